Background: an optimization exercise with open tools, aiming at a short achievable clock period and few clock cycles per item. Do not read the settings as production practice. The RTL was checked by simulation tests, not by an equivalence proof against the original design. Runs are listed by start time; runs that overlapped did not see each other's results, and the first one shown may already differ from the original design. Some runs may be left out. An edit can pass the tests and still lose a function that they never use. The clock cells of runs 10 to 35 come from the design's own scripts or RTL, not from TritonCTS. The clock input has no modelled driver; a real chip could not lean on it and would need a root buffer or a full tree. Power is estimated from default activity; no workload was simulated.

==> flow/run.sh <==
#!/bin/bash
# synth_recipe.tcl (not shown) runs the flow's synth.tcl, then flattens the netlist and writes it again
# the make line also repeats each setting of config.mk as NAME=value (left out here)
make -C /OpenROAD-flow-scripts/flow DESIGN_CONFIG=/design/flow/config.mk WORK_HOME=/design/flow/orfs CLKGATE_MAP_FILE= SYNTH_SCRIPT=/design/flow/synth_recipe.tcl finish
==> flow/design.v <==
module mem_issue_sched #(
  parameter int NLD = 4,
  parameter int NST = 4
) (
  input  logic        clock,
  input  logic        resetn,
  input  logic        alloc_valid,
  input  logic        alloc_store,
  input  logic [31:0] alloc_address,
  input  logic [31:0] alloc_data,
  input  logic [4:0]  alloc_dst,
  output logic        rs_lok,
  output logic        rs_sok,
  output logic        rs_free,
  output logic        mem_req,
  output logic        mem_we,
  output logic [31:0] mem_addr,
  output logic [31:0] mem_wdata,
  input  logic        mem_ack,
  input  logic [31:0] mem_rdata,
  output logic [63:0] out_databus,
  output logic        write_databus,
  output logic [4:0]  out_dst,
  output logic [31:0] out_dst_data,
  output logic        write_dst
);
  typedef enum logic [1:0] {S_IDLE, S_REQ, S_DONE} state_t;
  state_t      state_q, state_d;
  logic [3:0]  seq_q, seq_d;
  logic [NLD-1:0] ld_busy_q, ld_busy_d;
  logic [31:0]    ld_addr_q [NLD];
  logic [31:0]    ld_addr_d [NLD];
  logic [4:0]     ld_dst_q  [NLD];
  logic [4:0]     ld_dst_d  [NLD];
  logic [3:0]     ld_seq_q  [NLD];
  logic [3:0]     ld_seq_d  [NLD];
  logic [NST-1:0] st_busy_q, st_busy_d;
  logic [31:0]    st_addr_q [NST];
  logic [31:0]    st_addr_d [NST];
  logic [31:0]    st_data_q [NST];
  logic [31:0]    st_data_d [NST];
  logic [3:0]     st_seq_q  [NST];
  logic [3:0]     st_seq_d  [NST];
  logic        cur_store_q, cur_store_d;
  logic [1:0]  cur_idx_q, cur_idx_d;
  logic        mem_req_q, mem_req_d;
  logic        mem_we_q, mem_we_d;
  logic [31:0] mem_addr_q, mem_addr_d;
  logic [31:0] mem_wdata_q, mem_wdata_d;
  logic        write_databus_q, write_databus_d;
  logic [63:0] out_databus_q, out_databus_d;
  logic        write_dst_q, write_dst_d;
  logic [4:0]  out_dst_q, out_dst_d;
  logic [31:0] out_dst_data_q, out_dst_data_d;
  logic        rs_lok_q, rs_lok_d;
  logic        rs_sok_q, rs_sok_d;
  logic        rs_free_q, rs_free_d;
  function automatic logic older(input logic [3:0] a, input logic [3:0] b);
    logic [3:0] diff;
    diff = b - a;
    older = (diff != 4'd0) && !diff[3];
  endfunction
  logic [NLD-1:0] ld_elig;
  logic           ld_ok, st_ok, ld_free_ok, st_free_ok, first, pick_store;
  logic [1:0]     ld_pick, st_pick, ld_free_idx, st_free_idx;
  always_comb begin
    st_ok   = 1'b0;
    st_pick = 2'd0;
    for (int i = 0; i < NST; i++) begin
      first = st_busy_q[i];
      for (int j = 0; j < NST; j++)
        if (j != i && st_busy_q[j] && !older(st_seq_q[i], st_seq_q[j])) first = 1'b0;
      if (first) begin
        st_ok   = 1'b1;
        st_pick = 2'(i);
      end
    end
    for (int i = 0; i < NLD; i++) begin
      ld_elig[i] = ld_busy_q[i];
      for (int j = 0; j < NST; j++)
        if (st_busy_q[j] && st_addr_q[j] == ld_addr_q[i] && older(st_seq_q[j], ld_seq_q[i]))
          ld_elig[i] = 1'b0;
    end
    ld_ok   = 1'b0;
    ld_pick = 2'd0;
    for (int i = 0; i < NLD; i++) begin
      first = ld_elig[i];
      for (int j = 0; j < NLD; j++)
        if (j != i && ld_elig[j] && !older(ld_seq_q[i], ld_seq_q[j])) first = 1'b0;
      if (first) begin
        ld_ok   = 1'b1;
        ld_pick = 2'(i);
      end
    end
    ld_free_ok  = 1'b0;
    ld_free_idx = 2'd0;
    for (int i = NLD - 1; i >= 0; i--)
      if (!ld_busy_q[i]) begin
        ld_free_ok  = 1'b1;
        ld_free_idx = 2'(i);
      end
    st_free_ok  = 1'b0;
    st_free_idx = 2'd0;
    for (int i = NST - 1; i >= 0; i--)
      if (!st_busy_q[i]) begin
        st_free_ok  = 1'b1;
        st_free_idx = 2'(i);
      end
    pick_store = st_ok && (!ld_ok || older(st_seq_q[st_pick], ld_seq_q[ld_pick]));
  end
  always_comb begin
    state_d         = state_q;
    seq_d           = seq_q;
    ld_busy_d       = ld_busy_q;
    for (int i = 0; i < NLD; i++) begin
      ld_addr_d[i]  = ld_addr_q[i];
      ld_dst_d[i]   = ld_dst_q[i];
      ld_seq_d[i]   = ld_seq_q[i];
    end
    st_busy_d       = st_busy_q;
    for (int i = 0; i < NST; i++) begin
      st_addr_d[i]  = st_addr_q[i];
      st_data_d[i]  = st_data_q[i];
      st_seq_d[i]   = st_seq_q[i];
    end
    cur_store_d     = cur_store_q;
    cur_idx_d       = cur_idx_q;
    mem_req_d       = mem_req_q;
    mem_we_d        = mem_we_q;
    mem_addr_d      = mem_addr_q;
    mem_wdata_d     = mem_wdata_q;
    write_databus_d = write_databus_q;
    out_databus_d   = out_databus_q;
    write_dst_d     = write_dst_q;
    out_dst_d       = out_dst_q;
    out_dst_data_d  = out_dst_data_q;
    if (alloc_valid) begin
      if (alloc_store && st_free_ok) begin
        st_busy_d[st_free_idx] = 1'b1;
        st_addr_d[st_free_idx] = alloc_address;
        st_data_d[st_free_idx] = alloc_data;
        st_seq_d[st_free_idx]  = seq_q;
        seq_d                  = seq_q + 4'd1;
      end else if (!alloc_store && ld_free_ok) begin
        ld_busy_d[ld_free_idx] = 1'b1;
        ld_addr_d[ld_free_idx] = alloc_address;
        ld_dst_d[ld_free_idx]  = alloc_dst;
        ld_seq_d[ld_free_idx]  = seq_q;
        seq_d                  = seq_q + 4'd1;
      end
    end
    case (state_q)
      S_IDLE: begin
        if (st_ok || ld_ok) begin
          cur_store_d = pick_store;
          cur_idx_d   = pick_store ? st_pick : ld_pick;
          mem_req_d   = 1'b1;
          mem_we_d    = pick_store;
          mem_addr_d  = pick_store ? st_addr_q[st_pick] : ld_addr_q[ld_pick];
          mem_wdata_d = pick_store ? st_data_q[st_pick] : 32'h0;
          state_d     = S_REQ;
        end
      end
      S_REQ: begin
        if (mem_ack) begin
          mem_req_d       = 1'b0;
          write_databus_d = 1'b1;
          out_databus_d   = {(cur_store_q ? 16'h0002 : 16'h0001), 16'h0000, mem_addr_q};
          if (!cur_store_q) begin
            write_dst_d    = 1'b1;
            out_dst_d      = ld_dst_q[cur_idx_q];
            out_dst_data_d = mem_rdata;
          end
          state_d = S_DONE;
        end
      end
      default: begin
        write_databus_d = 1'b0;
        write_dst_d     = 1'b0;
        if (cur_store_q) st_busy_d[cur_idx_q] = 1'b0;
        else             ld_busy_d[cur_idx_q] = 1'b0;
        state_d = S_IDLE;
      end
    endcase
    rs_lok_d  = ~&ld_busy_d;
    rs_sok_d  = ~&st_busy_d;
    rs_free_d = ~|ld_busy_d && ~|st_busy_d && (state_d == S_IDLE);
  end
  always_ff @(posedge clock) begin
    if (!resetn) begin
      state_q         <= S_IDLE;
      seq_q           <= 4'd0;
      ld_busy_q       <= '0;
      for (int i = 0; i < NLD; i++) begin
        ld_addr_q[i]  <= '0;
        ld_dst_q[i]   <= '0;
        ld_seq_q[i]   <= '0;
      end
      st_busy_q       <= '0;
      for (int i = 0; i < NST; i++) begin
        st_addr_q[i]  <= '0;
        st_data_q[i]  <= '0;
        st_seq_q[i]   <= '0;
      end
      cur_store_q     <= 1'b0;
      cur_idx_q       <= 2'd0;
      mem_req_q       <= 1'b0;
      mem_we_q        <= 1'b0;
      mem_addr_q      <= 32'h0;
      mem_wdata_q     <= 32'h0;
      write_databus_q <= 1'b0;
      out_databus_q   <= 64'h0;
      write_dst_q     <= 1'b0;
      out_dst_q       <= 5'd0;
      out_dst_data_q  <= 32'h0;
      rs_lok_q        <= 1'b1;
      rs_sok_q        <= 1'b1;
      rs_free_q       <= 1'b1;
    end else begin
      state_q         <= state_d;
      seq_q           <= seq_d;
      ld_busy_q       <= ld_busy_d;
      for (int i = 0; i < NLD; i++) begin
        ld_addr_q[i]  <= ld_addr_d[i];
        ld_dst_q[i]   <= ld_dst_d[i];
        ld_seq_q[i]   <= ld_seq_d[i];
      end
      st_busy_q       <= st_busy_d;
      for (int i = 0; i < NST; i++) begin
        st_addr_q[i]  <= st_addr_d[i];
        st_data_q[i]  <= st_data_d[i];
        st_seq_q[i]   <= st_seq_d[i];
      end
      cur_store_q     <= cur_store_d;
      cur_idx_q       <= cur_idx_d;
      mem_req_q       <= mem_req_d;
      mem_we_q        <= mem_we_d;
      mem_addr_q      <= mem_addr_d;
      mem_wdata_q     <= mem_wdata_d;
      write_databus_q <= write_databus_d;
      out_databus_q   <= out_databus_d;
      write_dst_q     <= write_dst_d;
      out_dst_q       <= out_dst_d;
      out_dst_data_q  <= out_dst_data_d;
      rs_lok_q        <= rs_lok_d;
      rs_sok_q        <= rs_sok_d;
      rs_free_q       <= rs_free_d;
    end
  end
  assign rs_lok        = rs_lok_q;
  assign rs_sok        = rs_sok_q;
  assign rs_free       = rs_free_q;
  assign mem_req       = mem_req_q;
  assign mem_we        = mem_we_q;
  assign mem_addr      = mem_addr_q;
  assign mem_wdata     = mem_wdata_q;
  assign write_databus = write_databus_q;
  assign out_databus   = out_databus_q;
  assign write_dst     = write_dst_q;
  assign out_dst       = out_dst_q;
  assign out_dst_data  = out_dst_data_q;
endmodule
==> flow/constraint.sdc <==
create_clock -name core_clock -period 6.5 [get_ports {clock}]
set_input_delay 1.3000 -clock core_clock [delete_from_list [all_inputs] [get_ports {clock}]]
set_output_delay 1.3000 -clock core_clock [all_outputs]
set_load 0.01 [all_outputs]
==> flow/config.mk <==
export PLATFORM = sky130hd
export DESIGN_NAME = mem_issue_sched
export DESIGN_NICKNAME = mem_issue_sched
export VERILOG_FILES = /design/flow/design.v
export SDC_FILE = /design/flow/constraint.sdc
export NUM_CORES = 4
export LEC_CHECK = 0
export CAP_MARGIN = 20
export CORE_MARGIN = 2
export CORE_UTILIZATION = 40
export SLEW_MARGIN = 20
==> summary.txt, run 1 <==
Synth
  – Synth top area share: 32.8%
  – Mapped Cells: 4,741
  – Synthesis Warnings: 13
  – Top cell type by total area after synthesis: dfxtp_1
  – Syn_area_per_cell: 7.64 um^2
  – Cell variety after synth: 78
  – Post-synth EDFFs: 0
  – Post-synthesis instance area: 36,200 um^2
  – Area contributors post-synth: dfxtp_1 (33%), nand2_1 (11%), xor2_1 (9.7%), a21oi_1 (8.6%), xnor2_1 (5.0%)
  – Seq/Total Area, Yosys: 32.8%
  – Post-synth top flop: dfxtp_1
  – Flops & latches, synth: 594
  – Asr flop ratio synth: 0%

Floorplanning
  – Core area: 89,900 um^2
  – Die Span X: 305 um
  – Die H: 305 um
  – Initial Utilization: 40.3%
  – Top Ports: 278
  – Row count: 110
  – Die area: 92,900 um^2

Placement
  – Dpl hpwl: 134,000 um
  – Post-DP Area: 40,100 um^2
  – RePlAce Congestion: 1.09
  – I/O Buffers: 247
  – Setup WS pre-CTS: 0.167 ns

Worst setup path
  – Critical Path AT: 6.87 ns
  – Worst Path Max Fanout: 34
  – CP max stage delay: 0.74 ns
  – Reg2reg path depth: 23
  – WP data required: 7.05 ns
  – Slowest CP cell: dfxtp_1
  – Worst Setup End Kind: flip-flop
  – CP Launch Type: flip-flop
  – Kind of critical path: flip-flop to flip-flop
  – Crit-path cells: xor2_1 -> nor4_1 -> buf_4 -> o2111ai_1 -> or4_1 -> nand2_1 -> nor3_1 -> nor4b_4 -> nand2_1 -> nor2_1 -> a21oi_1 -> o221ai_1 -> ha_1 -> inv_1 -> a21o_1 -> a21o_1 -> xnor2_1 -> and4_1 -> o31a_1 -> o211a_2 -> or3_2 -> buf_12 -> o311ai_1

Timing
  – Setup TNS: 0 ns
  – Max_slew headroom: 21.7%
  – Final Max Slew Viols: 0
  – Worst Max-Slew Pin Slew: 1.17 ns
  – Fin crit share: 97.2%
  – Minimum clock period after layout: 6.32 ns
  – Final WS setup: 0.181 ns
  – Maximum clock frequency: 158 MHz
  – Final Skew: 0.0292 ns
  – Final hold vios: 0
  – Final setup vio count: 0

Clock tree
  – Hold buffers post-CTS: 0
  – Clk sinks: 594
  – Root Driver: clkbuf_16
  – Max clock buf depth: 3
  – Latest clock arrival within the worst-skew pair: 0.67 ns
  – TritonCTS clock tree: done
  – CTS clk-pin slew, worst paths: 0.06 ns
  – CTS HTree Levels: 3
  – Num CTS Buffers: 70

Power and ir drop
  – Worst vdd ir: 0.183 mV
  – Lkg Pwr: 17.2 nW
  – Pwr dens: 218 nW/um^2

Final layout
  – Layout cell share with drive strength beyond 1: 9.73%
  – Final instance area: 42,600 um^2
  – Layout area overhead: 17.7%
  – Post-layout util: 47.4%
  – Final nets: 5,015

Global routing
  – Antenna violations before repair: 16
  – Gr usage total: 38.1%
  – Global-route wire length before repair: 255,000 um
  – Gr ovfl total: 0
  – Vias in the first global route: 32,500
  – Largest net degree at the start of global routing: 156

Hold path
  – HP Class: flip-flop to flip-flop
  – Hold path cells: 2

Detailed routing
  – Iteration-0 DRC Markers: 4,242
  – Vias per cell: 5.86
  – DRC: 0
  – Number of antenna-violating nets in the routed design: 0
  – DR pass1 iterations: 8
  – Avg WL per Cell: 30.4 um
  – Vias post-DR: 35,100
  – DRT Wirelength: 182,000 um

Flow run
  – Max cap viols: 0

Status
  – Run status: timing/DRC/antenna clean
-- sequential cells by signal, indices dropped and copies added, names as in the netlist --
register	cells
out_dst_data_q	32
st_addr_q	128
out_databus_q	34
ld_busy_q	4
mem_wdata_q	32
ld_addr_q	128
cur_idx_q	2
seq_q	4
st_seq_q	16
rs_free_q	1
write_databus_q	1
mem_addr_q	32
st_data_q	128
state_q	2
rs_sok_q	1
mem_req_q	1
write_dst_q	1
ld_dst_q	20
rs_lok_q	1
out_dst_q	5
cur_store_q	1
ld_seq_q	16
st_busy_q	4
-- path summary, 6_finish.rpt --
| check | end | start | slack, ns |
|---|---|---|---|
| worst min-delay path | ld_dst_q[1][0]$_SDFFE_PN0P_ | ld_dst_q[1][0]$_SDFFE_PN0P_ | 0.45 |
| worst min register to register | ld_dst_q[1][0]$_SDFFE_PN0P_ | ld_dst_q[1][0]$_SDFFE_PN0P_ | 0.45 |
| worst max register to register | mem_addr_q[7]$_SDFFE_PN0P_ | ld_addr_q[2][2]$_SDFFE_PN0P_ | 0.18 |
| worst max-delay path | mem_addr_q[7]$_SDFFE_PN0P_ | ld_addr_q[2][2]$_SDFFE_PN0P_ | 0.18 |
-- cell type report --
type / count / area, um^2
well taps: 1176 / 1470
multi-input cells: 3484 / 21800
clock buffers: 100 / 2040
diodes: 8 / 20.0
flip-flops and latches: 594 / 11900
clock inverters: 26 / 439
fillers: 8947 / 47200
repair buffers: 526 / 4700
inverters: 80 / 315
-- cells in the mapped netlist (all sizes together), types with 38 or more instances --
library cell  instances
nor4                 88
nand3                71
o21ai                38
mux2i                48
xor2                401
inv                  80
o31ai                64
ha                  124
a21oi               621
buf                 140
xnor2               206
nor2                132
nand2              1080
nand4                57
o311ai               42
nor3                 70
dfxtp               594
clkbuf              472
-- metal layers --
layer	part of all wire, %	global-route usage [%]	vias to the layer above
li1	-	-	15800
met2	45	59.4	1698
met5	0.060	0	-
met3	7.9	6.15	383
met4	5.8	19.5	16
met1	42	50.7	17200
-- layout by cell type, fill, tap and decap left out, drive strengths merged, types with 19 or more instances in the layout --
master / synthesis / routed
a211o: 24 / 24
a211oi: 37 / 37
a21o: 29 / 29
a21oi: 621 / 621
a22o: 36 / 36
a311oi: 32 / 32
and3: 21 / 21
buf: 140 / 280
clkbuf: 472 / 100
clkdlybuf4s50: 0 / 246
conb: 1 / 30
dfxtp: 594 / 594
fa: 29 / 29
ha: 124 / 124
inv: 80 / 80
mux2i: 48 / 48
nand2: 1080 / 1080
nand3: 71 / 71
nand4: 57 / 57
nor2: 132 / 132
nor2b: 19 / 19
nor3: 70 / 70
nor4: 88 / 88
o21ai: 38 / 38
o22ai: 37 / 37
o311ai: 42 / 42
o31ai: 64 / 64
xnor2: 206 / 206
xor2: 401 / 401
-- metrics by stage --
step | hold WS, ns | power (mW) | std cells
5_1_grt | 0.469 | 9.55 | 5986
3_3_place_gp | 0.441 | 5.05 | 5855
4_1_cts | 0.454 | 9.32 | 5981
2_1_floorplan | 0.433 | 4.45 | 4770
6_report | 0.451 | 9.32 | 5994
3_5_place_dp | 0.446 | 5.05 | 5855
-- power breakdown --
group	internal (mW)	switching, mW
Combinational	0.406	0.784
Sequential	3.71	0.115
Clock	2.53	1.77
Total	6.65	2.67
-- what timing repair did --
action / 4_1_cts / 5_1_grt
resized for setup: 0 / 11
setup buffers: 0 / 5
endpoints found under the setup margin: 0 / 67
-- critical path, delay by kind of cell, from the launching register on --
kind | cells | cell delay (ns)
AO/OA/AOI/OAI | 8 | 1.56
XOR/XNOR | 2 | 0.32
adder cells (fa/ha/maj) | 1 | 0.18
buffers and inverters | 3 | 0.51
flip-flops | 1 | 0.74
AND/OR/NAND/NOR | 9 | 2.88
-- kinds of logic after synthesis --
group                    after synthesis  synth area share [%]
AND/OR/NAND/NOR                     1619                  19.3
AO/OA/AOI/OAI                       1022                  17.7
buffers and inverters                692                  7.90
XOR/XNOR                             607                  14.7
flip-flops                           594                  32.8
adder cells (fa/ha/maj)              153                  5.89
multiplexers                          53                  1.64
other                                  1                0.0104
Testbench counts, summed over its fixed seeds: cycles 9,608, items 3,200.
==> inputs of run 2 (changes only) <==
==> flow/design.v (replaced) <==
module mem_issue_sched #(
  parameter int NLD = 4,
  parameter int NST = 4
) (
  input  logic        clock,
  input  logic        resetn,
  input  logic        alloc_valid,
  input  logic        alloc_store,
  input  logic [31:0] alloc_address,
  input  logic [31:0] alloc_data,
  input  logic [4:0]  alloc_dst,
  output logic        rs_lok,
  output logic        rs_sok,
  output logic        rs_free,
  output logic        mem_req,
  output logic        mem_we,
  output logic [31:0] mem_addr,
  output logic [31:0] mem_wdata,
  input  logic        mem_ack,
  input  logic [31:0] mem_rdata,
  output logic [63:0] out_databus,
  output logic        write_databus,
  output logic [4:0]  out_dst,
  output logic [31:0] out_dst_data,
  output logic        write_dst
);
  localparam int NQ = NLD + NST + 1;   
  localparam int NU = NLD + NST;
  logic        q_st   [NQ];
  logic [31:0] q_addr [NQ];
  logic [31:0] q_data [NQ];
  logic [4:0]  q_dst  [NQ];
  logic [NQ-1:0] wp_q, rp_q;           
  logic [NU-1:0]  u_q, u_d;
  logic [NLD-1:0] ld_q, ld_d;
  logic [NST-1:0] st_q, st_d;
  logic        mem_req_q, mem_we_q;
  logic [31:0] mem_addr_q, mem_wdata_q;
  logic [4:0]  hd_dst_q;
  logic        write_databus_q, write_dst_q, comp_st_q;
  logic        cmp_st_q;
  logic [31:0] cmp_addr_q, out_dst_data_q;
  logic [4:0]  out_dst_q;
  logic        rs_lok_q, rs_sok_q, rs_free_q;
  logic acc, acc_ld, acc_st, xfer, load_hd;
  logic inc_u, dec_u, inc_ld, dec_ld, inc_st, dec_st;
  logic        nx_st;
  logic [31:0] nx_addr, nx_data;
  logic [4:0]  nx_dst;
  always_comb begin
    acc    = alloc_valid & (alloc_store ? rs_sok_q : rs_lok_q);
    acc_ld = alloc_valid & ~alloc_store & rs_lok_q;
    acc_st = alloc_valid & alloc_store & rs_sok_q;
    xfer   = mem_req_q & mem_ack;
    load_hd = ~mem_req_q | mem_ack;
    inc_u  = acc & ~xfer;
    dec_u  = xfer & ~acc;
    inc_ld = acc_ld & ~write_dst_q;
    dec_ld = write_dst_q & ~acc_ld;
    inc_st = acc_st & ~comp_st_q;
    dec_st = comp_st_q & ~acc_st;
    for (int k = 0; k < NU; k++)
      u_d[k] = inc_u ? ((k == 0) ? 1'b1 : u_q[k-1])
             : dec_u ? ((k == NU - 1) ? 1'b0 : u_q[k+1])
             : u_q[k];
    for (int k = 0; k < NLD; k++)
      ld_d[k] = inc_ld ? ((k == 0) ? 1'b1 : ld_q[k-1])
              : dec_ld ? ((k == NLD - 1) ? 1'b0 : ld_q[k+1])
              : ld_q[k];
    for (int k = 0; k < NST; k++)
      st_d[k] = inc_st ? ((k == 0) ? 1'b1 : st_q[k-1])
              : dec_st ? ((k == NST - 1) ? 1'b0 : st_q[k+1])
              : st_q[k];
    nx_st   = 1'b0;
    nx_addr = '0;
    nx_data = '0;
    nx_dst  = '0;
    for (int i = 0; i < NQ; i++)
      if (rp_q[(i + NQ - 1) % NQ]) begin
        nx_st   = nx_st   | q_st[i];
        nx_addr = nx_addr | q_addr[i];
        nx_data = nx_data | q_data[i];
        nx_dst  = nx_dst  | q_dst[i];
      end
  end
  always_ff @(posedge clock) begin
    for (int i = 0; i < NQ; i++)
      if (wp_q[i]) begin
        q_st[i]   <= alloc_store;
        q_addr[i] <= alloc_address;
        q_data[i] <= alloc_data;
        q_dst[i]  <= alloc_dst;
      end
  end
  always_ff @(posedge clock) begin
    if (load_hd) begin
      if (u_q[1]) begin
        mem_we_q    <= nx_st;
        mem_addr_q  <= nx_addr;
        mem_wdata_q <= nx_data;
        hd_dst_q    <= nx_dst;
      end else begin
        mem_we_q    <= alloc_store;
        mem_addr_q  <= alloc_address;
        mem_wdata_q <= alloc_data;
        hd_dst_q    <= alloc_dst;
      end
    end
    cmp_st_q       <= mem_we_q;
    cmp_addr_q     <= mem_addr_q;
    out_dst_q      <= hd_dst_q;
    out_dst_data_q <= mem_rdata;
  end
  always_ff @(posedge clock) begin
    if (!resetn) begin
      wp_q            <= NQ'(1);
      rp_q            <= NQ'(1);
      u_q             <= '0;
      ld_q            <= '0;
      st_q            <= '0;
      mem_req_q       <= 1'b0;
      write_databus_q <= 1'b0;
      write_dst_q     <= 1'b0;
      comp_st_q       <= 1'b0;
      rs_lok_q        <= 1'b1;
      rs_sok_q        <= 1'b1;
      rs_free_q       <= 1'b1;
    end else begin
      if (acc)  wp_q <= {wp_q[NQ-2:0], wp_q[NQ-1]};
      if (xfer) rp_q <= {rp_q[NQ-2:0], rp_q[NQ-1]};
      u_q             <= u_d;
      ld_q            <= ld_d;
      st_q            <= st_d;
      mem_req_q       <= u_d[0];
      write_databus_q <= xfer;
      write_dst_q     <= xfer & ~mem_we_q;
      comp_st_q       <= xfer & mem_we_q;
      rs_lok_q        <= ~ld_d[NLD-1];
      rs_sok_q        <= ~st_d[NST-1];
      rs_free_q       <= ~ld_d[0] & ~st_d[0];
    end
  end
  assign rs_lok        = rs_lok_q;
  assign rs_sok        = rs_sok_q;
  assign rs_free       = rs_free_q;
  assign mem_req       = mem_req_q;
  assign mem_we        = mem_we_q;
  assign mem_addr      = mem_addr_q;
  assign mem_wdata     = mem_wdata_q;
  assign write_databus = write_databus_q;
  assign out_databus   = {14'h0, cmp_st_q, ~cmp_st_q, 16'h0, cmp_addr_q};
  assign write_dst     = write_dst_q;
  assign out_dst       = out_dst_q;
  assign out_dst_data  = out_dst_data_q;
endmodule
==> run 2 against run 1 <==
Core utilization grew 1.6 points. Clock skew fell by 0.0078 ns. Cell count fell by 53%.
==> summary.txt, run 2 <==
Detailed routing
  – DRC: 0 (unchanged)
  – Met1 WL: 31,100 um (-59%)
  – DR pass1 iterations: 5 (-3)
  – Met2 WL: 34,600 um (-57%)
  – Avg WL per Cell: 25.1 um (-18%)
  – DRT Wirelength: 71,200 um (-61%)
  – Iteration-0 DRC Markers: 1,110 (-74%)
  – Vias per cell: 5.46 (-6.9%)
  – Vias post-DR: 15,500 (-56%)
  – DR WL met3: 3990 um (-72%)
  – Top Layer Used: met5
  – Number of antenna-violating nets in the routed design: 0 (unchanged)

Final layout
  – Post-layout util: 49.0% (+1.6 points)
  – Diode count: 0 (-8)
  – Filler cells: 5,891 (-34%)
  – FF+latch area: 23,300 um^2 (+96%)
  – Layout area overhead: 21.1%
  – Layout cell share with drive strength beyond 1: 14.1% (+4.4 points)
  – Final nets: 1,928 (-62%)
  – Footprint of the multi-input gates: 4990 um^2 (-77%)
  – Commonest non-fill, non-tap cell in the layout: edfxtp_1
  – Most frequent cells in the layout: edfxtp_1 (700), clkdlybuf4s50_1 (247), a22o_1 (140)
  – Final instance area: 35,000 um^2 (-18%)
  – Largest registers: q_addr: 288 flops, q_data: 288 flops, q_dst: 45 flops

Timing
  – Hold WS: 0.345 ns (-0.106 ns)
  – Final Max Slew Viols: 0 (unchanged)
  – Final WS setup: 3.45 ns (+3.27 ns)
  – Minimum clock period after layout: 3.05 ns (-3.27 ns)
  – Final hold vios: 0 (unchanged)
  – Worst Max-Slew Pin Slew: 1.09 ns (-0.0787 ns)
  – Maximum clock frequency: 328 MHz (+110%)
  – Final setup vio count: 0 (unchanged)
  – Fin crit share: 47.0% (-50 points)
  – RSZ-0062 raised after global routing: false
  – Setup TNS: 0 ns (unchanged)
  – Max_slew headroom: 27.1% (+5.4 points)
  – Final Skew: 0.0215 ns (-0.00775 ns)

Clock tree
  – CTS resizes: 0 (unchanged)
  – Hold buffers post-CTS: 0 (unchanged)
  – CTS clk-pin slew, worst paths: 0.06 ns (about the same)
  – Latest clock arrival within the worst-skew pair: 0.65 ns (-0.02 ns)
  – Num CTS Buffers: 86 (+23%)
  – Max clock buf depth: 3 (unchanged)
  – TritonCTS clock tree: done
  – Clk sinks: 810 (+36%)
  – Post-CTS setup buffer count: 0 (unchanged)
  – CTS HTree Levels: 3 (unchanged)
  – Root Driver: clkbuf_16

Status
  – Run status: timing/DRC/antenna clean

Floorplanning
  – Initial Utilization: 40.4% (+0.15 points)
  – Row count: 98 (-11%)
  – Die area: 74,400 um^2 (-20%)
  – Core area: 71,500 um^2 (-20%)
  – Top Ports: 278 (unchanged)
  – Die H: 273 um (-11%)
  – Die Span X: 273 um (-11%)

Global routing
  – Gr usage total: 19.0% (-19 points)
  – Vias in the first global route: 16,000 (-51%)
  – Largest net degree at the start of global routing: 59 (-62%)
  – Global-route wire length before repair: 105,000 um (-59%)
  – Gr ovfl total: 0 (unchanged)
  – Antenna violations before repair: 8 (-8)

Synth
  – Synth cell count leaders: edfxtp_1 (700), a22o_1 (140), dfxtp_1 (110), nand2_1 (94), a221oi_2 (85)
  – Mapped Cells: 1,559 (-67%)
  – Synth top area share: 72.7% (+40 points)
  – Cell variety after synth: 28 (-64%)
  – Top cell type by total area after synthesis: edfxtp_1
  – Post-synth EDFFs: 700 (+700)
  – Post-synth top flop: edfxtp_1
  – Seq/Total Area, Yosys: 80.3% (+47 points)
  – Flops & latches, synth: 810 (+36%)
  – Cell with the most instances after synthesis: edfxtp_1
  – Area contributors post-synth: edfxtp_1 (73%), dfxtp_1 (7.6%), a221oi_2 (4.4%), a22o_1 (4.2%), a41oi_1 (2.1%)
  – Synthesis Warnings: 5 (-8)
  – Syn_area_per_cell: 18.5 um^2 (+140%)
  – Asr flop ratio synth: 0% (unchanged)
  – Post-synthesis instance area: 28,900 um^2 (-20%)

Placement
  – Dpl hpwl: 35,300 um (-74%)
  – Post-DP Area: 32,100 um^2 (-20%)
  – I/O Buffers: 247 (unchanged)
  – RePlAce Congestion: 0.733 (-33%)
  – Setup WS pre-CTS: 2.82 ns (+2.65 ns)

Worst setup path
  – Buffers and inverters on the worst path: 1 (-2)
  – WP data required: 6.97 ns (-0.08 ns)
  – Crit-path cells: clkdlybuf4s50_1 -> mux2i_2 -> nor2_1 -> ha_1 -> mux2i_1 -> nor2_1
  – Kind of critical path: primary input to flip-flop
  – Worst Path Max Fanout: 14 (-59%)
  – Critical Path AT: 3.52 ns (-3.35 ns)
  – CP startpoint: alloc_store
  – CP max stage delay: 0.81 ns (+0.07 ns)
  – Top Family by Delay on Critical Path: buffers and inverters
  – Crit Reg-Reg Startpoint: rp_q[4]$_SDFFE_PN0P_
  – Worst Setup End Kind: flip-flop
  – CP most frequent cell: nor2_1
  – CP Launch Type: primary input
  – Slowest CP cell: clkdlybuf4s50_1

Hold path
  – Worst Min Path Start: hd_dst_q[1]$_DFFE_PP_
  – HP Class: flip-flop to flip-flop

Power and ir drop
  – Worst vdd ir: 0.214 mV (+16%)
  – Pwr dens: 326 nW/um^2 (+49%)
  – Lkg Pwr: 11.3 nW (-34%)

Flow run
  – Max cap viols: 0 (unchanged)
-- run 2: layer usage --
metal | global-route usage, % | up-vias
met5 | 0 | -
met4 | 5.02 | 14
met3 | 3.85 | 120
met2 | 31.4 | 476
met1 | 25.6 | 8048
li1 | - | 6850
-- run 2: kinds of logic after synthesis --
| logic type | count (synthesis) | share of synthesized area [%] |
|---|---|---|
| flops | 810 | 80.3 |
| mux | 24 | 0.892 |
| fa+ha+maj | 5 | 0.216 |
| compound gates | 380 | 13.0 |
| buf+inv | 137 | 2.81 |
| other cells | 1 | 0.0130 |
| simple gates | 202 | 2.78 |
-- run 2: worst paths after layout --
kind / end / slack, ns / depth (start not counted)
hold / removal: out_dst_q[1]$_DFF_P_ / 0.35 / 0
setup / recovery: u_q[1]$_SDFFE_PN0P_ / 3.45 / 6
setup reg to reg: mem_addr_q[30]$_DFFE_PP_ / 4.01 / 4
hold reg to reg: out_dst_q[1]$_DFF_P_ / 0.35 / 0
-- run 2: power by group --
group | leakage, nW | switching [mW] | internal (mW) | total [mW]
logic | 2.48 | 0.271 | 0.269 | 0.540
registers | 7.42 | 0.107 | 5.83 | 5.93
clock network | 1.42 | 2.02 | 2.91 | 4.93
total | 11.3 | 2.40 | 9.00 | 11.4
-- run 2: final cells by class --
class	instances	share of cell area (%)
Sequential cell	810	66.5
Multi-Input combinational cell	641	14.3
Timing Repair Buffer	268	7.51
Clock buffer	113	6.79
Tap cell	950	3.39
Clock inverter	48	1.44
Inverter	10	0.107
-- run 2: worst reg2reg max path, stage by stage (launching register included) --
cell	delay [ns]
dfxtp_4	1.00
buf_4	0.64
a22o_1	0.24
a221oi_1	0.05
a41oi_1	0.36
-- run 2: stage by stage --
step | std cells | power, mW
finish | 2840 | 11.4
global placement | 2679 | 6.58
detailed placement | 2679 | 6.59
floorplan | 1588 | 6.23
global route | 2840 | 11.8
CTS | 2840 | 11.5
Testbench counts for the RTL of run 2, summed over its fixed seeds: cycles 3,216, items 3,200.
==> inputs of run 3 (changes only) <==
--- a/flow/config.mk
+++ b/flow/config.mk
@@ -7,2 +7,3 @@
 export LEC_CHECK = 0
+export ABC_CLOCK_PERIOD_IN_PS = 1500
 export CAP_MARGIN = 20
@@ -10,2 +11,3 @@
 export CORE_UTILIZATION = 40
+export SETUP_SLACK_MARGIN = 5
 export SLEW_MARGIN = 20
==> run 3 against run 2 <==
Still clean on timing, DRC and antenna. Clock-buffer cell count fell by 10. Worst setup slack better by 0.38 ns. Total power hardly changed. Fmax is 14% higher. Global-route usage rose by 3.7 points. Synthesized cell count did not move. Cell area increased by 11%. Flip-flop and latch count did not move. First-iteration DRC count rose by 38%. Clock skew grew 0.014 ns. Synthesized area unchanged. Worst hold slack gained 0.00071 ns. Critical endpoint is now mem_we. Highest routed layer unchanged.
==> summary.txt, run 3 <==
Timing
  – Setup TNS: 0 ns (unchanged)
  – Minimum clock period after layout: 2.67 ns (-0.384 ns)
  – Final Max Slew Viols: 0 (unchanged)
  – Worst Max-Slew Pin Slew: 0.528 ns (-0.565 ns)
  – Final setup vio count: 0 (unchanged)
  – Fin crit share: 41.0% (-5.9 points)
  – Final hold vios: 0 (unchanged)
  – Final WS setup: 3.83 ns (+0.384 ns)
  – Final Skew: 0.0352 ns (+0.0138 ns)
  – Max_slew headroom: 64.8% (+38 points)
  – RSZ-0062 raised after global routing: true
  – Hold WS: 0.346 ns (+0.000715 ns)
  – Maximum clock frequency: 375 MHz (+14%)

Detailed routing
  – Vias post-DR: 16,900 (+9.2%)
  – DRT Wirelength: 87,100 um (+22%)
  – Iteration-0 DRC Markers: 1,537 (+38%)
  – DR pass1 iterations: 5 (unchanged)
  – Number of antenna-violating nets in the routed design: 0 (unchanged)
  – Avg WL per Cell: 29.3 um (+17%)
  – Vias per cell: 5.69 (+4.2%)
  – DRC: 0 (unchanged)

Synth
  – Post-synthesis instance area: 28,900 um^2 (unchanged)
  – XOR/XNOR Fraction of Synth Area: 0% (unchanged)
  – Flops & latches, synth: 810 (unchanged)
  – Asr flop ratio synth: 0% (unchanged)
  – Post-synth EDFFs: 700 (unchanged)
  – Area contributors post-synth: edfxtp_1 (73%), dfxtp_1 (7.6%), a221oi_2 (4.4%), a22o_1 (4.2%), a41oi_1 (2.1%)
  – Seq/Total Area, Yosys: 80.3% (unchanged)
  – Post-synth top flop: edfxtp_1
  – Synthesis Warnings: 5 (unchanged)
  – Synth top area share: 72.7% (unchanged)
  – Cell variety after synth: 28 (unchanged)
  – Multiplexer share of the synthesized area: 0.892% (unchanged)
  – Simple-gate share of the synthesized area: 2.78% (unchanged)
  – Mapped Cells: 1,559 (unchanged)
  – Syn_area_per_cell: 18.5 um^2 (unchanged)
  – Top cell type by total area after synthesis: edfxtp_1
  – Synth cell count leaders: edfxtp_1 (700), a22o_1 (140), dfxtp_1 (110), nand2_1 (94), a221oi_2 (85)
  – Compound-Gate Fraction of Synth Area: 13.0% (unchanged)
  – Cell with the most instances after synthesis: edfxtp_1
  – Largest family of logic cells by synthesized area: compound AO/OA/AOI/OAI gates
  – Adder-cell share of the synthesized area: 0.216% (unchanged)

Global routing
  – Largest net degree at the start of global routing: 57 (-3.4%)
  – Gr ovfl total: 0 (unchanged)
  – Gr usage total: 22.6% (+3.7 points)
  – Antenna violations before repair: 17 (+9)
  – Global-route wire length before repair: 121,000 um (+15%)
  – Vias in the first global route: 16,800 (+5.1%)

Final layout
  – Layout cell share with drive strength beyond 1: 41.6% (+27 points)
  – Commonest non-fill, non-tap cell in the layout: edfxtp_1
  – Footprint of the multi-input gates: 6450 um^2 (+29%)
  – Filler cells: 5,547 (-5.8%)
  – Post-layout util: 54.4% (+5.4 points)
  – Final nets: 2,063 (+7.0%)
  – Most frequent cells in the layout: edfxtp_1 (700), a22o_1 (140), a221oi_2 (138)
  – Largest registers: q_addr: 288 flops, q_data: 288 flops, q_dst: 45 flops
  – Layout area overhead: 34.4%
  – FF+latch area: 23,400 um^2 (+0.45%)

Worst setup path
  – Slowest CP cell: edfxtp_1
  – Kind of critical path: flip-flop to output pin
  – CP max stage delay: 0.52 ns (-0.29 ns)
  – Worst Setup End Kind: output pin
  – Buffers and inverters on the worst path: 1 (unchanged)
  – Top Family by Delay on Critical Path: flip-flops
  – Crit-path cells: buf_2
  – CP Launch Type: flip-flop
  – Critical Path AT: 1.37 ns (-2.15 ns)
  – WP data required: 5.20 ns (-1.77 ns)
  – Worst Path Max Fanout: 4 (-10)

Placement
  – RePlAce Congestion: 0.725 (-1.0%)
  – Setup WS pre-CTS: 2.90 ns (+0.0826 ns)
  – Dpl hpwl: 35,400 um (+0.28%)
  – I/O Buffers: 247 (unchanged)

Flow run
  – Max cap viols: 0 (unchanged)

Power and ir drop
  – Pwr dens: 294 nW/um^2 (-9.8%)
  – Lkg Pwr: 13.0 nW (+15%)
  – Worst vdd ir: 0.190 mV (-11%)

Floorplanning
  – Row count: 98 (unchanged)
  – Die Span X: 273 um (unchanged)
  – Top Ports: 278 (unchanged)
  – Die area: 74,400 um^2 (unchanged)
  – Initial Utilization: 40.4% (unchanged)
  – Die H: 273 um (unchanged)
  – Core area: 71,500 um^2 (unchanged)

Clock tree
  – Root Driver: clkbuf_16
  – TritonCTS clock tree: done
  – Hold buffers post-CTS: 0 (unchanged)
  – Clk sinks: 810 (unchanged)
  – Latest clock arrival within the worst-skew pair: 0.64 ns (about the same)
  – Max clock buf depth: 3 (unchanged)
  – CTS HTree Levels: 3 (unchanged)
  – CTS clk-pin slew, worst paths: 0.06 ns (about the same)
  – Num CTS Buffers: 85 (-1.2%)

Hold path
  – HP Class: flip-flop to flip-flop

Status
  – Run status: timing/DRC/antenna clean
[run 3: cell counts after synthesis]
Identical to the previous run, type by type.
[run 3: cell families (layout without fill, tap and decap cells)]
| kind of cell | Yosys count | in the layout |
|---|---|---|
| DFF | 810 | 810 |
| other | 1 | 33 |
| AOI/OAI and AO/OA | 380 | 380 |
| and+or+nand+nor | 202 | 203 |
| adders and majority gates | 5 | 5 |
| buffers and inverters | 137 | 569 |
| muxes | 24 | 25 |
[run 3: worst paths after layout]
check	from	end	slack (ns)	cells past startpoint
worst max-delay path	mem_we_q$_DFFE_PP_	mem_we	3.83	1
worst min-delay path	hd_dst_q[1]$_DFFE_PP_	out_dst_q[1]$_DFF_P_	0.35	0
worst max register to register	rp_q[6]$_SDFFE_PN0P_	mem_wdata_q[14]$_DFFE_PP_	4.80	6
worst min register to register	hd_dst_q[1]$_DFFE_PP_	out_dst_q[1]$_DFF_P_	0.35	0
[run 3: final cells by class]
| type | instances | area share (%) |
|---|---|---|
| sequential | 810 | 60.2 |
| multi-input combinational | 643 | 16.6 |
| timing repair buffer | 401 | 12.9 |
| clock buffer | 103 | 5.86 |
| tap | 950 | 3.06 |
| clock inverter | 54 | 1.23 |
| inverter | 10 | 0.126 |
| timing repair inverter | 1 | 0.0193 |
| antenna | 3 | 0.0193 |
[run 3: worst register-to-register path, delay by kind of cell, from the launching register on]
| family | cells | cell delay, ns |
|---|---|---|
| buffers and inverters | 3 | 0.42 |
| DFF | 1 | 0.40 |
| AOI/OAI and AO/OA | 3 | 0.60 |
[run 3: power by group]
part / internal, mW / total (mW) / switching (mW) / leakage (nW)
Sequential: 5.83 / 5.93 / 0.0972 / 7.42
Combinational: 0.336 / 0.723 / 0.387 / 4.27
Clock: 2.71 / 4.76 / 2.05 / 1.35
[run 3: layer usage]
metal	part of all wire, %	vias up	GRT usage [%]
met2	48	733	35.9
met3	7.8	123	5.04
met1	42	8876	31.4
met5	0.078	-	0.834
li1	-	7186	-
met4	2.0	10	6.32
[run 3: stage by stage]
step	instance area, um^2	cells	total power, mW
after floorplan	29900	1588	6.27
after global placement	32900	2679	6.63
after detailed placement	32900	2679	6.65
after CTS	38300	2952	11.5
after global routing	38900	2973	11.8
final	38900	2975	11.4
[run 3: what timing repair did]
item | 4_1_cts | 5_1_grt
resized for setup | 977 | 58
setup buffers | 88 | 14
endpoints found under the setup margin | 1327 | 275
pin swaps | 118 | 91
gates cloned | 28 | 6
==> inputs of run 4 (changes only) <==
--- a/flow/config.mk
+++ b/flow/config.mk
@@ -11,3 +11,3 @@
 export CORE_UTILIZATION = 40
-export SETUP_SLACK_MARGIN = 5
+export SETUP_SLACK_MARGIN = 4
 export SLEW_MARGIN = 20
==> run 4 against run 3 <==
Worst hold slack better by 0.017 ns. Core utilization down 6.1 points. Non-clock buffer count down 127. Critical path depth unchanged. First-iteration DRC count down 16%. Still clean on timing, DRC and antenna. Worst setup slack better by 0.0011 ns. Via count down 7.9%. Largest power group unchanged. Sequential power about the same. Flip-flop and latch count unchanged. Register-to-register slack worse by 0.70 ns. Synthesized area unchanged. Clock skew down 0.0097 ns.
==> summary.txt, run 4 <==
Status
  – Run status: timing/DRC/antenna clean

Synth
  – Mapped Cells: 1,559 (unchanged)
  – Post-synth top flop: edfxtp_1
  – Synth cell count leaders: edfxtp_1 (700), a22o_1 (140), dfxtp_1 (110), nand2_1 (94), a221oi_2 (85)
  – Top cell type by total area after synthesis: edfxtp_1
  – Synth top area share: 72.7% (unchanged)
  – Asr flop ratio synth: 0% (unchanged)
  – Cell with the most instances after synthesis: edfxtp_1
  – Area contributors post-synth: edfxtp_1 (73%), dfxtp_1 (7.6%), a221oi_2 (4.4%), a22o_1 (4.2%), a41oi_1 (2.1%)
  – Post-synthesis instance area: 28,900 um^2 (unchanged)
  – Synthesis Warnings: 5 (unchanged)
  – Seq/Total Area, Yosys: 80.3% (unchanged)
  – Cell variety after synth: 28 (unchanged)
  – Flops & latches, synth: 810 (unchanged)
  – Post-synth EDFFs: 700 (unchanged)
  – Syn_area_per_cell: 18.5 um^2 (unchanged)

Detailed routing
  – DRC: 0 (unchanged)
  – Number of antenna-violating nets in the routed design: 0 (unchanged)
  – Vias per cell: 5.48 (-3.7%)
  – Avg WL per Cell: 25.3 um (-14%)
  – Iteration-0 DRC Markers: 1,285 (-16%)
  – Vias post-DR: 15,600 (-7.9%)
  – DR pass1 iterations: 5 (unchanged)
  – DRT Wirelength: 71,800 um (-18%)

Worst setup path
  – Slowest CP cell: edfxtp_1
  – Critical Path AT: 1.37 ns (about the same)
  – Worst Setup End Kind: output pin
  – Kind of critical path: flip-flop to output pin
  – CP max stage delay: 0.52 ns (about the same)
  – Crit-path cells: buf_2
  – WP data required: 5.20 ns (about the same)
  – Buffers and inverters on the worst path: 1 (unchanged)
  – CP Launch Type: flip-flop
  – Worst Path Max Fanout: 2 (-2)
  – Top Family by Delay on Critical Path: flip-flops

Final layout
  – Commonest non-fill, non-tap cell in the layout: edfxtp_1
  – Layout cell share with drive strength beyond 1: 22.2% (-19 points)
  – Layout area overhead: 19.4%
  – Largest registers: q_addr: 288 flops, q_data: 288 flops, q_dst: 45 flops
  – Filler cells: 5,939 (+7.1%)
  – Post-layout util: 48.3% (-6.1 points)
  – Final nets: 1,935 (-6.2%)
  – Most frequent cells in the layout: edfxtp_1 (700), a22o_1 (140), clkdlybuf4s50_1 (102)

Clock tree
  – CTS HTree Levels: 3 (unchanged)
  – Hold buffers post-CTS: 0 (unchanged)
  – TritonCTS clock tree: done
  – Latest clock arrival within the worst-skew pair: 0.65 ns (about the same)
  – Root Driver: clkbuf_16
  – Num CTS Buffers: 85 (unchanged)
  – Max clock buf depth: 3 (unchanged)
  – CTS clk-pin slew, worst paths: 0.06 ns (about the same)
  – Clk sinks: 810 (unchanged)

Timing
  – Hold WS: 0.363 ns (+0.0174 ns)
  – Fin crit share: 41.0% (about the same)
  – Final setup vio count: 0 (unchanged)
  – Final Max Slew Viols: 0 (unchanged)
  – Minimum clock period after layout: 2.67 ns (-0.00111 ns)
  – Final hold vios: 0 (unchanged)
  – Setup TNS: 0 ns (unchanged)
  – Final Skew: 0.0256 ns (-0.00966 ns)
  – Max_slew headroom: 27.0% (-38 points)
  – Worst Max-Slew Pin Slew: 1.09 ns (+0.566 ns)
  – Maximum clock frequency: 375 MHz (about the same)
  – RSZ-0062 raised after global routing: true

Floorplanning
  – Die H: 273 um (unchanged)
  – Die area: 74,400 um^2 (unchanged)
  – Core area: 71,500 um^2 (unchanged)
  – Initial Utilization: 40.4% (unchanged)
  – Row count: 98 (unchanged)
  – Die Span X: 273 um (unchanged)
  – Top Ports: 278 (unchanged)

Placement
  – I/O Buffers: 247 (unchanged)
  – Dpl hpwl: 34,700 um (-1.8%)
  – RePlAce Congestion: 0.728 (+0.37%)

Hold path
  – HP Class: flip-flop to flip-flop

Global routing
  – Gr usage total: 18.9% (-3.7 points)
  – Largest net degree at the start of global routing: 59 (+3.5%)
  – Antenna violations before repair: 7 (-10)
  – Gr ovfl total: 0 (unchanged)
  – Global-route wire length before repair: 103,000 um (-14%)
  – Vias in the first global route: 15,700 (-6.6%)

Flow run
  – Max cap viols: 0 (unchanged)

Power and ir drop
  – Lkg Pwr: 11.3 nW (-13%)
  – Overall power: 11.2 mW (-1.8%)
  – Worst vdd ir: 0.165 mV (-13%)
  – Pwr dens: 325 nW/um^2 (+11%)
## run 4: cell type report
type | instances | area (um^2) | area share [%]
well taps | 950 | 1190 | 3.44
inverters | 10 | 37.5 | 0.109
repair buffers | 274 | 2180 | 6.32
multi-input cells | 643 | 5030 | 14.6
clock inverters | 35 | 387 | 1.12
flip-flops and latches | 810 | 23300 | 67.5
clock buffers | 121 | 2380 | 6.90
diodes | 2 | 5.00 | 0.0145
## run 4: worst paths after layout
kind                            slack [ns]  cells after the start                startpoint                        to
worst max-delay path                  3.83                      1  mem_addr_q[31]$_DFFE_PP_              mem_addr[31]
worst min-delay path                  0.36                      0     hd_dst_q[1]$_DFFE_PP_      out_dst_q[1]$_DFF_P_
worst max register to register        4.10                      3      rp_q[0]$_SDFFE_PN1P_  mem_wdata_q[0]$_DFFE_PP_
worst min register to register        0.36                      0     hd_dst_q[1]$_DFFE_PP_      out_dst_q[1]$_DFF_P_
## run 4: cells by family (layout without fill, tap and decap cells)
kind of cell,Yosys count,after routing,share of synthesized area [%]
fa+ha+maj,5,5,0.216
flops,810,810,80.3
mux,24,24,0.892
compound gates,380,380,13.0
simple gates,202,204,2.78
other cells,1,32,0.0130
buf+inv,137,440,2.81
## run 4: stage by stage
stage                     setup WS, ns  instances  cell area [um^2]
after floorplan                   3.99       1588             29100
after global placement            3.00       2678             32200
after detailed placement          2.97       2678             32200
after CTS                         3.83       2842             34600
after global routing              3.83       2845             34500
final                             3.83       2845             34500
## run 4: where the power goes
group / internal (mW) / switching [mW]
logic: 0.206 / 0.274
clock network: 2.80 / 1.99
registers: 5.82 / 0.111
total: 8.83 / 2.37
## run 4: timing repair
action / in CTS / in global routing
setup endpoints to repair: 188 / 75
setup buffers: 6 / 1
gates cloned: 2 / 0
resized for setup: 524 / 21
## run 4: metal layers
layer	up-vias	part of all wire (%)	global-route usage [%]
met1	8037	44	26.2
li1	6861	-	-
met4	10	1.9	5.16
met5	-	0.084	0
met2	572	48	30.7
met3	104	6.4	3.66
==> inputs of run 5 (changes only) <==
--- a/flow/design.v
+++ b/flow/design.v
@@ -46,5 +46,5 @@
   logic inc_u, dec_u, inc_ld, dec_ld, inc_st, dec_st;
-  logic        nx_st;
-  logic [31:0] nx_addr, nx_data;
-  logic [4:0]  nx_dst;
+  logic        cu_st, nx_st;
+  logic [31:0] cu_addr, cu_data, nx_addr, nx_data;
+  logic [4:0]  cu_dst, nx_dst;
   always_comb begin
@@ -73,2 +73,6 @@
               : st_q[k];
+    cu_st   = 1'b0;
+    cu_addr = '0;
+    cu_data = '0;
+    cu_dst  = '0;
     nx_st   = 1'b0;
@@ -77,3 +81,9 @@
     nx_dst  = '0;
-    for (int i = 0; i < NQ; i++)
+    for (int i = 0; i < NQ; i++) begin
+      if (rp_q[i]) begin
+        cu_st   = cu_st   | q_st[i];
+        cu_addr = cu_addr | q_addr[i];
+        cu_data = cu_data | q_data[i];
+        cu_dst  = cu_dst  | q_dst[i];
+      end
       if (rp_q[(i + NQ - 1) % NQ]) begin
@@ -84,2 +94,3 @@
       end
+    end
   end
@@ -95,3 +106,8 @@
   always_ff @(posedge clock) begin
-    if (load_hd) begin
+    if (!load_hd) begin
+      mem_we_q    <= cu_st;
+      mem_addr_q  <= cu_addr;
+      mem_wdata_q <= cu_data;
+      hd_dst_q    <= cu_dst;
+    end else begin
       if (u_q[1]) begin
--- a/flow/config.mk
+++ b/flow/config.mk
@@ -11,3 +11,3 @@
 export CORE_UTILIZATION = 40
-export SETUP_SLACK_MARGIN = 4
+export SETUP_SLACK_MARGIN = 5
 export SLEW_MARGIN = 20
==> run 5 against run 4 <==
Clock skew is 0.026 ns higher. Non-clock buffer count is 224 higher. Combinational power up 150%. Clock power grew 7.3%. Die area increased by 10%. Flip-flop and latch count stayed put. Critical endpoint is now mem_addr[11]. Core utilization grew 6.0 points. First-iteration DRC count rose to 3.3 times the previous value. Sequential power barely moved. Synthesized cell count grew 41%. Register-to-register slack gained 0.54 ns. Critical path depth is the same. Critical path type unchanged.
==> summary.txt, run 5 <==
Floorplanning
  – Top Ports: 278 (unchanged)
  – Initial Utilization: 40.4% (-0.081 points)
  – Die Span X: 286 um (+4.9%)
  – Core area: 78,900 um^2 (+10%)
  – Row count: 103 (+5.1%)
  – Die H: 286 um (+4.9%)
  – Die area: 81,900 um^2 (+10%)

Synth
  – Synth top area share: 59.4% (-13 points)
  – Mapped Cells: 2,198 (+41%)
  – Area contributors post-synth: edfxtp_1 (59%), dfxtp_1 (11%), a22oi_1 (9.9%), a221oi_2 (3.3%), a222oi_1 (2.2%)
  – Synthesis Warnings: 5 (unchanged)
  – Cell with the most instances after synthesis: edfxtp_1
  – Post-synth EDFFs: 630 (-10%)
  – Top cell type by total area after synthesis: edfxtp_1
  – Post-synth top flop: edfxtp_1
  – Post-synthesis instance area: 31,800 um^2 (+10%)
  – Syn_area_per_cell: 14.5 um^2 (-22%)
  – Cell variety after synth: 30 (+7.1%)
  – Seq/Total Area, Yosys: 70.7% (-9.6 points)
  – Asr flop ratio synth: 0% (unchanged)
  – Flops & latches, synth: 810 (unchanged)
  – Synth cell count leaders: edfxtp_1 (630), a22oi_1 (420), dfxtp_1 (180), nand2_1 (175), buf_2 (94)

Placement
  – Dpl hpwl: 44,000 um (+27%)
  – RePlAce Congestion: 0.785 (+7.8%)
  – I/O Buffers: 247 (unchanged)

Clock tree
  – CTS HTree Levels: 3 (unchanged)
  – Num CTS Buffers: 87 (+2.4%)
  – Root Driver: clkbuf_16
  – TritonCTS clock tree: done
  – CTS clk-pin slew, worst paths: 0.07 ns (about the same)
  – Max clock buf depth: 3 (unchanged)
  – Clk sinks: 810 (unchanged)
  – Latest clock arrival within the worst-skew pair: 0.69 ns (+0.04 ns)

Status
  – Run status: timing/DRC/antenna clean

Final layout
  – Commonest non-fill, non-tap cell in the layout: edfxtp_1
  – Largest registers: q_addr: 288 flops, q_data: 288 flops, q_dst: 45 flops
  – Layout area overhead: 34.6%
  – Final nets: 2,721 (+41%)
  – Post-layout util: 54.3% (+6.0 points)
  – Layout cell share with drive strength beyond 1: 31.5% (+9.3 points)
  – Most frequent cells in the layout: edfxtp_1 (630), a22oi_1 (383), nand2_1 (171)

Timing
  – Worst Max-Slew Pin Slew: 0.557 ns (-0.537 ns)
  – Final Max Slew Viols: 0 (unchanged)
  – Fin crit share: 38.3% (-2.8 points)
  – Final hold vios: 0 (unchanged)
  – Minimum clock period after layout: 2.49 ns (-0.181 ns)
  – Final Skew: 0.0516 ns (+0.0260 ns)
  – Max_slew headroom: 62.8% (+36 points)
  – RSZ-0062 raised after global routing: true
  – Final setup vio count: 0 (unchanged)
  – Maximum clock frequency: 402 MHz (+7.3%)
  – Setup TNS: 0 ns (unchanged)

Worst setup path
  – R2R Path End: mem_addr_q[30]$_DFF_P_
  – Reg2reg path depth: 7 (+4)
  – Critical Path AT: 1.19 ns (-0.18 ns)
  – Slowest CP cell: dfxtp_4
  – Worst Path Max Fanout: 2 (unchanged)
  – Critical path depth: 1 (unchanged)
  – Top Family by Delay on Critical Path: flip-flops
  – Worst Setup End Kind: output pin
  – Crit Reg-Reg Startpoint: rp_q[1]$_SDFFE_PN0P_
  – WP data required: 5.20 ns (about the same)
  – Kind of critical path: flip-flop to output pin
  – Worst reg-to-reg setup slack: 4.64 ns (+0.54 ns)
  – CP max stage delay: 0.39 ns (-0.13 ns)
  – Crit-path cells: buf_6
  – CP Launch Type: flip-flop
  – Buffers and inverters on the worst path: 1 (unchanged)

Power and ir drop
  – Pwr dens: 287 nW/um^2 (-12%)
  – Worst vdd ir: 0.195 mV (+18%)
  – Overall power: 12.3 mW (+9.8%)
  – Lkg Pwr: 14.5 nW (+28%)

Global routing
  – Largest net degree at the start of global routing: 72 (+22%)
  – Global-route wire length before repair: 170,000 um (+64%)
  – Gr usage total: 28.7% (+9.7 points)
  – Gr ovfl total: 0 (unchanged)
  – Vias in the first global route: 23,900 (+53%)
  – Antenna violations before repair: 17 (+10)

Detailed routing
  – DRC: 0 (unchanged)
  – DR pass1 iterations: 8 (+3)
  – Iteration-0 DRC Markers: 4,299 (+230%)
  – Number of antenna-violating nets in the routed design: 0 (unchanged)
  – Vias per cell: 6.58 (+20%)
  – Avg WL per Cell: 33.2 um (+31%)
  – Vias post-DR: 24,600 (+58%)
  – DRT Wirelength: 124,000 um (+73%)

Hold path
  – Hold path cells: 0 (unchanged)
  – HP Class: flip-flop to flip-flop
  – Worst Min Path Start: hd_dst_q[2]$_DFF_P_
  – Worst min-delay path endpoint: out_dst_q[2]$_DFF_P_

Flow run
  – Max cap viols: 0 (unchanged)
[run 5: cell count changes after synthesis, sizes merged, moves of 56 or more]
cell / change
a22oi: +420
a22o: -140
nand2: +82
o21ai: +72
a221oi: -70
a222oi: +70
a41oi: -70
dfxtp: +70
edfxtp: -70
nand4: +70
o22ai: +70
nand3: +60
buf: +56
[run 5: metal layers]
layer  track usage, %  vias up  part of all wire, %
li1                 -     9805                    -
met1             35.5    12200                   35
met2             46.2     2154                   47
met3             6.28      468                   12
met4             17.1       10                  6.0
met5                0        -                0.059
[run 5: kinds of logic (layout without fill, tap and decap cells)]
| family | count (synthesis) | count (layout) | synth area share, % |
|---|---|---|---|
| compound gates | 724 | 724 | 18.4 |
| mux | 21 | 21 | 0.668 |
| other cells | 1 | 38 | 0.0118 |
| fa+ha+maj | 5 | 5 | 0.197 |
| buf+inv | 220 | 668 | 4.04 |
| simple gates | 417 | 425 | 5.98 |
| flops | 810 | 810 | 70.7 |
[run 5: through the flow]
stage / worst slack, ns / hold slack [ns] / instances / area, um^2
after CTS: 4.02 / 0.330 / 3657 / 41700
after global placement: 2.57 / 0.318 / 3335 / 35000
after floorplan: 4.04 / 0.310 / 2227 / 32400
after detailed placement: 2.49 / 0.318 / 3335 / 35000
final: 4.01 / 0.328 / 3741 / 42800
after global routing: 4.00 / 0.341 / 3737 / 42800
[run 5: area by class of cell]
class / count / area, um^2
inverter: 8 / 47.5
tap: 1050 / 1310
clock buffer: 117 / 2380
multi-input combinational: 1205 / 8620
sequential: 810 / 22800
fill: 6133 / 36000
antenna: 8 / 20.0
timing repair buffer: 498 / 7040
clock inverter: 45 / 597
[run 5: worst max path at each step]
stage	end	start
floorplan	u_q[1]$_SDFFE_PN0P_	alloc_store
global placement	mem_addr_q[27]$_DFF_P_	mem_ack
detailed placement	mem_addr_q[11]$_DFF_P_	mem_ack
CTS	mem_addr[30]	mem_addr_q[30]$_DFF_P_
global route	mem_addr[11]	mem_addr_q[11]$_DFF_P_
finish	mem_addr[11]	mem_addr_q[11]$_DFF_P_
[run 5: what timing repair did]
item,CTS,global route
pin swaps,134,174
hold endpoints to repair,0,0
setup buffers,107,65
hold buffers,0,0
cloned,53,11
setup endpoints to repair,1012,268
gates resized for setup,1007,81
[run 5: worst register-to-register path: stages (launching register included)]
cell and delay [ns]:
dfxtp_4 0.36, buf_6 0.12, buf_12 0.15, buf_12 0.16, a222oi_1 0.42, nand3_1 0.18, a221oi_2 0.23, o22ai_1 0.13
[run 5: report_power, final]
| part | total, mW | switching [mW] | internal (mW) |
|---|---|---|---|
| combinational | 1.20 | 0.594 | 0.604 |
| sequential | 5.97 | 0.158 | 5.81 |
| clock | 5.14 | 2.17 | 2.97 |
| total | 12.3 | 2.93 | 9.38 |
Testbench counts for the RTL of run 5, summed over its fixed seeds: cycles 3,216, items 3,200.
==> inputs of run 6 (changes only) <==
--- a/flow/design.v
+++ b/flow/design.v
@@ -38,3 +38,2 @@
   logic [31:0] mem_addr_q, mem_wdata_q;
-  logic [4:0]  hd_dst_q;
   logic        write_databus_q, write_dst_q, comp_st_q;
@@ -110,3 +109,2 @@
       mem_wdata_q <= cu_data;
-      hd_dst_q    <= cu_dst;
     end else begin
@@ -116,3 +114,2 @@
         mem_wdata_q <= nx_data;
-        hd_dst_q    <= nx_dst;
       end else begin
@@ -121,8 +118,7 @@
         mem_wdata_q <= alloc_data;
-        hd_dst_q    <= alloc_dst;
       end
     end
-    cmp_st_q       <= mem_we_q;
-    cmp_addr_q     <= mem_addr_q;
-    out_dst_q      <= hd_dst_q;
+    cmp_st_q       <= cu_st;
+    cmp_addr_q     <= cu_addr;
+    out_dst_q      <= cu_dst;
     out_dst_data_q <= mem_rdata;
@@ -151,4 +147,4 @@
       write_databus_q <= xfer;
-      write_dst_q     <= xfer & ~mem_we_q;
-      comp_st_q       <= xfer & mem_we_q;
+      write_dst_q     <= xfer & ~cu_st;
+      comp_st_q       <= xfer & cu_st;
       rs_lok_q        <= ~ld_d[NLD-1];
==> run 6 against run 5 <==
Still clean. Wire length shrank 11%. Fmax decreased by 1.9%. Global-route usage decreased by 2.3 points. Total power down 3.4%. Synthesized cell count is 5.6% lower. Sequential power shrank 0.8%. Critical path depth increased by 1. Cell area shrank 6.6%. Cell count fell by 6.7%. Clock-buffer cell count down 8. Critical endpoint is now mem_req. Largest cell class unchanged. Highest routed layer unchanged.
==> summary.txt, run 6 <==
Status
  – Run status: timing/DRC/antenna clean

Synth
  – Adder-cell share of the synthesized area: 0.203% (+0.0060 points)
  – Post-synth top flop: edfxtp_1
  – Seq/Total Area, Yosys: 72.6% (+1.8 points)
  – XOR/XNOR Fraction of Synth Area: 0% (unchanged)
  – Asr flop ratio synth: 0% (unchanged)
  – Cell variety after synth: 36 (+20%)
  – Synth top area share: 61.3% (+1.8 points)
  – Area contributors post-synth: edfxtp_1 (61%), dfxtp_1 (11%), a22oi_1 (6.5%), a221oi_1 (2.9%), a222oi_1 (2.3%)
  – Largest family of logic cells by synthesized area: compound AO/OA/AOI/OAI gates
  – Post-synthesis instance area: 30,900 um^2 (-3.0%)
  – Post-synth EDFFs: 630 (unchanged)
  – Synth cell count leaders: edfxtp_1 (630), a22oi_1 (267), dfxtp_1 (175), nand2_1 (103), a221oi_1 (101)
  – Mapped Cells: 2,074 (-5.6%)
  – Cell with the most instances after synthesis: edfxtp_1
  – Syn_area_per_cell: 14.9 um^2 (+2.8%)
  – Synthesis Warnings: 5 (unchanged)
  – Multiplexer share of the synthesized area: 0.689% (+0.020 points)
  – Compound-Gate Fraction of Synth Area: 19.2% (+0.85 points)
  – Top cell type by total area after synthesis: edfxtp_1
  – Simple-gate share of the synthesized area: 4.03% (-1.9 points)
  – Flops & latches, synth: 805 (-0.62%)

Final layout
  – Filler cells: 6,160 (+0.44%)
  – Layout area overhead: 29.6%
  – Layout cell share with drive strength beyond 1: 25.8% (-5.8 points)
  – Largest registers: q_addr: 288 flops, q_data: 288 flops, q_dst: 45 flops
  – Final nets: 2,487 (-8.6%)
  – Commonest non-fill, non-tap cell in the layout: edfxtp_1
  – Non-filler cells, final: 3,489 (-6.7%)
  – Most frequent cells in the layout: edfxtp_1 (630), a22oi_1 (260), buf_6 (154)

Floorplanning
  – Core area: 76,200 um^2 (-3.4%)
  – Row count: 101 (-1.9%)
  – Die Span X: 282 um (-1.5%)
  – Initial Utilization: 40.5% (+0.17 points)
  – Die area: 79,500 um^2 (-2.9%)
  – Top Ports: 278 (unchanged)
  – Die H: 282 um (-1.5%)

Clock tree
  – Clk sinks: 805 (-0.62%)
  – Root Driver: clkbuf_16
  – Latest clock arrival within the worst-skew pair: 0.65 ns (-0.04 ns)
  – Max clock buf depth: 3 (unchanged)
  – CTS HTree Levels: 3 (unchanged)
  – CTS clk-pin slew, worst paths: 0.06 ns (about the same)
  – TritonCTS clock tree: done
  – Num CTS Buffers: 85 (-2.3%)

Hold path
  – HP Class: flip-flop to flip-flop
  – Worst Min Path Start: q_dst[3][2]$_DFFE_PP_

Timing
  – Fin crit share: 39.0% (+0.74 points)
  – Final setup vio count: 0 (unchanged)
  – RSZ-0062 raised after global routing: true
  – Final Max Slew Viols: 0 (unchanged)
  – Minimum clock period after layout: 2.53 ns (+0.0479 ns)
  – Maximum clock frequency: 395 MHz (-1.9%)
  – Final hold vios: 0 (unchanged)
  – Final WS setup: 3.97 ns (-0.0479 ns)
  – Worst Max-Slew Pin Slew: 0.688 ns (+0.131 ns)
  – Setup TNS: 0 ns (unchanged)
  – Max_slew headroom: 54.1% (-8.7 points)
  – Final Skew: 0.0335 ns (-0.0182 ns)

Detailed routing
  – DRT Wirelength: 111,000 um (-11%)
  – Vias per cell: 6.50 (-1.3%)
  – Avg WL per Cell: 31.7 um (-4.5%)
  – DRC: 0 (unchanged)
  – Number of antenna-violating nets in the routed design: 0 (unchanged)
  – Vias post-DR: 22,700 (-7.9%)
  – DR pass1 iterations: 9 (+1)
  – Iteration-0 DRC Markers: 4,064 (-5.5%)

Worst setup path
  – Crit-path cells: buf_12 -> buf_6
  – CP Launch Type: flip-flop
  – CP max stage delay: 0.35 ns (-0.04 ns)
  – Crit Reg-Reg Startpoint: mem_req_q$_SDFFE_PN0P_
  – Critical Path AT: 1.23 ns (+0.04 ns)
  – WP data required: 5.20 ns (about the same)
  – Worst Setup End Kind: output pin
  – Worst reg-to-reg setup slack: 4.24 ns (-0.40 ns)
  – Worst Path Max Fanout: 2 (unchanged)
  – Slowest CP cell: dfxtp_4
  – Buffers and inverters on the worst path: 2 (+1)
  – Kind of critical path: flip-flop to output pin
  – CP startpoint: mem_req_q$_SDFFE_PN0P_
  – Top Family by Delay on Critical Path: flip-flops

Placement
  – RePlAce Congestion: 0.789 (+0.59%)
  – Setup WS pre-CTS: 2.78 ns (+0.292 ns)
  – I/O Buffers: 247 (unchanged)
  – Dpl hpwl: 41,700 um (-5.2%)
  – Placed Cells: 3,199 (-4.1%)

Global routing
  – Vias in the first global route: 21,900 (-8.6%)
  – Largest net degree at the start of global routing: 70 (-2.8%)
  – Global-route wire length before repair: 151,000 um (-11%)
  – Gr ovfl total: 0 (unchanged)
  – Antenna violations before repair: 20 (+3)
  – Gr usage total: 26.4% (-2.3 points)

Flow run
  – Max cap viols: 0 (unchanged)

Power and ir drop
  – Worst vdd ir: 0.242 mV (+24%)
  – Overall power: 11.9 mW (-3.4%)
  – Lkg Pwr: 13.5 nW (-6.7%)
  – Pwr dens: 297 nW/um^2 (+3.4%)
## run 6: changes by cell type in the layout (fill, tap and decap cells not counted), sizes merged, moves of 35 or more
cell	delta
a22oi	-153
o22ai	-37
nand4	-37
nand2	-73
a22o	+69
nor2	-35
buf	-107
## run 6: layout make-up
type | count | area, um^2 | area share (%)
Multi-Input combinational cell | 1086 | 7890 | 19.7
Clock inverter | 51 | 578 | 1.44
Clock buffer | 109 | 2280 | 5.70
Timing Repair Buffer | 387 | 5230 | 13.1
Antenna cell | 10 | 25.0 | 0.0625
Sequential cell | 805 | 22700 | 56.7
Tap cell | 1030 | 1290 | 3.22
Inverter | 11 | 53.8 | 0.134
## run 6: routing by layer
metal / vias to the layer above / wire length [um] / global-route usage (%)
met5: - / 107 / 0
met4: 18 / 4380 / 10.4
met3: 324 / 13000 / 5.95
met2: 1724 / 51600 / 42.3
met1: 11400 / 41400 / 34.9
li1: 9213 / - / -
## run 6: power by group
group	total (mW)	internal, mW	switching [mW]
Clock	4.94	2.83	2.10
Sequential	5.92	5.77	0.146
Combinational	1.03	0.504	0.525
## run 6: logic make-up after synthesis
family                     after synthesis
DFF                                    805
AOI/OAI and AO/OA                      758
and+or+nand+nor                        269
buffers and inverters                  215
muxes                                   21
adders and majority gates                5
other                                    1
## run 6: worst register-to-register path: stages (launching register included)
cell	delay [ns]
dfxtp_4	0.36
buf_12	0.10
buf_4	0.45
and2_4	0.42
clkinv_4	0.17
ha_4	0.38
o21ai_0	0.11
and2_1	0.16
## run 6: worst paths after layout
kind	endpoint	cells after the start
max	mem_req	2
min	out_dst_q[2]$_DFF_P_	2
max reg2reg	u_q[4]$_SDFFE_PN0P_	7
min reg2reg	out_dst_q[2]$_DFF_P_	2
## run 6: timing repair
item / 4_1_cts / 5_1_grt
hold buffers: 0 / 0
setup buffers: 64 / 24
pin swaps: 14 / 22
resized for setup: 898 / 69
endpoints found under the setup margin: 1033 / 577
cloned: 19 / 13
## run 6: stage by stage
| step | hold WS (ns) | utilization, % | cell area, um^2 |
|---|---|---|---|
| after floorplan | 0.438 | - | 31400 |
| after detailed placement | 0.458 | 45.0 | 34300 |
| after global placement | 0.459 | 45.0 | 34300 |
| after global routing | 0.521 | 52.5 | 40000 |
| after CTS | 0.470 | 51.5 | 39200 |
| final | 0.469 | 52.5 | 40000 |
Testbench counts for the RTL of run 6, summed over its fixed seeds: cycles 3,216, items 3,200.
==> inputs of run 7 (changes only) <==
--- a/flow/config.mk
+++ b/flow/config.mk
@@ -11,2 +11,4 @@
 export CORE_UTILIZATION = 40
+export CTS_CLUSTER_DIAMETER = 60
+export CTS_CLUSTER_SIZE = 30
 export SETUP_SLACK_MARGIN = 5
==> run 7 against run 6 <==
Still clean. Synthesized area stayed put. Via count is 0.93% lower. Clock-buffer cell count shrank 37. Largest cell class unchanged.
==> summary.txt, run 7 <==
Synth
  – Synthesis Warnings: 5 (unchanged)
  – Post-synth EDFFs: 630 (unchanged)
  – Area contributors post-synth: edfxtp_1 (61%), dfxtp_1 (11%), a22oi_1 (6.5%), a221oi_1 (2.9%), a222oi_1 (2.3%)
  – Mapped Cells: 2,074 (unchanged)
  – Flops & latches, synth: 805 (unchanged)
  – Synth cell count leaders: edfxtp_1 (630), a22oi_1 (267), dfxtp_1 (175), nand2_1 (103), a221oi_1 (101)
  – Synth top area share: 61.3% (unchanged)
  – Post-synthesis instance area: 30,900 um^2 (unchanged)
  – Syn_area_per_cell: 14.9 um^2 (unchanged)
  – Seq/Total Area, Yosys: 72.6% (unchanged)
  – Post-synth top flop: edfxtp_1
  – Asr flop ratio synth: 0% (unchanged)
  – Cell variety after synth: 36 (unchanged)
  – Cell with the most instances after synthesis: edfxtp_1
  – Top cell type by total area after synthesis: edfxtp_1

Timing
  – Final setup vio count: 0 (unchanged)
  – Fin crit share: 39.0% (about the same)
  – Final Max Slew Viols: 0 (unchanged)
  – Final Skew: 0.0518 ns (+0.0184 ns)
  – Worst Max-Slew Pin Slew: 0.645 ns (-0.0437 ns)
  – Max_slew headroom: 57.0% (+2.9 points)
  – Final WS setup: 3.97 ns (-0.000150 ns)
  – Maximum clock frequency: 395 MHz (about the same)
  – Setup TNS: 0 ns (unchanged)
  – RSZ-0062 raised after global routing: true
  – Minimum clock period after layout: 2.53 ns (+0.000150 ns)
  – Final hold vios: 0 (unchanged)

Final layout
  – Final instance area: 39,700 um^2 (-0.89%)
  – Filler cells: 6,190 (+0.49%)
  – Layout area overhead: 28.4%
  – Largest registers: q_addr: 288 flops, q_data: 288 flops, q_dst: 45 flops
  – Layout cell share with drive strength beyond 1: 26.5% (+0.69 points)
  – Commonest non-fill, non-tap cell in the layout: edfxtp_1
  – Most frequent cells in the layout: edfxtp_1 (630), a22oi_1 (260), buf_6 (157)
  – Post-layout util: 52.1% (-0.47 points)
  – Final nets: 2,487 (unchanged)

Clock tree
  – Num CTS Buffers: 66 (-22%)
  – Clk sinks: 805 (unchanged)
  – TritonCTS clock tree: done
  – Max clock buf depth: 3 (unchanged)
  – Latest clock arrival within the worst-skew pair: 0.64 ns (about the same)
  – Root Driver: clkbuf_16
  – CTS clk-pin slew, worst paths: 0.10 ns (+0.04 ns)
  – CTS HTree Levels: 3 (unchanged)

Placement
  – Setup WS pre-CTS: 2.78 ns (unchanged)
  – I/O Buffers: 247 (unchanged)
  – Post-DP Area: 34,300 um^2 (unchanged)
  – RePlAce Congestion: 0.789 (unchanged)
  – Dpl hpwl: 41,700 um (unchanged)

Power and ir drop
  – Overall power: 11.3 mW (-5.0%)
  – Worst vdd ir: 0.218 mV (-9.8%)
  – Int Power: 8.49 mW (-6.8%)
  – Psw: 2.81 mW (+1.2%)
  – Clock share of power: 38.4% (-3.1 points)
  – Lkg Pwr: 13.3 nW (-1.5%)
  – Comb power frac: 9.3% (+0.6 points)
  – Flop pwr share: 52.3% (+2.5 points)
  – Pwr dens: 285 nW/um^2 (-4.1%)
  – Net Sw Frac: 24.9% (+1.5 points)

Worst setup path
  – CP Launch Type: flip-flop
  – Slowest CP cell: dfxtp_4
  – Buffers and inverters on the worst path: 2 (unchanged)
  – Worst Setup End Kind: output pin
  – Critical Path AT: 1.23 ns (about the same)
  – Worst Path Max Fanout: 2 (unchanged)
  – Crit-path cells: buf_12 -> buf_6
  – Kind of critical path: flip-flop to output pin
  – Top Family by Delay on Critical Path: flip-flops
  – CP max stage delay: 0.36 ns (about the same)
  – WP data required: 5.20 ns (about the same)

Global routing
  – Global-route wire length before repair: 150,000 um (-0.56%)
  – Vias in the first global route: 21,600 (-1.3%)
  – Gr ovfl total: 0 (unchanged)
  – Gr usage total: 26.2% (-0.15 points)
  – Largest net degree at the start of global routing: 71 (+1.4%)
  – Antenna violations before repair: 18 (-10%)

Hold path
  – HP Class: flip-flop to flip-flop

Detailed routing
  – Vias post-DR: 22,500 (-0.93%)
  – Avg WL per Cell: 31.4 um (-0.73%)
  – DRT Wirelength: 109,000 um (-1.4%)
  – DRC: 0 (unchanged)
  – Iteration-0 DRC Markers: 3,571 (-12%)
  – Vias per cell: 6.48 (-0.24%)
  – Number of antenna-violating nets in the routed design: 0 (unchanged)
  – DR pass1 iterations: 10 (+1)

Floorplanning
  – Die H: 282 um (unchanged)
  – Top Ports: 278 (unchanged)
  – Row count: 101 (unchanged)
  – Initial Utilization: 40.5% (unchanged)
  – Core area: 76,200 um^2 (unchanged)
  – Die Span X: 282 um (unchanged)
  – Die area: 79,500 um^2 (unchanged)

Flow run
  – Max cap viols: 0 (unchanged)

Status
  – Run status: timing/DRC/antenna clean
==> run 7: changes by cell type in the layout (fill, tap and decap cells not counted), moves of 7 or more <==
cell,delta
clkinv_2,-13
dlygate4sd2_1,+16
clkinv_1,-11
buf_4,+19
clkbuf_16,-19
clkbuf_1,-15
clkinv_8,+9
a221oi_1,-7
dlymetal6s2s_1,-14
==> run 7: cells by family after synthesis <==
family                     share of synthesized area (%)
DFF                                                 72.6
AOI/OAI and AO/OA                                   19.2
and+or+nand+nor                                     4.03
buffers and inverters                               3.26
muxes                                              0.689
adders and majority gates                          0.203
other                                             0.0121
==> run 7: stage by stage <==
step,std cells,hold WS (ns)
6_report,3465,0.472
4_1_cts,3412,0.474
3_5_place_dp,3199,0.458
5_1_grt,3459,0.518
3_3_place_gp,3199,0.459
2_1_floorplan,2103,0.438
==> run 7: layer usage <==
layer	track usage [%]	vias to the layer above	part of all wire [%]
li1	-	9194	-
met1	34.5	11300	37
met2	42.2	1659	47
met3	6.05	336	12
met4	10.3	14	4.4
met5	0	-	0.077
==> run 7: power groups by stage <==
stage | clock network, mW | registers, mW | logic, mW
2_1_floorplan | 0 | 6.02 | 0.384
3_3_place_gp | 0 | 6.04 | 0.814
3_5_place_dp | 0 | 6.04 | 0.829
4_1_cts | 4.40 | 5.90 | 1.01
5_1_grt | 4.60 | 5.92 | 1.12
6_report | 4.34 | 5.90 | 1.05
==> run 7: worst paths after layout <==
check / startpoint / to / slack [ns] / cells past startpoint
max reg2reg: mem_req_q$_SDFFE_PN0P_ / mem_req_q$_SDFFE_PN0P_ / 4.17 / 7
min reg2reg: q_dst[3][2]$_DFFE_PP_ / out_dst_q[2]$_DFF_P_ / 0.47 / 2
min: q_dst[3][2]$_DFFE_PP_ / out_dst_q[2]$_DFF_P_ / 0.47 / 2
max: mem_req_q$_SDFFE_PN0P_ / mem_req / 3.97 / 2
==> run 7: worst min-delay path: cells and delay by family (launching register included) <==
kind	cells	cell delay, ns
and+or+nand+nor	1	0.06
DFF	1	0.32
AOI/OAI and AO/OA	1	0.06
==> run 7: layout make-up <==
cell class	instances	area, um^2	area share, %
clock buffers	72	1740	4.38
multi-input cells	1086	7950	20.0
clock inverters	47	628	1.58
diodes	8	20.0	0.0505
well taps	1030	1290	3.25
inverters	11	51.3	0.129
repair buffers	406	5310	13.4
flip-flops and latches	805	22700	57.2
==> run 7: repair_timing <==
action	4_1_cts	5_1_grt
gates cloned	22	9
resized for setup	929	53
setup endpoints to repair	1182	328
hold buffers	0	0
pin swaps	25	41
setup buffers	72	36
==> inputs of run 8 (changes only) <==
--- a/flow/design.v
+++ b/flow/design.v
@@ -33,8 +33,11 @@
   logic [NQ-1:0] wp_q, rp_q;           
-  logic [NU-1:0]  u_q, u_d;
+  logic           hvn_q;
+  logic [NU-1:1]  u_q;
+  logic [NU-1:0]  u, u_d;
   logic [NLD-1:0] ld_q, ld_d;
   logic [NST-1:0] st_q, st_d;
+  logic           cln_q, cst_q;
   logic        mem_req_q, mem_we_q;
   logic [31:0] mem_addr_q, mem_wdata_q;
-  logic        write_databus_q, write_dst_q, comp_st_q;
+  logic        write_databus_q, write_dst_q;
   logic        cmp_st_q;
@@ -43,4 +46,3 @@
   logic        rs_lok_q, rs_sok_q, rs_free_q;
-  logic acc, acc_ld, acc_st, xfer, load_hd;
-  logic inc_u, dec_u, inc_ld, dec_ld, inc_st, dec_st;
+  logic acc, acc_ld, acc_st, xfer;
   logic        cu_st, nx_st;
@@ -48,26 +50,19 @@
   logic [4:0]  cu_dst, nx_dst;
+  logic        tk_st, ht_st;
+  logic [31:0] tk_addr, tk_data, ht_addr, ht_data;
   always_comb begin
-    acc    = alloc_valid & (alloc_store ? rs_sok_q : rs_lok_q);
-    acc_ld = alloc_valid & ~alloc_store & rs_lok_q;
-    acc_st = alloc_valid & alloc_store & rs_sok_q;
-    xfer   = mem_req_q & mem_ack;
-    load_hd = ~mem_req_q | mem_ack;
-    inc_u  = acc & ~xfer;
-    dec_u  = xfer & ~acc;
-    inc_ld = acc_ld & ~write_dst_q;
-    dec_ld = write_dst_q & ~acc_ld;
-    inc_st = acc_st & ~comp_st_q;
-    dec_st = comp_st_q & ~acc_st;
+    acc_ld = alloc_valid & ~alloc_store & ~ld_q[NLD-1];
+    acc_st = alloc_valid & alloc_store & ~st_q[NST-1];
+    acc    = alloc_valid & (alloc_store ? ~st_q[NST-1] : ~ld_q[NLD-1]);
+    u      = {u_q, ~hvn_q};
+    xfer   = u[0] & mem_ack;
     for (int k = 0; k < NU; k++)
-      u_d[k] = inc_u ? ((k == 0) ? 1'b1 : u_q[k-1])
-             : dec_u ? ((k == NU - 1) ? 1'b0 : u_q[k+1])
-             : u_q[k];
+      u_d[k] = acc ? ((k == 0) ? 1'b1 : (mem_ack ? u[k] : u[k-1]))
+                   : (mem_ack ? ((k == NU - 1) ? 1'b0 : u[k+1]) : u[k]);
     for (int k = 0; k < NLD; k++)
-      ld_d[k] = inc_ld ? ((k == 0) ? 1'b1 : ld_q[k-1])
-              : dec_ld ? ((k == NLD - 1) ? 1'b0 : ld_q[k+1])
-              : ld_q[k];
+      ld_d[k] = acc_ld ? (!cln_q ? ld_q[k] : ((k == 0) ? 1'b1 : ld_q[k-1]))
+                       : (!cln_q ? ((k == NLD - 1) ? 1'b0 : ld_q[k+1]) : ld_q[k]);
     for (int k = 0; k < NST; k++)
-      st_d[k] = inc_st ? ((k == 0) ? 1'b1 : st_q[k-1])
-              : dec_st ? ((k == NST - 1) ? 1'b0 : st_q[k+1])
-              : st_q[k];
+      st_d[k] = acc_st ? (cst_q ? st_q[k] : ((k == 0) ? 1'b1 : st_q[k-1]))
+                       : (cst_q ? ((k == NST - 1) ? 1'b0 : st_q[k+1]) : st_q[k]);
     cu_st   = 1'b0;
@@ -94,2 +89,8 @@
     end
+    tk_st   = u[1] ? nx_st   : alloc_store;
+    tk_addr = u[1] ? nx_addr : alloc_address;
+    tk_data = u[1] ? nx_data : alloc_data;
+    ht_st   = u[0] ? cu_st   : alloc_store;
+    ht_addr = u[0] ? cu_addr : alloc_address;
+    ht_data = u[0] ? cu_data : alloc_data;
   end
@@ -105,17 +106,5 @@
   always_ff @(posedge clock) begin
-    if (!load_hd) begin
-      mem_we_q    <= cu_st;
-      mem_addr_q  <= cu_addr;
-      mem_wdata_q <= cu_data;
-    end else begin
-      if (u_q[1]) begin
-        mem_we_q    <= nx_st;
-        mem_addr_q  <= nx_addr;
-        mem_wdata_q <= nx_data;
-      end else begin
-        mem_we_q    <= alloc_store;
-        mem_addr_q  <= alloc_address;
-        mem_wdata_q <= alloc_data;
-      end
-    end
+    mem_we_q       <= mem_ack ? tk_st   : ht_st;
+    mem_addr_q     <= mem_ack ? tk_addr : ht_addr;
+    mem_wdata_q    <= mem_ack ? tk_data : ht_data;
     cmp_st_q       <= cu_st;
@@ -129,2 +118,3 @@
       rp_q            <= NQ'(1);
+      hvn_q           <= 1'b1;
       u_q             <= '0;
@@ -132,2 +122,4 @@
       st_q            <= '0;
+      cln_q           <= 1'b1;
+      cst_q           <= 1'b0;
       mem_req_q       <= 1'b0;
@@ -135,3 +127,2 @@
       write_dst_q     <= 1'b0;
-      comp_st_q       <= 1'b0;
       rs_lok_q        <= 1'b1;
@@ -142,5 +133,8 @@
       if (xfer) rp_q <= {rp_q[NQ-2:0], rp_q[NQ-1]};
-      u_q             <= u_d;
+      hvn_q           <= ~u_d[0];
+      u_q             <= u_d[NU-1:1];
       ld_q            <= ld_d;
       st_q            <= st_d;
+      cln_q           <= ~(xfer & ~cu_st);
+      cst_q           <= xfer & cu_st;
       mem_req_q       <= u_d[0];
@@ -148,3 +142,2 @@
       write_dst_q     <= xfer & ~cu_st;
-      comp_st_q       <= xfer & cu_st;
       rs_lok_q        <= ~ld_d[NLD-1];
--- a/flow/config.mk
+++ b/flow/config.mk
@@ -10,5 +10,3 @@
 export CORE_MARGIN = 2
-export CORE_UTILIZATION = 40
-export CTS_CLUSTER_DIAMETER = 60
-export CTS_CLUSTER_SIZE = 30
+export CORE_UTILIZATION = 65
 export SETUP_SLACK_MARGIN = 5
==> run 8 against run 7 <==
Sequential power barely moved. Global-route usage rose by 18 points. Largest power group unchanged. Core utilization rose by 35 points. Critical path type unchanged. Still clean. Non-clock buffer count rose by 59.
==> summary.txt, run 8 <==
Synth
  – Asr flop ratio synth: 0% (unchanged)
  – Post-synth top flop: edfxtp_1
  – Flops & latches, synth: 807 (+0.25%)
  – Seq/Total Area, Yosys: 71.2% (-1.3 points)
  – Post-synth EDFFs: 630 (unchanged)
  – Cell variety after synth: 46 (+28%)
  – Top cell type by total area after synthesis: edfxtp_1
  – Synthesis Warnings: 5 (unchanged)
  – Area contributors post-synth: edfxtp_1 (60%), a22oi_1 (12%), dfxtp_1 (11%), nand4_1 (2.5%), nand2_1 (2.1%)
  – Synth cell count leaders: edfxtp_1 (630), a22oi_1 (489), dfxtp_1 (177), nand2_1 (176), nand4_1 (128)
  – Syn_area_per_cell: 14.1 um^2 (-5.5%)
  – Post-synthesis instance area: 31,500 um^2 (+2.1%)
  – Synth top area share: 60.0% (-1.2 points)
  – Cell with the most instances after synthesis: edfxtp_1
  – Mapped Cells: 2,240 (+8.0%)

Clock tree
  – Max clock buf depth: 3 (unchanged)
  – Num CTS Buffers: 81 (+23%)
  – Hold buffers post-CTS: 0 (unchanged)
  – CTS HTree Levels: 3 (unchanged)
  – Latest clock arrival within the worst-skew pair: 0.65 ns (about the same)
  – Root Driver: clkbuf_16
  – TritonCTS clock tree: done
  – CTS clk-pin slew, worst paths: 0.07 ns (-0.03 ns)
  – Clk sinks: 807 (+0.25%)

Timing
  – Worst Max-Slew Pin Slew: 0.777 ns (+0.132 ns)
  – Minimum clock period after layout: 2.43 ns (-0.101 ns)
  – Fin crit share: 37.4% (-1.5 points)
  – Max_slew headroom: 48.2% (-8.8 points)
  – RSZ-0062 raised after global routing: true
  – Final hold vios: 0 (unchanged)
  – Final Max Slew Viols: 0 (unchanged)
  – Final WS setup: 4.07 ns (+0.101 ns)
  – Final setup vio count: 0 (unchanged)
  – Setup TNS: 0 ns (unchanged)
  – Maximum clock frequency: 411 MHz (+4.1%)
  – Final Skew: 0.0320 ns (-0.0198 ns)

Detailed routing
  – Number of antenna-violating nets in the routed design: 0 (unchanged)
  – Vias post-DR: 25,900 (+15%)
  – DR pass1 iterations: 10 (unchanged)
  – DRC: 0 (unchanged)
  – Vias per cell: 7.86 (+21%)
  – DRT Wirelength: 120,000 um (+9.9%)
  – Iteration-0 DRC Markers: 5,507 (+54%)
  – Avg WL per Cell: 36.3 um (+16%)

Worst setup path
  – CP startpoint: mem_we_q$_DFF_P_
  – Capture point of the critical path: mem_we
  – Worst reg-to-reg setup slack: 4.37 ns (+0.20 ns)
  – Critical path depth: 1 (-1)
  – Buffers and inverters on the worst path: 1 (-1)
  – Critical Path AT: 1.13 ns (-0.10 ns)
  – Kind of critical path: flip-flop to output pin
  – Reg2reg path depth: 8 (+1)
  – Slowest CP cell: dfxtp_2
  – WP data required: 5.20 ns (about the same)
  – Top Family by Delay on Critical Path: flip-flops
  – CP Launch Type: flip-flop
  – CP max stage delay: 0.34 ns (-0.02 ns)
  – Crit-path cells: buf_8
  – R2R Path End: mem_wdata_q[2]$_DFF_P_
  – Crit Reg-Reg Startpoint: rp_q[0]$_SDFFE_PN1P_
  – Worst Path Max Fanout: 1 (-1)
  – Worst Setup End Kind: output pin

Floorplanning
  – Initial Utilization: 65.9% (+25 points)
  – Die Span X: 224 um (-20%)
  – Die area: 50,300 um^2 (-37%)
  – Top Ports: 278 (unchanged)
  – Row count: 80 (-21%)
  – Core area: 47,800 um^2 (-37%)
  – Die H: 224 um (-20%)

Final layout
  – Commonest non-fill, non-tap cell in the layout: edfxtp_1
  – Most frequent cells in the layout: edfxtp_1 (630), a22oi_1 (415), buf_6 (176)
  – Layout area overhead: 32.6%
  – Filler cells: 1,966 (-68%)
  – Layout cell share with drive strength beyond 1: 32.3% (+5.8 points)
  – Final nets: 2,708 (+8.9%)
  – Largest registers: q_addr: 288 flops, q_data: 288 flops, q_dst: 45 flops

Power and ir drop
  – Overall power: 11.7 mW (+3.7%)
  – Lkg Pwr: 14.3 nW (+7.5%)
  – Pwr dens: 280 nW/um^2 (-1.6%)
  – Worst vdd ir: 0.287 mV (+31%)

Global routing
  – Largest net degree at the start of global routing: 78 (+9.9%)
  – Gr ovfl total: 0 (unchanged)
  – Global-route wire length before repair: 160,000 um (+6.2%)
  – Antenna violations before repair: 13 (-5)
  – Gr usage total: 43.9% (+18 points)
  – Vias in the first global route: 25,000 (+16%)

Status
  – Run status: timing/DRC/antenna clean

Placement
  – Setup WS pre-CTS: 2.82 ns (+0.0355 ns)
  – I/O Buffers: 247 (unchanged)
  – RePlAce Congestion: 0.810 (+2.7%)
  – Dpl hpwl: 41,700 um (about the same)

Flow run
  – Max cap viols: 0 (unchanged)

Hold path
  – HP Class: flip-flop to flip-flop
run 8: changes by cell type after synthesis, sizes merged, moves of 62 or more:
| cell | delta |
|---|---|
| nand3 | -62 |
| a22o | -62 |
| nand2 | +73 |
| nand4 | +95 |
| a221oi | -95 |
| a22oi | +222 |
run 8: metrics by stage:
step / util (%) / std cells / hold slack (ns) / instance area (um^2)
after floorplan: - / 2269 / 0.435 / 32400
after detailed placement: 72.3 / 2943 / 0.455 / 34600
after global placement: 72.3 / 2943 / 0.451 / 34600
after global routing: 87.4 / 3288 / 0.495 / 41800
final: 87.4 / 3294 / 0.469 / 41800
after CTS: 85.2 / 3240 / 0.468 / 40800
run 8: per-layer routing:
layer / up-vias / track usage (%) / wire length [um]
met5: - / 0 / 50
met4: 8 / 31.3 / 10100
met3: 772 / 12.7 / 19100
met2: 3021 / 67.0 / 53300
met1: 12200 / 54.3 / 37200
li1: 9836 / - / -
run 8: cells by family (layout without fill, tap and decap cells):
logic type	Yosys count	after routing	synth area share, %
AO/OA/AOI/OAI	739	739	17.4
AND/OR/NAND/NOR	424	425	6.53
multiplexers	41	41	1.30
buffers and inverters	225	624	3.43
other	1	40	0.0119
flip-flops	807	807	71.2
XOR/XNOR	3	3	0.0834
run 8: cell type report:
class | instances | area (um^2) | area share, %
clock inverter | 25 | 236 | 0.566
antenna | 10 | 25.0 | 0.0598
inverter | 9 | 33.8 | 0.0808
multi-input combinational | 1238 | 9290 | 22.2
sequential | 807 | 22700 | 54.3
timing repair buffer | 465 | 6350 | 15.2
tap | 615 | 769 | 1.84
clock buffer | 125 | 2400 | 5.74
run 8: how the worst min path moves through the flow:
stage,cells past startpoint,slack [ns],endpoint,startpoint
after floorplan,2,0.44,u_q[7]$_SDFFE_PN0P_,u_q[7]$_SDFFE_PN0P_
after global placement,2,0.45,ld_q[1]$_SDFF_PN0_,ld_q[0]$_SDFF_PN0_
after detailed placement,2,0.45,out_dst_q[1]$_DFF_P_,q_dst[3][1]$_DFFE_PP_
after CTS,2,0.47,u_q[7]$_SDFFE_PN0P_,u_q[7]$_SDFFE_PN0P_
after global routing,2,0.50,out_dst_q[1]$_DFF_P_,q_dst[3][1]$_DFFE_PP_
final,2,0.47,out_dst_q[1]$_DFF_P_,q_dst[3][1]$_DFFE_PP_
run 8: report_power, final:
group          internal [mW]  switching (mW)
clock                   2.70            2.00
sequential              5.76           0.136
combinational          0.537           0.570
total                   9.00            2.71
run 8: repair_timing:
action / in CTS / in global routing
pin swaps: 168 / 107
setup buffers: 108 / 35
cloned: 39 / 9
resized for setup: 1122 / 114
hold endpoints to repair: 0 / 0
endpoints found under the setup margin: 1306 / 385
Testbench counts for the RTL of run 8, summed over its fixed seeds: cycles 3,216, items 3,200.
==> inputs of run 9 (changes only) <==
--- a/flow/config.mk
+++ b/flow/config.mk
@@ -10,3 +10,3 @@
 export CORE_MARGIN = 2
-export CORE_UTILIZATION = 65
+export CORE_UTILIZATION = 40
 export SETUP_SLACK_MARGIN = 5
==> run 9 against run 8 <==
Synthesized cell count unchanged. Synthesized area did not move. Global-route usage down 15 points. Sequential power hardly changed. Fmax is essentially flat. Wire length grew 4.2%. Cell area grew 3.0%. Critical endpoint unchanged.
==> summary.txt, run 9 <==
Status
  – Run status: timing/DRC/antenna clean

Final layout
  – Commonest non-fill, non-tap cell in the layout: edfxtp_1
  – Most frequent cells in the layout: edfxtp_1 (630), a22oi_1 (412), buf_6 (183)
  – Post-layout util: 55.4% (-32 points)
  – Final nets: 2,738 (+1.1%)
  – Layout area overhead: 36.7%
  – Layout cell share with drive strength beyond 1: 33.1% (+0.78 points)
  – Largest registers: q_addr: 288 flops, q_data: 288 flops, q_dst: 45 flops

Worst setup path
  – Buffers and inverters on the worst path: 1 (unchanged)
  – Kind of critical path: flip-flop to output pin
  – Slowest CP cell: dfxtp_4
  – Critical Path AT: 1.14 ns (about the same)
  – Worst Path Max Fanout: 1 (unchanged)
  – Top Family by Delay on Critical Path: flip-flops
  – Worst Setup End Kind: output pin
  – CP Launch Type: flip-flop
  – CP max stage delay: 0.39 ns (+0.05 ns)
  – WP data required: 5.20 ns (about the same)
  – Crit-path cells: buf_6

Floorplanning
  – Die Span X: 285 um (+27%)
  – Die area: 81,100 um^2 (+61%)
  – Die H: 285 um (+27%)
  – Top Ports: 278 (unchanged)
  – Row count: 102 (+28%)
  – Initial Utilization: 40.6% (-25 points)
  – Core area: 77,700 um^2 (+62%)

Detailed routing
  – DR pass1 iterations: 6 (-4)
  – Number of antenna-violating nets in the routed design: 0 (unchanged)
  – Vias post-DR: 24,500 (-5.5%)
  – DRT Wirelength: 125,000 um (+4.2%)
  – Vias per cell: 6.53 (-17%)
  – Avg WL per Cell: 33.3 um (-8.4%)
  – DRC: 0 (unchanged)
  – Iteration-0 DRC Markers: 4,050 (-26%)

Flow run
  – Max cap viols: 0 (unchanged)

Clock tree
  – Hold buffers post-CTS: 0 (unchanged)
  – TritonCTS clock tree: done
  – CTS HTree Levels: 3 (unchanged)
  – Max clock buf depth: 3 (unchanged)
  – CTS clk-pin slew, worst paths: 0.06 ns (about the same)
  – Root Driver: clkbuf_16
  – Clk sinks: 807 (unchanged)
  – Latest clock arrival within the worst-skew pair: 0.64 ns (about the same)
  – Num CTS Buffers: 87 (+7.4%)

Synth
  – Post-synth EDFFs: 630 (unchanged)
  – Seq/Total Area, Yosys: 71.2% (unchanged)
  – Synthesis Warnings: 5 (unchanged)
  – Mapped Cells: 2,240 (unchanged)
  – Syn_area_per_cell: 14.1 um^2 (unchanged)
  – Cell variety after synth: 46 (unchanged)
  – Cell with the most instances after synthesis: edfxtp_1
  – Synth cell count leaders: edfxtp_1 (630), a22oi_1 (489), dfxtp_1 (177), nand2_1 (176), nand4_1 (128)
  – Post-synthesis instance area: 31,500 um^2 (unchanged)
  – Post-synth top flop: edfxtp_1
  – Top cell type by total area after synthesis: edfxtp_1
  – Area contributors post-synth: edfxtp_1 (60%), a22oi_1 (12%), dfxtp_1 (11%), nand4_1 (2.5%), nand2_1 (2.1%)
  – Asr flop ratio synth: 0% (unchanged)
  – Flops & latches, synth: 807 (unchanged)
  – Synth top area share: 60.0% (unchanged)

Timing
  – Final Skew: 0.0348 ns (+0.00279 ns)
  – RSZ-0062 raised after global routing: true
  – Final hold vios: 0 (unchanged)
  – Worst Max-Slew Pin Slew: 0.525 ns (-0.252 ns)
  – Setup TNS: 0 ns (unchanged)
  – Maximum clock frequency: 411 MHz (about the same)
  – Minimum clock period after layout: 2.44 ns (+0.00184 ns)
  – Fin crit share: 37.5% (about the same)
  – Max_slew headroom: 65.0% (+17 points)
  – Final setup vio count: 0 (unchanged)
  – Final Max Slew Viols: 0 (unchanged)

Power and ir drop
  – Pwr dens: 280 nW/um^2 (+0.16%)
  – Overall power: 12.1 mW (+3.2%)
  – Worst vdd ir: 0.204 mV (-29%)
  – Lkg Pwr: 14.7 nW (+2.8%)

Global routing
  – Grt met3 use: 7.12% (-5.6 points)
  – Antenna violations before repair: 12 (-1)
  – Grt peak-use layer: met2
  – Global-route wire length before repair: 170,000 um (+6.4%)
  – Largest net degree at the start of global routing: 51 (-35%)
  – Gr usage total: 28.7% (-15 points)
  – Grt met1 use: 36.5% (-18 points)
  – Met2 Use GR: 46.3% (-21 points)
  – Gr ovfl total: 0 (unchanged)
  – Vias in the first global route: 24,100 (-3.5%)

Placement
  – I/O Buffers: 247 (unchanged)
  – RePlAce Congestion: 0.772 (-4.7%)
  – Dpl hpwl: 45,400 um (+8.9%)

Hold path
  – HP Class: flip-flop to flip-flop
==> run 9: worst reg2reg max path, stage by stage, from the launching register on <==
cell and delay [ns]:
dfxtp_4 0.36, buf_12 0.15, buf_6 0.13, buf_16 0.14
buf_12 0.14, buf_4 0.13, buf_4 0.13, a22oi_2 0.15
nand4_1 0.12, nor2_2 0.16, o22ai_1 0.08
==> run 9: repair_timing <==
action / 4_1_cts / 5_1_grt
pin swaps: 108 / 147
hold endpoints to repair: 0 / 0
gates resized for setup: 1071 / 150
setup buffers: 114 / 47
gates cloned: 38 / 17
endpoints found under the setup margin: 1289 / 309
==> run 9: logic make-up after synthesis <==
logic type	after synthesis	share of synthesized area, %
muxes	41	1.30
AOI/OAI and AO/OA	739	17.4
DFF	807	71.2
and+or+nand+nor	424	6.53
other	1	0.0119
xor gates and xnor gates	3	0.0834
buffers and inverters	225	3.43
==> run 9: routing by layer <==
layer / wire [um] / share of wire, %
met5: 82 / 0.066
met4: 5910 / 4.7
met1: 45600 / 37
met2: 58600 / 47
met3: 14600 / 12
==> run 9: cell type report <==
type / instances / area, um^2
Clock buffer: 116 / 2400
Timing Repair Buffer: 489 / 6840
Tap cell: 1040 / 1300
Multi-Input combinational cell: 1238 / 9230
Fill cell: 5969 / 34600
Antenna cell: 3 / 7.51
Sequential cell: 807 / 22700
Inverter: 9 / 33.8
Clock inverter: 47 / 528
==> run 9: final timing paths <==
check,cells past startpoint,slack [ns],startpoint,to
worst max-delay path,1,4.06,mem_we_q$_DFF_P_,mem_we
worst min-delay path,2,0.47,q_dst[3][3]$_DFFE_PP_,out_dst_q[3]$_DFF_P_
worst max register to register,10,4.67,rp_q[0]$_SDFFE_PN1P_,mem_addr_q[22]$_DFF_P_
worst min register to register,2,0.47,q_dst[3][3]$_DFFE_PP_,out_dst_q[3]$_DFF_P_
==> run 9: power breakdown <==
part	switching, mW	total [mW]	internal, mW
clock	2.06	5.10	3.04
sequential	0.131	5.89	5.76
combinational	0.552	1.09	0.534
==> run 9: metrics by stage <==
step	cell area, um^2	worst slack [ns]	cells	hold WS (ns)
global placement	35200	2.88	3367	0.449
global route	43100	4.04	3747	0.510
CTS	41600	4.04	3682	0.474
finish	43100	4.06	3749	0.471
floorplan	32400	4.22	2269	0.435
detailed placement	35200	2.78	3367	0.473
==> inputs of run 10 (changes only) <==
==> flow/flow/run.sh (new file) <==
#!/bin/bash
# Standard ORFS layout, except that the clock tree is built by flow/pre_cts.tcl (a shallow,
# balanced two-level tree) instead of TritonCTS. make's output goes to standard.log; each ORFS
# step keeps its own log under orfs/logs.
set -euo pipefail
here=$(pwd)
bash standard.sh PRE_CTS_TCL="$here/flow/pre_cts.tcl" finish > "$here/standard.log" 2>&1
==> flow/flow/mktree.tcl (new file) <==
# Manual two-level clock tree: clock port -> NROOT root buffers -> leaf buffers -> flip-flops.
# Leaves come from recursive bisection of the flip-flops by location, roots from bisection of leaves.
proc ct_bisect {items maxn} {
  # items: list of {x y payload}; returns list of groups
  if {[llength $items] <= $maxn} { return [list $items] }
  set xs [lmap it $items {lindex $it 0}]
  set ys [lmap it $items {lindex $it 1}]
  set dx [expr {[tcl::mathfunc::max {*}$xs] - [tcl::mathfunc::min {*}$xs]}]
  set dy [expr {[tcl::mathfunc::max {*}$ys] - [tcl::mathfunc::min {*}$ys]}]
  set idx [expr {$dx >= $dy ? 0 : 1}]
  set s [lsort -real -index $idx $items]
  set h [expr {[llength $s] / 2}]
  return [concat [ct_bisect [lrange $s 0 [expr {$h - 1}]] $maxn] [ct_bisect [lrange $s $h end] $maxn]]
}
proc ct_split {items n} {
  # split into exactly n groups (n power of two) by bisection
  if {$n <= 1} { return [list $items] }
  set xs [lmap it $items {lindex $it 0}]
  set ys [lmap it $items {lindex $it 1}]
  set dx [expr {[tcl::mathfunc::max {*}$xs] - [tcl::mathfunc::min {*}$xs]}]
  set dy [expr {[tcl::mathfunc::max {*}$ys] - [tcl::mathfunc::min {*}$ys]}]
  set idx [expr {$dx >= $dy ? 0 : 1}]
  set s [lsort -real -index $idx $items]
  set h [expr {[llength $s] / 2}]
  set m [expr {$n / 2}]
  return [concat [ct_split [lrange $s 0 [expr {$h - 1}]] $m] [ct_split [lrange $s $h end] $m]]
}
proc ct_centroid {items} {
  set sx 0; set sy 0
  foreach it $items { set sx [expr {$sx + [lindex $it 0]}]; set sy [expr {$sy + [lindex $it 1]}] }
  set n [llength $items]
  return [list [expr {int($sx / $n)}] [expr {int($sy / $n)}]]
}
proc ct_build {leafmax nroot leafcell rootcell} {
  set block [ord::get_db_block]
  set db [ord::get_db]
  set clknet [$block findNet clock]
  set sinks {}
  foreach it [$clknet getITerms] {
    set inst [$it getInst]
    set bb [$inst getBBox]
    lappend sinks [list [expr {([$bb xMin] + [$bb xMax]) / 2}] [expr {([$bb yMin] + [$bb yMax]) / 2}] $it]
  }
  puts "CT sinks [llength $sinks]"
  set lmaster [$db findMaster $leafcell]
  set rmaster [$db findMaster $rootcell]
  set groups [ct_bisect $sinks $leafmax]
  puts "CT leaves [llength $groups]"
  set leaves {}
  set i 0
  foreach g $groups {
    set c [ct_centroid $g]
    set inst [odb::dbInst_create $block $lmaster "ctleaf_$i"]
    set w [$lmaster getWidth]
    $inst setLocation [expr {[lindex $c 0] - $w / 2}] [lindex $c 1]
    $inst setPlacementStatus PLACED
    set net [odb::dbNet_create $block "ctleafnet_$i"]
    $net setSigType CLOCK
    foreach s $g { set it [lindex $s 2]; $it disconnect; $it connect $net }
    [$inst findITerm X] connect $net
    lappend leaves [list [lindex $c 0] [lindex $c 1] [$inst findITerm A]]
    incr i
  }
  set rgroups [ct_split $leaves $nroot]
  set j 0
  foreach g $rgroups {
    set c [ct_centroid $g]
    set inst [odb::dbInst_create $block $rmaster "ctroot_$j"]
    $inst setLocation [expr {[lindex $c 0] - [$rmaster getWidth] / 2}] [lindex $c 1]
    $inst setPlacementStatus PLACED
    set net [odb::dbNet_create $block "ctrootnet_$j"]
    $net setSigType CLOCK
    foreach s $g { [lindex $s 2] connect $net }
    [$inst findITerm X] connect $net
    [$inst findITerm A] connect $clknet
    incr j
  }
  $clknet setSigType CLOCK
  puts "CT roots $j"
}
==> flow/flow/pre_cts.tcl (new file) <==
# Runs before ORFS's CTS step: builds a two-level clock tree by hand (clock port -> 4 root
# buffers -> leaf buffers of at most 26 flip-flops each) and turns ORFS's call to
# clock_tree_synthesis into a no-op, so the rest of the step (legalisation, timing repair) runs
# as usual on this tree.
source [file join [file dirname [info script]] mktree.tcl]
ct_build 26 4 sky130_fd_sc_hd__clkbuf_16 sky130_fd_sc_hd__clkbuf_16
proc clock_tree_synthesis {args} { puts "clock_tree_synthesis skipped: manual clock tree built" }
==> flow/standard.sh (new file) <==
#!/bin/bash
# synth_recipe.tcl (not shown) runs the flow's synth.tcl, then flattens the netlist and writes it again
# the make line also repeats each setting of config.mk as NAME=value (left out here)
make -C /OpenROAD-flow-scripts/flow DESIGN_CONFIG=/design/flow/config.mk WORK_HOME=/design/flow/orfs CLKGATE_MAP_FILE= SYNTH_SCRIPT=/design/flow/synth_recipe.tcl "${@:-finish}"
removed: flow/run.sh
==> run 10 against run 9 <==
Clock skew is 0.013 ns lower. Still clean. Total power is 20% lower. Via count is 0.87% lower. Wire length is 0.72% lower. Synthesized cell count stayed put. Largest cell class unchanged. Clock power is 51% lower. Core utilization is 0.57 points higher. First-iteration DRC count is 0.99% lower.
==> summary.txt, run 10 <==
Floorplanning
  – Die H: 285 um (unchanged)
  – Die area: 81,100 um^2 (unchanged)
  – Row count: 102 (unchanged)
  – Top Ports: 278 (unchanged)
  – Die Span X: 285 um (unchanged)
  – Core area: 77,700 um^2 (unchanged)
  – Initial Utilization: 40.6% (unchanged)

Synth
  – Asr flop ratio synth: 0% (unchanged)
  – Synthesis Warnings: 5 (unchanged)
  – Post-synth EDFFs: 630 (unchanged)
  – Synth cell count leaders: edfxtp_1 (630), a22oi_1 (489), dfxtp_1 (177), nand2_1 (176), nand4_1 (128)
  – Syn_area_per_cell: 14.1 um^2 (unchanged)
  – Cell with the most instances after synthesis: edfxtp_1
  – Post-synth top flop: edfxtp_1
  – Compound-Gate Fraction of Synth Area: 17.4% (unchanged)
  – Seq/Total Area, Yosys: 71.2% (unchanged)
  – Largest family of logic cells by synthesized area: compound AO/OA/AOI/OAI gates
  – Adder-cell share of the synthesized area: 0% (unchanged)
  – Synth top area share: 60.0% (unchanged)
  – Top cell type by total area after synthesis: edfxtp_1
  – XOR/XNOR Fraction of Synth Area: 0.0833% (unchanged)
  – Cell variety after synth: 46 (unchanged)
  – Multiplexer share of the synthesized area: 1.30% (unchanged)
  – Area contributors post-synth: edfxtp_1 (60%), a22oi_1 (12%), dfxtp_1 (11%), nand4_1 (2.5%), nand2_1 (2.1%)
  – Simple-gate share of the synthesized area: 6.53% (unchanged)
  – Mapped Cells: 2,240 (unchanged)
  – Post-synthesis instance area: 31,500 um^2 (unchanged)
  – Flops & latches, synth: 807 (unchanged)

Timing
  – Maximum clock frequency: 452 MHz (+10%)
  – Final Max Slew Viols: 0 (unchanged)
  – Final setup vio count: 0 (unchanged)
  – RSZ-0062 raised after global routing: true
  – Final Skew: 0.0217 ns (-0.0131 ns)
  – Minimum clock period after layout: 2.21 ns (-0.223 ns)
  – Fin crit share: 34.0% (-3.4 points)
  – Final hold vios: 0 (unchanged)
  – Setup TNS: 0 ns (unchanged)

Detailed routing
  – DRC: 0 (unchanged)
  – Avg WL per Cell: 33.8 um (+1.6%)
  – DRT Wirelength: 124,000 um (-0.72%)
  – Number of antenna-violating nets in the routed design: 0 (unchanged)
  – Vias per cell: 6.62 (+1.5%)
  – DR pass1 iterations: 9 (+3)
  – Iteration-0 DRC Markers: 4,010 (-0.99%)
  – Vias post-DR: 24,300 (-0.87%)

Global routing
  – Antenna violations before repair: 0 (-12)
  – Gr ovfl total: 0 (unchanged)
  – Gr usage total: 27.7% (-0.98 points)
  – Global-route wire length before repair: 166,000 um (-2.0%)
  – Largest net degree at the start of global routing: 74 (+45%)
  – Vias in the first global route: 23,600 (-2.2%)

Final layout
  – Most frequent cells in the layout: edfxtp_1 (630), a22oi_1 (445), buf_6 (198)
  – Final instance area: 43,500 um^2 (+1.0%)
  – Largest registers: q_addr: 288 flops, q_data: 288 flops, q_dst: 45 flops
  – Commonest non-fill, non-tap cell in the layout: edfxtp_1
  – Layout area overhead: 38.1%
  – Final nets: 2,729 (-0.33%)
  – Filler cells: 5,955 (-0.23%)
  – Layout cell share with drive strength beyond 1: 37.5% (+4.4 points)

Worst setup path
  – CP Launch Type: flip-flop
  – Worst Setup End Kind: output pin
  – Kind of critical path: flip-flop to output pin
  – Worst Path Max Fanout: 2 (+1)
  – WP data required: 5.20 ns (about the same)
  – Critical Path AT: 0.91 ns (-0.23 ns)

Power and ir drop
  – Lkg Pwr: 14.8 nW (+0.94%)
  – Pwr dens: 223 nW/um^2 (-21%)
  – Worst vdd ir: 0.144 mV (-29%)
  – Overall power: 9.70 mW (-20%)

Flow run
  – Max cap viols: 0 (unchanged)

Placement
  – RePlAce Congestion: 0.772 (unchanged)
  – Dpl hpwl: 45,400 um (unchanged)
  – Post-DP Area: 35,200 um^2 (unchanged)
  – I/O Buffers: 247 (unchanged)

Hold path
  – HP Class: flip-flop to flip-flop

Clock tree
  – Latest clock arrival within the worst-skew pair: 0.40 ns (-0.24 ns)
  – Hold buffers post-CTS: 0 (unchanged)
  – CTS clk-pin slew, worst paths: 0.10 ns (+0.04 ns)

Status
  – Run status: timing/DRC/antenna clean
-- run 10: stage by stage --
step	utilization, %	setup WS (ns)	hold slack (ns)	cells
floorplan	-	4.22	0.435	2269
global placement	45.3	2.88	0.449	3367
detailed placement	45.3	2.78	0.473	3367
CTS	53.3	4.05	0.458	3569
global route	56.0	4.25	0.520	3661
finish	56.0	4.29	0.503	3662
-- run 10: final timing paths --
path                          from                      to  slack [ns]  cells past startpoint
min          q_dst[8][1]$_DFFE_PP_    out_dst_q[1]$_DFF_P_        0.50                      2
max               cmp_st_q$_DFF_P_         out_databus[48]        4.29                      2
min reg2reg  q_dst[8][1]$_DFFE_PP_    out_dst_q[1]$_DFF_P_        0.50                      2
max reg2reg   rp_q[0]$_SDFFE_PN1P_  mem_addr_q[10]$_DFF_P_        4.70                      8
-- run 10: layout make-up --
type / instances / area, um^2 / share of cell area (%)
antenna: 1 / 2.50 / 0.00575
timing repair buffer: 531 / 9000 / 20.7
tap: 1040 / 1300 / 2.99
inverter: 9 / 33.8 / 0.0776
buffer: 36 / 901 / 2.07
sequential: 807 / 22700 / 52.3
multi-input combinational: 1238 / 9550 / 21.9
-- run 10: timing repair --
| item | CTS | global route |
|---|---|---|
| setup buffers | 71 | 76 |
| hold endpoints to repair | 0 | 0 |
| resized for setup | 1816 | 207 |
| pin swaps | 64 | 155 |
| endpoints found under the setup margin | 1357 | 475 |
| cloned | 95 | 16 |
-- run 10: logic make-up (layout without fill, tap and decap cells) --
kind of cell           after synthesis  after routing
flip-flops                         807            807
multiplexers                        41             41
buffers and inverters              225            576
AO/OA/AOI/OAI                      739            739
AND/OR/NAND/NOR                    424            425
XOR/XNOR                             3              3
other                                1             31
-- run 10: routing by layer --
metal | GRT usage [%] | vias to the layer above | wire [um]
met5 | 0 | - | 0
met4 | 11.9 | 0 | 6370
met1 | 36.2 | 12300 | 45500
met2 | 45.4 | 1835 | 57600
li1 | - | 9794 | -
met3 | 5.22 | 325 | 14400
-- run 10: critical path, stage by stage (launching register included) --
cell	delay, ns
dfxtp_2	0.37
inv_2	0.04
buf_6	0.11
-- run 10: power by group --
part	internal [mW]	switching (mW)	total, mW
Sequential	5.75	0.130	5.88
Combinational	0.724	0.592	1.32
Clock	1.00	1.50	2.50
==> inputs of run 11 (changes only) <==
--- a/flow/design.v
+++ b/flow/design.v
@@ -32,9 +32,13 @@
   logic [4:0]  q_dst  [NQ];
-  logic [NQ-1:0] wp_q, rp_q;           
-  logic           hvn_q;
-  logic [NU-1:1]  u_q;
-  logic [NU-1:0]  u, u_d;
-  logic [NLD-1:0] ld_q, ld_d;
-  logic [NST-1:0] st_q, st_d;
-  logic           cln_q, cst_q;
+  logic [NQ-1:0]  wp_l, rp_l;          
+  logic [NU-1:0]  u_l;                 
+  logic [NLD-1:0] ld_l;                
+  logic [NST-1:0] st_l;                
+  logic           acc_q, acc_ld_q, acc_st_q, xfer_q, clp_q, csp_q;
+  logic [NQ-1:0]  wp, rp;
+  logic [NU-1:0]  u;
+  logic [NLD-1:0] ld;
+  logic [NST-1:0] st;
+  logic           lokn_q, sokn_q;      
+  logic           cln_q, cs_q;         
   logic        mem_req_q, mem_we_q;
@@ -42,3 +46,3 @@
   logic        write_databus_q, write_dst_q;
-  logic        cmp_st_q;
+  logic        cmp_st_q, cmp_ld_q;
   logic [31:0] cmp_addr_q, out_dst_data_q;
@@ -46,3 +50,4 @@
   logic        rs_lok_q, rs_sok_q, rs_free_q;
-  logic acc, acc_ld, acc_st, xfer;
+  logic acc, acc_ld, acc_st, xfer, comp;
+  logic ld_full, st_full, free_if_idle;
   logic        cu_st, nx_st;
@@ -53,16 +58,24 @@
   always_comb begin
-    acc_ld = alloc_valid & ~alloc_store & ~ld_q[NLD-1];
-    acc_st = alloc_valid & alloc_store & ~st_q[NST-1];
-    acc    = alloc_valid & (alloc_store ? ~st_q[NST-1] : ~ld_q[NLD-1]);
-    u      = {u_q, ~hvn_q};
+    wp = acc_q  ? {wp_l[NQ-2:0], wp_l[NQ-1]} : wp_l;
+    rp = xfer_q ? {rp_l[NQ-2:0], rp_l[NQ-1]} : rp_l;
+    for (int k = 0; k < NU; k++)
+      u[k] = (acc_q && !xfer_q) ? ((k == 0) ? 1'b1 : u_l[k-1])
+           : (xfer_q && !acc_q) ? ((k == NU - 1) ? 1'b0 : u_l[k+1])
+           : u_l[k];
+    for (int k = 0; k < NLD; k++)
+      ld[k] = (acc_ld_q && !clp_q) ? ((k == 0) ? 1'b1 : ld_l[k-1])
+            : (clp_q && !acc_ld_q) ? ((k == NLD - 1) ? 1'b0 : ld_l[k+1])
+            : ld_l[k];
+    for (int k = 0; k < NST; k++)
+      st[k] = (acc_st_q && !csp_q) ? ((k == 0) ? 1'b1 : st_l[k-1])
+            : (csp_q && !acc_st_q) ? ((k == NST - 1) ? 1'b0 : st_l[k+1])
+            : st_l[k];
+    acc_ld = alloc_valid & ~alloc_store & ~lokn_q;
+    acc_st = alloc_valid & alloc_store & ~sokn_q;
+    acc    = alloc_valid & (alloc_store ? ~sokn_q : ~lokn_q);
     xfer   = u[0] & mem_ack;
-    for (int k = 0; k < NU; k++)
-      u_d[k] = acc ? ((k == 0) ? 1'b1 : (mem_ack ? u[k] : u[k-1]))
-                   : (mem_ack ? ((k == NU - 1) ? 1'b0 : u[k+1]) : u[k]);
-    for (int k = 0; k < NLD; k++)
-      ld_d[k] = acc_ld ? (!cln_q ? ld_q[k] : ((k == 0) ? 1'b1 : ld_q[k-1]))
-                       : (!cln_q ? ((k == NLD - 1) ? 1'b0 : ld_q[k+1]) : ld_q[k]);
-    for (int k = 0; k < NST; k++)
-      st_d[k] = acc_st ? (cst_q ? st_q[k] : ((k == 0) ? 1'b1 : st_q[k-1]))
-                       : (cst_q ? ((k == NST - 1) ? 1'b0 : st_q[k+1]) : st_q[k]);
+    comp   = ~cln_q | cs_q;
+    ld_full = (ld[NLD-1] | (ld[NLD-2] & acc_ld)) & cln_q;
+    st_full = (st[NST-1] | (st[NST-2] & acc_st)) & ~cs_q;
+    free_if_idle = (~ld[0] & ~st[0]) | (comp & ~ld[1] & ~st[1] & (ld[0] ^ st[0]));
     cu_st   = 1'b0;
@@ -76,3 +89,3 @@
     for (int i = 0; i < NQ; i++) begin
-      if (rp_q[i]) begin
+      if (rp[i]) begin
         cu_st   = cu_st   | q_st[i];
@@ -82,3 +95,3 @@
       end
-      if (rp_q[(i + NQ - 1) % NQ]) begin
+      if (rp[(i + NQ - 1) % NQ]) begin
         nx_st   = nx_st   | q_st[i];
@@ -98,3 +111,3 @@
     for (int i = 0; i < NQ; i++)
-      if (wp_q[i]) begin
+      if (wp[i]) begin
         q_st[i]   <= alloc_store;
@@ -110,2 +123,3 @@
     cmp_st_q       <= cu_st;
+    cmp_ld_q       <= ~cu_st;
     cmp_addr_q     <= cu_addr;
@@ -116,10 +130,17 @@
     if (!resetn) begin
-      wp_q            <= NQ'(1);
-      rp_q            <= NQ'(1);
-      hvn_q           <= 1'b1;
-      u_q             <= '0;
-      ld_q            <= '0;
-      st_q            <= '0;
+      wp_l            <= NQ'(1);
+      rp_l            <= NQ'(1);
+      u_l             <= '0;
+      ld_l            <= '0;
+      st_l            <= '0;
+      acc_q           <= 1'b0;
+      acc_ld_q        <= 1'b0;
+      acc_st_q        <= 1'b0;
+      xfer_q          <= 1'b0;
+      clp_q           <= 1'b0;
+      csp_q           <= 1'b0;
+      lokn_q          <= 1'b0;
+      sokn_q          <= 1'b0;
       cln_q           <= 1'b1;
-      cst_q           <= 1'b0;
+      cs_q            <= 1'b0;
       mem_req_q       <= 1'b0;
@@ -131,16 +152,23 @@
     end else begin
-      if (acc)  wp_q <= {wp_q[NQ-2:0], wp_q[NQ-1]};
-      if (xfer) rp_q <= {rp_q[NQ-2:0], rp_q[NQ-1]};
-      hvn_q           <= ~u_d[0];
-      u_q             <= u_d[NU-1:1];
-      ld_q            <= ld_d;
-      st_q            <= st_d;
+      wp_l            <= wp;
+      rp_l            <= rp;
+      u_l             <= u;
+      ld_l            <= ld;
+      st_l            <= st;
+      acc_q           <= acc;
+      acc_ld_q        <= acc_ld;
+      acc_st_q        <= acc_st;
+      xfer_q          <= xfer;
+      clp_q           <= ~cln_q;
+      csp_q           <= cs_q;
+      lokn_q          <= ld_full;
+      sokn_q          <= st_full;
       cln_q           <= ~(xfer & ~cu_st);
-      cst_q           <= xfer & cu_st;
-      mem_req_q       <= u_d[0];
+      cs_q            <= xfer & cu_st;
+      mem_req_q       <= acc | u[1] | (u[0] & ~mem_ack);
       write_databus_q <= xfer;
       write_dst_q     <= xfer & ~cu_st;
-      rs_lok_q        <= ~ld_d[NLD-1];
-      rs_sok_q        <= ~st_d[NST-1];
-      rs_free_q       <= ~ld_d[0] & ~st_d[0];
+      rs_lok_q        <= ~ld_full;
+      rs_sok_q        <= ~st_full;
+      rs_free_q       <= ~acc & free_if_idle;
     end
@@ -155,3 +183,3 @@
   assign write_databus = write_databus_q;
-  assign out_databus   = {14'h0, cmp_st_q, ~cmp_st_q, 16'h0, cmp_addr_q};
+  assign out_databus   = {14'h0, cmp_st_q, cmp_ld_q, 16'h0, cmp_addr_q};
   assign write_dst     = write_dst_q;
==> run 11 against run 10 <==
Cell area rose by 13%. Wire length rose by 45%. Clock skew rose by 0.015 ns. Cell count rose by 13%. Worst setup slack got worse by 0.52 ns. Worst hold slack got worse by 0.00098 ns. Fmax fell by 19%. Combinational power rose by 53%. First-iteration DRC count rose by 97%. Critical path depth rose by 8. Sequential share of layout area fell by 5.7 points. Flip-flop and latch count rose by 8.
==> summary.txt, run 11 <==
Floorplanning
  – Die H: 292 um (+2.7%)
  – Core area: 82,200 um^2 (+5.8%)
  – Top Ports: 278 (unchanged)
  – Die Span X: 292 um (+2.7%)
  – Initial Utilization: 40.5% (-0.11 points)
  – Die area: 85,500 um^2 (+5.4%)
  – Row count: 105 (+2.9%)

Timing
  – Final hold vios: 0 (unchanged)
  – Setup TNS: 0 ns (unchanged)
  – Final setup vio count: 0 (unchanged)
  – Final WS setup: 3.77 ns (-0.519 ns)
  – Final Max Slew Viols: 0 (unchanged)
  – Fin crit share: 42.0% (+8.0 points)
  – RSZ-0062 raised after global routing: true
  – Minimum clock period after layout: 2.73 ns (+0.519 ns)
  – Maximum clock frequency: 366 MHz (-19%)
  – Max_slew headroom: 45.8%
  – Final Skew: 0.0371 ns (+0.0155 ns)
  – Worst Max-Slew Pin Slew: 0.813 ns

Power and ir drop
  – Overall power: 10.7 mW (+10%)
  – Pwr dens: 217 nW/um^2 (-2.4%)
  – Lkg Pwr: 17.4 nW (+17%)
  – Worst vdd ir: 0.166 mV (+16%)

Final layout
  – Final instance area: 49,300 um^2 (+13%)
  – Layout area overhead: 48.1%
  – Largest registers: q_addr: 288 flops, q_data: 288 flops, q_dst: 45 flops
  – Non-filler cells, final: 4,141 (+13%)
  – Layout cell share with drive strength beyond 1: 40.2% (+2.7 points)
  – Final nets: 3,166 (+16%)
  – Most frequent cells in the layout: edfxtp_1 (630), a22oi_1 (270), buf_6 (230)
  – Commonest non-fill, non-tap cell in the layout: edfxtp_1

Synth
  – Synth top area share: 56.9% (-3.1 points)
  – Asr flop ratio synth: 0% (unchanged)
  – Top cell type by total area after synthesis: edfxtp_1
  – Synthesis Warnings: 5 (unchanged)
  – Cell with the most instances after synthesis: edfxtp_1
  – Area contributors post-synth: edfxtp_1 (57%), dfxtp_1 (11%), a22oi_1 (6.8%), a221oi_1 (3.6%), a222oi_1 (3.1%)
  – Post-synthesis instance area: 33,300 um^2 (+5.5%)
  – Cell variety after synth: 44 (-4.3%)
  – Post-synth EDFFs: 630 (unchanged)
  – Seq/Total Area, Yosys: 68.0% (-3.3 points)
  – Synth cell count leaders: edfxtp_1 (630), a22oi_1 (303), dfxtp_1 (185), a221oi_1 (135), nor2_1 (112)
  – Syn_area_per_cell: 13.7 um^2 (-2.6%)
  – Post-synth top flop: edfxtp_1
  – Mapped Cells: 2,427 (+8.3%)
  – Flops & latches, synth: 815 (+0.99%)

Global routing
  – Gr usage total: 37.7% (+10 points)
  – Gr ovfl total: 0 (unchanged)
  – Global-route wire length before repair: 229,000 um (+37%)
  – Largest net degree at the start of global routing: 85 (+15%)
  – Vias in the first global route: 29,400 (+25%)
  – Antenna violations before repair: 14 (+14)

Clock tree
  – Latest clock arrival within the worst-skew pair: 0.42 ns (+0.02 ns)
  – Hold buffers post-CTS: 0 (unchanged)
  – CTS clk-pin slew, worst paths: 0.12 ns (+0.02 ns)

Hold path
  – HP Class: flip-flop to flip-flop
  – Hold path cells: 2 (unchanged)
  – Worst min-delay path endpoint: out_dst_q[3]$_DFF_P_
  – Worst Min Path Start: q_dst[0][3]$_DFFE_PP_

Placement
  – I/O Buffers: 247 (unchanged)
  – Placed Cells: 3,546 (+5.3%)
  – Post-DP Area: 36,900 um^2 (+4.8%)
  – RePlAce Congestion: 0.829 (+7.4%)
  – Setup WS pre-CTS: 2.50 ns (-0.282 ns)
  – Dpl hpwl: 53,200 um (+17%)

Worst setup path
  – Buffers and inverters on the worst path: 5 (+3)
  – CP Launch Type: flip-flop
  – Crit Reg-Reg Startpoint: write_databus_q$_SDFF_PN0_
  – Worst reg-to-reg setup slack: 3.77 ns (-0.93 ns)
  – WP data required: 6.80 ns (+1.60 ns)
  – Crit-path cells: buf_12 -> buf_4 -> buf_16 -> buf_12 -> mux2_8 -> buf_16 -> a222oi_1 -> o211ai_1 -> nor2_1 -> o32ai_1
  – Critical Path AT: 3.03 ns (+2.12 ns)
  – Kind of critical path: flip-flop to flip-flop
  – Worst Path Max Fanout: 8 (+6)
  – Slowest CP cell: a222oi_1
  – Top Family by Delay on Critical Path: compound AO/OA/AOI/OAI gates
  – Reg2reg path depth: 10 (+2)
  – R2R Path End: mem_addr_q[6]$_DFF_P_
  – Worst Setup End Kind: flip-flop
  – CP max stage delay: 0.46 ns (+0.09 ns)

Detailed routing
  – Vias post-DR: 32,500 (+34%)
  – DR pass1 iterations: 14 (+5)
  – DRC: 0 (unchanged)
  – Iteration-0 DRC Markers: 7,903 (+97%)
  – Number of antenna-violating nets in the routed design: 0 (unchanged)
  – Vias per cell: 7.85 (+19%)
  – Avg WL per Cell: 43.5 um (+29%)
  – DRT Wirelength: 180,000 um (+45%)

Status
  – Run status: timing/DRC/antenna clean

Flow run
  – Max cap viols: 0 (unchanged)
## run 11: cell types whose count changed after synthesis, moves of 28 or more
cell,before,now
a211oi_1,32,4
a21oi_1,2,39
a221oi_1,7,135
a222oi_1,38,103
a22o_1,7,84
a22oi_1,489,303
and3_1,1,82
mux2i_1,41,12
nand2_1,176,87
nand3_1,10,89
nand4_1,128,46
nor2_1,67,112
nor2b_1,32,1
o22ai_1,38,2
## run 11: per-stage QoR
step,hold slack (ns),util [%]
2_1_floorplan,0.380,-
3_3_place_gp,0.443,44.8
3_5_place_dp,0.453,44.8
4_1_cts,0.452,57.3
5_1_grt,0.520,59.9
6_report,0.502,59.9
## run 11: timing repair
action | in CTS | in global routing
setup buffers | 219 | 84
cloned | 214 | 26
pin swaps | 124 | 134
resized for setup | 1930 | 186
endpoints found under the setup margin | 1587 | 924
## run 11: worst max path at each step
stage / slack (ns) / startpoint / endpoint / depth (start not counted)
2_1_floorplan: 4.24 / write_databus_q$_SDFF_PN0_ / mem_addr_q[31]$_DFF_P_ / 13
3_3_place_gp: 2.54 / write_databus_q$_SDFF_PN0_ / mem_addr_q[2]$_DFF_P_ / 8
3_5_place_dp: 2.50 / write_databus_q$_SDFF_PN0_ / mem_wdata_q[11]$_DFF_P_ / 8
4_1_cts: 4.19 / resetn / mem_req_q$_SDFF_PN0_ / 6
5_1_grt: 3.80 / write_databus_q$_SDFF_PN0_ / mem_addr_q[6]$_DFF_P_ / 10
6_report: 3.77 / write_databus_q$_SDFF_PN0_ / mem_addr_q[6]$_DFF_P_ / 10
## run 11: cell type report
type                            count  area, um^2
Timing Repair Buffer              681       10800
Antenna cell                       16        40.0
Buffer                             36         901
Inverter                           11        75.1
Fill cell                        5712       33000
Tap cell                         1070        1340
Timing Repair inverter              2        20.0
Multi-Input combinational cell   1510       13200
Sequential cell                   815       22900
## run 11: metal layers
metal  part of all wire, %  GRT usage (%)  wire length [um]  up-vias
met1                    30           43.8             53300    15400
li1                      -              -                 -    11500
met5                  0.28           1.08               498        -
met3                    20           19.0             35200     1449
met2                    40           54.8             72100     4127
met4                    11           24.7             19000       18
## run 11: cell families (layout without fill, tap and decap cells)
group / Yosys count / count (layout) / synth area share, %
xor+xnor: 1 / 1 / 0.0263
simple gates: 448 / 448 / 6.59
flops: 815 / 815 / 68.0
fa+ha+maj: 3 / 3 / 0.113
buf+inv: 264 / 730 / 3.79
other cells: 1 / 46 / 0.0113
compound gates: 865 / 871 / 20.5
mux: 30 / 157 / 1.02
## run 11: worst register-to-register path: cells and delay by family, from the launching register on
kind	cells	cell delay, ns
AO/OA/AOI/OAI	3	0.88
buffers and inverters	5	0.73
multiplexers	1	0.44
flip-flops	1	0.40
AND/OR/NAND/NOR	1	0.16
## run 11: power by group
part           total, mW  leakage, nW  switching [mW]  internal (mW)
clock network       2.61        0.444            1.60           1.00
registers           6.09         7.34           0.217           5.87
logic               2.02         9.61            1.03          0.985
total               10.7         17.4            2.85           7.86
Testbench counts for the RTL of run 11, summed over its fixed seeds: cycles 3,216, items 3,200.
==> inputs of run 12 (changes only) <==
--- a/flow/design.v
+++ b/flow/design.v
@@ -32,3 +32,3 @@
   logic [4:0]  q_dst  [NQ];
-  logic [NQ-1:0]  wp_l, rp_l;          
+  logic [NQ-1:0]  wp_q, rp_q;          
   logic [NU-1:0]  u_l;                 
@@ -36,4 +36,3 @@
   logic [NST-1:0] st_l;                
-  logic           acc_q, acc_ld_q, acc_st_q, xfer_q, clp_q, csp_q;
-  logic [NQ-1:0]  wp, rp;
+  logic           acc_q, acc_ld_q, acc_st_q, xfern_q, clp_q, csp_q;
   logic [NU-1:0]  u;
@@ -58,7 +57,5 @@
   always_comb begin
-    wp = acc_q  ? {wp_l[NQ-2:0], wp_l[NQ-1]} : wp_l;
-    rp = xfer_q ? {rp_l[NQ-2:0], rp_l[NQ-1]} : rp_l;
     for (int k = 0; k < NU; k++)
-      u[k] = (acc_q && !xfer_q) ? ((k == 0) ? 1'b1 : u_l[k-1])
-           : (xfer_q && !acc_q) ? ((k == NU - 1) ? 1'b0 : u_l[k+1])
+      u[k] = (acc_q && xfern_q) ? ((k == 0) ? 1'b1 : u_l[k-1])
+           : (!xfern_q && !acc_q) ? ((k == NU - 1) ? 1'b0 : u_l[k+1])
            : u_l[k];
@@ -89,3 +86,3 @@
     for (int i = 0; i < NQ; i++) begin
-      if (rp[i]) begin
+      if (rp_q[i]) begin
         cu_st   = cu_st   | q_st[i];
@@ -95,3 +92,3 @@
       end
-      if (rp[(i + NQ - 1) % NQ]) begin
+      if (rp_q[(i + NQ - 1) % NQ]) begin
         nx_st   = nx_st   | q_st[i];
@@ -111,3 +108,3 @@
     for (int i = 0; i < NQ; i++)
-      if (wp[i]) begin
+      if (wp_q[i]) begin
         q_st[i]   <= alloc_store;
@@ -130,4 +127,4 @@
     if (!resetn) begin
-      wp_l            <= NQ'(1);
-      rp_l            <= NQ'(1);
+      wp_q            <= NQ'(1);
+      rp_q            <= NQ'(1);
       u_l             <= '0;
@@ -138,3 +135,3 @@
       acc_st_q        <= 1'b0;
-      xfer_q          <= 1'b0;
+      xfern_q         <= 1'b1;
       clp_q           <= 1'b0;
@@ -152,4 +149,4 @@
     end else begin
-      wp_l            <= wp;
-      rp_l            <= rp;
+      if (acc)  wp_q  <= {wp_q[NQ-2:0], wp_q[NQ-1]};
+      if (xfer) rp_q  <= {rp_q[NQ-2:0], rp_q[NQ-1]};
       u_l             <= u;
@@ -160,3 +157,3 @@
       acc_st_q        <= acc_st;
-      xfer_q          <= xfer;
+      xfern_q         <= ~xfer;
       clp_q           <= ~cln_q;
--- a/flow/flow/mktree.tcl
+++ b/flow/flow/mktree.tcl
@@ -15,3 +15,3 @@
 proc ct_split {items n} {
-  # split into exactly n groups (n power of two) by bisection
+  # split into exactly n groups of near-equal size by recursive cuts across the longer side
   if {$n <= 1} { return [list $items] }
@@ -23,5 +23,5 @@
   set s [lsort -real -index $idx $items]
-  set h [expr {[llength $s] / 2}]
   set m [expr {$n / 2}]
-  return [concat [ct_split [lrange $s 0 [expr {$h - 1}]] $m] [ct_split [lrange $s $h end] $m]]
+  set h [expr {int(round(double([llength $s]) * $m / $n))}]
+  return [concat [ct_split [lrange $s 0 [expr {$h - 1}]] $m] [ct_split [lrange $s $h end] [expr {$n - $m}]]]
 }
@@ -46,3 +46,3 @@
   set rmaster [$db findMaster $rootcell]
-  set groups [ct_bisect $sinks $leafmax]
+  set groups [ct_split $sinks [expr {([llength $sinks] + $leafmax - 1) / $leafmax}]]
   puts "CT leaves [llength $groups]"
==> flow/flow/pre_cts.tcl (replaced) <==
# Runs before ORFS's CTS step: builds a two-level clock tree by hand (clock port -> 4 root
# buffers -> leaf buffers of at most 20 flip-flops each) and turns ORFS's call to
# clock_tree_synthesis into a no-op, so the rest of the step (legalisation, timing repair) runs
# as usual on this tree.
source [file join [file dirname [info script]] mktree.tcl]
ct_build 20 4 sky130_fd_sc_hd__clkbuf_16 sky130_fd_sc_hd__clkbuf_16
proc clock_tree_synthesis {args} { puts "clock_tree_synthesis skipped: manual clock tree built" }
==> run 12 against run 11 <==
Synthesized area down 3.2%. Global-route usage decreased by 10 points. Critical path depth fell by 9. First-iteration DRC count fell by 47%. Sequential power decreased by 2%. Flip-flop and latch count increased by 1. Register-to-register slack improved by 0.67 ns. Worst hold slack lost 0.045 ns. Die area decreased by 3.2%. Critical path type is now flip-flop to output pin.
==> summary.txt, run 12 <==
Status
  – Run status: timing/DRC/antenna clean

Detailed routing
  – Avg WL per Cell: 34.1 um (-22%)
  – Iteration-0 DRC Markers: 4,222 (-47%)
  – Vias per cell: 6.80 (-13%)
  – Number of antenna-violating nets in the routed design: 0 (unchanged)
  – DR pass1 iterations: 12 (-2)
  – DRT Wirelength: 122,000 um (-32%)
  – Vias post-DR: 24,300 (-25%)
  – DRC: 0 (unchanged)

Synth
  – Area contributors post-synth: edfxtp_1 (59%), dfxtp_1 (12%), a22oi_1 (4.7%), a222oi_1 (4.2%), a22o_1 (2.8%)
  – Mapped Cells: 2,115 (-13%)
  – Top cell type by total area after synthesis: edfxtp_1
  – Post-synth top flop: edfxtp_1
  – Synth cell count leaders: edfxtp_1 (630), a22oi_1 (203), dfxtp_1 (186), a222oi_1 (134), nor2_1 (108)
  – Flops & latches, synth: 816 (+0.12%)
  – Post-synth EDFFs: 630 (unchanged)
  – Syn_area_per_cell: 15.2 um^2 (+11%)
  – Synth top area share: 58.8% (+1.9 points)
  – Cell variety after synth: 45 (+2.3%)
  – Post-synthesis instance area: 32,200 um^2 (-3.2%)
  – Synthesis Warnings: 5 (unchanged)
  – Cell with the most instances after synthesis: edfxtp_1
  – Seq/Total Area, Yosys: 70.3% (+2.3 points)
  – Asr flop ratio synth: 0% (unchanged)

Timing
  – Final Max Slew Viols: 0 (unchanged)
  – Max_slew headroom: 62.8% (+17 points)
  – Worst Max-Slew Pin Slew: 0.558 ns (-0.254 ns)
  – Setup TNS: 0 ns (unchanged)
  – Maximum clock frequency: 447 MHz (+22%)
  – Minimum clock period after layout: 2.24 ns (-0.495 ns)
  – Fin crit share: 34.4% (-7.6 points)
  – Final hold vios: 0 (unchanged)
  – Final Skew: 0.0345 ns (-0.00263 ns)
  – RSZ-0062 raised after global routing: true
  – Final setup vio count: 0 (unchanged)

Final layout
  – Final instance area: 44,000 um^2 (-11%)
  – Layout cell share with drive strength beyond 1: 38.3% (-1.9 points)
  – Commonest non-fill, non-tap cell in the layout: edfxtp_1
  – Filler cells: 6,101 (+6.8%)
  – Diode count: 0 (-16)
  – Layout area overhead: 36.7%
  – Most frequent cells in the layout: edfxtp_1 (630), a22oi_1 (198), buf_6 (197)
  – Final nets: 2,617 (-17%)
  – Largest registers: q_addr: 288 flops, q_data: 288 flops, q_dst: 45 flops

Hold path
  – HP Class: flip-flop to flip-flop
  – Hold path cells: 1 (-1)
  – Worst Min Path Start: cln_q$_SDFF_PN1_
  – Worst min-delay path endpoint: rs_lok_q$_SDFF_PN1_

Worst setup path
  – CP max stage delay: 0.40 ns (-0.06 ns)
  – WP data required: 5.20 ns (-1.60 ns)
  – Crit Reg-Reg Startpoint: acc_q$_SDFF_PN0_
  – CP Launch Type: flip-flop
  – R2R Path End: mem_addr_q[30]$_DFF_P_
  – Critical Path AT: 0.94 ns (-2.09 ns)
  – Kind of critical path: flip-flop to output pin
  – Buffers and inverters on the worst path: 1 (-4)
  – Slowest CP cell: dfxtp_4
  – CP startpoint: mem_wdata_q[27]$_DFF_P_
  – Top Family by Delay on Critical Path: flip-flops
  – Worst reg-to-reg setup slack: 4.44 ns (+0.67 ns)
  – Worst Path Max Fanout: 1 (-7)
  – Crit-path cells: buf_6
  – Reg2reg path depth: 8 (-2)
  – Worst Setup End Kind: output pin

Placement
  – I/O Buffers: 247 (unchanged)
  – RePlAce Congestion: 0.769 (-7.2%)
  – Dpl hpwl: 45,500 um (-14%)
  – Post-DP Area: 35,900 um^2 (-2.8%)

Floorplanning
  – Top Ports: 278 (unchanged)
  – Die H: 288 um (-1.6%)
  – Initial Utilization: 40.2% (-0.28 points)
  – Die Span X: 288 um (-1.6%)
  – Row count: 104 (-0.95%)
  – Core area: 80,200 um^2 (-2.5%)
  – Die area: 82,800 um^2 (-3.2%)

Global routing
  – Largest net degree at the start of global routing: 77 (-9.4%)
  – Vias in the first global route: 23,600 (-20%)
  – Antenna violations before repair: 4 (-10)
  – Gr usage total: 27.4% (-10 points)
  – Global-route wire length before repair: 166,000 um (-27%)
  – Gr ovfl total: 0 (unchanged)

Power and ir drop
  – Net Sw Frac: 23.7% (-2.9 points)
  – Flop pwr share: 57.0% (+0.2 points)
  – Clock share of power: 26.8% (+2.5 points)
  – Int Power: 8.00 mW (+1.7%)
  – Worst vdd ir: 0.156 mV (-6.1%)
  – Lkg Pwr: 14.9 nW (-14%)
  – Pwr dens: 238 nW/um^2 (+9.5%)
  – Psw: 2.49 mW (-13%)
  – Comb power frac: 16.1% (-2.8 points)

Flow run
  – Max cap viols: 0 (unchanged)

Clock tree
  – Latest clock arrival within the worst-skew pair: 0.43 ns (about the same)
  – CTS clk-pin slew, worst paths: 0.09 ns (-0.03 ns)
run 12: changes by cell type after synthesis, moves of 44 or more:
cell / delta
o32ai_2: +44
nand3_1: -78
nand4_1: -46
nand2_1: -45
a22oi_1: -100
and4_1: +91
run 12: through the flow:
stage / worst slack [ns] / power [mW] / util (%) / instances / hold WS (ns)
final: 4.26 / 10.5 / 54.9 / 3566 / 0.456
after floorplan: 4.37 / 6.61 / - / 2144 / 0.390
after CTS: 4.20 / 9.79 / 53.5 / 3509 / 0.439
after global placement: 3.27 / 7.08 / 44.7 / 3261 / 0.428
after global routing: 4.25 / 10.8 / 54.9 / 3566 / 0.479
after detailed placement: 3.22 / 7.10 / 44.7 / 3261 / 0.423
run 12: worst max path at each step:
stage | to | depth (start not counted)
floorplan | mem_req_q$_SDFF_PN0_ | 4
global placement | rp_q[0]$_SDFFE_PN1P_ | 5
detailed placement | write_dst_q$_SDFF_PN0_ | 6
CTS | mem_req_q$_SDFF_PN0_ | 5
global route | mem_wdata[27] | 1
finish | mem_wdata[27] | 1
run 12: logic make-up after synthesis:
| group | count (synthesis) | synth area share [%] |
|---|---|---|
| AO/OA/AOI/OAI | 695 | 18.7 |
| buffers and inverters | 229 | 3.40 |
| flip-flops | 816 | 70.3 |
| adder cells (fa/ha/maj) | 3 | 0.117 |
| XOR/XNOR | 1 | 0.0272 |
| other | 1 | 0.0116 |
| AND/OR/NAND/NOR | 340 | 6.46 |
| multiplexers | 30 | 0.956 |
run 12: layer usage:
metal  up-vias  part of all wire, %  global-route usage [%]
met5         -                0.011                       0
met4         2                  5.4                    12.3
met3       394                   13                    5.40
met2      2076                   46                    45.3
met1     12100                   35                    34.9
li1       9701                    -                       -
run 12: what timing repair did:
| item | CTS | global route |
|---|---|---|
| pin swaps | 93 | 88 |
| hold buffers | 0 | 0 |
| gates cloned | 110 | 16 |
| setup buffers | 93 | 41 |
| setup endpoints to repair | 1366 | 506 |
| gates resized for setup | 1859 | 97 |
run 12: cell type report:
| cell class | instances | area, um^2 | area share [%] |
|---|---|---|---|
| buffer | 45 | 1130 | 2.56 |
| inverter | 10 | 53.8 | 0.122 |
| multi-input combinational | 1108 | 9480 | 21.5 |
| sequential | 816 | 22900 | 52.0 |
| tap | 1060 | 1330 | 3.01 |
| timing repair buffer | 525 | 9110 | 20.7 |
| timing repair inverter | 2 | 22.5 | 0.0512 |
run 12: power by group through the flow:
stage | logic (mW) | clock network (mW) | registers (mW)
final | 1.69 | 2.81 | 5.98
after floorplan | 0.512 | 0 | 6.10
after global routing | 1.75 | 3.02 | 5.99
after global placement | 0.983 | 0 | 6.09
after detailed placement | 1.00 | 0 | 6.09
after CTS | 1.54 | 2.15 | 6.10
Testbench counts for the RTL of run 12, summed over its fixed seeds: cycles 3,216, items 3,200.
==> inputs of run 13 (changes only) <==
--- a/flow/config.mk
+++ b/flow/config.mk
@@ -10,3 +10,3 @@
 export CORE_MARGIN = 2
-export CORE_UTILIZATION = 40
+export CORE_UTILIZATION = 33
 export SETUP_SLACK_MARGIN = 5
==> run 13 against run 12 <==
Still clean on timing, DRC and antenna. Combinational power barely moved. Synthesized area stayed put. Total power rose by 0.60%. Synthesized cell count unchanged. Sequential power is essentially flat. Clock power about the same. Sequential share of layout area down 0.53 points. First-iteration DRC count grew 10%. Global-route usage down 4.4 points. Cell area up 1.2%. Register-to-register slack about the same. Critical endpoint is now mem_wdata[29]. Largest power group unchanged.
==> summary.txt, run 13 <==
Floorplanning
  – Die H: 316 um (+10%)
  – Core area: 96,700 um^2 (+21%)
  – Row count: 114 (+9.6%)
  – Die area: 100,000 um^2 (+21%)
  – Die Span X: 316 um (+10%)
  – Initial Utilization: 33.3% (-6.9 points)
  – Top Ports: 278 (unchanged)

Detailed routing
  – DRT Wirelength: 125,000 um (+3.1%)
  – Iteration-0 DRC Markers: 4,663 (+10%)
  – DR pass1 iterations: 13 (+1)
  – Number of antenna-violating nets in the routed design: 0 (unchanged)
  – DRC: 0 (unchanged)
  – Vias post-DR: 24,100 (-0.64%)
  – Vias per cell: 6.38 (-6.2%)
  – Avg WL per Cell: 33.2 um (-2.6%)

Final layout
  – Layout area overhead: 38.3%
  – Commonest non-fill, non-tap cell in the layout: edfxtp_1
  – Final instance area: 44,500 um^2 (+1.2%)
  – Filler cells: 8,127 (+33%)
  – Most frequent cells in the layout: edfxtp_1 (630), a22oi_1 (201), buf_6 (199)
  – Largest registers: q_addr: 288 flops, q_data: 288 flops, q_dst: 45 flops
  – Final nets: 2,611 (-0.23%)
  – Layout cell share with drive strength beyond 1: 39.1% (+0.81 points)

Global routing
  – Vias in the first global route: 24,000 (+1.5%)
  – Gr ovfl total: 0 (unchanged)
  – Antenna violations before repair: 2 (-2)
  – Largest net degree at the start of global routing: 76 (-1.3%)
  – Global-route wire length before repair: 170,000 um (+2.4%)
  – Gr usage total: 23.0% (-4.4 points)

Synth
  – Post-synthesis instance area: 32,200 um^2 (unchanged)
  – Syn_area_per_cell: 15.2 um^2 (unchanged)
  – Asr flop ratio synth: 0% (unchanged)
  – Mapped Cells: 2,115 (unchanged)
  – Area contributors post-synth: edfxtp_1 (59%), dfxtp_1 (12%), a22oi_1 (4.7%), a222oi_1 (4.2%), a22o_1 (2.8%)
  – Seq/Total Area, Yosys: 70.3% (unchanged)
  – Synth top area share: 58.8% (unchanged)
  – Cell with the most instances after synthesis: edfxtp_1
  – Top cell type by total area after synthesis: edfxtp_1
  – Post-synth top flop: edfxtp_1
  – Cell variety after synth: 45 (unchanged)
  – Synthesis Warnings: 5 (unchanged)
  – Post-synth EDFFs: 630 (unchanged)
  – Synth cell count leaders: edfxtp_1 (630), a22oi_1 (203), dfxtp_1 (186), a222oi_1 (134), nor2_1 (108)
  – Flops & latches, synth: 816 (unchanged)

Placement
  – Post-DP Area: 36,100 um^2 (+0.77%)
  – Dpl hpwl: 48,800 um (+7.2%)
  – I/O Buffers: 247 (unchanged)
  – RePlAce Congestion: 0.781 (+1.5%)

Worst setup path
  – Crit-path cells: buf_6
  – Top Family by Delay on Critical Path: flip-flops
  – CP max stage delay: 0.37 ns (-0.03 ns)
  – Worst Setup End Kind: output pin
  – Slowest CP cell: dfxtp_4
  – Worst Path Max Fanout: 1 (unchanged)
  – Critical Path AT: 0.93 ns (about the same)
  – WP data required: 5.20 ns (about the same)
  – Buffers and inverters on the worst path: 1 (unchanged)
  – Kind of critical path: flip-flop to output pin
  – CP Launch Type: flip-flop

Power and ir drop
  – Pwr dens: 237 nW/um^2 (-0.55%)
  – Lkg Pwr: 14.9 nW (about the same)
  – Worst vdd ir: 0.165 mV (+5.6%)

Timing
  – Setup TNS: 0 ns (unchanged)
  – Final hold vios: 0 (unchanged)
  – Final Max Slew Viols: 0 (unchanged)
  – RSZ-0062 raised after global routing: true
  – Fin crit share: 34.3% (-0.082 points)
  – Final setup vio count: 0 (unchanged)
  – Max_slew headroom: 58.7% (-4.1 points)
  – Minimum clock period after layout: 2.23 ns (-0.00532 ns)
  – Final Skew: 0.0372 ns (+0.00273 ns)
  – Maximum clock frequency: 448 MHz (+0.24%)
  – Worst Max-Slew Pin Slew: 0.620 ns (+0.0618 ns)

Hold path
  – HP Class: flip-flop to flip-flop

Status
  – Run status: timing/DRC/antenna clean

Clock tree
  – Latest clock arrival within the worst-skew pair: 0.43 ns (about the same)
  – Hold buffers post-CTS: 0 (unchanged)
  – CTS clk-pin slew, worst paths: 0.09 ns (about the same)

Flow run
  – Max cap viols: 0 (unchanged)
==> run 13: cell counts after synthesis <==
Identical to the previous run, type by type.
==> run 13: cells by family (layout without fill, tap and decap cells) <==
family | Yosys count | in the layout | share of synthesized area (%)
compound gates | 695 | 696 | 18.7
xor+xnor | 1 | 1 | 0.0272
fa+ha+maj | 3 | 3 | 0.117
simple gates | 340 | 348 | 6.46
flops | 816 | 816 | 70.3
mux | 30 | 30 | 0.956
buf+inv | 229 | 576 | 3.40
other cells | 1 | 31 | 0.0116
==> run 13: metal layers <==
metal / vias up / track usage [%] / wire [um]
met5: - / 0 / 0
met2: 1958 / 37.6 / 58500
met4: 0 / 10.7 / 6490
met3: 384 / 5.00 / 15100
li1: 9706 / - / -
met1: 12100 / 29.3 / 45300
==> run 13: metrics by stage <==
stage                     setup slack [ns]  hold WS (ns)  total power [mW]  instances  util [%]
after floorplan                       4.37         0.390              6.61       2144         -
after global placement                3.23         0.445              7.09       3478      37.4
after detailed placement              3.23         0.447              7.11       3478      37.4
after CTS                             4.23         0.465              9.88       3737      45.1
after global routing                  4.24         0.499              10.8       3776      46.1
final                                 4.27         0.469              10.5       3777      46.1
==> run 13: power breakdown <==
part           switching [mW]  internal (mW)  total [mW]
clock                    1.59           1.23        2.82
sequential              0.161           5.84        6.00
combinational           0.784          0.939        1.72
total                    2.54           8.01        10.5
==> run 13: path summary, 6_finish.rpt <==
| check | from | to | slack [ns] | cells past startpoint |
|---|---|---|---|---|
| setup / recovery | mem_wdata_q[29]$_DFF_P_ | mem_wdata[29] | 4.27 | 1 |
| hold reg to reg | q_dst[6][1]$_DFFE_PP_ | out_dst_q[1]$_DFF_P_ | 0.47 | 2 |
| setup reg to reg | acc_q$_SDFF_PN0_ | mem_wdata_q[26]$_DFF_P_ | 4.43 | 8 |
| hold / removal | q_dst[6][1]$_DFFE_PP_ | out_dst_q[1]$_DFF_P_ | 0.47 | 2 |
==> run 13: final cells by class <==
class                           count  area [um^2]  area share (%)
Buffer                             45         1130            2.53
Timing Repair Buffer              519         9090            20.4
Inverter                           10         61.3           0.138
Sequential cell                   816        22900            51.5
Antenna cell                        1         2.50         0.00562
Timing Repair inverter              2         27.5          0.0618
Multi-Input combinational cell   1108         9690            21.8
Tap cell                         1276         1600            3.58
==> run 13: what timing repair did <==
action,CTS,global route
gates cloned,108,20
gates resized for setup,1931,56
setup endpoints to repair,1320,375
pin swaps,68,72
setup buffers,106,19
==> inputs of run 14 (changes only) <==
--- a/flow/design.v
+++ b/flow/design.v
@@ -51,7 +51,11 @@
   logic ld_full, st_full, free_if_idle;
-  logic        cu_st, nx_st;
-  logic [31:0] cu_addr, cu_data, nx_addr, nx_data;
-  logic [4:0]  cu_dst, nx_dst;
-  logic        tk_st, ht_st;
+  logic        hn_st;
+  logic [31:0] hn_addr, hn_data;
+  logic [4:0]  hd_dst;
+  logic        nx_st_q, r1_st, r2_st;
+  logic [31:0] nx_addr_q, nx_data_q, r1_addr, r1_data, r2_addr, r2_data;
+  logic [4:0]  nx_dst_q, r1_dst, r2_dst;
+  logic        tk_st, ht_st, cu_st;
   logic [31:0] tk_addr, tk_data, ht_addr, ht_data;
+  logic [4:0]  tk_dst, ht_dst;
   always_comb begin
@@ -77,30 +81,33 @@
     free_if_idle = (~ld[0] & ~st[0]) | (comp & ~ld[1] & ~st[1] & (ld[0] ^ st[0]));
-    cu_st   = 1'b0;
-    cu_addr = '0;
-    cu_data = '0;
-    cu_dst  = '0;
-    nx_st   = 1'b0;
-    nx_addr = '0;
-    nx_data = '0;
-    nx_dst  = '0;
+    r1_st   = 1'b0;
+    r1_addr = '0;
+    r1_data = '0;
+    r1_dst  = '0;
+    r2_st   = 1'b0;
+    r2_addr = '0;
+    r2_data = '0;
+    r2_dst  = '0;
     for (int i = 0; i < NQ; i++) begin
-      if (rp_q[i]) begin
-        cu_st   = cu_st   | q_st[i];
-        cu_addr = cu_addr | q_addr[i];
-        cu_data = cu_data | q_data[i];
-        cu_dst  = cu_dst  | q_dst[i];
+      if (rp_q[(i + NQ - 1) % NQ]) begin
+        r1_st   = r1_st   | q_st[i];
+        r1_addr = r1_addr | q_addr[i];
+        r1_data = r1_data | q_data[i];
+        r1_dst  = r1_dst  | q_dst[i];
       end
-      if (rp_q[(i + NQ - 1) % NQ]) begin
-        nx_st   = nx_st   | q_st[i];
-        nx_addr = nx_addr | q_addr[i];
-        nx_data = nx_data | q_data[i];
-        nx_dst  = nx_dst  | q_dst[i];
+      if (rp_q[(i + NQ - 2) % NQ]) begin
+        r2_st   = r2_st   | q_st[i];
+        r2_addr = r2_addr | q_addr[i];
+        r2_data = r2_data | q_data[i];
+        r2_dst  = r2_dst  | q_dst[i];
       end
     end
-    tk_st   = u[1] ? nx_st   : alloc_store;
-    tk_addr = u[1] ? nx_addr : alloc_address;
-    tk_data = u[1] ? nx_data : alloc_data;
-    ht_st   = u[0] ? cu_st   : alloc_store;
-    ht_addr = u[0] ? cu_addr : alloc_address;
-    ht_data = u[0] ? cu_data : alloc_data;
+    cu_st = ~hn_st;
+    tk_st   = u[1] ? nx_st_q   : alloc_store;
+    tk_addr = u[1] ? nx_addr_q : alloc_address;
+    tk_data = u[1] ? nx_data_q : alloc_data;
+    tk_dst  = u[1] ? nx_dst_q  : alloc_dst;
+    ht_st   = u[0] ? ~hn_st   : alloc_store;
+    ht_addr = u[0] ? ~hn_addr : alloc_address;
+    ht_data = u[0] ? ~hn_data : alloc_data;
+    ht_dst  = u[0] ? hd_dst   : alloc_dst;
   end
@@ -119,6 +126,21 @@
     mem_wdata_q    <= mem_ack ? tk_data : ht_data;
+    hn_st          <= ~(mem_ack ? tk_st   : ht_st);
+    hn_addr        <= ~(mem_ack ? tk_addr : ht_addr);
+    hn_data        <= ~(mem_ack ? tk_data : ht_data);
+    hd_dst         <= mem_ack ? tk_dst : ht_dst;
+    if (u[0] & mem_ack) begin
+      nx_st_q   <= (u[1] & ~u[2]) ? alloc_store   : r2_st;
+      nx_addr_q <= (u[1] & ~u[2]) ? alloc_address : r2_addr;
+      nx_data_q <= (u[1] & ~u[2]) ? alloc_data    : r2_data;
+      nx_dst_q  <= (u[1] & ~u[2]) ? alloc_dst     : r2_dst;
+    end else begin
+      nx_st_q   <= (u[0] & ~u[1]) ? alloc_store   : r1_st;
+      nx_addr_q <= (u[0] & ~u[1]) ? alloc_address : r1_addr;
+      nx_data_q <= (u[0] & ~u[1]) ? alloc_data    : r1_data;
+      nx_dst_q  <= (u[0] & ~u[1]) ? alloc_dst     : r1_dst;
+    end
     cmp_st_q       <= cu_st;
-    cmp_ld_q       <= ~cu_st;
-    cmp_addr_q     <= cu_addr;
-    out_dst_q      <= cu_dst;
+    cmp_ld_q       <= hn_st;
+    cmp_addr_q     <= ~hn_addr;
+    out_dst_q      <= hd_dst;
     out_dst_data_q <= mem_rdata;
--- a/flow/config.mk
+++ b/flow/config.mk
@@ -10,3 +10,3 @@
 export CORE_MARGIN = 2
-export CORE_UTILIZATION = 33
+export CORE_UTILIZATION = 40
 export SETUP_SLACK_MARGIN = 5
==> run 14 against run 13 <==
Still clean on timing, DRC and antenna. Sequential power is 19% higher. Flip-flop and latch count rose by 140. Die area down 7.6%. Register-to-register slack got worse by 0.21 ns. Critical path type is now primary input to flip-flop. Critical endpoint is now nx_addr_q[10]$_DFF_P_. Highest routed layer unchanged.
==> summary.txt, run 14 <==
Status
  – Run status: timing/DRC/antenna clean

Global routing
  – Gr usage total: 24.5% (+1.4 points)
  – Global-route wire length before repair: 171,000 um (+0.74%)
  – Largest net degree at the start of global routing: 77 (+1.3%)
  – Vias in the first global route: 25,700 (+7.3%)
  – Gr ovfl total: 0 (unchanged)
  – Antenna violations before repair: 0 (-2)

Timing
  – Hold WS: 0.351 ns (-0.118 ns)
  – Final Skew: 0.0176 ns (-0.0196 ns)
  – Maximum clock frequency: 416 MHz (-7.2%)
  – Minimum clock period after layout: 2.40 ns (+0.172 ns)
  – Worst Max-Slew Pin Slew: 0.809 ns (+0.189 ns)
  – Fin crit share: 37.0% (+2.7 points)
  – Max_slew headroom: 46.1% (-13 points)
  – Final setup vio count: 0 (unchanged)
  – Final Max Slew Viols: 0 (unchanged)
  – RSZ-0062 raised after global routing: true
  – Final hold vios: 0 (unchanged)
  – Setup TNS: 0 ns (unchanged)

Detailed routing
  – DR pass1 iterations: 12 (-1)
  – Iteration-0 DRC Markers: 4,790 (+2.7%)
  – Vias post-DR: 26,300 (+9.0%)
  – Avg WL per Cell: 32.8 um (-1.3%)
  – DRT Wirelength: 128,000 um (+1.9%)
  – DRC: 0 (unchanged)
  – Number of antenna-violating nets in the routed design: 0 (unchanged)
  – Vias per cell: 6.73 (+5.5%)

Synth
  – Post-synth top flop: edfxtp_1
  – Syn_area_per_cell: 14.8 um^2 (-2.5%)
  – Top cell type by total area after synthesis: edfxtp_1
  – Post-synth EDFFs: 635 (+0.79%)
  – Cell with the most instances after synthesis: edfxtp_1
  – Post-synthesis instance area: 36,000 um^2 (+12%)
  – Cell variety after synth: 48 (+6.7%)
  – Seq/Total Area, Yosys: 70.8% (+0.45 points)
  – Area contributors post-synth: edfxtp_1 (53%), dfxtp_1 (18%), a222oi_1 (5.8%), a22oi_1 (5.8%), a221oi_1 (3.4%)
  – Flops & latches, synth: 956 (+17%)
  – Mapped Cells: 2,428 (+15%)
  – Synth cell count leaders: edfxtp_1 (635), dfxtp_1 (321), a22oi_1 (280), a222oi_1 (210), nand3_1 (145)
  – Asr flop ratio synth: 0% (unchanged)
  – Synthesis Warnings: 5 (unchanged)
  – Synth top area share: 52.9% (-5.8 points)

Floorplanning
  – Die Span X: 304 um (-3.9%)
  – Row count: 110 (-3.5%)
  – Die H: 304 um (-3.9%)
  – Core area: 89,600 um^2 (-7.4%)
  – Top Ports: 278 (unchanged)
  – Die area: 92,500 um^2 (-7.6%)
  – Initial Utilization: 40.2% (+6.9 points)

Worst setup path
  – Kind of critical path: primary input to flip-flop
  – Critical Path AT: 2.74 ns (+1.81 ns)
  – WP data required: 6.84 ns (+1.64 ns)
  – Worst Setup End Kind: flip-flop
  – CP Launch Type: primary input
  – Worst reg-to-reg setup slack: 4.22 ns (-0.21 ns)
  – Worst Path Max Fanout: 7 (+6)

Placement
  – Post-DP Area: 39,400 um^2 (+9.2%)
  – I/O Buffers: 247 (unchanged)
  – Dpl hpwl: 51,300 um (+5.2%)
  – RePlAce Congestion: 0.765 (-2.1%)

Hold path
  – HP Class: flip-flop to flip-flop

Final layout
  – Most frequent cells in the layout: edfxtp_1 (635), a22oi_1 (280), a222oi_1 (210)
  – Layout cell share with drive strength beyond 1: 31.7% (-7.4 points)
  – Filler cells: 7,226 (-11%)
  – Layout area overhead: 28.0%
  – Commonest non-fill, non-tap cell in the layout: edfxtp_1
  – Largest registers: q_addr: 288 flops, q_data: 288 flops, q_dst: 45 flops
  – Diode count: 0 (-1)
  – FF+latch area: 25,800 um^2 (+12%)
  – Final nets: 2,836 (+8.6%)
  – Footprint of the multi-input gates: 10,200 um^2 (+5.2%)
  – Final instance area: 46,100 um^2 (+3.6%)

Clock tree
  – CTS clk-pin slew, worst paths: 0.09 ns (about the same)
  – Latest clock arrival within the worst-skew pair: 0.44 ns (about the same)
  – Hold buffers post-CTS: 0 (unchanged)

Power and ir drop
  – Worst vdd ir: 0.187 mV (+13%)
  – Pwr dens: 265 nW/um^2 (+12%)
  – Lkg Pwr: 16.1 nW (+8.0%)

Flow run
  – Max cap viols: 0 (unchanged)
-- run 14: changes by cell type in the layout (fill, tap and decap cells not counted), moves of 67 or more --
| cell | delta |
|---|---|
| a22oi_1 | +79 |
| a222oi_1 | +76 |
| buf_16 | -67 |
| and4_1 | -87 |
| dfxtp_1 | +133 |
| inv_1 | +100 |
| a22o_1 | -103 |
| nand3_1 | +135 |
-- run 14: area by class of cell --
cell class / count / share of cell area, %
plain buffers: 52 / 2.82
inverters: 112 / 0.947
multi-input cells: 1153 / 22.1
flip-flops and latches: 956 / 55.9
well taps: 1176 / 3.19
repair buffers: 452 / 15.0
-- run 14: worst paths after layout --
path,cells after the start,startpoint,to
worst min register to register,0,hd_dst[2]$_DFFE_PN_,out_dst_q[2]$_DFF_P_
worst max register to register,5,rp_q[0]$_SDFFE_PN1P_,nx_dst_q[4]$_DFF_P_
worst max-delay path,8,mem_ack,nx_addr_q[10]$_DFF_P_
worst min-delay path,0,hd_dst[2]$_DFFE_PN_,out_dst_q[2]$_DFF_P_
-- run 14: through the flow --
stage	setup slack (ns)	power [mW]	utilization, %	std cells
after floorplan	4.00	7.79	-	2457
after global placement	2.11	8.33	44.0	3664
after detailed placement	2.01	8.36	44.0	3664
after CTS	3.72	11.4	50.0	3855
after global routing	4.08	12.6	51.5	3901
final	4.10	12.2	51.5	3901
-- run 14: kinds of logic (layout without fill, tap and decap cells) --
kind of cell | after synthesis | after routing | share of synthesized area, %
buf+inv | 358 | 616 | 4.79
flops | 956 | 956 | 70.8
mux | 51 | 51 | 1.46
simple gates | 277 | 284 | 3.79
fa+ha+maj | 3 | 3 | 0.104
other cells | 1 | 30 | 0.0104
compound gates | 782 | 785 | 19.1
-- run 14: metal layers --
metal	wire length, um	up-vias	share of wire (%)	GRT usage, %
li1	-	10700	-	-
met1	47600	13300	37	33.3
met3	15900	293	12	3.88
met4	5870	0	4.6	9.38
met5	0	-	0	0
met2	58400	1970	46	39.5
-- run 14: worst max-delay path: stages --
cell and delay [ns]:
buf_16 0.11, nor2b_4 0.05, o221a_4 0.28, or2_4 0.29, buf_12 0.16, buf_12 0.13
clkbuf_16 0.16, a222oi_1 0.23
-- run 14: power breakdown --
part	internal, mW	switching (mW)	leakage (nW)
Clock	1.42	1.82	0.641
Combinational	0.941	0.888	6.96
Sequential	6.86	0.283	8.53
Total	9.22	2.99	16.1
-- run 14: timing repair --
| action | CTS | global route |
|---|---|---|
| endpoints found under the setup margin | 1471 | 687 |
| setup buffers | 95 | 37 |
| gates cloned | 44 | 9 |
| pin swaps | 89 | 120 |
| resized for setup | 1727 | 122 |
Testbench counts for the RTL of run 14, summed over its fixed seeds: cycles 3,216, items 3,200.
==> inputs of run 15 (changes only) <==
==> flow/flow/mvbuf.tcl (new file) <==
# Move each output port's buffer next to the flip-flop that drives it, so the flip-flop drives a
# short wire and the (stronger) buffer drives the long wire to the pin. Detailed placement
# legalises the moved buffers afterwards.
proc ob_move {} {
  set block [ord::get_db_block]
  set n 0
  foreach bt [$block getBTerms] {
    if {[$bt getIoType] ne "OUTPUT"} continue
    set net [$bt getNet]
    if {$net eq "NULL"} continue
    set drv ""
    foreach it [$net getITerms] { if {[$it isOutputSignal]} { set drv $it } }
    if {$drv eq ""} continue
    set buf [$drv getInst]
    set in ""
    foreach it [$buf getITerms] { if {[$it isInputSignal]} { set in $it } }
    if {$in eq ""} continue
    set n2 [$in getNet]
    if {$n2 eq "NULL" || [llength [$n2 getITerms]] != 2} continue
    set src ""
    foreach it [$n2 getITerms] { if {[$it isOutputSignal]} { set src $it } }
    if {$src eq ""} continue
    set ff [$src getInst]
    set loc [$ff getLocation]
    $buf setLocation [expr {[lindex $loc 0] + [[$ff getMaster] getWidth]}] [lindex $loc 1]
    incr n
  }
  puts "moved $n output buffers next to their drivers"
}
==> flow/flow/pre_cts.tcl (replaced) <==
# Runs before ORFS's CTS step: builds a two-level clock tree by hand (clock port -> 4 root
# buffers -> leaf buffers of at most 26 flip-flops each), moves each output port's buffer next
# to the flip-flop driving it, and turns ORFS's call to clock_tree_synthesis into a no-op, so the
# rest of the step (legalisation, timing repair) runs as usual.
source [file join [file dirname [info script]] mktree.tcl]
source [file join [file dirname [info script]] mvbuf.tcl]
ct_build 26 4 sky130_fd_sc_hd__clkbuf_16 sky130_fd_sc_hd__buf_16
ob_move
proc clock_tree_synthesis {args} { puts "clock_tree_synthesis skipped: manual clock tree built" }
==> run 15 against run 14 <==
Synthesized area unchanged. Clock power down 9.9%. Critical path depth up 1. Via count down 0.75%. Die area unchanged. Register-to-register slack worse by 0.06 ns. Flip-flop and latch count unchanged. Global-route usage up 0.61 points. Total power down 2.4%. Critical path type unchanged. Wire length down 0.64%. Still clean. Worst hold slack better by 0.0062 ns. Highest routed layer unchanged. Largest cell class unchanged.
==> summary.txt, run 15 <==
Clock tree
  – Latest clock arrival within the worst-skew pair: 0.42 ns (-0.02 ns)
  – Hold buffers post-CTS: 0 (unchanged)
  – CTS clk-pin slew, worst paths: 0.10 ns (about the same)

Power and ir drop
  – Lkg Pwr: 16.1 nW (-0.45%)
  – Worst vdd ir: 0.167 mV (-11%)
  – Pwr dens: 259 nW/um^2 (-2.1%)

Detailed routing
  – Vias per cell: 6.70 (-0.57%)
  – Number of antenna-violating nets in the routed design: 0 (unchanged)
  – DR pass1 iterations: 9 (-3)
  – DRC: 0 (unchanged)
  – Avg WL per Cell: 32.6 um (-0.46%)
  – DRT Wirelength: 127,000 um (-0.64%)
  – Iteration-0 DRC Markers: 5,081 (+6.1%)
  – Vias post-DR: 26,100 (-0.75%)

Worst setup path
  – Worst Path Max Fanout: 8 (+1)
  – CP most frequent cell: buf_12
  – Crit Reg-Reg Startpoint: xfern_q$_SDFF_PN1_
  – Kind of critical path: primary input to flip-flop
  – CP max stage delay: 0.19 ns (-0.10 ns)
  – CP Launch Type: primary input
  – Worst Setup End Kind: flip-flop
  – Critical Path AT: 2.72 ns (-0.02 ns)
  – Crit-path cells: buf_16 -> buf_4 -> buf_8 -> o21ai_4 -> buf_12 -> buf_12 -> buf_12 -> buf_16 -> o221a_1
  – Worst reg-to-reg setup slack: 4.16 ns (-0.06 ns)
  – CP startpoint: mem_ack
  – WP data required: 6.82 ns (-0.02 ns)
  – Slowest CP cell: o221a_1

Timing
  – Max_slew headroom: 46.0% (-0.051 points)
  – Minimum clock period after layout: 2.40 ns (-0.00743 ns)
  – Worst Max-Slew Pin Slew: 0.810 ns (+0.000762 ns)
  – RSZ-0062 raised after global routing: true
  – Setup TNS: 0 ns (unchanged)
  – Final hold vios: 0 (unchanged)
  – Maximum clock frequency: 417 MHz (+0.31%)
  – Fin crit share: 36.9% (-0.11 points)
  – Final Skew: 0.0473 ns (+0.0297 ns)
  – Final setup vio count: 0 (unchanged)
  – Final Max Slew Viols: 0 (unchanged)

Global routing
  – Largest net degree at the start of global routing: 77 (unchanged)
  – Antenna violations before repair: 1 (+1)
  – Vias in the first global route: 25,400 (-1.5%)
  – Gr usage total: 25.1% (+0.61 points)
  – Gr ovfl total: 0 (unchanged)
  – Global-route wire length before repair: 174,000 um (+1.9%)

Synth
  – Post-synthesis instance area: 36,000 um^2 (unchanged)
  – Post-synth top flop: edfxtp_1
  – Top cell type by total area after synthesis: edfxtp_1
  – Synth cell count leaders: edfxtp_1 (635), dfxtp_1 (321), a22oi_1 (280), a222oi_1 (210), nand3_1 (145)
  – Synthesis Warnings: 5 (unchanged)
  – Area contributors post-synth: edfxtp_1 (53%), dfxtp_1 (18%), a222oi_1 (5.8%), a22oi_1 (5.8%), a221oi_1 (3.4%)
  – Syn_area_per_cell: 14.8 um^2 (unchanged)
  – Synth top area share: 52.9% (unchanged)
  – Seq/Total Area, Yosys: 70.8% (unchanged)
  – Cell with the most instances after synthesis: edfxtp_1
  – Flops & latches, synth: 956 (unchanged)
  – Post-synth EDFFs: 635 (unchanged)
  – Cell variety after synth: 48 (unchanged)
  – Mapped Cells: 2,428 (unchanged)
  – Asr flop ratio synth: 0% (unchanged)

Floorplanning
  – Die area: 92,500 um^2 (unchanged)
  – Die H: 304 um (unchanged)
  – Initial Utilization: 40.2% (unchanged)
  – Row count: 110 (unchanged)
  – Top Ports: 278 (unchanged)
  – Core area: 89,600 um^2 (unchanged)
  – Die Span X: 304 um (unchanged)

Placement
  – Post-DP Area: 39,400 um^2 (unchanged)
  – I/O Buffers: 247 (unchanged)
  – Dpl hpwl: 51,300 um (unchanged)
  – RePlAce Congestion: 0.765 (unchanged)

Final layout
  – Final instance area: 46,000 um^2 (-0.31%)
  – Footprint of the multi-input gates: 10,100 um^2 (-0.57%)
  – Final nets: 2,828 (-0.28%)
  – Filler cells: 7,192 (-0.47%)
  – Largest registers: q_addr: 288 flops, q_data: 288 flops, q_dst: 45 flops
  – Most frequent cells in the layout: edfxtp_1 (635), a22oi_1 (280), a222oi_1 (210)
  – FF+latch area: 25,700 um^2 (-0.17%)
  – Commonest non-fill, non-tap cell in the layout: edfxtp_1
  – Layout cell share with drive strength beyond 1: 31.0% (-0.72 points)
  – Layout area overhead: 27.6%

Status
  – Run status: timing/DRC/antenna clean

Hold path
  – HP Class: flip-flop to flip-flop
  – Worst Min Path Start: hd_dst[4]$_DFFE_PN_

Flow run
  – Max cap viols: 0 (unchanged)
## run 15: per-layer routing
layer | vias to the layer above | global-route usage, % | routed length (um)
li1 | 10700 | - | -
met1 | 13200 | 33.8 | 46800
met2 | 1895 | 39.8 | 57900
met3 | 311 | 4.94 | 15900
met4 | 0 | 10.2 | 6470
met5 | - | 0 | 0
## run 15: cells by family (layout without fill, tap and decap cells)
group,Yosys count,in the layout,share of synthesized area (%)
other,1,31,0.0104
AO/OA/AOI/OAI,782,786,19.1
buffers and inverters,358,608,4.79
multiplexers,51,51,1.46
AND/OR/NAND/NOR,277,283,3.79
adder cells (fa/ha/maj),3,3,0.104
flip-flops,956,956,70.8
## run 15: layout make-up
| type | instances | area share, % |
|---|---|---|
| Timing Repair Buffer | 455 | 15.6 |
| Sequential cell | 956 | 56.0 |
| Antenna cell | 1 | 0.00544 |
| Tap cell | 1176 | 3.20 |
| Buffer | 41 | 2.25 |
| Multi-Input combinational cell | 1153 | 22.0 |
| Inverter | 112 | 0.944 |
## run 15: metrics by stage
step	power, mW	setup WS [ns]	utilization (%)	cells	hold WS, ns
after detailed placement	8.36	2.01	44.0	3664	0.331
after global routing	12.3	4.07	51.3	3894	0.364
after global placement	8.33	2.11	44.0	3664	0.334
after CTS	11.2	3.70	50.3	3859	0.331
final	11.9	4.10	51.3	3894	0.357
after floorplan	7.79	4.00	-	2457	0.323
## run 15: timing repair
| item | 4_1_cts | 5_1_grt |
|---|---|---|
| pin swaps | 107 | 104 |
| setup buffers | 98 | 30 |
| gates resized for setup | 1795 | 80 |
| gates cloned | 56 | 4 |
| endpoints found under the setup margin | 1471 | 680 |
## run 15: worst max-delay path, delay by kind of cell
| family | cells | cell delay (ns) |
|---|---|---|
| compound gates | 2 | 0.37 |
| buf+inv | 7 | 1.02 |
## run 15: final timing paths
kind	end	depth (start not counted)
worst max-delay path	mem_addr_q[1]$_DFF_P_	9
worst min-delay path	out_dst_q[4]$_DFF_P_	0
worst max register to register	mem_addr_q[1]$_DFF_P_	9
worst min register to register	out_dst_q[4]$_DFF_P_	0
## run 15: power breakdown
part           switching [mW]  internal, mW  total [mW]
Sequential              0.249          6.86        7.11
Clock                    1.74          1.16        2.91
Combinational           0.927         0.975        1.90
Total                    2.92          9.00        11.9
==> inputs of run 16 (changes only) <==
==> flow/design.v: back to that of run 12 <==
==> run 16 against run 15 <==
Still clean. Via count is 7.8% lower. Register-to-register slack better by 0.19 ns. Sequential power is 16% lower.
==> summary.txt, run 16 <==
Status
  – Run status: timing/DRC/antenna clean

Detailed routing
  – Avg WL per Cell: 34.2 um (+4.9%)
  – DR pass1 iterations: 10 (+1)
  – Number of antenna-violating nets in the routed design: 0 (unchanged)
  – Iteration-0 DRC Markers: 4,404 (-13%)
  – Vias post-DR: 24,000 (-7.8%)
  – Vias per cell: 6.75 (+0.80%)
  – DRC: 0 (unchanged)
  – DRT Wirelength: 122,000 um (-4.1%)

Synth
  – Post-synth top flop: edfxtp_1
  – Area contributors post-synth: edfxtp_1 (59%), dfxtp_1 (12%), a22oi_1 (4.7%), a222oi_1 (4.2%), a22o_1 (2.8%)
  – Synthesis Warnings: 5 (unchanged)
  – Seq/Total Area, Yosys: 70.3% (-0.45 points)
  – Post-synth EDFFs: 630 (-0.79%)
  – Mapped Cells: 2,115 (-13%)
  – Top cell type by total area after synthesis: edfxtp_1
  – Flops & latches, synth: 816 (-15%)
  – Asr flop ratio synth: 0% (unchanged)
  – Post-synthesis instance area: 32,200 um^2 (-11%)
  – Cell with the most instances after synthesis: edfxtp_1
  – Synth top area share: 58.8% (+5.8 points)
  – Cell variety after synth: 45 (-6.3%)
  – Synth cell count leaders: edfxtp_1 (630), a22oi_1 (203), dfxtp_1 (186), a222oi_1 (134), nor2_1 (108)
  – Syn_area_per_cell: 15.2 um^2 (+2.6%)

Worst setup path
  – Worst Path Max Fanout: 7 (-1)
  – Critical path depth: 8 (-1)
  – CP max stage delay: 0.37 ns (+0.18 ns)
  – WP data required: 6.78 ns (-0.04 ns)
  – Critical Path AT: 2.43 ns (-0.29 ns)
  – Kind of critical path: flip-flop to flip-flop
  – Reg2reg path depth: 8 (-1)
  – CP Launch Type: flip-flop
  – Buffers and inverters on the worst path: 3 (-4)
  – Crit-path cells: inv_2 -> ha_4 -> mux2_4 -> or2_4 -> buf_12 -> buf_16 -> and3_4 -> o32ai_2
  – Worst Setup End Kind: flip-flop
  – Top Family by Delay on Critical Path: simple AND/OR/NAND/NOR gates
  – Slowest CP cell: dfxtp_2

Hold path
  – Hold path cells: 1 (+1)
  – HP Class: flip-flop to flip-flop

Timing
  – Final Max Slew Viols: 0 (unchanged)
  – Max_slew headroom: 64.0% (+18 points)
  – Setup TNS: 0 ns (unchanged)
  – Worst Max-Slew Pin Slew: 0.541 ns (-0.269 ns)
  – Maximum clock frequency: 466 MHz (+12%)
  – Fin crit share: 33.0% (-3.8 points)
  – Minimum clock period after layout: 2.15 ns (-0.248 ns)
  – Final Skew: 0.0215 ns (-0.0258 ns)
  – Final setup vio count: 0 (unchanged)
  – RSZ-0062 raised after global routing: true
  – Final hold vios: 0 (unchanged)

Final layout
  – Most frequent cells in the layout: edfxtp_1 (630), a22oi_1 (199), buf_6 (198)
  – Commonest non-fill, non-tap cell in the layout: edfxtp_1
  – Non-filler cells, final: 3,561 (-8.6%)
  – Largest registers: q_addr: 288 flops, q_data: 288 flops, q_dst: 45 flops
  – Layout area overhead: 36.2%
  – Post-layout util: 54.7% (+3.4 points)
  – Final instance area: 43,800 um^2 (-4.6%)
  – Layout cell share with drive strength beyond 1: 38.4% (+7.4 points)
  – Final nets: 2,611 (-7.7%)

Floorplanning
  – Die area: 82,800 um^2 (-10%)
  – Die Span X: 288 um (-5.4%)
  – Die H: 288 um (-5.4%)
  – Top Ports: 278 (unchanged)
  – Initial Utilization: 40.2% (about the same)
  – Row count: 104 (-5.5%)
  – Core area: 80,200 um^2 (-11%)

Global routing
  – Gr ovfl total: 0 (unchanged)
  – Global-route wire length before repair: 164,000 um (-6.0%)
  – Vias in the first global route: 23,200 (-8.6%)
  – Gr usage total: 27.0% (+1.9 points)
  – Largest net degree at the start of global routing: 77 (unchanged)
  – Antenna violations before repair: 2 (+1)

Flow run
  – Max cap viols: 0 (unchanged)

Placement
  – Post-DP Area: 35,900 um^2 (-9.1%)
  – Dpl hpwl: 45,500 um (-11%)
  – Placed Cells: 3,261 (-11%)
  – RePlAce Congestion: 0.769 (+0.61%)
  – I/O Buffers: 247 (unchanged)

Power and ir drop
  – Lkg Pwr: 14.8 nW (-7.7%)
  – Worst vdd ir: 0.172 mV (+2.8%)
  – Pwr dens: 233 nW/um^2 (-10%)

Clock tree
  – Latest clock arrival within the worst-skew pair: 0.38 ns (-0.04 ns)
  – Hold buffers post-CTS: 0 (unchanged)
  – CTS clk-pin slew, worst paths: 0.10 ns (about the same)
-- run 16: cell count changes after synthesis, moves of 92 or more --
cell | before | now
inv_1 | 111 | 10
nand3_1 | 145 | 11
a22o_1 | 0 | 103
dfxtp_1 | 321 | 186
nor2_1 | 4 | 108
and4_1 | 0 | 92
-- run 16: cells by family after synthesis --
family,share of synthesized area (%)
AND/OR/NAND/NOR,6.46
adder cells (fa/ha/maj),0.117
other,0.0116
XOR/XNOR,0.0272
flip-flops,70.3
AO/OA/AOI/OAI,18.7
buffers and inverters,3.40
multiplexers,0.956
-- run 16: worst reg2reg max path, stage by stage (launching register included) --
cell and delay, ns:
dfxtp_2 0.37, inv_2 0.06, ha_4 0.17, mux2_4 0.33
or2_4 0.36, buf_12 0.20, buf_16 0.15, and3_4 0.18
o32ai_2 0.24
-- run 16: metal layers --
layer	wire, um	share of wire, %	GRT usage [%]
met1	42900	35	34.7
met2	56700	47	44.4
met3	15500	13	5.42
met4	6670	5.5	11.6
met5	0	0	0
-- run 16: repair_timing --
action	in CTS	in global routing
setup buffers	89	48
endpoints found under the setup margin	1366	499
cloned	106	20
pin swaps	88	90
gates resized for setup	1896	109
-- run 16: through the flow --
step                      worst slack [ns]  hold WS, ns  total power, mW
final                                 4.35        0.465             10.2
after floorplan                       4.37        0.390             6.61
after global routing                  4.32        0.482             10.5
after detailed placement              3.22        0.423             7.10
after CTS                             4.20        0.439             9.53
after global placement                3.27        0.428             7.08
-- run 16: path summary, 6_finish.rpt --
kind,from,end,slack (ns)
max,acc_q$_SDFF_PN0_,mem_addr_q[25]$_DFF_P_,4.35
min,cln_q$_SDFF_PN1_,rs_lok_q$_SDFF_PN1_,0.47
max reg2reg,acc_q$_SDFF_PN0_,mem_addr_q[25]$_DFF_P_,4.35
min reg2reg,cln_q$_SDFF_PN1_,rs_lok_q$_SDFF_PN1_,0.47
-- run 16: power breakdown --
group	internal (mW)	leakage, nW	total [mW]	switching (mW)
Clock	1.03	0.445	2.55	1.52
Sequential	5.83	7.34	5.95	0.114
Combinational	0.936	7.05	1.74	0.800
Total	7.80	14.8	10.2	2.43
-- run 16: layout make-up --
class                   instances  area, um^2
fillers                      6073       36300
flip-flops and latches        816       22900
multi-input cells            1109        9510
repair buffers                527        9130
well taps                    1060        1330
plain buffers                  36         911
inverters                      10        53.8
repair inverters                2        32.5
diodes                          1        2.50
Testbench counts for the RTL of run 16, summed over its fixed seeds: cycles 3,216, items 3,200.
==> inputs of run 17 (changes only) <==
--- a/flow/design.v
+++ b/flow/design.v
@@ -41,2 +41,3 @@
   logic           lokn_q, sokn_q;      
+  logic           hvn_q, ge2_q;        
   logic           cln_q, cs_q;         
@@ -72,3 +73,3 @@
     acc    = alloc_valid & (alloc_store ? ~sokn_q : ~lokn_q);
-    xfer   = u[0] & mem_ack;
+    xfer   = ~hvn_q & mem_ack;
     comp   = ~cln_q | cs_q;
@@ -99,8 +100,8 @@
     end
-    tk_st   = u[1] ? nx_st   : alloc_store;
-    tk_addr = u[1] ? nx_addr : alloc_address;
-    tk_data = u[1] ? nx_data : alloc_data;
-    ht_st   = u[0] ? cu_st   : alloc_store;
-    ht_addr = u[0] ? cu_addr : alloc_address;
-    ht_data = u[0] ? cu_data : alloc_data;
+    tk_st   = ge2_q ? nx_st   : alloc_store;
+    tk_addr = ge2_q ? nx_addr : alloc_address;
+    tk_data = ge2_q ? nx_data : alloc_data;
+    ht_st   = ~hvn_q ? cu_st   : alloc_store;
+    ht_addr = ~hvn_q ? cu_addr : alloc_address;
+    ht_data = ~hvn_q ? cu_data : alloc_data;
   end
@@ -140,2 +141,4 @@
       sokn_q          <= 1'b0;
+      hvn_q           <= 1'b1;
+      ge2_q           <= 1'b0;
       cln_q           <= 1'b1;
@@ -162,2 +165,4 @@
       sokn_q          <= st_full;
+      hvn_q           <= ~(acc | u[1] | (u[0] & ~mem_ack));
+      ge2_q           <= u[2] | (u[1] & (acc | ~mem_ack)) | (u[0] & acc & ~mem_ack);
       cln_q           <= ~(xfer & ~cu_st);
==> run 17 against run 16 <==
Clock power barely moved. First-iteration DRC count fell by 18%. Still clean. Worst setup slack improved by 0.0072 ns. Synthesized cell count rose by 12%. Worst hold slack improved by 0.0040 ns. Critical path type is now flip-flop to output pin. Wire length fell by 0.67%. Critical path depth fell by 7. Sequential share of layout area fell by 0.12 points. Critical endpoint is now mem_we.
==> summary.txt, run 17 <==
Timing
  – Max_slew headroom: 61.2% (-2.7 points)
  – Maximum clock frequency: 467 MHz (+0.34%)
  – Setup TNS: 0 ns (unchanged)
  – Final hold vios: 0 (unchanged)
  – Fin crit share: 32.9% (-0.11 points)
  – RSZ-0062 raised after global routing: true
  – Final setup vio count: 0 (unchanged)
  – Final Skew: 0.0184 ns (-0.00319 ns)
  – Minimum clock period after layout: 2.14 ns (-0.00721 ns)
  – Final WS setup: 4.36 ns (+0.00721 ns)
  – Worst Max-Slew Pin Slew: 0.578 ns (+0.0374 ns)
  – Final Max Slew Viols: 0 (unchanged)
  – Hold WS: 0.469 ns (+0.00401 ns)

Final layout
  – Diode count: 0 (-1)
  – Commonest non-fill, non-tap cell in the layout: edfxtp_1
  – Post-layout util: 54.9% (+0.16 points)
  – Non-filler cells, final: 3,783 (+6.2%)
  – Largest registers: q_addr: 288 flops, q_data: 288 flops, q_dst: 45 flops
  – Final instance area: 44,000 um^2 (+0.46%)
  – Layout cell share with drive strength beyond 1: 34.5% (-3.8 points)
  – Final nets: 2,834 (+8.5%)
  – Most frequent cells in the layout: edfxtp_1 (630), a22oi_1 (454), buf_6 (213)
  – Layout area overhead: 36.1% (about the same)

Detailed routing
  – DR pass1 iterations: 9 (-1)
  – Iteration-0 DRC Markers: 3,613 (-18%)
  – DRT Wirelength: 121,000 um (-0.67%)
  – DRC: 0 (unchanged)
  – Vias per cell: 6.52 (-3.4%)
  – Number of antenna-violating nets in the routed design: 0 (unchanged)
  – Avg WL per Cell: 32.0 um (-6.5%)
  – Vias post-DR: 24,700 (+2.6%)

Floorplanning
  – Initial Utilization: 40.3% (+0.15 points)
  – Die Span X: 288 um (+0.26%)
  – Core area: 80,300 um^2 (+0.16%)
  – Die area: 83,200 um^2 (+0.53%)
  – Row count: 104 (unchanged)
  – Top Ports: 278 (unchanged)
  – Die H: 288 um (+0.26%)

Synth
  – Cell variety after synth: 43 (-4.4%)
  – Seq/Total Area, Yosys: 70.1% (-0.25 points)
  – Synth cell count leaders: edfxtp_1 (630), a22oi_1 (461), dfxtp_1 (188), nand2_1 (175), buf_2 (112)
  – Syn_area_per_cell: 13.7 um^2 (-10%)
  – Top cell type by total area after synthesis: edfxtp_1
  – Post-synth top flop: edfxtp_1
  – Post-synthesis instance area: 32,400 um^2 (+0.53%)
  – Cell with the most instances after synthesis: edfxtp_1
  – Area contributors post-synth: edfxtp_1 (58%), dfxtp_1 (12%), a22oi_1 (11%), nand2_1 (2.0%), nand4_1 (1.9%)
  – Flops & latches, synth: 818 (+0.25%)
  – Mapped Cells: 2,366 (+12%)
  – Post-synth EDFFs: 630 (unchanged)
  – Synth top area share: 58.4% (-0.31 points)
  – Synthesis Warnings: 5 (unchanged)
  – Asr flop ratio synth: 0% (unchanged)

Global routing
  – Antenna violations before repair: 1 (-1)
  – Gr usage total: 26.5% (-0.43 points)
  – Gr ovfl total: 0 (unchanged)
  – Global-route wire length before repair: 162,000 um (-0.85%)
  – Largest net degree at the start of global routing: 72 (-6.5%)
  – Vias in the first global route: 23,700 (+2.4%)

Worst setup path
  – Crit Reg-Reg Startpoint: rp_q[0]$_SDFFE_PN1P_
  – Kind of critical path: flip-flop to output pin
  – Buffers and inverters on the worst path: 1 (-2)
  – Worst reg-to-reg setup slack: 4.71 ns (+0.36 ns)
  – R2R Path End: mem_addr_q[9]$_DFF_P_
  – Reg2reg path depth: 6 (-2)
  – WP data required: 5.20 ns (-1.58 ns)
  – Top Family by Delay on Critical Path: flip-flops
  – Crit-path cells: buf_6
  – Worst Setup End Kind: output pin
  – Critical Path AT: 0.84 ns (-1.59 ns)
  – Worst Path Max Fanout: 1 (-6)
  – CP max stage delay: 0.34 ns (-0.03 ns)
  – CP Launch Type: flip-flop
  – Slowest CP cell: dfxtp_2

Clock tree
  – CTS clk-pin slew, worst paths: 0.10 ns (about the same)
  – Hold buffers post-CTS: 0 (unchanged)
  – Latest clock arrival within the worst-skew pair: 0.38 ns (about the same)

Flow run
  – Max cap viols: 0 (unchanged)

Hold path
  – Hold path cells: 1 (unchanged)
  – HP Class: flip-flop to flip-flop
  – Worst min-delay path endpoint: rs_lok_q$_SDFF_PN1_
  – Worst Min Path Start: cln_q$_SDFF_PN1_

Placement
  – Post-DP Area: 36,200 um^2 (+0.90%)
  – Placed Cells: 3,508 (+7.6%)
  – I/O Buffers: 247 (unchanged)
  – RePlAce Congestion: 0.802 (+4.2%)
  – Dpl hpwl: 46,800 um (+2.9%)
  – Setup WS pre-CTS: 3.34 ns (+0.120 ns)

Power and ir drop
  – Pwr dens: 223 nW/um^2 (-4.5%)
  – Overall power: 9.82 mW (-4.0%)
  – Worst vdd ir: 0.195 mV (+14%)
  – Lkg Pwr: 14.6 nW (-1.6%)

Status
  – Run status: timing/DRC/antenna clean
## run 17: cell types whose count changed after synthesis, moves of 65 or more
cell and change:
nor2b_1 +65, a222oi_1 -97, a221oi_1 -96, nand2_1 +133
a22oi_1 +258, nand4_1 +98, and4_1 -92, a22o_1 -66
## run 17: kinds of logic after synthesis
family                     after synthesis  share of synthesized area, %
buffers and inverters                  235                          3.73
and+or+nand+nor                        548                          8.33
adders and majority gates                3                         0.116
DFF                                    818                          70.1
muxes                                   16                         0.499
other                                    1                        0.0116
AOI/OAI and AO/OA                      745                          17.3
## run 17: worst max-delay path by stage
| stage | end | slack, ns | cells after the start | start |
|---|---|---|---|---|
| global route | mem_addr[1] | 4.33 | 1 | mem_addr_q[1]$_DFF_P_ |
| detailed placement | ge2_q$_SDFF_PN0_ | 3.34 | 4 | resetn |
| finish | mem_we | 4.36 | 1 | mem_we_q$_DFF_P_ |
| floorplan | ge2_q$_SDFF_PN0_ | 4.28 | 5 | alloc_store |
| global placement | ge2_q$_SDFF_PN0_ | 3.38 | 6 | alloc_store |
| CTS | ge2_q$_SDFF_PN0_ | 4.23 | 6 | alloc_store |
## run 17: layer usage
layer  GRT usage (%)  part of all wire (%)  up-vias
met4            11.1                   5.0        2
met2            44.5                    47     1922
li1                -                     -    10100
met1            33.9                    36    12300
met3            4.69                    12      346
met5               0                 0.011        -
## run 17: layout make-up
type                    count  area, um^2
flip-flops and latches    818       22900
inverters                  11        57.6
repair buffers            514        8670
repair inverters            2        32.5
well taps                1060        1330
plain buffers              36         911
fillers                  6159       36200
multi-input cells        1342       10100
## run 17: what timing repair did
| item | 4_1_cts | 5_1_grt |
|---|---|---|
| pin swaps | 53 | 69 |
| gates cloned | 93 | 10 |
| setup buffers | 82 | 54 |
| gates resized for setup | 1871 | 147 |
| endpoints found under the setup margin | 1329 | 425 |
## run 17: power by group
group / internal (mW) / switching [mW] / total [mW]
combinational: 0.732 / 0.635 / 1.37
clock: 1.03 / 1.51 / 2.54
sequential: 5.81 / 0.0996 / 5.91
Testbench counts for the RTL of run 17, summed over its fixed seeds: cycles 3,216, items 3,200.
==> inputs of run 18 (changes only) <==
--- a/flow/config.mk
+++ b/flow/config.mk
@@ -10,3 +10,3 @@
 export CORE_MARGIN = 2
-export CORE_UTILIZATION = 40
+export CORE_UTILIZATION = 50
 export SETUP_SLACK_MARGIN = 5
==> run 18 against run 17 <==
Still clean. Worst hold slack lost 0.016 ns. Core utilization grew 14 points. Flip-flop and latch count did not move. Cell count fell by 5.2%. Register-to-register slack got worse by 0.05 ns. Total power hardly changed. Cell area barely moved. Critical path depth is the same. Die area fell by 20%. Largest power group unchanged. Highest routed layer is now met4.
==> summary.txt, run 18 <==
Placement
  – Placed Cells: 3,305 (-5.8%)
  – RePlAce Congestion: 0.812 (+1.2%)
  – Dpl hpwl: 44,700 um (-4.4%)
  – I/O Buffers: 247 (unchanged)
  – Setup WS pre-CTS: 3.37 ns (+0.0247 ns)

Worst setup path
  – CP Launch Type: flip-flop
  – WP data required: 5.20 ns (about the same)
  – Buffers and inverters on the worst path: 1 (unchanged)
  – Slowest CP cell: dfxtp_2
  – CP max stage delay: 0.36 ns (+0.02 ns)
  – Top Family by Delay on Critical Path: flip-flops
  – Worst Setup End Kind: output pin
  – Critical Path AT: 0.86 ns (+0.02 ns)
  – Kind of critical path: flip-flop to output pin
  – Worst Path Max Fanout: 1 (unchanged)
  – Crit-path cells: buf_6

Power and ir drop
  – Worst vdd ir: 0.161 mV (-17%)
  – Lkg Pwr: 14.7 nW (+1.1%)
  – Pwr dens: 223 nW/um^2 (about the same)

Floorplanning
  – Die H: 258 um (-10%)
  – Initial Utilization: 50.4% (+10 points)
  – Core area: 64,200 um^2 (-20%)
  – Top Ports: 278 (unchanged)
  – Die area: 66,800 um^2 (-20%)
  – Die Span X: 258 um (-10%)
  – Row count: 93 (-11%)

Status
  – Run status: timing/DRC/antenna clean

Detailed routing
  – Iteration-0 DRC Markers: 3,601 (-0.33%)
  – DRC: 0 (unchanged)
  – Avg WL per Cell: 33.0 um (+3.1%)
  – Vias per cell: 6.87 (+5.4%)
  – DR pass1 iterations: 7 (-2)
  – Vias post-DR: 24,600 (-0.15%)
  – DRT Wirelength: 118,000 um (-2.3%)
  – Number of antenna-violating nets in the routed design: 0 (unchanged)

Timing
  – Setup TNS: 0 ns (unchanged)
  – RSZ-0062 raised after global routing: true
  – Final Skew: 0.0198 ns (+0.00145 ns)
  – Final WS setup: 4.34 ns (-0.0235 ns)
  – Fin crit share: 33.3% (+0.36 points)
  – Worst Max-Slew Pin Slew: 0.674 ns (+0.0957 ns)
  – Final Max Slew Viols: 0 (unchanged)
  – Max_slew headroom: 55.1% (-6.1 points)
  – Final hold vios: 0 (unchanged)
  – Minimum clock period after layout: 2.16 ns (+0.0235 ns)
  – Final setup vio count: 0 (unchanged)
  – Maximum clock frequency: 462 MHz (-1.1%)

Final layout
  – Final nets: 2,839 (+0.18%)
  – Layout cell share with drive strength beyond 1: 35.9% (+1.4 points)
  – Non-filler cells, final: 3,585 (-5.2%)
  – Layout area overhead: 36.0% (about the same)
  – Commonest non-fill, non-tap cell in the layout: edfxtp_1
  – Most frequent cells in the layout: edfxtp_1 (630), a22oi_1 (434), buf_6 (208)
  – Largest registers: q_addr: 288 flops, q_data: 288 flops, q_dst: 45 flops

Synth
  – Post-synthesis instance area: 32,400 um^2 (unchanged)
  – Syn_area_per_cell: 13.7 um^2 (unchanged)
  – Cell variety after synth: 43 (unchanged)
  – Seq/Total Area, Yosys: 70.1% (unchanged)
  – Post-synth EDFFs: 630 (unchanged)
  – Flops & latches, synth: 818 (unchanged)
  – Synth top area share: 58.4% (unchanged)
  – Area contributors post-synth: edfxtp_1 (58%), dfxtp_1 (12%), a22oi_1 (11%), nand2_1 (2.0%), nand4_1 (1.9%)
  – Cell with the most instances after synthesis: edfxtp_1
  – Top cell type by total area after synthesis: edfxtp_1
  – Mapped Cells: 2,366 (unchanged)
  – Synth cell count leaders: edfxtp_1 (630), a22oi_1 (461), dfxtp_1 (188), nand2_1 (175), buf_2 (112)
  – Post-synth top flop: edfxtp_1
  – Asr flop ratio synth: 0% (unchanged)
  – Synthesis Warnings: 5 (unchanged)

Hold path
  – HP Class: flip-flop to flip-flop

Clock tree
  – CTS clk-pin slew, worst paths: 0.11 ns (about the same)
  – Latest clock arrival within the worst-skew pair: 0.38 ns (about the same)

Global routing
  – Gr usage total: 32.2% (+5.6 points)
  – Antenna violations before repair: 0 (-1)
  – Global-route wire length before repair: 159,000 um (-2.1%)
  – Vias in the first global route: 23,500 (-1.1%)
  – Gr ovfl total: 0 (unchanged)
  – Largest net degree at the start of global routing: 75 (+4.2%)

Flow run
  – Max cap viols: 0 (unchanged)
## run 18: cell counts after synthesis
Identical to the previous run, type by type.
## run 18: layer usage
layer / vias up / GRT usage (%) / routed length, um
met5: - / 0 / 0
met4: 0 / 11.2 / 4630
met3: 295 / 5.13 / 12800
met2: 1737 / 53.4 / 56800
met1: 12400 / 43.2 / 43900
li1: 10200 / - / -
## run 18: timing repair
item	CTS	global route
pin swaps	65	87
endpoints found under the hold margin	0	0
setup buffers	86	49
gates resized for setup	1855	201
endpoints found under the setup margin	1359	367
hold buffers	0	0
cloned	90	17
## run 18: area by class of cell
cell class | instances | area [um^2]
sequential | 818 | 22900
fill | 4220 | 20200
tap | 855 | 1070
multi-input combinational | 1342 | 10200
inverter | 11 | 57.6
antenna | 2 | 5.00
timing repair inverter | 2 | 32.5
timing repair buffer | 519 | 8820
buffer | 36 | 911
## run 18: cell families (layout without fill, tap and decap cells)
group / after synthesis / in the layout / synth area share [%]
adder cells (fa/ha/maj): 3 / 3 / 0.116
other: 1 / 32 / 0.0116
AO/OA/AOI/OAI: 745 / 745 / 17.3
flip-flops: 818 / 818 / 70.1
AND/OR/NAND/NOR: 548 / 548 / 8.33
multiplexers: 16 / 16 / 0.499
buffers and inverters: 235 / 568 / 3.73
## run 18: path summary, 6_finish.rpt
check	from	to	slack, ns	depth (start not counted)
setup / recovery	mem_req_q$_SDFF_PN0_	mem_req	4.34	1
hold reg to reg	cln_q$_SDFF_PN1_	rs_lok_q$_SDFF_PN1_	0.45	1
setup reg to reg	rp_q[0]$_SDFFE_PN1P_	mem_addr_q[27]$_DFF_P_	4.66	6
hold / removal	cln_q$_SDFF_PN1_	rs_lok_q$_SDFF_PN1_	0.45	1
## run 18: power by group
| part | switching [mW] | internal (mW) | total, mW |
|---|---|---|---|
| Clock | 1.50 | 1.03 | 2.53 |
| Combinational | 0.631 | 0.737 | 1.37 |
| Sequential | 0.102 | 5.82 | 5.92 |
## run 18: metrics by stage
step | hold slack (ns) | instance area [um^2] | power [mW] | util (%)
after floorplan | 0.390 | 33500 | 6.48 | -
after global placement | 0.423 | 35900 | 6.87 | 55.9
after detailed placement | 0.431 | 35900 | 6.89 | 55.9
after CTS | 0.427 | 42300 | 9.16 | 65.9
after global routing | 0.469 | 44000 | 10.1 | 68.6
final | 0.453 | 44000 | 9.82 | 68.6
==> inputs of run 19 (changes only) <==
--- a/flow/flow/mktree.tcl
+++ b/flow/flow/mktree.tcl
@@ -33,2 +33,10 @@
 }
+proc ct_out {inst} {
+  foreach it [$inst getITerms] { if {[$it isOutputSignal]} { return $it } }
+  error "no output on [$inst getName]"
+}
+proc ct_in {inst} {
+  foreach it [$inst getITerms] { if {[$it isInputSignal]} { return $it } }
+  error "no input on [$inst getName]"
+}
 proc ct_build {leafmax nroot leafcell rootcell} {
@@ -59,4 +67,4 @@
     foreach s $g { set it [lindex $s 2]; $it disconnect; $it connect $net }
-    [$inst findITerm X] connect $net
-    lappend leaves [list [lindex $c 0] [lindex $c 1] [$inst findITerm A]]
+    [ct_out $inst] connect $net
+    lappend leaves [list [lindex $c 0] [lindex $c 1] [ct_in $inst]]
     incr i
@@ -73,4 +81,4 @@
     foreach s $g { [lindex $s 2] connect $net }
-    [$inst findITerm X] connect $net
-    [$inst findITerm A] connect $clknet
+    [ct_out $inst] connect $net
+    [ct_in $inst] connect $clknet
     incr j
==> flow/flow/pre_cts.tcl (replaced) <==
# Runs before ORFS's CTS step: builds a two-level clock tree by hand (clock port -> 4 root
# inverters -> leaf inverters of at most 26 flip-flops each; two inversions, so the flip-flops
# see the clock's own polarity), moves each output port's buffer next to the flip-flop driving
# it, and turns ORFS's calls to repair_clock_inverters and clock_tree_synthesis into no-ops (the
# first would clone the leaf inverters per flip-flop), so the rest of the step (legalisation,
# timing repair) runs as usual.
source [file join [file dirname [info script]] mktree.tcl]
source [file join [file dirname [info script]] mvbuf.tcl]
ct_build 26 4 sky130_fd_sc_hd__inv_16 sky130_fd_sc_hd__inv_16
ob_move
proc repair_clock_inverters {args} { puts "repair_clock_inverters skipped: manual clock tree built" }
proc clock_tree_synthesis {args} { puts "clock_tree_synthesis skipped: manual clock tree built" }
--- a/flow/config.mk
+++ b/flow/config.mk
@@ -10,3 +10,3 @@
 export CORE_MARGIN = 2
-export CORE_UTILIZATION = 50
+export CORE_UTILIZATION = 40
 export SETUP_SLACK_MARGIN = 5
==> run 19 against run 18 <==
Global-route usage decreased by 5.4 points. Cell count up 5.0%. Highest routed layer unchanged. First-iteration DRC count fell by 4.6%. Worst setup slack better by 0.096 ns. Critical path depth increased by 5. Flip-flop and latch count did not move.
==> summary.txt, run 19 <==
Worst setup path
  – Worst reg-to-reg setup slack: 4.60 ns (-0.06 ns)
  – R2R Path End: mem_addr_q[25]$_DFF_P_
  – Critical Path AT: 2.20 ns (+1.34 ns)
  – CP Launch Type: primary input
  – Slowest CP cell: a311o_1
  – Crit-path cells: buf_12 -> nor2b_4 -> o21ai_1 -> buf_4 -> o21bai_1 -> a311o_1
  – WP data required: 6.63 ns (+1.43 ns)
  – Worst Setup End Kind: flip-flop
  – Kind of critical path: primary input to flip-flop
  – Crit Reg-Reg Startpoint: rp_q[0]$_SDFFE_PN1P_
  – Reg2reg path depth: 6 (unchanged)
  – Top Family by Delay on Critical Path: compound AO/OA/AOI/OAI gates
  – Buffers and inverters on the worst path: 2 (+1)
  – CP max stage delay: 0.29 ns (-0.07 ns)
  – Worst Path Max Fanout: 4 (+3)

Global routing
  – Gr ovfl total: 0 (unchanged)
  – Largest net degree at the start of global routing: 72 (-4.0%)
  – Gr usage total: 26.8% (-5.4 points)
  – Global-route wire length before repair: 164,000 um (+3.1%)
  – Vias in the first global route: 23,800 (+1.4%)
  – Antenna violations before repair: 0 (unchanged)

Synth
  – Flops & latches, synth: 818 (unchanged)
  – Post-synth top flop: edfxtp_1
  – Area contributors post-synth: edfxtp_1 (58%), dfxtp_1 (12%), a22oi_1 (11%), nand2_1 (2.0%), nand4_1 (1.9%)
  – Asr flop ratio synth: 0% (unchanged)
  – Synthesis Warnings: 5 (unchanged)
  – Seq/Total Area, Yosys: 70.1% (unchanged)
  – Top cell type by total area after synthesis: edfxtp_1
  – Synth cell count leaders: edfxtp_1 (630), a22oi_1 (461), dfxtp_1 (188), nand2_1 (175), buf_2 (112)
  – Syn_area_per_cell: 13.7 um^2 (unchanged)
  – Cell with the most instances after synthesis: edfxtp_1
  – Synth top area share: 58.4% (unchanged)
  – Cell variety after synth: 43 (unchanged)
  – Post-synthesis instance area: 32,400 um^2 (unchanged)
  – Mapped Cells: 2,366 (unchanged)
  – Post-synth EDFFs: 630 (unchanged)

Clock tree
  – CTS clk-pin slew, worst paths: 0.09 ns (-0.02 ns)
  – Latest clock arrival within the worst-skew pair: 0.23 ns (-0.15 ns)

Status
  – Run status: timing/DRC/antenna clean

Timing
  – Max_slew headroom: 61.5% (+6.4 points)
  – Final hold vios: 0 (unchanged)
  – Final Skew: 0.0123 ns (-0.00752 ns)
  – Worst Max-Slew Pin Slew: 0.574 ns (-0.100 ns)
  – Maximum clock frequency: 483 MHz (+4.6%)
  – Final Max Slew Viols: 0 (unchanged)
  – Fin crit share: 31.8% (-1.5 points)
  – Setup TNS: 0 ns (unchanged)
  – RSZ-0062 raised after global routing: true
  – Final WS setup: 4.43 ns (+0.0955 ns)
  – Minimum clock period after layout: 2.07 ns (-0.0955 ns)
  – Final setup vio count: 0 (unchanged)

Detailed routing
  – Number of antenna-violating nets in the routed design: 0 (unchanged)
  – DR pass1 iterations: 9 (+2)
  – Iteration-0 DRC Markers: 3,434 (-4.6%)
  – Vias per cell: 6.49 (-5.5%)
  – DRT Wirelength: 121,000 um (+2.2%)
  – DRC: 0 (unchanged)
  – Vias post-DR: 24,500 (-0.70%)
  – Avg WL per Cell: 32.1 um (-2.7%)

Final layout
  – Final nets: 2,817 (-0.77%)
  – Diode count: 0 (-2)
  – Footprint of the multi-input gates: 10,200 um^2 (+0.12%)
  – Largest registers: q_addr: 288 flops, q_data: 288 flops, q_dst: 45 flops
  – Commonest non-fill, non-tap cell in the layout: edfxtp_1
  – FF+latch area: 22,900 um^2 (about the same)
  – Layout area overhead: 35.8%
  – Most frequent cells in the layout: edfxtp_1 (630), a22oi_1 (449), buf_6 (197)
  – Filler cells: 6,126 (+45%)
  – Layout cell share with drive strength beyond 1: 34.5% (-1.4 points)

Hold path
  – Worst Min Path Start: cln_q$_SDFF_PN1_
  – HP Class: flip-flop to flip-flop
  – Worst min-delay path endpoint: rs_lok_q$_SDFF_PN1_
  – Hold path cells: 1 (unchanged)

Flow run
  – Max cap viols: 0 (unchanged)

Power and ir drop
  – Worst vdd ir: 0.268 mV (+66%)
  – Overall power: 9.61 mW (-2.1%)
  – Lkg Pwr: 14.6 nW (-1.2%)
  – Pwr dens: 219 nW/um^2 (-1.9%)

Placement
  – I/O Buffers: 247 (unchanged)
  – Setup WS pre-CTS: 3.34 ns (-0.0247 ns)
  – Dpl hpwl: 46,800 um (+4.7%)
  – RePlAce Congestion: 0.802 (-1.2%)

Floorplanning
  – Die area: 83,200 um^2 (+25%)
  – Initial Utilization: 40.3% (-10 points)
  – Row count: 104 (+12%)
  – Die H: 288 um (+12%)
  – Core area: 80,300 um^2 (+25%)
  – Die Span X: 288 um (+12%)
  – Top Ports: 278 (unchanged)
==> run 19: cell counts after synthesis <==
Identical to the previous run, type by type.
==> run 19: per-layer routing <==
| metal | GRT usage (%) | routed length [um] | part of all wire, % | vias up |
|---|---|---|---|---|
| met4 | 9.97 | 5650 | 4.7 | 0 |
| met1 | 34.5 | 43800 | 36 | 12300 |
| met5 | 0 | 0 | 0 | - |
| met3 | 4.90 | 14300 | 12 | 346 |
| met2 | 45.1 | 57000 | 47 | 1722 |
| li1 | - | - | - | 10100 |
==> run 19: kinds of logic (layout without fill, tap and decap cells) <==
logic type      after synthesis  count (layout)  share of synthesized area, %
flops                       818             818                          70.1
compound gates              745             745                          17.3
simple gates                548             549                          8.33
buf+inv                     235             545                          3.73
mux                          16              16                         0.499
fa+ha+maj                     3               3                         0.116
other cells                   1              30                        0.0116
==> run 19: where the power goes <==
part	switching, mW	internal (mW)
combinational	0.652	0.749
clock	1.93	0.361
sequential	0.101	5.82
total	2.68	6.93
==> run 19: worst max-delay path by stage <==
| stage | from | to | depth (start not counted) |
|---|---|---|---|
| 2_1_floorplan | alloc_store | ge2_q$_SDFF_PN0_ | 5 |
| 3_3_place_gp | alloc_store | ge2_q$_SDFF_PN0_ | 6 |
| 3_5_place_dp | resetn | ge2_q$_SDFF_PN0_ | 4 |
| 4_1_cts | alloc_store | ge2_q$_SDFF_PN0_ | 6 |
| 5_1_grt | alloc_store | ge2_q$_SDFF_PN0_ | 6 |
| 6_report | alloc_store | ge2_q$_SDFF_PN0_ | 6 |
==> run 19: cell type report <==
type / count / area share, %
timing repair buffer: 496 / 19.7
sequential: 818 / 52.2
multi-input combinational: 1343 / 23.3
tap: 1060 / 3.02
timing repair inverter: 2 / 0.0740
inverter: 47 / 1.77
==> run 19: stage by stage <==
| step | std cells | area [um^2] | hold slack (ns) | util, % |
|---|---|---|---|---|
| after floorplan | 2395 | 33500 | 0.390 | - |
| after global placement | 3508 | 36200 | 0.447 | 45.1 |
| after detailed placement | 3508 | 36200 | 0.437 | 45.1 |
| after CTS | 3724 | 42500 | 0.452 | 52.9 |
| after global routing | 3766 | 44000 | 0.484 | 54.7 |
| final | 3766 | 44000 | 0.468 | 54.7 |
==> run 19: worst reg2reg max path, stage by stage, from the launching register on <==
cell	delay, ns
dfxtp_4	0.43
buf_6	0.15
buf_8	0.14
a222oi_1	0.36
nand3_1	0.19
nor3_1	0.36
o32ai_4	0.14
==> run 19: timing repair <==
action / CTS / global route
hold buffers: 0 / 0
resized for setup: 1856 / 179
setup buffers: 78 / 31
pin swaps: 61 / 98
endpoints found under the hold margin: 0 / 0
endpoints found under the setup margin: 1329 / 445
gates cloned: 102 / 11
==> inputs of run 20 (changes only) <==
--- a/flow/design.v
+++ b/flow/design.v
@@ -32,3 +32,4 @@
   logic [4:0]  q_dst  [NQ];
-  logic [NQ-1:0]  wp_q, rp_q;          
+  logic [NQ-1:0]  rp_q;                
+  logic [NQ-1:0]  wp_l;                
   logic [NU-1:0]  u_l;                 
@@ -37,2 +38,3 @@
   logic           acc_q, acc_ld_q, acc_st_q, xfern_q, clp_q, csp_q;
+  logic [NQ-1:0]  wp;
   logic [NU-1:0]  u;
@@ -58,2 +60,3 @@
   always_comb begin
+    wp = acc_q ? {wp_l[NQ-2:0], wp_l[NQ-1]} : wp_l;
     for (int k = 0; k < NU; k++)
@@ -109,3 +112,3 @@
     for (int i = 0; i < NQ; i++)
-      if (wp_q[i]) begin
+      if (wp[i]) begin
         q_st[i]   <= alloc_store;
@@ -128,3 +131,3 @@
     if (!resetn) begin
-      wp_q            <= NQ'(1);
+      wp_l            <= NQ'(1);
       rp_q            <= NQ'(1);
@@ -152,3 +155,3 @@
     end else begin
-      if (acc)  wp_q  <= {wp_q[NQ-2:0], wp_q[NQ-1]};
+      wp_l            <= wp;
       if (xfer) rp_q  <= {rp_q[NQ-2:0], rp_q[NQ-1]};
==> run 20 against run 19 <==
Highest routed layer is now met5. Via count is 8.0% higher. Flip-flop and latch count stayed put. Cell count is 2.8% higher. First-iteration DRC count increased by 39%. Largest power group unchanged. Worst setup slack better by 0.067 ns. Combinational power increased by 29%. Synthesized cell count is 0.38% lower. Critical path type is now flip-flop to output pin. Critical endpoint is now out_databus[30]. Core utilization rose by 2.3 points.
==> summary.txt, run 20 <==
Status
  – Run status: timing/DRC/antenna clean

Clock tree
  – Hold buffers post-CTS: 0 (unchanged)
  – CTS clk-pin slew, worst paths: 0.09 ns (about the same)
  – Latest clock arrival within the worst-skew pair: 0.24 ns (about the same)

Timing
  – RSZ-0062 raised after global routing: true
  – Final Max Slew Viols: 0 (unchanged)
  – Maximum clock frequency: 500 MHz (+3.3%)
  – Max_slew headroom: 58.6% (-2.9 points)
  – Fin crit share: 30.8% (-1.0 points)
  – Setup TNS: 0 ns (unchanged)
  – Final hold vios: 0 (unchanged)
  – Final Skew: 0.0143 ns (+0.00204 ns)
  – Worst Max-Slew Pin Slew: 0.620 ns (+0.0465 ns)
  – Minimum clock period after layout: 2.00 ns (-0.0670 ns)
  – Final setup vio count: 0 (unchanged)
  – Hold WS: 0.492 ns (+0.0242 ns)

Worst setup path
  – Crit-path cells: buf_6
  – Worst reg-to-reg setup slack: 4.67 ns (+0.07 ns)
  – Buffers and inverters on the worst path: 1 (-1)
  – CP max stage delay: 0.34 ns (+0.05 ns)
  – Worst Path Max Fanout: 1 (-3)
  – Kind of critical path: flip-flop to output pin
  – Top Family by Delay on Critical Path: flip-flops
  – Critical Path AT: 0.70 ns (-1.50 ns)
  – Worst Setup End Kind: output pin
  – Slowest CP cell: dfxtp_2
  – CP Launch Type: flip-flop
  – WP data required: 5.20 ns (-1.43 ns)

Synth
  – Compound-Gate Fraction of Synth Area: 17.1% (-0.11 points)
  – Post-synth EDFFs: 630 (unchanged)
  – Largest family of logic cells by synthesized area: compound AO/OA/AOI/OAI gates
  – Simple-gate share of the synthesized area: 8.22% (-0.11 points)
  – Post-synthesis instance area: 32,400 um^2 (+0.18%)
  – Synth top area share: 58.3% (-0.10 points)
  – Cell variety after synth: 42 (-2.3%)
  – Seq/Total Area, Yosys: 69.9% (-0.12 points)
  – XOR/XNOR Fraction of Synth Area: 0% (unchanged)
  – Syn_area_per_cell: 13.8 um^2 (+0.56%)
  – Area contributors post-synth: edfxtp_1 (58%), dfxtp_1 (12%), a22oi_1 (11%), nand4_1 (1.9%), nand2_1 (1.8%)
  – Multiplexer share of the synthesized area: 0.868% (+0.37 points)
  – Top cell type by total area after synthesis: edfxtp_1
  – Asr flop ratio synth: 0% (unchanged)
  – Flops & latches, synth: 818 (unchanged)
  – Synth cell count leaders: edfxtp_1 (630), a22oi_1 (461), dfxtp_1 (188), nand2_1 (156), buf_2 (107)
  – Adder-cell share of the synthesized area: 0.116% (-0.00021 points)
  – Post-synth top flop: edfxtp_1
  – Synthesis Warnings: 5 (unchanged)
  – Mapped Cells: 2,357 (-0.38%)
  – Cell with the most instances after synthesis: edfxtp_1

Floorplanning
  – Die area: 83,400 um^2 (+0.17%)
  – Row count: 104 (unchanged)
  – Die Span X: 289 um (about the same)
  – Die H: 289 um (about the same)
  – Core area: 80,400 um^2 (+0.16%)
  – Initial Utilization: 40.3% (about the same)
  – Top Ports: 278 (unchanged)

Final layout
  – Layout area overhead: 41.5%
  – Most frequent cells in the layout: edfxtp_1 (630), a22oi_1 (434), buf_6 (202)
  – Commonest non-fill, non-tap cell in the layout: edfxtp_1
  – Footprint of the multi-input gates: 10,800 um^2 (+6.0%)
  – Layout cell share with drive strength beyond 1: 38.5% (+4.0 points)
  – Largest registers: q_addr: 288 flops, q_data: 288 flops, q_dst: 45 flops
  – Final nets: 2,921 (+3.7%)
  – FF+latch area: 22,900 um^2 (-0.13%)
  – Filler cells: 5,958 (-2.7%)
  – Non-filler cells, final: 3,870 (+2.8%)
  – Diode count: 0 (unchanged)

Global routing
  – Gr ovfl total: 0 (unchanged)
  – Antenna violations before repair: 1 (+1)
  – Global-route wire length before repair: 179,000 um (+9.0%)
  – Vias in the first global route: 24,900 (+4.7%)
  – Largest net degree at the start of global routing: 71 (-1.4%)
  – Gr usage total: 29.5% (+2.7 points)

Detailed routing
  – Vias post-DR: 26,400 (+8.0%)
  – Number of antenna-violating nets in the routed design: 0 (unchanged)
  – Vias per cell: 6.83 (+5.1%)
  – DRC: 0 (unchanged)
  – Iteration-0 DRC Markers: 4,769 (+39%)
  – Avg WL per Cell: 36.1 um (+13%)
  – DR pass1 iterations: 8 (-1)
  – DRT Wirelength: 140,000 um (+16%)

Power and ir drop
  – Lkg Pwr: 15.5 nW (+6.1%)
  – Pwr dens: 221 nW/um^2 (+0.99%)
  – Worst vdd ir: 0.256 mV (-4.3%)

Placement
  – Placed Cells: 3,492 (-0.46%)
  – Dpl hpwl: 45,100 um (-3.7%)
  – RePlAce Congestion: 0.791 (-1.4%)
  – I/O Buffers: 247 (unchanged)

Hold path
  – HP Class: flip-flop to flip-flop

Flow run
  – Max cap viols: 0 (unchanged)
[run 20: cell families after synthesis]
| family | count (synthesis) |
|---|---|
| DFF | 818 |
| AOI/OAI and AO/OA | 738 |
| and+or+nand+nor | 539 |
| muxes | 26 |
| adders and majority gates | 3 |
| other | 1 |
| buffers and inverters | 232 |
[run 20: through the flow]
step                area [um^2]  total power [mW]  setup WS, ns  util (%)
CTS                       43500              9.45          4.35      54.0
global placement          35900              7.10          3.56      44.6
floorplan                 33100              6.62          4.48         -
global route              45900              10.4          4.49      57.1
finish                    45900              10.1          4.50      57.1
detailed placement        35900              7.13          3.53      44.6
[run 20: area by class of cell]
class | count | area share, %
inverter | 46 | 1.69
multi-input combinational | 1363 | 23.6
sequential | 818 | 49.9
tap | 1060 | 2.89
timing repair buffer | 581 | 21.9
timing repair inverter | 2 | 0.0709
[run 20: routing by layer]
layer	up-vias	wire (um)	GRT usage (%)
met4	2	9580	15.6
met5	-	14	0
met3	572	20400	7.50
met1	12900	47000	37.5
met2	2556	62700	46.5
li1	10400	-	-
[run 20: where the power goes]
group	internal (mW)	total (mW)	switching [mW]	leakage (nW)
Sequential	5.87	6.00	0.127	7.36
Combinational	0.931	1.80	0.873	7.75
Clock	0.362	2.33	1.97	0.352
Total	7.17	10.1	2.97	15.5
[run 20: repair_timing]
item	CTS	global route
gates resized for setup	1920	253
pin swaps	94	113
setup endpoints to repair	1590	619
setup buffers	117	51
gates cloned	130	44
[run 20: path summary, 6_finish.rpt]
path | from | to | cells after the start
worst min register to register | q_dst[3][0]$_DFFE_PP_ | out_dst_q[0]$_DFF_P_ | 2
worst max register to register | rp_q[0]$_SDFFE_PN1P_ | mem_addr_q[18]$_DFF_P_ | 6
worst min-delay path | q_dst[3][0]$_DFFE_PP_ | out_dst_q[0]$_DFF_P_ | 2
worst max-delay path | cmp_addr_q[30]$_DFF_P_ | out_databus[30] | 1
Testbench counts for the RTL of run 20, summed over its fixed seeds: cycles 3,216, items 3,200.
==> inputs of run 21 (changes only) <==
--- a/flow/config.mk
+++ b/flow/config.mk
@@ -11,3 +11,3 @@
 export CORE_UTILIZATION = 40
-export SETUP_SLACK_MARGIN = 5
+export SETUP_SLACK_MARGIN = 4.5
 export SLEW_MARGIN = 20
==> run 21 against run 20 <==
Combinational power fell by 37%. Sequential share of layout area grew 10 points. Die area is the same. Total power fell by 7.3%. Fmax fell by 2.5%. Sequential power is essentially flat. Synthesized area unchanged. Via count is 14% lower. Cell count shrank 7.1%. Register-to-register slack got worse by 0.13 ns. Critical endpoint is now mem_wdata[28]. Largest power group unchanged.
==> summary.txt, run 21 <==
Status
  – Run status: timing/DRC/antenna clean

Detailed routing
  – DRC: 0 (unchanged)
  – Vias per cell: 6.31 (-7.5%)
  – Iteration-0 DRC Markers: 3,062 (-36%)
  – DRT Wirelength: 103,000 um (-27%)
  – Avg WL per Cell: 28.5 um (-21%)
  – DR pass1 iterations: 7 (-1)
  – Number of antenna-violating nets in the routed design: 0 (unchanged)
  – Vias post-DR: 22,700 (-14%)

Floorplanning
  – Top Ports: 278 (unchanged)
  – Die Span X: 289 um (unchanged)
  – Die H: 289 um (unchanged)
  – Core area: 80,400 um^2 (unchanged)
  – Die area: 83,400 um^2 (unchanged)
  – Row count: 104 (unchanged)
  – Initial Utilization: 40.3% (unchanged)

Timing
  – Final Max Slew Viols: 0 (unchanged)
  – Minimum clock period after layout: 2.05 ns (+0.0515 ns)
  – Final WS setup: 4.45 ns (-0.0515 ns)
  – Maximum clock frequency: 487 MHz (-2.5%)
  – Worst Max-Slew Pin Slew: 0.726 ns (+0.106 ns)
  – RSZ-0062 raised after global routing: true
  – Hold WS: 0.468 ns (-0.0235 ns)
  – Fin crit share: 31.6% (+0.79 points)
  – Final setup vio count: 0 (unchanged)
  – Final hold vios: 0 (unchanged)
  – Final Skew: 0.0156 ns (+0.00123 ns)
  – Max_slew headroom: 51.6% (-7.1 points)
  – Setup TNS: 0 ns (unchanged)

Synth
  – Post-synth EDFFs: 630 (unchanged)
  – Post-synthesis instance area: 32,400 um^2 (unchanged)
  – Top cell type by total area after synthesis: edfxtp_1
  – Synth cell count leaders: edfxtp_1 (630), a22oi_1 (461), dfxtp_1 (188), nand2_1 (156), buf_2 (107)
  – Synthesis Warnings: 5 (unchanged)
  – Syn_area_per_cell: 13.8 um^2 (unchanged)
  – Cell variety after synth: 42 (unchanged)
  – Seq/Total Area, Yosys: 69.9% (unchanged)
  – Cell with the most instances after synthesis: edfxtp_1
  – Area contributors post-synth: edfxtp_1 (58%), dfxtp_1 (12%), a22oi_1 (11%), nand4_1 (1.9%), nand2_1 (1.8%)
  – Post-synth top flop: edfxtp_1
  – Asr flop ratio synth: 0% (unchanged)
  – Flops & latches, synth: 818 (unchanged)
  – Mapped Cells: 2,357 (unchanged)
  – Synth top area share: 58.3% (unchanged)

Final layout
  – Largest registers: q_addr: 288 flops, q_data: 288 flops, q_dst: 45 flops
  – Filler cells: 6,849 (+15%)
  – Non-filler cells, final: 3,597 (-7.1%)
  – Final instance area: 37,800 um^2 (-18%)
  – Commonest non-fill, non-tap cell in the layout: edfxtp_1
  – Final nets: 2,645 (-9.4%)
  – Layout area overhead: 16.4%
  – Layout cell share with drive strength beyond 1: 20.0% (-18 points)
  – Most frequent cells in the layout: edfxtp_1 (630), a22oi_1 (461), nand2_1 (153)

Worst setup path
  – Critical path depth: 1 (unchanged)
  – Worst Setup End Kind: output pin
  – Worst Path Max Fanout: 1 (unchanged)
  – CP max stage delay: 0.31 ns (-0.03 ns)
  – Crit-path cells: clkbuf_2
  – Kind of critical path: flip-flop to output pin
  – Crit Reg-Reg Startpoint: rp_q[6]$_SDFFE_PN0P_
  – Top Family by Delay on Critical Path: flip-flops
  – Reg2reg path depth: 5 (-1)
  – CP Launch Type: flip-flop
  – Buffers and inverters on the worst path: 1 (unchanged)
  – Slowest CP cell: dfxtp_1
  – WP data required: 5.20 ns (about the same)
  – Critical Path AT: 0.75 ns (+0.05 ns)
  – CP startpoint: mem_wdata_q[28]$_DFF_P_

Placement
  – I/O Buffers: 247 (unchanged)
  – Setup WS pre-CTS: 3.29 ns (-0.246 ns)
  – Dpl hpwl: 47,400 um (+5.1%)
  – RePlAce Congestion: 0.786 (-0.64%)
  – Placed Cells: 3,500 (+0.23%)
  – Post-DP Area: 35,800 um^2 (-0.18%)

Clock tree
  – CTS clk-pin slew, worst paths: 0.09 ns (about the same)
  – Latest clock arrival within the worst-skew pair: 0.24 ns (about the same)

Global routing
  – Gr usage total: 23.0% (-6.4 points)
  – Global-route wire length before repair: 144,000 um (-19%)
  – Largest net degree at the start of global routing: 89 (+25%)
  – Vias in the first global route: 22,200 (-11%)
  – Antenna violations before repair: 13 (+12)
  – Gr ovfl total: 0 (unchanged)

Hold path
  – Worst Min Path Start: cln_q$_SDFF_PN1_
  – Hold path cells: 1 (-1)
  – HP Class: flip-flop to flip-flop

Power and ir drop
  – Lkg Pwr: 12.0 nW (-22%)
  – Worst vdd ir: 0.295 mV (+15%)
  – Pwr dens: 249 nW/um^2 (+13%)

Flow run
  – Max cap viols: 0 (unchanged)
[run 21: final cells by class]
class	instances	area, um^2	share of cell area (%)
antenna	3	7.51	0.0199
timing repair inverter	1	7.51	0.0199
sequential	818	22800	60.4
tap	1060	1330	3.51
timing repair buffer	332	3440	9.11
multi-input combinational	1337	9420	25.0
inverter	46	762	2.02
[run 21: cell families after synthesis]
| logic type | Yosys count | synth area share [%] |
|---|---|---|
| compound gates | 738 | 17.1 |
| mux | 26 | 0.868 |
| simple gates | 539 | 8.22 |
| flops | 818 | 69.9 |
| fa+ha+maj | 3 | 0.116 |
| buf+inv | 232 | 3.70 |
| other cells | 1 | 0.0116 |
[run 21: path summary, 6_finish.rpt]
check	endpoint	slack, ns
worst max-delay path	mem_wdata[28]	4.45
worst min-delay path	rs_lok_q$_SDFF_PN1_	0.47
worst max register to register	mem_we_q$_DFF_P_	4.54
worst min register to register	rs_lok_q$_SDFF_PN1_	0.47
[run 21: what timing repair did]
action / CTS / global route
hold buffers: 0 / 0
setup buffers: 31 / 13
cloned: 13 / 1
pin swaps: 19 / 1
resized for setup: 644 / 578
setup endpoints to repair: 1313 / 444
[run 21: stage by stage]
| step | power, mW | util, % |
|---|---|---|
| 2_1_floorplan | 6.62 | - |
| 5_1_grt | 9.74 | 46.9 |
| 4_1_cts | 8.94 | 46.7 |
| 3_5_place_dp | 7.13 | 44.5 |
| 3_3_place_gp | 7.11 | 44.5 |
| 6_report | 9.39 | 47.0 |
[run 21: power breakdown]
group          switching, mW  internal, mW  total [mW]
combinational          0.644         0.491        1.14
clock                   1.91         0.361        2.27
sequential             0.122          5.86        5.98
total                   2.68          6.71        9.39
[run 21: routing by layer]
metal,up-vias,global-route usage (%),share of wire (%)
met5,-,0,0.054
met2,1374,39.3,49
met1,11400,30.0,39
met4,10,7.96,3.6
met3,237,3.48,9.2
li1,9704,-,-
==> inputs of run 22 (changes only) <==
--- a/flow/config.mk
+++ b/flow/config.mk
@@ -10,4 +10,4 @@
 export CORE_MARGIN = 2
-export CORE_UTILIZATION = 40
-export SETUP_SLACK_MARGIN = 4.5
+export CORE_UTILIZATION = 48
+export SETUP_SLACK_MARGIN = 5
 export SLEW_MARGIN = 20
==> run 22 against run 21 <==
Sequential share of layout area shrank 10 points. Global-route usage grew 12 points. Critical path depth is the same. Clock power grew 2%. Synthesized area is the same. Register-to-register slack gained 0.04 ns. Worst setup slack gained 0.050 ns. First-iteration DRC count grew 60%. Highest routed layer is now met4.
==> summary.txt, run 22 <==
Timing
  – Worst Max-Slew Pin Slew: 0.672 ns (-0.0540 ns)
  – Final hold vios: 0 (unchanged)
  – Setup TNS: 0 ns (unchanged)
  – Minimum clock period after layout: 2.00 ns (-0.0501 ns)
  – Hold WS: 0.485 ns (+0.0170 ns)
  – Final Skew: 0.0178 ns (+0.00224 ns)
  – Max_slew headroom: 54.8% (+3.2 points)
  – Final setup vio count: 0 (unchanged)
  – Final Max Slew Viols: 0 (unchanged)
  – RSZ-0062 raised after global routing: true
  – Fin crit share: 30.8% (-0.77 points)
  – Maximum clock frequency: 499 MHz (+2.5%)

Synth
  – Synthesis Warnings: 5 (unchanged)
  – Post-synth EDFFs: 630 (unchanged)
  – Post-synth top flop: edfxtp_1
  – Synth top area share: 58.3% (unchanged)
  – Asr flop ratio synth: 0% (unchanged)
  – Seq/Total Area, Yosys: 69.9% (unchanged)
  – Top cell type by total area after synthesis: edfxtp_1
  – Cell with the most instances after synthesis: edfxtp_1
  – Syn_area_per_cell: 13.8 um^2 (unchanged)
  – Cell variety after synth: 42 (unchanged)
  – Synth cell count leaders: edfxtp_1 (630), a22oi_1 (461), dfxtp_1 (188), nand2_1 (156), buf_2 (107)
  – Area contributors post-synth: edfxtp_1 (58%), dfxtp_1 (12%), a22oi_1 (11%), nand4_1 (1.9%), nand2_1 (1.8%)
  – Flops & latches, synth: 818 (unchanged)
  – Mapped Cells: 2,357 (unchanged)
  – Post-synthesis instance area: 32,400 um^2 (unchanged)

Worst setup path
  – CP max stage delay: 0.34 ns (+0.03 ns)
  – R2R Path End: rs_free_q$_SDFF_PN1_
  – Crit-path cells: buf_6
  – Crit Reg-Reg Startpoint: acc_ld_q$_SDFF_PN0_
  – Worst Setup End Kind: output pin
  – CP Launch Type: flip-flop
  – CP startpoint: mem_wdata_q[14]$_DFF_P_
  – Buffers and inverters on the worst path: 1 (unchanged)
  – Worst Path Max Fanout: 1 (unchanged)
  – Reg2reg path depth: 5 (unchanged)
  – Top Family by Delay on Critical Path: flip-flops
  – WP data required: 5.20 ns (about the same)
  – Critical path depth: 1 (unchanged)
  – Kind of critical path: flip-flop to output pin
  – Slowest CP cell: dfxtp_2
  – Worst reg-to-reg setup slack: 4.58 ns (+0.04 ns)
  – Critical Path AT: 0.70 ns (-0.05 ns)

Final layout
  – Layout cell share with drive strength beyond 1: 40.5% (+20 points)
  – Commonest non-fill, non-tap cell in the layout: edfxtp_1
  – Most frequent cells in the layout: edfxtp_1 (630), a22oi_1 (404), buf_6 (194)
  – Filler cells: 4,322 (-37%)
  – Post-layout util: 68.0% (+21 points)
  – Footprint of the multi-input gates: 11,200 um^2 (+19%)
  – FF+latch area: 22,900 um^2 (+0.52%)
  – Final instance area: 45,600 um^2 (+21%)
  – Largest registers: q_addr: 288 flops, q_data: 288 flops, q_dst: 45 flops
  – Layout area overhead: 40.6%
  – Final nets: 2,902 (+9.7%)

Clock tree
  – Latest clock arrival within the worst-skew pair: 0.24 ns (about the same)
  – CTS clk-pin slew, worst paths: 0.09 ns (about the same)

Hold path
  – Worst min-delay path endpoint: out_dst_q[3]$_DFF_P_
  – Worst Min Path Start: q_dst[4][3]$_DFFE_PP_
  – HP Class: flip-flop to flip-flop
  – Hold path cells: 2 (+1)

Global routing
  – Gr usage total: 34.8% (+12 points)
  – Global-route wire length before repair: 176,000 um (+22%)
  – Largest net degree at the start of global routing: 67 (-25%)
  – Gr ovfl total: 0 (unchanged)
  – Vias in the first global route: 24,800 (+12%)
  – Antenna violations before repair: 2 (-11)

Detailed routing
  – DR pass1 iterations: 9 (+2)
  – Vias per cell: 7.19 (+14%)
  – Vias post-DR: 26,400 (+16%)
  – Avg WL per Cell: 37.4 um (+31%)
  – DRT Wirelength: 137,000 um (+34%)
  – DRC: 0 (unchanged)
  – Number of antenna-violating nets in the routed design: 0 (unchanged)
  – Iteration-0 DRC Markers: 4,887 (+60%)

Floorplanning
  – Row count: 95 (-8.7%)
  – Core area: 67,000 um^2 (-17%)
  – Initial Utilization: 48.4% (+8.0 points)
  – Die H: 264 um (-8.6%)
  – Top Ports: 278 (unchanged)
  – Die Span X: 264 um (-8.6%)
  – Die area: 69,700 um^2 (-16%)

Placement
  – I/O Buffers: 247 (unchanged)
  – RePlAce Congestion: 0.795 (+1.2%)
  – Dpl hpwl: 43,500 um (-8.2%)
  – Post-DP Area: 35,600 um^2 (-0.57%)

Status
  – Run status: timing/DRC/antenna clean

Power and ir drop
  – Worst vdd ir: 0.283 mV (-4.0%)
  – Pwr dens: 222 nW/um^2 (-11%)
  – Lkg Pwr: 15.4 nW (+28%)

Flow run
  – Max cap viols: 0 (unchanged)
run 22: changes by cell type in the layout (fill, tap and decap cells not counted), moves of 32 or more:
cell / before / now
a22oi_1: 461 / 404
a22oi_2: 0 / 57
buf_12: 28 / 124
buf_16: 18 / 126
buf_2: 84 / 12
buf_4: 24 / 60
buf_6: 82 / 194
clkbuf_2: 33 / 0
clkdlybuf4s50_1: 32 / 0
dfxtp_1: 125 / 40
dfxtp_2: 51 / 131
run 22: logic make-up (layout without fill, tap and decap cells):
logic type               count (synthesis)  after routing  synth area share (%)
other                                    1             32                0.0116
flip-flops                             818            818                  69.9
buffers and inverters                  232            607                  3.70
multiplexers                            26             56                 0.868
AND/OR/NAND/NOR                        539            539                  8.22
AO/OA/AOI/OAI                          738            738                  17.1
adder cells (fa/ha/maj)                  3              3                 0.116
run 22: worst max-delay path by stage:
| stage | endpoint | slack (ns) |
|---|---|---|
| final | mem_wdata[14] | 4.50 |
| after global routing | lokn_q$_SDFF_PN0_ | 4.48 |
| after CTS | rs_free_q$_SDFF_PN1_ | 4.35 |
| after detailed placement | mem_addr_q[29]$_DFF_P_ | 3.34 |
| after global placement | mem_wdata_q[10]$_DFF_P_ | 3.37 |
| after floorplan | mem_addr_q[12]$_DFF_P_ | 4.48 |
run 22: timing repair:
item	CTS	global route
hold buffers	0	0
setup buffers	99	58
gates resized for setup	1978	270
gates cloned	134	29
pin swaps	95	112
endpoints found under the setup margin	1587	643
run 22: layout make-up:
cell class                 count  share of cell area [%]
sequential                   818                    50.2
tap                          873                    2.39
inverter                      46                    1.70
antenna                        2                  0.0110
timing repair inverter         2                  0.0713
multi-input combinational   1366                    24.6
timing repair buffer         559                    21.0
run 22: power by group:
| part | switching, mW | internal (mW) |
|---|---|---|
| clock network | 1.96 | 0.362 |
| logic | 0.889 | 0.928 |
| registers | 0.124 | 5.87 |
| total | 2.97 | 7.16 |
run 22: metrics by stage:
| step | setup WS [ns] | std cells | power, mW |
|---|---|---|---|
| 2_1_floorplan | 4.48 | 2386 | 6.62 |
| 3_3_place_gp | 3.37 | 3308 | 7.09 |
| 3_5_place_dp | 3.34 | 3308 | 7.11 |
| 4_1_cts | 4.35 | 3577 | 9.46 |
| 5_1_grt | 4.48 | 3664 | 10.4 |
| 6_report | 4.50 | 3666 | 10.1 |
run 22: metal layers:
metal,vias up,share of wire [%],global-route usage [%]
met5,-,0,0
li1,10300,-,-
met4,0,7.7,21.0
met3,591,14,9.05
met2,2385,45,54.4
met1,13000,33,43.8
==> inputs of run 23 (changes only) <==
--- a/flow/flow/pre_cts.tcl
+++ b/flow/flow/pre_cts.tcl
@@ -8,3 +8,3 @@
 source [file join [file dirname [info script]] mvbuf.tcl]
-ct_build 26 4 sky130_fd_sc_hd__inv_16 sky130_fd_sc_hd__inv_16
+ct_build 26 4 sky130_fd_sc_hd__inv_12 sky130_fd_sc_hd__inv_16
 ob_move
--- a/flow/config.mk
+++ b/flow/config.mk
@@ -10,3 +10,3 @@
 export CORE_MARGIN = 2
-export CORE_UTILIZATION = 48
+export CORE_UTILIZATION = 40
 export SETUP_SLACK_MARGIN = 5
==> run 23 against run 22 <==
Worst hold slack improved by 0.0018 ns. Global-route usage fell by 5.4 points. Cell count rose by 5.3%. Sequential power barely moved. Wire length rose by 1.0%.
==> summary.txt, run 23 <==
Detailed routing
  – Avg WL per Cell: 35.9 um (-4.1%)
  – Vias post-DR: 26,500 (+0.38%)
  – Number of antenna-violating nets in the routed design: 0 (unchanged)
  – DRT Wirelength: 139,000 um (+1.0%)
  – Vias per cell: 6.85 (-4.7%)
  – Iteration-0 DRC Markers: 4,819 (-1.4%)
  – DR pass1 iterations: 12 (+3)
  – DRC: 0 (unchanged)

Worst setup path
  – Worst reg-to-reg setup slack: 4.68 ns (+0.10 ns)
  – Slowest CP cell: nor2b_4
  – Worst Setup End Kind: flip-flop
  – Crit Reg-Reg Startpoint: acc_q$_SDFF_PN0_
  – Kind of critical path: primary input to flip-flop
  – Critical Path AT: 2.14 ns (+1.44 ns)
  – Reg2reg path depth: 7 (+2)
  – R2R Path End: ge2_q$_SDFF_PN0_
  – Worst Path Max Fanout: 8 (+7)
  – CP max stage delay: 0.29 ns (-0.05 ns)
  – WP data required: 6.65 ns (+1.45 ns)
  – Crit-path cells: buf_16 -> nor2b_4 -> buf_6 -> nand2_4 -> a21oi_4
  – CP Launch Type: primary input

Global routing
  – Largest net degree at the start of global routing: 71 (+6.0%)
  – Gr ovfl total: 0 (unchanged)
  – Gr usage total: 29.5% (-5.4 points)
  – Vias in the first global route: 24,900 (+0.29%)
  – Antenna violations before repair: 3 (+1)
  – Global-route wire length before repair: 178,000 um (+1.2%)

Final layout
  – Most frequent cells in the layout: edfxtp_1 (630), a22oi_1 (437), buf_6 (198)
  – Final nets: 2,912 (+0.34%)
  – Layout cell share with drive strength beyond 1: 38.2% (-2.3 points)
  – Post-layout util: 56.7% (-11 points)
  – Layout area overhead: 40.6% (about the same)
  – Commonest non-fill, non-tap cell in the layout: edfxtp_1
  – Largest registers: q_addr: 288 flops, q_data: 288 flops, q_dst: 45 flops
  – Non-filler cells, final: 3,862 (+5.3%)

Floorplanning
  – Die Span X: 289 um (+9.4%)
  – Row count: 104 (+9.5%)
  – Initial Utilization: 40.3% (-8.0 points)
  – Die H: 289 um (+9.4%)
  – Die area: 83,400 um^2 (+20%)
  – Top Ports: 278 (unchanged)
  – Core area: 80,400 um^2 (+20%)

Timing
  – Fin crit share: 30.6% (-0.17 points)
  – Hold WS: 0.487 ns (+0.00180 ns)
  – Final Skew: 0.0202 ns (+0.00240 ns)
  – Minimum clock period after layout: 1.99 ns (-0.0112 ns)
  – RSZ-0062 raised after global routing: true
  – Final Max Slew Viols: 0 (unchanged)
  – Maximum clock frequency: 502 MHz (+0.56%)
  – Worst Max-Slew Pin Slew: 0.668 ns (-0.00469 ns)
  – Max_slew headroom: 55.5% (+0.70 points)
  – Final setup vio count: 0 (unchanged)
  – Setup TNS: 0 ns (unchanged)
  – Final hold vios: 0 (unchanged)

Hold path
  – HP Class: flip-flop to flip-flop
  – Worst Min Path Start: cln_q$_SDFF_PN1_
  – Hold path cells: 1 (-1)
  – Worst min-delay path endpoint: rs_lok_q$_SDFF_PN1_

Clock tree
  – Latest clock arrival within the worst-skew pair: 0.23 ns (about the same)
  – Hold buffers post-CTS: 0 (unchanged)
  – CTS clk-pin slew, worst paths: 0.10 ns (about the same)

Synth
  – Synthesis Warnings: 5 (unchanged)
  – Synth cell count leaders: edfxtp_1 (630), a22oi_1 (461), dfxtp_1 (188), nand2_1 (156), buf_2 (107)
  – Post-synth EDFFs: 630 (unchanged)
  – Area contributors post-synth: edfxtp_1 (58%), dfxtp_1 (12%), a22oi_1 (11%), nand4_1 (1.9%), nand2_1 (1.8%)
  – Cell with the most instances after synthesis: edfxtp_1
  – Flops & latches, synth: 818 (unchanged)
  – Mapped Cells: 2,357 (unchanged)
  – Cell variety after synth: 42 (unchanged)
  – Post-synthesis instance area: 32,400 um^2 (unchanged)
  – Top cell type by total area after synthesis: edfxtp_1
  – Seq/Total Area, Yosys: 69.9% (unchanged)
  – Synth top area share: 58.3% (unchanged)
  – Asr flop ratio synth: 0% (unchanged)
  – Post-synth top flop: edfxtp_1
  – Syn_area_per_cell: 13.8 um^2 (unchanged)

Power and ir drop
  – Psw: 2.83 mW (-4.8%)
  – Pwr dens: 218 nW/um^2 (-2.0%)
  – Comb power frac: 18.0% (about the same)
  – Worst vdd ir: 0.211 mV (-25%)
  – Net Sw Frac: 28.5% (-0.83 points)
  – Flop pwr share: 60.5% (+1.3 points)
  – Overall power: 9.93 mW (-2.0%)
  – Int Power: 7.10 mW (-0.88%)
  – Clock share of power: 21.5% (-1.4 points)
  – Lkg Pwr: 15.3 nW (-0.52%)

Placement
  – RePlAce Congestion: 0.791 (-0.57%)
  – I/O Buffers: 247 (unchanged)
  – Placed Cells: 3,492 (+5.6%)
  – Dpl hpwl: 45,100 um (+3.7%)

Status
  – Run status: timing/DRC/antenna clean

Flow run
  – Max cap viols: 0 (unchanged)
-- run 23: cell counts after synthesis --
Identical to the previous run, type by type.
-- run 23: layout make-up --
type                            instances  area [um^2]
Multi-Input combinational cell       1361        10800
Antenna cell                            1         2.50
Sequential cell                       818        22900
Timing Repair inverter                  2         32.5
Tap cell                             1060         1330
Timing Repair Buffer                  574         9920
Inverter                               46          654
Fill cell                            6024        34800
-- run 23: per-stage QoR --
| stage | setup slack [ns] | cell area (um^2) |
|---|---|---|
| after floorplan | 4.48 | 33100 |
| after global placement | 3.56 | 35900 |
| after detailed placement | 3.53 | 35900 |
| after CTS | 4.35 | 43300 |
| after global routing | 4.50 | 45600 |
| final | 4.51 | 45600 |
-- run 23: how the worst max path moves through the flow --
stage	cells after the start	slack [ns]	start	end
2_1_floorplan	4	4.48	mem_ack	mem_addr_q[12]$_DFF_P_
3_3_place_gp	4	3.56	mem_ack	mem_addr_q[20]$_DFF_P_
3_5_place_dp	4	3.53	mem_ack	mem_addr_q[18]$_DFF_P_
4_1_cts	5	4.35	resetn	rs_free_q$_SDFF_PN1_
5_1_grt	1	4.50	out_dst_q[3]$_DFF_P_	out_dst[3]
6_report	5	4.51	mem_ack	rp_q[2]$_SDFFE_PN0P_
-- run 23: repair_timing --
action                                 4_1_cts  5_1_grt
endpoints found under the hold margin        0        0
setup endpoints to repair                 1590      615
resized for setup                         1920      249
setup buffers                              117       48
gates cloned                               130       38
pin swaps                                   94      109
-- run 23: logic make-up after synthesis --
group | Yosys count | synth area share, %
mux | 26 | 0.868
simple gates | 539 | 8.22
other cells | 1 | 0.0116
buf+inv | 232 | 3.70
compound gates | 738 | 17.1
fa+ha+maj | 3 | 0.116
flops | 818 | 69.9
-- run 23: critical path, delay by kind of cell --
kind	cells	cell delay (ns)
buffers and inverters	2	0.28
and+or+nand+nor	2	0.35
AOI/OAI and AO/OA	1	0.19
-- run 23: per-layer routing --
layer / routed length, um / GRT usage, % / up-vias / part of all wire [%]
met4: 9410 / 14.9 / 4 / 6.8
met5: 29 / 0 / - / 0.021
li1: - / - / 10300 / -
met3: 19800 / 7.14 / 559 / 14
met2: 62900 / 46.5 / 2503 / 45
met1: 46400 / 37.9 / 13100 / 33
-- run 23: power groups by stage --
| stage | Sequential, mW | Combinational (mW) | Clock (mW) |
|---|---|---|---|
| 6_report | 6.00 | 1.79 | 2.14 |
| 3_5_place_dp | 6.16 | 0.968 | 0 |
| 3_3_place_gp | 6.15 | 0.950 | 0 |
| 2_1_floorplan | 6.11 | 0.511 | 0 |
| 4_1_cts | 6.11 | 1.56 | 1.57 |
| 5_1_grt | 6.02 | 1.84 | 2.31 |
==> inputs of run 24 (changes only) <==
--- a/flow/flow/mvbuf.tcl
+++ b/flow/flow/mvbuf.tcl
@@ -1,5 +1,6 @@
-# Move each output port's buffer next to the flip-flop that drives it, so the flip-flop drives a
-# short wire and the (stronger) buffer drives the long wire to the pin. Detailed placement
-# legalises the moved buffers afterwards.
-proc ob_move {} {
+# Move each output port's flip-flop and buffer part of the way towards the port's pin, with the
+# buffer right next to the flip-flop: the flip-flop drives a short wire, the (stronger) buffer the
+# rest of the way to the pin, and the flip-flop's own input wire grows only by the distance moved.
+# Detailed placement legalises the moved cells afterwards.
+proc ob_move {frac} {
   set block [ord::get_db_block]
@@ -23,7 +24,13 @@
     set ff [$src getInst]
+    set bb [$bt getBBox]
+    set px [expr {([$bb xMin] + [$bb xMax]) / 2}]
+    set py [expr {([$bb yMin] + [$bb yMax]) / 2}]
     set loc [$ff getLocation]
-    $buf setLocation [expr {[lindex $loc 0] + [[$ff getMaster] getWidth]}] [lindex $loc 1]
+    set fx [expr {int([lindex $loc 0] + $frac * ($px - [lindex $loc 0]))}]
+    set fy [expr {int([lindex $loc 1] + $frac * ($py - [lindex $loc 1]))}]
+    $ff setLocation $fx $fy
+    $buf setLocation [expr {$fx + [[$ff getMaster] getWidth]}] $fy
     incr n
   }
-  puts "moved $n output buffers next to their drivers"
+  puts "moved $n output flip-flops and buffers"
 }
==> flow/flow/pre_cts.tcl (replaced) <==
# Runs before ORFS's CTS step: moves each output port's flip-flop half way towards its pin with
# the port's buffer next to it; builds a two-level clock tree by hand (clock port -> 4 root
# inverters -> leaf inverters of at most 26 flip-flops each; two inversions, so the flip-flops
# see the clock's own polarity); and turns ORFS's calls to repair_clock_inverters and
# clock_tree_synthesis into no-ops (the first would clone the leaf inverters per flip-flop), so
# the rest of the step (legalisation, timing repair) runs as usual.
source [file join [file dirname [info script]] mktree.tcl]
source [file join [file dirname [info script]] mvbuf.tcl]
ob_move 0.5
ct_build 26 4 sky130_fd_sc_hd__inv_12 sky130_fd_sc_hd__inv_16
proc repair_clock_inverters {args} { puts "repair_clock_inverters skipped: manual clock tree built" }
proc clock_tree_synthesis {args} { puts "clock_tree_synthesis skipped: manual clock tree built" }
==> run 24 against run 23 <==
First-iteration DRC count up 1.4%. Flip-flop and latch count unchanged. Clock skew down 0.0024 ns. Via count up 0.33%.
==> summary.txt, run 24 <==
Synth
  – Syn_area_per_cell: 13.8 um^2 (unchanged)
  – Cell with the most instances after synthesis: edfxtp_1
  – Synth cell count leaders: edfxtp_1 (630), a22oi_1 (461), dfxtp_1 (188), nand2_1 (156), buf_2 (107)
  – Synthesis Warnings: 5 (unchanged)
  – Asr flop ratio synth: 0% (unchanged)
  – Seq/Total Area, Yosys: 69.9% (unchanged)
  – Top cell type by total area after synthesis: edfxtp_1
  – Cell variety after synth: 42 (unchanged)
  – Post-synthesis instance area: 32,400 um^2 (unchanged)
  – Mapped Cells: 2,357 (unchanged)
  – Area contributors post-synth: edfxtp_1 (58%), dfxtp_1 (12%), a22oi_1 (11%), nand4_1 (1.9%), nand2_1 (1.8%)
  – Post-synth EDFFs: 630 (unchanged)
  – Synth top area share: 58.3% (unchanged)
  – Flops & latches, synth: 818 (unchanged)
  – Post-synth top flop: edfxtp_1

Detailed routing
  – Met1 WL: 47,800 um (+3.2%)
  – Top Layer Used: met4
  – DRT Wirelength: 140,000 um (+0.73%)
  – Iteration-0 DRC Markers: 4,886 (+1.4%)
  – DRC: 0 (unchanged)
  – DR pass1 iterations: 6 (-6)
  – Vias per cell: 6.83 (-0.26%)
  – Avg WL per Cell: 35.9 um (+0.13%)
  – Vias post-DR: 26,500 (+0.33%)
  – Number of antenna-violating nets in the routed design: 0 (unchanged)
  – DR WL met3: 19,700 um (-0.80%)
  – Met2 WL: 63,600 um (+1.1%)

Timing
  – Max_slew headroom: 57.9% (+2.4 points)
  – Final Skew: 0.0178 ns (-0.00241 ns)
  – Fin crit share: 30.5% (-0.17 points)
  – Minimum clock period after layout: 1.98 ns (-0.0110 ns)
  – RSZ-0062 raised after global routing: true
  – Final hold vios: 0 (unchanged)
  – Final Max Slew Viols: 0 (unchanged)
  – Final setup vio count: 0 (unchanged)
  – Setup TNS: 0 ns (unchanged)
  – Worst Max-Slew Pin Slew: 0.631 ns (-0.0370 ns)
  – Final WS setup: 4.52 ns (+0.0110 ns)
  – Maximum clock frequency: 505 MHz (+0.56%)

Worst setup path
  – Slowest CP cell: dfxtp_2
  – Kind of critical path: flip-flop to output pin
  – Critical Path AT: 0.68 ns (-1.46 ns)
  – WP data required: 5.20 ns (-1.45 ns)
  – CP max stage delay: 0.34 ns (+0.05 ns)
  – Top Family by Delay on Critical Path: flip-flops
  – CP Launch Type: flip-flop
  – Crit-path cells: buf_6
  – Worst Setup End Kind: output pin
  – Buffers and inverters on the worst path: 1 (-1)
  – Worst Path Max Fanout: 1 (-7)

Clock tree
  – CTS clk-pin slew, worst paths: 0.10 ns (about the same)
  – Latest clock arrival within the worst-skew pair: 0.23 ns (about the same)

Power and ir drop
  – Pwr dens: 215 nW/um^2 (-1.3%)
  – Lkg Pwr: 15.5 nW (+1.1%)
  – Worst vdd ir: 0.211 mV (-0.13%)

Final layout
  – FF+latch area: 22,900 um^2 (unchanged)
  – Most frequent cells in the layout: edfxtp_1 (630), a22oi_1 (442), buf_6 (220)
  – Filler cells: 5,912 (-1.9%)
  – Final nets: 2,934 (+0.76%)
  – Non-filler cells, final: 3,885 (+0.60%)
  – Largest registers: q_addr: 288 flops, q_data: 288 flops, q_dst: 45 flops
  – Footprint of the multi-input gates: 11,700 um^2 (+8.9%)
  – Layout area overhead: 43.3%
  – Post-layout util: 57.8% (+1.1 points)
  – Commonest non-fill, non-tap cell in the layout: edfxtp_1
  – Layout cell share with drive strength beyond 1: 39.6% (+1.5 points)

Floorplanning
  – Die Span X: 289 um (unchanged)
  – Core area: 80,400 um^2 (unchanged)
  – Die area: 83,400 um^2 (unchanged)
  – Top Ports: 278 (unchanged)
  – Initial Utilization: 40.3% (unchanged)
  – Die H: 289 um (unchanged)
  – Row count: 104 (unchanged)

Status
  – Run status: timing/DRC/antenna clean

Hold path
  – HP Class: flip-flop to flip-flop

Global routing
  – Antenna violations before repair: 2 (-1)
  – Gr usage total: 28.9% (-0.60 points)
  – Vias in the first global route: 25,100 (+0.80%)
  – Gr ovfl total: 0 (unchanged)
  – Global-route wire length before repair: 176,000 um (-1.2%)
  – Largest net degree at the start of global routing: 71 (unchanged)

Placement
  – I/O Buffers: 247 (unchanged)
  – Setup WS pre-CTS: 3.53 ns (unchanged)
  – RePlAce Congestion: 0.791 (unchanged)
  – Dpl hpwl: 45,100 um (unchanged)
  – Placed Cells: 3,492 (unchanged)

Flow run
  – Max cap viols: 0 (unchanged)
[run 24: cell counts after synthesis]
No cell type changed its count.
[run 24: metrics by stage]
step | power (mW) | hold slack, ns | cell area (um^2)
finish | 9.99 | 0.518 | 46500
global placement | 7.10 | 0.466 | 35900
floorplan | 6.62 | 0.404 | 33100
CTS | 9.27 | 0.487 | 43500
detailed placement | 7.13 | 0.474 | 35900
global route | 10.2 | 0.536 | 46500
[run 24: timing repair]
| action | in CTS | in global routing |
|---|---|---|
| setup endpoints to repair | 1590 | 909 |
| pin swaps | 93 | 112 |
| gates resized for setup | 1997 | 260 |
| cloned | 101 | 62 |
| setup buffers | 133 | 59 |
| hold buffers | 0 | 0 |
[run 24: path summary, 6_finish.rpt]
path | slack [ns] | cells past startpoint | from | endpoint
min | 0.52 | 2 | q_dst[4][1]$_DFFE_PP_ | out_dst_q[1]$_DFF_P_
min reg2reg | 0.52 | 2 | q_dst[4][1]$_DFFE_PP_ | out_dst_q[1]$_DFF_P_
max reg2reg | 4.60 | 6 | rp_q[0]$_SDFFE_PN1P_ | mem_addr_q[18]$_DFF_P_
max | 4.52 | 1 | mem_wdata_q[5]$_DFF_P_ | mem_wdata[5]
[run 24: cell type report]
class	count	share of cell area (%)
timing repair buffer	584	21.1
antenna	2	0.0108
inverter	46	1.41
tap	1060	2.85
multi-input combinational	1373	25.2
timing repair inverter	2	0.0700
sequential	818	49.3
[run 24: metal layers]
layer  vias to the layer above  track usage [%]
met3                       495             6.45
met5                         -                0
met2                      2495             46.5
met4                         0             13.0
li1                      10400                -
met1                     13200             37.4
[run 24: cell families after synthesis]
group | after synthesis | share of synthesized area [%]
multiplexers | 26 | 0.868
AO/OA/AOI/OAI | 738 | 17.1
adder cells (fa/ha/maj) | 3 | 0.116
other | 1 | 0.0116
AND/OR/NAND/NOR | 539 | 8.22
flip-flops | 818 | 69.9
buffers and inverters | 232 | 3.70
[run 24: where the power goes]
part | total, mW | internal (mW) | switching (mW)
Combinational | 1.84 | 0.933 | 0.904
Sequential | 6.01 | 5.87 | 0.136
Clock | 2.14 | 0.300 | 1.84
[run 24: worst reg2reg max path: cells and delay by family, from the launching register on]
family	cells	cell delay (ns)
buffers and inverters	2	0.29
and+or+nand+nor	2	0.49
DFF	1	0.39
AOI/OAI and AO/OA	2	0.59
==> inputs of run 25 (changes only) <==
--- a/flow/design.v
+++ b/flow/design.v
@@ -32,3 +32,3 @@
   logic [4:0]  q_dst  [NQ];
-  logic [NQ-1:0]  rp_q;                
+  logic [NQ-1:0]  rp_l;                
   logic [NQ-1:0]  wp_l;                
@@ -38,2 +38,3 @@
   logic           acc_q, acc_ld_q, acc_st_q, xfern_q, clp_q, csp_q;
+  logic [NQ-1:0]  rp;
   logic [NQ-1:0]  wp;
@@ -56,3 +57,6 @@
   logic [31:0] cu_addr, cu_data, nx_addr, nx_data;
-  logic [4:0]  cu_dst, nx_dst;
+  logic [4:0]  cu_dst;
+  logic        m0_st, m1_st, m2_st;
+  logic [31:0] m0_addr, m0_data, m1_addr, m1_data, m2_addr, m2_data;
+  logic [4:0]  m0_dst, m1_dst;
   logic        tk_st, ht_st;
@@ -81,24 +85,40 @@
     free_if_idle = (~ld[0] & ~st[0]) | (comp & ~ld[1] & ~st[1] & (ld[0] ^ st[0]));
-    cu_st   = 1'b0;
-    cu_addr = '0;
-    cu_data = '0;
-    cu_dst  = '0;
-    nx_st   = 1'b0;
-    nx_addr = '0;
-    nx_data = '0;
-    nx_dst  = '0;
+    rp = xfern_q ? rp_l : {rp_l[NQ-2:0], rp_l[NQ-1]};
+    m0_st   = 1'b0;
+    m0_addr = '0;
+    m0_data = '0;
+    m0_dst  = '0;
+    m1_st   = 1'b0;
+    m1_addr = '0;
+    m1_data = '0;
+    m1_dst  = '0;
+    m2_st   = 1'b0;
+    m2_addr = '0;
+    m2_data = '0;
     for (int i = 0; i < NQ; i++) begin
-      if (rp_q[i]) begin
-        cu_st   = cu_st   | q_st[i];
-        cu_addr = cu_addr | q_addr[i];
-        cu_data = cu_data | q_data[i];
-        cu_dst  = cu_dst  | q_dst[i];
-      end
-      if (rp_q[(i + NQ - 1) % NQ]) begin
-        nx_st   = nx_st   | q_st[i];
-        nx_addr = nx_addr | q_addr[i];
-        nx_data = nx_data | q_data[i];
-        nx_dst  = nx_dst  | q_dst[i];
+      if (rp_l[i]) begin
+        m0_st   = m0_st   | q_st[i];
+        m0_addr = m0_addr | q_addr[i];
+        m0_data = m0_data | q_data[i];
+        m0_dst  = m0_dst  | q_dst[i];
+      end
+      if (rp_l[(i + NQ - 1) % NQ]) begin
+        m1_st   = m1_st   | q_st[i];
+        m1_addr = m1_addr | q_addr[i];
+        m1_data = m1_data | q_data[i];
+        m1_dst  = m1_dst  | q_dst[i];
+      end
+      if (rp_l[(i + NQ - 2) % NQ]) begin
+        m2_st   = m2_st   | q_st[i];
+        m2_addr = m2_addr | q_addr[i];
+        m2_data = m2_data | q_data[i];
       end
     end
+    cu_st   = xfern_q ? m0_st   : m1_st;
+    cu_addr = xfern_q ? m0_addr : m1_addr;
+    cu_data = xfern_q ? m0_data : m1_data;
+    cu_dst  = xfern_q ? m0_dst  : m1_dst;
+    nx_st   = xfern_q ? m1_st   : m2_st;
+    nx_addr = xfern_q ? m1_addr : m2_addr;
+    nx_data = xfern_q ? m1_data : m2_data;
     tk_st   = ge2_q ? nx_st   : alloc_store;
@@ -132,3 +152,3 @@
       wp_l            <= NQ'(1);
-      rp_q            <= NQ'(1);
+      rp_l            <= NQ'(1);
       u_l             <= '0;
@@ -156,3 +176,3 @@
       wp_l            <= wp;
-      if (xfer) rp_q  <= {rp_q[NQ-2:0], rp_q[NQ-1]};
+      rp_l            <= rp;
       u_l             <= u;
==> flow/flow/mvbuf.tcl (replaced) <==
# Move each output port's buffer next to the flip-flop that drives it, so the flip-flop drives a
# short wire and the (stronger) buffer drives the long wire to the pin. Detailed placement
# legalises the moved buffers afterwards.
proc ob_move {} {
  set block [ord::get_db_block]
  set n 0
  foreach bt [$block getBTerms] {
    if {[$bt getIoType] ne "OUTPUT"} continue
    set net [$bt getNet]
    if {$net eq "NULL"} continue
    set drv ""
    foreach it [$net getITerms] { if {[$it isOutputSignal]} { set drv $it } }
    if {$drv eq ""} continue
    set buf [$drv getInst]
    set in ""
    foreach it [$buf getITerms] { if {[$it isInputSignal]} { set in $it } }
    if {$in eq ""} continue
    set n2 [$in getNet]
    if {$n2 eq "NULL" || [llength [$n2 getITerms]] != 2} continue
    set src ""
    foreach it [$n2 getITerms] { if {[$it isOutputSignal]} { set src $it } }
    if {$src eq ""} continue
    set ff [$src getInst]
    set loc [$ff getLocation]
    $buf setLocation [expr {[lindex $loc 0] + [[$ff getMaster] getWidth]}] [lindex $loc 1]
    incr n
  }
  puts "moved $n output buffers next to their drivers"
}
==> flow/flow/pre_cts.tcl (replaced) <==
# Runs before ORFS's CTS step: builds a two-level clock tree by hand (clock port -> 4 root
# inverters -> leaf inverters of at most 26 flip-flops each; two inversions, so the flip-flops
# see the clock's own polarity), moves each output port's buffer next to the flip-flop driving
# it, and turns ORFS's calls to repair_clock_inverters and clock_tree_synthesis into no-ops (the
# first would clone the leaf inverters per flip-flop), so the rest of the step (legalisation,
# timing repair) runs as usual.
source [file join [file dirname [info script]] mktree.tcl]
source [file join [file dirname [info script]] mvbuf.tcl]
ct_build 26 4 sky130_fd_sc_hd__inv_12 sky130_fd_sc_hd__inv_16
ob_move
proc repair_clock_inverters {args} { puts "repair_clock_inverters skipped: manual clock tree built" }
proc clock_tree_synthesis {args} { puts "clock_tree_synthesis skipped: manual clock tree built" }
==> run 25 against run 24 <==
Synthesized area up 12%. Sequential power grew 0.7%. Critical path type is now primary input to flip-flop. First-iteration DRC count grew 73%. Global-route usage increased by 5.3 points. Largest cell class unchanged. Total power is 1.3% higher. Clock skew rose by 0.0039 ns. Fmax shrank 18%. Wire length up 28%. Highest routed layer is now met5. Flip-flop and latch count did not move. Core utilization is 1.3 points lower.
==> summary.txt, run 25 <==
Status
  – Run status: timing/DRC/antenna clean

Worst setup path
  – WP data required: 6.66 ns (+1.46 ns)
  – Slowest CP cell: o21ai_2
  – Critical Path AT: 2.56 ns (+1.88 ns)
  – Worst Path Max Fanout: 10 (+9)
  – Top Family by Delay on Critical Path: compound AO/OA/AOI/OAI gates
  – CP Launch Type: primary input
  – Kind of critical path: primary input to flip-flop
  – CP max stage delay: 0.70 ns (+0.36 ns)
  – Crit-path cells: buf_16 -> o21ai_2 -> a2bb2oi_1 -> o311a_1
  – Worst Setup End Kind: flip-flop
  – Buffers and inverters on the worst path: 1 (unchanged)

Timing
  – Final Skew: 0.0217 ns (+0.00388 ns)
  – Final hold vios: 0 (unchanged)
  – Final setup vio count: 0 (unchanged)
  – Max_slew headroom: 41.2% (-17 points)
  – Minimum clock period after layout: 2.41 ns (+0.429 ns)
  – RSZ-0062 raised after global routing: true
  – Worst Max-Slew Pin Slew: 0.881 ns (+0.251 ns)
  – Maximum clock frequency: 415 MHz (-18%)
  – Setup TNS: 0 ns (unchanged)
  – Final Max Slew Viols: 0 (unchanged)
  – Fin crit share: 37.1% (+6.6 points)

Placement
  – RePlAce Congestion: 0.862 (+9.0%)
  – I/O Buffers: 247 (unchanged)
  – Dpl hpwl: 55,800 um (+24%)

Hold path
  – HP Class: flip-flop to flip-flop

Synth
  – XOR/XNOR Fraction of Synth Area: 0% (unchanged)
  – Asr flop ratio synth: 0% (unchanged)
  – Cell with the most instances after synthesis: edfxtp_1
  – Largest family of logic cells by synthesized area: compound AO/OA/AOI/OAI gates
  – Syn_area_per_cell: 13.2 um^2 (-4.1%)
  – Post-synth EDFFs: 630 (unchanged)
  – Compound-Gate Fraction of Synth Area: 25.9% (+8.7 points)
  – Synthesis Warnings: 5 (unchanged)
  – Simple-gate share of the synthesized area: 5.38% (-2.8 points)
  – Mapped Cells: 2,752 (+17%)
  – Synth top area share: 52.1% (-6.2 points)
  – Top cell type by total area after synthesis: edfxtp_1
  – Cell variety after synth: 55 (+31%)
  – Multiplexer share of the synthesized area: 1.06% (+0.19 points)
  – Adder-cell share of the synthesized area: 0.103% (-0.012 points)
  – Area contributors post-synth: edfxtp_1 (52%), dfxtp_1 (10%), a22oi_1 (8.7%), a222oi_1 (3.7%), a22o_1 (3.4%)
  – Post-synthesis instance area: 36,300 um^2 (+12%)
  – Flops & latches, synth: 818 (unchanged)
  – Seq/Total Area, Yosys: 62.5% (-7.5 points)
  – Synth cell count leaders: edfxtp_1 (630), a22oi_1 (419), dfxtp_1 (188), buf_2 (157), a22o_1 (142)
  – Post-synth top flop: edfxtp_1

Power and ir drop
  – Int Power: 7.16 mW (+0.76%)
  – Clock share of power: 21.2% (-0.3 points)
  – Flop pwr share: 59.9% (-0.2 points)
  – Net Sw Frac: 29.2% (+0.35 points)
  – Overall power: 10.1 mW (+1.3%)
  – Lkg Pwr: 17.3 nW (+12%)
  – Psw: 2.95 mW (+2.5%)
  – Pwr dens: 199 nW/um^2 (-7.4%)
  – Worst vdd ir: 0.244 mV (+16%)
  – Comb power frac: 18.9% (+0.5 points)

Floorplanning
  – Die Span X: 305 um (+5.7%)
  – Initial Utilization: 40.3% (about the same)
  – Core area: 90,000 um^2 (+12%)
  – Top Ports: 278 (unchanged)
  – Row count: 110 (+5.8%)
  – Die area: 93,200 um^2 (+12%)
  – Die H: 305 um (+5.7%)

Global routing
  – Global-route wire length before repair: 232,000 um (+32%)
  – Gr usage total: 34.2% (+5.3 points)
  – Vias in the first global route: 31,700 (+26%)
  – Largest net degree at the start of global routing: 88 (+24%)
  – Gr ovfl total: 0 (unchanged)
  – Antenna violations before repair: 9 (+7)

Final layout
  – Layout area overhead: 40.0%
  – Largest registers: q_addr: 288 flops, q_data: 288 flops, q_dst: 45 flops
  – Most frequent cells in the layout: edfxtp_1 (630), a22oi_1 (398), buf_6 (215)
  – Layout cell share with drive strength beyond 1: 36.1% (-3.5 points)
  – Final nets: 3,359 (+14%)
  – Commonest non-fill, non-tap cell in the layout: edfxtp_1
  – Filler cells: 6,723 (+14%)

Detailed routing
  – Vias per cell: 7.75 (+13%)
  – DR pass1 iterations: 14 (+8)
  – Iteration-0 DRC Markers: 8,474 (+73%)
  – Avg WL per Cell: 40.4 um (+12%)
  – DRC: 0 (unchanged)
  – Vias post-DR: 34,300 (+29%)
  – Number of antenna-violating nets in the routed design: 0 (unchanged)
  – DRT Wirelength: 179,000 um (+28%)

Clock tree
  – Latest clock arrival within the worst-skew pair: 0.23 ns (about the same)
  – Hold buffers post-CTS: 0 (unchanged)
  – CTS clk-pin slew, worst paths: 0.10 ns (about the same)

Flow run
  – Max cap viols: 0 (unchanged)
## run 25: changes by cell type after synthesis, sizes merged, moves of 65 or more
cell    before  now
a22o        37  142
a222oi      37  135
buf        156  232
a221oi       5  130
o32ai       66    0
a21oi       19   95
nand4       98   33
## run 25: final timing paths
check | from | endpoint | slack [ns] | depth (start not counted)
max reg2reg | hvn_q$_SDFF_PN1_ | mem_wdata_q[31]$_DFF_P_ | 4.19 | 5
min reg2reg | cln_q$_SDFF_PN1_ | rs_lok_q$_SDFF_PN1_ | 0.46 | 1
min | cln_q$_SDFF_PN1_ | rs_lok_q$_SDFF_PN1_ | 0.46 | 1
max | mem_ack | mem_addr_q[20]$_DFF_P_ | 4.09 | 4
## run 25: what timing repair did
action                      CTS  global route
gates resized for setup    1919           162
setup endpoints to repair  1590           872
gates cloned                161            32
pin swaps                    94            81
setup buffers               202            73
## run 25: stage by stage
step	std cells	setup WS, ns	hold WS [ns]	utilization (%)	cell area [um^2]
2_1_floorplan	2781	4.15	0.401	-	37100
3_3_place_gp	3920	2.68	0.449	43.9	39500
3_5_place_dp	3920	2.63	0.453	43.9	39500
4_1_cts	4319	3.93	0.427	54.1	48700
5_1_grt	4425	4.07	0.494	56.5	50800
6_report	4431	4.09	0.462	56.5	50800
## run 25: cell families after synthesis
group	after synthesis
AOI/OAI and AO/OA	1177
DFF	818
buffers and inverters	365
and+or+nand+nor	351
muxes	37
adders and majority gates	3
other	1
## run 25: metal layers
metal  part of all wire (%)  vias to the layer above  GRT usage, %
met4                    9.7                        8          21.2
met3                     18                     1217          11.7
met1                     31                    16300          41.8
li1                       -                    12800             -
met2                     41                     4078          52.0
met5                  0.059                        -             0
## run 25: area by class of cell
| type | count | area, um^2 | share of cell area (%) |
|---|---|---|---|
| Timing Repair inverter | 2 | 32.5 | 0.0640 |
| Inverter | 93 | 832 | 1.64 |
| Tap cell | 1176 | 1470 | 2.89 |
| Antenna cell | 7 | 17.5 | 0.0345 |
| Timing Repair Buffer | 665 | 11200 | 22.0 |
| Sequential cell | 818 | 22900 | 45.1 |
| Multi-Input combinational cell | 1670 | 14400 | 28.3 |
## run 25: power by group through the flow
| stage | logic (mW) | registers, mW | clock network, mW |
|---|---|---|---|
| 4_1_cts | 1.67 | 6.16 | 1.57 |
| 3_5_place_dp | 1.09 | 6.19 | 0 |
| 5_1_grt | 1.95 | 6.07 | 2.34 |
| 2_1_floorplan | 0.565 | 6.15 | 0 |
| 3_3_place_gp | 1.07 | 6.19 | 0 |
| 6_report | 1.91 | 6.05 | 2.14 |
## run 25: worst reg2reg max path: stages (launching register included)
cell,delay [ns]
dfxtp_4,0.81
buf_4,0.65
nor2_1,0.20
a21o_4,0.30
nand4_1,0.11
o2111a_1,0.20
Testbench counts for the RTL of run 25, summed over its fixed seeds: cycles 3,216, items 3,200.
==> inputs of run 26 (changes only) <==
--- a/flow/flow/mvbuf.tcl
+++ b/flow/flow/mvbuf.tcl
@@ -1,5 +1,6 @@
-# Move each output port's buffer next to the flip-flop that drives it, so the flip-flop drives a
-# short wire and the (stronger) buffer drives the long wire to the pin. Detailed placement
-# legalises the moved buffers afterwards.
-proc ob_move {} {
+# Move each output port's flip-flop and buffer part of the way towards the port's pin, with the
+# buffer right next to the flip-flop: the flip-flop drives a short wire, the (stronger) buffer the
+# rest of the way to the pin, and the flip-flop's own input wire grows only by the distance moved.
+# Detailed placement legalises the moved cells afterwards.
+proc ob_move {frac} {
   set block [ord::get_db_block]
@@ -23,7 +24,13 @@
     set ff [$src getInst]
+    set bb [$bt getBBox]
+    set px [expr {([$bb xMin] + [$bb xMax]) / 2}]
+    set py [expr {([$bb yMin] + [$bb yMax]) / 2}]
     set loc [$ff getLocation]
-    $buf setLocation [expr {[lindex $loc 0] + [[$ff getMaster] getWidth]}] [lindex $loc 1]
+    set fx [expr {int([lindex $loc 0] + $frac * ($px - [lindex $loc 0]))}]
+    set fy [expr {int([lindex $loc 1] + $frac * ($py - [lindex $loc 1]))}]
+    $ff setLocation $fx $fy
+    $buf setLocation [expr {$fx + [[$ff getMaster] getWidth]}] $fy
     incr n
   }
-  puts "moved $n output buffers next to their drivers"
+  puts "moved $n output flip-flops and buffers"
 }
==> flow/flow/pre_cts.tcl (replaced) <==
# Runs before ORFS's CTS step: moves each output port's flip-flop half way towards its pin with
# the port's buffer next to it; builds a two-level clock tree by hand (clock port -> 4 root
# inverters -> leaf inverters of at most 26 flip-flops each; two inversions, so the flip-flops
# see the clock's own polarity); and turns ORFS's calls to repair_clock_inverters and
# clock_tree_synthesis into no-ops (the first would clone the leaf inverters per flip-flop), so
# the rest of the step (legalisation, timing repair) runs as usual.
source [file join [file dirname [info script]] mktree.tcl]
source [file join [file dirname [info script]] mvbuf.tcl]
ob_move 0.5
ct_build 26 4 sky130_fd_sc_hd__inv_12 sky130_fd_sc_hd__inv_16
proc repair_clock_inverters {args} { puts "repair_clock_inverters skipped: manual clock tree built" }
proc clock_tree_synthesis {args} { puts "clock_tree_synthesis skipped: manual clock tree built" }
--- a/flow/config.mk
+++ b/flow/config.mk
@@ -10,3 +10,3 @@
 export CORE_MARGIN = 2
-export CORE_UTILIZATION = 40
+export CORE_UTILIZATION = 35
 export SETUP_SLACK_MARGIN = 5
==> run 26 against run 25 <==
First-iteration DRC count down 11%. Die area up 14%. Synthesized area unchanged. Clock skew up 0.0012 ns. Sequential share of layout area up 0.65 points. Sequential power about the same. Flip-flop and latch count unchanged. Via count down 4.5%. Critical path type unchanged.
==> summary.txt, run 26 <==
Detailed routing
  – DRT Wirelength: 170,000 um (-5.2%)
  – DR WL met3: 24,800 um (-22%)
  – Vias post-DR: 32,800 (-4.5%)
  – DR pass1 iterations: 10 (-4)
  – Avg WL per Cell: 36.9 um (-8.6%)
  – Top Layer Used: met4
  – Met2 WL: 74,300 um (+0.66%)
  – Met1 WL: 57,800 um (+3.7%)
  – Iteration-0 DRC Markers: 7,566 (-11%)
  – Number of antenna-violating nets in the routed design: 0 (unchanged)
  – DRC: 0 (unchanged)
  – Vias per cell: 7.13 (-8.0%)

Timing
  – Final hold vios: 0 (unchanged)
  – Hold WS: 0.483 ns (+0.0213 ns)
  – Maximum clock frequency: 405 MHz (-2.5%)
  – Setup TNS: 0 ns (unchanged)
  – RSZ-0062 raised after global routing: true
  – Final setup vio count: 0 (unchanged)
  – Max_slew headroom: 42.5% (+1.3 points)
  – Fin crit share: 38.0% (+0.96 points)
  – Minimum clock period after layout: 2.47 ns (+0.0621 ns)
  – Final Max Slew Viols: 0 (unchanged)
  – Worst Max-Slew Pin Slew: 0.862 ns (-0.0194 ns)
  – Final Skew: 0.0229 ns (+0.00120 ns)
  – Final WS setup: 4.03 ns (-0.0621 ns)

Synth
  – Area contributors post-synth: edfxtp_1 (52%), dfxtp_1 (10%), a22oi_1 (8.7%), a222oi_1 (3.7%), a22o_1 (3.4%)
  – Cell with the most instances after synthesis: edfxtp_1
  – Synth cell count leaders: edfxtp_1 (630), a22oi_1 (419), dfxtp_1 (188), buf_2 (157), a22o_1 (142)
  – Synthesis Warnings: 5 (unchanged)
  – Flops & latches, synth: 818 (unchanged)
  – Mapped Cells: 2,752 (unchanged)
  – Synth top area share: 52.1% (unchanged)
  – Seq/Total Area, Yosys: 62.5% (unchanged)
  – Cell variety after synth: 55 (unchanged)
  – Asr flop ratio synth: 0% (unchanged)
  – Post-synthesis instance area: 36,300 um^2 (unchanged)
  – Post-synth EDFFs: 630 (unchanged)
  – Top cell type by total area after synthesis: edfxtp_1
  – Post-synth top flop: edfxtp_1
  – Syn_area_per_cell: 13.2 um^2 (unchanged)

Floorplanning
  – Core area: 103,000 um^2 (+15%)
  – Die Span X: 326 um (+6.8%)
  – Initial Utilization: 35.2% (-5.2 points)
  – Row count: 118 (+7.3%)
  – Die area: 106,000 um^2 (+14%)
  – Die H: 326 um (+6.8%)
  – Top Ports: 278 (unchanged)

Worst setup path
  – Worst reg-to-reg setup slack: 4.10 ns (-0.09 ns)
  – Kind of critical path: primary input to flip-flop
  – CP Launch Type: primary input
  – Critical Path AT: 2.59 ns (+0.03 ns)
  – CP most frequent cell: buf_16
  – Reg2reg path depth: 5 (unchanged)
  – Crit Reg-Reg Startpoint: hvn_q$_SDFF_PN1_
  – Slowest CP cell: or3b_4
  – CP startpoint: mem_ack
  – WP data required: 6.61 ns (-0.05 ns)
  – Crit-path cells: buf_16 -> buf_16 -> or3b_4 -> a221oi_2 -> nand3_1 -> o2111a_1
  – Worst Path Max Fanout: 5 (-5)
  – R2R Path End: mem_wdata_q[4]$_DFF_P_
  – CP max stage delay: 0.45 ns (-0.25 ns)
  – Worst Setup End Kind: flip-flop

Final layout
  – Layout area overhead: 38.0%
  – Filler cells: 8,585 (+28%)
  – Largest registers: q_addr: 288 flops, q_data: 288 flops, q_dst: 45 flops
  – Commonest non-fill, non-tap cell in the layout: edfxtp_1
  – Most frequent cells in the layout: edfxtp_1 (630), a22oi_1 (400), buf_6 (230)
  – Final nets: 3,326 (-0.98%)
  – Layout cell share with drive strength beyond 1: 36.7% (+0.53 points)

Global routing
  – Antenna violations before repair: 5 (-4)
  – Gr ovfl total: 0 (unchanged)
  – Vias in the first global route: 30,600 (-3.3%)
  – Largest net degree at the start of global routing: 84 (-4.5%)
  – Global-route wire length before repair: 228,000 um (-1.8%)
  – Gr usage total: 29.3% (-4.9 points)

Placement
  – Dpl hpwl: 54,600 um (-2.1%)
  – RePlAce Congestion: 0.828 (-3.9%)
  – I/O Buffers: 247 (unchanged)
  – Setup WS pre-CTS: 2.45 ns (-0.186 ns)

Hold path
  – Hold path cells: 1 (unchanged)
  – Worst Min Path Start: cln_q$_SDFF_PN1_
  – Worst min-delay path endpoint: rs_lok_q$_SDFF_PN1_
  – HP Class: flip-flop to flip-flop

Clock tree
  – Latest clock arrival within the worst-skew pair: 0.25 ns (+0.02 ns)
  – CTS clk-pin slew, worst paths: 0.09 ns (about the same)
  – Hold buffers post-CTS: 0 (unchanged)

Power and ir drop
  – Pwr dens: 201 nW/um^2 (+1.1%)
  – Lkg Pwr: 16.9 nW (-2.7%)
  – Worst vdd ir: 0.232 mV (-4.9%)

Flow run
  – Max cap viols: 0 (unchanged)

Status
  – Run status: timing/DRC/antenna clean
run 26: critical path, delay by kind of cell:
family                 cells  cell delay, ns
AO/OA/AOI/OAI              2            0.39
AND/OR/NAND/NOR            2            0.58
buffers and inverters      2            0.29
run 26: cell families after synthesis:
kind of cell	share of synthesized area, %
other cells	0.0103
fa+ha+maj	0.103
mux	1.06
compound gates	25.9
buf+inv	5.12
simple gates	5.38
flops	62.5
run 26: power by group:
part | total (mW) | leakage, nW | internal (mW) | switching, mW
Combinational | 1.87 | 9.22 | 0.961 | 0.907
Sequential | 6.05 | 7.36 | 5.88 | 0.164
Clock | 2.17 | 0.273 | 0.298 | 1.87
run 26: worst max path at each step:
stage	endpoint	slack (ns)
2_1_floorplan	mem_wdata_q[11]$_DFF_P_	4.15
3_3_place_gp	mem_wdata_q[14]$_DFF_P_	2.49
3_5_place_dp	mem_wdata_q[19]$_DFF_P_	2.45
4_1_cts	mem_wdata_q[11]$_DFF_P_	3.78
5_1_grt	mem_wdata_q[4]$_DFF_P_	4.01
6_report	mem_wdata_q[4]$_DFF_P_	4.03
run 26: layer usage:
| layer | up-vias | global-route usage [%] |
|---|---|---|
| met5 | - | 0 |
| met2 | 3309 | 44.8 |
| met4 | 0 | 16.9 |
| met3 | 785 | 7.71 |
| met1 | 16000 | 37.5 |
| li1 | 12700 | - |
run 26: stage by stage:
step	std cells	power, mW	util [%]	cell area [um^2]
floorplan	2781	6.71	-	37100
global placement	4123	7.28	38.5	39800
detailed placement	4123	7.28	38.5	39800
CTS	4525	9.42	46.8	48300
global route	4596	10.4	48.5	50100
finish	4597	10.1	48.5	50100
run 26: area by class of cell:
type,count,area (um^2),area share (%)
Antenna cell,2,5.00,0.00999
Tap cell,1380,1730,3.45
Sequential cell,818,22900,45.8
Inverter,93,840,1.68
Timing Repair inverter,3,45.0,0.0899
Timing Repair Buffer,626,9800,19.6
Multi-Input combinational cell,1675,14800,29.5
run 26: timing repair:
item                       4_1_cts  5_1_grt
pin swaps                      107       96
setup buffers                  234       48
cloned                         132       22
setup endpoints to repair     1590      892
resized for setup             1890      208
==> inputs of run 27 (changes only) <==
==> flow/design.v: back to that of run 20 <==
==> flow/flow/run.sh (replaced) <==
#!/bin/bash
# Standard ORFS layout, except that the clock tree is built by flow/pre_cts.tcl (a shallow,
# balanced two-level tree) instead of TritonCTS, and flow/post_cts.tcl adds a second setup repair. make's output goes to standard.log; each ORFS
# step keeps its own log under orfs/logs.
set -euo pipefail
here=$(pwd)
bash standard.sh PRE_CTS_TCL="$here/flow/pre_cts.tcl" POST_CTS_TCL="$here/flow/post_cts.tcl" finish > "$here/standard.log" 2>&1
==> flow/flow/post_cts.tcl (new file) <==
# Runs at the end of ORFS's CTS step: a second setup repair aimed at the paths that actually
# limit the clock period (ORFS's own pass aims 5 ns past the period, far beyond reach, and stops
# early), then legalisation again.
estimate_parasitics -placement
repair_timing -setup -setup_margin 4.6 -repair_tns 100 -verbose
detailed_placement
check_placement -verbose
--- a/flow/config.mk
+++ b/flow/config.mk
@@ -10,3 +10,3 @@
 export CORE_MARGIN = 2
-export CORE_UTILIZATION = 35
+export CORE_UTILIZATION = 40
 export SETUP_SLACK_MARGIN = 5
==> run 27 against run 26 <==
Total power is 0.51% lower. Flip-flop and latch count is the same. Still clean on timing, DRC and antenna. Cell area fell by 6.6%. Cell count fell by 15%. Highest routed layer is now met5. Clock power is essentially flat. Global-route usage down 0.29 points. Register-to-register slack better by 0.49 ns. Worst setup slack improved by 0.48 ns. Sequential power fell by 0.8%. Critical path depth fell by 5. Synthesized area is 11% lower.
==> summary.txt, run 27 <==
Synth
  – Asr flop ratio synth: 0% (unchanged)
  – XOR/XNOR Fraction of Synth Area: 0% (unchanged)
  – Post-synth top flop: edfxtp_1
  – Synthesis Warnings: 5 (unchanged)
  – Synth cell count leaders: edfxtp_1 (630), a22oi_1 (461), dfxtp_1 (188), nand2_1 (156), buf_2 (107)
  – Cell with the most instances after synthesis: edfxtp_1
  – Post-synthesis instance area: 32,400 um^2 (-11%)
  – Multiplexer share of the synthesized area: 0.868% (-0.19 points)
  – Compound-Gate Fraction of Synth Area: 17.1% (-8.7 points)
  – Largest family of logic cells by synthesized area: compound AO/OA/AOI/OAI gates
  – Simple-gate share of the synthesized area: 8.22% (+2.8 points)
  – Area contributors post-synth: edfxtp_1 (58%), dfxtp_1 (12%), a22oi_1 (11%), nand4_1 (1.9%), nand2_1 (1.8%)
  – Syn_area_per_cell: 13.8 um^2 (+4.3%)
  – Flops & latches, synth: 818 (unchanged)
  – Post-synth EDFFs: 630 (unchanged)
  – Adder-cell share of the synthesized area: 0.116% (+0.012 points)
  – Cell variety after synth: 42 (-24%)
  – Top cell type by total area after synthesis: edfxtp_1
  – Mapped Cells: 2,357 (-14%)
  – Synth top area share: 58.3% (+6.2 points)
  – Seq/Total Area, Yosys: 69.9% (+7.5 points)

Power and ir drop
  – Lkg Pwr: 15.7 nW (-7.1%)
  – Worst vdd ir: 0.211 mV (-8.9%)
  – Pwr dens: 214 nW/um^2 (+6.5%)
  – Overall power: 10.0 mW (-0.51%)

Timing
  – RSZ-0062 raised after global routing: true
  – Final hold vios: 0 (unchanged)
  – Setup TNS: 0 ns (unchanged)
  – Max_slew headroom: 57.6% (+15 points)
  – Final setup vio count: 0 (unchanged)
  – Minimum clock period after layout: 1.99 ns (-0.481 ns)
  – Fin crit share: 30.6% (-7.4 points)
  – Worst Max-Slew Pin Slew: 0.634 ns (-0.227 ns)
  – Maximum clock frequency: 502 MHz (+24%)
  – Final Max Slew Viols: 0 (unchanged)
  – Final Skew: 0.0159 ns (-0.00698 ns)
  – Hold WS: 0.524 ns (+0.0410 ns)

Final layout
  – Commonest non-fill, non-tap cell in the layout: edfxtp_1
  – Layout area overhead: 44.3%
  – Largest registers: q_addr: 288 flops, q_data: 288 flops, q_dst: 45 flops
  – Layout cell share with drive strength beyond 1: 41.0% (+4.3 points)
  – Final nets: 2,952 (-11%)
  – Most frequent cells in the layout: edfxtp_1 (630), a22oi_1 (436), buf_6 (220)

Worst setup path
  – Crit-path cells: buf_6
  – Kind of critical path: flip-flop to output pin
  – Top Family by Delay on Critical Path: flip-flops
  – Slowest CP cell: dfxtp_2
  – Buffers and inverters on the worst path: 1 (-1)
  – Critical Path AT: 0.69 ns (-1.90 ns)
  – CP max stage delay: 0.35 ns (-0.10 ns)
  – R2R Path End: mem_addr_q[26]$_DFF_P_
  – Capture point of the critical path: mem_wdata[28]
  – Worst Path Max Fanout: 1 (-4)
  – Worst reg-to-reg setup slack: 4.59 ns (+0.49 ns)
  – Critical path depth: 1 (-5)
  – CP startpoint: mem_wdata_q[28]$_DFF_P_
  – Reg2reg path depth: 7 (+2)
  – WP data required: 5.20 ns (-1.41 ns)
  – Crit Reg-Reg Startpoint: rp_q[0]$_SDFFE_PN1P_
  – Worst Setup End Kind: output pin
  – CP Launch Type: flip-flop

Floorplanning
  – Die area: 83,400 um^2 (-22%)
  – Initial Utilization: 40.3% (+5.1 points)
  – Die H: 289 um (-11%)
  – Top Ports: 278 (unchanged)
  – Row count: 104 (-12%)
  – Die Span X: 289 um (-11%)
  – Core area: 80,400 um^2 (-22%)

Clock tree
  – CTS clk-pin slew, worst paths: 0.10 ns (about the same)
  – Latest clock arrival within the worst-skew pair: 0.22 ns (-0.03 ns)

Detailed routing
  – DRT Wirelength: 142,000 um (-17%)
  – Iteration-0 DRC Markers: 5,002 (-34%)
  – DR pass1 iterations: 7 (-3)
  – Vias post-DR: 26,900 (-18%)
  – Vias per cell: 6.90 (-3.2%)
  – Number of antenna-violating nets in the routed design: 0 (unchanged)
  – Avg WL per Cell: 36.3 um (-1.8%)
  – DRC: 0 (unchanged)

Placement
  – RePlAce Congestion: 0.791 (-4.5%)
  – Dpl hpwl: 45,100 um (-17%)
  – I/O Buffers: 247 (unchanged)

Hold path
  – HP Class: flip-flop to flip-flop

Flow run
  – Max cap viols: 0 (unchanged)

Global routing
  – Global-route wire length before repair: 177,000 um (-22%)
  – Antenna violations before repair: 4 (-1)
  – Largest net degree at the start of global routing: 71 (-15%)
  – Vias in the first global route: 25,200 (-18%)
  – Gr ovfl total: 0 (unchanged)
  – Gr usage total: 29.0% (-0.29 points)

Status
  – Run status: timing/DRC/antenna clean
==> run 27: area by class of cell <==
type                    instances  area (um^2)
repair buffers                600        10100
fillers                      5867        33600
diodes                          1         2.50
repair inverters                2         32.5
flip-flops and latches        818        22900
multi-input cells            1375        11800
well taps                    1060         1330
inverters                      46          657
==> run 27: logic make-up (layout without fill, tap and decap cells) <==
group	Yosys count	count (layout)
AOI/OAI and AO/OA	738	738
DFF	818	818
and+or+nand+nor	539	539
buffers and inverters	232	648
muxes	26	65
other	1	31
adders and majority gates	3	3
==> run 27: how the worst min path moves through the flow <==
stage	startpoint	end	cells after the start
global placement	cln_q$_SDFF_PN1_	rs_lok_q$_SDFF_PN1_	1
detailed placement	cln_q$_SDFF_PN1_	rs_lok_q$_SDFF_PN1_	1
finish	q_dst[5][0]$_DFFE_PP_	out_dst_q[0]$_DFF_P_	2
floorplan	cln_q$_SDFF_PN1_	rs_lok_q$_SDFF_PN1_	1
global route	cs_q$_SDFF_PN0_	sokn_q$_SDFF_PN0_	1
==> run 27: layer usage <==
metal / vias to the layer above / GRT usage [%] / part of all wire [%]
li1: 10400 / - / -
met1: 13400 / 37.7 / 34
met2: 2525 / 46.7 / 45
met3: 570 / 6.28 / 14
met4: 6 / 12.7 / 6.9
met5: - / 0 / 0.025
==> run 27: where the power goes <==
part	total [mW]	switching, mW	internal, mW
clock	2.14	1.84	0.300
sequential	6.00	0.131	5.87
combinational	1.88	0.928	0.956
total	10.0	2.90	7.13
==> run 27: per-stage QoR <==
stage / cell area (um^2) / util, % / instances / setup WS [ns]
floorplan: 33100 / - / 2386 / 4.48
global placement: 35900 / 44.6 / 3492 / 3.56
detailed placement: 35900 / 44.6 / 3492 / 3.53
global route: 46800 / 58.2 / 3901 / 4.50
finish: 46800 / 58.2 / 3902 / 4.51
Testbench counts for the RTL of run 27, summed over its fixed seeds: cycles 3,216, items 3,200.
==> inputs of run 28 (changes only) <==
--- a/flow/design.v
+++ b/flow/design.v
@@ -26,3 +26,3 @@
 );
-  localparam int NQ = NLD + NST + 1;   
+  localparam int NQ = NLD + NST;       
   localparam int NU = NLD + NST;
@@ -30,4 +30,3 @@
   logic [31:0] q_addr [NQ];
-  logic [31:0] q_data [NQ];
-  logic [4:0]  q_dst  [NQ];
+  logic [31:0] q_data [NQ];            
   logic [NQ-1:0]  rp_q;                
@@ -56,3 +55,3 @@
   logic [31:0] cu_addr, cu_data, nx_addr, nx_data;
-  logic [4:0]  cu_dst, nx_dst;
+  logic [4:0]  cu_dst;
   logic        tk_st, ht_st;
@@ -84,3 +83,2 @@
     cu_data = '0;
-    cu_dst  = '0;
     nx_st   = 1'b0;
@@ -88,3 +86,2 @@
     nx_data = '0;
-    nx_dst  = '0;
     for (int i = 0; i < NQ; i++) begin
@@ -94,3 +91,2 @@
         cu_data = cu_data | q_data[i];
-        cu_dst  = cu_dst  | q_dst[i];
       end
@@ -100,3 +96,2 @@
         nx_data = nx_data | q_data[i];
-        nx_dst  = nx_dst  | q_dst[i];
       end
@@ -109,2 +104,3 @@
     ht_data = ~hvn_q ? cu_data : alloc_data;
+    cu_dst  = cu_data[4:0];
   end
@@ -112,7 +108,6 @@
     for (int i = 0; i < NQ; i++)
-      if (wp[i]) begin
+      if (wp[i] & ~u[NU-1]) begin
         q_st[i]   <= alloc_store;
         q_addr[i] <= alloc_address;
-        q_data[i] <= alloc_data;
-        q_dst[i]  <= alloc_dst;
+        q_data[i] <= {alloc_data[31:5], alloc_store ? alloc_data[4:0] : alloc_dst};
       end
==> flow/flow/run.sh (replaced) <==
#!/bin/bash
# Standard ORFS layout, except that the clock tree is built by flow/pre_cts.tcl (a shallow,
# balanced two-level tree) instead of TritonCTS. make's output goes to standard.log; each ORFS
# step keeps its own log under orfs/logs.
set -euo pipefail
here=$(pwd)
bash standard.sh PRE_CTS_TCL="$here/flow/pre_cts.tcl" finish > "$here/standard.log" 2>&1
removed: flow/flow/post_cts.tcl
==> run 28 against run 27 <==
Still clean. Fmax is 5.4% lower. Worst hold slack worse by 0.042 ns. Cell area is 10% lower. Sequential share of layout area is 2.5 points lower. Global-route usage is 1.6 points lower. Worst setup slack worse by 0.11 ns. Via count is 16% lower. Core utilization is 3.0 points higher. Die area is 14% lower. First-iteration DRC count is 25% lower.
==> summary.txt, run 28 <==
Timing
  – Setup TNS: 0 ns (unchanged)
  – Maximum clock frequency: 475 MHz (-5.4%)
  – Final WS setup: 4.39 ns (-0.115 ns)
  – Worst Max-Slew Pin Slew: 0.618 ns (-0.0161 ns)
  – Final setup vio count: 0 (unchanged)
  – Max_slew headroom: 57.6% (about the same)
  – Minimum clock period after layout: 2.11 ns (+0.115 ns)
  – RSZ-0062 raised after global routing: true
  – Final hold vios: 0 (unchanged)
  – Final Skew: 0.0210 ns (+0.00510 ns)
  – Fin crit share: 32.4% (+1.8 points)
  – Final Max Slew Viols: 0 (unchanged)

Detailed routing
  – DRT Wirelength: 117,000 um (-18%)
  – DRC: 0 (unchanged)
  – DR pass1 iterations: 8 (+1)
  – Avg WL per Cell: 34.4 um (-5.2%)
  – Vias post-DR: 22,700 (-16%)
  – Number of antenna-violating nets in the routed design: 0 (unchanged)
  – Iteration-0 DRC Markers: 3,734 (-25%)
  – Vias per cell: 6.70 (-2.9%)

Power and ir drop
  – Flop pwr share: 58.8% (-1.0 points)
  – Overall power: 8.87 mW (-12%)
  – Pwr dens: 210 nW/um^2 (-1.8%)
  – Lkg Pwr: 14.7 nW (-5.9%)
  – Psw: 2.56 mW (-12%)
  – Int Power: 6.31 mW (-11%)
  – Net Sw Frac: 28.8% (-0.10 points)
  – Worst vdd ir: 0.217 mV (+2.6%)
  – Clock share of power: 21.3% (about the same)
  – Comb power frac: 19.9% (+1.1 points)

Synth
  – Mapped Cells: 1,915 (-19%)
  – Post-synth EDFFs: 520 (-17%)
  – Area contributors post-synth: edfxtp_1 (56%), dfxtp_1 (13%), a22oi_1 (5.5%), a222oi_1 (3.3%), mux2i_1 (2.1%)
  – Post-synthesis instance area: 27,900 um^2 (-14%)
  – Synth cell count leaders: edfxtp_1 (520), a22oi_1 (206), dfxtp_1 (186), a222oi_1 (92), nand2_1 (88)
  – Cell with the most instances after synthesis: edfxtp_1
  – Synthesis Warnings: 4 (-1)
  – Syn_area_per_cell: 14.6 um^2 (+5.9%)
  – Post-synth top flop: edfxtp_1
  – Cell variety after synth: 44 (+4.8%)
  – Flops & latches, synth: 706 (-14%)
  – Top cell type by total area after synthesis: edfxtp_1
  – Seq/Total Area, Yosys: 69.3% (-0.64 points)
  – Synth top area share: 56.0% (-2.4 points)
  – Asr flop ratio synth: 0% (unchanged)

Global routing
  – Global-route wire length before repair: 144,000 um (-18%)
  – Antenna violations before repair: 2 (-2)
  – Vias in the first global route: 20,800 (-17%)
  – Gr usage total: 27.3% (-1.6 points)
  – Gr ovfl total: 0 (unchanged)
  – Largest net degree at the start of global routing: 81 (+14%)

Floorplanning
  – Die Span X: 268 um (-7.1%)
  – Row count: 96 (-7.7%)
  – Die area: 71,900 um^2 (-14%)
  – Die H: 268 um (-7.1%)
  – Core area: 68,800 um^2 (-14%)
  – Initial Utilization: 40.5% (+0.22 points)
  – Top Ports: 278 (unchanged)

Final layout
  – Layout area overhead: 51.0%
  – Largest registers: q_addr: 256 flops, q_data: 256 flops
  – Final nets: 2,568 (-13%)
  – Commonest non-fill, non-tap cell in the layout: edfxtp_1
  – Most frequent cells in the layout: edfxtp_1 (520), buf_6 (245), a22oi_1 (183)
  – Layout cell share with drive strength beyond 1: 46.6% (+5.6 points)

Worst setup path
  – R2R Path End: q_addr[1][5]$_DFFE_PP_
  – CP most frequent cell: buf_12
  – Capture point of the critical path: rs_free_q$_SDFF_PN1_
  – CP startpoint: alloc_store
  – Slowest CP cell: or2_4
  – Reg2reg path depth: 6 (-1)
  – Critical path depth: 6 (+5)
  – Worst Setup End Kind: flip-flop
  – Worst reg-to-reg setup slack: 4.44 ns (-0.15 ns)
  – Worst Path Max Fanout: 5 (+4)
  – CP max stage delay: 0.24 ns (-0.11 ns)
  – Crit-path cells: buf_12 -> buf_12 -> nor2b_4 -> and3_4 -> or2_4 -> a31oi_4
  – Kind of critical path: primary input to flip-flop
  – Top Family by Delay on Critical Path: simple AND/OR/NAND/NOR gates
  – CP Launch Type: primary input
  – WP data required: 6.63 ns (+1.43 ns)
  – Buffers and inverters on the worst path: 2 (+1)
  – Critical Path AT: 2.23 ns (+1.54 ns)
  – Crit Reg-Reg Startpoint: acc_q$_SDFF_PN0_

Placement
  – Setup WS pre-CTS: 3.10 ns (-0.437 ns)
  – RePlAce Congestion: 0.763 (-3.5%)
  – Dpl hpwl: 40,800 um (-9.6%)
  – I/O Buffers: 247 (unchanged)

Clock tree
  – CTS clk-pin slew, worst paths: 0.09 ns (about the same)
  – Latest clock arrival within the worst-skew pair: 0.22 ns (about the same)

Hold path
  – HP Class: flip-flop to flip-flop
  – Worst Min Path Start: cln_q$_SDFF_PN1_

Status
  – Run status: timing/DRC/antenna clean

Flow run
  – Max cap viols: 0 (unchanged)
-- run 28: cell types whose count changed after synthesis, moves of 55 or more --
cell / before / now
and4_1: 0 / 66
nand4_1: 98 / 38
a221oi_1: 5 / 65
a222oi_1: 37 / 92
edfxtp_1: 630 / 520
nand2_1: 156 / 88
a22oi_1: 461 / 206
-- run 28: cell type report --
class	count	area [um^2]
diodes	2	5.00
fillers	4809	26700
inverters	42	602
multi-input cells	1026	9360
flip-flops and latches	706	19600
well taps	931	1160
repair buffers	680	11400
repair inverters	3	57.6
-- run 28: worst min path at each step --
stage,to,cells after the start
2_1_floorplan,rs_lok_q$_SDFF_PN1_,1
3_3_place_gp,clp_q$_SDFF_PN0_,1
3_5_place_dp,rs_lok_q$_SDFF_PN1_,1
4_1_cts,clp_q$_SDFF_PN0_,1
5_1_grt,clp_q$_SDFF_PN0_,1
6_report,clp_q$_SDFF_PN0_,1
-- run 28: per-stage QoR --
step / hold slack, ns / instances / cell area [um^2] / utilization [%]
after floorplan: 0.404 / 1944 / 28800 / -
after global placement: 0.475 / 2945 / 31200 / 45.4
after detailed placement: 0.440 / 2945 / 31200 / 45.4
after CTS: 0.460 / 3249 / 39300 / 57.1
after global routing: 0.508 / 3388 / 42100 / 61.2
final: 0.482 / 3390 / 42100 / 61.2
-- run 28: per-layer routing --
| layer | vias up | track usage (%) | part of all wire (%) |
|---|---|---|---|
| met1 | 11200 | 35.7 | 34 |
| met4 | 0 | 12.7 | 6.9 |
| li1 | 9013 | - | - |
| met3 | 468 | 4.44 | 13 |
| met5 | - | 0 | 0 |
| met2 | 2003 | 44.7 | 46 |
-- run 28: cells by family (layout without fill, tap and decap cells) --
| logic type | Yosys count | in the layout | synth area share (%) |
|---|---|---|---|
| AOI/OAI and AO/OA | 620 | 621 | 17.3 |
| adders and majority gates | 3 | 3 | 0.135 |
| buffers and inverters | 214 | 725 | 4.64 |
| DFF | 706 | 706 | 69.3 |
| muxes | 68 | 68 | 2.50 |
| other | 1 | 32 | 0.0134 |
| and+or+nand+nor | 303 | 304 | 6.12 |
-- run 28: power groups by stage --
stage          clock network (mW)  logic [mW]  registers, mW
5_1_grt                      2.04        1.82           5.23
6_report                     1.88        1.77           5.22
3_3_place_gp                    0       0.887           5.34
4_1_cts                      1.37        1.51           5.32
3_5_place_dp                    0       0.904           5.34
2_1_floorplan                   0       0.460           5.32
-- run 28: repair_timing --
| item | 4_1_cts | 5_1_grt |
|---|---|---|
| gates resized for setup | 1926 | 243 |
| hold buffers | 0 | 0 |
| cloned | 115 | 40 |
| setup buffers | 157 | 99 |
| setup endpoints to repair | 1368 | 940 |
| pin swaps | 74 | 141 |
Testbench counts for the RTL of run 28, summed over its fixed seeds: cycles 3,216, items 3,200.
==> inputs of run 29 (changes only) <==
--- a/flow/flow/pre_cts.tcl
+++ b/flow/flow/pre_cts.tcl
@@ -2,3 +2,3 @@
 # the port's buffer next to it; builds a two-level clock tree by hand (clock port -> 4 root
-# inverters -> leaf inverters of at most 26 flip-flops each; two inversions, so the flip-flops
+# inverters -> leaf inverters of at most 22 flip-flops each; two inversions, so the flip-flops
 # see the clock's own polarity); and turns ORFS's calls to repair_clock_inverters and
@@ -9,3 +9,3 @@
 ob_move 0.5
-ct_build 26 4 sky130_fd_sc_hd__inv_12 sky130_fd_sc_hd__inv_16
+ct_build 22 4 sky130_fd_sc_hd__inv_12 sky130_fd_sc_hd__inv_16
 proc repair_clock_inverters {args} { puts "repair_clock_inverters skipped: manual clock tree built" }
==> run 29 against run 28 <==
Still clean on timing, DRC and antenna. Synthesized area stayed put. Via count up 1.4%. Fmax fell by 1.5%. Worst hold slack lost 0.018 ns. Synthesized cell count stayed put. Clock power is 7% higher. Combinational power barely moved. Total power grew 1.5%. Highest routed layer is now met5.
==> summary.txt, run 29 <==
Clock tree
  – Latest clock arrival within the worst-skew pair: 0.22 ns (about the same)
  – Hold buffers post-CTS: 0 (unchanged)
  – CTS clk-pin slew, worst paths: 0.09 ns (about the same)

Worst setup path
  – Worst Path Max Fanout: 6 (+1)
  – Critical Path AT: 2.07 ns (-0.16 ns)
  – CP Launch Type: flip-flop
  – Kind of critical path: flip-flop to flip-flop
  – CP most frequent cell: buf_6
  – Reg2reg path depth: 10 (+4)
  – Buffers and inverters on the worst path: 6 (+4)
  – WP data required: 6.44 ns (-0.19 ns)
  – Top Family by Delay on Critical Path: buffers and inverters
  – Crit-path cells: inv_4 -> ha_4 -> nand2b_4 -> o21ai_4 -> buf_6 -> buf_6 -> nor2_4 -> buf_6 -> buf_12 -> clkbuf_16
  – Worst Setup End Kind: flip-flop
  – CP max stage delay: 0.38 ns (+0.14 ns)
  – Critical path depth: 10 (+4)
  – Slowest CP cell: dfxtp_4

Placement
  – RePlAce Congestion: 0.763 (unchanged)
  – Dpl hpwl: 40,800 um (unchanged)
  – Post-DP Area: 31,200 um^2 (unchanged)
  – I/O Buffers: 247 (unchanged)

Floorplanning
  – Initial Utilization: 40.5% (unchanged)
  – Core area: 68,800 um^2 (unchanged)
  – Die Span X: 268 um (unchanged)
  – Die H: 268 um (unchanged)
  – Row count: 96 (unchanged)
  – Top Ports: 278 (unchanged)
  – Die area: 71,900 um^2 (unchanged)

Synth
  – Asr flop ratio synth: 0% (unchanged)
  – Seq/Total Area, Yosys: 69.3% (unchanged)
  – Synthesis Warnings: 4 (unchanged)
  – Synth top area share: 56.0% (unchanged)
  – Cell variety after synth: 44 (unchanged)
  – Post-synthesis instance area: 27,900 um^2 (unchanged)
  – Flops & latches, synth: 706 (unchanged)
  – Synth cell count leaders: edfxtp_1 (520), a22oi_1 (206), dfxtp_1 (186), a222oi_1 (92), nand2_1 (88)
  – Post-synth top flop: edfxtp_1
  – Top cell type by total area after synthesis: edfxtp_1
  – Syn_area_per_cell: 14.6 um^2 (unchanged)
  – Cell with the most instances after synthesis: edfxtp_1
  – Post-synth EDFFs: 520 (unchanged)
  – Mapped Cells: 1,915 (unchanged)
  – Area contributors post-synth: edfxtp_1 (56%), dfxtp_1 (13%), a22oi_1 (5.5%), a222oi_1 (3.3%), mux2i_1 (2.1%)

Detailed routing
  – Vias post-DR: 23,000 (+1.4%)
  – Number of antenna-violating nets in the routed design: 0 (unchanged)
  – DR pass1 iterations: 10 (+2)
  – Iteration-0 DRC Markers: 3,930 (+5.2%)
  – Vias per cell: 6.77 (+0.98%)
  – DRT Wirelength: 121,000 um (+3.6%)
  – DRC: 0 (unchanged)
  – Avg WL per Cell: 35.5 um (+3.2%)

Timing
  – Setup TNS: 0 ns (unchanged)
  – Maximum clock frequency: 468 MHz (-1.5%)
  – Final Max Slew Viols: 0 (unchanged)
  – Fin crit share: 32.9% (+0.48 points)
  – Final Skew: 0.0261 ns (+0.00506 ns)
  – Final hold vios: 0 (unchanged)
  – Minimum clock period after layout: 2.14 ns (+0.0312 ns)
  – Final setup vio count: 0 (unchanged)
  – Worst Max-Slew Pin Slew: 0.521 ns (-0.0972 ns)
  – RSZ-0062 raised after global routing: true
  – Max_slew headroom: 64.3% (+6.7 points)

Final layout
  – Largest registers: q_addr: 256 flops, q_data: 256 flops
  – Layout area overhead: 51.2%
  – Layout cell share with drive strength beyond 1: 46.4% (-0.16 points)
  – Final instance area: 42,200 um^2 (+0.18%)
  – Commonest non-fill, non-tap cell in the layout: edfxtp_1
  – Post-layout util: 61.3% (+0.11 points)
  – Footprint of the multi-input gates: 9280 um^2 (-0.86%)
  – Diode count: 0 (-2)
  – Most frequent cells in the layout: edfxtp_1 (520), buf_6 (251), a22oi_1 (172)
  – Filler cells: 4,761 (-1.0%)
  – FF+latch area: 19,600 um^2 (unchanged)
  – Final nets: 2,583 (+0.58%)

Hold path
  – HP Class: flip-flop to flip-flop
  – Hold path cells: 1 (unchanged)

Global routing
  – Met2 Use GR: 44.1% (-0.60 points)
  – Gr usage total: 27.4% (+0.091 points)
  – Gr ovfl total: 0 (unchanged)
  – Antenna violations before repair: 3 (+1)
  – Largest net degree at the start of global routing: 74 (-8.6%)
  – Global-route wire length before repair: 145,000 um (+0.25%)
  – Grt peak-use layer: met2
  – Vias in the first global route: 20,900 (+0.43%)
  – Grt met3 use: 4.58% (+0.15 points)
  – Grt met1 use: 36.0% (+0.26 points)

Power and ir drop
  – Flop pwr share: 58.0% (-0.8 points)
  – Pwr dens: 213 nW/um^2 (+1.3%)
  – Lkg Pwr: 14.8 nW (+0.61%)
  – Psw: 2.66 mW (+3.9%)
  – Net Sw Frac: 29.5% (+0.68 points)
  – Int Power: 6.34 mW (+0.49%)
  – Comb power frac: 19.6% (-0.3 points)
  – Worst vdd ir: 0.267 mV (+23%)
  – Clock share of power: 22.4% (+1.1 points)

Status
  – Run status: timing/DRC/antenna clean

Flow run
  – Max cap viols: 0 (unchanged)
run 29: cell type report:
class / instances / area share (%)
flip-flops and latches: 706 / 46.3
repair buffers: 692 / 27.3
multi-input cells: 1026 / 22.0
well taps: 931 / 2.76
inverters: 47 / 1.62
repair inverters: 1 / 0.0385
run 29: repair_timing:
| item | in CTS | in global routing |
|---|---|---|
| pin swaps | 72 | 155 |
| setup buffers | 141 | 114 |
| endpoints found under the setup margin | 1368 | 943 |
| cloned | 110 | 56 |
| gates resized for setup | 1902 | 250 |
run 29: cell families (layout without fill, tap and decap cells):
logic type	count (synthesis)	after routing	share of synthesized area [%]
compound gates	620	621	17.3
fa+ha+maj	3	3	0.135
buf+inv	214	740	4.64
flops	706	706	69.3
mux	68	68	2.50
other cells	1	30	0.0134
simple gates	303	304	6.12
run 29: through the flow:
| stage | total power, mW | setup WS, ns | instances | hold slack [ns] |
|---|---|---|---|---|
| final | 9.00 | 4.36 | 3403 | 0.464 |
| after global routing | 9.23 | 4.36 | 3403 | 0.494 |
| after CTS | 8.30 | 4.17 | 3233 | 0.460 |
| after detailed placement | 6.24 | 3.10 | 2945 | 0.440 |
| after global placement | 6.22 | 3.21 | 2945 | 0.475 |
| after floorplan | 5.77 | 4.13 | 1944 | 0.404 |
run 29: final timing paths:
| check | startpoint | endpoint | slack [ns] |
|---|---|---|---|
| worst max-delay path | acc_q$_SDFF_PN0_ | q_data[1][12]$_DFFE_PP_ | 4.36 |
| worst min-delay path | cln_q$_SDFF_PN1_ | clp_q$_SDFF_PN0_ | 0.46 |
| worst max register to register | acc_q$_SDFF_PN0_ | q_data[1][12]$_DFFE_PP_ | 4.36 |
| worst min register to register | cln_q$_SDFF_PN1_ | clp_q$_SDFF_PN0_ | 0.46 |
run 29: per-layer routing:
layer | vias to the layer above | part of all wire (%)
li1 | 9026 | -
met1 | 11300 | 33
met2 | 2151 | 45
met3 | 522 | 14
met4 | 4 | 7.9
met5 | - | 0.022
run 29: power groups by stage:
stage               Sequential (mW)  Combinational, mW  Clock, mW
floorplan                      5.32              0.460          0
global placement               5.34              0.887          0
detailed placement             5.34              0.904          0
CTS                            5.32               1.49       1.49
global route                   5.24               1.82       2.18
finish                         5.22               1.76       2.01
==> inputs of run 30 (changes only) <==
--- a/flow/design.v
+++ b/flow/design.v
@@ -30,3 +30,4 @@
   logic [31:0] q_addr [NQ];
-  logic [31:0] q_data [NQ];            
+  logic [31:0] q_data [NQ];
+  logic [4:0]  q_dst  [NQ];
   logic [NQ-1:0]  rp_q;                
@@ -43,2 +44,3 @@
   logic           hvn_q, ge2_q;        
+  logic           full_q;              
   logic           cln_q, cs_q;         
@@ -55,3 +57,3 @@
   logic [31:0] cu_addr, cu_data, nx_addr, nx_data;
-  logic [4:0]  cu_dst;
+  logic [4:0]  cu_dst, nx_dst;
   logic        tk_st, ht_st;
@@ -83,2 +85,3 @@
     cu_data = '0;
+    cu_dst  = '0;
     nx_st   = 1'b0;
@@ -86,2 +89,3 @@
     nx_data = '0;
+    nx_dst  = '0;
     for (int i = 0; i < NQ; i++) begin
@@ -91,2 +95,3 @@
         cu_data = cu_data | q_data[i];
+        cu_dst  = cu_dst  | q_dst[i];
       end
@@ -96,2 +101,3 @@
         nx_data = nx_data | q_data[i];
+        nx_dst  = nx_dst  | q_dst[i];
       end
@@ -104,3 +110,2 @@
     ht_data = ~hvn_q ? cu_data : alloc_data;
-    cu_dst  = cu_data[4:0];
   end
@@ -108,6 +113,7 @@
     for (int i = 0; i < NQ; i++)
-      if (wp[i] & ~u[NU-1]) begin
+      if (wp[i] & ~full_q) begin
         q_st[i]   <= alloc_store;
         q_addr[i] <= alloc_address;
-        q_data[i] <= {alloc_data[31:5], alloc_store ? alloc_data[4:0] : alloc_dst};
+        q_data[i] <= alloc_data;
+        q_dst[i]  <= alloc_dst;
       end
@@ -141,2 +147,3 @@
       ge2_q           <= 1'b0;
+      full_q          <= 1'b0;
       cln_q           <= 1'b1;
@@ -165,2 +172,3 @@
       ge2_q           <= u[2] | (u[1] & (acc | ~mem_ack)) | (u[0] & acc & ~mem_ack);
+      full_q          <= ~xfer & (u[NU-1] | (u[NU-2] & acc));
       cln_q           <= ~(xfer & ~cu_st);
--- a/flow/flow/pre_cts.tcl
+++ b/flow/flow/pre_cts.tcl
@@ -2,3 +2,3 @@
 # the port's buffer next to it; builds a two-level clock tree by hand (clock port -> 4 root
-# inverters -> leaf inverters of at most 22 flip-flops each; two inversions, so the flip-flops
+# inverters -> leaf inverters of at most 26 flip-flops each; two inversions, so the flip-flops
 # see the clock's own polarity); and turns ORFS's calls to repair_clock_inverters and
@@ -9,3 +9,3 @@
 ob_move 0.5
-ct_build 22 4 sky130_fd_sc_hd__inv_12 sky130_fd_sc_hd__inv_16
+ct_build 26 4 sky130_fd_sc_hd__inv_12 sky130_fd_sc_hd__inv_16
 proc repair_clock_inverters {args} { puts "repair_clock_inverters skipped: manual clock tree built" }
==> run 30 against run 29 <==
Fmax grew 4.6%. Core utilization is 2.4 points lower. Still clean. Cell count is 0.76% higher. Synthesized area grew 4.5%.
==> summary.txt, run 30 <==
Timing
  – Setup TNS: 0 ns (unchanged)
  – Max_slew headroom: 58.6% (-5.6 points)
  – Minimum clock period after layout: 2.04 ns (-0.0930 ns)
  – Fin crit share: 31.4% (-1.4 points)
  – RSZ-0062 raised after global routing: true
  – Final setup vio count: 0 (unchanged)
  – Final Skew: 0.0402 ns (+0.0142 ns)
  – Final WS setup: 4.46 ns (+0.0930 ns)
  – Maximum clock frequency: 489 MHz (+4.6%)
  – Worst Max-Slew Pin Slew: 0.614 ns (+0.0928 ns)
  – Final hold vios: 0 (unchanged)
  – Final Max Slew Viols: 0 (unchanged)

Synth
  – Flops & latches, synth: 747 (+5.8%)
  – Synthesis Warnings: 5 (+1)
  – Cell with the most instances after synthesis: edfxtp_1
  – Cell variety after synth: 41 (-6.8%)
  – Area contributors post-synth: edfxtp_1 (58%), dfxtp_1 (13%), a22oi_1 (5.6%), a222oi_1 (3.3%), and4_1 (2.0%)
  – Synth top area share: 57.7% (+1.7 points)
  – Post-synth top flop: edfxtp_1
  – Synth cell count leaders: edfxtp_1 (560), a22oi_1 (216), dfxtp_1 (187), a222oi_1 (97), nand2_1 (96)
  – Top cell type by total area after synthesis: edfxtp_1
  – Seq/Total Area, Yosys: 70.5% (+1.2 points)
  – Post-synthesis instance area: 29,200 um^2 (+4.5%)
  – Syn_area_per_cell: 14.7 um^2 (+0.98%)
  – Post-synth EDFFs: 560 (+7.7%)
  – Asr flop ratio synth: 0% (unchanged)
  – Mapped Cells: 1,982 (+3.5%)

Hold path
  – Worst Min Path Start: cs_q$_SDFF_PN0_
  – Hold path cells: 1 (unchanged)
  – HP Class: flip-flop to flip-flop
  – Worst min-delay path endpoint: sokn_q$_SDFF_PN0_

Final layout
  – Diode count: 0 (unchanged)
  – Layout cell share with drive strength beyond 1: 43.8% (-2.6 points)
  – Commonest non-fill, non-tap cell in the layout: edfxtp_1
  – Most frequent cells in the layout: edfxtp_1 (560), buf_6 (233), a22oi_1 (206)
  – Layout area overhead: 46.7%
  – Final nets: 2,581 (-0.077%)
  – Largest registers: q_addr: 256 flops, q_data: 256 flops, q_dst: 40 flops
  – Non-filler cells, final: 3,429 (+0.76%)

Clock tree
  – Latest clock arrival within the worst-skew pair: 0.23 ns (about the same)
  – CTS clk-pin slew, worst paths: 0.10 ns (about the same)
  – Hold buffers post-CTS: 0 (unchanged)

Power and ir drop
  – Lkg Pwr: 14.6 nW (-1.2%)
  – Pwr dens: 209 nW/um^2 (-1.7%)
  – Overall power: 8.97 mW (-0.33%)
  – Worst vdd ir: 0.235 mV (-12%)

Detailed routing
  – Avg WL per Cell: 34.0 um (-4.2%)
  – Iteration-0 DRC Markers: 3,962 (+0.81%)
  – DRC: 0 (unchanged)
  – Vias per cell: 6.66 (-1.7%)
  – DRT Wirelength: 117,000 um (-3.5%)
  – Vias post-DR: 22,800 (-0.92%)
  – DR pass1 iterations: 8 (-2)
  – Number of antenna-violating nets in the routed design: 0 (unchanged)

Floorplanning
  – Die area: 75,100 um^2 (+4.4%)
  – Die H: 274 um (+2.2%)
  – Die Span X: 274 um (+2.2%)
  – Initial Utilization: 40.2% (-0.37 points)
  – Row count: 99 (+3.1%)
  – Top Ports: 278 (unchanged)
  – Core area: 72,600 um^2 (+5.5%)

Status
  – Run status: timing/DRC/antenna clean

Global routing
  – Met2 Use GR: 43.8% (-0.33 points)
  – Gr ovfl total: 0 (unchanged)
  – Gr usage total: 26.6% (-0.79 points)
  – Antenna violations before repair: 2 (-1)
  – Vias in the first global route: 21,700 (+3.9%)
  – Global-route wire length before repair: 148,000 um (+2.6%)
  – Grt met1 use: 35.7% (-0.32 points)
  – Largest net degree at the start of global routing: 81 (+9.5%)
  – Grt peak-use layer: met2
  – Grt met3 use: 4.44% (-0.14 points)

Worst setup path
  – Worst Setup End Kind: flip-flop
  – Critical Path AT: 2.17 ns (+0.10 ns)
  – Reg2reg path depth: 7 (-3)
  – R2R Path End: ge2_q$_SDFF_PN0_
  – Kind of critical path: primary input to flip-flop
  – Worst reg-to-reg setup slack: 4.54 ns (+0.18 ns)
  – WP data required: 6.62 ns (+0.18 ns)
  – Crit Reg-Reg Startpoint: acc_q$_SDFF_PN0_
  – Worst Path Max Fanout: 4 (-2)
  – CP Launch Type: primary input

Placement
  – Placed Cells: 3,040 (+3.2%)
  – RePlAce Congestion: 0.793 (+3.9%)
  – Dpl hpwl: 41,300 um (+1.4%)
  – I/O Buffers: 247 (unchanged)
  – Setup WS pre-CTS: 3.28 ns (+0.186 ns)

Flow run
  – Max cap viols: 0 (unchanged)
==> run 30: changes by cell type after synthesis, sizes merged, moves of 14 or more <==
| cell | previous run | this run |
|---|---|---|
| a21oi | 17 | 3 |
| buf | 157 | 125 |
| clkbuf | 47 | 82 |
| edfxtp | 520 | 560 |
| nor2 | 37 | 12 |
| nor2b | 30 | 49 |
==> run 30: cells by family after synthesis <==
| kind of cell | after synthesis | synth area share, % |
|---|---|---|
| AOI/OAI and AO/OA | 639 | 17.2 |
| muxes | 57 | 1.96 |
| DFF | 747 | 70.5 |
| buffers and inverters | 216 | 3.90 |
| adders and majority gates | 3 | 0.129 |
| other | 1 | 0.0129 |
| and+or+nand+nor | 319 | 6.34 |
==> run 30: layout make-up <==
cell class / count / area, um^2
fillers: 5231 / 29800
repair buffers: 632 / 10700
multi-input cells: 1049 / 9510
inverters: 42 / 586
well taps: 959 / 1200
flip-flops and latches: 747 / 20800
==> run 30: power breakdown <==
part           internal, mW  leakage (nW)  switching (mW)
clock                 0.279         0.251            1.66
sequential             5.35          6.72           0.116
combinational         0.853          7.67           0.708
==> run 30: routing by layer <==
metal | up-vias | wire length (um)
met5 | - | 23
met4 | 4 | 5890
li1 | 9190 | -
met1 | 11500 | 42500
met2 | 1775 | 54700
met3 | 323 | 13500
==> run 30: through the flow <==
| stage | utilization (%) | hold WS [ns] | instance area (um^2) |
|---|---|---|---|
| global route | 59.0 | 0.518 | 42800 |
| finish | 59.0 | 0.492 | 42800 |
| detailed placement | 45.0 | 0.433 | 32600 |
| global placement | 45.0 | 0.435 | 32600 |
| floorplan | - | 0.404 | 30100 |
| CTS | 54.9 | 0.469 | 39800 |
==> run 30: worst max-delay path by stage <==
stage                                 from                      to  slack (ns)  depth (start not counted)
after floorplan           acc_q$_SDFF_PN0_  q_addr[2][0]$_DFFE_PP_        4.38                          3
after global placement             mem_ack    rp_q[0]$_SDFFE_PN1P_        3.30                          5
after detailed placement           mem_ack    rp_q[0]$_SDFFE_PN1P_        3.28                          5
after CTS                      alloc_store        ge2_q$_SDFF_PN0_        4.20                          5
after global routing      acc_q$_SDFF_PN0_        ge2_q$_SDFF_PN0_        4.40                          7
final                          alloc_store        ge2_q$_SDFF_PN0_        4.46                          5
==> run 30: repair_timing <==
item / CTS / global route
resized for setup: 1947 / 262
cloned: 97 / 49
endpoints found under the setup margin: 1449 / 918
pin swaps: 59 / 111
setup buffers: 124 / 86
==> run 30: critical path, cell delays in order <==
cell	delay, ns
buf_12	0.11
mux2i_4	0.19
and3_4	0.16
and2_4	0.13
a311o_1	0.27
Testbench counts for the RTL of run 30, summed over its fixed seeds: cycles 3,216, items 3,200.
==> inputs of run 31 (changes only) <==
--- a/flow/config.mk
+++ b/flow/config.mk
@@ -10,3 +10,3 @@
 export CORE_MARGIN = 2
-export CORE_UTILIZATION = 40
+export CORE_UTILIZATION = 45
 export SETUP_SLACK_MARGIN = 5
==> run 31 against run 30 <==
Critical path type unchanged. Sequential share of layout area is 0.58 points lower. Highest routed layer is now met4. Synthesized area stayed put. Combinational power hardly changed. Clock skew is 0.0040 ns higher. Fmax is 0.64% higher. Still clean. Register-to-register slack worse by 0.07 ns. Worst hold slack better by 0.0032 ns. Sequential power hardly changed. Total power hardly changed.
==> summary.txt, run 31 <==
Worst setup path
  – Crit-path cells: buf_12 -> mux2i_4 -> and3_4 -> and2_4 -> a311o_1
  – Slowest CP cell: a311o_1
  – Worst Setup End Kind: flip-flop
  – CP Launch Type: primary input
  – CP max stage delay: 0.25 ns (-0.02 ns)
  – Critical Path AT: 2.16 ns (about the same)
  – Reg2reg path depth: 9 (+2)
  – Worst Path Max Fanout: 4 (unchanged)
  – Kind of critical path: primary input to flip-flop
  – WP data required: 6.63 ns (about the same)

Global routing
  – Global-route wire length before repair: 147,000 um (-1.1%)
  – Grt peak-use layer: met2
  – Gr ovfl total: 0 (unchanged)
  – Largest net degree at the start of global routing: 70 (-14%)
  – Vias in the first global route: 21,400 (-1.3%)
  – Antenna violations before repair: 1 (-1)
  – Grt met1 use: 39.2% (+3.6 points)
  – Grt met3 use: 5.00% (+0.56 points)
  – Gr usage total: 29.5% (+2.9 points)
  – Met2 Use GR: 50.0% (+6.3 points)

Detailed routing
  – DRC: 0 (unchanged)
  – Iteration-0 DRC Markers: 4,204 (+6.1%)
  – Number of antenna-violating nets in the routed design: 0 (unchanged)
  – Avg WL per Cell: 36.0 um (+5.9%)
  – Vias per cell: 7.01 (+5.3%)
  – DRT Wirelength: 120,000 um (+3.3%)
  – Vias post-DR: 23,400 (+2.7%)
  – DR pass1 iterations: 8 (unchanged)

Clock tree
  – CTS clk-pin slew, worst paths: 0.10 ns (about the same)
  – Latest clock arrival within the worst-skew pair: 0.23 ns (about the same)
  – Hold buffers post-CTS: 0 (unchanged)

Synth
  – Post-synth top flop: edfxtp_1
  – Synth top area share: 57.7% (unchanged)
  – Synth cell count leaders: edfxtp_1 (560), a22oi_1 (216), dfxtp_1 (187), a222oi_1 (97), nand2_1 (96)
  – Top cell type by total area after synthesis: edfxtp_1
  – Cell variety after synth: 41 (unchanged)
  – Asr flop ratio synth: 0% (unchanged)
  – Mapped Cells: 1,982 (unchanged)
  – Syn_area_per_cell: 14.7 um^2 (unchanged)
  – Post-synth EDFFs: 560 (unchanged)
  – Post-synthesis instance area: 29,200 um^2 (unchanged)
  – Synthesis Warnings: 5 (unchanged)
  – Seq/Total Area, Yosys: 70.5% (unchanged)
  – Cell with the most instances after synthesis: edfxtp_1
  – Flops & latches, synth: 747 (unchanged)
  – Area contributors post-synth: edfxtp_1 (58%), dfxtp_1 (13%), a22oi_1 (5.6%), a222oi_1 (3.3%), and4_1 (2.0%)

Timing
  – Fin crit share: 31.2% (-0.20 points)
  – Final Max Slew Viols: 0 (unchanged)
  – Setup TNS: 0 ns (unchanged)
  – Final Skew: 0.0442 ns (+0.00401 ns)
  – Final hold vios: 0 (unchanged)
  – Final setup vio count: 0 (unchanged)
  – Minimum clock period after layout: 2.03 ns (-0.0131 ns)
  – Maximum clock frequency: 493 MHz (+0.64%)
  – RSZ-0062 raised after global routing: true
  – Max_slew headroom: 59.9% (+1.2 points)
  – Worst Max-Slew Pin Slew: 0.596 ns (-0.0182 ns)
  – Hold WS: 0.495 ns (+0.00320 ns)
  – Final WS setup: 4.47 ns (+0.0131 ns)

Placement
  – Dpl hpwl: 40,800 um (-1.3%)
  – Placed Cells: 2,936 (-3.4%)
  – I/O Buffers: 247 (unchanged)
  – Setup WS pre-CTS: 3.26 ns (-0.0230 ns)
  – Post-DP Area: 32,500 um^2 (-0.40%)
  – RePlAce Congestion: 0.807 (+1.8%)

Final layout
  – Diode count: 0 (unchanged)
  – Final nets: 2,600 (+0.74%)
  – Footprint of the multi-input gates: 9640 um^2 (+1.4%)
  – FF+latch area: 20,800 um^2 (unchanged)
  – Largest registers: q_addr: 256 flops, q_data: 256 flops, q_dst: 40 flops
  – Layout cell share with drive strength beyond 1: 44.4% (+0.51 points)
  – Layout area overhead: 48.5%
  – Final instance area: 43,300 um^2 (+1.2%)
  – Non-filler cells, final: 3,344 (-2.5%)
  – Commonest non-fill, non-tap cell in the layout: edfxtp_1
  – Most frequent cells in the layout: edfxtp_1 (560), buf_6 (232), a22oi_1 (205)
  – Filler cells: 4,021 (-23%)
  – Post-layout util: 67.4% (+8.5 points)

Floorplanning
  – Die H: 259 um (-5.6%)
  – Die Span X: 259 um (-5.6%)
  – Initial Utilization: 45.4% (+5.2 points)
  – Row count: 93 (-6.1%)
  – Core area: 64,200 um^2 (-12%)
  – Top Ports: 278 (unchanged)
  – Die area: 66,900 um^2 (-11%)

Flow run
  – Max cap viols: 0 (unchanged)

Power and ir drop
  – Worst vdd ir: 0.208 mV (-12%)
  – Pwr dens: 207 nW/um^2 (-1.2%)
  – Overall power: 8.96 mW (about the same)
  – Lkg Pwr: 14.9 nW (+2.0%)

Status
  – Run status: timing/DRC/antenna clean

Hold path
  – HP Class: flip-flop to flip-flop
  – Hold path cells: 2 (+1)
run 31: cell types whose count changed in the layout (fill, tap and decap cells not counted), moves of 6 or more:
| cell | change |
|---|---|
| o22ai_2 | +6 |
| buf_8 | -9 |
| clkbuf_16 | +8 |
| o21ai_2 | -8 |
| o21ai_4 | +17 |
| o21ai_1 | -7 |
| o22ai_4 | -8 |
| buf_12 | +26 |
run 31: worst paths after layout:
check / start / to / slack, ns
min: q_dst[6][4]$_DFFE_PP_ / out_dst_q[4]$_DFF_P_ / 0.49
max reg2reg: acc_q$_SDFF_PN0_ / q_dst[1][4]$_DFFE_PP_ / 4.47
max: alloc_store / ge2_q$_SDFF_PN0_ / 4.47
min reg2reg: q_dst[6][4]$_DFFE_PP_ / out_dst_q[4]$_DFF_P_ / 0.49
run 31: where the power goes:
| group | internal, mW | switching (mW) | leakage, nW | total (mW) |
|---|---|---|---|---|
| registers | 5.35 | 0.117 | 6.72 | 5.46 |
| clock network | 0.279 | 1.68 | 0.251 | 1.96 |
| logic | 0.824 | 0.715 | 7.96 | 1.54 |
run 31: repair_timing:
| item | CTS | global route |
|---|---|---|
| setup buffers | 106 | 100 |
| resized for setup | 2023 | 227 |
| setup endpoints to repair | 1449 | 885 |
| cloned | 99 | 70 |
| pin swaps | 81 | 131 |
| endpoints found under the hold margin | 0 | 0 |
run 31: layer usage:
layer	vias up	routed length [um]
met5	-	0
met4	0	6820
met3	432	17200
met2	2101	55600
met1	11700	40800
li1	9234	-
run 31: kinds of logic (layout without fill, tap and decap cells):
group           after synthesis  after routing  synth area share, %
flops                       747            747                 70.5
compound gates              639            639                 17.2
simple gates                319            321                 6.34
buf+inv                     216            692                 3.90
mux                          57             57                 1.96
fa+ha+maj                     3              3                0.129
other cells                   1             30               0.0129
run 31: cell type report:
class | instances | share of cell area [%]
inverters | 42 | 1.35
well taps | 855 | 2.47
repair buffers | 650 | 25.9
flip-flops and latches | 747 | 48.0
multi-input cells | 1050 | 22.3
run 31: worst max-delay path, delay by kind of cell:
| family | cells | cell delay [ns] |
|---|---|---|
| multiplexers | 1 | 0.20 |
| AND/OR/NAND/NOR | 2 | 0.29 |
| AO/OA/AOI/OAI | 1 | 0.25 |
| buffers and inverters | 1 | 0.11 |
==> inputs of run 32 (changes only) <==
==> flow/flow/run.sh (replaced) <==
#!/bin/bash
# Standard ORFS layout, except that the clock tree is built by flow/pre_cts.tcl (a shallow,
# balanced two-level tree) instead of TritonCTS, and flow/post_cts.tcl adds a second setup repair. make's output goes to standard.log; each ORFS
# step keeps its own log under orfs/logs.
set -euo pipefail
here=$(pwd)
bash standard.sh PRE_CTS_TCL="$here/flow/pre_cts.tcl" POST_CTS_TCL="$here/flow/post_cts.tcl" finish > "$here/standard.log" 2>&1
==> flow/flow/post_cts.tcl (new file) <==
# Runs at the end of ORFS's CTS step: a second setup repair aimed at the paths that actually
# limit the clock period (ORFS's own pass aims 5 ns past the period, far beyond reach, and stops
# early), with the pass and buffer limits lifted, then legalisation again.
estimate_parasitics -placement
repair_timing -setup -setup_margin 4.6 -repair_tns 100 -max_passes 10000 -max_iterations 10000 -max_buffer_percent 100 -verbose
detailed_placement
check_placement -verbose
--- a/flow/config.mk
+++ b/flow/config.mk
@@ -10,3 +10,3 @@
 export CORE_MARGIN = 2
-export CORE_UTILIZATION = 45
+export CORE_UTILIZATION = 40
 export SETUP_SLACK_MARGIN = 5
==> run 32 against run 31 <==
Via count is 3.2% lower. Fmax is 1.9% lower. Highest routed layer is now met5. Global-route usage is 2.6 points lower. Critical path type unchanged. Sequential share of layout area is 0.94 points higher. Total power is 0.32% lower. Flip-flop and latch count stayed put. Combinational power hardly changed. Clock power hardly changed. Still clean. Worst setup slack worse by 0.039 ns. Wire length is 6.7% lower. Die area is 12% higher. Cell count is 2.0% higher.
==> summary.txt, run 32 <==
Worst setup path
  – Crit Reg-Reg Startpoint: acc_q$_SDFF_PN0_
  – Crit-path cells: buf_12 -> mux2i_4 -> and3_4 -> and2_4 -> a311o_1
  – CP Launch Type: primary input
  – Worst Path Max Fanout: 4 (unchanged)
  – CP max stage delay: 0.27 ns (+0.02 ns)
  – Slowest CP cell: a311o_1
  – Reg2reg path depth: 7 (-2)
  – R2R Path End: ge2_q$_SDFF_PN0_
  – Critical Path AT: 2.19 ns (+0.03 ns)
  – Worst Setup End Kind: flip-flop
  – Worst reg-to-reg setup slack: 4.52 ns (+0.05 ns)
  – CP startpoint: alloc_store
  – Kind of critical path: primary input to flip-flop
  – Top Family by Delay on Critical Path: simple AND/OR/NAND/NOR gates
  – WP data required: 6.62 ns (about the same)
  – Buffers and inverters on the worst path: 1 (unchanged)

Final layout
  – Final nets: 2,562 (-1.5%)
  – Most frequent cells in the layout: edfxtp_1 (560), buf_6 (233), a22oi_1 (216)
  – Commonest non-fill, non-tap cell in the layout: edfxtp_1
  – Layout area overhead: 45.6%
  – Largest registers: q_addr: 256 flops, q_data: 256 flops, q_dst: 40 flops
  – Layout cell share with drive strength beyond 1: 42.5% (-1.9 points)
  – Filler cells: 5,240 (+30%)
  – Final instance area: 42,500 um^2 (-1.9%)

Power and ir drop
  – Overall power: 8.93 mW (-0.32%)
  – Lkg Pwr: 14.5 nW (-3.0%)
  – Pwr dens: 210 nW/um^2 (+1.6%)
  – Worst vdd ir: 0.241 mV (+16%)

Placement
  – Dpl hpwl: 41,300 um (+1.3%)
  – I/O Buffers: 247 (unchanged)
  – Setup WS pre-CTS: 3.28 ns (+0.0230 ns)
  – RePlAce Congestion: 0.793 (-1.7%)
  – Post-DP Area: 32,600 um^2 (+0.40%)

Synth
  – Asr flop ratio synth: 0% (unchanged)
  – Top cell type by total area after synthesis: edfxtp_1
  – Mapped Cells: 1,982 (unchanged)
  – Synth cell count leaders: edfxtp_1 (560), a22oi_1 (216), dfxtp_1 (187), a222oi_1 (97), nand2_1 (96)
  – Adder-cell share of the synthesized area: 0.129% (unchanged)
  – Multiplexer share of the synthesized area: 1.96% (unchanged)
  – Flops & latches, synth: 747 (unchanged)
  – Area contributors post-synth: edfxtp_1 (58%), dfxtp_1 (13%), a22oi_1 (5.6%), a222oi_1 (3.3%), and4_1 (2.0%)
  – Cell with the most instances after synthesis: edfxtp_1
  – Post-synth top flop: edfxtp_1
  – Synth top area share: 57.7% (unchanged)
  – Post-synth EDFFs: 560 (unchanged)
  – Largest family of logic cells by synthesized area: compound AO/OA/AOI/OAI gates
  – Synthesis Warnings: 5 (unchanged)
  – Post-synthesis instance area: 29,200 um^2 (unchanged)
  – Seq/Total Area, Yosys: 70.5% (unchanged)
  – Compound-Gate Fraction of Synth Area: 17.2% (unchanged)
  – Cell variety after synth: 41 (unchanged)
  – XOR/XNOR Fraction of Synth Area: 0% (unchanged)
  – Simple-gate share of the synthesized area: 6.34% (unchanged)
  – Syn_area_per_cell: 14.7 um^2 (unchanged)

Detailed routing
  – DR pass1 iterations: 9 (+1)
  – DRC: 0 (unchanged)
  – DRT Wirelength: 112,000 um (-6.7%)
  – Number of antenna-violating nets in the routed design: 0 (unchanged)
  – Vias post-DR: 22,700 (-3.2%)
  – Avg WL per Cell: 32.9 um (-8.6%)
  – Vias per cell: 6.65 (-5.1%)
  – Iteration-0 DRC Markers: 3,676 (-13%)

Clock tree
  – Latest clock arrival within the worst-skew pair: 0.23 ns (about the same)
  – CTS clk-pin slew, worst paths: 0.10 ns (about the same)

Timing
  – Final setup vio count: 0 (unchanged)
  – Final Max Slew Viols: 0 (unchanged)
  – Max_slew headroom: 58.1% (-1.8 points)
  – Final WS setup: 4.43 ns (-0.0393 ns)
  – RSZ-0062 raised after global routing: true
  – Minimum clock period after layout: 2.07 ns (+0.0393 ns)
  – Worst Max-Slew Pin Slew: 0.622 ns (+0.0262 ns)
  – Maximum clock frequency: 483 MHz (-1.9%)
  – Setup TNS: 0 ns (unchanged)
  – Fin crit share: 31.8% (+0.60 points)
  – Final Skew: 0.0411 ns (-0.00311 ns)
  – Final hold vios: 0 (unchanged)

Floorplanning
  – Die Span X: 274 um (+6.0%)
  – Top Ports: 278 (unchanged)
  – Row count: 99 (+6.5%)
  – Die area: 75,100 um^2 (+12%)
  – Core area: 72,600 um^2 (+13%)
  – Initial Utilization: 40.2% (-5.2 points)
  – Die H: 274 um (+6.0%)

Hold path
  – Worst Min Path Start: cs_q$_SDFF_PN0_
  – HP Class: flip-flop to flip-flop
  – Worst min-delay path endpoint: sokn_q$_SDFF_PN0_
  – Hold path cells: 1 (-1)

Global routing
  – Vias in the first global route: 21,900 (+2.3%)
  – Antenna violations before repair: 1 (unchanged)
  – Gr usage total: 26.9% (-2.6 points)
  – Global-route wire length before repair: 150,000 um (+2.1%)
  – Gr ovfl total: 0 (unchanged)
  – Largest net degree at the start of global routing: 81 (+16%)

Status
  – Run status: timing/DRC/antenna clean

Flow run
  – Max cap viols: 0 (unchanged)
run 32: cell types whose count changed in the layout (fill, tap and decap cells not counted), sizes merged:
cell    before  now
clkbuf      46   30
bufbuf       0    1
nor2        13   12
buf        604  582
diode        0    1
run 32: metal layers:
layer / share of wire (%) / wire [um] / vias up / GRT usage (%)
li1: - / - / 9134 / -
met1: 37 / 41400 / 11500 / 35.9
met2: 48 / 54100 / 1703 / 44.3
met3: 11 / 11900 / 298 / 4.52
met4: 4.3 / 4850 / 2 / 9.67
met5: 0.012 / 14 / - / 0
run 32: how the worst max path moves through the flow:
stage | endpoint | cells past startpoint | slack, ns
2_1_floorplan | q_addr[2][0]$_DFFE_PP_ | 3 | 4.38
3_3_place_gp | rp_q[0]$_SDFFE_PN1P_ | 5 | 3.30
3_5_place_dp | rp_q[0]$_SDFFE_PN1P_ | 5 | 3.28
5_1_grt | lokn_q$_SDFF_PN0_ | 5 | 4.36
6_report | ge2_q$_SDFF_PN0_ | 5 | 4.43
run 32: worst reg2reg max path, stage by stage, from the launching register on:
cell and delay [ns]:
dfxtp_4 0.38, buf_4 0.14, inv_1 0.05, ha_2 0.28, mux2i_1 0.26, o21ai_1 0.18, o21bai_1 0.21, a311o_1 0.36
run 32: layout make-up:
class | instances | area, um^2 | area share [%]
Sequential cell | 747 | 20800 | 48.9
Antenna cell | 1 | 2.50 | 0.00589
Multi-Input combinational cell | 1049 | 9490 | 22.3
Tap cell | 959 | 1200 | 2.82
Inverter | 42 | 586 | 1.38
Timing Repair Buffer | 613 | 10400 | 24.5
run 32: logic make-up after synthesis:
group / Yosys count
DFF: 747
AOI/OAI and AO/OA: 639
and+or+nand+nor: 319
buffers and inverters: 216
muxes: 57
adders and majority gates: 3
other: 1
run 32: power by group:
part,total [mW],switching (mW),internal (mW)
combinational,1.54,0.696,0.840
clock,1.93,1.65,0.279
sequential,5.46,0.117,5.35
run 32: per-stage QoR:
step           hold slack (ns)  utilization, %  std cells
6_report                 0.495            58.5       3411
5_1_grt                  0.518            58.5       3410
3_5_place_dp             0.433            45.0       3040
3_3_place_gp             0.435            45.0       3040
2_1_floorplan            0.404               -       2011
==> inputs of run 33 (changes only) <==
--- a/flow/design.v
+++ b/flow/design.v
@@ -26,3 +26,3 @@
 );
-  localparam int NQ = NLD + NST;       
+  localparam int NQ = NLD + NST + 1;   
   localparam int NU = NLD + NST;
@@ -44,3 +44,2 @@
   logic           hvn_q, ge2_q;        
-  logic           full_q;              
   logic           cln_q, cs_q;         
@@ -113,3 +112,3 @@
     for (int i = 0; i < NQ; i++)
-      if (wp[i] & ~full_q) begin
+      if (wp[i]) begin
         q_st[i]   <= alloc_store;
@@ -147,3 +146,2 @@
       ge2_q           <= 1'b0;
-      full_q          <= 1'b0;
       cln_q           <= 1'b1;
@@ -172,3 +170,2 @@
       ge2_q           <= u[2] | (u[1] & (acc | ~mem_ack)) | (u[0] & acc & ~mem_ack);
-      full_q          <= ~xfer & (u[NU-1] | (u[NU-2] & acc));
       cln_q           <= ~(xfer & ~cu_st);
==> run 33 against run 32 <==
Clock skew down 0.025 ns. Via count grew 19%. Worst hold slack improved by 0.029 ns. Fmax rose by 4.0%. Die area rose by 11%. Critical path type is now flip-flop to output pin. Critical endpoint is now mem_wdata[28]. Largest cell class unchanged.
==> summary.txt, run 33 <==
Status
  – Run status: timing/DRC/antenna clean

Hold path
  – HP Class: flip-flop to flip-flop
  – Worst Min Path Start: q_dst[5][0]$_DFFE_PP_
  – Worst min-delay path endpoint: out_dst_q[0]$_DFF_P_
  – Hold path cells: 2 (+1)

Detailed routing
  – DRC: 0 (unchanged)
  – Vias post-DR: 26,900 (+19%)
  – Number of antenna-violating nets in the routed design: 0 (unchanged)
  – DRT Wirelength: 142,000 um (+26%)
  – Vias per cell: 6.90 (+3.8%)
  – Avg WL per Cell: 36.3 um (+10%)
  – DR pass1 iterations: 7 (-2)
  – Iteration-0 DRC Markers: 5,002 (+36%)

Power and ir drop
  – Psw: 2.90 mW (+18%)
  – Flop pwr share: 59.8% (-1.4 points)
  – Clock share of power: 21.4% (-0.2 points)
  – Net Sw Frac: 28.9% (+1.3 points)
  – Worst vdd ir: 0.211 mV (-12%)
  – Lkg Pwr: 15.7 nW (+8.1%)
  – Int Power: 7.13 mW (+10%)
  – Pwr dens: 214 nW/um^2 (+1.9%)
  – Overall power: 10.0 mW (+12%)
  – Comb power frac: 18.8% (+1.6 points)

Final layout
  – Layout cell share with drive strength beyond 1: 41.0% (-1.5 points)
  – Largest registers: q_addr: 288 flops, q_data: 288 flops, q_dst: 45 flops
  – Commonest non-fill, non-tap cell in the layout: edfxtp_1
  – Post-layout util: 58.2% (-0.33 points)
  – Layout area overhead: 44.3%
  – Final instance area: 46,800 um^2 (+10%)
  – Non-filler cells, final: 3,902 (+14%)
  – Final nets: 2,952 (+15%)
  – Most frequent cells in the layout: edfxtp_1 (630), a22oi_1 (436), buf_6 (220)

Worst setup path
  – Slowest CP cell: dfxtp_2
  – Worst Setup End Kind: output pin
  – Buffers and inverters on the worst path: 1 (unchanged)
  – Worst reg-to-reg setup slack: 4.59 ns (+0.07 ns)
  – Worst Path Max Fanout: 1 (-3)
  – CP max stage delay: 0.35 ns (+0.08 ns)
  – Top Family by Delay on Critical Path: flip-flops
  – Reg2reg path depth: 7 (unchanged)
  – CP Launch Type: flip-flop
  – Crit Reg-Reg Startpoint: rp_q[0]$_SDFFE_PN1P_
  – Critical Path AT: 0.69 ns (-1.50 ns)
  – Crit-path cells: buf_6
  – R2R Path End: mem_addr_q[26]$_DFF_P_
  – WP data required: 5.20 ns (-1.42 ns)
  – Kind of critical path: flip-flop to output pin

Synth
  – Synth top area share: 58.3% (+0.68 points)
  – Mapped Cells: 2,357 (+19%)
  – Post-synth EDFFs: 630 (+13%)
  – Cell with the most instances after synthesis: edfxtp_1
  – Syn_area_per_cell: 13.8 um^2 (-6.5%)
  – Seq/Total Area, Yosys: 69.9% (-0.55 points)
  – Area contributors post-synth: edfxtp_1 (58%), dfxtp_1 (12%), a22oi_1 (11%), nand4_1 (1.9%), nand2_1 (1.8%)
  – Post-synthesis instance area: 32,400 um^2 (+11%)
  – Post-synth top flop: edfxtp_1
  – Top cell type by total area after synthesis: edfxtp_1
  – Asr flop ratio synth: 0% (unchanged)
  – Synthesis Warnings: 5 (unchanged)
  – Synth cell count leaders: edfxtp_1 (630), a22oi_1 (461), dfxtp_1 (188), nand2_1 (156), buf_2 (107)
  – Flops & latches, synth: 818 (+9.5%)
  – Cell variety after synth: 42 (+2.4%)

Timing
  – Maximum clock frequency: 502 MHz (+4.0%)
  – Final hold vios: 0 (unchanged)
  – Final setup vio count: 0 (unchanged)
  – RSZ-0062 raised after global routing: true
  – Final Skew: 0.0159 ns (-0.0252 ns)
  – Worst Max-Slew Pin Slew: 0.634 ns (+0.0126 ns)
  – Final Max Slew Viols: 0 (unchanged)
  – Max_slew headroom: 57.6% (-0.46 points)
  – Setup TNS: 0 ns (unchanged)
  – Final WS setup: 4.51 ns (+0.0791 ns)
  – Hold WS: 0.524 ns (+0.0293 ns)
  – Minimum clock period after layout: 1.99 ns (-0.0791 ns)
  – Fin crit share: 30.6% (-1.2 points)

Flow run
  – Max cap viols: 0 (unchanged)

Clock tree
  – Latest clock arrival within the worst-skew pair: 0.22 ns (about the same)
  – CTS clk-pin slew, worst paths: 0.10 ns (about the same)

Floorplanning
  – Die Span X: 289 um (+5.4%)
  – Row count: 104 (+5.1%)
  – Core area: 80,400 um^2 (+11%)
  – Initial Utilization: 40.3% (+0.15 points)
  – Die H: 289 um (+5.4%)
  – Top Ports: 278 (unchanged)
  – Die area: 83,400 um^2 (+11%)

Placement
  – Post-DP Area: 35,900 um^2 (+9.9%)
  – RePlAce Congestion: 0.791 (-0.30%)
  – I/O Buffers: 247 (unchanged)
  – Setup WS pre-CTS: 3.53 ns (+0.251 ns)
  – Dpl hpwl: 45,100 um (+9.1%)
  – Placed Cells: 3,492 (+15%)

Global routing
  – Vias in the first global route: 25,200 (+15%)
  – Largest net degree at the start of global routing: 71 (-12%)
  – Gr usage total: 29.0% (+2.1 points)
  – Antenna violations before repair: 4 (+3)
  – Global-route wire length before repair: 177,000 um (+18%)
  – Gr ovfl total: 0 (unchanged)
run 33: cell count changes in the layout (fill, tap and decap cells not counted), sizes merged, moves of 61 or more:
cell	delta
a22oi	+245
and4	-66
edfxtp	+70
nand4	+61
nor2	+77
run 33: power groups by stage:
| stage | logic, mW | clock network, mW | registers (mW) |
|---|---|---|---|
| floorplan | 0.511 | 0 | 6.11 |
| global placement | 0.950 | 0 | 6.15 |
| detailed placement | 0.968 | 0 | 6.16 |
| global route | 1.95 | 2.32 | 6.02 |
| finish | 1.88 | 2.14 | 6.00 |
run 33: how the worst max path moves through the flow:
stage	startpoint	to	slack [ns]	cells past startpoint
5_1_grt	mem_wdata_q[3]$_DFF_P_	mem_wdata[3]	4.50	1
6_report	mem_wdata_q[28]$_DFF_P_	mem_wdata[28]	4.51	1
3_5_place_dp	mem_ack	mem_addr_q[18]$_DFF_P_	3.53	4
2_1_floorplan	mem_ack	mem_addr_q[12]$_DFF_P_	4.48	4
3_3_place_gp	mem_ack	mem_addr_q[20]$_DFF_P_	3.56	4
run 33: layer usage:
metal	routed length [um]	global-route usage, %
met5	35	0
met1	48100	37.7
met3	20300	6.28
met2	63500	46.7
met4	9710	12.7
run 33: kinds of logic after synthesis:
kind of cell / share of synthesized area (%)
flops: 69.9
mux: 0.868
compound gates: 17.1
simple gates: 8.22
buf+inv: 3.70
fa+ha+maj: 0.116
other cells: 0.0116
run 33: worst reg2reg max path: cells and delay by family (launching register included):
family          cells  cell delay (ns)
buf+inv             3             0.44
flops               1             0.40
compound gates      2             0.49
simple gates        2             0.45
run 33: layout make-up:
class	instances	area [um^2]
Timing Repair Buffer	600	10100
Inverter	46	657
Sequential cell	818	22900
Fill cell	5867	33600
Multi-Input combinational cell	1375	11800
Timing Repair inverter	2	32.5
Tap cell	1060	1330
Antenna cell	1	2.50
Testbench counts for the RTL of run 33, summed over its fixed seeds: cycles 3,216, items 3,200.
==> inputs of run 34 (changes only) <==
==> flow/flow/run.sh (replaced) <==
#!/bin/bash
# Standard ORFS layout, except that the clock tree is built by flow/pre_cts.tcl (a shallow,
# balanced two-level tree) instead of TritonCTS. make's output goes to standard.log; each ORFS
# step keeps its own log under orfs/logs.
set -euo pipefail
here=$(pwd)
bash standard.sh PRE_CTS_TCL="$here/flow/pre_cts.tcl" finish > "$here/standard.log" 2>&1
--- a/flow/flow/pre_cts.tcl
+++ b/flow/flow/pre_cts.tcl
@@ -1,2 +1,2 @@
-# Runs before ORFS's CTS step: moves each output port's flip-flop half way towards its pin with
+# Runs before ORFS's CTS step: moves each output port's flip-flop three quarters of the way towards its pin with
 # the port's buffer next to it; builds a two-level clock tree by hand (clock port -> 4 root
@@ -8,3 +8,3 @@
 source [file join [file dirname [info script]] mvbuf.tcl]
-ob_move 0.5
+ob_move 0.75
 ct_build 26 4 sky130_fd_sc_hd__inv_12 sky130_fd_sc_hd__inv_16
removed: flow/flow/post_cts.tcl
==> run 34 against run 33 <==
Flip-flop and latch count is the same. Synthesized area is the same. Sequential power is essentially flat. Cell area shrank 0.35%. Core utilization shrank 0.21 points. Sequential share of layout area grew 0.13 points. Still clean. Wire length shrank 0.14%. Register-to-register slack is essentially flat. Critical path type is now primary input to flip-flop. Total power shrank 0.27%. Critical endpoint is now rp_q[7]$_SDFFE_PN0P_. Largest power group unchanged.
==> summary.txt, run 34 <==
Floorplanning
  – Die H: 289 um (unchanged)
  – Initial Utilization: 40.3% (unchanged)
  – Core area: 80,400 um^2 (unchanged)
  – Top Ports: 278 (unchanged)
  – Die Span X: 289 um (unchanged)
  – Row count: 104 (unchanged)
  – Die area: 83,400 um^2 (unchanged)

Clock tree
  – Hold buffers post-CTS: 0
  – Latest clock arrival within the worst-skew pair: 0.23 ns (about the same)
  – CTS clk-pin slew, worst paths: 0.11 ns (about the same)

Synth
  – Top cell type by total area after synthesis: edfxtp_1
  – Synth top area share: 58.3% (unchanged)
  – Seq/Total Area, Yosys: 69.9% (unchanged)
  – Post-synth EDFFs: 630 (unchanged)
  – Cell with the most instances after synthesis: edfxtp_1
  – Area contributors post-synth: edfxtp_1 (58%), dfxtp_1 (12%), a22oi_1 (11%), nand4_1 (1.9%), nand2_1 (1.8%)
  – Syn_area_per_cell: 13.8 um^2 (unchanged)
  – Mapped Cells: 2,357 (unchanged)
  – Flops & latches, synth: 818 (unchanged)
  – Synthesis Warnings: 5 (unchanged)
  – Post-synthesis instance area: 32,400 um^2 (unchanged)
  – Asr flop ratio synth: 0% (unchanged)
  – Post-synth top flop: edfxtp_1
  – Synth cell count leaders: edfxtp_1 (630), a22oi_1 (461), dfxtp_1 (188), nand2_1 (156), buf_2 (107)
  – Cell variety after synth: 42 (unchanged)

Final layout
  – Final nets: 2,951 (-0.034%)
  – Most frequent cells in the layout: edfxtp_1 (630), a22oi_1 (437), buf_6 (201)
  – Filler cells: 5,912 (+0.77%)
  – Layout area overhead: 43.8%
  – Layout cell share with drive strength beyond 1: 41.3% (+0.33 points)
  – Diode count: 0 (-1)
  – Largest registers: q_addr: 288 flops, q_data: 288 flops, q_dst: 45 flops
  – Non-filler cells, final: 3,900 (-0.051%)
  – Commonest non-fill, non-tap cell in the layout: edfxtp_1
  – Final instance area: 46,600 um^2 (-0.35%)

Detailed routing
  – DRC: 0 (unchanged)
  – Vias post-DR: 26,800 (-0.50%)
  – Number of antenna-violating nets in the routed design: 0 (unchanged)
  – Avg WL per Cell: 36.3 um (about the same)
  – Iteration-0 DRC Markers: 4,761 (-4.8%)
  – DR pass1 iterations: 9 (+2)
  – DRT Wirelength: 141,000 um (-0.14%)
  – Vias per cell: 6.87 (-0.45%)

Timing
  – Fin crit share: 30.9% (+0.26 points)
  – Maximum clock frequency: 498 MHz (-0.85%)
  – Worst Max-Slew Pin Slew: 0.639 ns (+0.00470 ns)
  – Final Skew: 0.0286 ns (+0.0127 ns)
  – Max_slew headroom: 57.4% (-0.26 points)
  – Final WS setup: 4.49 ns (-0.0170 ns)
  – Final setup vio count: 0 (unchanged)
  – Minimum clock period after layout: 2.01 ns (+0.0170 ns)
  – RSZ-0062 raised after global routing: true
  – Setup TNS: 0 ns (unchanged)
  – Final Max Slew Viols: 0 (unchanged)
  – Final hold vios: 0 (unchanged)

Global routing
  – Antenna violations before repair: 4 (unchanged)
  – Vias in the first global route: 25,100 (-0.14%)
  – Gr ovfl total: 0 (unchanged)
  – Largest net degree at the start of global routing: 71 (unchanged)
  – Global-route wire length before repair: 178,000 um (+0.60%)
  – Gr usage total: 29.3% (+0.31 points)

Placement
  – RePlAce Congestion: 0.791 (unchanged)
  – Placed Cells: 3,492 (unchanged)
  – I/O Buffers: 247 (unchanged)
  – Post-DP Area: 35,900 um^2 (unchanged)
  – Setup WS pre-CTS: 3.53 ns (unchanged)
  – Dpl hpwl: 45,100 um (unchanged)

Worst setup path
  – Worst Path Max Fanout: 7 (+6)
  – Kind of critical path: primary input to flip-flop
  – Worst Setup End Kind: flip-flop
  – Critical Path AT: 2.16 ns (+1.47 ns)
  – WP data required: 6.65 ns (+1.45 ns)
  – CP Launch Type: primary input

Power and ir drop
  – Worst vdd ir: 0.214 mV (+1.5%)
  – Comb power frac: 18.6% (-0.2 points)
  – Pwr dens: 215 nW/um^2 (about the same)
  – Int Power: 7.10 mW (-0.31%)
  – Net Sw Frac: 29.0% (about the same)
  – Flop pwr share: 59.9% (about the same)
  – Psw: 2.90 mW (-0.18%)
  – Lkg Pwr: 15.6 nW (-0.35%)
  – Overall power: 10.0 mW (-0.27%)
  – Clock share of power: 21.4% (about the same)

Status
  – Run status: timing/DRC/antenna clean

Hold path
  – HP Class: flip-flop to flip-flop

Flow run
  – Max cap viols: 0 (unchanged)
run 34: changes by cell type in the layout (fill, tap and decap cells not counted), sizes merged:
cell,delta
clkbuf,-3
buf,-2
bufbuf,+2
mux2,+2
clkinv,+1
diode,-1
inv,-1
run 34: cell type report:
class,count,area (um^2),area share [%]
Timing Repair Buffer,597,9780,21.0
Multi-Input combinational cell,1377,11900,25.6
Inverter,46,657,1.41
Tap cell,1060,1330,2.84
Sequential cell,818,22900,49.1
Timing Repair inverter,2,32.5,0.0698
run 34: critical path: stages:
cell and delay, ns:
buf_16 0.14, nor2b_4 0.29, buf_6 0.19, nand2_4 0.06, a21oi_2 0.18
run 34: worst paths after layout:
kind	from	endpoint	slack, ns	cells past startpoint
worst max-delay path	mem_ack	rp_q[7]$_SDFFE_PN0P_	4.49	5
worst min-delay path	u_l[7]$_SDFFE_PN0P_	u_l[7]$_SDFFE_PN0P_	0.52	2
worst max register to register	rp_q[0]$_SDFFE_PN1P_	mem_addr_q[31]$_DFF_P_	4.60	7
worst min register to register	u_l[7]$_SDFFE_PN0P_	u_l[7]$_SDFFE_PN0P_	0.52	2
run 34: power groups by stage:
stage	clock (mW)	sequential, mW	combinational [mW]
after detailed placement	0	6.16	0.968
after global placement	0	6.15	0.950
after CTS	1.57	6.11	1.59
after global routing	2.32	6.01	1.93
final	2.14	6.00	1.87
after floorplan	0	6.11	0.511
run 34: per-layer routing:
metal  vias to the layer above  wire [um]  global-route usage, %
met4                         2       8870                   13.2
met3                       527      19200                   4.79
met1                     13300      49200                   39.2
li1                      10400          -                      -
met5                         -         20                      0
met2                      2486      64200                   47.0
run 34: per-stage QoR:
stage	hold WS, ns	utilization, %
3_3_place_gp	0.466	44.6
4_1_cts	0.487	54.1
6_report	0.518	58.0
5_1_grt	0.543	58.0
3_5_place_dp	0.474	44.6
2_1_floorplan	0.404	-
run 34: cells by family after synthesis:
group / share of synthesized area (%)
and+or+nand+nor: 8.22
adders and majority gates: 0.116
DFF: 69.9
AOI/OAI and AO/OA: 17.1
buffers and inverters: 3.70
other: 0.0116
muxes: 0.868
run 34: what timing repair did:
| item | 4_1_cts | 5_1_grt |
|---|---|---|
| gates resized for setup | 1973 | 282 |
| pin swaps | 122 | 125 |
| hold endpoints to repair | 0 | 0 |
| gates cloned | 94 | 65 |
| setup buffers | 143 | 70 |
| endpoints found under the setup margin | 1590 | 1030 |
==> inputs of run 35 (changes only) <==
==> flow/flow/pre_cts.tcl (replaced) <==
# Runs before ORFS's CTS step: moves each output port's flip-flop half way towards its pin with
# the port's buffer next to it; builds a two-level clock tree by hand (clock port -> 4 root
# inverters -> leaf inverters of at most 24 flip-flops each; two inversions, so the flip-flops
# see the clock's own polarity); and turns ORFS's calls to repair_clock_inverters and
# clock_tree_synthesis into no-ops (the first would clone the leaf inverters per flip-flop), so
# the rest of the step (legalisation, timing repair) runs as usual.
source [file join [file dirname [info script]] mktree.tcl]
source [file join [file dirname [info script]] mvbuf.tcl]
ob_move 0.5
ct_build 24 4 sky130_fd_sc_hd__inv_16 sky130_fd_sc_hd__inv_16
proc repair_clock_inverters {args} { puts "repair_clock_inverters skipped: manual clock tree built" }
proc clock_tree_synthesis {args} { puts "clock_tree_synthesis skipped: manual clock tree built" }
==> run 35 against run 34 <==
Worst setup slack got worse by 0.0088 ns. Flip-flop and latch count is the same. Synthesized area unchanged. Critical path depth fell by 4. Worst hold slack got worse by 0.0037 ns. Register-to-register slack got worse by 0.04 ns. Clock skew rose by 0.0032 ns. First-iteration DRC count up 11%. Global-route usage fell by 0.39 points. Clock power rose by 13%. Synthesized cell count is the same. Cell count increased by 0.64%.
==> summary.txt, run 35 <==
Floorplanning
  – Die H: 289 um (unchanged)
  – Die area: 83,400 um^2 (unchanged)
  – Top Ports: 278 (unchanged)
  – Row count: 104 (unchanged)
  – Initial Utilization: 40.3% (unchanged)
  – Die Span X: 289 um (unchanged)
  – Core area: 80,400 um^2 (unchanged)

Detailed routing
  – Avg WL per Cell: 36.6 um (+0.84%)
  – Number of antenna-violating nets in the routed design: 0 (unchanged)
  – Iteration-0 DRC Markers: 5,305 (+11%)
  – DRT Wirelength: 144,000 um (+1.5%)
  – Vias post-DR: 26,900 (+0.53%)
  – DRC: 0 (unchanged)
  – DR pass1 iterations: 7 (-2)
  – Vias per cell: 6.86 (-0.11%)

Power and ir drop
  – Worst vdd ir: 0.320 mV (+49%)
  – Lkg Pwr: 15.8 nW (+1.6%)
  – Pwr dens: 219 nW/um^2 (+2.3%)

Global routing
  – Gr ovfl total: 0 (unchanged)
  – Vias in the first global route: 25,100 (-0.25%)
  – Met2 Use GR: 46.8% (-0.19 points)
  – Gr usage total: 28.9% (-0.39 points)
  – Global-route wire length before repair: 176,000 um (-1.1%)
  – Grt peak-use layer: met2
  – Grt met1 use: 37.5% (-1.7 points)
  – Grt met3 use: 6.59% (+1.8 points)
  – Antenna violations before repair: 1 (-3)
  – Largest net degree at the start of global routing: 71 (unchanged)

Clock tree
  – Latest clock arrival within the worst-skew pair: 0.25 ns (+0.02 ns)
  – CTS clk-pin slew, worst paths: 0.09 ns (-0.02 ns)
  – Hold buffers post-CTS: 0 (unchanged)

Synth
  – Cell with the most instances after synthesis: edfxtp_1
  – Cell variety after synth: 42 (unchanged)
  – Syn_area_per_cell: 13.8 um^2 (unchanged)
  – Synth top area share: 58.3% (unchanged)
  – Post-synthesis instance area: 32,400 um^2 (unchanged)
  – Area contributors post-synth: edfxtp_1 (58%), dfxtp_1 (12%), a22oi_1 (11%), nand4_1 (1.9%), nand2_1 (1.8%)
  – Post-synth EDFFs: 630 (unchanged)
  – Asr flop ratio synth: 0% (unchanged)
  – Top cell type by total area after synthesis: edfxtp_1
  – Seq/Total Area, Yosys: 69.9% (unchanged)
  – Synth cell count leaders: edfxtp_1 (630), a22oi_1 (461), dfxtp_1 (188), nand2_1 (156), buf_2 (107)
  – Post-synth top flop: edfxtp_1
  – Mapped Cells: 2,357 (unchanged)
  – Synthesis Warnings: 5 (unchanged)
  – Flops & latches, synth: 818 (unchanged)

Timing
  – Setup TNS: 0 ns (unchanged)
  – Final Max Slew Viols: 0 (unchanged)
  – Hold WS: 0.514 ns (-0.00372 ns)
  – Max_slew headroom: 62.1% (+4.7 points)
  – Final Skew: 0.0318 ns (+0.00320 ns)
  – Minimum clock period after layout: 2.02 ns (+0.00880 ns)
  – Fin crit share: 31.0% (+0.14 points)
  – Final hold vios: 0 (unchanged)
  – Worst Max-Slew Pin Slew: 0.569 ns (-0.0704 ns)
  – Final setup vio count: 0 (unchanged)
  – Maximum clock frequency: 496 MHz (-0.44%)
  – RSZ-0062 raised after global routing: true

Final layout
  – Final nets: 2,973 (+0.75%)
  – Most frequent cells in the layout: edfxtp_1 (630), a22oi_1 (432), buf_6 (219)
  – Commonest non-fill, non-tap cell in the layout: edfxtp_1
  – Largest registers: q_addr: 288 flops, q_data: 288 flops, q_dst: 45 flops
  – Non-filler cells, final: 3,925 (+0.64%)
  – Layout area overhead: 44.9%
  – Layout cell share with drive strength beyond 1: 40.6% (-0.70 points)

Placement
  – Placed Cells: 3,492 (unchanged)
  – Dpl hpwl: 45,100 um (unchanged)
  – I/O Buffers: 247 (unchanged)
  – RePlAce Congestion: 0.791 (unchanged)

Worst setup path
  – Top Family by Delay on Critical Path: flip-flops
  – CP startpoint: mem_wdata_q[28]$_DFF_P_
  – WP data required: 5.20 ns (-1.45 ns)
  – Worst Path Max Fanout: 1 (-6)
  – CP max stage delay: 0.35 ns (+0.06 ns)
  – Kind of critical path: flip-flop to output pin
  – CP Launch Type: flip-flop
  – Crit Reg-Reg Startpoint: rp_q[0]$_SDFFE_PN1P_
  – Critical Path AT: 0.72 ns (-1.44 ns)
  – Buffers and inverters on the worst path: 1 (-1)
  – Crit-path cells: buf_6
  – Slowest CP cell: dfxtp_2
  – Worst Setup End Kind: output pin

Hold path
  – HP Class: flip-flop to flip-flop
  – Worst Min Path Start: u_l[7]$_SDFFE_PN0P_

Flow run
  – Max cap viols: 0 (unchanged)

Status
  – Run status: timing/DRC/antenna clean
run 35: power by group:
part           leakage, nW  internal (mW)  switching, mW
registers             7.36           5.87          0.134
clock network        0.382          0.392           2.03
logic                 8.10          0.960          0.926
total                 15.8           7.22           3.09
run 35: logic make-up (layout without fill, tap and decap cells):
logic type / count (synthesis) / in the layout / synth area share (%)
AO/OA/AOI/OAI: 738 / 738 / 17.1
adder cells (fa/ha/maj): 3 / 3 / 0.116
buffers and inverters: 232 / 667 / 3.70
flip-flops: 818 / 818 / 69.9
multiplexers: 26 / 67 / 0.868
other: 1 / 33 / 0.0116
AND/OR/NAND/NOR: 539 / 539 / 8.22
run 35: final timing paths:
kind | end | slack, ns | cells past startpoint
min | u_l[7]$_SDFFE_PN0P_ | 0.51 | 2
min reg2reg | u_l[7]$_SDFFE_PN0P_ | 0.51 | 2
max reg2reg | mem_addr_q[18]$_DFF_P_ | 4.56 | 6
max | mem_wdata[28] | 4.48 | 1
run 35: metal layers:
layer | routed length, um | vias up | share of wire [%]
met4 | 9020 | 0 | 6.3
met1 | 48500 | 13300 | 34
li1 | - | 10500 | -
met2 | 64500 | 2560 | 45
met3 | 21400 | 559 | 15
met5 | 0 | - | 0
run 35: worst min-delay path, delay by kind of cell, from the launching register on:
kind	cells	cell delay [ns]
AOI/OAI and AO/OA	1	0.06
DFF	1	0.34
and+or+nand+nor	1	0.08
run 35: timing repair:
action,CTS,global route
setup buffers,142,82
resized for setup,1969,279
setup endpoints to repair,1590,913
pin swaps,88,120
gates cloned,97,70
run 35: final cells by class:
class | count | area (um^2)
repair buffers | 616 | 10200
flip-flops and latches | 818 | 22900
fillers | 5790 | 33400
diodes | 3 | 7.51
well taps | 1060 | 1330
repair inverters | 2 | 32.5
multi-input cells | 1377 | 11700
inverters | 49 | 837
run 35: stage by stage:
stage / instance area, um^2 / power, mW / utilization [%] / setup WS [ns]
2_1_floorplan: 33100 / 6.62 / - / 4.48
3_5_place_dp: 35900 / 7.13 / 44.6 / 3.53
4_1_cts: 43600 / 9.56 / 54.3 / 4.29
3_3_place_gp: 35900 / 7.10 / 44.6 / 3.56
5_1_grt: 47000 / 10.6 / 58.4 / 4.47
6_report: 47000 / 10.3 / 58.5 / 4.48

what the ideal ports hide:
In the flow no input, the clock included, has a driving cell. The finished layouts below were timed again as built, in two steps.
Step 1 (the two cells are an assumption about what drives the block):
set clk [get_ports {clock}]
set_driving_cell -lib_cell sky130_fd_sc_hd__clkbuf_16 $clk
set_driving_cell -lib_cell sky130_fd_sc_hd__buf_2 [delete_from_list [all_inputs] $clk]
Step 2 times the ports against the registers' clock, not the clock port: input delays grow and output delays shrink by t, the midpoint of the rising clock arrivals with the driver on.
Slacks: ideal ports / drivers / drivers and shift; pairs: ideal ports / drivers.
| run | t, ns | setup WS [ns] | worst setup path after step 2 | max-slew violations | capacitance violations |
|---|---|---|---|---|---|
| run 1 | 0.720 | 0.181 / 0.181 / 0.181 | register to register | 0 / 0 | 0 / 0 |
| run 2 | 0.696 | 3.448 / 3.397 / 2.787 | input to register | 0 / 0 | 0 / 0 |
| run 3 | 0.694 | 3.832 / 3.765 / 3.881 | input to register | 0 / 0 | 0 / 0 |
| run 4 | 0.697 | 3.833 / 3.771 / 3.454 | input to register | 0 / 0 | 0 / 0 |
| run 5 | 0.728 | 4.014 / 3.945 / 3.814 | input to register | 0 / 0 | 0 / 0 |
| run 6 | 0.709 | 3.966 / 3.900 / 3.713 | input to register | 0 / 0 | 0 / 0 |
| run 7 | 0.684 | 3.966 / 3.896 / 3.722 | input to register | 0 / 0 | 0 / 0 |
| run 8 | 0.694 | 4.066 / 4.007 / 3.754 | input to register | 0 / 0 | 0 / 0 |
| run 9 | 0.692 | 4.064 / 3.999 / 3.949 | input to register | 0 / 0 | 0 / 0 |
| run 10 | 0.538 | 4.288 / 3.753 / 3.216 | input to register | 0 / 1 | 0 / 1 |
| run 11 | 0.557 | 3.768 / 3.673 / 3.768 | register to register | 0 / 0 | 0 / 0 |
| run 12 | 0.562 | 4.263 / 4.115 / 3.560 | input to register | 0 / 0 | 0 / 0 |
| run 13 | 0.561 | 4.269 / 4.128 / 3.742 | input to register | 0 / 0 | 0 / 0 |
| run 14 | 0.577 | 4.096 / 4.113 / 3.566 | input to register | 0 / 0 | 0 / 0 |
| run 15 | 0.546 | 4.104 / 4.157 / 3.628 | input to register | 0 / 0 | 0 / 0 |
| run 16 | 0.532 | 4.352 / 4.123 / 3.591 | input to register | 0 / 0 | 0 / 0 |
| run 17 | 0.526 | 4.359 / 4.203 / 3.915 | input to register | 0 / 0 | 0 / 0 |
| run 18 | 0.522 | 4.336 / 4.180 / 3.674 | input to register | 0 / 0 | 0 / 0 |
| run 19 | 0.482 | 4.431 / 4.219 / 3.955 | input to register | 0 / 0 | 0 / 0 |
| run 20 | 0.488 | 4.498 / 4.187 / 3.699 | input to register | 0 / 0 | 0 / 0 |
| run 21 | 0.476 | 4.447 / 4.200 / 3.859 | input to register | 0 / 0 | 0 / 0 |
| run 22 | 0.483 | 4.497 / 3.725 / 3.242 | input to register | 0 / 0 | 0 / 0 |
| run 23 | 0.474 | 4.508 / 4.118 / 3.645 | input to register | 0 / 0 | 0 / 0 |
| run 24 | 0.479 | 4.519 / 4.064 / 3.585 | input to register | 0 / 0 | 0 / 0 |
| run 25 | 0.488 | 4.090 / 4.005 / 3.517 | input to register | 0 / 0 | 0 / 0 |
| run 26 | 0.493 | 4.028 / 3.960 / 3.467 | input to register | 0 / 0 | 0 / 0 |
| run 27 | 0.476 | 4.509 / 4.152 / 3.677 | input to register | 0 / 0 | 0 / 0 |
| run 28 | 0.456 | 4.395 / 4.015 / 3.560 | input to register | 0 / 0 | 0 / 0 |
| run 29 | 0.462 | 4.363 / 3.836 / 3.374 | input to register | 0 / 0 | 0 / 0 |
| run 30 | 0.457 | 4.457 / 4.206 / 3.749 | input to register | 0 / 0 | 0 / 0 |
| run 31 | 0.454 | 4.470 / 3.932 / 3.479 | input to register | 0 / 0 | 0 / 0 |
| run 32 | 0.458 | 4.430 / 4.212 / 3.754 | input to register | 0 / 0 | 0 / 0 |
| run 33 | 0.476 | 4.509 / 4.152 / 3.677 | input to register | 0 / 0 | 0 / 0 |
| run 34 | 0.468 | 4.492 / 4.159 / 3.692 | input to register | 0 / 0 | 0 / 0 |
| run 35 | 0.495 | 4.484 / 4.167 / 3.672 | input to register | 0 / 0 | 0 / 0 |
After both steps every run listed still meets setup and hold. With drivers on, slew violations rise in run 10. The drivers bring new capacitance violations in run 10. For run 22, which loses most, drivers alone change the setup slack by -0.772 ns; drivers and shift together by -1.255 ns.
